This is an optimization exercise on Yosys and OpenROAD, whose aim is small area, a short achievable clock period and few clock cycles per item, not a production implementation. At most, simulation tests tie the RTL to the original design; equivalence was not proved. The runs stand in the order in which they began. Some may have run side by side, so a run need not build on the results above it, and the first need not be the original design. Not every run is shown, and edits may drop behaviour that the tests do not exercise. Function not checked in runs 6 and 9 to 11: the RTL went through the layout flow alone. Power is estimated from default activity; no workload was simulated.

$ cat design/flow/design.v
module systolic_dct_1d_param #(
    parameter int N         = 8,
    parameter int DATA_W    = 16,
    parameter int COEF_W    = 16,
    parameter int FRAC_BITS = 14,
    parameter int ACC_W     = DATA_W + COEF_W + $clog2(N),
    parameter int OUT_W     = 32
) (
    input  logic                      clk,
    input  logic                      rst,
    input  logic signed [DATA_W-1:0]  in_data,
    input  logic                      in_valid,
    output logic                      in_ready,
    input  logic                      coef_we,
    input  logic [$clog2(N*N)-1:0]    coef_addr,
    input  logic signed [COEF_W-1:0]  coef_wdata,
    output logic [N*OUT_W-1:0]        out_data,
    output logic                      out_valid,
    input  logic                      out_ready,
    output logic                      done,
    output logic                      busy
);
    localparam int          IW = $clog2(N);
    localparam int          DW = $clog2(N + 1);
    localparam int          AW = $clog2(N * N);
    localparam int unsigned NN = N * N;
    localparam int          WW = ((ACC_W + 1 > OUT_W) ? ACC_W + 1 : OUT_W) + 1;
    typedef enum logic [1:0] {S_ACCEPT, S_DRAIN, S_WAIT} state_t;
    state_t                     state, next_state;
    logic [IW-1:0]              cnt;
    logic [DW-1:0]              dcnt;
    logic signed [DATA_W-1:0]   st_data  [N];
    logic                       st_valid [N];
    logic [IW-1:0]              st_idx   [N];
    logic signed [ACC_W-1:0]    acc      [N];
    logic signed [ACC_W-1:0]    prod     [N];
    logic signed [COEF_W-1:0]   coef     [N*N];
    logic [N*OUT_W-1:0]         scaled;
    logic                       accept, last, drain_done, buf_free, copy;
    function automatic logic [OUT_W-1:0] scale_sat(input logic signed [ACC_W-1:0] a);
        logic signed [WW-1:0] w, rnd, maxv, minv;
        w = {{(WW-ACC_W){a[ACC_W-1]}}, a};
        rnd = '0;
        rnd[FRAC_BITS-1] = 1'b1;
        w = (w + rnd) >>> FRAC_BITS;
        maxv = '0;
        maxv[OUT_W-2:0] = '1;
        minv = ~maxv;
        if (w > maxv)      scale_sat = maxv[OUT_W-1:0];
        else if (w < minv) scale_sat = minv[OUT_W-1:0];
        else               scale_sat = w[OUT_W-1:0];
    endfunction
    assign accept     = in_valid && in_ready;
    assign last       = accept && (cnt == IW'(N - 1));
    assign drain_done = (state == S_DRAIN) && (dcnt == DW'(N));
    assign buf_free   = !out_valid || out_ready;
    assign copy       = (drain_done || state == S_WAIT) && buf_free;
    always_ff @(posedge clk) begin
        if (rst) state <= S_ACCEPT;
        else     state <= next_state;
    end
    always_comb begin
        next_state = state;
        case (state)
            S_ACCEPT: if (last)       next_state = S_DRAIN;
            S_DRAIN:  if (drain_done) next_state = copy ? S_ACCEPT : S_WAIT;
            S_WAIT:   if (copy)       next_state = S_ACCEPT;
            default:                  next_state = S_ACCEPT;
        endcase
    end
    always_comb begin
        in_ready = (state == S_ACCEPT);
        busy     = (state != S_ACCEPT) || (cnt != '0);
    end
    always_ff @(posedge clk) begin
        if (rst) begin
            cnt  <= '0;
            dcnt <= '0;
        end else begin
            if (accept) cnt <= last ? '0 : cnt + IW'(1);
            if (state == S_DRAIN) dcnt <= drain_done ? '0 : dcnt + DW'(1);
            else                  dcnt <= '0;
        end
    end
    always_ff @(posedge clk) begin
        if (rst) begin
            for (int k = 0; k < N; k++) begin
                st_valid[k] <= 1'b0;
                st_data[k]  <= '0;
                st_idx[k]   <= '0;
            end
        end else begin
            st_valid[0] <= accept;
            st_data[0]  <= in_data;
            st_idx[0]   <= cnt;
            for (int k = 1; k < N; k++) begin
                st_valid[k] <= st_valid[k-1];
                st_data[k]  <= st_data[k-1];
                st_idx[k]   <= st_idx[k-1];
            end
        end
    end
    always_comb begin
        for (int k = 0; k < N; k++) begin
            prod[k] = {{(ACC_W-DATA_W){st_data[k][DATA_W-1]}}, st_data[k]}
                    * {{(ACC_W-COEF_W){coef[AW'(k*N) + AW'(st_idx[k])][COEF_W-1]}},
                       coef[AW'(k*N) + AW'(st_idx[k])]};
        end
    end
    always_ff @(posedge clk) begin
        if (rst) begin
            for (int k = 0; k < N; k++) acc[k] <= '0;
        end else begin
            for (int k = 0; k < N; k++) begin
                if (st_valid[k]) acc[k] <= (st_idx[k] == '0) ? prod[k] : acc[k] + prod[k];
            end
        end
    end
    always_ff @(posedge clk) begin
        if (rst) begin
            for (int i = 0; i < N*N; i++) coef[i] <= '0;
        end else if (coef_we && !busy && (32'(coef_addr) < NN)) begin
            coef[coef_addr] <= coef_wdata;
        end
    end
    always_comb begin
        scaled = '0;
        for (int k = 0; k < N; k++) scaled[k*OUT_W +: OUT_W] = scale_sat(acc[k]);
    end
    always_ff @(posedge clk) begin
        if (rst) begin
            out_valid <= 1'b0;
            done      <= 1'b0;
            out_data  <= '0;
        end else begin
            done <= copy;
            if (copy) begin
                out_data  <= scaled;
                out_valid <= 1'b1;
            end else if (out_ready) begin
                out_valid <= 1'b0;
            end
        end
    end
endmodule
$ cat design/flow/run.sh
#!/bin/bash
# synth_recipe.tcl (not shown) runs the flow's synth.tcl, then flattens the netlist and writes it again
# the make line also repeats each setting of config.mk as NAME=value (left out here)
make -C /OpenROAD-flow-scripts/flow DESIGN_CONFIG=/design/flow/config.mk WORK_HOME=/design/flow/orfs CLKGATE_MAP_FILE= SYNTH_SCRIPT=/design/flow/synth_recipe.tcl finish
$ cat design/flow/config.mk
export PLATFORM = sky130hd
export DESIGN_NAME = systolic_dct_1d_param
export DESIGN_NICKNAME = systolic_dct_1d_param
export VERILOG_FILES = /design/flow/design.v
export SDC_FILE = /design/flow/constraint.sdc
export NUM_CORES = 4
export LEC_CHECK = 0
export CAP_MARGIN = 20
export CORE_MARGIN = 2
export CORE_UTILIZATION = 40
export SLEW_MARGIN = 20
$ cat design/flow/constraint.sdc
create_clock -name core_clock -period 10.0 [get_ports {clk}]
set_input_delay 2.0000 -clock core_clock [delete_from_list [all_inputs] [get_ports {clk}]]
set_output_delay 2.0000 -clock core_clock [all_outputs]
set_load 0.01 [all_outputs]
==> results of run 1 <==
[power groups by stage]
stage	sequential [mW]	combinational (mW)	clock (mW)
after CTS	7.61	6.79	7.84
after detailed placement	7.76	6.76	0
after global placement	7.75	6.68	0
after global routing	7.63	7.71	8.07
after floorplan	7.68	5.13	0
final	7.61	6.80	7.63
[state kept, by name, indices dropped and copies added, names as in the netlist, 2 cells and up]
name / cells
st_data: 128
st_valid: 8
cnt: 3
dcnt: 4
state: 2
out_data: 184
acc: 280
coef: 1024
st_idx: 24
[cell families (layout without fill, tap and decap cells)]
family          Yosys count  after routing
compound gates         1900           1900
fa+ha+maj              3077           3077
mux                     427            427
other cells               0              8
simple gates           5324           5324
flops                  1659           1659
buf+inv                3355           3669
xor+xnor                632            632
[placed cells by master, fill, tap and decap left out, types with 47 or more instances in the layout]
master,instances
a211oi_1,264
a21o_1,208
a21oi_1,460
a311oi_1,134
a31oi_1,47
and2_1,1355
and3_1,107
buf_4,452
clkbuf_16,201
clkdlybuf4s50_1,285
dfxtp_1,616
edfxtp_1,1024
fa_1,2104
ha_1,970
inv_1,2504
mux2_2,66
mux2i_1,90
mux4_2,258
nand2_1,1391
nand2b_1,188
nand3_1,174
nor2_1,858
nor2b_1,861
nor3_1,148
o21a_1,87
o21ai_0,282
o21ai_1,73
o21bai_1,64
or2_2,50
or3_1,48
xnor2_1,411
xor2_1,216
[worst reg2reg max path: cells and delay by family (launching register included)]
kind | cells | cell delay (ns)
DFF | 1 | 0.37
and+or+nand+nor | 6 | 1.22
adders and majority gates | 8 | 3.32
AOI/OAI and AO/OA | 14 | 2.59
xor gates and xnor gates | 1 | 0.10
buffers and inverters | 5 | 0.49
muxes | 3 | 1.47
[metrics by stage]
stage	cell area (µm²)	TNS, ns	setup slack (ns)	hold slack [ns]	instances
after floorplan	163600	-0.1180	-0.1180	0.4297	16370
after global placement	173700	0	0.1357	0.4448	21700
final	181300	0	0.3686	0.4534	22120
after detailed placement	173800	0	0.04143	0.4487	21710
after CTS	180600	0	0.02199	0.4565	22080
after global routing	181300	-0.1793	-0.08040	0.4824	22120
[routing by layer]
metal	global-route usage	part of all wire
met5	0	0.000093
met4	0.04835	0.025
met3	0.02303	0.044
met2	0.3568	0.49
met1	0.2690	0.44
[timing repair]
item	CTS	global route
endpoints found under the hold margin	0	0
gates cloned	0	0
setup buffers	0	39
endpoints found under the setup margin	1	30
gates resized for setup	1	81
pin swaps	0	18
[final cells by class]
class,instances,share of cell area
repair buffers,793,0.03898
diodes,8,0.0001104
inverters,2506,0.05189
clock buffers,263,0.03054
well taps,5428,0.03745
multi-input cells,11360,0.5941
clock inverters,107,0.007128
flip-flops and latches,1659,0.2398
[worst max-delay path by stage]
stage	to	slack, ns
after floorplan	acc[5][34]	-0.12
final	acc[5][34]	0.37
after detailed placement	acc[6][34]	0.04
after CTS	acc[5][34]	0.02
after global placement	acc[6][33]	0.14
after global routing	acc[5][34]	-0.08
==> results.yml, run 1 <==
worst_setup_path:
  crit_start: "st_idx[5][0]"
  end_kind: "flip-flop"
  crit_arrival_ns: 10.46
  path_max_fanout: 10
  rr_endpoint: "acc[5][34]"
  setup.worst_path.class: "flip-flop to flip-flop"
  rr_worst_depth: 37
  path_common_cell: "fa_1"
  start_kind: "flip-flop"
  path_buf_inv: 5
  regToRegSetupSlack_ns: 0.37
  required_ns: 10.83
  slowest_delay_ns: 0.58
  r2r-start: "st_idx[5][0]"
  slowest_stage: "fa_1"
  crit_cells: 37
  cp_top_family: "adder cells"
floorplan:
  die_h_um: 643.6
  rows: 234
  core_area_mm2: 0.4067
  ios: 303
  die_w_um: 643.6
  dieArea_mm2: 0.4142
  initial_core_util: 0.4023
drt:
  viasPerCell: 5.088
  drt_iter0_markers: 6786
  drt_wl_total_mm: 419.7
  routedWlPerCell_um: 18.97
  ant_nets: 0
  vias: 112600
  drt_pass1_iterations: 6
  drc: 0
min_path:
  hold_path_class: "flip-flop to flip-flop"
  whs_path_depth: 2
  hp-start: "out_data[64]"
  hold_end: "out_data[64]"
power:
  power_mw: 22.04
  internal-power_mw: 14.66
  seq_power_share: 0.345
  p_comb_frac: 0.308
  clkPwrFrac: 0.346
  ir_drop_uv: 177.6
  p_per_area_mw_per_mm2: 121.5
  swShare: 0.3349
  switching_power_mw: 7.381
  power.leakage_nw: 80.34
sta:
  setup_viol: 0
  tightest_slew_ns: 1.103
  slew_headroom: 0.2625
  timing_hold_violations_final: 0
  skew_ns: 0.09929
  rsz0062_at_grt: "yes"
  fin_crit_sh: 0.9631
  slew_viol_final: 0
  fmax_ghz: 0.1038
  timing.final.crit_period_ns: 9.631
flow_run:
  maxCapViolations: 0
synthesis:
  synth_cells: 16370
  syn_area_per_cell_um2: 9.992
  synth_area_leaders: "fa_1 26%, edfxtp_1 19%, dfxtp_1 7.8%"
  synth_area_leader_cell: "fa_1"
  synth.top_cell.area_share: 0.2574
  synth_edf_count: 1024
  async_flop_share: 0
  synth_simple_gate_area_share: 0.1667
  synth_comb_area_leader: "adder cells"
  synth.most_common_cell: "inv_1"
  synthAdderAreaFrac: 0.3319
  yosysUniqueCellTypes: 91
  synth_warnings: 6
  synthMuxAreaShare: 0.04644
  synth_seq_area_share: 0.2656
  ys_seq_elements: 1659
  yosys_most_used_dff: "edfxtp_1"
  synth_area_mm2: 0.1636
  synth-compound-area-share: 0.07692
  synthTopCellsByCount: "2505 x inv_1, 2104 x fa_1, 1391 x nand2_1"
  yosys.area_share.xor_xnor: 0.03383
finish:
  drive_above_1_share: 0.08198
  area_growth_pct: 10.83
  multi_input_area_mm2: 0.1077
  finish.utilization: 0.4459
  fillerInstances: 38320
  seq_area_mm2: 0.04349
  final_nets: 19640
cts:
  cts.clk_slew.worst_paths_ns: 0.06
  clockRootBuffer: "clkbuf_16"
  htree_num_levels: 4
  clkSinkCount: 1659
  cts_tree: "done"
  clock_latency_ns: 0.96
  hold_buffers: 0
  numCtsBuffers: 198
  ctsLongestPathBuffers: 4
run_status:
  outcome: "complete, no violations"
global_route:
  grt_pass1_wl_mm: 671.6
  grt_start_max_net_pins: 126
  track_usage: 0.2037
  grt_antenna_before_repair: 10
  grt_pass1_vias: 118000
  gr-total-overflow: 0
place:
  place_congestion: 0.8689
  port-buffer-count: 302
  post-dp-hpwl_mm: 311.6
Testbench counts, summed over its fixed seeds: cycles 6,536, blocks 384.
==> run 2: changes to the inputs <==
==> design/flow/design.v (replaced) <==
module systolic_dct_1d_param #(
    parameter int N         = 8,
    parameter int DATA_W    = 16,
    parameter int COEF_W    = 16,
    parameter int FRAC_BITS = 14,
    parameter int ACC_W     = DATA_W + COEF_W + $clog2(N),
    parameter int OUT_W     = 32
) (
    input  logic                      clk,
    input  logic                      rst,
    input  logic signed [DATA_W-1:0]  in_data,
    input  logic                      in_valid,
    output logic                      in_ready,
    input  logic                      coef_we,
    input  logic [$clog2(N*N)-1:0]    coef_addr,
    input  logic signed [COEF_W-1:0]  coef_wdata,
    output logic [N*OUT_W-1:0]        out_data,
    output logic                      out_valid,
    input  logic                      out_ready,
    output logic                      done,
    output logic                      busy
);
    localparam int AW = 35;                  
    localparam int YW = AW - FRAC_BITS;      
    localparam logic [AW-1:0] INIT = 35'h555582000;
    logic [2:0]          cnt;
    logic                accept;
    logic                v1;
    logic [2:0]          n1;
    logic [15:0]         x1;
    logic                v2, first2, last2;
    logic [7:0]          one2, two2, neg2;
    logic [15:0]         cr   [8];
    logic [AW-1:0]       acc_s [8];
    logic [AW-1:0]       acc_c [8];
    logic [AW-1:0]       as_in [8];
    logic [AW-1:0]       ac_in [8];
    logic [AW-1:0]       s_nx  [8];
    logic [AW-1:0]       c_nx  [8];
    logic [YW-1:0]       y     [8];
    logic                full_acc, inflight, transfer;
    logic [15:0]         coef [64];
    logic [7:0]          b_one, b_two, b_neg;
    assign inflight = (v1 && n1 == 3'd7) || last2 || full_acc;
    assign busy     = (cnt != 3'd0) || inflight;
    assign in_ready = (cnt != 3'd0) || !out_valid || !inflight;
    assign accept   = in_valid && in_ready;
    assign transfer = full_acc && !out_valid;
    always_ff @(posedge clk) begin
        if (rst) begin
            cnt      <= '0;
            v1       <= 1'b0;
            v2       <= 1'b0;
            first2   <= 1'b0;
            last2    <= 1'b0;
            full_acc <= 1'b0;
            out_valid <= 1'b0;
            done     <= 1'b0;
        end else begin
            if (accept) cnt <= cnt + 3'd1;
            v1       <= accept;
            v2       <= v1;
            first2   <= v1 && n1 == 3'd0;
            last2    <= v1 && n1 == 3'd7;
            full_acc <= last2 || (full_acc && !transfer);
            done     <= transfer;
            if (transfer)       out_valid <= 1'b1;
            else if (out_ready) out_valid <= 1'b0;
        end
    end
    always_comb begin
        for (int j = 0; j < 8; j++) begin
            logic b2, b1, b0;
            b2 = x1[2*j+1];
            b1 = x1[2*j];
            b0 = (j == 0) ? 1'b0 : x1[2*j-1];
            b_one[j] = b1 ^ b0;
            b_two[j] = (b2 & ~b1 & ~b0) | (~b2 & b1 & b0);
            b_neg[j] = b2 & ~(b1 & b0);
        end
    end
    always_ff @(posedge clk) begin
        x1   <= in_data;
        n1   <= cnt;
        one2 <= b_one & {8{v1}};
        two2 <= b_two & {8{v1}};
        neg2 <= b_neg & {8{v1}};
        for (int k = 0; k < 8; k++) cr[k] <= coef[k*8 + n1];
    end
    always_ff @(posedge clk) begin
        if (rst) begin
            for (int i = 0; i < 64; i++) coef[i] <= '0;
        end else if (coef_we && !busy) begin
            coef[coef_addr] <= coef_wdata;
        end
    end
    for (genvar k = 0; k < 8; k++) begin : g_mac
        assign as_in[k] = first2 ? INIT : acc_s[k];
        assign ac_in[k] = first2 ? '0 : acc_c[k];
        dct_mac_tree u_tree (
            .c(cr[k]), .one(one2), .two(two2), .neg(neg2), .val(v2),
            .as_i(as_in[k]), .ac_i(ac_in[k]), .s_o(s_nx[k]), .c_o(c_nx[k])
        );
        always_ff @(posedge clk) begin
            acc_s[k] <= s_nx[k];
            acc_c[k] <= c_nx[k];
        end
        always_ff @(posedge clk) begin
            if (transfer) y[k] <= 21'((acc_s[k] + acc_c[k]) >> FRAC_BITS);
        end
        assign out_data[k*OUT_W +: OUT_W] = {{(OUT_W-YW){y[k][YW-1]}}, y[k]};
    end
endmodule
module dct_mac_tree (
    input  logic [15:0]   c,
    input  logic [7:0]    one,
    input  logic [7:0]    two,
    input  logic [7:0]    neg,
    input  logic          val,
    input  logic [34:0]   as_i,
    input  logic [34:0]   ac_i,
    output logic [34:0]   s_o,
    output logic [34:0]   c_o
);
    logic [16:0] cx;
    logic [7:0]  e;
    logic [16:0] r0;
    logic [16:0] r1;
    logic [16:0] r2;
    logic [16:0] r3;
    logic [16:0] r4;
    logic [16:0] r5;
    logic [16:0] r6;
    logic [16:0] r7;
    assign cx = {c[15], c};
    assign r0 = (({17{one[0]}} & cx) | ({17{two[0]}} & {cx[15:0], 1'b0})) ^ {17{neg[0]}};
    assign e[0] = val & ~r0[16];
    assign r1 = (({17{one[1]}} & cx) | ({17{two[1]}} & {cx[15:0], 1'b0})) ^ {17{neg[1]}};
    assign e[1] = val & ~r1[16];
    assign r2 = (({17{one[2]}} & cx) | ({17{two[2]}} & {cx[15:0], 1'b0})) ^ {17{neg[2]}};
    assign e[2] = val & ~r2[16];
    assign r3 = (({17{one[3]}} & cx) | ({17{two[3]}} & {cx[15:0], 1'b0})) ^ {17{neg[3]}};
    assign e[3] = val & ~r3[16];
    assign r4 = (({17{one[4]}} & cx) | ({17{two[4]}} & {cx[15:0], 1'b0})) ^ {17{neg[4]}};
    assign e[4] = val & ~r4[16];
    assign r5 = (({17{one[5]}} & cx) | ({17{two[5]}} & {cx[15:0], 1'b0})) ^ {17{neg[5]}};
    assign e[5] = val & ~r5[16];
    assign r6 = (({17{one[6]}} & cx) | ({17{two[6]}} & {cx[15:0], 1'b0})) ^ {17{neg[6]}};
    assign e[6] = val & ~r6[16];
    assign r7 = (({17{one[7]}} & cx) | ({17{two[7]}} & {cx[15:0], 1'b0})) ^ {17{neg[7]}};
    assign e[7] = val & ~r7[16];
    wire fs0, fc0, fs1, fc1, fs2, fc2, fs3, fc3, fs4, fc4, fs5, fc5, fs6, fc6, fs7, fc7, fs8, fc8, fs9, fc9, fs10, fc10, fs11, fc11, fs12, fc12, fs13, fc13, fs14, fc14, fs15, fc15, fs16, fc16, fs17, fc17, fs18, fc18, fs19, fc19, fs20, fc20, fs21, fc21, fs22, fc22, fs23, fc23, fs24, fc24, fs25, fc25, fs26, fc26, fs27, fc27, fs28, fc28, fs29, fc29, fs30, fc30, fs31, fc31, fs32, fc32, fs33, fc33, fs34, fc34, fs35, fc35, fs36, fc36, fs37, fc37, fs38, fc38, fs39, fc39, fs40, fc40, fs41, fc41, fs42, fc42, fs43, fc43, fs44, fc44, fs45, fc45, fs46, fc46, fs47, fc47, fs48, fc48, fs49, fc49, fs50, fc50, fs51, fc51, fs52, fc52, fs53, fc53, fs54, fc54, fs55, fc55, fs56, fc56, fs57, fc57, fs58, fc58, fs59, fc59, fs60, fc60, fs61, fc61, fs62, fc62, fs63, fc63, fs64, fc64, fs65, fc65, fs66, fc66, fs67, fc67, fs68, fc68, fs69, fc69, fs70, fc70, fs71, fc71, fs72, fc72, fs73, fc73, fs74, fc74, fs75, fc75, fs76, fc76, fs77, fc77, fs78, fc78, fs79, fc79, fs80, fc80, fs81, fc81, fs82, fc82, fs83, fc83, fs84, fc84, fs85, fc85, fs86, fc86, fs87, fc87, fs88, fc88, fs89, fc89, fs90, fc90, fs91, fc91, fs92, fc92, fs93, fc93, fs94, fc94, fs95, fc95, fs96, fc96, fs97, fc97, fs98, fc98, fs99, fc99, fs100, fc100, fs101, fc101, fs102, fc102, fs103, fc103, fs104, fc104, fs105, fc105, fs106, fc106, fs107, fc107, fs108, fc108, fs109, fc109, fs110, fc110, fs111, fc111, fs112, fc112, fs113, fc113, fs114, fc114, fs115, fc115, fs116, fc116, fs117, fc117, fs118, fc118, fs119, fc119, fs120, fc120, fs121, fc121, fs122, fc122, fs123, fc123, fs124, fc124, fs125, fc125, fs126, fc126, fs127, fc127, fs128, fc128, fs129, fc129, fs130, fc130, fs131, fc131, fs132, fc132, fs133, fc133, fs134, fc134, fs135, fc135, fs136, fc136, fs137, fc137, fs138, fc138, fs139, fc139, fs140, fc140, fs141, fc141, fs142, fc142;
    wire hs0, hc0, hs1, hc1, hs2, hc2, hs3, hc3, hs4, hc4, hs5, hc5, hs6, hc6, hs7, hc7, hs8, hc8, hs9, hc9, hs10, hc10, hs11, hc11, hs12, hc12, hs13, hc13, hs14, hc14, hs15, hc15, hs16, hc16, hs17, hc17, hs18, hc18, hs19, hc19, hs20, hc20, hs21, hc21, hs22, hc22, hs23, hc23, hs24, hc24, hs25, hc25, hs26, hc26, hs27, hc27;
    assign hs0 = ac_i[12] ^ as_i[12];
    assign hc0 = ac_i[12] & as_i[12];
    assign hs1 = ac_i[13] ^ as_i[13];
    assign hc1 = ac_i[13] & as_i[13];
    assign fs0 = ac_i[14] ^ as_i[14] ^ neg[7];
    assign fc0 = (ac_i[14] & as_i[14]) | (ac_i[14] & neg[7]) | (as_i[14] & neg[7]);
    assign hs2 = r0[14] ^ r1[12];
    assign hc2 = r0[14] & r1[12];
    assign fs1 = ac_i[15] ^ as_i[15] ^ r0[15];
    assign fc1 = (ac_i[15] & as_i[15]) | (ac_i[15] & r0[15]) | (as_i[15] & r0[15]);
    assign hs3 = r1[13] ^ r2[11];
    assign hc3 = r1[13] & r2[11];
    assign fs2 = ac_i[16] ^ as_i[16] ^ e[0];
    assign fc2 = (ac_i[16] & as_i[16]) | (ac_i[16] & e[0]) | (as_i[16] & e[0]);
    assign hs4 = r1[14] ^ r2[12];
    assign hc4 = r1[14] & r2[12];
    assign fs3 = ac_i[17] ^ as_i[17] ^ r1[15];
    assign fc3 = (ac_i[17] & as_i[17]) | (ac_i[17] & r1[15]) | (as_i[17] & r1[15]);
    assign hs5 = ac_i[18] ^ as_i[18];
    assign hc5 = ac_i[18] & as_i[18];
    assign hs6 = ac_i[6] ^ as_i[6];
    assign hc6 = ac_i[6] & as_i[6];
    assign hs7 = ac_i[7] ^ as_i[7];
    assign hc7 = ac_i[7] & as_i[7];
    assign fs4 = ac_i[8] ^ as_i[8] ^ neg[4];
    assign fc4 = (ac_i[8] & as_i[8]) | (ac_i[8] & neg[4]) | (as_i[8] & neg[4]);
    assign hs8 = r0[8] ^ r1[6];
    assign hc8 = r0[8] & r1[6];
    assign fs5 = ac_i[9] ^ as_i[9] ^ r0[9];
    assign fc5 = (ac_i[9] & as_i[9]) | (ac_i[9] & r0[9]) | (as_i[9] & r0[9]);
    assign hs9 = r1[7] ^ r2[5];
    assign hc9 = r1[7] & r2[5];
    assign fs6 = ac_i[10] ^ as_i[10] ^ neg[5];
    assign fc6 = (ac_i[10] & as_i[10]) | (ac_i[10] & neg[5]) | (as_i[10] & neg[5]);
    assign fs7 = r0[10] ^ r1[8] ^ r2[6];
    assign fc7 = (r0[10] & r1[8]) | (r0[10] & r2[6]) | (r1[8] & r2[6]);
    assign hs10 = r3[4] ^ r4[2];
    assign hc10 = r3[4] & r4[2];
    assign fs8 = ac_i[11] ^ as_i[11] ^ r0[11];
    assign fc8 = (ac_i[11] & as_i[11]) | (ac_i[11] & r0[11]) | (as_i[11] & r0[11]);
    assign fs9 = r1[9] ^ r2[7] ^ r3[5];
    assign fc9 = (r1[9] & r2[7]) | (r1[9] & r3[5]) | (r2[7] & r3[5]);
    assign hs11 = r4[3] ^ r5[1];
    assign hc11 = r4[3] & r5[1];
    assign fs10 = neg[6] ^ r0[12] ^ r1[10];
    assign fc10 = (neg[6] & r0[12]) | (neg[6] & r1[10]) | (r0[12] & r1[10]);
    assign fs11 = r2[8] ^ r3[6] ^ r4[4];
    assign fc11 = (r2[8] & r3[6]) | (r2[8] & r4[4]) | (r3[6] & r4[4]);
    assign fs12 = r5[2] ^ r6[0] ^ hs0;
    assign fc12 = (r5[2] & r6[0]) | (r5[2] & hs0) | (r6[0] & hs0);
    assign fs13 = r0[13] ^ r1[11] ^ r2[9];
    assign fc13 = (r0[13] & r1[11]) | (r0[13] & r2[9]) | (r1[11] & r2[9]);
    assign fs14 = r3[7] ^ r4[5] ^ r5[3];
    assign fc14 = (r3[7] & r4[5]) | (r3[7] & r5[3]) | (r4[5] & r5[3]);
    assign fs15 = r6[1] ^ hc0 ^ hs1;
    assign fc15 = (r6[1] & hc0) | (r6[1] & hs1) | (hc0 & hs1);
    assign fs16 = r2[10] ^ r3[8] ^ r4[6];
    assign fc16 = (r2[10] & r3[8]) | (r2[10] & r4[6]) | (r3[8] & r4[6]);
    assign fs17 = r5[4] ^ r6[2] ^ r7[0];
    assign fc17 = (r5[4] & r6[2]) | (r5[4] & r7[0]) | (r6[2] & r7[0]);
    assign fs18 = hc1 ^ hs2 ^ fs0;
    assign fc18 = (hc1 & hs2) | (hc1 & fs0) | (hs2 & fs0);
    assign fs19 = r3[9] ^ r4[7] ^ r5[5];
    assign fc19 = (r3[9] & r4[7]) | (r3[9] & r5[5]) | (r4[7] & r5[5]);
    assign fs20 = r6[3] ^ r7[1] ^ hc2;
    assign fc20 = (r6[3] & r7[1]) | (r6[3] & hc2) | (r7[1] & hc2);
    assign fs21 = hs3 ^ fc0 ^ fs1;
    assign fc21 = (hs3 & fc0) | (hs3 & fs1) | (fc0 & fs1);
    assign fs22 = r3[10] ^ r4[8] ^ r5[6];
    assign fc22 = (r3[10] & r4[8]) | (r3[10] & r5[6]) | (r4[8] & r5[6]);
    assign fs23 = r6[4] ^ r7[2] ^ hc3;
    assign fc23 = (r6[4] & r7[2]) | (r6[4] & hc3) | (r7[2] & hc3);
    assign fs24 = hs4 ^ fc1 ^ fs2;
    assign fc24 = (hs4 & fc1) | (hs4 & fs2) | (fc1 & fs2);
    assign fs25 = r2[13] ^ r3[11] ^ r4[9];
    assign fc25 = (r2[13] & r3[11]) | (r2[13] & r4[9]) | (r3[11] & r4[9]);
    assign fs26 = r5[7] ^ r6[5] ^ r7[3];
    assign fc26 = (r5[7] & r6[5]) | (r5[7] & r7[3]) | (r6[5] & r7[3]);
    assign fs27 = hc4 ^ fc2 ^ fs3;
    assign fc27 = (hc4 & fc2) | (hc4 & fs3) | (fc2 & fs3);
    assign fs28 = e[1] ^ r2[14] ^ r3[12];
    assign fc28 = (e[1] & r2[14]) | (e[1] & r3[12]) | (r2[14] & r3[12]);
    assign fs29 = r4[10] ^ r5[8] ^ r6[6];
    assign fc29 = (r4[10] & r5[8]) | (r4[10] & r6[6]) | (r5[8] & r6[6]);
    assign fs30 = r7[4] ^ hs5 ^ fc3;
    assign fc30 = (r7[4] & hs5) | (r7[4] & fc3) | (hs5 & fc3);
    assign fs31 = ac_i[19] ^ as_i[19] ^ r2[15];
    assign fc31 = (ac_i[19] & as_i[19]) | (ac_i[19] & r2[15]) | (as_i[19] & r2[15]);
    assign fs32 = r3[13] ^ r4[11] ^ r5[9];
    assign fc32 = (r3[13] & r4[11]) | (r3[13] & r5[9]) | (r4[11] & r5[9]);
    assign fs33 = r6[7] ^ r7[5] ^ hc5;
    assign fc33 = (r6[7] & r7[5]) | (r6[7] & hc5) | (r7[5] & hc5);
    assign fs34 = ac_i[20] ^ as_i[20] ^ e[2];
    assign fc34 = (ac_i[20] & as_i[20]) | (ac_i[20] & e[2]) | (as_i[20] & e[2]);
    assign fs35 = r3[14] ^ r4[12] ^ r5[10];
    assign fc35 = (r3[14] & r4[12]) | (r3[14] & r5[10]) | (r4[12] & r5[10]);
    assign hs12 = r6[8] ^ r7[6];
    assign hc12 = r6[8] & r7[6];
    assign fs36 = ac_i[21] ^ as_i[21] ^ r3[15];
    assign fc36 = (ac_i[21] & as_i[21]) | (ac_i[21] & r3[15]) | (as_i[21] & r3[15]);
    assign fs37 = r4[13] ^ r5[11] ^ r6[9];
    assign fc37 = (r4[13] & r5[11]) | (r4[13] & r6[9]) | (r5[11] & r6[9]);
    assign fs38 = ac_i[22] ^ as_i[22] ^ e[3];
    assign fc38 = (ac_i[22] & as_i[22]) | (ac_i[22] & e[3]) | (as_i[22] & e[3]);
    assign hs13 = r4[14] ^ r5[12];
    assign hc13 = r4[14] & r5[12];
    assign fs39 = ac_i[23] ^ as_i[23] ^ r4[15];
    assign fc39 = (ac_i[23] & as_i[23]) | (ac_i[23] & r4[15]) | (as_i[23] & r4[15]);
    assign hs14 = ac_i[24] ^ as_i[24];
    assign hc14 = ac_i[24] & as_i[24];
    assign hs15 = ac_i[2] ^ as_i[2];
    assign hc15 = ac_i[2] & as_i[2];
    assign hs16 = ac_i[3] ^ as_i[3];
    assign hc16 = ac_i[3] & as_i[3];
    assign fs40 = ac_i[4] ^ as_i[4] ^ neg[2];
    assign fc40 = (ac_i[4] & as_i[4]) | (ac_i[4] & neg[2]) | (as_i[4] & neg[2]);
    assign hs17 = r0[4] ^ r1[2];
    assign hc17 = r0[4] & r1[2];
    assign fs41 = ac_i[5] ^ as_i[5] ^ r0[5];
    assign fc41 = (ac_i[5] & as_i[5]) | (ac_i[5] & r0[5]) | (as_i[5] & r0[5]);
    assign hs18 = r1[3] ^ r2[1];
    assign hc18 = r1[3] & r2[1];
    assign fs42 = neg[3] ^ r0[6] ^ r1[4];
    assign fc42 = (neg[3] & r0[6]) | (neg[3] & r1[4]) | (r0[6] & r1[4]);
    assign fs43 = r2[2] ^ r3[0] ^ hs6;
    assign fc43 = (r2[2] & r3[0]) | (r2[2] & hs6) | (r3[0] & hs6);
    assign fs44 = r0[7] ^ r1[5] ^ r2[3];
    assign fc44 = (r0[7] & r1[5]) | (r0[7] & r2[3]) | (r1[5] & r2[3]);
    assign fs45 = r3[1] ^ hc6 ^ hs7;
    assign fc45 = (r3[1] & hc6) | (r3[1] & hs7) | (hc6 & hs7);
    assign fs46 = r2[4] ^ r3[2] ^ r4[0];
    assign fc46 = (r2[4] & r3[2]) | (r2[4] & r4[0]) | (r3[2] & r4[0]);
    assign fs47 = hc7 ^ hs8 ^ fs4;
    assign fc47 = (hc7 & hs8) | (hc7 & fs4) | (hs8 & fs4);
    assign fs48 = r3[3] ^ r4[1] ^ hc8;
    assign fc48 = (r3[3] & r4[1]) | (r3[3] & hc8) | (r4[1] & hc8);
    assign fs49 = hs9 ^ fc4 ^ fs5;
    assign fc49 = (hs9 & fc4) | (hs9 & fs5) | (fc4 & fs5);
    assign fs50 = r5[0] ^ hc9 ^ hs10;
    assign fc50 = (r5[0] & hc9) | (r5[0] & hs10) | (hc9 & hs10);
    assign fs51 = fc5 ^ fs6 ^ fs7;
    assign fc51 = (fc5 & fs6) | (fc5 & fs7) | (fs6 & fs7);
    assign fs52 = hc10 ^ hs11 ^ fc6;
    assign fc52 = (hc10 & hs11) | (hc10 & fc6) | (hs11 & fc6);
    assign fs53 = fc7 ^ fs8 ^ fs9;
    assign fc53 = (fc7 & fs8) | (fc7 & fs9) | (fs8 & fs9);
    assign fs54 = hc11 ^ fc8 ^ fc9;
    assign fc54 = (hc11 & fc8) | (hc11 & fc9) | (fc8 & fc9);
    assign fs55 = fs10 ^ fs11 ^ fs12;
    assign fc55 = (fs10 & fs11) | (fs10 & fs12) | (fs11 & fs12);
    assign fs56 = fc10 ^ fc11 ^ fs13;
    assign fc56 = (fc10 & fc11) | (fc10 & fs13) | (fc11 & fs13);
    assign fs57 = fs14 ^ fc12 ^ fs15;
    assign fc57 = (fs14 & fc12) | (fs14 & fs15) | (fc12 & fs15);
    assign fs58 = fc13 ^ fc14 ^ fs16;
    assign fc58 = (fc13 & fc14) | (fc13 & fs16) | (fc14 & fs16);
    assign fs59 = fs17 ^ fc15 ^ fs18;
    assign fc59 = (fs17 & fc15) | (fs17 & fs18) | (fc15 & fs18);
    assign fs60 = fc16 ^ fc17 ^ fs19;
    assign fc60 = (fc16 & fc17) | (fc16 & fs19) | (fc17 & fs19);
    assign fs61 = fs20 ^ fc18 ^ fs21;
    assign fc61 = (fs20 & fc18) | (fs20 & fs21) | (fc18 & fs21);
    assign fs62 = fc19 ^ fs22 ^ fc20;
    assign fc62 = (fc19 & fs22) | (fc19 & fc20) | (fs22 & fc20);
    assign fs63 = fs23 ^ fc21 ^ fs24;
    assign fc63 = (fs23 & fc21) | (fs23 & fs24) | (fc21 & fs24);
    assign fs64 = fc22 ^ fs25 ^ fs26;
    assign fc64 = (fc22 & fs25) | (fc22 & fs26) | (fs25 & fs26);
    assign fs65 = fc23 ^ fc24 ^ fs27;
    assign fc65 = (fc23 & fc24) | (fc23 & fs27) | (fc24 & fs27);
    assign fs66 = fc25 ^ fc26 ^ fs28;
    assign fc66 = (fc25 & fc26) | (fc25 & fs28) | (fc26 & fs28);
    assign fs67 = fs29 ^ fc27 ^ fs30;
    assign fc67 = (fs29 & fc27) | (fs29 & fs30) | (fc27 & fs30);
    assign fs68 = fc28 ^ fc29 ^ fs31;
    assign fc68 = (fc28 & fc29) | (fc28 & fs31) | (fc29 & fs31);
    assign fs69 = fs32 ^ fs33 ^ fc30;
    assign fc69 = (fs32 & fs33) | (fs32 & fc30) | (fs33 & fc30);
    assign fs70 = hs12 ^ fc31 ^ fc32;
    assign fc70 = (hs12 & fc31) | (hs12 & fc32) | (fc31 & fc32);
    assign fs71 = fc33 ^ fs34 ^ fs35;
    assign fc71 = (fc33 & fs34) | (fc33 & fs35) | (fs34 & fs35);
    assign fs72 = r7[7] ^ hc12 ^ fc34;
    assign fc72 = (r7[7] & hc12) | (r7[7] & fc34) | (hc12 & fc34);
    assign fs73 = fc35 ^ fs36 ^ fs37;
    assign fc73 = (fc35 & fs36) | (fc35 & fs37) | (fs36 & fs37);
    assign fs74 = r6[10] ^ r7[8] ^ hs13;
    assign fc74 = (r6[10] & r7[8]) | (r6[10] & hs13) | (r7[8] & hs13);
    assign fs75 = fc36 ^ fc37 ^ fs38;
    assign fc75 = (fc36 & fc37) | (fc36 & fs38) | (fc37 & fs38);
    assign fs76 = r5[13] ^ r6[11] ^ r7[9];
    assign fc76 = (r5[13] & r6[11]) | (r5[13] & r7[9]) | (r6[11] & r7[9]);
    assign fs77 = hc13 ^ fc38 ^ fs39;
    assign fc77 = (hc13 & fc38) | (hc13 & fs39) | (fc38 & fs39);
    assign fs78 = e[4] ^ r5[14] ^ r6[12];
    assign fc78 = (e[4] & r5[14]) | (e[4] & r6[12]) | (r5[14] & r6[12]);
    assign fs79 = r7[10] ^ hs14 ^ fc39;
    assign fc79 = (r7[10] & hs14) | (r7[10] & fc39) | (hs14 & fc39);
    assign fs80 = ac_i[25] ^ as_i[25] ^ r5[15];
    assign fc80 = (ac_i[25] & as_i[25]) | (ac_i[25] & r5[15]) | (as_i[25] & r5[15]);
    assign fs81 = r6[13] ^ r7[11] ^ hc14;
    assign fc81 = (r6[13] & r7[11]) | (r6[13] & hc14) | (r7[11] & hc14);
    assign fs82 = ac_i[26] ^ as_i[26] ^ e[5];
    assign fc82 = (ac_i[26] & as_i[26]) | (ac_i[26] & e[5]) | (as_i[26] & e[5]);
    assign hs19 = r6[14] ^ r7[12];
    assign hc19 = r6[14] & r7[12];
    assign fs83 = ac_i[27] ^ as_i[27] ^ r6[15];
    assign fc83 = (ac_i[27] & as_i[27]) | (ac_i[27] & r6[15]) | (as_i[27] & r6[15]);
    assign hs20 = ac_i[28] ^ as_i[28];
    assign hc20 = ac_i[28] & as_i[28];
    assign hs21 = ac_i[0] ^ as_i[0];
    assign hc21 = ac_i[0] & as_i[0];
    assign hs22 = ac_i[1] ^ as_i[1];
    assign hc22 = ac_i[1] & as_i[1];
    assign fs84 = neg[1] ^ r0[2] ^ r1[0];
    assign fc84 = (neg[1] & r0[2]) | (neg[1] & r1[0]) | (r0[2] & r1[0]);
    assign fs85 = r0[3] ^ r1[1] ^ hc15;
    assign fc85 = (r0[3] & r1[1]) | (r0[3] & hc15) | (r1[1] & hc15);
    assign fs86 = r2[0] ^ hc16 ^ hs17;
    assign fc86 = (r2[0] & hc16) | (r2[0] & hs17) | (hc16 & hs17);
    assign fs87 = hc17 ^ hs18 ^ fc40;
    assign fc87 = (hc17 & hs18) | (hc17 & fc40) | (hs18 & fc40);
    assign fs88 = hc18 ^ fc41 ^ fs42;
    assign fc88 = (hc18 & fc41) | (hc18 & fs42) | (fc41 & fs42);
    assign fs89 = fc42 ^ fs44 ^ fc43;
    assign fc89 = (fc42 & fs44) | (fc42 & fc43) | (fs44 & fc43);
    assign fs90 = fc44 ^ fs46 ^ fc45;
    assign fc90 = (fc44 & fs46) | (fc44 & fc45) | (fs46 & fc45);
    assign fs91 = fc46 ^ fs48 ^ fc47;
    assign fc91 = (fc46 & fs48) | (fc46 & fc47) | (fs48 & fc47);
    assign fs92 = fc48 ^ fs50 ^ fc49;
    assign fc92 = (fc48 & fs50) | (fc48 & fc49) | (fs50 & fc49);
    assign fs93 = fc50 ^ fs52 ^ fc51;
    assign fc93 = (fc50 & fs52) | (fc50 & fc51) | (fs52 & fc51);
    assign fs94 = fc52 ^ fc53 ^ fs54;
    assign fc94 = (fc52 & fc53) | (fc52 & fs54) | (fc53 & fs54);
    assign fs95 = fc54 ^ fs56 ^ fc55;
    assign fc95 = (fc54 & fs56) | (fc54 & fc55) | (fs56 & fc55);
    assign fs96 = fc56 ^ fs58 ^ fc57;
    assign fc96 = (fc56 & fs58) | (fc56 & fc57) | (fs58 & fc57);
    assign fs97 = fc58 ^ fs60 ^ fc59;
    assign fc97 = (fc58 & fs60) | (fc58 & fc59) | (fs60 & fc59);
    assign fs98 = fc60 ^ fs62 ^ fc61;
    assign fc98 = (fc60 & fs62) | (fc60 & fc61) | (fs62 & fc61);
    assign fs99 = fc62 ^ fs64 ^ fc63;
    assign fc99 = (fc62 & fs64) | (fc62 & fc63) | (fs64 & fc63);
    assign fs100 = fc64 ^ fs66 ^ fc65;
    assign fc100 = (fc64 & fs66) | (fc64 & fc65) | (fs66 & fc65);
    assign fs101 = fc66 ^ fs68 ^ fc67;
    assign fc101 = (fc66 & fs68) | (fc66 & fc67) | (fs68 & fc67);
    assign fs102 = fc68 ^ fs70 ^ fs71;
    assign fc102 = (fc68 & fs70) | (fc68 & fs71) | (fs70 & fs71);
    assign fs103 = fc70 ^ fc71 ^ fs72;
    assign fc103 = (fc70 & fc71) | (fc70 & fs72) | (fc71 & fs72);
    assign fs104 = fs74 ^ fc72 ^ fc73;
    assign fc104 = (fs74 & fc72) | (fs74 & fc73) | (fc72 & fc73);
    assign fs105 = fs76 ^ fc74 ^ fc75;
    assign fc105 = (fs76 & fc74) | (fs76 & fc75) | (fc74 & fc75);
    assign fs106 = fc76 ^ fs78 ^ fc77;
    assign fc106 = (fc76 & fs78) | (fc76 & fc77) | (fs78 & fc77);
    assign fs107 = fc78 ^ fs80 ^ fs81;
    assign fc107 = (fc78 & fs80) | (fc78 & fs81) | (fs80 & fs81);
    assign fs108 = hs19 ^ fc80 ^ fc81;
    assign fc108 = (hs19 & fc80) | (hs19 & fc81) | (fc80 & fc81);
    assign fs109 = r7[13] ^ hc19 ^ fc82;
    assign fc109 = (r7[13] & hc19) | (r7[13] & fc82) | (hc19 & fc82);
    assign fs110 = e[6] ^ r7[14] ^ hs20;
    assign fc110 = (e[6] & r7[14]) | (e[6] & hs20) | (r7[14] & hs20);
    assign fs111 = ac_i[29] ^ as_i[29] ^ r7[15];
    assign fc111 = (ac_i[29] & as_i[29]) | (ac_i[29] & r7[15]) | (as_i[29] & r7[15]);
    assign hs23 = ac_i[30] ^ as_i[30];
    assign hc23 = ac_i[30] & as_i[30];
    assign hs24 = neg[0] ^ r0[0];
    assign hc24 = neg[0] & r0[0];
    assign fs112 = r0[1] ^ hc21 ^ hs22;
    assign fc112 = (r0[1] & hc21) | (r0[1] & hs22) | (hc21 & hs22);
    assign fs113 = hc22 ^ hs15 ^ fs84;
    assign fc113 = (hc22 & hs15) | (hc22 & fs84) | (hs15 & fs84);
    assign fs114 = hs16 ^ fc84 ^ fs85;
    assign fc114 = (hs16 & fc84) | (hs16 & fs85) | (fc84 & fs85);
    assign fs115 = fs40 ^ fc85 ^ fs86;
    assign fc115 = (fs40 & fc85) | (fs40 & fs86) | (fc85 & fs86);
    assign fs116 = fs41 ^ fc86 ^ fs87;
    assign fc116 = (fs41 & fc86) | (fs41 & fs87) | (fc86 & fs87);
    assign fs117 = fs43 ^ fc87 ^ fs88;
    assign fc117 = (fs43 & fc87) | (fs43 & fs88) | (fc87 & fs88);
    assign fs118 = fs45 ^ fc88 ^ fs89;
    assign fc118 = (fs45 & fc88) | (fs45 & fs89) | (fc88 & fs89);
    assign fs119 = fs47 ^ fc89 ^ fs90;
    assign fc119 = (fs47 & fc89) | (fs47 & fs90) | (fc89 & fs90);
    assign fs120 = fc90 ^ fs49 ^ fs91;
    assign fc120 = (fc90 & fs49) | (fc90 & fs91) | (fs49 & fs91);
    assign fs121 = fs51 ^ fc91 ^ fs92;
    assign fc121 = (fs51 & fc91) | (fs51 & fs92) | (fc91 & fs92);
    assign fs122 = fs53 ^ fc92 ^ fs93;
    assign fc122 = (fs53 & fc92) | (fs53 & fs93) | (fc92 & fs93);
    assign fs123 = fs55 ^ fc93 ^ fs94;
    assign fc123 = (fs55 & fc93) | (fs55 & fs94) | (fc93 & fs94);
    assign fs124 = fs57 ^ fc94 ^ fs95;
    assign fc124 = (fs57 & fc94) | (fs57 & fs95) | (fc94 & fs95);
    assign fs125 = fs59 ^ fc95 ^ fs96;
    assign fc125 = (fs59 & fc95) | (fs59 & fs96) | (fc95 & fs96);
    assign fs126 = fc96 ^ fs61 ^ fs97;
    assign fc126 = (fc96 & fs61) | (fc96 & fs97) | (fs61 & fs97);
    assign fs127 = fs63 ^ fc97 ^ fs98;
    assign fc127 = (fs63 & fc97) | (fs63 & fs98) | (fc97 & fs98);
    assign fs128 = fs65 ^ fc98 ^ fs99;
    assign fc128 = (fs65 & fc98) | (fs65 & fs99) | (fc98 & fs99);
    assign fs129 = fs67 ^ fc99 ^ fs100;
    assign fc129 = (fs67 & fc99) | (fs67 & fs100) | (fc99 & fs100);
    assign fs130 = fs69 ^ fc100 ^ fs101;
    assign fc130 = (fs69 & fc100) | (fs69 & fs101) | (fc100 & fs101);
    assign fs131 = fc69 ^ fs102 ^ fc101;
    assign fc131 = (fc69 & fs102) | (fc69 & fc101) | (fs102 & fc101);
    assign fs132 = fs73 ^ fc102 ^ fs103;
    assign fc132 = (fs73 & fc102) | (fs73 & fs103) | (fc102 & fs103);
    assign fs133 = fs75 ^ fc103 ^ fs104;
    assign fc133 = (fs75 & fc103) | (fs75 & fs104) | (fc103 & fs104);
    assign fs134 = fs77 ^ fc104 ^ fs105;
    assign fc134 = (fs77 & fc104) | (fs77 & fs105) | (fc104 & fs105);
    assign fs135 = fs79 ^ fc105 ^ fs106;
    assign fc135 = (fs79 & fc105) | (fs79 & fs106) | (fc105 & fs106);
    assign fs136 = fc79 ^ fs107 ^ fc106;
    assign fc136 = (fc79 & fs107) | (fc79 & fc106) | (fs107 & fc106);
    assign fs137 = fs82 ^ fc107 ^ fs108;
    assign fc137 = (fs82 & fc107) | (fs82 & fs108) | (fc107 & fs108);
    assign fs138 = fs83 ^ fc108 ^ fs109;
    assign fc138 = (fs83 & fc108) | (fs83 & fs109) | (fc108 & fs109);
    assign fs139 = fc83 ^ fs110 ^ fc109;
    assign fc139 = (fc83 & fs110) | (fc83 & fc109) | (fs110 & fc109);
    assign fs140 = hc20 ^ fs111 ^ fc110;
    assign fc140 = (hc20 & fs111) | (hc20 & fc110) | (fs111 & fc110);
    assign fs141 = e[7] ^ hs23 ^ fc111;
    assign fc141 = (e[7] & hs23) | (e[7] & fc111) | (hs23 & fc111);
    assign fs142 = ac_i[31] ^ as_i[31] ^ hc23;
    assign fc142 = (ac_i[31] & as_i[31]) | (ac_i[31] & hc23) | (as_i[31] & hc23);
    assign hs25 = ac_i[32] ^ as_i[32];
    assign hc25 = ac_i[32] & as_i[32];
    assign hs26 = ac_i[33] ^ as_i[33];
    assign hc26 = ac_i[33] & as_i[33];
    assign hs27 = ac_i[34] ^ as_i[34];
    assign hc27 = ac_i[34] & as_i[34];
    assign s_o[0] = hs21;
    assign c_o[0] = hs24;
    assign s_o[1] = hc24;
    assign c_o[1] = fs112;
    assign s_o[2] = fc112;
    assign c_o[2] = fs113;
    assign s_o[3] = fc113;
    assign c_o[3] = fs114;
    assign s_o[4] = fc114;
    assign c_o[4] = fs115;
    assign s_o[5] = fc115;
    assign c_o[5] = fs116;
    assign s_o[6] = fc116;
    assign c_o[6] = fs117;
    assign s_o[7] = fc117;
    assign c_o[7] = fs118;
    assign s_o[8] = fc118;
    assign c_o[8] = fs119;
    assign s_o[9] = fc119;
    assign c_o[9] = fs120;
    assign s_o[10] = fc120;
    assign c_o[10] = fs121;
    assign s_o[11] = fc121;
    assign c_o[11] = fs122;
    assign s_o[12] = fc122;
    assign c_o[12] = fs123;
    assign s_o[13] = fc123;
    assign c_o[13] = fs124;
    assign s_o[14] = fc124;
    assign c_o[14] = fs125;
    assign s_o[15] = fc125;
    assign c_o[15] = fs126;
    assign s_o[16] = fc126;
    assign c_o[16] = fs127;
    assign s_o[17] = fc127;
    assign c_o[17] = fs128;
    assign s_o[18] = fc128;
    assign c_o[18] = fs129;
    assign s_o[19] = fc129;
    assign c_o[19] = fs130;
    assign s_o[20] = fc130;
    assign c_o[20] = fs131;
    assign s_o[21] = fs132;
    assign c_o[21] = fc131;
    assign s_o[22] = fc132;
    assign c_o[22] = fs133;
    assign s_o[23] = fc133;
    assign c_o[23] = fs134;
    assign s_o[24] = fc134;
    assign c_o[24] = fs135;
    assign s_o[25] = fc135;
    assign c_o[25] = fs136;
    assign s_o[26] = fs137;
    assign c_o[26] = fc136;
    assign s_o[27] = fc137;
    assign c_o[27] = fs138;
    assign s_o[28] = fc138;
    assign c_o[28] = fs139;
    assign s_o[29] = fs140;
    assign c_o[29] = fc139;
    assign s_o[30] = fs141;
    assign c_o[30] = fc140;
    assign s_o[31] = fs142;
    assign c_o[31] = fc141;
    assign s_o[32] = hs25;
    assign c_o[32] = fc142;
    assign s_o[33] = hc25;
    assign c_o[33] = hs26;
    assign s_o[34] = hc26;
    assign c_o[34] = hs27;
endmodule
==> run 2 against run 1 <==
Total power grew 52%. Still clean on timing, DRC and antenna. First-iteration DRC count rose by 13%. Clock-buffer cell count is 23 higher. Synthesized area is 21% lower. Critical path type is now input port to flip-flop. Hold slack lost 0.086 ns. Combinational power up 100%. Critical path depth down 31. Sequential share of layout area is 12 points higher. Register-to-register slack better by 4.6 ns.
==> results.yml, run 2 <==
finish:
  multi_input_area_mm2: 0.07032
  final_cell_mix: "1240 x inv_1, 1192 x edfxtp_1, 1136 x fa_1"
  final_nets: 12420
  reg.largest.list: "coef x1024, acc_c x280, acc_s x280"
  final_common_cell: "inv_1"
  area_growth_pct: 9.754
  drive_above_1_share: 0.09631
  finish.utilization: 0.4405
  largest_reg_flops: 1024
  top_register: "coef"
  fillerInstances: 29250
  seq_area_mm2: 0.05074
worst_setup_path:
  cp_cell_sequence: "clkdlybuf4s50_1 -> or3b_1 -> nor2_1 -> nand3_1 -> nor2_1 -> or2_2"
  path_max_fanout: 17
  slowest_stage: "nor2_1"
  start_kind: "input port"
  path_buf_inv: 1
  crit_start: "coef_we"
  required_ns: 10.55
  path_common_cell: "nor2_1"
  cp_top_family: "simple AND/OR/NAND/NOR gates"
  r2r-start: "neg2[4]"
  end_kind: "flip-flop"
  crit_arrival_ns: 5.68
  slowest_delay_ns: 1.06
  setup.worst_path.class: "input port to flip-flop"
drt:
  wl_met3_mm: 32.48
  wl_met1_mm: 152.7
  drt_pass1_iterations: 6
  wl_met2_mm: 169.3
  routed.top_layer: "met5"
  drc: 0
  routedWlPerCell_um: 24.04
  viasPerCell: 5.435
  drt_iter0_markers: 7691
  ant_nets: 0
  drt_wl_total_mm: 367.1
  vias: 82970
sta:
  timing_hold_violations_final: 0
  slew_viol_final: 0
  timing.final.crit_period_ns: 5.130
  slew_headroom: 0.2315
  tns_ns: 0
  tightest_slew_ns: 1.150
  setup_ws_ns: 4.870
  setup_viol: 0
  fin_crit_sh: 0.5130
  rsz0062_at_grt: "no"
  skew_ns: 0.09464
  fmax_ghz: 0.1949
synthesis:
  yosys_most_used_dff: "edfxtp_1"
  synth_area_leaders: "edfxtp_1 28%, fa_1 18%, dfxtp_1 11%"
  synth_warnings: 15
  synth_edf_count: 1192
  syn_area_per_cell_um2: 11.65
  synthTopCellsByCount: "1241 x inv_1, 1192 x edfxtp_1, 1136 x fa_1"
  async_flop_share: 0
  synth_seq_area_share: 0.3900
  synth.most_common_cell: "inv_1"
  ys_seq_elements: 1933
  synth_area_leader_cell: "edfxtp_1"
  synth.top_cell.area_share: 0.2757
  synth_area_mm2: 0.1298
  yosysUniqueCellTypes: 74
  synth_cells: 11140
cts:
  post_cts_resized: 0
  clock_latency_ns: 0.91
  hold_buffers: 0
  htree_num_levels: 4
  cts.clk_slew.worst_paths_ns: 0.05
  ctsLongestPathBuffers: 4
  cts_tree: "done"
  clkSinkCount: 1933
  numCtsBuffers: 222
  clockRootBuffer: "clkbuf_16"
  post_cts_buffers: 0
power:
  seq_power_share: 0.341
  ir_drop_uv: 138.9
  p_per_area_mw_per_mm2: 234.8
  clkPwrFrac: 0.246
  power.leakage_nw: 57.07
  switching_power_mw: 12.38
  swShare: 0.3701
  internal-power_mw: 21.08
  p_comb_frac: 0.413
floorplan:
  die_h_um: 573.7
  dieArea_mm2: 0.3292
  die_w_um: 573.7
  core_area_mm2: 0.3235
  rows: 209
  ios: 303
  initial_core_util: 0.4014
flow_run:
  maxCapViolations: 0
place:
  pre_cts_slack_ns: 4.042
  post-dp-hpwl_mm: 238.7
  port-buffer-count: 302
  place_congestion: 0.8610
global_route:
  grt_start_max_net_pins: 186
  track_usage: 0.2207
  gr-total-overflow: 0
  grt_pass1_vias: 87400
  grt_pass1_wl_mm: 554.3
  grt_antenna_before_repair: 30
run_status:
  outcome: "complete, no violations"
min_path:
  hold_path_class: "flip-flop to flip-flop"
  hp-start: "cnt[0]"
==> run 2: cell count changes after synthesis, moves of 264 or more <==
cell and change:
a211oi_1 -264, a21oi_1 -268, a22oi_1 +958, and2_1 -309
fa_1 -968, ha_1 -484, inv_1 -1264, nand2_1 -1260
nor2_1 -716, nor2b_1 -567, xnor2_1 +484
==> run 2: logic make-up (layout without fill, tap and decap cells) <==
family          after synthesis  in the layout  synth area share
buf+inv                    2281           2072           0.06851
simple gates               2232           2232            0.1018
flops                      1933           1933            0.3900
fa+ha+maj                  1625           1625            0.2223
compound gates             1496           1496           0.08145
xor+xnor                   1182           1182           0.07974
mux                         393            393           0.05628
other cells                   0              9                 0
==> run 2: power groups by stage <==
| stage | Clock, mW | Combinational (mW) | Sequential [mW] |
|---|---|---|---|
| after global placement | 0 | 13.5 | 11.5 |
| after CTS | 8.35 | 14.1 | 11.4 |
| after global routing | 8.65 | 16.1 | 11.5 |
| after detailed placement | 0 | 13.9 | 11.5 |
| after floorplan | 0 | 10.7 | 10.8 |
| final | 8.22 | 13.8 | 11.4 |
==> run 2: per-stage QoR <==
step	hold slack [ns]	cell area (µm²)	total power, mW	cells
global route	0.3800	142500	36.31	15260
floorplan	0.3552	129800	21.47	11140
detailed placement	0.3642	135200	25.48	14850
CTS	0.3708	142400	33.82	15260
finish	0.3676	142500	33.46	15270
global placement	0.3566	135200	25.00	14850
==> run 2: worst register-to-register path, cell delays in order, from the launching register on <==
cell and delay, ns:
dfxtp_4 0.50, inv_4 0.49, buf_4 0.59, buf_4 0.77, xnor2_1 0.25, fa_1 0.57, inv_1 0.05, fa_1 0.54
inv_1 0.07, fa_1 0.51, inv_1 0.06, fa_1 0.49
==> run 2: metal layers <==
layer | up-vias | global-route usage
li1 | 36190 | -
met1 | 42360 | 0.2993
met2 | 3661 | 0.3537
met3 | 729 | 0.04446
met4 | 32 | 0.07207
met5 | - | 0.0005739
==> run 2: worst paths after layout <==
path | to | cells after the start | slack, ns
worst min-delay path | n1[0] | 0 | 0.37
worst min register to register | n1[0] | 0 | 0.37
worst max-delay path | coef[55][3] | 6 | 4.87
worst max register to register | acc_c[4][17] | 11 | 4.94
==> run 2: cell type report <==
class                           instances  area share
Timing Repair Buffer                  421     0.02856
Inverter                             1244     0.03289
Tap cell                             4325     0.03798
Clock buffer                          286     0.04162
Clock inverter                        121    0.009237
Sequential cell                      1933      0.3561
Multi-Input combinational cell       6928      0.4935
Antenna cell                            9   0.0001580
Testbench counts for the RTL of run 2, summed over its fixed seeds: cycles 3,104, blocks 384.
==> run 3: changes to the inputs <==
==> design/flow/design.v (replaced) <==
module systolic_dct_1d_param #(
    parameter int N         = 8,
    parameter int DATA_W    = 16,
    parameter int COEF_W    = 16,
    parameter int FRAC_BITS = 14,
    parameter int ACC_W     = DATA_W + COEF_W + $clog2(N),
    parameter int OUT_W     = 32
) (
    input  logic                      clk,
    input  logic                      rst,
    input  logic signed [DATA_W-1:0]  in_data,
    input  logic                      in_valid,
    output logic                      in_ready,
    input  logic                      coef_we,
    input  logic [$clog2(N*N)-1:0]    coef_addr,
    input  logic signed [COEF_W-1:0]  coef_wdata,
    output logic [N*OUT_W-1:0]        out_data,
    output logic                      out_valid,
    input  logic                      out_ready,
    output logic                      done,
    output logic                      busy
);
    localparam int AW = 35;                  
    localparam int YW = AW - FRAC_BITS;      
    localparam logic [AW-1:0] INIT = 35'h555582000;
    logic [2:0]          cnt;
    logic                accept;
    logic                v1;
    logic [2:0]          n1;
    logic [7:0]          n1oh;
    logic [15:0]         x1;
    logic                v2, first2, last2;
    logic [7:0]          one2, two2, neg2;
    logic [15:0]         cr   [8];
    logic [AW-1:0]       acc_s [8];
    logic [AW-1:0]       acc_c [8];
    logic [AW-1:0]       as_in [8];
    logic [AW-1:0]       ac_in [8];
    logic [AW-1:0]       s_nx  [8];
    logic [AW-1:0]       c_nx  [8];
    logic [YW-1:0]       y     [8];
    logic [YW-1:0]       y_nx  [8];
    logic                full_acc, inflight, transfer;
    logic [15:0]         coef [64];
    logic [63:0]         wen;
    logic [15:0]         wdata_q;
    logic [7:0]          b_one, b_two, b_neg;
    assign inflight = (v1 && n1 == 3'd7) || last2 || full_acc;
    assign busy     = (cnt != 3'd0) || inflight;
    assign in_ready = (cnt != 3'd0) || !out_valid || !inflight;
    assign accept   = in_valid && in_ready;
    assign transfer = full_acc && !out_valid;
    always_ff @(posedge clk) begin
        if (rst) begin
            cnt      <= '0;
            v1       <= 1'b0;
            v2       <= 1'b0;
            first2   <= 1'b0;
            last2    <= 1'b0;
            full_acc <= 1'b0;
            out_valid <= 1'b0;
            done     <= 1'b0;
        end else begin
            if (accept) cnt <= cnt + 3'd1;
            v1       <= accept;
            v2       <= v1;
            first2   <= v1 && n1 == 3'd0;
            last2    <= v1 && n1 == 3'd7;
            full_acc <= last2 || (full_acc && !transfer);
            done     <= transfer;
            if (transfer)       out_valid <= 1'b1;
            else if (out_ready) out_valid <= 1'b0;
        end
    end
    always_comb begin
        for (int j = 0; j < 8; j++) begin
            logic b2, b1, b0;
            b2 = x1[2*j+1];
            b1 = x1[2*j];
            b0 = (j == 0) ? 1'b0 : x1[2*j-1];
            b_one[j] = b1 ^ b0;
            b_two[j] = (b2 & ~b1 & ~b0) | (~b2 & b1 & b0);
            b_neg[j] = b2 & ~(b1 & b0);
        end
    end
    always_ff @(posedge clk) begin
        x1   <= in_data;
        n1   <= cnt;
        for (int n = 0; n < 8; n++) n1oh[n] <= (cnt == 3'(n));
        one2 <= b_one & {8{v1}};
        two2 <= b_two & {8{v1}};
        neg2 <= b_neg & {8{v1}};
        for (int k = 0; k < 8; k++) begin
            cr[k] <= '0;
            for (int n = 0; n < 8; n++) if (n1oh[n]) cr[k] <= coef[k*8 + n];
        end
    end
    assign wdata_q = coef_wdata & {16{~rst}};
    always_comb begin
        for (int i = 0; i < 64; i++) wen[i] = rst || (coef_we && !busy && coef_addr == 6'(i));
    end
    always_ff @(posedge clk) begin
        for (int i = 0; i < 64; i++) if (wen[i]) coef[i] <= wdata_q;
    end
    for (genvar k = 0; k < 8; k++) begin : g_mac
        assign as_in[k] = first2 ? INIT : acc_s[k];
        assign ac_in[k] = first2 ? '0 : acc_c[k];
        dct_mac_tree u_tree (
            .c(cr[k]), .one(one2), .two(two2), .neg(neg2), .val(v2),
            .as_i(as_in[k]), .ac_i(ac_in[k]), .s_o(s_nx[k]), .c_o(c_nx[k])
        );
        always_ff @(posedge clk) begin
            acc_s[k] <= s_nx[k];
            acc_c[k] <= c_nx[k];
        end
        dct_cpa u_cpa (.a(acc_s[k]), .b(acc_c[k]), .y(y_nx[k]));
        always_ff @(posedge clk) begin
            if (transfer) y[k] <= y_nx[k];
        end
        assign out_data[k*OUT_W +: OUT_W] = {{(OUT_W-YW){y[k][YW-1]}}, y[k]};
    end
endmodule
module dct_mac_tree (
    input  logic [15:0]   c,
    input  logic [7:0]    one,
    input  logic [7:0]    two,
    input  logic [7:0]    neg,
    input  logic          val,
    input  logic [34:0]   as_i,
    input  logic [34:0]   ac_i,
    output logic [34:0]   s_o,
    output logic [34:0]   c_o
);
    logic [16:0] cx;
    logic [7:0]  e;
    logic [16:0] r0;
    logic [16:0] r1;
    logic [16:0] r2;
    logic [16:0] r3;
    logic [16:0] r4;
    logic [16:0] r5;
    logic [16:0] r6;
    logic [16:0] r7;
    assign cx = {c[15], c};
    assign r0 = (({17{one[0]}} & cx) | ({17{two[0]}} & {cx[15:0], 1'b0})) ^ {17{neg[0]}};
    assign e[0] = val & ~r0[16];
    assign r1 = (({17{one[1]}} & cx) | ({17{two[1]}} & {cx[15:0], 1'b0})) ^ {17{neg[1]}};
    assign e[1] = val & ~r1[16];
    assign r2 = (({17{one[2]}} & cx) | ({17{two[2]}} & {cx[15:0], 1'b0})) ^ {17{neg[2]}};
    assign e[2] = val & ~r2[16];
    assign r3 = (({17{one[3]}} & cx) | ({17{two[3]}} & {cx[15:0], 1'b0})) ^ {17{neg[3]}};
    assign e[3] = val & ~r3[16];
    assign r4 = (({17{one[4]}} & cx) | ({17{two[4]}} & {cx[15:0], 1'b0})) ^ {17{neg[4]}};
    assign e[4] = val & ~r4[16];
    assign r5 = (({17{one[5]}} & cx) | ({17{two[5]}} & {cx[15:0], 1'b0})) ^ {17{neg[5]}};
    assign e[5] = val & ~r5[16];
    assign r6 = (({17{one[6]}} & cx) | ({17{two[6]}} & {cx[15:0], 1'b0})) ^ {17{neg[6]}};
    assign e[6] = val & ~r6[16];
    assign r7 = (({17{one[7]}} & cx) | ({17{two[7]}} & {cx[15:0], 1'b0})) ^ {17{neg[7]}};
    assign e[7] = val & ~r7[16];
    wire fs0, fc0, fs1, fc1, fs2, fc2, fs3, fc3, fs4, fc4, fs5, fc5, fs6, fc6, fs7, fc7, fs8, fc8, fs9, fc9, fs10, fc10, fs11, fc11, fs12, fc12, fs13, fc13, fs14, fc14, fs15, fc15, fs16, fc16, fs17, fc17, fs18, fc18, fs19, fc19, fs20, fc20, fs21, fc21, fs22, fc22, fs23, fc23, fs24, fc24, fs25, fc25, fs26, fc26, fs27, fc27, fs28, fc28, fs29, fc29, fs30, fc30, fs31, fc31, fs32, fc32, fs33, fc33, fs34, fc34, fs35, fc35, fs36, fc36, fs37, fc37, fs38, fc38, fs39, fc39, fs40, fc40, fs41, fc41, fs42, fc42, fs43, fc43, fs44, fc44, fs45, fc45, fs46, fc46, fs47, fc47, fs48, fc48, fs49, fc49, fs50, fc50, fs51, fc51, fs52, fc52, fs53, fc53, fs54, fc54, fs55, fc55, fs56, fc56, fs57, fc57, fs58, fc58, fs59, fc59, fs60, fc60, fs61, fc61, fs62, fc62, fs63, fc63, fs64, fc64, fs65, fc65, fs66, fc66, fs67, fc67, fs68, fc68, fs69, fc69, fs70, fc70, fs71, fc71, fs72, fc72, fs73, fc73, fs74, fc74, fs75, fc75, fs76, fc76, fs77, fc77, fs78, fc78, fs79, fc79, fs80, fc80, fs81, fc81, fs82, fc82, fs83, fc83, fs84, fc84, fs85, fc85, fs86, fc86, fs87, fc87, fs88, fc88, fs89, fc89, fs90, fc90, fs91, fc91, fs92, fc92, fs93, fc93, fs94, fc94, fs95, fc95, fs96, fc96, fs97, fc97, fs98, fc98, fs99, fc99, fs100, fc100, fs101, fc101, fs102, fc102, fs103, fc103, fs104, fc104, fs105, fc105, fs106, fc106, fs107, fc107, fs108, fc108, fs109, fc109, fs110, fc110, fs111, fc111, fs112, fc112, fs113, fc113, fs114, fc114, fs115, fc115, fs116, fc116, fs117, fc117, fs118, fc118, fs119, fc119, fs120, fc120, fs121, fc121, fs122, fc122, fs123, fc123, fs124, fc124, fs125, fc125, fs126, fc126, fs127, fc127, fs128, fc128, fs129, fc129, fs130, fc130, fs131, fc131, fs132, fc132, fs133, fc133, fs134, fc134, fs135, fc135, fs136, fc136, fs137, fc137, fs138, fc138, fs139, fc139, fs140, fc140, fs141, fc141, fs142, fc142;
    wire hs0, hc0, hs1, hc1, hs2, hc2, hs3, hc3, hs4, hc4, hs5, hc5, hs6, hc6, hs7, hc7, hs8, hc8, hs9, hc9, hs10, hc10, hs11, hc11, hs12, hc12, hs13, hc13, hs14, hc14, hs15, hc15, hs16, hc16, hs17, hc17, hs18, hc18, hs19, hc19, hs20, hc20, hs21, hc21, hs22, hc22, hs23, hc23, hs24, hc24, hs25, hc25, hs26, hc26, hs27, hc27;
    dct_ha u_hs0 (.a(ac_i[12]), .b(as_i[12]), .s(hs0), .co(hc0));
    dct_ha u_hs1 (.a(ac_i[13]), .b(as_i[13]), .s(hs1), .co(hc1));
    dct_fa u_fs0 (.a(ac_i[14]), .b(as_i[14]), .c(neg[7]), .s(fs0), .co(fc0));
    dct_ha u_hs2 (.a(r0[14]), .b(r1[12]), .s(hs2), .co(hc2));
    dct_fa u_fs1 (.a(ac_i[15]), .b(as_i[15]), .c(r0[15]), .s(fs1), .co(fc1));
    dct_ha u_hs3 (.a(r1[13]), .b(r2[11]), .s(hs3), .co(hc3));
    dct_fa u_fs2 (.a(ac_i[16]), .b(as_i[16]), .c(e[0]), .s(fs2), .co(fc2));
    dct_ha u_hs4 (.a(r1[14]), .b(r2[12]), .s(hs4), .co(hc4));
    dct_fa u_fs3 (.a(ac_i[17]), .b(as_i[17]), .c(r1[15]), .s(fs3), .co(fc3));
    dct_ha u_hs5 (.a(ac_i[18]), .b(as_i[18]), .s(hs5), .co(hc5));
    dct_ha u_hs6 (.a(ac_i[6]), .b(as_i[6]), .s(hs6), .co(hc6));
    dct_ha u_hs7 (.a(ac_i[7]), .b(as_i[7]), .s(hs7), .co(hc7));
    dct_fa u_fs4 (.a(ac_i[8]), .b(as_i[8]), .c(neg[4]), .s(fs4), .co(fc4));
    dct_ha u_hs8 (.a(r0[8]), .b(r1[6]), .s(hs8), .co(hc8));
    dct_fa u_fs5 (.a(ac_i[9]), .b(as_i[9]), .c(r0[9]), .s(fs5), .co(fc5));
    dct_ha u_hs9 (.a(r1[7]), .b(r2[5]), .s(hs9), .co(hc9));
    dct_fa u_fs6 (.a(ac_i[10]), .b(as_i[10]), .c(neg[5]), .s(fs6), .co(fc6));
    dct_fa u_fs7 (.a(r0[10]), .b(r1[8]), .c(r2[6]), .s(fs7), .co(fc7));
    dct_ha u_hs10 (.a(r3[4]), .b(r4[2]), .s(hs10), .co(hc10));
    dct_fa u_fs8 (.a(ac_i[11]), .b(as_i[11]), .c(r0[11]), .s(fs8), .co(fc8));
    dct_fa u_fs9 (.a(r1[9]), .b(r2[7]), .c(r3[5]), .s(fs9), .co(fc9));
    dct_ha u_hs11 (.a(r4[3]), .b(r5[1]), .s(hs11), .co(hc11));
    dct_fa u_fs10 (.a(neg[6]), .b(r0[12]), .c(r1[10]), .s(fs10), .co(fc10));
    dct_fa u_fs11 (.a(r2[8]), .b(r3[6]), .c(r4[4]), .s(fs11), .co(fc11));
    dct_fa u_fs12 (.a(r5[2]), .b(r6[0]), .c(hs0), .s(fs12), .co(fc12));
    dct_fa u_fs13 (.a(r0[13]), .b(r1[11]), .c(r2[9]), .s(fs13), .co(fc13));
    dct_fa u_fs14 (.a(r3[7]), .b(r4[5]), .c(r5[3]), .s(fs14), .co(fc14));
    dct_fa u_fs15 (.a(r6[1]), .b(hc0), .c(hs1), .s(fs15), .co(fc15));
    dct_fa u_fs16 (.a(r2[10]), .b(r3[8]), .c(r4[6]), .s(fs16), .co(fc16));
    dct_fa u_fs17 (.a(r5[4]), .b(r6[2]), .c(r7[0]), .s(fs17), .co(fc17));
    dct_fa u_fs18 (.a(hc1), .b(hs2), .c(fs0), .s(fs18), .co(fc18));
    dct_fa u_fs19 (.a(r3[9]), .b(r4[7]), .c(r5[5]), .s(fs19), .co(fc19));
    dct_fa u_fs20 (.a(r6[3]), .b(r7[1]), .c(hc2), .s(fs20), .co(fc20));
    dct_fa u_fs21 (.a(hs3), .b(fc0), .c(fs1), .s(fs21), .co(fc21));
    dct_fa u_fs22 (.a(r3[10]), .b(r4[8]), .c(r5[6]), .s(fs22), .co(fc22));
    dct_fa u_fs23 (.a(r6[4]), .b(r7[2]), .c(hc3), .s(fs23), .co(fc23));
    dct_fa u_fs24 (.a(hs4), .b(fc1), .c(fs2), .s(fs24), .co(fc24));
    dct_fa u_fs25 (.a(r2[13]), .b(r3[11]), .c(r4[9]), .s(fs25), .co(fc25));
    dct_fa u_fs26 (.a(r5[7]), .b(r6[5]), .c(r7[3]), .s(fs26), .co(fc26));
    dct_fa u_fs27 (.a(hc4), .b(fc2), .c(fs3), .s(fs27), .co(fc27));
    dct_fa u_fs28 (.a(e[1]), .b(r2[14]), .c(r3[12]), .s(fs28), .co(fc28));
    dct_fa u_fs29 (.a(r4[10]), .b(r5[8]), .c(r6[6]), .s(fs29), .co(fc29));
    dct_fa u_fs30 (.a(r7[4]), .b(hs5), .c(fc3), .s(fs30), .co(fc30));
    dct_fa u_fs31 (.a(ac_i[19]), .b(as_i[19]), .c(r2[15]), .s(fs31), .co(fc31));
    dct_fa u_fs32 (.a(r3[13]), .b(r4[11]), .c(r5[9]), .s(fs32), .co(fc32));
    dct_fa u_fs33 (.a(r6[7]), .b(r7[5]), .c(hc5), .s(fs33), .co(fc33));
    dct_fa u_fs34 (.a(ac_i[20]), .b(as_i[20]), .c(e[2]), .s(fs34), .co(fc34));
    dct_fa u_fs35 (.a(r3[14]), .b(r4[12]), .c(r5[10]), .s(fs35), .co(fc35));
    dct_ha u_hs12 (.a(r6[8]), .b(r7[6]), .s(hs12), .co(hc12));
    dct_fa u_fs36 (.a(ac_i[21]), .b(as_i[21]), .c(r3[15]), .s(fs36), .co(fc36));
    dct_fa u_fs37 (.a(r4[13]), .b(r5[11]), .c(r6[9]), .s(fs37), .co(fc37));
    dct_fa u_fs38 (.a(ac_i[22]), .b(as_i[22]), .c(e[3]), .s(fs38), .co(fc38));
    dct_ha u_hs13 (.a(r4[14]), .b(r5[12]), .s(hs13), .co(hc13));
    dct_fa u_fs39 (.a(ac_i[23]), .b(as_i[23]), .c(r4[15]), .s(fs39), .co(fc39));
    dct_ha u_hs14 (.a(ac_i[24]), .b(as_i[24]), .s(hs14), .co(hc14));
    dct_ha u_hs15 (.a(ac_i[2]), .b(as_i[2]), .s(hs15), .co(hc15));
    dct_ha u_hs16 (.a(ac_i[3]), .b(as_i[3]), .s(hs16), .co(hc16));
    dct_fa u_fs40 (.a(ac_i[4]), .b(as_i[4]), .c(neg[2]), .s(fs40), .co(fc40));
    dct_ha u_hs17 (.a(r0[4]), .b(r1[2]), .s(hs17), .co(hc17));
    dct_fa u_fs41 (.a(ac_i[5]), .b(as_i[5]), .c(r0[5]), .s(fs41), .co(fc41));
    dct_ha u_hs18 (.a(r1[3]), .b(r2[1]), .s(hs18), .co(hc18));
    dct_fa u_fs42 (.a(neg[3]), .b(r0[6]), .c(r1[4]), .s(fs42), .co(fc42));
    dct_fa u_fs43 (.a(r2[2]), .b(r3[0]), .c(hs6), .s(fs43), .co(fc43));
    dct_fa u_fs44 (.a(r0[7]), .b(r1[5]), .c(r2[3]), .s(fs44), .co(fc44));
    dct_fa u_fs45 (.a(r3[1]), .b(hc6), .c(hs7), .s(fs45), .co(fc45));
    dct_fa u_fs46 (.a(r2[4]), .b(r3[2]), .c(r4[0]), .s(fs46), .co(fc46));
    dct_fa u_fs47 (.a(hc7), .b(hs8), .c(fs4), .s(fs47), .co(fc47));
    dct_fa u_fs48 (.a(r3[3]), .b(r4[1]), .c(hc8), .s(fs48), .co(fc48));
    dct_fa u_fs49 (.a(hs9), .b(fc4), .c(fs5), .s(fs49), .co(fc49));
    dct_fa u_fs50 (.a(r5[0]), .b(hc9), .c(hs10), .s(fs50), .co(fc50));
    dct_fa u_fs51 (.a(fc5), .b(fs6), .c(fs7), .s(fs51), .co(fc51));
    dct_fa u_fs52 (.a(hc10), .b(hs11), .c(fc6), .s(fs52), .co(fc52));
    dct_fa u_fs53 (.a(fc7), .b(fs8), .c(fs9), .s(fs53), .co(fc53));
    dct_fa u_fs54 (.a(hc11), .b(fc8), .c(fc9), .s(fs54), .co(fc54));
    dct_fa u_fs55 (.a(fs10), .b(fs11), .c(fs12), .s(fs55), .co(fc55));
    dct_fa u_fs56 (.a(fc10), .b(fc11), .c(fs13), .s(fs56), .co(fc56));
    dct_fa u_fs57 (.a(fs14), .b(fc12), .c(fs15), .s(fs57), .co(fc57));
    dct_fa u_fs58 (.a(fc13), .b(fc14), .c(fs16), .s(fs58), .co(fc58));
    dct_fa u_fs59 (.a(fs17), .b(fc15), .c(fs18), .s(fs59), .co(fc59));
    dct_fa u_fs60 (.a(fc16), .b(fc17), .c(fs19), .s(fs60), .co(fc60));
    dct_fa u_fs61 (.a(fs20), .b(fc18), .c(fs21), .s(fs61), .co(fc61));
    dct_fa u_fs62 (.a(fc19), .b(fs22), .c(fc20), .s(fs62), .co(fc62));
    dct_fa u_fs63 (.a(fs23), .b(fc21), .c(fs24), .s(fs63), .co(fc63));
    dct_fa u_fs64 (.a(fc22), .b(fs25), .c(fs26), .s(fs64), .co(fc64));
    dct_fa u_fs65 (.a(fc23), .b(fc24), .c(fs27), .s(fs65), .co(fc65));
    dct_fa u_fs66 (.a(fc25), .b(fc26), .c(fs28), .s(fs66), .co(fc66));
    dct_fa u_fs67 (.a(fs29), .b(fc27), .c(fs30), .s(fs67), .co(fc67));
    dct_fa u_fs68 (.a(fc28), .b(fc29), .c(fs31), .s(fs68), .co(fc68));
    dct_fa u_fs69 (.a(fs32), .b(fs33), .c(fc30), .s(fs69), .co(fc69));
    dct_fa u_fs70 (.a(hs12), .b(fc31), .c(fc32), .s(fs70), .co(fc70));
    dct_fa u_fs71 (.a(fc33), .b(fs34), .c(fs35), .s(fs71), .co(fc71));
    dct_fa u_fs72 (.a(r7[7]), .b(hc12), .c(fc34), .s(fs72), .co(fc72));
    dct_fa u_fs73 (.a(fc35), .b(fs36), .c(fs37), .s(fs73), .co(fc73));
    dct_fa u_fs74 (.a(r6[10]), .b(r7[8]), .c(hs13), .s(fs74), .co(fc74));
    dct_fa u_fs75 (.a(fc36), .b(fc37), .c(fs38), .s(fs75), .co(fc75));
    dct_fa u_fs76 (.a(r5[13]), .b(r6[11]), .c(r7[9]), .s(fs76), .co(fc76));
    dct_fa u_fs77 (.a(hc13), .b(fc38), .c(fs39), .s(fs77), .co(fc77));
    dct_fa u_fs78 (.a(e[4]), .b(r5[14]), .c(r6[12]), .s(fs78), .co(fc78));
    dct_fa u_fs79 (.a(r7[10]), .b(hs14), .c(fc39), .s(fs79), .co(fc79));
    dct_fa u_fs80 (.a(ac_i[25]), .b(as_i[25]), .c(r5[15]), .s(fs80), .co(fc80));
    dct_fa u_fs81 (.a(r6[13]), .b(r7[11]), .c(hc14), .s(fs81), .co(fc81));
    dct_fa u_fs82 (.a(ac_i[26]), .b(as_i[26]), .c(e[5]), .s(fs82), .co(fc82));
    dct_ha u_hs19 (.a(r6[14]), .b(r7[12]), .s(hs19), .co(hc19));
    dct_fa u_fs83 (.a(ac_i[27]), .b(as_i[27]), .c(r6[15]), .s(fs83), .co(fc83));
    dct_ha u_hs20 (.a(ac_i[28]), .b(as_i[28]), .s(hs20), .co(hc20));
    dct_ha u_hs21 (.a(ac_i[0]), .b(as_i[0]), .s(hs21), .co(hc21));
    dct_ha u_hs22 (.a(ac_i[1]), .b(as_i[1]), .s(hs22), .co(hc22));
    dct_fa u_fs84 (.a(neg[1]), .b(r0[2]), .c(r1[0]), .s(fs84), .co(fc84));
    dct_fa u_fs85 (.a(r0[3]), .b(r1[1]), .c(hc15), .s(fs85), .co(fc85));
    dct_fa u_fs86 (.a(r2[0]), .b(hc16), .c(hs17), .s(fs86), .co(fc86));
    dct_fa u_fs87 (.a(hc17), .b(hs18), .c(fc40), .s(fs87), .co(fc87));
    dct_fa u_fs88 (.a(hc18), .b(fc41), .c(fs42), .s(fs88), .co(fc88));
    dct_fa u_fs89 (.a(fc42), .b(fs44), .c(fc43), .s(fs89), .co(fc89));
    dct_fa u_fs90 (.a(fc44), .b(fs46), .c(fc45), .s(fs90), .co(fc90));
    dct_fa u_fs91 (.a(fc46), .b(fs48), .c(fc47), .s(fs91), .co(fc91));
    dct_fa u_fs92 (.a(fc48), .b(fs50), .c(fc49), .s(fs92), .co(fc92));
    dct_fa u_fs93 (.a(fc50), .b(fs52), .c(fc51), .s(fs93), .co(fc93));
    dct_fa u_fs94 (.a(fc52), .b(fc53), .c(fs54), .s(fs94), .co(fc94));
    dct_fa u_fs95 (.a(fc54), .b(fs56), .c(fc55), .s(fs95), .co(fc95));
    dct_fa u_fs96 (.a(fc56), .b(fs58), .c(fc57), .s(fs96), .co(fc96));
    dct_fa u_fs97 (.a(fc58), .b(fs60), .c(fc59), .s(fs97), .co(fc97));
    dct_fa u_fs98 (.a(fc60), .b(fs62), .c(fc61), .s(fs98), .co(fc98));
    dct_fa u_fs99 (.a(fc62), .b(fs64), .c(fc63), .s(fs99), .co(fc99));
    dct_fa u_fs100 (.a(fc64), .b(fs66), .c(fc65), .s(fs100), .co(fc100));
    dct_fa u_fs101 (.a(fc66), .b(fs68), .c(fc67), .s(fs101), .co(fc101));
    dct_fa u_fs102 (.a(fc68), .b(fs70), .c(fs71), .s(fs102), .co(fc102));
    dct_fa u_fs103 (.a(fc70), .b(fc71), .c(fs72), .s(fs103), .co(fc103));
    dct_fa u_fs104 (.a(fs74), .b(fc72), .c(fc73), .s(fs104), .co(fc104));
    dct_fa u_fs105 (.a(fs76), .b(fc74), .c(fc75), .s(fs105), .co(fc105));
    dct_fa u_fs106 (.a(fc76), .b(fs78), .c(fc77), .s(fs106), .co(fc106));
    dct_fa u_fs107 (.a(fc78), .b(fs80), .c(fs81), .s(fs107), .co(fc107));
    dct_fa u_fs108 (.a(hs19), .b(fc80), .c(fc81), .s(fs108), .co(fc108));
    dct_fa u_fs109 (.a(r7[13]), .b(hc19), .c(fc82), .s(fs109), .co(fc109));
    dct_fa u_fs110 (.a(e[6]), .b(r7[14]), .c(hs20), .s(fs110), .co(fc110));
    dct_fa u_fs111 (.a(ac_i[29]), .b(as_i[29]), .c(r7[15]), .s(fs111), .co(fc111));
    dct_ha u_hs23 (.a(ac_i[30]), .b(as_i[30]), .s(hs23), .co(hc23));
    dct_ha u_hs24 (.a(neg[0]), .b(r0[0]), .s(hs24), .co(hc24));
    dct_fa u_fs112 (.a(r0[1]), .b(hc21), .c(hs22), .s(fs112), .co(fc112));
    dct_fa u_fs113 (.a(hc22), .b(hs15), .c(fs84), .s(fs113), .co(fc113));
    dct_fa u_fs114 (.a(hs16), .b(fc84), .c(fs85), .s(fs114), .co(fc114));
    dct_fa u_fs115 (.a(fs40), .b(fc85), .c(fs86), .s(fs115), .co(fc115));
    dct_fa u_fs116 (.a(fs41), .b(fc86), .c(fs87), .s(fs116), .co(fc116));
    dct_fa u_fs117 (.a(fs43), .b(fc87), .c(fs88), .s(fs117), .co(fc117));
    dct_fa u_fs118 (.a(fs45), .b(fc88), .c(fs89), .s(fs118), .co(fc118));
    dct_fa u_fs119 (.a(fs47), .b(fc89), .c(fs90), .s(fs119), .co(fc119));
    dct_fa u_fs120 (.a(fc90), .b(fs49), .c(fs91), .s(fs120), .co(fc120));
    dct_fa u_fs121 (.a(fs51), .b(fc91), .c(fs92), .s(fs121), .co(fc121));
    dct_fa u_fs122 (.a(fs53), .b(fc92), .c(fs93), .s(fs122), .co(fc122));
    dct_fa u_fs123 (.a(fs55), .b(fc93), .c(fs94), .s(fs123), .co(fc123));
    dct_fa u_fs124 (.a(fs57), .b(fc94), .c(fs95), .s(fs124), .co(fc124));
    dct_fa u_fs125 (.a(fs59), .b(fc95), .c(fs96), .s(fs125), .co(fc125));
    dct_fa u_fs126 (.a(fc96), .b(fs61), .c(fs97), .s(fs126), .co(fc126));
    dct_fa u_fs127 (.a(fs63), .b(fc97), .c(fs98), .s(fs127), .co(fc127));
    dct_fa u_fs128 (.a(fs65), .b(fc98), .c(fs99), .s(fs128), .co(fc128));
    dct_fa u_fs129 (.a(fs67), .b(fc99), .c(fs100), .s(fs129), .co(fc129));
    dct_fa u_fs130 (.a(fs69), .b(fc100), .c(fs101), .s(fs130), .co(fc130));
    dct_fa u_fs131 (.a(fc69), .b(fs102), .c(fc101), .s(fs131), .co(fc131));
    dct_fa u_fs132 (.a(fs73), .b(fc102), .c(fs103), .s(fs132), .co(fc132));
    dct_fa u_fs133 (.a(fs75), .b(fc103), .c(fs104), .s(fs133), .co(fc133));
    dct_fa u_fs134 (.a(fs77), .b(fc104), .c(fs105), .s(fs134), .co(fc134));
    dct_fa u_fs135 (.a(fs79), .b(fc105), .c(fs106), .s(fs135), .co(fc135));
    dct_fa u_fs136 (.a(fc79), .b(fs107), .c(fc106), .s(fs136), .co(fc136));
    dct_fa u_fs137 (.a(fs82), .b(fc107), .c(fs108), .s(fs137), .co(fc137));
    dct_fa u_fs138 (.a(fs83), .b(fc108), .c(fs109), .s(fs138), .co(fc138));
    dct_fa u_fs139 (.a(fc83), .b(fs110), .c(fc109), .s(fs139), .co(fc139));
    dct_fa u_fs140 (.a(hc20), .b(fs111), .c(fc110), .s(fs140), .co(fc140));
    dct_fa u_fs141 (.a(e[7]), .b(hs23), .c(fc111), .s(fs141), .co(fc141));
    dct_fa u_fs142 (.a(ac_i[31]), .b(as_i[31]), .c(hc23), .s(fs142), .co(fc142));
    dct_ha u_hs25 (.a(ac_i[32]), .b(as_i[32]), .s(hs25), .co(hc25));
    dct_ha u_hs26 (.a(ac_i[33]), .b(as_i[33]), .s(hs26), .co(hc26));
    dct_ha u_hs27 (.a(ac_i[34]), .b(as_i[34]), .s(hs27), .co(hc27));
    assign s_o[0] = hs21;
    assign c_o[0] = hs24;
    assign s_o[1] = hc24;
    assign c_o[1] = fs112;
    assign s_o[2] = fc112;
    assign c_o[2] = fs113;
    assign s_o[3] = fc113;
    assign c_o[3] = fs114;
    assign s_o[4] = fc114;
    assign c_o[4] = fs115;
    assign s_o[5] = fc115;
    assign c_o[5] = fs116;
    assign s_o[6] = fc116;
    assign c_o[6] = fs117;
    assign s_o[7] = fc117;
    assign c_o[7] = fs118;
    assign s_o[8] = fc118;
    assign c_o[8] = fs119;
    assign s_o[9] = fc119;
    assign c_o[9] = fs120;
    assign s_o[10] = fc120;
    assign c_o[10] = fs121;
    assign s_o[11] = fc121;
    assign c_o[11] = fs122;
    assign s_o[12] = fc122;
    assign c_o[12] = fs123;
    assign s_o[13] = fc123;
    assign c_o[13] = fs124;
    assign s_o[14] = fc124;
    assign c_o[14] = fs125;
    assign s_o[15] = fc125;
    assign c_o[15] = fs126;
    assign s_o[16] = fc126;
    assign c_o[16] = fs127;
    assign s_o[17] = fc127;
    assign c_o[17] = fs128;
    assign s_o[18] = fc128;
    assign c_o[18] = fs129;
    assign s_o[19] = fc129;
    assign c_o[19] = fs130;
    assign s_o[20] = fc130;
    assign c_o[20] = fs131;
    assign s_o[21] = fs132;
    assign c_o[21] = fc131;
    assign s_o[22] = fc132;
    assign c_o[22] = fs133;
    assign s_o[23] = fc133;
    assign c_o[23] = fs134;
    assign s_o[24] = fc134;
    assign c_o[24] = fs135;
    assign s_o[25] = fc135;
    assign c_o[25] = fs136;
    assign s_o[26] = fs137;
    assign c_o[26] = fc136;
    assign s_o[27] = fc137;
    assign c_o[27] = fs138;
    assign s_o[28] = fc138;
    assign c_o[28] = fs139;
    assign s_o[29] = fs140;
    assign c_o[29] = fc139;
    assign s_o[30] = fs141;
    assign c_o[30] = fc140;
    assign s_o[31] = fs142;
    assign c_o[31] = fc141;
    assign s_o[32] = hs25;
    assign c_o[32] = fc142;
    assign s_o[33] = hc25;
    assign c_o[33] = hs26;
    assign s_o[34] = hc26;
    assign c_o[34] = hs27;
endmodule
module dct_fa (input logic a, input logic b, input logic c, output logic s, output logic co);
    assign s  = a ^ b ^ c;
    assign co = (a & b) | (a & c) | (b & c);
endmodule
module dct_ha (input logic a, input logic b, output logic s, output logic co);
    assign s  = a ^ b;
    assign co = a & b;
endmodule
module dct_cpa (
    input  logic [34:0] a,
    input  logic [34:0] b,
    output logic [20:0] y
);
    wire [34:0] g = a & b;
    wire [34:0] p = a ^ b;
    wire gg0 = g[1] | (p[1] & g[0]);
    wire pp0 = p[1] & p[0];
    wire gg1 = g[3] | (p[3] & g[2]);
    wire pp1 = p[3] & p[2];
    wire gg2 = g[5] | (p[5] & g[4]);
    wire pp2 = p[5] & p[4];
    wire gg3 = g[7] | (p[7] & g[6]);
    wire pp3 = p[7] & p[6];
    wire gg4 = g[9] | (p[9] & g[8]);
    wire pp4 = p[9] & p[8];
    wire gg5 = g[11] | (p[11] & g[10]);
    wire pp5 = p[11] & p[10];
    wire gg6 = g[13] | (p[13] & g[12]);
    wire pp6 = p[13] & p[12];
    wire gg7 = g[15] | (p[15] & g[14]);
    wire pp7 = p[15] & p[14];
    wire gg8 = g[17] | (p[17] & g[16]);
    wire pp8 = p[17] & p[16];
    wire gg9 = g[19] | (p[19] & g[18]);
    wire pp9 = p[19] & p[18];
    wire gg10 = g[21] | (p[21] & g[20]);
    wire pp10 = p[21] & p[20];
    wire gg11 = g[23] | (p[23] & g[22]);
    wire pp11 = p[23] & p[22];
    wire gg12 = g[25] | (p[25] & g[24]);
    wire pp12 = p[25] & p[24];
    wire gg13 = g[27] | (p[27] & g[26]);
    wire pp13 = p[27] & p[26];
    wire gg14 = g[29] | (p[29] & g[28]);
    wire pp14 = p[29] & p[28];
    wire gg15 = g[31] | (p[31] & g[30]);
    wire pp15 = p[31] & p[30];
    wire gg16 = g[33] | (p[33] & g[32]);
    wire pp16 = p[33] & p[32];
    wire gg17 = gg1 | (pp1 & gg0);
    wire pp17 = pp1 & pp0;
    wire gg18 = gg3 | (pp3 & gg2);
    wire pp18 = pp3 & pp2;
    wire gg19 = gg5 | (pp5 & gg4);
    wire pp19 = pp5 & pp4;
    wire gg20 = gg7 | (pp7 & gg6);
    wire pp20 = pp7 & pp6;
    wire gg21 = gg9 | (pp9 & gg8);
    wire pp21 = pp9 & pp8;
    wire gg22 = gg11 | (pp11 & gg10);
    wire pp22 = pp11 & pp10;
    wire gg23 = gg13 | (pp13 & gg12);
    wire pp23 = pp13 & pp12;
    wire gg24 = gg15 | (pp15 & gg14);
    wire pp24 = pp15 & pp14;
    wire gg25 = gg18 | (pp18 & gg17);
    wire pp25 = pp18 & pp17;
    wire gg26 = gg20 | (pp20 & gg19);
    wire pp26 = pp20 & pp19;
    wire gg27 = gg22 | (pp22 & gg21);
    wire pp27 = pp22 & pp21;
    wire gg28 = gg24 | (pp24 & gg23);
    wire pp28 = pp24 & pp23;
    wire gg29 = gg26 | (pp26 & gg25);
    wire pp29 = pp26 & pp25;
    wire gg30 = gg28 | (pp28 & gg27);
    wire pp30 = pp28 & pp27;
    wire gg31 = gg30 | (pp30 & gg29);
    wire pp31 = pp30 & pp29;
    wire gg32 = gg27 | (pp27 & gg29);
    wire pp32 = pp27 & pp29;
    wire gg33 = gg19 | (pp19 & gg25);
    wire pp33 = pp19 & pp25;
    wire gg34 = gg21 | (pp21 & gg29);
    wire pp34 = pp21 & pp29;
    wire gg35 = gg23 | (pp23 & gg32);
    wire pp35 = pp23 & pp32;
    wire gg36 = gg2 | (pp2 & gg17);
    wire pp36 = pp2 & pp17;
    wire gg37 = gg4 | (pp4 & gg25);
    wire pp37 = pp4 & pp25;
    wire gg38 = gg6 | (pp6 & gg33);
    wire pp38 = pp6 & pp33;
    wire gg39 = gg8 | (pp8 & gg29);
    wire pp39 = pp8 & pp29;
    wire gg40 = gg10 | (pp10 & gg34);
    wire pp40 = pp10 & pp34;
    wire gg41 = gg12 | (pp12 & gg32);
    wire pp41 = pp12 & pp32;
    wire gg42 = gg14 | (pp14 & gg35);
    wire pp42 = pp14 & pp35;
    wire gg43 = gg16 | (pp16 & gg31);
    wire pp43 = pp16 & pp31;
    wire gg44 = g[2] | (p[2] & gg0);
    wire pp44 = p[2] & pp0;
    wire gg45 = g[4] | (p[4] & gg17);
    wire pp45 = p[4] & pp17;
    wire gg46 = g[6] | (p[6] & gg36);
    wire pp46 = p[6] & pp36;
    wire gg47 = g[8] | (p[8] & gg25);
    wire pp47 = p[8] & pp25;
    wire gg48 = g[10] | (p[10] & gg37);
    wire pp48 = p[10] & pp37;
    wire gg49 = g[12] | (p[12] & gg33);
    wire pp49 = p[12] & pp33;
    wire gg50 = g[14] | (p[14] & gg38);
    wire pp50 = p[14] & pp38;
    wire gg51 = g[16] | (p[16] & gg29);
    wire pp51 = p[16] & pp29;
    wire gg52 = g[18] | (p[18] & gg39);
    wire pp52 = p[18] & pp39;
    wire gg53 = g[20] | (p[20] & gg34);
    wire pp53 = p[20] & pp34;
    wire gg54 = g[22] | (p[22] & gg40);
    wire pp54 = p[22] & pp40;
    wire gg55 = g[24] | (p[24] & gg32);
    wire pp55 = p[24] & pp32;
    wire gg56 = g[26] | (p[26] & gg41);
    wire pp56 = p[26] & pp41;
    wire gg57 = g[28] | (p[28] & gg35);
    wire pp57 = p[28] & pp35;
    wire gg58 = g[30] | (p[30] & gg42);
    wire pp58 = p[30] & pp42;
    wire gg59 = g[32] | (p[32] & gg31);
    wire pp59 = p[32] & pp31;
    wire gg60 = g[34] | (p[34] & gg43);
    wire pp60 = p[34] & pp43;
    assign y[0] = p[14] ^ gg38;
    assign y[1] = p[15] ^ gg50;
    assign y[2] = p[16] ^ gg29;
    assign y[3] = p[17] ^ gg51;
    assign y[4] = p[18] ^ gg39;
    assign y[5] = p[19] ^ gg52;
    assign y[6] = p[20] ^ gg34;
    assign y[7] = p[21] ^ gg53;
    assign y[8] = p[22] ^ gg40;
    assign y[9] = p[23] ^ gg54;
    assign y[10] = p[24] ^ gg32;
    assign y[11] = p[25] ^ gg55;
    assign y[12] = p[26] ^ gg41;
    assign y[13] = p[27] ^ gg56;
    assign y[14] = p[28] ^ gg35;
    assign y[15] = p[29] ^ gg57;
    assign y[16] = p[30] ^ gg42;
    assign y[17] = p[31] ^ gg58;
    assign y[18] = p[32] ^ gg31;
    assign y[19] = p[33] ^ gg59;
    assign y[20] = p[34] ^ gg43;
endmodule
--- a/design/flow/config.mk
+++ b/design/flow/config.mk
@@ -10,2 +10,4 @@
 export CORE_UTILIZATION = 40
+export SETUP_SLACK_MARGIN = 5
 export SLEW_MARGIN = 20
+export SYNTH_HIERARCHICAL = 1
==> run 3 against run 2 <==
Still clean on timing, DRC and antenna. Sequential power up 14%. Wire length shrank 7.5%. Cell count down 12%. Die area shrank 1.4%. Critical endpoint is now busy. Hold slack gained 0.018 ns. Combinational power up 29%. Clock-buffer cell count rose by 8.
==> results.yml, run 3 <==
floorplan:
  die_h_um: 569.6
  rows: 207
  initial_core_util: 0.4024
  die_w_um: 569.6
  ios: 303
  dieArea_mm2: 0.3245
  core_area_mm2: 0.3181
worst_setup_path:
  cp_cell_sequence: "clkbuf_8 -> nand4_1 -> and2_2 -> nand2_1 -> clkdlybuf4s50_1"
  rr_endpoint: "acc_c[0][18]"
  slowest_delay_ns: 0.59
  setup.worst_path.class: "flip-flop to primary output"
  r2r-start: "v2"
  slowest_stage: "clkdlybuf4s50_1"
  end_kind: "primary output"
  crit_arrival_ns: 2.88
  path_max_fanout: 26
  required_ns: 8.00
  crit_start: "v1"
  rr_worst_depth: 8
  regToRegSetupSlack_ns: 5.39
  start_kind: "flip-flop"
power:
  internal-power_mw: 23.92
  switching_power_mw: 15.07
  p_comb_frac: 0.457
  swShare: 0.3866
  seq_power_share: 0.334
  ir_drop_uv: 177.2
  clkPwrFrac: 0.209
  power.leakage_nw: 49.79
  p_per_area_mw_per_mm2: 290.8
drt:
  drt_wl_total_mm: 339.6
  drt_iter0_markers: 6529
  vias: 76640
  drt_pass1_iterations: 6
  drc: 0
  routedWlPerCell_um: 25.27
  viasPerCell: 5.701
  ant_nets: 0
synthesis:
  synthTopCellsByCount: "1224 x fa_1, 1192 x edfxtp_1, 1041 x xnor2_1"
  synth_area_mm2: 0.1280
  synth_warnings: 24
  synth_area_leader_cell: "edfxtp_1"
  synth_edf_count: 1192
  async_flop_share: 0
  synth.top_cell.area_share: 0.2797
  synth_area_leaders: "edfxtp_1 28%, fa_1 19%, dfxtp_1 12%"
  ys_seq_elements: 1941
  syn_area_per_cell_um2: 12.95
  synth.most_common_cell: "fa_1"
  yosys_most_used_dff: "edfxtp_1"
  synth_cells: 9883
  yosysUniqueCellTypes: 68
  synth_seq_area_share: 0.3969
cts:
  cts_tree: "done"
  htree_num_levels: 4
  clock_latency_ns: 0.89
  hold_buffers: 0
  ctsLongestPathBuffers: 4
  clockRootBuffer: "clkbuf_16"
  clkSinkCount: 1941
  numCtsBuffers: 215
  cts.clk_slew.worst_paths_ns: 0.07
sta:
  timing.final.crit_period_ns: 4.877
  setup_ws_ns: 5.123
  tns_ns: 0
  tightest_slew_ns: 1.207
  skew_ns: 0.06431
  fin_crit_sh: 0.4877
  slew_headroom: 0.1940
  fmax_ghz: 0.2050
  timing_hold_violations_final: 0
  fin_hold_ws_ns: 0.3853
  setup_viol: 0
  rsz0062_at_grt: "no"
  slew_viol_final: 0
global_route:
  grt_antenna_before_repair: 14
  track_usage: 0.2072
  grt_pass1_vias: 82470
  gr-total-overflow: 0
  grt_start_max_net_pins: 167
  grt_pass1_wl_mm: 519.7
place:
  post-dp-hpwl_mm: 208.5
  place_congestion: 0.8249
  placed_cells: 13040
  placed_cell_area_mm2: 0.1267
  port-buffer-count: 302
  pre_cts_slack_ns: 5.331
finish:
  final_cells: 13440
  drive_above_1_share: 0.1039
  reg.largest.list: "coef x1024, acc_c x280, acc_s x280"
  final_cell_mix: "1224 x fa_1, 1192 x edfxtp_1, 1041 x xnor2_1"
  area_growth_pct: 4.780
  final_nets: 10850
  final_common_cell: "fa_1"
  largest_reg_flops: 1024
  top_register: "coef"
  fin_area_mm2: 0.1341
flow_run:
  maxCapViolations: 0
min_path:
  whs_path_depth: 0
  hold_end: "n1[0]"
  hp-start: "cnt[0]"
  hold_path_class: "flip-flop to flip-flop"
run_status:
  outcome: "complete, no violations"
-- run 3: cell types whose count changed after synthesis, sizes merged, moves of 222 or more --
| cell | delta |
|---|---|
| o22ai | +252 |
| mux4 | -256 |
| inv | -1170 |
| clkbuf | -442 |
| buf | +890 |
| and2 | -1007 |
| nor2b | +222 |
-- run 3: final cells by class --
type / instances / area, µm²
Inverter: 73 / 285.3
Sequential cell: 1941 / 50910
Clock buffer: 294 / 6102
Timing Repair Buffer: 468 / 4622
Fill cell: 28930 / 184000
Multi-Input combinational cell: 6383 / 65790
Antenna cell: 3 / 7.507
Clock inverter: 100 / 1152
Tap cell: 4180 / 5230
-- run 3: cell families (layout without fill, tap and decap cells) --
kind of cell,Yosys count,count (layout),share of synthesized area
buffers and inverters,1559,935,0.09053
other,0,3,0
adder cells (fa/ha/maj),1725,1725,0.2405
XOR/XNOR,1113,1113,0.07617
flip-flops,1941,1941,0.3969
AO/OA/AOI/OAI,2181,2181,0.1328
multiplexers,65,65,0.005084
AND/OR/NAND/NOR,1299,1299,0.05804
-- run 3: per-layer routing --
| layer | wire [µm] | track usage |
|---|---|---|
| met1 | 148200 | 0.2863 |
| met2 | 159000 | 0.3361 |
| met3 | 25010 | 0.03598 |
| met4 | 7386 | 0.05340 |
| met5 | 102 | 0 |
-- run 3: power by group through the flow --
stage	clock network [mW]	registers (mW)	logic, mW
6_report	8.16	13.0	17.8
2_1_floorplan	0	11.7	21.3
5_1_grt	8.64	13.2	20.6
3_5_place_dp	0	13.1	18.0
3_3_place_gp	0	13.1	17.3
4_1_cts	8.34	13.0	18.1
-- run 3: repair_timing --
action / CTS / global route
cloned: 0 / 0
setup endpoints to repair: 2 / 2
setup buffers: 0 / 0
resized for setup: 2 / 3
-- run 3: worst max-delay path: cells and delay by family, from the launching register on --
kind	cells	cell delay, ns
and+or+nand+nor	3	0.78
DFF	1	0.33
buffers and inverters	2	0.88
-- run 3: how the worst max path moves through the flow --
stage                               to  slack [ns]  cells past startpoint
final                             busy        5.12                      5
after global routing              busy        5.01                      5
after CTS                         busy        5.03                      5
after detailed placement  coef[19][13]        5.33                      4
after global placement    coef[19][13]        5.41                      4
after floorplan            coef[0][10]        5.52                      3
-- run 3: metrics by stage --
step | power (mW) | util
2_1_floorplan | 32.96 | -
3_3_place_gp | 30.39 | 0.3984
3_5_place_dp | 31.14 | 0.3985
4_1_cts | 39.48 | 0.4213
5_1_grt | 42.46 | 0.4216
6_report | 38.99 | 0.4216
-- run 3: per-module statistics from Yosys, one instance, submodules excluded --
module | cell area, µm² | flip-flops and latches | times used
dct_cpa | 1192 | 0 | 8
dct_fa | 20.02 | 0 | 1144
dct_ha | 12.51 | 0 | 224
dct_mac_tree | 3608 | 0 | 8
systolic_dct_1d_param | 63860 | 1941 | 1
Testbench counts for the RTL of run 3, summed over its fixed seeds: cycles 3,104, blocks 384.
==> run 4: changes to the inputs <==
==> design/flow/design.v (replaced) <==
module systolic_dct_1d_param #(
    parameter int N         = 8,
    parameter int DATA_W    = 16,
    parameter int COEF_W    = 16,
    parameter int FRAC_BITS = 14,
    parameter int ACC_W     = DATA_W + COEF_W + $clog2(N),
    parameter int OUT_W     = 32
) (
    input  logic                      clk,
    input  logic                      rst,
    input  logic signed [DATA_W-1:0]  in_data,
    input  logic                      in_valid,
    output logic                      in_ready,
    input  logic                      coef_we,
    input  logic [$clog2(N*N)-1:0]    coef_addr,
    input  logic signed [COEF_W-1:0]  coef_wdata,
    output logic [N*OUT_W-1:0]        out_data,
    output logic                      out_valid,
    input  logic                      out_ready,
    output logic                      done,
    output logic                      busy
);
    localparam int AW = 35;                  
    localparam int YW = AW - FRAC_BITS;      
    localparam logic [AW-1:0] INIT = 35'h6db702000;
    logic [2:0]          cnt;
    logic                accept;
    logic                v1;
    logic [2:0]          n1;
    logic [7:0]          n1oh;
    logic [15:0]         x1;
    logic                v2, first2, last2;
    logic [15:0]         xs;
    logic [17:0]         xs3;
    logic [5:0]          dm1 [8];
    logic [5:0]          dm2 [8];
    logic [5:0]          dm3 [8];
    logic [5:0]          dm4 [8];
    logic [5:0]          dneg [8];
    logic [5:0]          de   [8];
    logic [15:0]         csel [8];
    logic [AW-1:0]       acc_s [8];
    logic [AW-1:0]       acc_c [8];
    logic [AW-1:0]       as_in [8];
    logic [AW-1:0]       ac_in [8];
    logic [AW-1:0]       s_nx  [8];
    logic [AW-1:0]       c_nx  [8];
    logic [YW-1:0]       y     [8];
    logic [YW-1:0]       y_nx  [8];
    logic                full_acc, inflight, transfer;
    logic [15:0]         coef [64];
    logic [63:0]         wen;
    logic [15:0]         wdata_q;
    assign inflight = (v1 && n1 == 3'd7) || last2 || full_acc;
    assign busy     = (cnt != 3'd0) || inflight;
    assign in_ready = (cnt != 3'd0) || !out_valid || !inflight;
    assign accept   = in_valid && in_ready;
    assign transfer = full_acc && !out_valid;
    always_ff @(posedge clk) begin
        if (rst) begin
            cnt      <= '0;
            v1       <= 1'b0;
            v2       <= 1'b0;
            first2   <= 1'b0;
            last2    <= 1'b0;
            full_acc <= 1'b0;
            out_valid <= 1'b0;
            done     <= 1'b0;
        end else begin
            if (accept) cnt <= cnt + 3'd1;
            v1       <= accept;
            v2       <= v1;
            first2   <= v1 && n1 == 3'd0;
            last2    <= v1 && n1 == 3'd7;
            full_acc <= last2 || (full_acc && !transfer);
            done     <= transfer;
            if (transfer)       out_valid <= 1'b1;
            else if (out_ready) out_valid <= 1'b0;
        end
    end
    always_comb begin
        for (int k = 0; k < 8; k++) begin
            csel[k] = '0;
            for (int n = 0; n < 8; n++) if (n1oh[n]) csel[k] = csel[k] | coef[k*8 + n];
        end
    end
    always_ff @(posedge clk) begin
        x1   <= in_data;
        n1   <= cnt;
        for (int n = 0; n < 8; n++) n1oh[n] <= (cnt == 3'(n));
        xs   <= v1 ? x1 : '0;
        xs3  <= v1 ? 18'({x1[15], x1[15], x1} + {x1[15], x1, 1'b0}) : '0;
        for (int k = 0; k < 8; k++) begin
            for (int j = 0; j < 6; j++) begin
                logic [3:0] w;
                logic       sg, nz, b3, b2, b1, b0;
                logic [2:0] mag;
                w[0] = (j == 0) ? 1'b0 : csel[k][3*j-1];
                w[1] = csel[k][3*j];
                w[2] = (3*j+1 > 15) ? csel[k][15] : csel[k][3*j+1];
                w[3] = (3*j+2 > 15) ? csel[k][15] : csel[k][3*j+2];
                {b3, b2, b1, b0} = w;
                mag[0] = b1 ^ b0;
                mag[1] = (b1 & b0 & ~b2) | (~b1 & ~b0 & b2);
                mag[2] = (b3 ^ b2) & (b1 ^ b0);
                nz = ~((b3 & b2 & b1 & b0) | (~b3 & ~b2 & ~b1 & ~b0));
                sg = b3 & ~(b2 & b1 & b0);
                dm1[k][j]  <= mag[0] & ~mag[2];
                dm2[k][j]  <= mag[1];
                dm3[k][j]  <= mag[2];
                dm4[k][j]  <= (~b3 & b2 & b1 & b0) | (b3 & ~b2 & ~b1 & ~b0);
                dneg[k][j] <= sg && v1;
                de[k][j]   <= v1 && !(sg ^ (nz && x1[15]));
            end
        end
    end
    assign wdata_q = coef_wdata & {16{~rst}};
    always_comb begin
        for (int i = 0; i < 64; i++) wen[i] = rst || (coef_we && !busy && coef_addr == 6'(i));
    end
    always_ff @(posedge clk) begin
        for (int i = 0; i < 64; i++) if (wen[i]) coef[i] <= wdata_q;
    end
    for (genvar k = 0; k < 8; k++) begin : g_mac
        assign as_in[k] = first2 ? INIT : acc_s[k];
        assign ac_in[k] = first2 ? '0 : acc_c[k];
        dct_mac_tree u_tree (
            .x(xs), .x3(xs3), .m1(dm1[k]), .m2(dm2[k]), .m3(dm3[k]), .m4(dm4[k]),
            .neg(dneg[k]), .e(de[k]),
            .as_i(as_in[k]), .ac_i(ac_in[k]), .s_o(s_nx[k]), .c_o(c_nx[k])
        );
        always_ff @(posedge clk) begin
            acc_s[k] <= s_nx[k];
            acc_c[k] <= c_nx[k];
        end
        dct_cpa u_cpa (.a(acc_s[k]), .b(acc_c[k]), .y(y_nx[k]));
        always_ff @(posedge clk) begin
            if (transfer) y[k] <= y_nx[k];
        end
        assign out_data[k*OUT_W +: OUT_W] = {{(OUT_W-YW){y[k][YW-1]}}, y[k]};
    end
endmodule
module dct_mac_tree (
    input  logic [15:0]   x,
    input  logic [17:0]   x3,
    input  logic [5:0]    m1,
    input  logic [5:0]    m2,
    input  logic [5:0]    m3,
    input  logic [5:0]    m4,
    input  logic [5:0]    neg,
    input  logic [5:0]    e,
    input  logic [34:0]   as_i,
    input  logic [34:0]   ac_i,
    output logic [34:0]   s_o,
    output logic [34:0]   c_o
);
    logic [17:0] x1m, x2m, x4m;
    assign x1m = {{2{x[15]}}, x};
    assign x2m = {x[15], x, 1'b0};
    assign x4m = {x, 2'b00};
    logic [17:0] r0;
    assign r0 = (({18{m1[0]}} & x1m) | ({18{m2[0]}} & x2m) | ({18{m3[0]}} & x3) | ({18{m4[0]}} & x4m)) ^ {18{neg[0]}};
    logic [17:0] r1;
    assign r1 = (({18{m1[1]}} & x1m) | ({18{m2[1]}} & x2m) | ({18{m3[1]}} & x3) | ({18{m4[1]}} & x4m)) ^ {18{neg[1]}};
    logic [17:0] r2;
    assign r2 = (({18{m1[2]}} & x1m) | ({18{m2[2]}} & x2m) | ({18{m3[2]}} & x3) | ({18{m4[2]}} & x4m)) ^ {18{neg[2]}};
    logic [17:0] r3;
    assign r3 = (({18{m1[3]}} & x1m) | ({18{m2[3]}} & x2m) | ({18{m3[3]}} & x3) | ({18{m4[3]}} & x4m)) ^ {18{neg[3]}};
    logic [17:0] r4;
    assign r4 = (({18{m1[4]}} & x1m) | ({18{m2[4]}} & x2m) | ({18{m3[4]}} & x3) | ({18{m4[4]}} & x4m)) ^ {18{neg[4]}};
    logic [17:0] r5;
    assign r5 = (({18{m1[5]}} & x1m) | ({18{m2[5]}} & x2m) | ({18{m3[5]}} & x3) | ({18{m4[5]}} & x4m)) ^ {18{neg[5]}};
    logic fs0, fc0;
    logic fs1, fc1;
    logic fs2, fc2;
    logic fs3, fc3;
    logic fs4, fc4;
    logic fs5, fc5;
    logic fs6, fc6;
    logic fs7, fc7;
    logic fs8, fc8;
    logic fs9, fc9;
    logic fs10, fc10;
    logic fs11, fc11;
    logic fs12, fc12;
    logic fs13, fc13;
    logic fs14, fc14;
    logic fs15, fc15;
    logic fs16, fc16;
    logic fs17, fc17;
    logic fs18, fc18;
    logic fs19, fc19;
    logic fs20, fc20;
    logic fs21, fc21;
    logic fs22, fc22;
    logic fs23, fc23;
    logic fs24, fc24;
    logic fs25, fc25;
    logic fs26, fc26;
    logic fs27, fc27;
    logic fs28, fc28;
    logic fs29, fc29;
    logic fs30, fc30;
    logic fs31, fc31;
    logic fs32, fc32;
    logic fs33, fc33;
    logic fs34, fc34;
    logic fs35, fc35;
    logic fs36, fc36;
    logic fs37, fc37;
    logic fs38, fc38;
    logic fs39, fc39;
    logic fs40, fc40;
    logic fs41, fc41;
    logic fs42, fc42;
    logic fs43, fc43;
    logic fs44, fc44;
    logic fs45, fc45;
    logic fs46, fc46;
    logic fs47, fc47;
    logic fs48, fc48;
    logic fs49, fc49;
    logic fs50, fc50;
    logic fs51, fc51;
    logic fs52, fc52;
    logic fs53, fc53;
    logic fs54, fc54;
    logic fs55, fc55;
    logic fs56, fc56;
    logic fs57, fc57;
    logic fs58, fc58;
    logic fs59, fc59;
    logic fs60, fc60;
    logic fs61, fc61;
    logic fs62, fc62;
    logic fs63, fc63;
    logic fs64, fc64;
    logic fs65, fc65;
    logic fs66, fc66;
    logic fs67, fc67;
    logic fs68, fc68;
    logic fs69, fc69;
    logic fs70, fc70;
    logic fs71, fc71;
    logic fs72, fc72;
    logic fs73, fc73;
    logic fs74, fc74;
    logic fs75, fc75;
    logic fs76, fc76;
    logic fs77, fc77;
    logic fs78, fc78;
    logic fs79, fc79;
    logic fs80, fc80;
    logic fs81, fc81;
    logic fs82, fc82;
    logic fs83, fc83;
    logic fs84, fc84;
    logic fs85, fc85;
    logic fs86, fc86;
    logic fs87, fc87;
    logic fs88, fc88;
    logic fs89, fc89;
    logic fs90, fc90;
    logic fs91, fc91;
    logic fs92, fc92;
    logic fs93, fc93;
    logic fs94, fc94;
    logic fs95, fc95;
    logic fs96, fc96;
    logic fs97, fc97;
    logic fs98, fc98;
    logic fs99, fc99;
    logic fs100, fc100;
    logic fs101, fc101;
    logic fs102, fc102;
    logic fs103, fc103;
    logic fs104, fc104;
    logic fs105, fc105;
    logic fs106, fc106;
    logic fs107, fc107;
    logic fs108, fc108;
    logic fs109, fc109;
    logic fs110, fc110;
    logic fs111, fc111;
    logic fs112, fc112;
    logic hs0, hc0;
    logic hs1, hc1;
    logic hs2, hc2;
    logic hs3, hc3;
    logic hs4, hc4;
    logic hs5, hc5;
    logic hs6, hc6;
    logic hs7, hc7;
    logic hs8, hc8;
    logic hs9, hc9;
    logic hs10, hc10;
    logic hs11, hc11;
    logic hs12, hc12;
    logic hs13, hc13;
    logic hs14, hc14;
    logic hs15, hc15;
    logic hs16, hc16;
    logic hs17, hc17;
    logic hs18, hc18;
    logic hs19, hc19;
    logic hs20, hc20;
    logic hs21, hc21;
    logic hs22, hc22;
    logic hs23, hc23;
    logic hs24, hc24;
    logic hs25, hc25;
    logic hs26, hc26;
    logic hs27, hc27;
    logic hs28, hc28;
    logic hs29, hc29;
    dct_ha u_ha0 (.a(neg[3]), .b(ac_i[9]), .s(hs0), .co(hc0));
    dct_ha u_ha1 (.a(ac_i[10]), .b(as_i[10]), .s(hs1), .co(hc1));
    dct_ha u_ha2 (.a(ac_i[11]), .b(as_i[11]), .s(hs2), .co(hc2));
    dct_fa u_fa0 (.a(neg[4]), .b(ac_i[12]), .c(as_i[12]), .s(fs0), .co(fc0));
    dct_ha u_ha3 (.a(r0[12]), .b(r1[9]), .s(hs3), .co(hc3));
    dct_fa u_fa1 (.a(ac_i[13]), .b(as_i[13]), .c(r0[13]), .s(fs1), .co(fc1));
    dct_ha u_ha4 (.a(r1[10]), .b(r2[7]), .s(hs4), .co(hc4));
    dct_fa u_fa2 (.a(ac_i[14]), .b(as_i[14]), .c(r0[14]), .s(fs2), .co(fc2));
    dct_ha u_ha5 (.a(r1[11]), .b(r2[8]), .s(hs5), .co(hc5));
    dct_fa u_fa3 (.a(neg[5]), .b(ac_i[15]), .c(as_i[15]), .s(fs3), .co(fc3));
    dct_fa u_fa4 (.a(r0[15]), .b(r1[12]), .c(r2[9]), .s(fs4), .co(fc4));
    dct_ha u_ha6 (.a(r3[6]), .b(r4[3]), .s(hs6), .co(hc6));
    dct_fa u_fa5 (.a(ac_i[16]), .b(as_i[16]), .c(r0[16]), .s(fs5), .co(fc5));
    dct_fa u_fa6 (.a(r1[13]), .b(r2[10]), .c(r3[7]), .s(fs6), .co(fc6));
    dct_ha u_ha7 (.a(r4[4]), .b(r5[1]), .s(hs7), .co(hc7));
    dct_fa u_fa7 (.a(e[0]), .b(ac_i[17]), .c(as_i[17]), .s(fs7), .co(fc7));
    dct_fa u_fa8 (.a(r1[14]), .b(r2[11]), .c(r3[8]), .s(fs8), .co(fc8));
    dct_ha u_ha8 (.a(r4[5]), .b(r5[2]), .s(hs8), .co(hc8));
    dct_fa u_fa9 (.a(ac_i[18]), .b(as_i[18]), .c(r1[15]), .s(fs9), .co(fc9));
    dct_fa u_fa10 (.a(r2[12]), .b(r3[9]), .c(r4[6]), .s(fs10), .co(fc10));
    dct_fa u_fa11 (.a(ac_i[19]), .b(as_i[19]), .c(r1[16]), .s(fs11), .co(fc11));
    dct_ha u_ha9 (.a(r2[13]), .b(r3[10]), .s(hs9), .co(hc9));
    dct_fa u_fa12 (.a(e[1]), .b(ac_i[20]), .c(as_i[20]), .s(fs12), .co(fc12));
    dct_ha u_ha10 (.a(r2[14]), .b(r3[11]), .s(hs10), .co(hc10));
    dct_fa u_fa13 (.a(ac_i[21]), .b(as_i[21]), .c(r2[15]), .s(fs13), .co(fc13));
    dct_ha u_ha11 (.a(ac_i[22]), .b(as_i[22]), .s(hs11), .co(hc11));
    dct_ha u_ha12 (.a(e[2]), .b(ac_i[23]), .s(hs12), .co(hc12));
    dct_ha u_ha13 (.a(neg[1]), .b(ac_i[3]), .s(hs13), .co(hc13));
    dct_ha u_ha14 (.a(ac_i[4]), .b(as_i[4]), .s(hs14), .co(hc14));
    dct_ha u_ha15 (.a(ac_i[5]), .b(as_i[5]), .s(hs15), .co(hc15));
    dct_fa u_fa14 (.a(neg[2]), .b(ac_i[6]), .c(as_i[6]), .s(fs14), .co(fc14));
    dct_ha u_ha16 (.a(r0[6]), .b(r1[3]), .s(hs16), .co(hc16));
    dct_fa u_fa15 (.a(ac_i[7]), .b(as_i[7]), .c(r0[7]), .s(fs15), .co(fc15));
    dct_ha u_ha17 (.a(r1[4]), .b(r2[1]), .s(hs17), .co(hc17));
    dct_fa u_fa16 (.a(ac_i[8]), .b(as_i[8]), .c(r0[8]), .s(fs16), .co(fc16));
    dct_ha u_ha18 (.a(r1[5]), .b(r2[2]), .s(hs18), .co(hc18));
    dct_fa u_fa17 (.a(as_i[9]), .b(hs0), .c(r0[9]), .s(fs17), .co(fc17));
    dct_fa u_fa18 (.a(r1[6]), .b(r2[3]), .c(r3[0]), .s(fs18), .co(fc18));
    dct_fa u_fa19 (.a(hc0), .b(hs1), .c(r0[10]), .s(fs19), .co(fc19));
    dct_fa u_fa20 (.a(r1[7]), .b(r2[4]), .c(r3[1]), .s(fs20), .co(fc20));
    dct_fa u_fa21 (.a(hc1), .b(hs2), .c(r0[11]), .s(fs21), .co(fc21));
    dct_fa u_fa22 (.a(r1[8]), .b(r2[5]), .c(r3[2]), .s(fs22), .co(fc22));
    dct_fa u_fa23 (.a(hc2), .b(r2[6]), .c(r3[3]), .s(fs23), .co(fc23));
    dct_fa u_fa24 (.a(r4[0]), .b(fs0), .c(hs3), .s(fs24), .co(fc24));
    dct_fa u_fa25 (.a(r3[4]), .b(r4[1]), .c(fc0), .s(fs25), .co(fc25));
    dct_fa u_fa26 (.a(hc3), .b(hs4), .c(fs1), .s(fs26), .co(fc26));
    dct_fa u_fa27 (.a(r3[5]), .b(r4[2]), .c(hc4), .s(fs27), .co(fc27));
    dct_fa u_fa28 (.a(hs5), .b(fc1), .c(fs2), .s(fs28), .co(fc28));
    dct_fa u_fa29 (.a(r5[0]), .b(fs3), .c(hc5), .s(fs29), .co(fc29));
    dct_fa u_fa30 (.a(hs6), .b(fc2), .c(fs4), .s(fs30), .co(fc30));
    dct_fa u_fa31 (.a(fc3), .b(hc6), .c(hs7), .s(fs31), .co(fc31));
    dct_fa u_fa32 (.a(fc4), .b(fs5), .c(fs6), .s(fs32), .co(fc32));
    dct_fa u_fa33 (.a(fs7), .b(hc7), .c(hs8), .s(fs33), .co(fc33));
    dct_fa u_fa34 (.a(fc5), .b(fc6), .c(fs8), .s(fs34), .co(fc34));
    dct_fa u_fa35 (.a(r5[3]), .b(fc7), .c(hc8), .s(fs35), .co(fc35));
    dct_fa u_fa36 (.a(fc8), .b(fs10), .c(fs9), .s(fs36), .co(fc36));
    dct_fa u_fa37 (.a(r4[7]), .b(r5[4]), .c(hs9), .s(fs37), .co(fc37));
    dct_fa u_fa38 (.a(fc10), .b(fc9), .c(fs11), .s(fs38), .co(fc38));
    dct_fa u_fa39 (.a(r4[8]), .b(r5[5]), .c(fs12), .s(fs39), .co(fc39));
    dct_fa u_fa40 (.a(hc9), .b(hs10), .c(fc11), .s(fs40), .co(fc40));
    dct_fa u_fa41 (.a(r3[12]), .b(r4[9]), .c(r5[6]), .s(fs41), .co(fc41));
    dct_fa u_fa42 (.a(fc12), .b(hc10), .c(fs13), .s(fs42), .co(fc42));
    dct_fa u_fa43 (.a(hs11), .b(r2[16]), .c(r3[13]), .s(fs43), .co(fc43));
    dct_fa u_fa44 (.a(r4[10]), .b(r5[7]), .c(fc13), .s(fs44), .co(fc44));
    dct_fa u_fa45 (.a(as_i[23]), .b(hc11), .c(hs12), .s(fs45), .co(fc45));
    dct_fa u_fa46 (.a(r3[14]), .b(r4[11]), .c(r5[8]), .s(fs46), .co(fc46));
    dct_fa u_fa47 (.a(ac_i[24]), .b(as_i[24]), .c(hc12), .s(fs47), .co(fc47));
    dct_fa u_fa48 (.a(r3[15]), .b(r4[12]), .c(r5[9]), .s(fs48), .co(fc48));
    dct_fa u_fa49 (.a(ac_i[25]), .b(as_i[25]), .c(r3[16]), .s(fs49), .co(fc49));
    dct_ha u_ha19 (.a(r4[13]), .b(r5[10]), .s(hs19), .co(hc19));
    dct_fa u_fa50 (.a(e[3]), .b(ac_i[26]), .c(as_i[26]), .s(fs50), .co(fc50));
    dct_ha u_ha20 (.a(r4[14]), .b(r5[11]), .s(hs20), .co(hc20));
    dct_fa u_fa51 (.a(ac_i[27]), .b(as_i[27]), .c(r4[15]), .s(fs51), .co(fc51));
    dct_ha u_ha21 (.a(ac_i[28]), .b(as_i[28]), .s(hs21), .co(hc21));
    dct_ha u_ha22 (.a(e[4]), .b(ac_i[29]), .s(hs22), .co(hc22));
    dct_ha u_ha23 (.a(neg[0]), .b(ac_i[0]), .s(hs23), .co(hc23));
    dct_ha u_ha24 (.a(ac_i[1]), .b(as_i[1]), .s(hs24), .co(hc24));
    dct_ha u_ha25 (.a(ac_i[2]), .b(as_i[2]), .s(hs25), .co(hc25));
    dct_fa u_fa52 (.a(as_i[3]), .b(hs13), .c(r0[3]), .s(fs52), .co(fc52));
    dct_fa u_fa53 (.a(hc13), .b(hs14), .c(r0[4]), .s(fs53), .co(fc53));
    dct_fa u_fa54 (.a(hc14), .b(hs15), .c(r0[5]), .s(fs54), .co(fc54));
    dct_fa u_fa55 (.a(hc15), .b(r2[0]), .c(fs14), .s(fs55), .co(fc55));
    dct_fa u_fa56 (.a(fc14), .b(hc16), .c(hs17), .s(fs56), .co(fc56));
    dct_fa u_fa57 (.a(hc17), .b(hs18), .c(fc15), .s(fs57), .co(fc57));
    dct_fa u_fa58 (.a(hc18), .b(fc16), .c(fs17), .s(fs58), .co(fc58));
    dct_fa u_fa59 (.a(fc17), .b(fc18), .c(fs19), .s(fs59), .co(fc59));
    dct_fa u_fa60 (.a(fc19), .b(fc20), .c(fs21), .s(fs60), .co(fc60));
    dct_fa u_fa61 (.a(fc21), .b(fc22), .c(fs23), .s(fs61), .co(fc61));
    dct_fa u_fa62 (.a(fc23), .b(fs25), .c(fc24), .s(fs62), .co(fc62));
    dct_fa u_fa63 (.a(fc25), .b(fs27), .c(fc26), .s(fs63), .co(fc63));
    dct_fa u_fa64 (.a(fc27), .b(fs29), .c(fc28), .s(fs64), .co(fc64));
    dct_fa u_fa65 (.a(fc29), .b(fs31), .c(fc30), .s(fs65), .co(fc65));
    dct_fa u_fa66 (.a(fc31), .b(fs33), .c(fc32), .s(fs66), .co(fc66));
    dct_fa u_fa67 (.a(fc33), .b(fs35), .c(fc34), .s(fs67), .co(fc67));
    dct_fa u_fa68 (.a(fc35), .b(fs37), .c(fc36), .s(fs68), .co(fc68));
    dct_fa u_fa69 (.a(fs39), .b(fc37), .c(fc38), .s(fs69), .co(fc69));
    dct_fa u_fa70 (.a(fs41), .b(fc39), .c(fc40), .s(fs70), .co(fc70));
    dct_fa u_fa71 (.a(fc41), .b(fs43), .c(fc42), .s(fs71), .co(fc71));
    dct_fa u_fa72 (.a(fs45), .b(fc43), .c(fs46), .s(fs72), .co(fc72));
    dct_fa u_fa73 (.a(fc45), .b(fs47), .c(fc46), .s(fs73), .co(fc73));
    dct_fa u_fa74 (.a(fc47), .b(hs19), .c(fc48), .s(fs74), .co(fc74));
    dct_fa u_fa75 (.a(fs50), .b(hc19), .c(hs20), .s(fs75), .co(fc75));
    dct_fa u_fa76 (.a(r5[12]), .b(fc50), .c(hc20), .s(fs76), .co(fc76));
    dct_fa u_fa77 (.a(hs21), .b(r4[16]), .c(r5[13]), .s(fs77), .co(fc77));
    dct_fa u_fa78 (.a(as_i[29]), .b(hc21), .c(hs22), .s(fs78), .co(fc78));
    dct_fa u_fa79 (.a(ac_i[30]), .b(as_i[30]), .c(hc22), .s(fs79), .co(fc79));
    dct_ha u_ha26 (.a(ac_i[31]), .b(as_i[31]), .s(hs26), .co(hc26));
    dct_ha u_ha27 (.a(e[5]), .b(ac_i[32]), .s(hs27), .co(hc27));
    dct_ha u_ha28 (.a(as_i[0]), .b(hs23), .s(hs28), .co(hc28));
    dct_fa u_fa80 (.a(hc23), .b(hs24), .c(r0[1]), .s(fs80), .co(fc80));
    dct_fa u_fa81 (.a(hc24), .b(hs25), .c(r0[2]), .s(fs81), .co(fc81));
    dct_fa u_fa82 (.a(hc25), .b(r1[0]), .c(fs52), .s(fs82), .co(fc82));
    dct_fa u_fa83 (.a(r1[1]), .b(fc52), .c(fs53), .s(fs83), .co(fc83));
    dct_fa u_fa84 (.a(r1[2]), .b(fc53), .c(fs54), .s(fs84), .co(fc84));
    dct_fa u_fa85 (.a(hs16), .b(fc54), .c(fs55), .s(fs85), .co(fc85));
    dct_fa u_fa86 (.a(fs15), .b(fc55), .c(fs56), .s(fs86), .co(fc86));
    dct_fa u_fa87 (.a(fs16), .b(fc56), .c(fs57), .s(fs87), .co(fc87));
    dct_fa u_fa88 (.a(fs18), .b(fc57), .c(fs58), .s(fs88), .co(fc88));
    dct_fa u_fa89 (.a(fs20), .b(fc58), .c(fs59), .s(fs89), .co(fc89));
    dct_fa u_fa90 (.a(fs22), .b(fc59), .c(fs60), .s(fs90), .co(fc90));
    dct_fa u_fa91 (.a(fs24), .b(fc60), .c(fs61), .s(fs91), .co(fc91));
    dct_fa u_fa92 (.a(fc61), .b(fs26), .c(fs62), .s(fs92), .co(fc92));
    dct_fa u_fa93 (.a(fs28), .b(fc62), .c(fs63), .s(fs93), .co(fc93));
    dct_fa u_fa94 (.a(fs30), .b(fc63), .c(fs64), .s(fs94), .co(fc94));
    dct_fa u_fa95 (.a(fs32), .b(fc64), .c(fs65), .s(fs95), .co(fc95));
    dct_fa u_fa96 (.a(fs34), .b(fc65), .c(fs66), .s(fs96), .co(fc96));
    dct_fa u_fa97 (.a(fs36), .b(fc66), .c(fs67), .s(fs97), .co(fc97));
    dct_fa u_fa98 (.a(fs38), .b(fc67), .c(fs68), .s(fs98), .co(fc98));
    dct_fa u_fa99 (.a(fs40), .b(fc68), .c(fs69), .s(fs99), .co(fc99));
    dct_fa u_fa100 (.a(fs42), .b(fc69), .c(fs70), .s(fs100), .co(fc100));
    dct_fa u_fa101 (.a(fs44), .b(fc70), .c(fs71), .s(fs101), .co(fc101));
    dct_fa u_fa102 (.a(fc44), .b(fs72), .c(fc71), .s(fs102), .co(fc102));
    dct_fa u_fa103 (.a(fs48), .b(fc72), .c(fs73), .s(fs103), .co(fc103));
    dct_fa u_fa104 (.a(fs49), .b(fc73), .c(fs74), .s(fs104), .co(fc104));
    dct_fa u_fa105 (.a(fc49), .b(fs75), .c(fc74), .s(fs105), .co(fc105));
    dct_fa u_fa106 (.a(fs51), .b(fc75), .c(fs76), .s(fs106), .co(fc106));
    dct_fa u_fa107 (.a(fc51), .b(fs77), .c(fc76), .s(fs107), .co(fc107));
    dct_fa u_fa108 (.a(r5[14]), .b(fs78), .c(fc77), .s(fs108), .co(fc108));
    dct_fa u_fa109 (.a(r5[15]), .b(fc78), .c(fs79), .s(fs109), .co(fc109));
    dct_fa u_fa110 (.a(hs26), .b(r5[16]), .c(fc79), .s(fs110), .co(fc110));
    dct_fa u_fa111 (.a(as_i[32]), .b(hc26), .c(hs27), .s(fs111), .co(fc111));
    dct_fa u_fa112 (.a(ac_i[33]), .b(as_i[33]), .c(hc27), .s(fs112), .co(fc112));
    dct_ha u_ha29 (.a(ac_i[34]), .b(as_i[34]), .s(hs29), .co(hc29));
    assign s_o[0] = r0[0];
    assign c_o[0] = hs28;
    assign s_o[1] = hc28;
    assign c_o[1] = fs80;
    assign s_o[2] = fc80;
    assign c_o[2] = fs81;
    assign s_o[3] = fc81;
    assign c_o[3] = fs82;
    assign s_o[4] = fc82;
    assign c_o[4] = fs83;
    assign s_o[5] = fc83;
    assign c_o[5] = fs84;
    assign s_o[6] = fc84;
    assign c_o[6] = fs85;
    assign s_o[7] = fc85;
    assign c_o[7] = fs86;
    assign s_o[8] = fc86;
    assign c_o[8] = fs87;
    assign s_o[9] = fc87;
    assign c_o[9] = fs88;
    assign s_o[10] = fc88;
    assign c_o[10] = fs89;
    assign s_o[11] = fc89;
    assign c_o[11] = fs90;
    assign s_o[12] = fc90;
    assign c_o[12] = fs91;
    assign s_o[13] = fc91;
    assign c_o[13] = fs92;
    assign s_o[14] = fc92;
    assign c_o[14] = fs93;
    assign s_o[15] = fc93;
    assign c_o[15] = fs94;
    assign s_o[16] = fc94;
    assign c_o[16] = fs95;
    assign s_o[17] = fc95;
    assign c_o[17] = fs96;
    assign s_o[18] = fc96;
    assign c_o[18] = fs97;
    assign s_o[19] = fc97;
    assign c_o[19] = fs98;
    assign s_o[20] = fc98;
    assign c_o[20] = fs99;
    assign s_o[21] = fs100;
    assign c_o[21] = fc99;
    assign s_o[22] = fc100;
    assign c_o[22] = fs101;
    assign s_o[23] = fs102;
    assign c_o[23] = fc101;
    assign s_o[24] = fs103;
    assign c_o[24] = fc102;
    assign s_o[25] = fc103;
    assign c_o[25] = fs104;
    assign s_o[26] = fc104;
    assign c_o[26] = fs105;
    assign s_o[27] = fs106;
    assign c_o[27] = fc105;
    assign s_o[28] = fc106;
    assign c_o[28] = fs107;
    assign s_o[29] = fs108;
    assign c_o[29] = fc107;
    assign s_o[30] = fs109;
    assign c_o[30] = fc108;
    assign s_o[31] = fc109;
    assign c_o[31] = fs110;
    assign s_o[32] = fs111;
    assign c_o[32] = fc110;
    assign s_o[33] = fc111;
    assign c_o[33] = fs112;
    assign s_o[34] = hs29;
    assign c_o[34] = fc112;
endmodule
module dct_fa (input logic a, input logic b, input logic c, output logic s, output logic co);
    assign s  = a ^ b ^ c;
    assign co = (a & b) | (a & c) | (b & c);
endmodule
module dct_ha (input logic a, input logic b, output logic s, output logic co);
    assign s  = a ^ b;
    assign co = a & b;
endmodule
module dct_cpa (
    input  logic [34:0] a,
    input  logic [34:0] b,
    output logic [20:0] y
);
    wire [34:0] g = a & b;
    wire [34:0] p = a ^ b;
    wire gg0 = g[1] | (p[1] & g[0]);
    wire pp0 = p[1] & p[0];
    wire gg1 = g[3] | (p[3] & g[2]);
    wire pp1 = p[3] & p[2];
    wire gg2 = g[5] | (p[5] & g[4]);
    wire pp2 = p[5] & p[4];
    wire gg3 = g[7] | (p[7] & g[6]);
    wire pp3 = p[7] & p[6];
    wire gg4 = g[9] | (p[9] & g[8]);
    wire pp4 = p[9] & p[8];
    wire gg5 = g[11] | (p[11] & g[10]);
    wire pp5 = p[11] & p[10];
    wire gg6 = g[13] | (p[13] & g[12]);
    wire pp6 = p[13] & p[12];
    wire gg7 = g[15] | (p[15] & g[14]);
    wire pp7 = p[15] & p[14];
    wire gg8 = g[17] | (p[17] & g[16]);
    wire pp8 = p[17] & p[16];
    wire gg9 = g[19] | (p[19] & g[18]);
    wire pp9 = p[19] & p[18];
    wire gg10 = g[21] | (p[21] & g[20]);
    wire pp10 = p[21] & p[20];
    wire gg11 = g[23] | (p[23] & g[22]);
    wire pp11 = p[23] & p[22];
    wire gg12 = g[25] | (p[25] & g[24]);
    wire pp12 = p[25] & p[24];
    wire gg13 = g[27] | (p[27] & g[26]);
    wire pp13 = p[27] & p[26];
    wire gg14 = g[29] | (p[29] & g[28]);
    wire pp14 = p[29] & p[28];
    wire gg15 = g[31] | (p[31] & g[30]);
    wire pp15 = p[31] & p[30];
    wire gg16 = g[33] | (p[33] & g[32]);
    wire pp16 = p[33] & p[32];
    wire gg17 = gg1 | (pp1 & gg0);
    wire pp17 = pp1 & pp0;
    wire gg18 = gg3 | (pp3 & gg2);
    wire pp18 = pp3 & pp2;
    wire gg19 = gg5 | (pp5 & gg4);
    wire pp19 = pp5 & pp4;
    wire gg20 = gg7 | (pp7 & gg6);
    wire pp20 = pp7 & pp6;
    wire gg21 = gg9 | (pp9 & gg8);
    wire pp21 = pp9 & pp8;
    wire gg22 = gg11 | (pp11 & gg10);
    wire pp22 = pp11 & pp10;
    wire gg23 = gg13 | (pp13 & gg12);
    wire pp23 = pp13 & pp12;
    wire gg24 = gg15 | (pp15 & gg14);
    wire pp24 = pp15 & pp14;
    wire gg25 = gg18 | (pp18 & gg17);
    wire pp25 = pp18 & pp17;
    wire gg26 = gg20 | (pp20 & gg19);
    wire pp26 = pp20 & pp19;
    wire gg27 = gg22 | (pp22 & gg21);
    wire pp27 = pp22 & pp21;
    wire gg28 = gg24 | (pp24 & gg23);
    wire pp28 = pp24 & pp23;
    wire gg29 = gg26 | (pp26 & gg25);
    wire pp29 = pp26 & pp25;
    wire gg30 = gg28 | (pp28 & gg27);
    wire pp30 = pp28 & pp27;
    wire gg31 = gg30 | (pp30 & gg29);
    wire pp31 = pp30 & pp29;
    wire gg32 = gg27 | (pp27 & gg29);
    wire pp32 = pp27 & pp29;
    wire gg33 = gg19 | (pp19 & gg25);
    wire pp33 = pp19 & pp25;
    wire gg34 = gg21 | (pp21 & gg29);
    wire pp34 = pp21 & pp29;
    wire gg35 = gg23 | (pp23 & gg32);
    wire pp35 = pp23 & pp32;
    wire gg36 = gg2 | (pp2 & gg17);
    wire pp36 = pp2 & pp17;
    wire gg37 = gg4 | (pp4 & gg25);
    wire pp37 = pp4 & pp25;
    wire gg38 = gg6 | (pp6 & gg33);
    wire pp38 = pp6 & pp33;
    wire gg39 = gg8 | (pp8 & gg29);
    wire pp39 = pp8 & pp29;
    wire gg40 = gg10 | (pp10 & gg34);
    wire pp40 = pp10 & pp34;
    wire gg41 = gg12 | (pp12 & gg32);
    wire pp41 = pp12 & pp32;
    wire gg42 = gg14 | (pp14 & gg35);
    wire pp42 = pp14 & pp35;
    wire gg43 = gg16 | (pp16 & gg31);
    wire pp43 = pp16 & pp31;
    wire gg44 = g[2] | (p[2] & gg0);
    wire pp44 = p[2] & pp0;
    wire gg45 = g[4] | (p[4] & gg17);
    wire pp45 = p[4] & pp17;
    wire gg46 = g[6] | (p[6] & gg36);
    wire pp46 = p[6] & pp36;
    wire gg47 = g[8] | (p[8] & gg25);
    wire pp47 = p[8] & pp25;
    wire gg48 = g[10] | (p[10] & gg37);
    wire pp48 = p[10] & pp37;
    wire gg49 = g[12] | (p[12] & gg33);
    wire pp49 = p[12] & pp33;
    wire gg50 = g[14] | (p[14] & gg38);
    wire pp50 = p[14] & pp38;
    wire gg51 = g[16] | (p[16] & gg29);
    wire pp51 = p[16] & pp29;
    wire gg52 = g[18] | (p[18] & gg39);
    wire pp52 = p[18] & pp39;
    wire gg53 = g[20] | (p[20] & gg34);
    wire pp53 = p[20] & pp34;
    wire gg54 = g[22] | (p[22] & gg40);
    wire pp54 = p[22] & pp40;
    wire gg55 = g[24] | (p[24] & gg32);
    wire pp55 = p[24] & pp32;
    wire gg56 = g[26] | (p[26] & gg41);
    wire pp56 = p[26] & pp41;
    wire gg57 = g[28] | (p[28] & gg35);
    wire pp57 = p[28] & pp35;
    wire gg58 = g[30] | (p[30] & gg42);
    wire pp58 = p[30] & pp42;
    wire gg59 = g[32] | (p[32] & gg31);
    wire pp59 = p[32] & pp31;
    wire gg60 = g[34] | (p[34] & gg43);
    wire pp60 = p[34] & pp43;
    assign y[0] = p[14] ^ gg38;
    assign y[1] = p[15] ^ gg50;
    assign y[2] = p[16] ^ gg29;
    assign y[3] = p[17] ^ gg51;
    assign y[4] = p[18] ^ gg39;
    assign y[5] = p[19] ^ gg52;
    assign y[6] = p[20] ^ gg34;
    assign y[7] = p[21] ^ gg53;
    assign y[8] = p[22] ^ gg40;
    assign y[9] = p[23] ^ gg54;
    assign y[10] = p[24] ^ gg32;
    assign y[11] = p[25] ^ gg55;
    assign y[12] = p[26] ^ gg41;
    assign y[13] = p[27] ^ gg56;
    assign y[14] = p[28] ^ gg35;
    assign y[15] = p[29] ^ gg57;
    assign y[16] = p[30] ^ gg42;
    assign y[17] = p[31] ^ gg58;
    assign y[18] = p[32] ^ gg31;
    assign y[19] = p[33] ^ gg59;
    assign y[20] = p[34] ^ gg43;
endmodule
==> run 4 against run 3 <==
Still clean on timing, DRC and antenna. Critical path depth grew 4. Utilization grew 0.34 points. Synthesized area increased by 6.2%. Sequential share of layout area down 0.53 points. Total power down 3.2%. Clock power increased by 5.8%. Largest power group unchanged.
==> results.yml, run 4 <==
run_status:
  outcome: "complete, no violations"
min_path:
  hold_path_class: "flip-flop to flip-flop"
global_route:
  grt_start_max_net_pins: 167
  grt_pass1_vias: 88410
  gr-total-overflow: 0
  grt_pass1_wl_mm: 575.3
  grt_antenna_before_repair: 21
  track_usage: 0.2167
drt:
  viasPerCell: 5.755
  drc: 0
  drt_pass1_iterations: 7
  vias: 83820
  ant_nets: 0
  drt_wl_total_mm: 381.3
  drt_iter0_markers: 7747
  routedWlPerCell_um: 26.18
sta:
  tns_ns: 0
  rsz0062_at_grt: "no"
  timing.final.crit_period_ns: 4.619
  slew_headroom: 0.1544
  tightest_slew_ns: 1.264
  skew_ns: 0.06768
  fin_crit_sh: 0.4619
  slew_viol_final: 0
  setup_ws_ns: 5.381
  fmax_ghz: 0.2165
  fin_hold_ws_ns: 0.3953
  setup_viol: 0
  timing_hold_violations_final: 0
cts:
  ctsLongestPathBuffers: 4
  clockRootBuffer: "clkbuf_16"
  clkSinkCount: 2092
  numCtsBuffers: 229
  post_cts_resized: 0
  htree_num_levels: 4
  hold_buffers: 0
  post_cts_buffers: 0
  cts.clk_slew.worst_paths_ns: 0.06
  cts_tree: "done"
  clock_latency_ns: 0.91
synthesis:
  synth_warnings: 36
  synth.top_cell.area_share: 0.2634
  yosys.area_share.xor_xnor: 0.06193
  synth_edf_count: 1192
  synthAdderAreaFrac: 0.2148
  async_flop_share: 0
  synth_area_leaders: "edfxtp_1 26%, fa_1 15%, dfxtp_1 13%"
  yosysUniqueCellTypes: 66
  synth-compound-area-share: 0.1832
  synth_area_leader_cell: "edfxtp_1"
  synth.most_common_cell: "edfxtp_1"
  synth_cells: 10550
  synth_seq_area_share: 0.3960
  synth_comb_area_leader: "adder cells"
  synth_simple_gate_area_share: 0.06309
  synth_area_mm2: 0.1359
  syn_area_per_cell_um2: 12.88
  yosys_most_used_dff: "edfxtp_1"
  synthTopCellsByCount: "1192 x edfxtp_1, 985 x fa_1, 900 x dfxtp_1"
  ys_seq_elements: 2092
  synthMuxAreaShare: 0.0007457
finish:
  final_cells: 14560
  fin_area_mm2: 0.1441
  reg.largest.list: "coef x1024, acc_c x280, acc_s x280"
  largest_reg_flops: 1024
  final_common_cell: "edfxtp_1"
  top_register: "coef"
  finish.utilization: 0.4250
  area_growth_pct: 6.016
  final_nets: 11620
  final_cell_mix: "1192 x edfxtp_1, 985 x fa_1, 854 x dfxtp_1"
  drive_above_1_share: 0.1650
floorplan:
  initial_core_util: 0.4009
  core_area_mm2: 0.3390
  ios: 303
  die_w_um: 586.9
  die_h_um: 586.9
  rows: 214
  dieArea_mm2: 0.3444
place:
  place_congestion: 0.8403
  pre_cts_slack_ns: 4.922
  placed_cells: 14140
  port-buffer-count: 302
  post-dp-hpwl_mm: 247.0
  placed_cell_area_mm2: 0.1364
worst_setup_path:
  path_max_fanout: 65
  cp_cell_sequence: "buf_12 -> buf_4 -> a22o_1 -> a221oi_2 -> xnor2_1 -> fa_1 -> fa_1 -> fa_1 -> fa_1"
  crit_arrival_ns: 5.37
  path_buf_inv: 2
  start_kind: "flip-flop"
  setup.worst_path.class: "flip-flop to flip-flop"
  slowest_stage: "dfxtp_4"
  path_common_cell: "fa_1"
  cp_top_family: "adder cells"
  required_ns: 10.75
  slowest_delay_ns: 0.71
  end_kind: "flip-flop"
power:
  power_mw: 37.76
  power.leakage_nw: 56.05
  ir_drop_uv: 158.1
  p_per_area_mw_per_mm2: 262.1
flow_run:
  maxCapViolations: 0
==> run 4: cell count changes in the layout (fill, tap and decap cells not counted), sizes merged, moves of 236 or more <==
| cell | change |
|---|---|
| fa | -239 |
| o22ai | -253 |
| ha | +256 |
| a22o | +704 |
| xnor2 | -236 |
| a221oi | +578 |
| a22oi | -353 |
==> run 4: layout make-up <==
type	count	area [µm²]
diodes	4	10.01
clock buffers	280	6150
clock inverters	138	1458
fillers	30740	194900
inverters	200	754.5
multi-input cells	6832	71520
flip-flops and latches	2092	53940
well taps	4536	5675
repair buffers	481	4572
==> run 4: final timing paths <==
check / from / to / slack (ns) / cells after the start
max: xs[12] / acc_c[4][18] / 5.38 / 9
min: cnt[0] / n1[0] / 0.40 / 0
max reg2reg: xs[12] / acc_c[4][18] / 5.38 / 9
min reg2reg: cnt[0] / n1[0] / 0.40 / 0
==> run 4: power by group <==
part	internal, mW	leakage (nW)	switching, mW
sequential	11.3	19.5	2.05
combinational	7.14	32.9	8.63
clock	5.06	3.69	3.57
total	23.5	56.0	14.3
==> run 4: kinds of logic (layout without fill, tap and decap cells) <==
kind of cell / Yosys count / count (layout)
AOI/OAI and AO/OA: 2558 / 2558
DFF: 2092 / 2092
adders and majority gates: 1742 / 1742
buffers and inverters: 1683 / 1099
and+or+nand+nor: 1505 / 1505
xor gates and xnor gates: 961 / 961
muxes: 10 / 10
other: 1 / 60
==> run 4: worst register-to-register path, delay by kind of cell, from the launching register on <==
kind | cells | cell delay (ns)
AO/OA/AOI/OAI | 2 | 0.36
XOR/XNOR | 1 | 0.20
adder cells (fa/ha/maj) | 4 | 1.93
buffers and inverters | 2 | 1.31
flip-flops | 1 | 0.71
==> run 4: modules after synthesis (local to each module, per instance) <==
| module | copies in the design | area (µm²) |
|---|---|---|
| dct_fa | 904 | 20.02 |
| dct_mac_tree | 8 | 4116 |
| systolic_dct_1d_param | 1 | 72480 |
| dct_cpa | 8 | 1174 |
| dct_ha | 240 | 12.51 |
==> run 4: per-layer routing <==
| metal | track usage | up-vias | part of all wire |
|---|---|---|---|
| li1 | - | 36770 | - |
| met2 | 0.3527 | 3314 | 0.47 |
| met4 | 0.08987 | 14 | 0.042 |
| met5 | 0 | - | 0.00024 |
| met1 | 0.2864 | 42930 | 0.42 |
| met3 | 0.03544 | 783 | 0.072 |
Testbench counts for the RTL of run 4, summed over its fixed seeds: cycles 3,104, blocks 384.
==> run 5: changes to the inputs <==
==> design/flow/design.v (replaced) <==
module systolic_dct_1d_param #(
    parameter int N         = 8,
    parameter int DATA_W    = 16,
    parameter int COEF_W    = 16,
    parameter int FRAC_BITS = 14,
    parameter int ACC_W     = DATA_W + COEF_W + $clog2(N),
    parameter int OUT_W     = 32
) (
    input  logic                      clk,
    input  logic                      rst,
    input  logic signed [DATA_W-1:0]  in_data,
    input  logic                      in_valid,
    output logic                      in_ready,
    input  logic                      coef_we,
    input  logic [$clog2(N*N)-1:0]    coef_addr,
    input  logic signed [COEF_W-1:0]  coef_wdata,
    output logic [N*OUT_W-1:0]        out_data,
    output logic                      out_valid,
    input  logic                      out_ready,
    output logic                      done,
    output logic                      busy
);
    localparam int AW = 35;                  
    localparam int YW = AW - FRAC_BITS;      
    localparam logic [AW-1:0] INIT = 35'h555582000;
    logic [2:0]          cnt;
    logic                accept;
    logic                v1;
    logic [2:0]          n1;
    logic [7:0]          n1oh;
    logic [15:0]         x1;
    logic                v2, first2, last2;
    logic [7:0]          one2, two2, neg2;
    logic [15:0]         cr   [8];
    logic [AW-1:0]       acc_s [8];
    logic [AW-1:0]       acc_c [8];
    logic [AW-1:0]       as_in [8];
    logic [AW-1:0]       ac_in [8];
    logic [AW-1:0]       s_nx  [8];
    logic [AW-1:0]       c_nx  [8];
    logic [YW-1:0]       y     [8];
    logic [YW-1:0]       y_nx  [8];
    logic                full_acc, transfer;
    logic [15:0]         coef [64];
    logic [63:0]         wen;
    logic [15:0]         wdata_q;
    logic [7:0]          b_one, b_two, b_neg;
    logic [2:0] cnt_nx;
    logic       full_nx, ov_nx, last1_nx, infl_nx;
    assign accept   = in_valid && in_ready;
    assign transfer = full_acc && !out_valid;
    always_comb begin
        cnt_nx   = accept ? cnt + 3'd1 : cnt;
        last1_nx = accept && cnt == 3'd7;
        full_nx  = last2 || (full_acc && !transfer);
        ov_nx    = transfer || (out_valid && !out_ready);
        infl_nx  = last1_nx || (v1 && n1 == 3'd7) || full_nx;
    end
    always_ff @(posedge clk) begin
        if (rst) begin
            cnt      <= '0;
            v1       <= 1'b0;
            v2       <= 1'b0;
            first2   <= 1'b0;
            last2    <= 1'b0;
            full_acc <= 1'b0;
            out_valid <= 1'b0;
            done     <= 1'b0;
            busy     <= 1'b0;
            in_ready <= 1'b1;
        end else begin
            cnt      <= cnt_nx;
            v1       <= accept;
            v2       <= v1;
            first2   <= v1 && n1 == 3'd0;
            last2    <= v1 && n1 == 3'd7;
            full_acc <= full_nx;
            done     <= transfer;
            out_valid <= ov_nx;
            busy     <= (cnt_nx != 3'd0) || infl_nx;
            in_ready <= (cnt_nx != 3'd0) || !ov_nx || !infl_nx;
        end
    end
    always_comb begin
        for (int j = 0; j < 8; j++) begin
            logic b2, b1, b0;
            b2 = x1[2*j+1];
            b1 = x1[2*j];
            b0 = (j == 0) ? 1'b0 : x1[2*j-1];
            b_one[j] = b1 ^ b0;
            b_two[j] = (b2 & ~b1 & ~b0) | (~b2 & b1 & b0);
            b_neg[j] = b2 & ~(b1 & b0);
        end
    end
    always_ff @(posedge clk) begin
        x1   <= in_data;
        n1   <= cnt;
        for (int n = 0; n < 8; n++) n1oh[n] <= (cnt == 3'(n));
        one2 <= b_one & {8{v1}};
        two2 <= b_two & {8{v1}};
        neg2 <= b_neg & {8{v1}};
        for (int k = 0; k < 8; k++) begin
            cr[k] <= '0;
            for (int n = 0; n < 8; n++) if (n1oh[n]) cr[k] <= coef[k*8 + n];
        end
    end
    assign wdata_q = coef_wdata & {16{~rst}};
    always_comb begin
        for (int i = 0; i < 64; i++) wen[i] = rst || (coef_we && !busy && coef_addr == 6'(i));
    end
    always_ff @(posedge clk) begin
        for (int i = 0; i < 64; i++) if (wen[i]) coef[i] <= wdata_q;
    end
    for (genvar k = 0; k < 8; k++) begin : g_mac
        assign as_in[k] = first2 ? INIT : acc_s[k];
        assign ac_in[k] = first2 ? '0 : acc_c[k];
        dct_mac_tree u_tree (
            .c(cr[k]), .one(one2), .two(two2), .neg(neg2), .val(v2),
            .as_i(as_in[k]), .ac_i(ac_in[k]), .s_o(s_nx[k]), .c_o(c_nx[k])
        );
        always_ff @(posedge clk) begin
            acc_s[k] <= s_nx[k];
            acc_c[k] <= c_nx[k];
        end
        dct_cpa u_cpa (.a(acc_s[k]), .b(acc_c[k]), .y(y_nx[k]));
        always_ff @(posedge clk) begin
            if (transfer) y[k] <= y_nx[k];
        end
        assign out_data[k*OUT_W +: OUT_W] = {{(OUT_W-YW){y[k][YW-1]}}, y[k]};
    end
endmodule
module dct_mac_tree (
    input  logic [15:0]   c,
    input  logic [7:0]    one,
    input  logic [7:0]    two,
    input  logic [7:0]    neg,
    input  logic          val,
    input  logic [34:0]   as_i,
    input  logic [34:0]   ac_i,
    output logic [34:0]   s_o,
    output logic [34:0]   c_o
);
    logic [16:0] cx;
    logic [7:0]  e;
    logic [16:0] r0;
    logic [16:0] r1;
    logic [16:0] r2;
    logic [16:0] r3;
    logic [16:0] r4;
    logic [16:0] r5;
    logic [16:0] r6;
    logic [16:0] r7;
    assign cx = {c[15], c};
    assign r0 = (({17{one[0]}} & cx) | ({17{two[0]}} & {cx[15:0], 1'b0})) ^ {17{neg[0]}};
    assign e[0] = val & ~r0[16];
    assign r1 = (({17{one[1]}} & cx) | ({17{two[1]}} & {cx[15:0], 1'b0})) ^ {17{neg[1]}};
    assign e[1] = val & ~r1[16];
    assign r2 = (({17{one[2]}} & cx) | ({17{two[2]}} & {cx[15:0], 1'b0})) ^ {17{neg[2]}};
    assign e[2] = val & ~r2[16];
    assign r3 = (({17{one[3]}} & cx) | ({17{two[3]}} & {cx[15:0], 1'b0})) ^ {17{neg[3]}};
    assign e[3] = val & ~r3[16];
    assign r4 = (({17{one[4]}} & cx) | ({17{two[4]}} & {cx[15:0], 1'b0})) ^ {17{neg[4]}};
    assign e[4] = val & ~r4[16];
    assign r5 = (({17{one[5]}} & cx) | ({17{two[5]}} & {cx[15:0], 1'b0})) ^ {17{neg[5]}};
    assign e[5] = val & ~r5[16];
    assign r6 = (({17{one[6]}} & cx) | ({17{two[6]}} & {cx[15:0], 1'b0})) ^ {17{neg[6]}};
    assign e[6] = val & ~r6[16];
    assign r7 = (({17{one[7]}} & cx) | ({17{two[7]}} & {cx[15:0], 1'b0})) ^ {17{neg[7]}};
    assign e[7] = val & ~r7[16];
    wire fs0, fc0, fs1, fc1, fs2, fc2, fs3, fc3, fs4, fc4, fs5, fc5, fs6, fc6, fs7, fc7, fs8, fc8, fs9, fc9, fs10, fc10, fs11, fc11, fs12, fc12, fs13, fc13, fs14, fc14, fs15, fc15, fs16, fc16, fs17, fc17, fs18, fc18, fs19, fc19, fs20, fc20, fs21, fc21, fs22, fc22, fs23, fc23, fs24, fc24, fs25, fc25, fs26, fc26, fs27, fc27, fs28, fc28, fs29, fc29, fs30, fc30, fs31, fc31, fs32, fc32, fs33, fc33, fs34, fc34, fs35, fc35, fs36, fc36, fs37, fc37, fs38, fc38, fs39, fc39, fs40, fc40, fs41, fc41, fs42, fc42, fs43, fc43, fs44, fc44, fs45, fc45, fs46, fc46, fs47, fc47, fs48, fc48, fs49, fc49, fs50, fc50, fs51, fc51, fs52, fc52, fs53, fc53, fs54, fc54, fs55, fc55, fs56, fc56, fs57, fc57, fs58, fc58, fs59, fc59, fs60, fc60, fs61, fc61, fs62, fc62, fs63, fc63, fs64, fc64, fs65, fc65, fs66, fc66, fs67, fc67, fs68, fc68, fs69, fc69, fs70, fc70, fs71, fc71, fs72, fc72, fs73, fc73, fs74, fc74, fs75, fc75, fs76, fc76, fs77, fc77, fs78, fc78, fs79, fc79, fs80, fc80, fs81, fc81, fs82, fc82, fs83, fc83, fs84, fc84, fs85, fc85, fs86, fc86, fs87, fc87, fs88, fc88, fs89, fc89, fs90, fc90, fs91, fc91, fs92, fc92, fs93, fc93, fs94, fc94, fs95, fc95, fs96, fc96, fs97, fc97, fs98, fc98, fs99, fc99, fs100, fc100, fs101, fc101, fs102, fc102, fs103, fc103, fs104, fc104, fs105, fc105, fs106, fc106, fs107, fc107, fs108, fc108, fs109, fc109, fs110, fc110, fs111, fc111, fs112, fc112, fs113, fc113, fs114, fc114, fs115, fc115, fs116, fc116, fs117, fc117, fs118, fc118, fs119, fc119, fs120, fc120, fs121, fc121, fs122, fc122, fs123, fc123, fs124, fc124, fs125, fc125, fs126, fc126, fs127, fc127, fs128, fc128, fs129, fc129, fs130, fc130, fs131, fc131, fs132, fc132, fs133, fc133, fs134, fc134, fs135, fc135, fs136, fc136, fs137, fc137, fs138, fc138, fs139, fc139, fs140, fc140, fs141, fc141, fs142, fc142;
    wire hs0, hc0, hs1, hc1, hs2, hc2, hs3, hc3, hs4, hc4, hs5, hc5, hs6, hc6, hs7, hc7, hs8, hc8, hs9, hc9, hs10, hc10, hs11, hc11, hs12, hc12, hs13, hc13, hs14, hc14, hs15, hc15, hs16, hc16, hs17, hc17, hs18, hc18, hs19, hc19, hs20, hc20, hs21, hc21, hs22, hc22, hs23, hc23, hs24, hc24, hs25, hc25, hs26, hc26, hs27, hc27;
    dct_ha u_hs0 (.a(ac_i[12]), .b(as_i[12]), .s(hs0), .co(hc0));
    dct_ha u_hs1 (.a(ac_i[13]), .b(as_i[13]), .s(hs1), .co(hc1));
    dct_fa u_fs0 (.a(ac_i[14]), .b(as_i[14]), .c(neg[7]), .s(fs0), .co(fc0));
    dct_ha u_hs2 (.a(r0[14]), .b(r1[12]), .s(hs2), .co(hc2));
    dct_fa u_fs1 (.a(ac_i[15]), .b(as_i[15]), .c(r0[15]), .s(fs1), .co(fc1));
    dct_ha u_hs3 (.a(r1[13]), .b(r2[11]), .s(hs3), .co(hc3));
    dct_fa u_fs2 (.a(ac_i[16]), .b(as_i[16]), .c(e[0]), .s(fs2), .co(fc2));
    dct_ha u_hs4 (.a(r1[14]), .b(r2[12]), .s(hs4), .co(hc4));
    dct_fa u_fs3 (.a(ac_i[17]), .b(as_i[17]), .c(r1[15]), .s(fs3), .co(fc3));
    dct_ha u_hs5 (.a(ac_i[18]), .b(as_i[18]), .s(hs5), .co(hc5));
    dct_ha u_hs6 (.a(ac_i[6]), .b(as_i[6]), .s(hs6), .co(hc6));
    dct_ha u_hs7 (.a(ac_i[7]), .b(as_i[7]), .s(hs7), .co(hc7));
    dct_fa u_fs4 (.a(ac_i[8]), .b(as_i[8]), .c(neg[4]), .s(fs4), .co(fc4));
    dct_ha u_hs8 (.a(r0[8]), .b(r1[6]), .s(hs8), .co(hc8));
    dct_fa u_fs5 (.a(ac_i[9]), .b(as_i[9]), .c(r0[9]), .s(fs5), .co(fc5));
    dct_ha u_hs9 (.a(r1[7]), .b(r2[5]), .s(hs9), .co(hc9));
    dct_fa u_fs6 (.a(ac_i[10]), .b(as_i[10]), .c(neg[5]), .s(fs6), .co(fc6));
    dct_fa u_fs7 (.a(r0[10]), .b(r1[8]), .c(r2[6]), .s(fs7), .co(fc7));
    dct_ha u_hs10 (.a(r3[4]), .b(r4[2]), .s(hs10), .co(hc10));
    dct_fa u_fs8 (.a(ac_i[11]), .b(as_i[11]), .c(r0[11]), .s(fs8), .co(fc8));
    dct_fa u_fs9 (.a(r1[9]), .b(r2[7]), .c(r3[5]), .s(fs9), .co(fc9));
    dct_ha u_hs11 (.a(r4[3]), .b(r5[1]), .s(hs11), .co(hc11));
    dct_fa u_fs10 (.a(neg[6]), .b(r0[12]), .c(r1[10]), .s(fs10), .co(fc10));
    dct_fa u_fs11 (.a(r2[8]), .b(r3[6]), .c(r4[4]), .s(fs11), .co(fc11));
    dct_fa u_fs12 (.a(r5[2]), .b(r6[0]), .c(hs0), .s(fs12), .co(fc12));
    dct_fa u_fs13 (.a(r0[13]), .b(r1[11]), .c(r2[9]), .s(fs13), .co(fc13));
    dct_fa u_fs14 (.a(r3[7]), .b(r4[5]), .c(r5[3]), .s(fs14), .co(fc14));
    dct_fa u_fs15 (.a(r6[1]), .b(hc0), .c(hs1), .s(fs15), .co(fc15));
    dct_fa u_fs16 (.a(r2[10]), .b(r3[8]), .c(r4[6]), .s(fs16), .co(fc16));
    dct_fa u_fs17 (.a(r5[4]), .b(r6[2]), .c(r7[0]), .s(fs17), .co(fc17));
    dct_fa u_fs18 (.a(hc1), .b(hs2), .c(fs0), .s(fs18), .co(fc18));
    dct_fa u_fs19 (.a(r3[9]), .b(r4[7]), .c(r5[5]), .s(fs19), .co(fc19));
    dct_fa u_fs20 (.a(r6[3]), .b(r7[1]), .c(hc2), .s(fs20), .co(fc20));
    dct_fa u_fs21 (.a(hs3), .b(fc0), .c(fs1), .s(fs21), .co(fc21));
    dct_fa u_fs22 (.a(r3[10]), .b(r4[8]), .c(r5[6]), .s(fs22), .co(fc22));
    dct_fa u_fs23 (.a(r6[4]), .b(r7[2]), .c(hc3), .s(fs23), .co(fc23));
    dct_fa u_fs24 (.a(hs4), .b(fc1), .c(fs2), .s(fs24), .co(fc24));
    dct_fa u_fs25 (.a(r2[13]), .b(r3[11]), .c(r4[9]), .s(fs25), .co(fc25));
    dct_fa u_fs26 (.a(r5[7]), .b(r6[5]), .c(r7[3]), .s(fs26), .co(fc26));
    dct_fa u_fs27 (.a(hc4), .b(fc2), .c(fs3), .s(fs27), .co(fc27));
    dct_fa u_fs28 (.a(e[1]), .b(r2[14]), .c(r3[12]), .s(fs28), .co(fc28));
    dct_fa u_fs29 (.a(r4[10]), .b(r5[8]), .c(r6[6]), .s(fs29), .co(fc29));
    dct_fa u_fs30 (.a(r7[4]), .b(hs5), .c(fc3), .s(fs30), .co(fc30));
    dct_fa u_fs31 (.a(ac_i[19]), .b(as_i[19]), .c(r2[15]), .s(fs31), .co(fc31));
    dct_fa u_fs32 (.a(r3[13]), .b(r4[11]), .c(r5[9]), .s(fs32), .co(fc32));
    dct_fa u_fs33 (.a(r6[7]), .b(r7[5]), .c(hc5), .s(fs33), .co(fc33));
    dct_fa u_fs34 (.a(ac_i[20]), .b(as_i[20]), .c(e[2]), .s(fs34), .co(fc34));
    dct_fa u_fs35 (.a(r3[14]), .b(r4[12]), .c(r5[10]), .s(fs35), .co(fc35));
    dct_ha u_hs12 (.a(r6[8]), .b(r7[6]), .s(hs12), .co(hc12));
    dct_fa u_fs36 (.a(ac_i[21]), .b(as_i[21]), .c(r3[15]), .s(fs36), .co(fc36));
    dct_fa u_fs37 (.a(r4[13]), .b(r5[11]), .c(r6[9]), .s(fs37), .co(fc37));
    dct_fa u_fs38 (.a(ac_i[22]), .b(as_i[22]), .c(e[3]), .s(fs38), .co(fc38));
    dct_ha u_hs13 (.a(r4[14]), .b(r5[12]), .s(hs13), .co(hc13));
    dct_fa u_fs39 (.a(ac_i[23]), .b(as_i[23]), .c(r4[15]), .s(fs39), .co(fc39));
    dct_ha u_hs14 (.a(ac_i[24]), .b(as_i[24]), .s(hs14), .co(hc14));
    dct_ha u_hs15 (.a(ac_i[2]), .b(as_i[2]), .s(hs15), .co(hc15));
    dct_ha u_hs16 (.a(ac_i[3]), .b(as_i[3]), .s(hs16), .co(hc16));
    dct_fa u_fs40 (.a(ac_i[4]), .b(as_i[4]), .c(neg[2]), .s(fs40), .co(fc40));
    dct_ha u_hs17 (.a(r0[4]), .b(r1[2]), .s(hs17), .co(hc17));
    dct_fa u_fs41 (.a(ac_i[5]), .b(as_i[5]), .c(r0[5]), .s(fs41), .co(fc41));
    dct_ha u_hs18 (.a(r1[3]), .b(r2[1]), .s(hs18), .co(hc18));
    dct_fa u_fs42 (.a(neg[3]), .b(r0[6]), .c(r1[4]), .s(fs42), .co(fc42));
    dct_fa u_fs43 (.a(r2[2]), .b(r3[0]), .c(hs6), .s(fs43), .co(fc43));
    dct_fa u_fs44 (.a(r0[7]), .b(r1[5]), .c(r2[3]), .s(fs44), .co(fc44));
    dct_fa u_fs45 (.a(r3[1]), .b(hc6), .c(hs7), .s(fs45), .co(fc45));
    dct_fa u_fs46 (.a(r2[4]), .b(r3[2]), .c(r4[0]), .s(fs46), .co(fc46));
    dct_fa u_fs47 (.a(hc7), .b(hs8), .c(fs4), .s(fs47), .co(fc47));
    dct_fa u_fs48 (.a(r3[3]), .b(r4[1]), .c(hc8), .s(fs48), .co(fc48));
    dct_fa u_fs49 (.a(hs9), .b(fc4), .c(fs5), .s(fs49), .co(fc49));
    dct_fa u_fs50 (.a(r5[0]), .b(hc9), .c(hs10), .s(fs50), .co(fc50));
    dct_fa u_fs51 (.a(fc5), .b(fs6), .c(fs7), .s(fs51), .co(fc51));
    dct_fa u_fs52 (.a(hc10), .b(hs11), .c(fc6), .s(fs52), .co(fc52));
    dct_fa u_fs53 (.a(fc7), .b(fs8), .c(fs9), .s(fs53), .co(fc53));
    dct_fa u_fs54 (.a(hc11), .b(fc8), .c(fc9), .s(fs54), .co(fc54));
    dct_fa u_fs55 (.a(fs10), .b(fs11), .c(fs12), .s(fs55), .co(fc55));
    dct_fa u_fs56 (.a(fc10), .b(fc11), .c(fs13), .s(fs56), .co(fc56));
    dct_fa u_fs57 (.a(fs14), .b(fc12), .c(fs15), .s(fs57), .co(fc57));
    dct_fa u_fs58 (.a(fc13), .b(fc14), .c(fs16), .s(fs58), .co(fc58));
    dct_fa u_fs59 (.a(fs17), .b(fc15), .c(fs18), .s(fs59), .co(fc59));
    dct_fa u_fs60 (.a(fc16), .b(fc17), .c(fs19), .s(fs60), .co(fc60));
    dct_fa u_fs61 (.a(fs20), .b(fc18), .c(fs21), .s(fs61), .co(fc61));
    dct_fa u_fs62 (.a(fc19), .b(fs22), .c(fc20), .s(fs62), .co(fc62));
    dct_fa u_fs63 (.a(fs23), .b(fc21), .c(fs24), .s(fs63), .co(fc63));
    dct_fa u_fs64 (.a(fc22), .b(fs25), .c(fs26), .s(fs64), .co(fc64));
    dct_fa u_fs65 (.a(fc23), .b(fc24), .c(fs27), .s(fs65), .co(fc65));
    dct_fa u_fs66 (.a(fc25), .b(fc26), .c(fs28), .s(fs66), .co(fc66));
    dct_fa u_fs67 (.a(fs29), .b(fc27), .c(fs30), .s(fs67), .co(fc67));
    dct_fa u_fs68 (.a(fc28), .b(fc29), .c(fs31), .s(fs68), .co(fc68));
    dct_fa u_fs69 (.a(fs32), .b(fs33), .c(fc30), .s(fs69), .co(fc69));
    dct_fa u_fs70 (.a(hs12), .b(fc31), .c(fc32), .s(fs70), .co(fc70));
    dct_fa u_fs71 (.a(fc33), .b(fs34), .c(fs35), .s(fs71), .co(fc71));
    dct_fa u_fs72 (.a(r7[7]), .b(hc12), .c(fc34), .s(fs72), .co(fc72));
    dct_fa u_fs73 (.a(fc35), .b(fs36), .c(fs37), .s(fs73), .co(fc73));
    dct_fa u_fs74 (.a(r6[10]), .b(r7[8]), .c(hs13), .s(fs74), .co(fc74));
    dct_fa u_fs75 (.a(fc36), .b(fc37), .c(fs38), .s(fs75), .co(fc75));
    dct_fa u_fs76 (.a(r5[13]), .b(r6[11]), .c(r7[9]), .s(fs76), .co(fc76));
    dct_fa u_fs77 (.a(hc13), .b(fc38), .c(fs39), .s(fs77), .co(fc77));
    dct_fa u_fs78 (.a(e[4]), .b(r5[14]), .c(r6[12]), .s(fs78), .co(fc78));
    dct_fa u_fs79 (.a(r7[10]), .b(hs14), .c(fc39), .s(fs79), .co(fc79));
    dct_fa u_fs80 (.a(ac_i[25]), .b(as_i[25]), .c(r5[15]), .s(fs80), .co(fc80));
    dct_fa u_fs81 (.a(r6[13]), .b(r7[11]), .c(hc14), .s(fs81), .co(fc81));
    dct_fa u_fs82 (.a(ac_i[26]), .b(as_i[26]), .c(e[5]), .s(fs82), .co(fc82));
    dct_ha u_hs19 (.a(r6[14]), .b(r7[12]), .s(hs19), .co(hc19));
    dct_fa u_fs83 (.a(ac_i[27]), .b(as_i[27]), .c(r6[15]), .s(fs83), .co(fc83));
    dct_ha u_hs20 (.a(ac_i[28]), .b(as_i[28]), .s(hs20), .co(hc20));
    dct_ha u_hs21 (.a(ac_i[0]), .b(as_i[0]), .s(hs21), .co(hc21));
    dct_ha u_hs22 (.a(ac_i[1]), .b(as_i[1]), .s(hs22), .co(hc22));
    dct_fa u_fs84 (.a(neg[1]), .b(r0[2]), .c(r1[0]), .s(fs84), .co(fc84));
    dct_fa u_fs85 (.a(r0[3]), .b(r1[1]), .c(hc15), .s(fs85), .co(fc85));
    dct_fa u_fs86 (.a(r2[0]), .b(hc16), .c(hs17), .s(fs86), .co(fc86));
    dct_fa u_fs87 (.a(hc17), .b(hs18), .c(fc40), .s(fs87), .co(fc87));
    dct_fa u_fs88 (.a(hc18), .b(fc41), .c(fs42), .s(fs88), .co(fc88));
    dct_fa u_fs89 (.a(fc42), .b(fs44), .c(fc43), .s(fs89), .co(fc89));
    dct_fa u_fs90 (.a(fc44), .b(fs46), .c(fc45), .s(fs90), .co(fc90));
    dct_fa u_fs91 (.a(fc46), .b(fs48), .c(fc47), .s(fs91), .co(fc91));
    dct_fa u_fs92 (.a(fc48), .b(fs50), .c(fc49), .s(fs92), .co(fc92));
    dct_fa u_fs93 (.a(fc50), .b(fs52), .c(fc51), .s(fs93), .co(fc93));
    dct_fa u_fs94 (.a(fc52), .b(fc53), .c(fs54), .s(fs94), .co(fc94));
    dct_fa u_fs95 (.a(fc54), .b(fs56), .c(fc55), .s(fs95), .co(fc95));
    dct_fa u_fs96 (.a(fc56), .b(fs58), .c(fc57), .s(fs96), .co(fc96));
    dct_fa u_fs97 (.a(fc58), .b(fs60), .c(fc59), .s(fs97), .co(fc97));
    dct_fa u_fs98 (.a(fc60), .b(fs62), .c(fc61), .s(fs98), .co(fc98));
    dct_fa u_fs99 (.a(fc62), .b(fs64), .c(fc63), .s(fs99), .co(fc99));
    dct_fa u_fs100 (.a(fc64), .b(fs66), .c(fc65), .s(fs100), .co(fc100));
    dct_fa u_fs101 (.a(fc66), .b(fs68), .c(fc67), .s(fs101), .co(fc101));
    dct_fa u_fs102 (.a(fc68), .b(fs70), .c(fs71), .s(fs102), .co(fc102));
    dct_fa u_fs103 (.a(fc70), .b(fc71), .c(fs72), .s(fs103), .co(fc103));
    dct_fa u_fs104 (.a(fs74), .b(fc72), .c(fc73), .s(fs104), .co(fc104));
    dct_fa u_fs105 (.a(fs76), .b(fc74), .c(fc75), .s(fs105), .co(fc105));
    dct_fa u_fs106 (.a(fc76), .b(fs78), .c(fc77), .s(fs106), .co(fc106));
    dct_fa u_fs107 (.a(fc78), .b(fs80), .c(fs81), .s(fs107), .co(fc107));
    dct_fa u_fs108 (.a(hs19), .b(fc80), .c(fc81), .s(fs108), .co(fc108));
    dct_fa u_fs109 (.a(r7[13]), .b(hc19), .c(fc82), .s(fs109), .co(fc109));
    dct_fa u_fs110 (.a(e[6]), .b(r7[14]), .c(hs20), .s(fs110), .co(fc110));
    dct_fa u_fs111 (.a(ac_i[29]), .b(as_i[29]), .c(r7[15]), .s(fs111), .co(fc111));
    dct_ha u_hs23 (.a(ac_i[30]), .b(as_i[30]), .s(hs23), .co(hc23));
    dct_ha u_hs24 (.a(neg[0]), .b(r0[0]), .s(hs24), .co(hc24));
    dct_fa u_fs112 (.a(r0[1]), .b(hc21), .c(hs22), .s(fs112), .co(fc112));
    dct_fa u_fs113 (.a(hc22), .b(hs15), .c(fs84), .s(fs113), .co(fc113));
    dct_fa u_fs114 (.a(hs16), .b(fc84), .c(fs85), .s(fs114), .co(fc114));
    dct_fa u_fs115 (.a(fs40), .b(fc85), .c(fs86), .s(fs115), .co(fc115));
    dct_fa u_fs116 (.a(fs41), .b(fc86), .c(fs87), .s(fs116), .co(fc116));
    dct_fa u_fs117 (.a(fs43), .b(fc87), .c(fs88), .s(fs117), .co(fc117));
    dct_fa u_fs118 (.a(fs45), .b(fc88), .c(fs89), .s(fs118), .co(fc118));
    dct_fa u_fs119 (.a(fs47), .b(fc89), .c(fs90), .s(fs119), .co(fc119));
    dct_fa u_fs120 (.a(fc90), .b(fs49), .c(fs91), .s(fs120), .co(fc120));
    dct_fa u_fs121 (.a(fs51), .b(fc91), .c(fs92), .s(fs121), .co(fc121));
    dct_fa u_fs122 (.a(fs53), .b(fc92), .c(fs93), .s(fs122), .co(fc122));
    dct_fa u_fs123 (.a(fs55), .b(fc93), .c(fs94), .s(fs123), .co(fc123));
    dct_fa u_fs124 (.a(fs57), .b(fc94), .c(fs95), .s(fs124), .co(fc124));
    dct_fa u_fs125 (.a(fs59), .b(fc95), .c(fs96), .s(fs125), .co(fc125));
    dct_fa u_fs126 (.a(fc96), .b(fs61), .c(fs97), .s(fs126), .co(fc126));
    dct_fa u_fs127 (.a(fs63), .b(fc97), .c(fs98), .s(fs127), .co(fc127));
    dct_fa u_fs128 (.a(fs65), .b(fc98), .c(fs99), .s(fs128), .co(fc128));
    dct_fa u_fs129 (.a(fs67), .b(fc99), .c(fs100), .s(fs129), .co(fc129));
    dct_fa u_fs130 (.a(fs69), .b(fc100), .c(fs101), .s(fs130), .co(fc130));
    dct_fa u_fs131 (.a(fc69), .b(fs102), .c(fc101), .s(fs131), .co(fc131));
    dct_fa u_fs132 (.a(fs73), .b(fc102), .c(fs103), .s(fs132), .co(fc132));
    dct_fa u_fs133 (.a(fs75), .b(fc103), .c(fs104), .s(fs133), .co(fc133));
    dct_fa u_fs134 (.a(fs77), .b(fc104), .c(fs105), .s(fs134), .co(fc134));
    dct_fa u_fs135 (.a(fs79), .b(fc105), .c(fs106), .s(fs135), .co(fc135));
    dct_fa u_fs136 (.a(fc79), .b(fs107), .c(fc106), .s(fs136), .co(fc136));
    dct_fa u_fs137 (.a(fs82), .b(fc107), .c(fs108), .s(fs137), .co(fc137));
    dct_fa u_fs138 (.a(fs83), .b(fc108), .c(fs109), .s(fs138), .co(fc138));
    dct_fa u_fs139 (.a(fc83), .b(fs110), .c(fc109), .s(fs139), .co(fc139));
    dct_fa u_fs140 (.a(hc20), .b(fs111), .c(fc110), .s(fs140), .co(fc140));
    dct_fa u_fs141 (.a(e[7]), .b(hs23), .c(fc111), .s(fs141), .co(fc141));
    dct_fa u_fs142 (.a(ac_i[31]), .b(as_i[31]), .c(hc23), .s(fs142), .co(fc142));
    dct_ha u_hs25 (.a(ac_i[32]), .b(as_i[32]), .s(hs25), .co(hc25));
    dct_ha u_hs26 (.a(ac_i[33]), .b(as_i[33]), .s(hs26), .co(hc26));
    dct_ha u_hs27 (.a(ac_i[34]), .b(as_i[34]), .s(hs27), .co(hc27));
    assign s_o[0] = hs21;
    assign c_o[0] = hs24;
    assign s_o[1] = hc24;
    assign c_o[1] = fs112;
    assign s_o[2] = fc112;
    assign c_o[2] = fs113;
    assign s_o[3] = fc113;
    assign c_o[3] = fs114;
    assign s_o[4] = fc114;
    assign c_o[4] = fs115;
    assign s_o[5] = fc115;
    assign c_o[5] = fs116;
    assign s_o[6] = fc116;
    assign c_o[6] = fs117;
    assign s_o[7] = fc117;
    assign c_o[7] = fs118;
    assign s_o[8] = fc118;
    assign c_o[8] = fs119;
    assign s_o[9] = fc119;
    assign c_o[9] = fs120;
    assign s_o[10] = fc120;
    assign c_o[10] = fs121;
    assign s_o[11] = fc121;
    assign c_o[11] = fs122;
    assign s_o[12] = fc122;
    assign c_o[12] = fs123;
    assign s_o[13] = fc123;
    assign c_o[13] = fs124;
    assign s_o[14] = fc124;
    assign c_o[14] = fs125;
    assign s_o[15] = fc125;
    assign c_o[15] = fs126;
    assign s_o[16] = fc126;
    assign c_o[16] = fs127;
    assign s_o[17] = fc127;
    assign c_o[17] = fs128;
    assign s_o[18] = fc128;
    assign c_o[18] = fs129;
    assign s_o[19] = fc129;
    assign c_o[19] = fs130;
    assign s_o[20] = fc130;
    assign c_o[20] = fs131;
    assign s_o[21] = fs132;
    assign c_o[21] = fc131;
    assign s_o[22] = fc132;
    assign c_o[22] = fs133;
    assign s_o[23] = fc133;
    assign c_o[23] = fs134;
    assign s_o[24] = fc134;
    assign c_o[24] = fs135;
    assign s_o[25] = fc135;
    assign c_o[25] = fs136;
    assign s_o[26] = fs137;
    assign c_o[26] = fc136;
    assign s_o[27] = fc137;
    assign c_o[27] = fs138;
    assign s_o[28] = fc138;
    assign c_o[28] = fs139;
    assign s_o[29] = fs140;
    assign c_o[29] = fc139;
    assign s_o[30] = fs141;
    assign c_o[30] = fc140;
    assign s_o[31] = fs142;
    assign c_o[31] = fc141;
    assign s_o[32] = hs25;
    assign c_o[32] = fc142;
    assign s_o[33] = hc25;
    assign c_o[33] = hs26;
    assign s_o[34] = hc26;
    assign c_o[34] = hs27;
endmodule
module dct_fa (input logic a, input logic b, input logic c, output logic s, output logic co);
    assign s  = a ^ b ^ c;
    assign co = (a & b) | (a & c) | (b & c);
endmodule
module dct_ha (input logic a, input logic b, output logic s, output logic co);
    assign s  = a ^ b;
    assign co = a & b;
endmodule
module dct_cpa (
    input  logic [34:0] a,
    input  logic [34:0] b,
    output logic [20:0] y
);
    wire [34:0] g = a & b;
    wire [34:0] p = a ^ b;
    wire gg0 = g[1] | (p[1] & g[0]);
    wire pp0 = p[1] & p[0];
    wire gg1 = g[3] | (p[3] & g[2]);
    wire pp1 = p[3] & p[2];
    wire gg2 = g[5] | (p[5] & g[4]);
    wire pp2 = p[5] & p[4];
    wire gg3 = g[7] | (p[7] & g[6]);
    wire pp3 = p[7] & p[6];
    wire gg4 = g[9] | (p[9] & g[8]);
    wire pp4 = p[9] & p[8];
    wire gg5 = g[11] | (p[11] & g[10]);
    wire pp5 = p[11] & p[10];
    wire gg6 = g[13] | (p[13] & g[12]);
    wire pp6 = p[13] & p[12];
    wire gg7 = g[15] | (p[15] & g[14]);
    wire pp7 = p[15] & p[14];
    wire gg8 = g[17] | (p[17] & g[16]);
    wire pp8 = p[17] & p[16];
    wire gg9 = g[19] | (p[19] & g[18]);
    wire pp9 = p[19] & p[18];
    wire gg10 = g[21] | (p[21] & g[20]);
    wire pp10 = p[21] & p[20];
    wire gg11 = g[23] | (p[23] & g[22]);
    wire pp11 = p[23] & p[22];
    wire gg12 = g[25] | (p[25] & g[24]);
    wire pp12 = p[25] & p[24];
    wire gg13 = g[27] | (p[27] & g[26]);
    wire pp13 = p[27] & p[26];
    wire gg14 = g[29] | (p[29] & g[28]);
    wire pp14 = p[29] & p[28];
    wire gg15 = g[31] | (p[31] & g[30]);
    wire pp15 = p[31] & p[30];
    wire gg16 = g[33] | (p[33] & g[32]);
    wire pp16 = p[33] & p[32];
    wire gg17 = gg1 | (pp1 & gg0);
    wire pp17 = pp1 & pp0;
    wire gg18 = gg3 | (pp3 & gg2);
    wire pp18 = pp3 & pp2;
    wire gg19 = gg5 | (pp5 & gg4);
    wire pp19 = pp5 & pp4;
    wire gg20 = gg7 | (pp7 & gg6);
    wire pp20 = pp7 & pp6;
    wire gg21 = gg9 | (pp9 & gg8);
    wire pp21 = pp9 & pp8;
    wire gg22 = gg11 | (pp11 & gg10);
    wire pp22 = pp11 & pp10;
    wire gg23 = gg13 | (pp13 & gg12);
    wire pp23 = pp13 & pp12;
    wire gg24 = gg15 | (pp15 & gg14);
    wire pp24 = pp15 & pp14;
    wire gg25 = gg18 | (pp18 & gg17);
    wire pp25 = pp18 & pp17;
    wire gg26 = gg20 | (pp20 & gg19);
    wire pp26 = pp20 & pp19;
    wire gg27 = gg22 | (pp22 & gg21);
    wire pp27 = pp22 & pp21;
    wire gg28 = gg24 | (pp24 & gg23);
    wire pp28 = pp24 & pp23;
    wire gg29 = gg26 | (pp26 & gg25);
    wire pp29 = pp26 & pp25;
    wire gg30 = gg28 | (pp28 & gg27);
    wire pp30 = pp28 & pp27;
    wire gg31 = gg30 | (pp30 & gg29);
    wire pp31 = pp30 & pp29;
    wire gg32 = gg27 | (pp27 & gg29);
    wire pp32 = pp27 & pp29;
    wire gg33 = gg19 | (pp19 & gg25);
    wire pp33 = pp19 & pp25;
    wire gg34 = gg21 | (pp21 & gg29);
    wire pp34 = pp21 & pp29;
    wire gg35 = gg23 | (pp23 & gg32);
    wire pp35 = pp23 & pp32;
    wire gg36 = gg2 | (pp2 & gg17);
    wire pp36 = pp2 & pp17;
    wire gg37 = gg4 | (pp4 & gg25);
    wire pp37 = pp4 & pp25;
    wire gg38 = gg6 | (pp6 & gg33);
    wire pp38 = pp6 & pp33;
    wire gg39 = gg8 | (pp8 & gg29);
    wire pp39 = pp8 & pp29;
    wire gg40 = gg10 | (pp10 & gg34);
    wire pp40 = pp10 & pp34;
    wire gg41 = gg12 | (pp12 & gg32);
    wire pp41 = pp12 & pp32;
    wire gg42 = gg14 | (pp14 & gg35);
    wire pp42 = pp14 & pp35;
    wire gg43 = gg16 | (pp16 & gg31);
    wire pp43 = pp16 & pp31;
    wire gg44 = g[2] | (p[2] & gg0);
    wire pp44 = p[2] & pp0;
    wire gg45 = g[4] | (p[4] & gg17);
    wire pp45 = p[4] & pp17;
    wire gg46 = g[6] | (p[6] & gg36);
    wire pp46 = p[6] & pp36;
    wire gg47 = g[8] | (p[8] & gg25);
    wire pp47 = p[8] & pp25;
    wire gg48 = g[10] | (p[10] & gg37);
    wire pp48 = p[10] & pp37;
    wire gg49 = g[12] | (p[12] & gg33);
    wire pp49 = p[12] & pp33;
    wire gg50 = g[14] | (p[14] & gg38);
    wire pp50 = p[14] & pp38;
    wire gg51 = g[16] | (p[16] & gg29);
    wire pp51 = p[16] & pp29;
    wire gg52 = g[18] | (p[18] & gg39);
    wire pp52 = p[18] & pp39;
    wire gg53 = g[20] | (p[20] & gg34);
    wire pp53 = p[20] & pp34;
    wire gg54 = g[22] | (p[22] & gg40);
    wire pp54 = p[22] & pp40;
    wire gg55 = g[24] | (p[24] & gg32);
    wire pp55 = p[24] & pp32;
    wire gg56 = g[26] | (p[26] & gg41);
    wire pp56 = p[26] & pp41;
    wire gg57 = g[28] | (p[28] & gg35);
    wire pp57 = p[28] & pp35;
    wire gg58 = g[30] | (p[30] & gg42);
    wire pp58 = p[30] & pp42;
    wire gg59 = g[32] | (p[32] & gg31);
    wire pp59 = p[32] & pp31;
    wire gg60 = g[34] | (p[34] & gg43);
    wire pp60 = p[34] & pp43;
    assign y[0] = p[14] ^ gg38;
    assign y[1] = p[15] ^ gg50;
    assign y[2] = p[16] ^ gg29;
    assign y[3] = p[17] ^ gg51;
    assign y[4] = p[18] ^ gg39;
    assign y[5] = p[19] ^ gg52;
    assign y[6] = p[20] ^ gg34;
    assign y[7] = p[21] ^ gg53;
    assign y[8] = p[22] ^ gg40;
    assign y[9] = p[23] ^ gg54;
    assign y[10] = p[24] ^ gg32;
    assign y[11] = p[25] ^ gg55;
    assign y[12] = p[26] ^ gg41;
    assign y[13] = p[27] ^ gg56;
    assign y[14] = p[28] ^ gg35;
    assign y[15] = p[29] ^ gg57;
    assign y[16] = p[30] ^ gg42;
    assign y[17] = p[31] ^ gg58;
    assign y[18] = p[32] ^ gg31;
    assign y[19] = p[33] ^ gg59;
    assign y[20] = p[34] ^ gg43;
endmodule
==> design/flow/flow/run.sh (new file) <==
#!/bin/bash
# Layout flow: the standard flow (standard.sh) with a larger setup repair margin.
set -o pipefail
export SETUP_SLACK_MARGIN=6.5
bash standard.sh synth > synth.log 2>&1 || exit 1
bash standard.sh finish > finish.log 2>&1 || exit 1
==> design/flow/standard.sh (new file) <==
#!/bin/bash
# synth_recipe.tcl (not shown) runs the flow's synth.tcl, then flattens the netlist and writes it again
# the make line also repeats each setting of config.mk as NAME=value (left out here)
make -C /OpenROAD-flow-scripts/flow DESIGN_CONFIG=/design/flow/config.mk WORK_HOME=/design/flow/orfs CLKGATE_MAP_FILE= SYNTH_SCRIPT=/design/flow/synth_recipe.tcl "${@:-finish}"
--- a/design/flow/config.mk
+++ b/design/flow/config.mk
@@ -10,3 +10,2 @@
 export CORE_UTILIZATION = 40
-export SETUP_SLACK_MARGIN = 5
 export SLEW_MARGIN = 20
removed: design/flow/run.sh
==> run 5 against run 4 <==
Still clean. Via count fell by 5.0%. Design area fell by 2.9%. Non-clock buffer count rose by 240. Clock skew rose by 0.027 ns. Wire length rose by 0.75%. Hold slack improved by 0.049 ns. Synthesized cell count fell by 6.5%. Utilization rose by 1.4 points. Setup slack improved by 0.95 ns. Clock power fell by 7.8%. Maximum frequency rose by 26%. Cell count fell by 6.1%.
==> results.yml, run 5 <==
run_status:
  outcome: "complete, no violations"
finish:
  area_growth_pct: 9.086
  reg.largest.list: "coef x1024, acc_c x280, acc_s x280"
  final_cell_mix: "1192 x edfxtp_1, 1162 x fa_1, 1029 x xnor2_1"
  final_common_cell: "edfxtp_1"
  drive_above_1_share: 0.1834
  fillerInstances: 28280
  finish.utilization: 0.4390
  largest_reg_flops: 1024
  top_register: "coef"
  final_nets: 11080
sta:
  timing_hold_violations_final: 0
  slew_headroom: 0.2628
  slew_viol_final: 0
  tns_ns: 0
  tightest_slew_ns: 1.106
  skew_ns: 0.09504
  fmax_ghz: 0.2728
  fin_crit_sh: 0.3665
  fin_hold_ws_ns: 0.4446
  setup_viol: 0
  timing.final.crit_period_ns: 3.665
  rsz0062_at_grt: "yes"
floorplan:
  die_w_um: 570.2
  dieArea_mm2: 0.3251
  rows: 207
  die_h_um: 570.2
  ios: 303
  initial_core_util: 0.4025
  core_area_mm2: 0.3186
worst_setup_path:
  setup.worst_path.class: "flip-flop to primary output"
  slowest_delay_ns: 0.42
  crit_arrival_ns: 1.67
  rr_endpoint: "acc_c[4][18]"
  required_ns: 8.00
  slowest_stage: "edfxtp_1"
  cp_cell_sequence: "buf_12 -> clkdlybuf4s15_2"
  end_kind: "primary output"
  r2r-start: "one2[1]"
  path_max_fanout: 12
  rr_worst_depth: 10
  regToRegSetupSlack_ns: 6.42
  start_kind: "flip-flop"
cts:
  cts_tree: "done"
  clock_latency_ns: 0.90
  clkSinkCount: 1943
  numCtsBuffers: 212
  clockRootBuffer: "clkbuf_16"
  cts.clk_slew.worst_paths_ns: 0.06
  hold_buffers: 0
  htree_num_levels: 4
  ctsLongestPathBuffers: 4
drt:
  vias: 79660
  wl_met1_mm: 154.6
  drc: 0
  drt_iter0_markers: 7668
  drt_wl_total_mm: 384.1
  wl_met3_mm: 35.66
  viasPerCell: 5.823
  ant_nets: 0
  drt_pass1_iterations: 6
  wl_met2_mm: 177.1
  routedWlPerCell_um: 28.08
  routed.top_layer: "met5"
synthesis:
  synthTopCellsByCount: "1224 x fa_1, 1192 x edfxtp_1, 1041 x xnor2_1"
  synth_area_leaders: "edfxtp_1 28%, fa_1 19%, dfxtp_1 12%"
  synth_warnings: 24
  synth_edf_count: 1192
  synth_cells: 9864
  yosysUniqueCellTypes: 62
  async_flop_share: 0
  synth.most_common_cell: "fa_1"
  synth_area_leader_cell: "edfxtp_1"
  synth_seq_area_share: 0.3964
  syn_area_per_cell_um2: 13.00
  yosys_most_used_dff: "edfxtp_1"
  synth.top_cell.area_share: 0.2792
  ys_seq_elements: 1943
  synth_area_mm2: 0.1282
min_path:
  hold_path_class: "flip-flop to flip-flop"
  hp-start: "cnt[1]"
  hold_end: "n1[1]"
  whs_path_depth: 0
global_route:
  grt_start_max_net_pins: 188
  grt_antenna_before_repair: 25
  gr-total-overflow: 0
  grt_pass1_wl_mm: 558.3
  grt_pass1_vias: 84020
  track_usage: 0.2277
flow_run:
  maxCapViolations: 0
place:
  port-buffer-count: 302
  place_congestion: 0.8017
  post-dp-hpwl_mm: 205.8
power:
  power.leakage_nw: 53.11
  ir_drop_uv: 165.7
  p_per_area_mw_per_mm2: 245.3
==> run 5: cells by family (layout without fill, tap and decap cells) <==
group | count (synthesis) | in the layout | share of synthesized area
flops | 1943 | 1943 | 0.3964
simple gates | 1281 | 1281 | 0.05478
compound gates | 2180 | 2180 | 0.1376
mux | 65 | 65 | 0.005075
xor+xnor | 1113 | 1113 | 0.07603
other cells | 0 | 11 | 0
fa+ha+maj | 1725 | 1725 | 0.2400
buf+inv | 1557 | 1181 | 0.09008
==> run 5: what timing repair did <==
| item | in CTS | in global routing |
|---|---|---|
| endpoints found under the setup margin | 1223 | 1090 |
| pin swaps | 1 | 78 |
| gates cloned | 40 | 24 |
| resized for setup | 1179 | 331 |
| setup buffers | 158 | 74 |
| endpoints found under the hold margin | 0 | 0 |
==> run 5: layout make-up <==
type | instances | area, µm² | area share
multi-input combinational | 6364 | 66890 | 0.4783
sequential | 1943 | 51050 | 0.3650
timing repair buffer | 721 | 9420 | 0.06736
clock buffer | 291 | 5947 | 0.04252
tap | 4180 | 5230 | 0.03739
clock inverter | 98 | 1017 | 0.007273
inverter | 71 | 274.0 | 0.001959
antenna | 11 | 27.53 | 0.0001968
==> run 5: metal layers <==
layer / up-vias / GRT usage
met5: - / 0
met4: 20 / 0.09509
met3: 754 / 0.04365
met2: 3955 / 0.3629
met1: 41350 / 0.3032
li1: 33580 / -
==> run 5: critical path: cells and delay by family, from the launching register on <==
kind,cells,cell delay (ns)
buffers and inverters,2,0.38
DFF,1,0.42
==> run 5: report_power, final <==
group          internal, mW  switching, mW
Combinational          6.53           7.66
Clock                  4.60           3.36
Sequential             10.5           1.64
==> run 5: Yosys stat by module (local to each module, per instance) <==
module | flip-flops and latches | cells inside | cell area, µm²
dct_mac_tree | 0 | 430 | 3608
dct_fa | 0 | 1 | 20.02
dct_ha | 0 | 1 | 12.51
systolic_dct_1d_param | 1943 | 3968 | 64100
dct_cpa | 0 | 136 | 1192
==> run 5: worst max path at each step <==
| stage | from | endpoint | slack [ns] | cells past startpoint |
|---|---|---|---|---|
| after detailed placement | first2 | acc_c[0][18] | 5.05 | 8 |
| after CTS | y[3][20] | out_data[122] | 6.24 | 2 |
| after global placement | first2 | acc_c[0][18] | 5.11 | 8 |
| final | y[5][20] | out_data[185] | 6.33 | 2 |
| after global routing | y[3][20] | out_data[125] | 6.27 | 2 |
| after floorplan | rst | coef[0][10] | 5.50 | 3 |
==> run 5: stage by stage <==
stage / total power [mW] / instances / worst slack [ns] / area (µm²)
2_1_floorplan: 26.86 / 9864 / 5.501 / 128500
4_1_cts: 34.36 / 13570 / 6.244 / 137500
3_3_place_gp: 25.50 / 12980 / 5.115 / 126800
3_5_place_dp: 26.06 / 12980 / 5.051 / 126800
6_report: 34.31 / 13680 / 6.335 / 139900
5_1_grt: 37.01 / 13670 / 6.274 / 139800
Testbench counts for the RTL of run 5, summed over its fixed seeds: cycles 3,104, blocks 384.
==> run 6: changes to the inputs <==
--- a/design/flow/design.v
+++ b/design/flow/design.v
@@ -31,2 +31,11 @@
     logic [15:0]         x1;
+    logic                vb;
+    logic [2:0]          nb;
+    logic [7:0]          nboh;
+    logic [15:0]         xb;
+    logic                rst_r, wq_v;
+    logic [5:0]          wq_a;
+    logic [15:0]         wq_d;
+    logic [2:0]          ys    [8];
+    logic [2:0]          ys_nx [8];
     logic                v2, first2, last2;
@@ -56,3 +65,3 @@
         ov_nx    = transfer || (out_valid && !out_ready);
-        infl_nx  = last1_nx || (v1 && n1 == 3'd7) || full_nx;
+        infl_nx  = last1_nx || (v1 && n1 == 3'd7) || (vb && nb == 3'd7) || full_nx;
     end
@@ -62,2 +71,3 @@
             v1       <= 1'b0;
+            vb       <= 1'b0;
             v2       <= 1'b0;
@@ -73,5 +83,6 @@
             v1       <= accept;
-            v2       <= v1;
-            first2   <= v1 && n1 == 3'd0;
-            last2    <= v1 && n1 == 3'd7;
+            vb       <= v1;
+            v2       <= vb;
+            first2   <= vb && nb == 3'd0;
+            last2    <= vb && nb == 3'd7;
             full_acc <= full_nx;
@@ -86,5 +97,5 @@
             logic b2, b1, b0;
-            b2 = x1[2*j+1];
-            b1 = x1[2*j];
-            b0 = (j == 0) ? 1'b0 : x1[2*j-1];
+            b2 = xb[2*j+1];
+            b1 = xb[2*j];
+            b0 = (j == 0) ? 1'b0 : xb[2*j-1];
             b_one[j] = b1 ^ b0;
@@ -98,13 +109,22 @@
         for (int n = 0; n < 8; n++) n1oh[n] <= (cnt == 3'(n));
-        one2 <= b_one & {8{v1}};
-        two2 <= b_two & {8{v1}};
-        neg2 <= b_neg & {8{v1}};
+        xb   <= x1;
+        nb   <= n1;
+        nboh <= n1oh;
+        one2 <= b_one & {8{vb}};
+        two2 <= b_two & {8{vb}};
+        neg2 <= b_neg & {8{vb}};
         for (int k = 0; k < 8; k++) begin
             cr[k] <= '0;
-            for (int n = 0; n < 8; n++) if (n1oh[n]) cr[k] <= coef[k*8 + n];
+            for (int n = 0; n < 8; n++) if (nboh[n]) cr[k] <= coef[k*8 + n];
         end
     end
-    assign wdata_q = coef_wdata & {16{~rst}};
+    always_ff @(posedge clk) begin
+        rst_r <= rst;
+        wq_v  <= !rst && coef_we && !busy;
+        wq_a  <= coef_addr;
+        wq_d  <= coef_wdata;
+    end
+    assign wdata_q = wq_d & {16{~rst_r}};
     always_comb begin
-        for (int i = 0; i < 64; i++) wen[i] = rst || (coef_we && !busy && coef_addr == 6'(i));
+        for (int i = 0; i < 64; i++) wen[i] = rst_r || (wq_v && wq_a == 6'(i));
     end
@@ -124,7 +144,10 @@
         end
-        dct_cpa u_cpa (.a(acc_s[k]), .b(acc_c[k]), .y(y_nx[k]));
+        dct_cpa u_cpa (.a(acc_s[k]), .b(acc_c[k]), .y(y_nx[k]), .ys(ys_nx[k]));
         always_ff @(posedge clk) begin
-            if (transfer) y[k] <= y_nx[k];
+            if (transfer) begin
+                y[k]  <= y_nx[k];
+                ys[k] <= ys_nx[k];
+            end
         end
-        assign out_data[k*OUT_W +: OUT_W] = {{(OUT_W-YW){y[k][YW-1]}}, y[k]};
+        assign out_data[k*OUT_W +: OUT_W] = {{3{ys[k][2]}}, {4{ys[k][1]}}, {4{ys[k][0]}}, y[k]};
     end
@@ -424,3 +447,4 @@
     input  logic [34:0] b,
-    output logic [20:0] y
+    output logic [20:0] y,
+    output logic [2:0] ys
 );
@@ -571,2 +595,3 @@
     assign y[20] = p[34] ^ gg43;
+    assign ys = {3{p[34] ^ gg43}};
 endmodule
==> run 6 against run 5 <==
Still clean on timing, DRC and antenna. Utilization decreased by 0.55 points. Non-clock buffer count decreased by 51. Maximum frequency increased by 2.6%. Register-to-register slack about the same. Die area increased by 1.4%. Cell count increased by 1.4%. Wire length increased by 1.1%. Sequential power about the same. Total power decreased by 8.7%. Synthesized cell count increased by 0.77%. Critical path depth increased by 8. Critical path type is now flip-flop to flip-flop. Largest cell class unchanged. Largest power group is now registers. Highest routed layer unchanged.
==> results.yml, run 6 <==
global_route:
  track_usage: 0.2279
  gr-total-overflow: 0
  grt_antenna_before_repair: 17
  grt_pass1_wl_mm: 568.7
  grt_pass1_vias: 84770
  grt_start_max_net_pins: 129
flow_run:
  maxCapViolations: 0
power:
  internal-power_mw: 20.37
  power.leakage_nw: 54.14
  seq_power_share: 0.390
  switching_power_mw: 10.94
  swShare: 0.3495
  ir_drop_uv: 147.8
  clkPwrFrac: 0.273
  p_comb_frac: 0.337
  p_per_area_mw_per_mm2: 223.1
floorplan:
  dieArea_mm2: 0.3295
  initial_core_util: 0.4015
  rows: 209
  ios: 303
  core_area_mm2: 0.3237
  die_h_um: 574.0
  die_w_um: 574.0
place:
  post-dp-hpwl_mm: 209.1
  port-buffer-count: 302
  placed_cell_area_mm2: 0.1289
  place_congestion: 0.8265
cts:
  ctsLongestPathBuffers: 4
  htree_num_levels: 4
  clock_latency_ns: 0.91
  numCtsBuffers: 227
  hold_buffers: 0
  cts.clk_slew.worst_paths_ns: 0.06
  clockRootBuffer: "clkbuf_16"
  cts_tree: "done"
  clkSinkCount: 2019
finish:
  largest_reg_flops: 1024
  fin_area_mm2: 0.1404
  final_cell_mix: "1216 x edfxtp_1, 1167 x fa_1, 1027 x xnor2_1"
  final_nets: 11120
  area_growth_pct: 7.980
  final_common_cell: "edfxtp_1"
  top_register: "coef"
  multi_input_area_mm2: 0.06659
  fillerInstances: 29230
  seq_area_mm2: 0.05282
  drive_above_1_share: 0.1779
  reg.largest.list: "coef x1024, acc_c x280, acc_s x280"
synthesis:
  syn_area_per_cell_um2: 13.08
  synth_area_leaders: "edfxtp_1 28%, fa_1 19%, dfxtp_1 12%"
  synth.top_cell.area_share: 0.2809
  synth_area_mm2: 0.1300
  synth.most_common_cell: "fa_1"
  synth_edf_count: 1216
  yosysUniqueCellTypes: 61
  yosys_most_used_dff: "edfxtp_1"
  synthTopCellsByCount: "1224 x fa_1, 1216 x edfxtp_1, 1041 x xnor2_1"
  synth_cells: 9940
  synth_seq_area_share: 0.4046
  ys_seq_elements: 2019
  synth_warnings: 27
  async_flop_share: 0
  synth_area_leader_cell: "edfxtp_1"
worst_setup_path:
  start_kind: "flip-flop"
  path_max_fanout: 8
  end_kind: "flip-flop"
  slowest_stage: "fa_1"
  setup.worst_path.class: "flip-flop to flip-flop"
  slowest_delay_ns: 0.55
  path_common_cell: "fa_2"
  required_ns: 10.74
  crit_arrival_ns: 4.32
  cp_cell_sequence: "buf_12 -> buf_16 -> buf_4 -> buf_16 -> nor2b_1 -> fa_1 -> fa_2 -> fa_2 -> fa_2 -> fa_1"
drt:
  drt_pass1_iterations: 8
  viasPerCell: 5.799
  drc: 0
  ant_nets: 0
  drt_iter0_markers: 8319
  drt_wl_total_mm: 388.2
  routedWlPerCell_um: 27.98
  vias: 80440
sta:
  slew_headroom: 0.2345
  tns_ns: 0
  skew_ns: 0.06147
  tightest_slew_ns: 1.148
  timing_hold_violations_final: 0
  fmax_ghz: 0.2798
  setup_viol: 0
  slew_viol_final: 0
  fin_crit_sh: 0.3574
  rsz0062_at_grt: "yes"
  timing.final.crit_period_ns: 3.574
min_path:
  hold_path_class: "flip-flop to flip-flop"
run_status:
  outcome: "complete, no violations"
run 6: cell count changes in the layout (fill, tap and decap cells not counted), sizes merged, moves of 4 or more:
cell | before | now
clkdlybuf4s15 | 76 | 8
dfxtp | 751 | 803
buf | 544 | 580
edfxtp | 1192 | 1216
dlygate4sd2 | 6 | 1
inv | 75 | 80
bufinv | 17 | 21
run 6: repair_timing:
action,in CTS,in global routing
gates resized for setup,1278,201
gates cloned,45,12
pin swaps,22,50
setup endpoints to repair,688,162
setup buffers,143,22
run 6: cell families (layout without fill, tap and decap cells):
family	count (synthesis)	after routing	share of synthesized area
buffers and inverters	1557	1154	0.08876
XOR/XNOR	1113	1113	0.07500
flip-flops	2019	2019	0.4046
multiplexers	65	65	0.005006
adder cells (fa/ha/maj)	1725	1725	0.2367
AND/OR/NAND/NOR	1281	1281	0.05420
other	0	10	0
AO/OA/AOI/OAI	2180	2180	0.1357
run 6: metrics by stage:
| stage | utilization | worst slack (ns) | power [mW] | hold slack (ns) | instances |
|---|---|---|---|---|---|
| floorplan | - | 6.366 | 22.71 | 0.3096 | 9940 |
| global placement | 0.3979 | 5.279 | 22.18 | 0.3128 | 13230 |
| detailed placement | 0.3980 | 5.162 | 22.65 | 0.3121 | 13230 |
| CTS | 0.4299 | 6.365 | 31.48 | 0.3252 | 13830 |
| global route | 0.4335 | 6.386 | 33.45 | 0.3288 | 13860 |
| finish | 0.4335 | 6.426 | 31.31 | 0.3212 | 13870 |
run 6: layout make-up:
class / instances / share of cell area
Timing Repair Buffer: 670 / 0.05474
Antenna cell: 10 / 0.0001783
Multi-Input combinational cell: 6364 / 0.4745
Clock inverter: 108 / 0.008291
Tap cell: 4325 / 0.03856
Inverter: 71 / 0.001952
Sequential cell: 2019 / 0.3764
Clock buffer: 305 / 0.04546
run 6: layer usage:
metal  vias to the layer above  GRT usage  wire (µm)
met3                       919    0.04506      35930
met2                      4139     0.3644     177800
met4                        20    0.09237      18080
met1                     41590     0.3031     156200
li1                      33770          -          -
met5                         -   0.001435        187
run 6: worst max-delay path: cells and delay by family, from the launching register on:
family	cells	cell delay [ns]
flip-flops	1	0.41
AND/OR/NAND/NOR	1	0.07
buffers and inverters	4	0.61
adder cells (fa/ha/maj)	5	2.31
run 6: path summary, 6_finish.rpt:
path	from	to	slack [ns]	cells after the start
worst max-delay path	first2	acc_c[5][17]	6.43	10
worst min-delay path	n1oh[6]	nboh[6]	0.32	0
worst max register to register	first2	acc_c[5][17]	6.43	10
worst min register to register	n1oh[6]	nboh[6]	0.32	0
run 6: Yosys stat by module (local to each module, per instance):
module                 flip-flops and latches  cells inside  area, µm²
systolic_dct_1d_param                    2019          4020      65690
dct_cpa                                     0           139       1215
dct_ha                                      0             1      12.51
dct_mac_tree                                0           430       3608
dct_fa                                      0             1      20.02
run 6: power by group through the flow:
stage               clock network [mW]  logic, mW  registers [mW]
floorplan                            0       11.4            11.3
global placement                     0       9.88            12.3
detailed placement                   0       10.3            12.3
CTS                               8.71       10.6            12.2
global route                      9.01       12.1            12.3
finish                            8.55       10.6            12.2
==> run 7: changes to the inputs <==
--- a/design/flow/design.v
+++ b/design/flow/design.v
@@ -40,4 +40,8 @@
     logic [2:0]          ys_nx [8];
-    logic                v2, first2, last2;
-    logic [7:0]          one2, two2, neg2;
+    logic                v2, last2;
+    logic [3:0]          first2;      
+    logic [3:0]          b_first;
+    logic [3:0][7:0]     one2;
+    logic [3:0][7:0]     two2;
+    logic [3:0][7:0]     neg2;
     logic [15:0]         cr   [8];
@@ -55,3 +59,5 @@
     logic [15:0]         wdata_q;
-    logic [7:0]          b_one, b_two, b_neg;
+    logic [3:0][7:0]     b_one;
+    logic [3:0][7:0]     b_two;
+    logic [3:0][7:0]     b_neg;
     logic [2:0] cnt_nx;
@@ -73,3 +79,3 @@
             v2       <= 1'b0;
-            first2   <= 1'b0;
+            first2   <= '0;
             last2    <= 1'b0;
@@ -85,3 +91,3 @@
             v2       <= vb;
-            first2   <= vb && nb == 3'd0;
+            first2   <= b_first;
             last2    <= vb && nb == 3'd7;
@@ -94,12 +100,5 @@
     end
-    always_comb begin
-        for (int j = 0; j < 8; j++) begin
-            logic b2, b1, b0;
-            b2 = xb[2*j+1];
-            b1 = xb[2*j];
-            b0 = (j == 0) ? 1'b0 : xb[2*j-1];
-            b_one[j] = b1 ^ b0;
-            b_two[j] = (b2 & ~b1 & ~b0) | (~b2 & b1 & b0);
-            b_neg[j] = b2 & ~(b1 & b0);
-        end
+    for (genvar g = 0; g < 4; g++) begin : g_enc
+        dct_booth_enc u_enc (.x(xb), .v(vb), .n(nb), .one(b_one[g]), .two(b_two[g]), .neg(b_neg[g]),
+                             .first(b_first[g]));
     end
@@ -112,5 +111,5 @@
         nboh <= n1oh;
-        one2 <= b_one & {8{vb}};
-        two2 <= b_two & {8{vb}};
-        neg2 <= b_neg & {8{vb}};
+        one2 <= b_one;
+        two2 <= b_two;
+        neg2 <= b_neg;
         for (int k = 0; k < 8; k++) begin
@@ -134,6 +133,6 @@
     for (genvar k = 0; k < 8; k++) begin : g_mac
-        assign as_in[k] = first2 ? INIT : acc_s[k];
-        assign ac_in[k] = first2 ? '0 : acc_c[k];
+        assign as_in[k] = first2[k/2] ? INIT : acc_s[k];
+        assign ac_in[k] = first2[k/2] ? '0 : acc_c[k];
         dct_mac_tree u_tree (
-            .c(cr[k]), .one(one2), .two(two2), .neg(neg2), .val(v2),
+            .c(cr[k]), .one(one2[k/2]), .two(two2[k/2]), .neg(neg2[k/2]), .val(v2),
             .as_i(as_in[k]), .ac_i(ac_in[k]), .s_o(s_nx[k]), .c_o(c_nx[k])
@@ -194,5 +193,5 @@
     wire hs0, hc0, hs1, hc1, hs2, hc2, hs3, hc3, hs4, hc4, hs5, hc5, hs6, hc6, hs7, hc7, hs8, hc8, hs9, hc9, hs10, hc10, hs11, hc11, hs12, hc12, hs13, hc13, hs14, hc14, hs15, hc15, hs16, hc16, hs17, hc17, hs18, hc18, hs19, hc19, hs20, hc20, hs21, hc21, hs22, hc22, hs23, hc23, hs24, hc24, hs25, hc25, hs26, hc26, hs27, hc27;
-    dct_ha u_hs0 (.a(ac_i[12]), .b(as_i[12]), .s(hs0), .co(hc0));
+    dct_ha u_hs0 (.a(neg[6]), .b(ac_i[12]), .s(hs0), .co(hc0));
     dct_ha u_hs1 (.a(ac_i[13]), .b(as_i[13]), .s(hs1), .co(hc1));
-    dct_fa u_fs0 (.a(ac_i[14]), .b(as_i[14]), .c(neg[7]), .s(fs0), .co(fc0));
+    dct_fa u_fs0 (.a(neg[7]), .b(ac_i[14]), .c(as_i[14]), .s(fs0), .co(fc0));
     dct_ha u_hs2 (.a(r0[14]), .b(r1[12]), .s(hs2), .co(hc2));
@@ -200,9 +199,9 @@
     dct_ha u_hs3 (.a(r1[13]), .b(r2[11]), .s(hs3), .co(hc3));
-    dct_fa u_fs2 (.a(ac_i[16]), .b(as_i[16]), .c(e[0]), .s(fs2), .co(fc2));
-    dct_ha u_hs4 (.a(r1[14]), .b(r2[12]), .s(hs4), .co(hc4));
+    dct_fa u_fs2 (.a(ac_i[16]), .b(as_i[16]), .c(r1[14]), .s(fs2), .co(fc2));
+    dct_ha u_hs4 (.a(r2[12]), .b(r3[10]), .s(hs4), .co(hc4));
     dct_fa u_fs3 (.a(ac_i[17]), .b(as_i[17]), .c(r1[15]), .s(fs3), .co(fc3));
     dct_ha u_hs5 (.a(ac_i[18]), .b(as_i[18]), .s(hs5), .co(hc5));
-    dct_ha u_hs6 (.a(ac_i[6]), .b(as_i[6]), .s(hs6), .co(hc6));
+    dct_ha u_hs6 (.a(neg[3]), .b(ac_i[6]), .s(hs6), .co(hc6));
     dct_ha u_hs7 (.a(ac_i[7]), .b(as_i[7]), .s(hs7), .co(hc7));
-    dct_fa u_fs4 (.a(ac_i[8]), .b(as_i[8]), .c(neg[4]), .s(fs4), .co(fc4));
+    dct_fa u_fs4 (.a(neg[4]), .b(ac_i[8]), .c(as_i[8]), .s(fs4), .co(fc4));
     dct_ha u_hs8 (.a(r0[8]), .b(r1[6]), .s(hs8), .co(hc8));
@@ -210,3 +209,3 @@
     dct_ha u_hs9 (.a(r1[7]), .b(r2[5]), .s(hs9), .co(hc9));
-    dct_fa u_fs6 (.a(ac_i[10]), .b(as_i[10]), .c(neg[5]), .s(fs6), .co(fc6));
+    dct_fa u_fs6 (.a(neg[5]), .b(ac_i[10]), .c(as_i[10]), .s(fs6), .co(fc6));
     dct_fa u_fs7 (.a(r0[10]), .b(r1[8]), .c(r2[6]), .s(fs7), .co(fc7));
@@ -216,3 +215,3 @@
     dct_ha u_hs11 (.a(r4[3]), .b(r5[1]), .s(hs11), .co(hc11));
-    dct_fa u_fs10 (.a(neg[6]), .b(r0[12]), .c(r1[10]), .s(fs10), .co(fc10));
+    dct_fa u_fs10 (.a(as_i[12]), .b(r0[12]), .c(r1[10]), .s(fs10), .co(fc10));
     dct_fa u_fs11 (.a(r2[8]), .b(r3[6]), .c(r4[4]), .s(fs11), .co(fc11));
@@ -228,4 +227,4 @@
     dct_fa u_fs21 (.a(hs3), .b(fc0), .c(fs1), .s(fs21), .co(fc21));
-    dct_fa u_fs22 (.a(r3[10]), .b(r4[8]), .c(r5[6]), .s(fs22), .co(fc22));
-    dct_fa u_fs23 (.a(r6[4]), .b(r7[2]), .c(hc3), .s(fs23), .co(fc23));
+    dct_fa u_fs22 (.a(r4[8]), .b(r5[6]), .c(r6[4]), .s(fs22), .co(fc22));
+    dct_fa u_fs23 (.a(r7[2]), .b(e[0]), .c(hc3), .s(fs23), .co(fc23));
     dct_fa u_fs24 (.a(hs4), .b(fc1), .c(fs2), .s(fs24), .co(fc24));
@@ -234,5 +233,5 @@
     dct_fa u_fs27 (.a(hc4), .b(fc2), .c(fs3), .s(fs27), .co(fc27));
-    dct_fa u_fs28 (.a(e[1]), .b(r2[14]), .c(r3[12]), .s(fs28), .co(fc28));
-    dct_fa u_fs29 (.a(r4[10]), .b(r5[8]), .c(r6[6]), .s(fs29), .co(fc29));
-    dct_fa u_fs30 (.a(r7[4]), .b(hs5), .c(fc3), .s(fs30), .co(fc30));
+    dct_fa u_fs28 (.a(r2[14]), .b(r3[12]), .c(r4[10]), .s(fs28), .co(fc28));
+    dct_fa u_fs29 (.a(r5[8]), .b(r6[6]), .c(r7[4]), .s(fs29), .co(fc29));
+    dct_fa u_fs30 (.a(e[1]), .b(hs5), .c(fc3), .s(fs30), .co(fc30));
     dct_fa u_fs31 (.a(ac_i[19]), .b(as_i[19]), .c(r2[15]), .s(fs31), .co(fc31));
@@ -240,14 +239,14 @@
     dct_fa u_fs33 (.a(r6[7]), .b(r7[5]), .c(hc5), .s(fs33), .co(fc33));
-    dct_fa u_fs34 (.a(ac_i[20]), .b(as_i[20]), .c(e[2]), .s(fs34), .co(fc34));
-    dct_fa u_fs35 (.a(r3[14]), .b(r4[12]), .c(r5[10]), .s(fs35), .co(fc35));
-    dct_ha u_hs12 (.a(r6[8]), .b(r7[6]), .s(hs12), .co(hc12));
+    dct_fa u_fs34 (.a(ac_i[20]), .b(as_i[20]), .c(r3[14]), .s(fs34), .co(fc34));
+    dct_fa u_fs35 (.a(r4[12]), .b(r5[10]), .c(r6[8]), .s(fs35), .co(fc35));
+    dct_ha u_hs12 (.a(r7[6]), .b(e[2]), .s(hs12), .co(hc12));
     dct_fa u_fs36 (.a(ac_i[21]), .b(as_i[21]), .c(r3[15]), .s(fs36), .co(fc36));
     dct_fa u_fs37 (.a(r4[13]), .b(r5[11]), .c(r6[9]), .s(fs37), .co(fc37));
-    dct_fa u_fs38 (.a(ac_i[22]), .b(as_i[22]), .c(e[3]), .s(fs38), .co(fc38));
-    dct_ha u_hs13 (.a(r4[14]), .b(r5[12]), .s(hs13), .co(hc13));
+    dct_fa u_fs38 (.a(ac_i[22]), .b(as_i[22]), .c(r4[14]), .s(fs38), .co(fc38));
+    dct_ha u_hs13 (.a(r5[12]), .b(r6[10]), .s(hs13), .co(hc13));
     dct_fa u_fs39 (.a(ac_i[23]), .b(as_i[23]), .c(r4[15]), .s(fs39), .co(fc39));
     dct_ha u_hs14 (.a(ac_i[24]), .b(as_i[24]), .s(hs14), .co(hc14));
-    dct_ha u_hs15 (.a(ac_i[2]), .b(as_i[2]), .s(hs15), .co(hc15));
+    dct_ha u_hs15 (.a(neg[1]), .b(ac_i[2]), .s(hs15), .co(hc15));
     dct_ha u_hs16 (.a(ac_i[3]), .b(as_i[3]), .s(hs16), .co(hc16));
-    dct_fa u_fs40 (.a(ac_i[4]), .b(as_i[4]), .c(neg[2]), .s(fs40), .co(fc40));
+    dct_fa u_fs40 (.a(neg[2]), .b(ac_i[4]), .c(as_i[4]), .s(fs40), .co(fc40));
     dct_ha u_hs17 (.a(r0[4]), .b(r1[2]), .s(hs17), .co(hc17));
@@ -255,3 +254,3 @@
     dct_ha u_hs18 (.a(r1[3]), .b(r2[1]), .s(hs18), .co(hc18));
-    dct_fa u_fs42 (.a(neg[3]), .b(r0[6]), .c(r1[4]), .s(fs42), .co(fc42));
+    dct_fa u_fs42 (.a(as_i[6]), .b(r0[6]), .c(r1[4]), .s(fs42), .co(fc42));
     dct_fa u_fs43 (.a(r2[2]), .b(r3[0]), .c(hs6), .s(fs43), .co(fc43));
@@ -284,6 +283,6 @@
     dct_fa u_fs70 (.a(hs12), .b(fc31), .c(fc32), .s(fs70), .co(fc70));
-    dct_fa u_fs71 (.a(fc33), .b(fs34), .c(fs35), .s(fs71), .co(fc71));
+    dct_fa u_fs71 (.a(fs34), .b(fs35), .c(fc33), .s(fs71), .co(fc71));
     dct_fa u_fs72 (.a(r7[7]), .b(hc12), .c(fc34), .s(fs72), .co(fc72));
     dct_fa u_fs73 (.a(fc35), .b(fs36), .c(fs37), .s(fs73), .co(fc73));
-    dct_fa u_fs74 (.a(r6[10]), .b(r7[8]), .c(hs13), .s(fs74), .co(fc74));
+    dct_fa u_fs74 (.a(r7[8]), .b(e[3]), .c(hs13), .s(fs74), .co(fc74));
     dct_fa u_fs75 (.a(fc36), .b(fc37), .c(fs38), .s(fs75), .co(fc75));
@@ -291,13 +290,13 @@
     dct_fa u_fs77 (.a(hc13), .b(fc38), .c(fs39), .s(fs77), .co(fc77));
-    dct_fa u_fs78 (.a(e[4]), .b(r5[14]), .c(r6[12]), .s(fs78), .co(fc78));
-    dct_fa u_fs79 (.a(r7[10]), .b(hs14), .c(fc39), .s(fs79), .co(fc79));
+    dct_fa u_fs78 (.a(r5[14]), .b(r6[12]), .c(r7[10]), .s(fs78), .co(fc78));
+    dct_fa u_fs79 (.a(e[4]), .b(hs14), .c(fc39), .s(fs79), .co(fc79));
     dct_fa u_fs80 (.a(ac_i[25]), .b(as_i[25]), .c(r5[15]), .s(fs80), .co(fc80));
     dct_fa u_fs81 (.a(r6[13]), .b(r7[11]), .c(hc14), .s(fs81), .co(fc81));
-    dct_fa u_fs82 (.a(ac_i[26]), .b(as_i[26]), .c(e[5]), .s(fs82), .co(fc82));
-    dct_ha u_hs19 (.a(r6[14]), .b(r7[12]), .s(hs19), .co(hc19));
+    dct_fa u_fs82 (.a(ac_i[26]), .b(as_i[26]), .c(r6[14]), .s(fs82), .co(fc82));
+    dct_ha u_hs19 (.a(r7[12]), .b(e[5]), .s(hs19), .co(hc19));
     dct_fa u_fs83 (.a(ac_i[27]), .b(as_i[27]), .c(r6[15]), .s(fs83), .co(fc83));
     dct_ha u_hs20 (.a(ac_i[28]), .b(as_i[28]), .s(hs20), .co(hc20));
-    dct_ha u_hs21 (.a(ac_i[0]), .b(as_i[0]), .s(hs21), .co(hc21));
+    dct_ha u_hs21 (.a(neg[0]), .b(ac_i[0]), .s(hs21), .co(hc21));
     dct_ha u_hs22 (.a(ac_i[1]), .b(as_i[1]), .s(hs22), .co(hc22));
-    dct_fa u_fs84 (.a(neg[1]), .b(r0[2]), .c(r1[0]), .s(fs84), .co(fc84));
+    dct_fa u_fs84 (.a(as_i[2]), .b(r0[2]), .c(r1[0]), .s(fs84), .co(fc84));
     dct_fa u_fs85 (.a(r0[3]), .b(r1[1]), .c(hc15), .s(fs85), .co(fc85));
@@ -320,3 +319,3 @@
     dct_fa u_fs102 (.a(fc68), .b(fs70), .c(fs71), .s(fs102), .co(fc102));
-    dct_fa u_fs103 (.a(fc70), .b(fc71), .c(fs72), .s(fs103), .co(fc103));
+    dct_fa u_fs103 (.a(fc70), .b(fs72), .c(fc71), .s(fs103), .co(fc103));
     dct_fa u_fs104 (.a(fs74), .b(fc72), .c(fc73), .s(fs104), .co(fc104));
@@ -325,8 +324,8 @@
     dct_fa u_fs107 (.a(fc78), .b(fs80), .c(fs81), .s(fs107), .co(fc107));
-    dct_fa u_fs108 (.a(hs19), .b(fc80), .c(fc81), .s(fs108), .co(fc108));
+    dct_fa u_fs108 (.a(hs19), .b(fc80), .c(fs82), .s(fs108), .co(fc108));
     dct_fa u_fs109 (.a(r7[13]), .b(hc19), .c(fc82), .s(fs109), .co(fc109));
-    dct_fa u_fs110 (.a(e[6]), .b(r7[14]), .c(hs20), .s(fs110), .co(fc110));
+    dct_fa u_fs110 (.a(r7[14]), .b(e[6]), .c(hs20), .s(fs110), .co(fc110));
     dct_fa u_fs111 (.a(ac_i[29]), .b(as_i[29]), .c(r7[15]), .s(fs111), .co(fc111));
     dct_ha u_hs23 (.a(ac_i[30]), .b(as_i[30]), .s(hs23), .co(hc23));
-    dct_ha u_hs24 (.a(neg[0]), .b(r0[0]), .s(hs24), .co(hc24));
+    dct_ha u_hs24 (.a(as_i[0]), .b(r0[0]), .s(hs24), .co(hc24));
     dct_fa u_fs112 (.a(r0[1]), .b(hc21), .c(hs22), .s(fs112), .co(fc112));
@@ -356,3 +355,3 @@
     dct_fa u_fs136 (.a(fc79), .b(fs107), .c(fc106), .s(fs136), .co(fc136));
-    dct_fa u_fs137 (.a(fs82), .b(fc107), .c(fs108), .s(fs137), .co(fc137));
+    dct_fa u_fs137 (.a(fc81), .b(fs108), .c(fc107), .s(fs137), .co(fc137));
     dct_fa u_fs138 (.a(fs83), .b(fc108), .c(fs109), .s(fs138), .co(fc138));
@@ -419,4 +418,4 @@
     assign c_o[26] = fc136;
-    assign s_o[27] = fc137;
-    assign c_o[27] = fs138;
+    assign s_o[27] = fs138;
+    assign c_o[27] = fc137;
     assign s_o[28] = fc138;
@@ -597 +596,19 @@
 endmodule
+module dct_booth_enc (
+    input  logic [15:0] x,
+    input  logic        v,
+    input  logic [2:0]  n,
+    output logic [7:0]  one,
+    output logic [7:0]  two,
+    output logic [7:0]  neg,
+    output logic        first
+);
+    assign first = v & (n == 3'd0);
+    logic [16:0] xe;
+    assign xe = {x, 1'b0};
+    for (genvar j = 0; j < 8; j++) begin : g_d
+        assign one[j] = v & (xe[2*j+1] ^ xe[2*j]);
+        assign two[j] = v & ((xe[2*j+2] & ~xe[2*j+1] & ~xe[2*j]) | (~xe[2*j+2] & xe[2*j+1] & xe[2*j]));
+        assign neg[j] = v & xe[2*j+2] & ~(xe[2*j+1] & xe[2*j]);
+    end
+endmodule
==> design/flow/flow/run.sh (replaced) <==
#!/bin/bash
# Layout flow: the standard flow (standard.sh) with a larger setup repair margin and
# a clock tree built from larger sink clusters without dummy loads.
set -o pipefail
export SETUP_SLACK_MARGIN=6.5
export CTS_ARGS="-sink_clustering_enable -repair_clock_nets -sink_clustering_size 25 -sink_clustering_max_diameter 80 -dont_use_dummy_load"
bash standard.sh synth > synth.log 2>&1 || exit 1
bash standard.sh finish > finish.log 2>&1 || exit 1
--- a/design/flow/config.mk
+++ b/design/flow/config.mk
@@ -9,3 +9,3 @@
 export CORE_MARGIN = 2
-export CORE_UTILIZATION = 40
+export CORE_UTILIZATION = 55
 export SLEW_MARGIN = 20
==> run 7 against run 6 <==
Utilization rose by 13 points. Global-route usage rose by 5.3 points. Total power fell by 11%. Wire length fell by 11%. Clock-buffer cell count fell by 172. Synthesized area rose by 2.2%. Maximum frequency fell by 1.5%. Largest power group unchanged.
==> results.yml, run 7 <==
finish:
  finish.utilization: 0.5592
  reg.largest.list: "coef x1024, acc_c x280, acc_s x280"
  fillerInstances: 19500
  largest_reg_flops: 1024
  drive_above_1_share: 0.1298
  top_register: "coef"
  final_common_cell: "fa_1"
  area_growth_pct: 1.189
  final_cell_mix: "1224 x fa_1, 1216 x edfxtp_1, 1041 x xnor2_1"
  final_cells: 12540
  final_nets: 11140
  fin_area_mm2: 0.1344
place:
  post-dp-hpwl_mm: 211.2
  place_congestion: 0.8504
  placed_cells: 12360
  placed_cell_area_mm2: 0.1301
  port-buffer-count: 302
sta:
  tns_ns: 0
  slew_headroom: 0.1949
  setup_viol: 0
  skew_ns: 0.07850
  rsz0062_at_grt: "yes"
  timing.final.crit_period_ns: 3.627
  fin_crit_sh: 0.3627
  fmax_ghz: 0.2757
  slew_viol_final: 0
  timing_hold_violations_final: 0
  tightest_slew_ns: 1.206
floorplan:
  die_h_um: 495.4
  initial_core_util: 0.5527
  rows: 180
  die_w_um: 495.4
  ios: 303
  core_area_mm2: 0.2403
  dieArea_mm2: 0.2454
cts:
  numCtsBuffers: 133
  clockRootBuffer: "clkbuf_16"
  clkSinkCount: 2094
  clock_latency_ns: 0.85
  cts.clk_slew.worst_paths_ns: 0.10
  ctsLongestPathBuffers: 3
  htree_num_levels: 4
  hold_buffers: 0
  cts_tree: "done"
global_route:
  grt_antenna_before_repair: 8
  track_usage: 0.2808
  grt_pass1_wl_mm: 523.4
  grt_pass1_vias: 82980
  gr-total-overflow: 0
  grt_start_max_net_pins: 128
worst_setup_path:
  cp_cell_sequence: "buf_4 -> buf_6 -> buf_2"
  rr_worst_depth: 7
  start_kind: "flip-flop"
  end_kind: "primary output"
  path_max_fanout: 2
  setup.worst_path.class: "flip-flop to primary output"
  slowest_stage: "edfxtp_1"
  crit_arrival_ns: 1.63
  required_ns: 8.00
  slowest_delay_ns: 0.41
power:
  switching_power_mw: 9.986
  ir_drop_uv: 204.8
  p_per_area_mw_per_mm2: 207.6
  clkPwrFrac: 0.185
  internal-power_mw: 17.91
  power.leakage_nw: 51.82
  swShare: 0.3580
  seq_power_share: 0.448
  p_comb_frac: 0.366
drt:
  viasPerCell: 6.213
  routedWlPerCell_um: 27.46
  drt_wl_total_mm: 344.4
  drc: 0
  drt_iter0_markers: 6811
  ant_nets: 0
  vias: 77930
  drt_pass1_iterations: 6
synthesis:
  synth_seq_area_share: 0.4073
  synth_area_mm2: 0.1328
  synthTopCellsByCount: "1224 x fa_1, 1216 x edfxtp_1, 1041 x xnor2_1"
  ys_seq_elements: 2094
  synth.top_cell.area_share: 0.2749
  synth_cells: 10190
  synth_edf_count: 1216
  synth_area_leaders: "edfxtp_1 27%, fa_1 18%, dfxtp_1 13%"
  syn_area_per_cell_um2: 13.04
  synth_area_leader_cell: "edfxtp_1"
  async_flop_share: 0
  yosys_most_used_dff: "edfxtp_1"
  synth.most_common_cell: "fa_1"
  yosysUniqueCellTypes: 66
  synth_warnings: 27
min_path:
  whs_path_depth: 0
  hold_path_class: "flip-flop to flip-flop"
flow_run:
  maxCapViolations: 0
run_status:
  outcome: "complete, no violations"
==> run 7: changes by cell type after synthesis, moves of 7 or more <==
cell,change
a22oi_1,-10
a22oi_2,+10
and2_1,+21
buf_2,-9
buf_6,+7
clkbuf_1,+10
dfxtp_1,+75
ha_1,+21
nand2_1,+21
nand2b_1,+28
nand4bb_1,+28
nor2_1,+24
o21ai_1,+24
==> run 7: modules after synthesis, one instance, submodules excluded <==
module | cells | flops+latches | cell area, µm²
dct_fa | 1 | 0 | 20.02
dct_booth_enc | 56 | 0 | 411.6
dct_mac_tree | 430 | 0 | 3608
dct_ha | 1 | 0 | 12.51
systolic_dct_1d_param | 4043 | 2094 | 66870
dct_cpa | 139 | 0 | 1215
==> run 7: final cells by class <==
class                   instances  area, µm²  area share
diodes                          5      12.51  0.00009310
clock buffers                 133       3328     0.02477
inverters                      75      289.0    0.002151
multi-input cells            6529      67310      0.5009
flip-flops and latches       2094      54470      0.4053
well taps                    3185       3985     0.02965
repair buffers                522       4989     0.03712
==> run 7: critical path, delay by kind of cell, from the launching register on <==
kind	cells	cell delay (ns)
flip-flops	1	0.41
buffers and inverters	3	0.39
==> run 7: what timing repair did <==
item	in CTS	in global routing
pin swaps	1	6
gates resized for setup	995	190
endpoints found under the setup margin	599	139
cloned	2	6
setup buffers	26	12
==> run 7: cell families (layout without fill, tap and decap cells) <==
| kind of cell | Yosys count | count (layout) | synth area share |
|---|---|---|---|
| buf+inv | 1565 | 730 | 0.08761 |
| other cells | 0 | 5 | 0 |
| xor+xnor | 1113 | 1113 | 0.07340 |
| fa+ha+maj | 1746 | 1746 | 0.2337 |
| flops | 2094 | 2094 | 0.4073 |
| compound gates | 2202 | 2202 | 0.1340 |
| simple gates | 1403 | 1404 | 0.05921 |
| mux | 64 | 64 | 0.004824 |
==> run 7: metal layers <==
layer | wire length [µm] | vias to the layer above | global-route usage
met5 | 27 | - | 0.0005871
met4 | 9497 | 4 | 0.07774
met3 | 24570 | 546 | 0.04468
met2 | 162900 | 2983 | 0.4589
met1 | 147500 | 40530 | 0.3893
li1 | - | 33870 | -
==> run 7: path summary, 6_finish.rpt <==
path	start	endpoint	slack (ns)
worst max-delay path	ys[6][1]	out_data[220]	6.37
worst min-delay path	n1oh[5]	nboh[5]	0.32
worst max register to register	one2[12]	acc_c[3][16]	6.53
worst min register to register	n1oh[5]	nboh[5]	0.32
==> run 7: stage by stage <==
stage / total power [mW] / setup slack [ns] / hold WS, ns
finish: 27.90 / 6.373 / 0.3209
global route: 30.10 / 6.330 / 0.3332
CTS: 28.21 / 6.313 / 0.3198
detailed placement: 22.90 / 5.578 / 0.3121
global placement: 22.48 / 5.638 / 0.3130
floorplan: 23.02 / 6.366 / 0.3096
==> run 7: power groups by stage <==
| stage | logic, mW | clock network (mW) | registers, mW |
|---|---|---|---|
| 2_1_floorplan | 11.4 | 0 | 11.6 |
| 3_3_place_gp | 9.85 | 0 | 12.6 |
| 3_5_place_dp | 10.3 | 0 | 12.6 |
| 4_1_cts | 10.4 | 5.32 | 12.5 |
| 5_1_grt | 11.8 | 5.58 | 12.7 |
| 6_report | 10.2 | 5.17 | 12.5 |
Testbench counts for the RTL of run 7, summed over its fixed seeds: cycles 3,112, blocks 384.
==> run 8: changes to the inputs <==
--- a/design/flow/design.v
+++ b/design/flow/design.v
@@ -40,5 +40,3 @@
     logic [2:0]          ys_nx [8];
-    logic                v2, last2;
-    logic [3:0]          first2;      
-    logic [3:0]          b_first;
+    logic                v2, first2, last2;
     logic [3:0][7:0]     one2;
@@ -79,3 +77,3 @@
             v2       <= 1'b0;
-            first2   <= '0;
+            first2   <= 1'b0;
             last2    <= 1'b0;
@@ -91,3 +89,3 @@
             v2       <= vb;
-            first2   <= b_first;
+            first2   <= vb && nb == 3'd0;
             last2    <= vb && nb == 3'd7;
@@ -101,4 +99,3 @@
     for (genvar g = 0; g < 4; g++) begin : g_enc
-        dct_booth_enc u_enc (.x(xb), .v(vb), .n(nb), .one(b_one[g]), .two(b_two[g]), .neg(b_neg[g]),
-                             .first(b_first[g]));
+        dct_booth_enc u_enc (.x(xb), .v(vb), .one(b_one[g]), .two(b_two[g]), .neg(b_neg[g]));
     end
@@ -133,4 +130,4 @@
     for (genvar k = 0; k < 8; k++) begin : g_mac
-        assign as_in[k] = first2[k/2] ? INIT : acc_s[k];
-        assign ac_in[k] = first2[k/2] ? '0 : acc_c[k];
+        assign as_in[k] = first2 ? INIT : acc_s[k];
+        assign ac_in[k] = first2 ? '0 : acc_c[k];
         dct_mac_tree u_tree (
@@ -193,5 +190,5 @@
     wire hs0, hc0, hs1, hc1, hs2, hc2, hs3, hc3, hs4, hc4, hs5, hc5, hs6, hc6, hs7, hc7, hs8, hc8, hs9, hc9, hs10, hc10, hs11, hc11, hs12, hc12, hs13, hc13, hs14, hc14, hs15, hc15, hs16, hc16, hs17, hc17, hs18, hc18, hs19, hc19, hs20, hc20, hs21, hc21, hs22, hc22, hs23, hc23, hs24, hc24, hs25, hc25, hs26, hc26, hs27, hc27;
-    dct_ha u_hs0 (.a(neg[6]), .b(ac_i[12]), .s(hs0), .co(hc0));
+    dct_ha u_hs0 (.a(ac_i[12]), .b(as_i[12]), .s(hs0), .co(hc0));
     dct_ha u_hs1 (.a(ac_i[13]), .b(as_i[13]), .s(hs1), .co(hc1));
-    dct_fa u_fs0 (.a(neg[7]), .b(ac_i[14]), .c(as_i[14]), .s(fs0), .co(fc0));
+    dct_fa u_fs0 (.a(ac_i[14]), .b(as_i[14]), .c(neg[7]), .s(fs0), .co(fc0));
     dct_ha u_hs2 (.a(r0[14]), .b(r1[12]), .s(hs2), .co(hc2));
@@ -199,9 +196,9 @@
     dct_ha u_hs3 (.a(r1[13]), .b(r2[11]), .s(hs3), .co(hc3));
-    dct_fa u_fs2 (.a(ac_i[16]), .b(as_i[16]), .c(r1[14]), .s(fs2), .co(fc2));
-    dct_ha u_hs4 (.a(r2[12]), .b(r3[10]), .s(hs4), .co(hc4));
+    dct_fa u_fs2 (.a(ac_i[16]), .b(as_i[16]), .c(e[0]), .s(fs2), .co(fc2));
+    dct_ha u_hs4 (.a(r1[14]), .b(r2[12]), .s(hs4), .co(hc4));
     dct_fa u_fs3 (.a(ac_i[17]), .b(as_i[17]), .c(r1[15]), .s(fs3), .co(fc3));
     dct_ha u_hs5 (.a(ac_i[18]), .b(as_i[18]), .s(hs5), .co(hc5));
-    dct_ha u_hs6 (.a(neg[3]), .b(ac_i[6]), .s(hs6), .co(hc6));
+    dct_ha u_hs6 (.a(ac_i[6]), .b(as_i[6]), .s(hs6), .co(hc6));
     dct_ha u_hs7 (.a(ac_i[7]), .b(as_i[7]), .s(hs7), .co(hc7));
-    dct_fa u_fs4 (.a(neg[4]), .b(ac_i[8]), .c(as_i[8]), .s(fs4), .co(fc4));
+    dct_fa u_fs4 (.a(ac_i[8]), .b(as_i[8]), .c(neg[4]), .s(fs4), .co(fc4));
     dct_ha u_hs8 (.a(r0[8]), .b(r1[6]), .s(hs8), .co(hc8));
@@ -209,3 +206,3 @@
     dct_ha u_hs9 (.a(r1[7]), .b(r2[5]), .s(hs9), .co(hc9));
-    dct_fa u_fs6 (.a(neg[5]), .b(ac_i[10]), .c(as_i[10]), .s(fs6), .co(fc6));
+    dct_fa u_fs6 (.a(ac_i[10]), .b(as_i[10]), .c(neg[5]), .s(fs6), .co(fc6));
     dct_fa u_fs7 (.a(r0[10]), .b(r1[8]), .c(r2[6]), .s(fs7), .co(fc7));
@@ -215,3 +212,3 @@
     dct_ha u_hs11 (.a(r4[3]), .b(r5[1]), .s(hs11), .co(hc11));
-    dct_fa u_fs10 (.a(as_i[12]), .b(r0[12]), .c(r1[10]), .s(fs10), .co(fc10));
+    dct_fa u_fs10 (.a(neg[6]), .b(r0[12]), .c(r1[10]), .s(fs10), .co(fc10));
     dct_fa u_fs11 (.a(r2[8]), .b(r3[6]), .c(r4[4]), .s(fs11), .co(fc11));
@@ -227,4 +224,4 @@
     dct_fa u_fs21 (.a(hs3), .b(fc0), .c(fs1), .s(fs21), .co(fc21));
-    dct_fa u_fs22 (.a(r4[8]), .b(r5[6]), .c(r6[4]), .s(fs22), .co(fc22));
-    dct_fa u_fs23 (.a(r7[2]), .b(e[0]), .c(hc3), .s(fs23), .co(fc23));
+    dct_fa u_fs22 (.a(r3[10]), .b(r4[8]), .c(r5[6]), .s(fs22), .co(fc22));
+    dct_fa u_fs23 (.a(r6[4]), .b(r7[2]), .c(hc3), .s(fs23), .co(fc23));
     dct_fa u_fs24 (.a(hs4), .b(fc1), .c(fs2), .s(fs24), .co(fc24));
@@ -233,5 +230,5 @@
     dct_fa u_fs27 (.a(hc4), .b(fc2), .c(fs3), .s(fs27), .co(fc27));
-    dct_fa u_fs28 (.a(r2[14]), .b(r3[12]), .c(r4[10]), .s(fs28), .co(fc28));
-    dct_fa u_fs29 (.a(r5[8]), .b(r6[6]), .c(r7[4]), .s(fs29), .co(fc29));
-    dct_fa u_fs30 (.a(e[1]), .b(hs5), .c(fc3), .s(fs30), .co(fc30));
+    dct_fa u_fs28 (.a(e[1]), .b(r2[14]), .c(r3[12]), .s(fs28), .co(fc28));
+    dct_fa u_fs29 (.a(r4[10]), .b(r5[8]), .c(r6[6]), .s(fs29), .co(fc29));
+    dct_fa u_fs30 (.a(r7[4]), .b(hs5), .c(fc3), .s(fs30), .co(fc30));
     dct_fa u_fs31 (.a(ac_i[19]), .b(as_i[19]), .c(r2[15]), .s(fs31), .co(fc31));
@@ -239,14 +236,14 @@
     dct_fa u_fs33 (.a(r6[7]), .b(r7[5]), .c(hc5), .s(fs33), .co(fc33));
-    dct_fa u_fs34 (.a(ac_i[20]), .b(as_i[20]), .c(r3[14]), .s(fs34), .co(fc34));
-    dct_fa u_fs35 (.a(r4[12]), .b(r5[10]), .c(r6[8]), .s(fs35), .co(fc35));
-    dct_ha u_hs12 (.a(r7[6]), .b(e[2]), .s(hs12), .co(hc12));
+    dct_fa u_fs34 (.a(ac_i[20]), .b(as_i[20]), .c(e[2]), .s(fs34), .co(fc34));
+    dct_fa u_fs35 (.a(r3[14]), .b(r4[12]), .c(r5[10]), .s(fs35), .co(fc35));
+    dct_ha u_hs12 (.a(r6[8]), .b(r7[6]), .s(hs12), .co(hc12));
     dct_fa u_fs36 (.a(ac_i[21]), .b(as_i[21]), .c(r3[15]), .s(fs36), .co(fc36));
     dct_fa u_fs37 (.a(r4[13]), .b(r5[11]), .c(r6[9]), .s(fs37), .co(fc37));
-    dct_fa u_fs38 (.a(ac_i[22]), .b(as_i[22]), .c(r4[14]), .s(fs38), .co(fc38));
-    dct_ha u_hs13 (.a(r5[12]), .b(r6[10]), .s(hs13), .co(hc13));
+    dct_fa u_fs38 (.a(ac_i[22]), .b(as_i[22]), .c(e[3]), .s(fs38), .co(fc38));
+    dct_ha u_hs13 (.a(r4[14]), .b(r5[12]), .s(hs13), .co(hc13));
     dct_fa u_fs39 (.a(ac_i[23]), .b(as_i[23]), .c(r4[15]), .s(fs39), .co(fc39));
     dct_ha u_hs14 (.a(ac_i[24]), .b(as_i[24]), .s(hs14), .co(hc14));
-    dct_ha u_hs15 (.a(neg[1]), .b(ac_i[2]), .s(hs15), .co(hc15));
+    dct_ha u_hs15 (.a(ac_i[2]), .b(as_i[2]), .s(hs15), .co(hc15));
     dct_ha u_hs16 (.a(ac_i[3]), .b(as_i[3]), .s(hs16), .co(hc16));
-    dct_fa u_fs40 (.a(neg[2]), .b(ac_i[4]), .c(as_i[4]), .s(fs40), .co(fc40));
+    dct_fa u_fs40 (.a(ac_i[4]), .b(as_i[4]), .c(neg[2]), .s(fs40), .co(fc40));
     dct_ha u_hs17 (.a(r0[4]), .b(r1[2]), .s(hs17), .co(hc17));
@@ -254,3 +251,3 @@
     dct_ha u_hs18 (.a(r1[3]), .b(r2[1]), .s(hs18), .co(hc18));
-    dct_fa u_fs42 (.a(as_i[6]), .b(r0[6]), .c(r1[4]), .s(fs42), .co(fc42));
+    dct_fa u_fs42 (.a(neg[3]), .b(r0[6]), .c(r1[4]), .s(fs42), .co(fc42));
     dct_fa u_fs43 (.a(r2[2]), .b(r3[0]), .c(hs6), .s(fs43), .co(fc43));
@@ -283,6 +280,6 @@
     dct_fa u_fs70 (.a(hs12), .b(fc31), .c(fc32), .s(fs70), .co(fc70));
-    dct_fa u_fs71 (.a(fs34), .b(fs35), .c(fc33), .s(fs71), .co(fc71));
+    dct_fa u_fs71 (.a(fc33), .b(fs34), .c(fs35), .s(fs71), .co(fc71));
     dct_fa u_fs72 (.a(r7[7]), .b(hc12), .c(fc34), .s(fs72), .co(fc72));
     dct_fa u_fs73 (.a(fc35), .b(fs36), .c(fs37), .s(fs73), .co(fc73));
-    dct_fa u_fs74 (.a(r7[8]), .b(e[3]), .c(hs13), .s(fs74), .co(fc74));
+    dct_fa u_fs74 (.a(r6[10]), .b(r7[8]), .c(hs13), .s(fs74), .co(fc74));
     dct_fa u_fs75 (.a(fc36), .b(fc37), .c(fs38), .s(fs75), .co(fc75));
@@ -290,13 +287,13 @@
     dct_fa u_fs77 (.a(hc13), .b(fc38), .c(fs39), .s(fs77), .co(fc77));
-    dct_fa u_fs78 (.a(r5[14]), .b(r6[12]), .c(r7[10]), .s(fs78), .co(fc78));
-    dct_fa u_fs79 (.a(e[4]), .b(hs14), .c(fc39), .s(fs79), .co(fc79));
+    dct_fa u_fs78 (.a(e[4]), .b(r5[14]), .c(r6[12]), .s(fs78), .co(fc78));
+    dct_fa u_fs79 (.a(r7[10]), .b(hs14), .c(fc39), .s(fs79), .co(fc79));
     dct_fa u_fs80 (.a(ac_i[25]), .b(as_i[25]), .c(r5[15]), .s(fs80), .co(fc80));
     dct_fa u_fs81 (.a(r6[13]), .b(r7[11]), .c(hc14), .s(fs81), .co(fc81));
-    dct_fa u_fs82 (.a(ac_i[26]), .b(as_i[26]), .c(r6[14]), .s(fs82), .co(fc82));
-    dct_ha u_hs19 (.a(r7[12]), .b(e[5]), .s(hs19), .co(hc19));
+    dct_fa u_fs82 (.a(ac_i[26]), .b(as_i[26]), .c(e[5]), .s(fs82), .co(fc82));
+    dct_ha u_hs19 (.a(r6[14]), .b(r7[12]), .s(hs19), .co(hc19));
     dct_fa u_fs83 (.a(ac_i[27]), .b(as_i[27]), .c(r6[15]), .s(fs83), .co(fc83));
     dct_ha u_hs20 (.a(ac_i[28]), .b(as_i[28]), .s(hs20), .co(hc20));
-    dct_ha u_hs21 (.a(neg[0]), .b(ac_i[0]), .s(hs21), .co(hc21));
+    dct_ha u_hs21 (.a(ac_i[0]), .b(as_i[0]), .s(hs21), .co(hc21));
     dct_ha u_hs22 (.a(ac_i[1]), .b(as_i[1]), .s(hs22), .co(hc22));
-    dct_fa u_fs84 (.a(as_i[2]), .b(r0[2]), .c(r1[0]), .s(fs84), .co(fc84));
+    dct_fa u_fs84 (.a(neg[1]), .b(r0[2]), .c(r1[0]), .s(fs84), .co(fc84));
     dct_fa u_fs85 (.a(r0[3]), .b(r1[1]), .c(hc15), .s(fs85), .co(fc85));
@@ -319,3 +316,3 @@
     dct_fa u_fs102 (.a(fc68), .b(fs70), .c(fs71), .s(fs102), .co(fc102));
-    dct_fa u_fs103 (.a(fc70), .b(fs72), .c(fc71), .s(fs103), .co(fc103));
+    dct_fa u_fs103 (.a(fc70), .b(fc71), .c(fs72), .s(fs103), .co(fc103));
     dct_fa u_fs104 (.a(fs74), .b(fc72), .c(fc73), .s(fs104), .co(fc104));
@@ -324,8 +321,8 @@
     dct_fa u_fs107 (.a(fc78), .b(fs80), .c(fs81), .s(fs107), .co(fc107));
-    dct_fa u_fs108 (.a(hs19), .b(fc80), .c(fs82), .s(fs108), .co(fc108));
+    dct_fa u_fs108 (.a(hs19), .b(fc80), .c(fc81), .s(fs108), .co(fc108));
     dct_fa u_fs109 (.a(r7[13]), .b(hc19), .c(fc82), .s(fs109), .co(fc109));
-    dct_fa u_fs110 (.a(r7[14]), .b(e[6]), .c(hs20), .s(fs110), .co(fc110));
+    dct_fa u_fs110 (.a(e[6]), .b(r7[14]), .c(hs20), .s(fs110), .co(fc110));
     dct_fa u_fs111 (.a(ac_i[29]), .b(as_i[29]), .c(r7[15]), .s(fs111), .co(fc111));
     dct_ha u_hs23 (.a(ac_i[30]), .b(as_i[30]), .s(hs23), .co(hc23));
-    dct_ha u_hs24 (.a(as_i[0]), .b(r0[0]), .s(hs24), .co(hc24));
+    dct_ha u_hs24 (.a(neg[0]), .b(r0[0]), .s(hs24), .co(hc24));
     dct_fa u_fs112 (.a(r0[1]), .b(hc21), .c(hs22), .s(fs112), .co(fc112));
@@ -355,3 +352,3 @@
     dct_fa u_fs136 (.a(fc79), .b(fs107), .c(fc106), .s(fs136), .co(fc136));
-    dct_fa u_fs137 (.a(fc81), .b(fs108), .c(fc107), .s(fs137), .co(fc137));
+    dct_fa u_fs137 (.a(fs82), .b(fc107), .c(fs108), .s(fs137), .co(fc137));
     dct_fa u_fs138 (.a(fs83), .b(fc108), .c(fs109), .s(fs138), .co(fc138));
@@ -418,4 +415,4 @@
     assign c_o[26] = fc136;
-    assign s_o[27] = fs138;
-    assign c_o[27] = fc137;
+    assign s_o[27] = fc137;
+    assign c_o[27] = fs138;
     assign s_o[28] = fc138;
@@ -599,9 +596,6 @@
     input  logic        v,
-    input  logic [2:0]  n,
     output logic [7:0]  one,
     output logic [7:0]  two,
-    output logic [7:0]  neg,
-    output logic        first
+    output logic [7:0]  neg
 );
-    assign first = v & (n == 3'd0);
     logic [16:0] xe;
--- a/design/flow/config.mk
+++ b/design/flow/config.mk
@@ -9,3 +9,3 @@
 export CORE_MARGIN = 2
-export CORE_UTILIZATION = 55
+export CORE_UTILIZATION = 40
 export SLEW_MARGIN = 20
==> run 8 against run 7 <==
Still clean. Sequential share of layout area down 0.60 points. Critical path depth down 1. Register-to-register slack got worse by 0.08 ns. Combinational power about the same. Critical path type unchanged.
==> results.yml, run 8 <==
worst_setup_path:
  rr_worst_depth: 9
  required_ns: 8.00
  path_max_fanout: 3
  slowest_delay_ns: 0.43
  setup.worst_path.class: "flip-flop to primary output"
  crit_arrival_ns: 1.55
  r2r-start: "v2"
  cp_cell_sequence: "buf_6 -> buf_6"
  cp_top_family: "flip-flops"
  regToRegSetupSlack_ns: 6.45
  crit_cells: 2
  slowest_stage: "edfxtp_1"
  path_buf_inv: 2
  rr_endpoint: "acc_c[3][17]"
  end_kind: "primary output"
  path_common_cell: "buf_6"
  start_kind: "flip-flop"
place:
  port-buffer-count: 302
  post-dp-hpwl_mm: 216.7
  place_congestion: 0.8434
  placed_cell_area_mm2: 0.1314
synthesis:
  synth_warnings: 27
  synthTopCellsByCount: "1224 x fa_1, 1216 x edfxtp_1, 1041 x xnor2_1"
  yosys_most_used_dff: "edfxtp_1"
  synth.most_common_cell: "fa_1"
  synth_edf_count: 1216
  ys_seq_elements: 2091
  synth_area_leaders: "edfxtp_1 28%, fa_1 18%, dfxtp_1 13%"
  async_flop_share: 0
  synth_comb_area_leader: "adder cells"
  synth_area_leader_cell: "edfxtp_1"
  synthAdderAreaFrac: 0.2340
  synth_area_mm2: 0.1326
  yosys.area_share.xor_xnor: 0.07350
  yosysUniqueCellTypes: 66
  synth_seq_area_share: 0.4074
  synth_simple_gate_area_share: 0.05871
  syn_area_per_cell_um2: 13.03
  synth-compound-area-share: 0.1338
  synth.top_cell.area_share: 0.2753
  synthMuxAreaShare: 0.004830
  synth_cells: 10180
min_path:
  hp-start: "n1oh[5]"
  whs_path_depth: 0
  hold_path_class: "flip-flop to flip-flop"
  hold_end: "nboh[5]"
finish:
  area_growth_pct: 2.675
  final_common_cell: "edfxtp_1"
  final_nets: 11170
  drive_above_1_share: 0.1420
  final_cell_mix: "1216 x edfxtp_1, 1194 x fa_1, 1041 x xnor2_1"
  fin_area_mm2: 0.1362
  top_register: "coef"
  reg.largest.list: "coef x1024, acc_c x280, acc_s x280"
  largest_reg_flops: 1024
  fillerInstances: 30180
drt:
  ant_nets: 0
  vias: 78710
  drc: 0
  viasPerCell: 5.715
  drt_wl_total_mm: 361.2
  drt_pass1_iterations: 6
  routedWlPerCell_um: 26.23
  drt_iter0_markers: 7481
floorplan:
  dieArea_mm2: 0.3362
  core_area_mm2: 0.3303
  initial_core_util: 0.4016
  die_h_um: 579.8
  die_w_um: 579.8
  ios: 303
  rows: 211
sta:
  setup_viol: 0
  skew_ns: 0.1194
  tightest_slew_ns: 1.160
  tns_ns: 0
  timing_hold_violations_final: 0
  slew_headroom: 0.2256
  fin_crit_sh: 0.3548
  timing.final.crit_period_ns: 3.548
  fin_hold_ws_ns: 0.3310
  fmax_ghz: 0.2819
  rsz0062_at_grt: "yes"
  slew_viol_final: 0
global_route:
  grt_pass1_vias: 84240
  gr-total-overflow: 0
  grt_antenna_before_repair: 13
  grt_pass1_wl_mm: 543.6
  grt_start_max_net_pins: 129
  track_usage: 0.2103
cts:
  clkSinkCount: 2091
  clockRootBuffer: "clkbuf_16"
  numCtsBuffers: 142
  htree_num_levels: 4
  cts.clk_slew.worst_paths_ns: 0.09
  ctsLongestPathBuffers: 4
  clock_latency_ns: 0.88
  cts_tree: "done"
run_status:
  outcome: "complete, no violations"
power:
  p_per_area_mw_per_mm2: 206.0
  ir_drop_uv: 123.8
  power.leakage_nw: 52.08
flow_run:
  maxCapViolations: 0
==> run 8: report_power, final <==
group          leakage (nW)  switching, mW  total, mW  internal (mW)
clock                  1.75           2.91       5.43           2.52
sequential             19.6           1.59       12.4           10.9
combinational          30.7           5.55       10.2           4.63
total                  52.1           10.0       28.0           18.0
==> run 8: layout make-up <==
cell class	instances	area [µm²]	share of cell area
clock buffers	142	3553	0.02609
inverters	75	294.0	0.002159
multi-input cells	6521	67270	0.4939
diodes	26	65.06	0.0004778
repair buffers	550	5155	0.03785
flip-flops and latches	2091	54380	0.3994
well taps	4366	5463	0.04011
==> run 8: stage by stage <==
stage,std cells,power [mW],util,worst slack (ns)
finish,13770,28.05,0.4123,6.452
global placement,13530,22.28,0.3979,5.279
CTS,13730,28.37,0.4092,6.362
floorplan,10180,22.77,-,6.366
detailed placement,13530,22.75,0.3979,5.337
global route,13770,30.25,0.4123,6.365
==> run 8: logic make-up after synthesis <==
group           count (synthesis)
flops                        2091
simple gates                 1396
mux                            64
xor+xnor                     1113
buf+inv                      1567
compound gates               2202
fa+ha+maj                    1746
==> run 8: worst max-delay path by stage <==
stage                   from             to
global placement          v2   acc_c[2][17]
global route        ys[3][0]  out_data[119]
finish              ys[3][0]  out_data[119]
floorplan           full_acc        y[0][0]
CTS                 ys[3][0]  out_data[119]
detailed placement        v2   acc_c[3][17]
==> run 8: Yosys stat by module, one instance, submodules excluded <==
module | flops+latches | times used
systolic_dct_1d_param | 2091 | 1
dct_mac_tree | 0 | 8
dct_cpa | 0 | 8
dct_booth_enc | 0 | 4
dct_fa | 0 | 1144
dct_ha | 0 | 224
==> run 8: repair_timing <==
action	CTS	global route
hold buffers	0	0
resized for setup	1186	205
pin swaps	5	11
gates cloned	15	12
endpoints found under the setup margin	593	164
setup buffers	39	8
==> run 8: metal layers <==
layer,GRT usage,share of wire,wire [µm]
met5,0,0,0
met4,0.07697,0.037,13360
met3,0.03372,0.077,27870
met2,0.3393,0.46,167600
met1,0.2853,0.42,152300
Testbench counts for the RTL of run 8, summed over its fixed seeds: cycles 3,112, blocks 384.
==> run 9: changes to the inputs <==
--- a/design/flow/design.v
+++ b/design/flow/design.v
@@ -38,5 +38,7 @@
     logic [15:0]         wq_d;
-    logic [2:0]          ys    [8];
-    logic [2:0]          ys_nx [8];
-    logic                v2, first2, last2;
+    logic [10:0]         ys    [8];
+    logic [10:0]         ys_nx [8];
+    logic                v2, last2;
+    logic [3:0]          first2;      
+    logic [3:0]          b_first;
     logic [3:0][7:0]     one2;
@@ -77,3 +79,3 @@
             v2       <= 1'b0;
-            first2   <= 1'b0;
+            first2   <= '0;
             last2    <= 1'b0;
@@ -89,3 +91,3 @@
             v2       <= vb;
-            first2   <= vb && nb == 3'd0;
+            first2   <= b_first;
             last2    <= vb && nb == 3'd7;
@@ -99,3 +101,4 @@
     for (genvar g = 0; g < 4; g++) begin : g_enc
-        dct_booth_enc u_enc (.x(xb), .v(vb), .one(b_one[g]), .two(b_two[g]), .neg(b_neg[g]));
+        dct_booth_enc u_enc (.x(xb), .v(vb), .n(nb), .one(b_one[g]), .two(b_two[g]), .neg(b_neg[g]),
+                             .first(b_first[g]));
     end
@@ -130,4 +133,4 @@
     for (genvar k = 0; k < 8; k++) begin : g_mac
-        assign as_in[k] = first2 ? INIT : acc_s[k];
-        assign ac_in[k] = first2 ? '0 : acc_c[k];
+        assign as_in[k] = first2[k/2] ? INIT : acc_s[k];
+        assign ac_in[k] = first2[k/2] ? '0 : acc_c[k];
         dct_mac_tree u_tree (
@@ -147,3 +150,3 @@
         end
-        assign out_data[k*OUT_W +: OUT_W] = {{3{ys[k][2]}}, {4{ys[k][1]}}, {4{ys[k][0]}}, y[k]};
+        assign out_data[k*OUT_W +: OUT_W] = {ys[k], y[k]};
     end
@@ -190,5 +193,5 @@
     wire hs0, hc0, hs1, hc1, hs2, hc2, hs3, hc3, hs4, hc4, hs5, hc5, hs6, hc6, hs7, hc7, hs8, hc8, hs9, hc9, hs10, hc10, hs11, hc11, hs12, hc12, hs13, hc13, hs14, hc14, hs15, hc15, hs16, hc16, hs17, hc17, hs18, hc18, hs19, hc19, hs20, hc20, hs21, hc21, hs22, hc22, hs23, hc23, hs24, hc24, hs25, hc25, hs26, hc26, hs27, hc27;
-    dct_ha u_hs0 (.a(ac_i[12]), .b(as_i[12]), .s(hs0), .co(hc0));
+    dct_ha u_hs0 (.a(neg[6]), .b(ac_i[12]), .s(hs0), .co(hc0));
     dct_ha u_hs1 (.a(ac_i[13]), .b(as_i[13]), .s(hs1), .co(hc1));
-    dct_fa u_fs0 (.a(ac_i[14]), .b(as_i[14]), .c(neg[7]), .s(fs0), .co(fc0));
+    dct_fa u_fs0 (.a(neg[7]), .b(ac_i[14]), .c(as_i[14]), .s(fs0), .co(fc0));
     dct_ha u_hs2 (.a(r0[14]), .b(r1[12]), .s(hs2), .co(hc2));
@@ -196,9 +199,9 @@
     dct_ha u_hs3 (.a(r1[13]), .b(r2[11]), .s(hs3), .co(hc3));
-    dct_fa u_fs2 (.a(ac_i[16]), .b(as_i[16]), .c(e[0]), .s(fs2), .co(fc2));
-    dct_ha u_hs4 (.a(r1[14]), .b(r2[12]), .s(hs4), .co(hc4));
+    dct_fa u_fs2 (.a(ac_i[16]), .b(as_i[16]), .c(r1[14]), .s(fs2), .co(fc2));
+    dct_ha u_hs4 (.a(r2[12]), .b(r3[10]), .s(hs4), .co(hc4));
     dct_fa u_fs3 (.a(ac_i[17]), .b(as_i[17]), .c(r1[15]), .s(fs3), .co(fc3));
     dct_ha u_hs5 (.a(ac_i[18]), .b(as_i[18]), .s(hs5), .co(hc5));
-    dct_ha u_hs6 (.a(ac_i[6]), .b(as_i[6]), .s(hs6), .co(hc6));
+    dct_ha u_hs6 (.a(neg[3]), .b(ac_i[6]), .s(hs6), .co(hc6));
     dct_ha u_hs7 (.a(ac_i[7]), .b(as_i[7]), .s(hs7), .co(hc7));
-    dct_fa u_fs4 (.a(ac_i[8]), .b(as_i[8]), .c(neg[4]), .s(fs4), .co(fc4));
+    dct_fa u_fs4 (.a(neg[4]), .b(ac_i[8]), .c(as_i[8]), .s(fs4), .co(fc4));
     dct_ha u_hs8 (.a(r0[8]), .b(r1[6]), .s(hs8), .co(hc8));
@@ -206,3 +209,3 @@
     dct_ha u_hs9 (.a(r1[7]), .b(r2[5]), .s(hs9), .co(hc9));
-    dct_fa u_fs6 (.a(ac_i[10]), .b(as_i[10]), .c(neg[5]), .s(fs6), .co(fc6));
+    dct_fa u_fs6 (.a(neg[5]), .b(ac_i[10]), .c(as_i[10]), .s(fs6), .co(fc6));
     dct_fa u_fs7 (.a(r0[10]), .b(r1[8]), .c(r2[6]), .s(fs7), .co(fc7));
@@ -212,3 +215,3 @@
     dct_ha u_hs11 (.a(r4[3]), .b(r5[1]), .s(hs11), .co(hc11));
-    dct_fa u_fs10 (.a(neg[6]), .b(r0[12]), .c(r1[10]), .s(fs10), .co(fc10));
+    dct_fa u_fs10 (.a(as_i[12]), .b(r0[12]), .c(r1[10]), .s(fs10), .co(fc10));
     dct_fa u_fs11 (.a(r2[8]), .b(r3[6]), .c(r4[4]), .s(fs11), .co(fc11));
@@ -224,4 +227,4 @@
     dct_fa u_fs21 (.a(hs3), .b(fc0), .c(fs1), .s(fs21), .co(fc21));
-    dct_fa u_fs22 (.a(r3[10]), .b(r4[8]), .c(r5[6]), .s(fs22), .co(fc22));
-    dct_fa u_fs23 (.a(r6[4]), .b(r7[2]), .c(hc3), .s(fs23), .co(fc23));
+    dct_fa u_fs22 (.a(r4[8]), .b(r5[6]), .c(r6[4]), .s(fs22), .co(fc22));
+    dct_fa u_fs23 (.a(r7[2]), .b(e[0]), .c(hc3), .s(fs23), .co(fc23));
     dct_fa u_fs24 (.a(hs4), .b(fc1), .c(fs2), .s(fs24), .co(fc24));
@@ -230,5 +233,5 @@
     dct_fa u_fs27 (.a(hc4), .b(fc2), .c(fs3), .s(fs27), .co(fc27));
-    dct_fa u_fs28 (.a(e[1]), .b(r2[14]), .c(r3[12]), .s(fs28), .co(fc28));
-    dct_fa u_fs29 (.a(r4[10]), .b(r5[8]), .c(r6[6]), .s(fs29), .co(fc29));
-    dct_fa u_fs30 (.a(r7[4]), .b(hs5), .c(fc3), .s(fs30), .co(fc30));
+    dct_fa u_fs28 (.a(r2[14]), .b(r3[12]), .c(r4[10]), .s(fs28), .co(fc28));
+    dct_fa u_fs29 (.a(r5[8]), .b(r6[6]), .c(r7[4]), .s(fs29), .co(fc29));
+    dct_fa u_fs30 (.a(e[1]), .b(hs5), .c(fc3), .s(fs30), .co(fc30));
     dct_fa u_fs31 (.a(ac_i[19]), .b(as_i[19]), .c(r2[15]), .s(fs31), .co(fc31));
@@ -236,14 +239,14 @@
     dct_fa u_fs33 (.a(r6[7]), .b(r7[5]), .c(hc5), .s(fs33), .co(fc33));
-    dct_fa u_fs34 (.a(ac_i[20]), .b(as_i[20]), .c(e[2]), .s(fs34), .co(fc34));
-    dct_fa u_fs35 (.a(r3[14]), .b(r4[12]), .c(r5[10]), .s(fs35), .co(fc35));
-    dct_ha u_hs12 (.a(r6[8]), .b(r7[6]), .s(hs12), .co(hc12));
+    dct_fa u_fs34 (.a(ac_i[20]), .b(as_i[20]), .c(r3[14]), .s(fs34), .co(fc34));
+    dct_fa u_fs35 (.a(r4[12]), .b(r5[10]), .c(r6[8]), .s(fs35), .co(fc35));
+    dct_ha u_hs12 (.a(r7[6]), .b(e[2]), .s(hs12), .co(hc12));
     dct_fa u_fs36 (.a(ac_i[21]), .b(as_i[21]), .c(r3[15]), .s(fs36), .co(fc36));
     dct_fa u_fs37 (.a(r4[13]), .b(r5[11]), .c(r6[9]), .s(fs37), .co(fc37));
-    dct_fa u_fs38 (.a(ac_i[22]), .b(as_i[22]), .c(e[3]), .s(fs38), .co(fc38));
-    dct_ha u_hs13 (.a(r4[14]), .b(r5[12]), .s(hs13), .co(hc13));
+    dct_fa u_fs38 (.a(ac_i[22]), .b(as_i[22]), .c(r4[14]), .s(fs38), .co(fc38));
+    dct_ha u_hs13 (.a(r5[12]), .b(r6[10]), .s(hs13), .co(hc13));
     dct_fa u_fs39 (.a(ac_i[23]), .b(as_i[23]), .c(r4[15]), .s(fs39), .co(fc39));
     dct_ha u_hs14 (.a(ac_i[24]), .b(as_i[24]), .s(hs14), .co(hc14));
-    dct_ha u_hs15 (.a(ac_i[2]), .b(as_i[2]), .s(hs15), .co(hc15));
+    dct_ha u_hs15 (.a(neg[1]), .b(ac_i[2]), .s(hs15), .co(hc15));
     dct_ha u_hs16 (.a(ac_i[3]), .b(as_i[3]), .s(hs16), .co(hc16));
-    dct_fa u_fs40 (.a(ac_i[4]), .b(as_i[4]), .c(neg[2]), .s(fs40), .co(fc40));
+    dct_fa u_fs40 (.a(neg[2]), .b(ac_i[4]), .c(as_i[4]), .s(fs40), .co(fc40));
     dct_ha u_hs17 (.a(r0[4]), .b(r1[2]), .s(hs17), .co(hc17));
@@ -251,3 +254,3 @@
     dct_ha u_hs18 (.a(r1[3]), .b(r2[1]), .s(hs18), .co(hc18));
-    dct_fa u_fs42 (.a(neg[3]), .b(r0[6]), .c(r1[4]), .s(fs42), .co(fc42));
+    dct_fa u_fs42 (.a(as_i[6]), .b(r0[6]), .c(r1[4]), .s(fs42), .co(fc42));
     dct_fa u_fs43 (.a(r2[2]), .b(r3[0]), .c(hs6), .s(fs43), .co(fc43));
@@ -280,6 +283,6 @@
     dct_fa u_fs70 (.a(hs12), .b(fc31), .c(fc32), .s(fs70), .co(fc70));
-    dct_fa u_fs71 (.a(fc33), .b(fs34), .c(fs35), .s(fs71), .co(fc71));
+    dct_fa u_fs71 (.a(fs34), .b(fs35), .c(fc33), .s(fs71), .co(fc71));
     dct_fa u_fs72 (.a(r7[7]), .b(hc12), .c(fc34), .s(fs72), .co(fc72));
     dct_fa u_fs73 (.a(fc35), .b(fs36), .c(fs37), .s(fs73), .co(fc73));
-    dct_fa u_fs74 (.a(r6[10]), .b(r7[8]), .c(hs13), .s(fs74), .co(fc74));
+    dct_fa u_fs74 (.a(r7[8]), .b(e[3]), .c(hs13), .s(fs74), .co(fc74));
     dct_fa u_fs75 (.a(fc36), .b(fc37), .c(fs38), .s(fs75), .co(fc75));
@@ -287,13 +290,13 @@
     dct_fa u_fs77 (.a(hc13), .b(fc38), .c(fs39), .s(fs77), .co(fc77));
-    dct_fa u_fs78 (.a(e[4]), .b(r5[14]), .c(r6[12]), .s(fs78), .co(fc78));
-    dct_fa u_fs79 (.a(r7[10]), .b(hs14), .c(fc39), .s(fs79), .co(fc79));
+    dct_fa u_fs78 (.a(r5[14]), .b(r6[12]), .c(r7[10]), .s(fs78), .co(fc78));
+    dct_fa u_fs79 (.a(e[4]), .b(hs14), .c(fc39), .s(fs79), .co(fc79));
     dct_fa u_fs80 (.a(ac_i[25]), .b(as_i[25]), .c(r5[15]), .s(fs80), .co(fc80));
     dct_fa u_fs81 (.a(r6[13]), .b(r7[11]), .c(hc14), .s(fs81), .co(fc81));
-    dct_fa u_fs82 (.a(ac_i[26]), .b(as_i[26]), .c(e[5]), .s(fs82), .co(fc82));
-    dct_ha u_hs19 (.a(r6[14]), .b(r7[12]), .s(hs19), .co(hc19));
+    dct_fa u_fs82 (.a(ac_i[26]), .b(as_i[26]), .c(r6[14]), .s(fs82), .co(fc82));
+    dct_ha u_hs19 (.a(r7[12]), .b(e[5]), .s(hs19), .co(hc19));
     dct_fa u_fs83 (.a(ac_i[27]), .b(as_i[27]), .c(r6[15]), .s(fs83), .co(fc83));
     dct_ha u_hs20 (.a(ac_i[28]), .b(as_i[28]), .s(hs20), .co(hc20));
-    dct_ha u_hs21 (.a(ac_i[0]), .b(as_i[0]), .s(hs21), .co(hc21));
+    dct_ha u_hs21 (.a(neg[0]), .b(ac_i[0]), .s(hs21), .co(hc21));
     dct_ha u_hs22 (.a(ac_i[1]), .b(as_i[1]), .s(hs22), .co(hc22));
-    dct_fa u_fs84 (.a(neg[1]), .b(r0[2]), .c(r1[0]), .s(fs84), .co(fc84));
+    dct_fa u_fs84 (.a(as_i[2]), .b(r0[2]), .c(r1[0]), .s(fs84), .co(fc84));
     dct_fa u_fs85 (.a(r0[3]), .b(r1[1]), .c(hc15), .s(fs85), .co(fc85));
@@ -316,3 +319,3 @@
     dct_fa u_fs102 (.a(fc68), .b(fs70), .c(fs71), .s(fs102), .co(fc102));
-    dct_fa u_fs103 (.a(fc70), .b(fc71), .c(fs72), .s(fs103), .co(fc103));
+    dct_fa u_fs103 (.a(fc70), .b(fs72), .c(fc71), .s(fs103), .co(fc103));
     dct_fa u_fs104 (.a(fs74), .b(fc72), .c(fc73), .s(fs104), .co(fc104));
@@ -321,8 +324,8 @@
     dct_fa u_fs107 (.a(fc78), .b(fs80), .c(fs81), .s(fs107), .co(fc107));
-    dct_fa u_fs108 (.a(hs19), .b(fc80), .c(fc81), .s(fs108), .co(fc108));
+    dct_fa u_fs108 (.a(hs19), .b(fc80), .c(fs82), .s(fs108), .co(fc108));
     dct_fa u_fs109 (.a(r7[13]), .b(hc19), .c(fc82), .s(fs109), .co(fc109));
-    dct_fa u_fs110 (.a(e[6]), .b(r7[14]), .c(hs20), .s(fs110), .co(fc110));
+    dct_fa u_fs110 (.a(r7[14]), .b(e[6]), .c(hs20), .s(fs110), .co(fc110));
     dct_fa u_fs111 (.a(ac_i[29]), .b(as_i[29]), .c(r7[15]), .s(fs111), .co(fc111));
     dct_ha u_hs23 (.a(ac_i[30]), .b(as_i[30]), .s(hs23), .co(hc23));
-    dct_ha u_hs24 (.a(neg[0]), .b(r0[0]), .s(hs24), .co(hc24));
+    dct_ha u_hs24 (.a(as_i[0]), .b(r0[0]), .s(hs24), .co(hc24));
     dct_fa u_fs112 (.a(r0[1]), .b(hc21), .c(hs22), .s(fs112), .co(fc112));
@@ -352,3 +355,3 @@
     dct_fa u_fs136 (.a(fc79), .b(fs107), .c(fc106), .s(fs136), .co(fc136));
-    dct_fa u_fs137 (.a(fs82), .b(fc107), .c(fs108), .s(fs137), .co(fc137));
+    dct_fa u_fs137 (.a(fc81), .b(fs108), .c(fc107), .s(fs137), .co(fc137));
     dct_fa u_fs138 (.a(fs83), .b(fc108), .c(fs109), .s(fs138), .co(fc138));
@@ -415,4 +418,4 @@
     assign c_o[26] = fc136;
-    assign s_o[27] = fc137;
-    assign c_o[27] = fs138;
+    assign s_o[27] = fs138;
+    assign c_o[27] = fc137;
     assign s_o[28] = fc138;
@@ -444,3 +447,3 @@
     output logic [20:0] y,
-    output logic [2:0] ys
+    output logic [10:0] ys
 );
@@ -591,3 +594,3 @@
     assign y[20] = p[34] ^ gg43;
-    assign ys = {3{p[34] ^ gg43}};
+    assign ys = {11{p[34] ^ gg43}};
 endmodule
@@ -596,6 +599,9 @@
     input  logic        v,
+    input  logic [2:0]  n,
     output logic [7:0]  one,
     output logic [7:0]  two,
-    output logic [7:0]  neg
+    output logic [7:0]  neg,
+    output logic        first
 );
+    assign first = v & (n == 3'd0);
     logic [16:0] xe;
==> run 9 against run 8 <==
Non-clock buffer count is 32 lower. Global-route usage down 0.60 points. Wire length is 1.4% lower. Synthesized area increased by 1.6%. Total power grew 3.2%. Combinational power about the same. Maximum frequency up 2.4%. Sequential cell count grew 67. Clock power grew 5.7%.
==> results.yml, run 9 <==
synthesis:
  synth_area_mm2: 0.1347
  synth_area_leaders: "edfxtp_1 29%, fa_1 18%, dfxtp_1 13%"
  syn_area_per_cell_um2: 13.14
  synth_edf_count: 1280
  synth_seq_area_share: 0.4157
  ys_seq_elements: 2158
  yosysUniqueCellTypes: 66
  synth.most_common_cell: "edfxtp_1"
  synth_warnings: 27
  synth.top_cell.area_share: 0.2853
  synth_cells: 10250
  async_flop_share: 0
  synth_area_leader_cell: "edfxtp_1"
  synthTopCellsByCount: "1280 x edfxtp_1, 1224 x fa_1, 1041 x xnor2_1"
  yosys_most_used_dff: "edfxtp_1"
drt:
  drt_iter0_markers: 7105
  ant_nets: 0
  drt_wl_total_mm: 356.3
  vias: 79210
  viasPerCell: 5.676
  routedWlPerCell_um: 25.53
  drt_pass1_iterations: 6
  drc: 0
cts:
  cts.clk_slew.worst_paths_ns: 0.09
  numCtsBuffers: 152
  htree_num_levels: 4
  hold_buffers: 0
  ctsLongestPathBuffers: 4
  clockRootBuffer: "clkbuf_16"
  clock_latency_ns: 0.94
  cts_tree: "done"
  clkSinkCount: 2158
finish:
  drive_above_1_share: 0.1412
  fillerInstances: 30870
  largest_reg_flops: 1024
  final_nets: 11220
  finish.utilization: 0.4105
  final_common_cell: "edfxtp_1"
  fin_area_mm2: 0.1380
  reg.largest.list: "coef x1024, acc_c x280, acc_s x280"
  top_register: "coef"
  area_growth_pct: 2.390
  final_cell_mix: "1280 x edfxtp_1, 1222 x fa_1, 1038 x xnor2_1"
worst_setup_path:
  path_buf_inv: 1
  slowest_delay_ns: 0.44
  required_ns: 8.00
  path_max_fanout: 3
  slowest_stage: "dfxtp_4"
  cp_cell_sequence: "buf_6"
  regToRegSetupSlack_ns: 6.57
  crit_arrival_ns: 1.47
  start_kind: "flip-flop"
  cp_top_family: "flip-flops"
  end_kind: "primary output"
  setup.worst_path.class: "flip-flop to primary output"
sta:
  fin_hold_ws_ns: 0.3140
  slew_viol_final: 0
  setup_viol: 0
  rsz0062_at_grt: "yes"
  setup_ws_ns: 6.535
  tns_ns: 0
  timing_hold_violations_final: 0
  timing.final.crit_period_ns: 3.465
  slew_headroom: 0.2034
  skew_ns: 0.1318
  fmax_ghz: 0.2886
  fin_crit_sh: 0.3465
  tightest_slew_ns: 1.193
floorplan:
  core_area_mm2: 0.3361
  dieArea_mm2: 0.3415
  rows: 213
  ios: 303
  die_h_um: 584.4
  initial_core_util: 0.4009
  die_w_um: 584.4
power:
  p_per_area_mw_per_mm2: 209.7
  seq_power_share: 0.444
  swShare: 0.3556
  ir_drop_uv: 140.3
  switching_power_mw: 10.29
  clkPwrFrac: 0.198
  p_comb_frac: 0.357
  power.leakage_nw: 52.57
  internal-power_mw: 18.64
place:
  port-buffer-count: 302
  post-dp-hpwl_mm: 215.7
  pre_cts_slack_ns: 5.713
  place_congestion: 0.8325
  placed_cell_area_mm2: 0.1337
global_route:
  grt_start_max_net_pins: 207
  grt_pass1_wl_mm: 535.6
  grt_antenna_before_repair: 7
  track_usage: 0.2043
  grt_pass1_vias: 84880
  gr-total-overflow: 0
min_path:
  hold_path_class: "flip-flop to flip-flop"
run_status:
  outcome: "complete, no violations"
flow_run:
  maxCapViolations: 0
==> run 9: timing repair <==
action	in CTS	in global routing
endpoints found under the setup margin	526	129
pin swaps	0	9
gates cloned	1	15
resized for setup	1197	187
setup buffers	12	15
==> run 9: kinds of logic after synthesis <==
family                   synth area share
buffers and inverters             0.08636
AND/OR/NAND/NOR                   0.05837
AO/OA/AOI/OAI                      0.1321
flip-flops                         0.4157
multiplexers                     0.004755
adder cells (fa/ha/maj)            0.2303
XOR/XNOR                          0.07235
==> run 9: path summary, 6_finish.rpt <==
check	from	end	cells after the start
setup / recovery	in_ready	in_ready	1
hold / removal	n1oh[2]	nboh[2]	0
setup reg to reg	cr[3][12]	acc_c[3][17]	7
hold reg to reg	n1oh[2]	nboh[2]	0
==> run 9: per-module statistics from Yosys (local to each module, per instance) <==
module	copies in the design	flip-flops and latches	cell area, µm²
dct_fa	1144	0	20.02
dct_booth_enc	4	0	411.6
dct_cpa	8	0	1275
systolic_dct_1d_param	1	2158	68310
dct_mac_tree	8	0	3608
dct_ha	224	0	12.51
==> run 9: area by class of cell <==
cell class | instances | area (µm²) | area share
Multi-Input combinational cell | 6528 | 67360 | 0.4883
Timing Repair Buffer | 518 | 4402 | 0.03191
Inverter | 75 | 296.5 | 0.002150
Tap cell | 4515 | 5649 | 0.04095
Clock buffer | 152 | 3804 | 0.02757
Sequential cell | 2158 | 56420 | 0.4089
Antenna cell | 9 | 22.52 | 0.0001633
==> run 9: routing by layer <==
| metal | track usage | share of wire | up-vias |
|---|---|---|---|
| met4 | 0.06308 | 0.029 | 6 |
| li1 | - | - | 34150 |
| met5 | 0 | 0.00013 | - |
| met2 | 0.3377 | 0.48 | 3031 |
| met1 | 0.2728 | 0.42 | 41460 |
| met3 | 0.03564 | 0.073 | 566 |
==> run 9: stage by stage <==
stage,power [mW],std cells
after floorplan,23.61,10250
after global placement,22.97,13750
after detailed placement,23.43,13750
after CTS,29.33,13920
after global routing,31.20,13950
final,28.93,13960
==> run 9: power groups by stage <==
stage               Combinational [mW]  Sequential [mW]  Clock [mW]
detailed placement                10.4             13.0           0
global route                      12.0             13.0        6.20
CTS                               10.6             12.8        5.92
global placement                  9.99             13.0           0
finish                            10.3             12.9        5.74
floorplan                         11.6             12.0           0
==> run 10: changes to the inputs <==
--- a/design/flow/design.v
+++ b/design/flow/design.v
@@ -41,4 +41,4 @@
     logic                v2, last2;
-    logic [3:0]          first2;      
-    logic [3:0]          b_first;
+    logic [7:0]          first2;      
+    logic [7:0]          b_first;
     logic [3:0][7:0]     one2;
@@ -102,3 +102,3 @@
         dct_booth_enc u_enc (.x(xb), .v(vb), .n(nb), .one(b_one[g]), .two(b_two[g]), .neg(b_neg[g]),
-                             .first(b_first[g]));
+                             .first(b_first[2*g+1:2*g]));
     end
@@ -133,4 +133,4 @@
     for (genvar k = 0; k < 8; k++) begin : g_mac
-        assign as_in[k] = first2[k/2] ? INIT : acc_s[k];
-        assign ac_in[k] = first2[k/2] ? '0 : acc_c[k];
+        assign as_in[k] = first2[k] ? INIT : acc_s[k];
+        assign ac_in[k] = first2[k] ? '0 : acc_c[k];
         dct_mac_tree u_tree (
@@ -603,5 +603,5 @@
     output logic [7:0]  neg,
-    output logic        first
+    output logic [1:0]  first
 );
-    assign first = v & (n == 3'd0);
+    assign first = {2{v & (n == 3'd0)}};
     logic [16:0] xe;
==> run 10 against run 9 <==
Via count about the same. Total power grew 0.45%. Largest cell class unchanged. Sequential share of layout area about the same. Non-clock buffer count fell by 14. Design area barely moved.
==> results.yml, run 10 <==
run_status:
  outcome: "complete, no violations"
floorplan:
  rows: 213
  die_h_um: 584.8
  ios: 303
  initial_core_util: 0.4014
  core_area_mm2: 0.3361
  dieArea_mm2: 0.3419
  die_w_um: 584.8
sta:
  setup_ws_ns: 6.347
  fin_crit_sh: 0.3653
  timing.final.crit_period_ns: 3.653
  slew_viol_final: 0
  rsz0062_at_grt: "yes"
  fmax_ghz: 0.2737
  timing_hold_violations_final: 0
  tns_ns: 0
  setup_viol: 0
  skew_ns: 0.1217
  tightest_slew_ns: 1.153
  slew_headroom: 0.2256
finish:
  final_cell_mix: "1280 x edfxtp_1, 1223 x fa_1, 1040 x xnor2_1"
  largest_reg_flops: 1024
  final_nets: 11220
  multi_input_area_mm2: 0.06745
  reg.largest.list: "coef x1024, acc_c x280, acc_s x280"
  top_register: "coef"
  seq_area_mm2: 0.05646
  final_common_cell: "edfxtp_1"
  area_growth_pct: 2.244
  drive_above_1_share: 0.1391
  fillerInstances: 30860
synthesis:
  syn_area_per_cell_um2: 13.15
  async_flop_share: 0
  synth.most_common_cell: "edfxtp_1"
  synth_comb_area_leader: "adder cells"
  synthAdderAreaFrac: 0.2300
  synthTopCellsByCount: "1280 x edfxtp_1, 1224 x fa_1, 1041 x xnor2_1"
  ys_seq_elements: 2162
  synth_area_mm2: 0.1349
  synth_warnings: 27
  synthMuxAreaShare: 0.004748
  synth_simple_gate_area_share: 0.05846
  synth_edf_count: 1280
  yosysUniqueCellTypes: 65
  synth_seq_area_share: 0.4158
  synth.top_cell.area_share: 0.2849
  synth_area_leaders: "edfxtp_1 28%, fa_1 18%, dfxtp_1 13%"
  synth_area_leader_cell: "edfxtp_1"
  yosys.area_share.xor_xnor: 0.07226
  synth_cells: 10260
  yosys_most_used_dff: "edfxtp_1"
  synth-compound-area-share: 0.1323
power:
  p_per_area_mw_per_mm2: 210.7
  ir_drop_uv: 127.8
  power.leakage_nw: 52.51
drt:
  drt_wl_total_mm: 365.1
  wl_met2_mm: 175.1
  routed.top_layer: "met5"
  routedWlPerCell_um: 26.15
  vias: 79220
  drc: 0
  ant_nets: 0
  wl_met1_mm: 150.8
  wl_met3_mm: 26.33
  drt_iter0_markers: 6982
  viasPerCell: 5.673
  drt_pass1_iterations: 6
worst_setup_path:
  start_kind: "flip-flop"
  slowest_delay_ns: 0.57
  cp_cell_sequence: "buf_6"
  cp_top_family: "flip-flops"
  end_kind: "primary output"
  path_max_fanout: 1
  slowest_stage: "edfxtp_1"
  required_ns: 8.00
  path_buf_inv: 1
  setup.worst_path.class: "flip-flop to primary output"
  crit_arrival_ns: 1.65
flow_run:
  maxCapViolations: 0
cts:
  clkSinkCount: 2162
  htree_num_levels: 4
  numCtsBuffers: 153
  clockRootBuffer: "clkbuf_16"
  ctsLongestPathBuffers: 4
  hold_buffers: 0
  cts.clk_slew.worst_paths_ns: 0.07
  cts_tree: "done"
  clock_latency_ns: 0.90
place:
  post-dp-hpwl_mm: 225.7
  port-buffer-count: 302
  pre_cts_slack_ns: 6.012
  place_congestion: 0.8268
global_route:
  gr-total-overflow: 0
  grt_pass1_vias: 85670
  grt_pass1_wl_mm: 550.7
  track_usage: 0.2112
  grt_antenna_before_repair: 20
  grt_start_max_net_pins: 129
min_path:
  hold_path_class: "flip-flop to flip-flop"
==> run 10: final cells by class <==
class / count / share of cell area
Inverter: 75 / 0.002104
Sequential cell: 2162 / 0.4093
Tap cell: 4515 / 0.04095
Multi-Input combinational cell: 6533 / 0.4890
Clock buffer: 153 / 0.02776
Timing Repair Buffer: 504 / 0.03051
Antenna cell: 21 / 0.0003810
==> run 10: metrics by stage <==
stage / instance area [µm²] / cells / util / total power, mW / hold slack, ns
3_3_place_gp: 133900 / 13770 / 0.3984 / 22.99 / 0.3114
3_5_place_dp: 133900 / 13770 / 0.3984 / 23.43 / 0.3161
6_report: 137900 / 13960 / 0.4105 / 29.06 / 0.3269
4_1_cts: 137200 / 13920 / 0.4081 / 29.40 / 0.3291
5_1_grt: 137900 / 13960 / 0.4104 / 31.30 / 0.3306
2_1_floorplan: 134900 / 10260 / - / 23.63 / 0.3096
==> run 10: routing by layer <==
layer	global-route usage	vias to the layer above
met5	0	-
met1	0.2804	41180
met2	0.3499	3246
met4	0.07456	12
met3	0.03296	604
li1	-	34170
==> run 10: Yosys stat by module, one instance, submodules excluded <==
module | flops+latches | cell area [µm²] | cells
dct_booth_enc | 0 | 419.2 | 57
systolic_dct_1d_param | 2162 | 68460 | 4048
dct_mac_tree | 0 | 3608 | 430
dct_ha | 0 | 12.51 | 1
dct_fa | 0 | 20.02 | 1
dct_cpa | 0 | 1275 | 147
==> run 10: path summary, 6_finish.rpt <==
path              cells past startpoint      from  slack, ns             to
hold reg to reg                       0     x1[3]       0.33          xb[3]
setup reg to reg                      6  cr[1][4]       6.53   acc_c[1][14]
hold / removal                        0     x1[3]       0.33          xb[3]
setup / recovery                      1   y[4][9]       6.35  out_data[137]
==> run 10: timing repair <==
item	CTS	global route
endpoints found under the setup margin	568	173
cloned	1	6
pin swaps	1	8
setup buffers	4	12
gates resized for setup	1217	162
==> run 10: kinds of logic (layout without fill, tap and decap cells) <==
family	Yosys count	count (layout)
fa+ha+maj	1746	1746
compound gates	2202	2202
simple gates	1407	1408
flops	2162	2162
buf+inv	1566	732
other cells	0	21
xor+xnor	1113	1113
mux	64	64
==> run 10: power by group <==
group	internal, mW	switching [mW]
combinational	4.69	5.68
sequential	11.3	1.65
clock	2.71	3.06
==> run 11: changes to the inputs <==
--- a/design/flow/flow/run.sh
+++ b/design/flow/flow/run.sh
@@ -4,3 +4,3 @@
 set -o pipefail
-export SETUP_SLACK_MARGIN=6.5
+export SETUP_SLACK_MARGIN=6.6
 export CTS_ARGS="-sink_clustering_enable -repair_clock_nets -sink_clustering_size 25 -sink_clustering_max_diameter 80 -dont_use_dummy_load"
==> run 11 against run 10 <==
Sequential share of layout area decreased by 0.34 points. Sequential cell count unchanged. Hold slack barely moved. Clock-buffer cell count unchanged. Synthesized cell count is the same. Still clean on timing, DRC and antenna. Critical endpoint unchanged. Via count is 0.93% higher.
==> results.yml, run 11 <==
cts:
  cts_tree: "done"
  clockRootBuffer: "clkbuf_16"
  ctsLongestPathBuffers: 4
  numCtsBuffers: 153
  htree_num_levels: 4
  clock_latency_ns: 0.91
  cts.clk_slew.worst_paths_ns: 0.07
  clkSinkCount: 2162
drt:
  routedWlPerCell_um: 26.52
  drc: 0
  drt_wl_total_mm: 371.8
  viasPerCell: 5.702
  vias: 79950
  drt_iter0_markers: 7243
  drt_pass1_iterations: 6
  ant_nets: 0
worst_setup_path:
  required_ns: 8.00
  path_buf_inv: 1
  setup.worst_path.class: "flip-flop to primary output"
  start_kind: "flip-flop"
  slowest_stage: "edfxtp_1"
  cp_cell_sequence: "buf_6"
  crit_arrival_ns: 1.68
  path_max_fanout: 1
  end_kind: "primary output"
  crit_start: "y[4][9]"
  cp_top_family: "flip-flops"
  r2r-start: "one2[8]"
  slowest_delay_ns: 0.59
finish:
  final_cells: 14020
  final_nets: 11280
  top_register: "coef"
  area_growth_pct: 3.345
  largest_reg_flops: 1024
  final_common_cell: "edfxtp_1"
  drive_above_1_share: 0.1525
  final_cell_mix: "1280 x edfxtp_1, 1211 x fa_1, 1033 x xnor2_1"
  reg.largest.list: "coef x1024, acc_c x280, acc_s x280"
sta:
  tightest_slew_ns: 1.146
  tns_ns: 0
  timing.final.crit_period_ns: 3.676
  slew_viol_final: 0
  setup_viol: 0
  fmax_ghz: 0.2720
  slew_headroom: 0.2299
  fin_crit_sh: 0.3676
  rsz0062_at_grt: "yes"
  skew_ns: 0.1294
  timing_hold_violations_final: 0
synthesis:
  synth_edf_count: 1280
  synth_warnings: 27
  yosysUniqueCellTypes: 65
  async_flop_share: 0
  synth.top_cell.area_share: 0.2849
  yosys_most_used_dff: "edfxtp_1"
  synth_area_leader_cell: "edfxtp_1"
  ys_seq_elements: 2162
  synth_cells: 10260
  syn_area_per_cell_um2: 13.15
  synth_seq_area_share: 0.4158
  synthTopCellsByCount: "1280 x edfxtp_1, 1224 x fa_1, 1041 x xnor2_1"
  synth_area_mm2: 0.1349
  synth_area_leaders: "edfxtp_1 28%, fa_1 18%, dfxtp_1 13%"
  synth.most_common_cell: "edfxtp_1"
place:
  post-dp-hpwl_mm: 225.7
  placed_cells: 13770
  place_congestion: 0.8268
  port-buffer-count: 302
global_route:
  grt_pass1_wl_mm: 553.5
  track_usage: 0.2126
  grt_antenna_before_repair: 20
  grt_pass1_vias: 85930
  gr-total-overflow: 0
  grt_start_max_net_pins: 129
floorplan:
  core_area_mm2: 0.3361
  die_w_um: 584.8
  ios: 303
  rows: 213
  dieArea_mm2: 0.3419
  die_h_um: 584.8
  initial_core_util: 0.4014
min_path:
  hold_path_class: "flip-flop to flip-flop"
  hp-start: "x1[3]"
flow_run:
  maxCapViolations: 0
run_status:
  outcome: "complete, no violations"
power:
  ir_drop_uv: 127.4
  power.leakage_nw: 53.14
  p_per_area_mw_per_mm2: 209.3
[run 11: worst paths after layout]
check | to | slack, ns | cells past startpoint
hold reg to reg | xb[3] | 0.33 | 0
setup / recovery | out_data[137] | 6.32 | 1
setup reg to reg | acc_c[2][16] | 6.59 | 9
hold / removal | xb[3] | 0.33 | 0
[run 11: modules after synthesis (local to each module, per instance)]
module,cell area (µm²),flip-flops and latches,copies in the design
dct_booth_enc,419.2,0,4
dct_cpa,1275,0,8
dct_fa,20.02,0,1144
dct_ha,12.51,0,224
dct_mac_tree,3608,0,8
systolic_dct_1d_param,68460,2162,1
[run 11: where the power goes]
| part | switching (mW) | total, mW | internal [mW] |
|---|---|---|---|
| sequential | 1.64 | 12.9 | 11.3 |
| combinational | 5.72 | 10.5 | 4.77 |
| clock | 3.06 | 5.77 | 2.71 |
[run 11: layout make-up]
type,count,area [µm²]
fill,30730,196600
multi-input combinational,6533,67620
sequential,2162,56590
tap,4515,5649
timing repair buffer,568,5406
clock buffer,153,3829
inverter,75,290.3
antenna,15,37.54
[run 11: kinds of logic after synthesis]
family | Yosys count | synth area share
compound gates | 2202 | 0.1323
flops | 2162 | 0.4158
fa+ha+maj | 1746 | 0.2300
buf+inv | 1566 | 0.08643
simple gates | 1407 | 0.05846
xor+xnor | 1113 | 0.07226
mux | 64 | 0.004748
[run 11: timing repair]
action	in CTS	in global routing
setup buffers	13	47
setup endpoints to repair	649	363
gates resized for setup	1392	204
hold buffers	0	0
pin swaps	7	34
gates cloned	8	19
[run 11: metrics by stage]
| stage | util | setup WS (ns) | hold slack (ns) | power (mW) | area, µm² |
|---|---|---|---|---|---|
| floorplan | - | 5.416 | 0.3096 | 23.63 | 134900 |
| global placement | 0.3984 | 6.043 | 0.3114 | 22.99 | 133900 |
| detailed placement | 0.3984 | 6.012 | 0.3161 | 23.43 | 133900 |
| CTS | 0.4099 | 6.241 | 0.3291 | 29.46 | 137700 |
| global route | 0.4149 | 6.283 | 0.3306 | 31.40 | 139400 |
| finish | 0.4149 | 6.324 | 0.3268 | 29.18 | 139400 |
[run 11: layer usage]
| metal | vias up | GRT usage | wire length [µm] |
|---|---|---|---|
| met2 | 3336 | 0.3521 | 177100 |
| met3 | 604 | 0.03378 | 28290 |
| met1 | 41680 | 0.2818 | 153000 |
| met4 | 10 | 0.07551 | 13210 |
| li1 | 34320 | - | - |
| met5 | - | 0 | 69 |
==> run 12: changes to the inputs <==
--- a/design/flow/design.v
+++ b/design/flow/design.v
@@ -38,7 +38,7 @@
     logic [15:0]         wq_d;
-    logic [10:0]         ys    [8];
-    logic [10:0]         ys_nx [8];
+    logic [2:0]          ys    [8];
+    logic [2:0]          ys_nx [8];
     logic                v2, last2;
-    logic [7:0]          first2;      
-    logic [7:0]          b_first;
+    logic [3:0]          first2;      
+    logic [3:0]          b_first;
     logic [3:0][7:0]     one2;
@@ -102,3 +102,3 @@
         dct_booth_enc u_enc (.x(xb), .v(vb), .n(nb), .one(b_one[g]), .two(b_two[g]), .neg(b_neg[g]),
-                             .first(b_first[2*g+1:2*g]));
+                             .first(b_first[g]));
     end
@@ -133,4 +133,4 @@
     for (genvar k = 0; k < 8; k++) begin : g_mac
-        assign as_in[k] = first2[k] ? INIT : acc_s[k];
-        assign ac_in[k] = first2[k] ? '0 : acc_c[k];
+        assign as_in[k] = first2[k/2] ? INIT : acc_s[k];
+        assign ac_in[k] = first2[k/2] ? '0 : acc_c[k];
         dct_mac_tree u_tree (
@@ -150,3 +150,3 @@
         end
-        assign out_data[k*OUT_W +: OUT_W] = {ys[k], y[k]};
+        assign out_data[k*OUT_W +: OUT_W] = {{3{ys[k][2]}}, {4{ys[k][1]}}, {4{ys[k][0]}}, y[k]};
     end
@@ -447,3 +447,3 @@
     output logic [20:0] y,
-    output logic [10:0] ys
+    output logic [2:0] ys
 );
@@ -594,3 +594,3 @@
     assign y[20] = p[34] ^ gg43;
-    assign ys = {11{p[34] ^ gg43}};
+    assign ys = {3{p[34] ^ gg43}};
 endmodule
@@ -603,5 +603,5 @@
     output logic [7:0]  neg,
-    output logic [1:0]  first
+    output logic        first
 );
-    assign first = {2{v & (n == 3'd0)}};
+    assign first = v & (n == 3'd0);
     logic [16:0] xe;
--- a/design/flow/flow/run.sh
+++ b/design/flow/flow/run.sh
@@ -4,3 +4,3 @@
 set -o pipefail
-export SETUP_SLACK_MARGIN=6.6
+export SETUP_SLACK_MARGIN=6.5
 export CTS_ARGS="-sink_clustering_enable -repair_clock_nets -sink_clustering_size 25 -sink_clustering_max_diameter 80 -dont_use_dummy_load"
==> run 12 against run 11 <==
Sequential share of layout area is 0.50 points lower. Critical endpoint is now out_data[27]. Die area is 1.5% lower. Maximum frequency is 3.2% higher. Cell count is 1.9% lower. Non-clock buffer count is 37 lower. Highest routed layer unchanged.
==> results.yml, run 12 <==
finish:
  top_register: "coef"
  largest_reg_flops: 1024
  final_cells: 13760
  area_growth_pct: 2.330
  final_cell_mix: "1219 x fa_1, 1216 x edfxtp_1, 1041 x xnor2_1"
  drive_above_1_share: 0.1403
  final_nets: 11170
  reg.largest.list: "coef x1024, acc_c x280, acc_s x280"
  final_common_cell: "fa_1"
worst_setup_path:
  required_ns: 8.00
  rr_endpoint: "acc_c[7][18]"
  end_kind: "primary output"
  start_kind: "flip-flop"
  r2r-start: "first2[3]"
  rr_worst_depth: 8
  setup.worst_path.class: "flip-flop to primary output"
  regToRegSetupSlack_ns: 6.50
  crit_arrival_ns: 1.56
  path_max_fanout: 4
power:
  ir_drop_uv: 115.7
  p_per_area_mw_per_mm2: 208.5
  power.leakage_nw: 51.99
sta:
  tns_ns: 0
  slew_headroom: 0.2678
  skew_ns: 0.1374
  setup_viol: 0
  fin_crit_sh: 0.3561
  tightest_slew_ns: 1.098
  slew_viol_final: 0
  rsz0062_at_grt: "yes"
  timing.final.crit_period_ns: 3.561
  fmax_ghz: 0.2808
  timing_hold_violations_final: 0
drt:
  ant_nets: 0
  routedWlPerCell_um: 25.67
  drt_pass1_iterations: 6
  drt_iter0_markers: 6992
  viasPerCell: 5.706
  drc: 0
  drt_wl_total_mm: 353.2
  vias: 78510
synthesis:
  yosysUniqueCellTypes: 66
  ys_seq_elements: 2094
  synth.top_cell.area_share: 0.2749
  synth_edf_count: 1216
  yosys_most_used_dff: "edfxtp_1"
  synth_area_leaders: "edfxtp_1 27%, fa_1 18%, dfxtp_1 13%"
  synth_area_leader_cell: "edfxtp_1"
  synthTopCellsByCount: "1224 x fa_1, 1216 x edfxtp_1, 1041 x xnor2_1"
  synth.most_common_cell: "fa_1"
  synth_warnings: 27
  synth_area_mm2: 0.1328
  synth_cells: 10190
  synth_seq_area_share: 0.4073
  syn_area_per_cell_um2: 13.04
  async_flop_share: 0
cts:
  cts.clk_slew.worst_paths_ns: 0.10
  numCtsBuffers: 149
  clock_latency_ns: 0.93
  clockRootBuffer: "clkbuf_16"
  htree_num_levels: 4
  ctsLongestPathBuffers: 4
  clkSinkCount: 2094
  hold_buffers: 0
  cts_tree: "done"
floorplan:
  initial_core_util: 0.4021
  core_area_mm2: 0.3303
  ios: 303
  die_h_um: 580.2
  die_w_um: 580.2
  rows: 211
  dieArea_mm2: 0.3366
flow_run:
  maxCapViolations: 0
place:
  post-dp-hpwl_mm: 215.5
  place_congestion: 0.8323
  port-buffer-count: 302
  placed_cells: 13530
global_route:
  grt_pass1_vias: 84730
  grt_pass1_wl_mm: 534.2
  track_usage: 0.2051
  gr-total-overflow: 0
  grt_antenna_before_repair: 17
  grt_start_max_net_pins: 129
min_path:
  hp-start: "n1oh[2]"
  hold_end: "nboh[2]"
  whs_path_depth: 0
  hold_path_class: "flip-flop to flip-flop"
run_status:
  outcome: "complete, no violations"
[run 12: cell types whose count changed after synthesis]
cell / delta
clkbuf_1: +11
a22oi_2: -10
nor2b_1: -4
buf_6: +2
buf_2: -8
buf_1: +1
buf_4: -7
nor2_2: +1
a22oi_1: +10
nor2_1: -1
edfxtp_1: -64
dfxtp_1: -4
[run 12: modules after synthesis, one instance, submodules excluded]
module / flops+latches / times used / cells / cell area (µm²)
systolic_dct_1d_param: 2094 / 1 / 4043 / 66870
dct_mac_tree: 0 / 8 / 430 / 3608
dct_cpa: 0 / 8 / 139 / 1215
dct_booth_enc: 0 / 4 / 56 / 411.6
dct_fa: 0 / 1144 / 1 / 20.02
dct_ha: 0 / 224 / 1 / 12.51
[run 12: final cells by class]
| cell class | instances | area [µm²] |
|---|---|---|
| Timing Repair Buffer | 531 | 4589 |
| Clock buffer | 149 | 3729 |
| Fill cell | 30150 | 194400 |
| Sequential cell | 2094 | 54480 |
| Multi-Input combinational cell | 6528 | 67300 |
| Tap cell | 4366 | 5463 |
| Inverter | 75 | 294.0 |
| Antenna cell | 17 | 42.54 |
[run 12: cells by family (layout without fill, tap and decap cells)]
family / count (synthesis) / after routing / share of synthesized area
AO/OA/AOI/OAI: 2202 / 2202 / 0.1340
adder cells (fa/ha/maj): 1746 / 1746 / 0.2337
flip-flops: 2094 / 2094 / 0.4073
AND/OR/NAND/NOR: 1403 / 1403 / 0.05921
multiplexers: 64 / 64 / 0.004824
other: 0 / 17 / 0
XOR/XNOR: 1113 / 1113 / 0.07340
buffers and inverters: 1565 / 755 / 0.08761
[run 12: per-layer routing]
| metal | share of wire | global-route usage | vias to the layer above |
|---|---|---|---|
| li1 | - | - | 33910 |
| met1 | 0.42 | 0.2732 | 40850 |
| met2 | 0.48 | 0.3386 | 3192 |
| met3 | 0.072 | 0.03330 | 559 |
| met4 | 0.031 | 0.07025 | 6 |
| met5 | 0.00011 | 0 | - |
[run 12: what timing repair did]
item,CTS,global route
gates resized for setup,1192,170
setup buffers,20,29
setup endpoints to repair,524,165
gates cloned,1,9
pin swaps,1,14
hold endpoints to repair,0,0
[run 12: where the power goes]
part,internal [mW],switching (mW),total (mW)
Sequential,10.9,1.63,12.5
Combinational,4.68,5.52,10.2
Clock,2.64,2.96,5.60
[run 12: worst max-delay path by stage]
stage | from | slack [ns] | to | cells after the start
2_1_floorplan | full_acc | 6.37 | y[0][0] | 1
3_3_place_gp | v2 | 5.64 | acc_c[5][17] | 8
3_5_place_dp | v2 | 5.64 | acc_c[5][17] | 8
4_1_cts | ys[0][1] | 6.36 | out_data[27] | 2
5_1_grt | ys[0][1] | 6.35 | out_data[27] | 2
6_report | ys[0][1] | 6.44 | out_data[27] | 2
[run 12: metrics by stage]
step                      setup WS, ns  power [mW]  instance area (µm²)  hold WS [ns]    util
after floorplan                  6.366       23.02               132800        0.3096       -
after global placement           5.638       22.48               131500        0.3132  0.3983
after detailed placement         5.642       22.92               131500        0.3135  0.3983
after CTS                        6.359       28.70               134800        0.2811  0.4082
after global routing             6.353       30.54               135900        0.2959  0.4115
final                            6.439       28.34               135900        0.2697  0.4115
[run 12: critical path, cell delays in order, from the launching register on]
cell and delay (ns):
edfxtp_1 0.44, buf_6 0.15, buf_6 0.11
Testbench counts for the RTL of run 12, summed over its fixed seeds: cycles 3,112, blocks 384.
==> run 13: changes to the inputs <==
--- a/design/flow/config.mk
+++ b/design/flow/config.mk
@@ -10,2 +10,3 @@
 export CORE_UTILIZATION = 40
+export PLACE_DENSITY = 0.75
 export SLEW_MARGIN = 20
==> run 13 against run 12 <==
Maximum frequency grew 1.0%. Critical path depth is the same. Global-route usage shrank 1.1 points. Sequential share of layout area is essentially flat.
==> results.yml, run 13 <==
floorplan:
  core_area_mm2: 0.3303
  dieArea_mm2: 0.3366
  initial_core_util: 0.4021
  rows: 211
  die_h_um: 580.2
  ios: 303
  die_w_um: 580.2
sta:
  tns_ns: 0
  slew_viol_final: 0
  setup_viol: 0
  timing.final.crit_period_ns: 3.526
  fmax_ghz: 0.2836
  fin_crit_sh: 0.3526
  slew_headroom: 0.2325
  rsz0062_at_grt: "yes"
  skew_ns: 0.1272
  tightest_slew_ns: 1.142
  timing_hold_violations_final: 0
  fin_hold_ws_ns: 0.3171
worst_setup_path:
  cp_top_family: "flip-flops"
  crit_arrival_ns: 1.53
  start_kind: "flip-flop"
  required_ns: 8.00
  end_kind: "primary output"
  path_max_fanout: 3
  slowest_delay_ns: 0.42
  path_common_cell: "buf_6"
  setup.worst_path.class: "flip-flop to primary output"
  slowest_stage: "edfxtp_1"
  cp_cell_sequence: "buf_6 -> buf_6"
  path_buf_inv: 2
synthesis:
  synth.most_common_cell: "fa_1"
  synth_seq_area_share: 0.4073
  yosys_most_used_dff: "edfxtp_1"
  syn_area_per_cell_um2: 13.04
  synth_area_leaders: "edfxtp_1 27%, fa_1 18%, dfxtp_1 13%"
  synth_cells: 10190
  synthTopCellsByCount: "1224 x fa_1, 1216 x edfxtp_1, 1041 x xnor2_1"
  async_flop_share: 0
  synth_warnings: 27
  yosysUniqueCellTypes: 66
  synth_edf_count: 1216
  synth_area_leader_cell: "edfxtp_1"
  synth_area_mm2: 0.1328
  ys_seq_elements: 2094
  synth.top_cell.area_share: 0.2749
cts:
  clock_latency_ns: 0.89
  cts_tree: "done"
  ctsLongestPathBuffers: 4
  clkSinkCount: 2094
  htree_num_levels: 4
  cts.clk_slew.worst_paths_ns: 0.10
  hold_buffers: 0
  clockRootBuffer: "clkbuf_16"
  numCtsBuffers: 140
finish:
  largest_reg_flops: 1024
  top_register: "coef"
  final_nets: 11150
  final_common_cell: "fa_1"
  area_growth_pct: 2.207
  multi_input_area_mm2: 0.06731
  fillerInstances: 29900
  final_cells: 13760
  drive_above_1_share: 0.1325
  reg.largest.list: "coef x1024, acc_c x280, acc_s x280"
  final_cell_mix: "1223 x fa_1, 1216 x edfxtp_1, 1040 x xnor2_1"
  seq_area_mm2: 0.05441
drt:
  ant_nets: 0
  drt_wl_total_mm: 334.2
  drc: 0
  drt_pass1_iterations: 6
  drt_iter0_markers: 7925
  vias: 78600
  routedWlPerCell_um: 24.29
  viasPerCell: 5.713
place:
  placed_cells: 13550
  post-dp-hpwl_mm: 204.0
  port-buffer-count: 302
  place_congestion: 0.8398
global_route:
  grt_pass1_wl_mm: 508.8
  track_usage: 0.1943
  grt_antenna_before_repair: 16
  gr-total-overflow: 0
  grt_pass1_vias: 82520
  grt_start_max_net_pins: 109
power:
  ir_drop_uv: 122.7
  power_mw: 28.14
  power.leakage_nw: 51.86
  p_per_area_mw_per_mm2: 207.3
min_path:
  hold_path_class: "flip-flop to flip-flop"
flow_run:
  maxCapViolations: 0
run_status:
  outcome: "complete, no violations"
run 13: cell counts after synthesis:
Identical to the previous run, type by type.
run 13: stage by stage:
step                      setup slack [ns]  cell area (µm²)    util
after detailed placement             5.634           131600  0.3985
after global placement               5.735           131600  0.3985
final                                6.475           135700  0.4110
after floorplan                      6.366           132800       -
after CTS                            6.397           134900  0.4083
after global routing                 6.420           135700  0.4110
run 13: final timing paths:
kind,cells past startpoint,slack [ns],from,endpoint
hold reg to reg,0,0.32,n1oh[3],nboh[3]
setup reg to reg,6,6.53,cr[4][6],acc_c[4][15]
hold / removal,0,0.32,n1oh[3],nboh[3]
setup / recovery,2,6.47,ys[1][1],out_data[57]
run 13: cell families (layout without fill, tap and decap cells):
group / count (synthesis) / after routing / synth area share
XOR/XNOR: 1113 / 1113 / 0.07340
AND/OR/NAND/NOR: 1403 / 1403 / 0.05921
AO/OA/AOI/OAI: 2202 / 2202 / 0.1340
multiplexers: 64 / 64 / 0.004824
buffers and inverters: 1565 / 741 / 0.08761
flip-flops: 2094 / 2094 / 0.4073
adder cells (fa/ha/maj): 1746 / 1746 / 0.2337
other: 0 / 29 / 0
run 13: power breakdown:
part           switching (mW)  internal, mW  leakage (nW)  total [mW]
registers                1.52          10.9          19.6        12.4
clock network            2.86          2.49          1.73        5.35
logic                    5.69          4.68          30.5        10.4
total                    10.1          18.1          51.9        28.1
run 13: final cells by class:
class / count / area share
multi-input combinational: 6528 / 0.4958
sequential: 2094 / 0.4008
tap: 4366 / 0.04024
timing repair buffer: 526 / 0.03464
clock buffer: 140 / 0.02581
inverter: 75 / 0.002129
antenna: 29 / 0.0005346
run 13: metal layers:
metal	vias up	global-route usage	share of wire
li1	33910	-	-
met1	40010	0.2533	0.40
met2	3963	0.3160	0.47
met3	717	0.03273	0.087
met4	0	0.08936	0.048
met5	-	0	0
run 13: timing repair:
action                      CTS  global route
hold endpoints to repair      0             0
pin swaps                     0             9
cloned                        1             8
gates resized for setup    1031           171
setup buffers                20            13
setup endpoints to repair   492           116
run 13: Yosys stat by module, one instance, submodules excluded:
module,times used,flops+latches
systolic_dct_1d_param,1,2094
dct_mac_tree,8,0
dct_cpa,8,0
dct_booth_enc,4,0
dct_fa,1144,0
dct_ha,224,0

[separate check: timing with driven ports]
The results above use ideal ports. As a check the final layouts listed here were re-extracted and re-timed, cells and wires unchanged.
Step 1 (the two cells are an assumption about what drives the block):
set clk [get_ports {clk}]
set_driving_cell -lib_cell sky130_fd_sc_hd__clkbuf_16 $clk
set_driving_cell -lib_cell sky130_fd_sc_hd__buf_2 [delete_from_list [all_inputs] $clk]
Step 2, shift: input delay + t, output delay - t, t = (earliest + latest rising clock arrival at the registers) / 2. This alone moves slack from input paths to output paths.
Three values: ideal, step 1, step 2; two values: the first two.
| run | shift t [ns] | slack for setup (ns) | latest minus earliest clock arrival (ns) | cell pins on the clock port's net |
|---|---|---|---|---|
| run 1 | 1.017 | 0.369 / 0.369 / 0.369 | 0.116 / 0.116 | 1 |
| run 2 | 0.957 | 4.870 / 4.848 / 3.979 | 0.095 / 0.095 | 1 |
| run 3 | 0.961 | 5.123 / 5.026 / 5.260 | 0.071 / 0.071 | 1 |
| run 4 | 0.972 | 5.381 / 5.328 / 4.791 | 0.072 / 0.072 | 1 |
| run 5 | 0.964 | 6.335 / 6.230 / 5.454 | 0.113 / 0.113 | 1 |
| run 6 | 0.978 | 6.426 / 6.334 / 6.202 | 0.070 / 0.070 | 1 |
| run 7 | 0.906 | 6.373 / 6.279 / 6.259 | 0.082 / 0.083 | 1 |
| run 8 | 0.937 | 6.452 / 6.353 / 6.138 | 0.149 / 0.148 | 1 |
| run 9 | 0.968 | 6.535 / 6.433 / 6.202 | 0.175 / 0.174 | 1 |
| run 10 | 0.941 | 6.347 / 6.249 / 6.288 | 0.138 / 0.138 | 1 |
| run 11 | 0.944 | 6.324 / 6.227 / 6.273 | 0.134 / 0.134 | 1 |
| run 12 | 0.958 | 6.439 / 6.344 / 6.293 | 0.147 / 0.147 | 1 |
| run 13 | 0.921 | 6.475 / 6.377 / 6.460 | 0.128 / 0.129 | 1 |
After both steps every run listed still meets setup and hold. For run 2, which loses most, drivers alone change the setup slack by -0.022 ns; drivers and shift together by -0.891 ns.
